From an optimization exercise on the open Yosys and OpenROAD flow, aimed at small area, a short achievable clock period and few clock cycles; shortcuts taken in it are not production practice. RTL that was checked went through simulation tests only; none was proved equivalent to the original. Order is by start time. A run may have started before the one above it ended, and the first run may already hold edits. The series may have gaps, and a smaller design here may also do less where the tests do not look. The RTL of runs 2 to 6, 9, 11, 13, 15, 19 and 24 was laid out without a check of its function. Power figures rest on the tool's default switching activity, not on a simulated workload.

**flow/design.v**
```verilog
`default_nettype none
module swt_front #(
	parameter int NUM_TIMERS = 32
) (
	input  wire logic         clk,
	input  wire logic         arst_n,
	input  wire logic         push,
	output      logic         full,
	input  wire logic [1:0]   mode,
	input  wire logic [4:0]   timer_id,
	input  wire logic [15:0]  deadline,
	input  wire logic [7:0]   payload,
	input  wire logic         cmd_pop,
	output      logic         cmd_empty,
	output      logic [1:0]   cmd_op,
	output      logic [4:0]   cmd_id,
	output      logic [15:0]  cmd_deadline,
	output      logic [7:0]   cmd_payload
);
	localparam int CMD_DEPTH = 2;
	localparam int PW = (CMD_DEPTH > 1) ? $clog2(CMD_DEPTH) : 1;
	localparam int CW = $clog2(CMD_DEPTH + 1);
	localparam logic [1:0] MODE_TICK   = 2'd0;
	localparam logic [1:0] MODE_ARM    = 2'd1;
	localparam logic [1:0] MODE_CANCEL = 2'd2;
	localparam logic [1:0] OP_TICK     = 2'd0;
	localparam logic [1:0] OP_ARM      = 2'd1;
	localparam logic [1:0] OP_CANCEL   = 2'd2;
	logic [1:0]      op_q [0:CMD_DEPTH-1];
	logic [4:0]      id_q [0:CMD_DEPTH-1];
	logic [15:0]     dl_q [0:CMD_DEPTH-1];
	logic [7:0]      pl_q [0:CMD_DEPTH-1];
	logic [PW-1:0]   wr_ptr_q;
	logic [PW-1:0]   rd_ptr_q;
	logic [CW-1:0]   count_q;
	logic [1:0]      dec_op;
	logic            keep;
	logic            wr;
	logic            rd;
	logic            id_ok;
	always_comb begin
		id_ok  = ({27'd0, timer_id} < NUM_TIMERS);
		dec_op = OP_TICK;
		keep   = 1'b0;
		case (mode)
			MODE_TICK: begin
				keep = 1'b1;
			end
			MODE_ARM: begin
				dec_op = OP_ARM;
				keep   = id_ok;
			end
			MODE_CANCEL: begin
				dec_op = OP_CANCEL;
				keep   = id_ok;
			end
			default: begin
				keep = 1'b0;
			end
		endcase
	end
	assign full         = (count_q == CW'(CMD_DEPTH));
	assign cmd_empty    = (count_q == '0);
	assign wr           = push && !full && keep;
	assign rd           = cmd_pop && !cmd_empty;
	assign cmd_op       = op_q[rd_ptr_q];
	assign cmd_id       = id_q[rd_ptr_q];
	assign cmd_deadline = dl_q[rd_ptr_q];
	assign cmd_payload  = pl_q[rd_ptr_q];
	always_ff @(posedge clk) begin
		if (wr) begin
			op_q[wr_ptr_q] <= dec_op;
			id_q[wr_ptr_q] <= timer_id;
			dl_q[wr_ptr_q] <= deadline;
			pl_q[wr_ptr_q] <= payload;
		end
	end
	always_ff @(posedge clk or negedge arst_n) begin
		if (!arst_n) begin
			wr_ptr_q <= '0;
			rd_ptr_q <= '0;
			count_q  <= '0;
		end else begin
			if (wr) begin
				wr_ptr_q <= (wr_ptr_q == PW'(CMD_DEPTH - 1)) ? '0 : wr_ptr_q + 1'b1;
			end
			if (rd) begin
				rd_ptr_q <= (rd_ptr_q == PW'(CMD_DEPTH - 1)) ? '0 : rd_ptr_q + 1'b1;
			end
			if (wr && !rd) begin
				count_q <= count_q + 1'b1;
			end else if (rd && !wr) begin
				count_q <= count_q - 1'b1;
			end
		end
	end
endmodule
`default_nettype wire
`default_nettype none
module swt_res_fifo (
	input  wire logic         clk,
	input  wire logic         arst_n,
	input  wire logic         res_push,
	input  wire logic [4:0]   res_id,
	input  wire logic [7:0]   res_payload,
	input  wire logic         res_last,
	output      logic         res_full,
	input  wire logic         pop,
	output      logic         empty,
	output      logic [4:0]   out_id,
	output      logic [7:0]   out_payload,
	output      logic         out_last
);
	localparam int RES_DEPTH = 4;
	localparam int PW = $clog2(RES_DEPTH);
	localparam int CW = $clog2(RES_DEPTH + 1);
	logic [4:0]    id_q   [0:RES_DEPTH-1];
	logic [7:0]    pl_q   [0:RES_DEPTH-1];
	logic          last_q [0:RES_DEPTH-1];
	logic [PW-1:0] wr_ptr_q;
	logic [PW-1:0] rd_ptr_q;
	logic [CW-1:0] count_q;
	logic          wr;
	logic          rd;
	assign res_full    = (count_q == CW'(RES_DEPTH));
	assign empty       = (count_q == '0);
	assign wr          = res_push && !res_full;
	assign rd          = pop && !empty;
	assign out_id      = id_q[rd_ptr_q];
	assign out_payload = pl_q[rd_ptr_q];
	assign out_last    = last_q[rd_ptr_q];
	always_ff @(posedge clk) begin
		if (wr) begin
			id_q[wr_ptr_q]   <= res_id;
			pl_q[wr_ptr_q]   <= res_payload;
			last_q[wr_ptr_q] <= res_last;
		end
	end
	always_ff @(posedge clk or negedge arst_n) begin
		if (!arst_n) begin
			wr_ptr_q <= '0;
			rd_ptr_q <= '0;
			count_q  <= '0;
		end else begin
			if (wr) begin
				wr_ptr_q <= wr_ptr_q + 1'b1;
			end
			if (rd) begin
				rd_ptr_q <= rd_ptr_q + 1'b1;
			end
			if (wr && !rd) begin
				count_q <= count_q + 1'b1;
			end else if (rd && !wr) begin
				count_q <= count_q - 1'b1;
			end
		end
	end
endmodule
`default_nettype wire
`default_nettype none
module swt_back #(
	parameter int NUM_TIMERS = 32
) (
	input  wire logic         clk,
	input  wire logic         arst_n,
	input  wire logic         cmd_empty,
	input  wire logic [1:0]   cmd_op,
	input  wire logic [4:0]   cmd_id,
	input  wire logic [15:0]  cmd_deadline,
	input  wire logic [7:0]   cmd_payload,
	output      logic         cmd_pop,
	input  wire logic         res_full,
	output      logic         res_push,
	output      logic [4:0]   res_id,
	output      logic [7:0]   res_payload,
	output      logic         res_last
);
	localparam int IW = (NUM_TIMERS > 1) ? $clog2(NUM_TIMERS) : 1;
	localparam int CW = $clog2(NUM_TIMERS + 1);
	localparam logic [15:0] NO_DEADLINE = 16'hFFFF;
	localparam logic [1:0]  OP_TICK     = 2'd0;
	localparam logic [1:0]  OP_ARM      = 2'd1;
	localparam logic [1:0]  OP_CANCEL   = 2'd2;
	localparam logic [1:0]  ST_IDLE  = 2'd0;
	localparam logic [1:0]  ST_SCAN  = 2'd1;
	localparam logic [1:0]  ST_FLUSH = 2'd2;
	logic [1:0]             state_q;
	logic [15:0]            tick_q;
	logic [15:0]            next_dl_q;
	logic [15:0]            min_q;
	logic [NUM_TIMERS-1:0]  active_q;
	logic [CW-1:0]          rd_cnt_q;
	logic                   v_s1;
	logic [IW-1:0]          idx_s1;
	logic                   pend_v_q;
	logic [4:0]             pend_id_q;
	logic [7:0]             pend_pl_q;
	logic [15:0]            dl_mem [0:NUM_TIMERS-1];
	logic [7:0]             pl_mem [0:NUM_TIMERS-1];
	logic [15:0]            rd_dl_s1;
	logic [7:0]             rd_pl_s1;
	logic [IW-1:0]          cmd_idx;
	logic [15:0]            tick_nxt;
	logic                   issue;
	logic                   fire;
	logic                   stall;
	logic                   adv;
	logic                   rd_en;
	logic                   mem_wr;
	assign cmd_idx  = cmd_id[IW-1:0];
	assign tick_nxt = tick_q + 1'b1;
	assign cmd_pop  = (state_q == ST_IDLE) && !cmd_empty;
	assign mem_wr   = cmd_pop && (cmd_op == OP_ARM);
	assign issue = (state_q == ST_SCAN) && (rd_cnt_q < CW'(NUM_TIMERS));
	assign fire  = v_s1 && active_q[idx_s1] && (rd_dl_s1 <= tick_q);
	assign stall = fire && pend_v_q && res_full;
	assign adv   = !stall;
	assign rd_en = issue && adv;
	always_comb begin
		res_push    = 1'b0;
		res_id      = pend_id_q;
		res_payload = pend_pl_q;
		res_last    = (state_q == ST_FLUSH);
		if (state_q == ST_SCAN) begin
			res_push = fire && pend_v_q && !res_full;
		end else if (state_q == ST_FLUSH) begin
			res_push = pend_v_q && !res_full;
		end
	end
	always_ff @(posedge clk) begin
		if (mem_wr) begin
			dl_mem[cmd_idx] <= cmd_deadline;
			pl_mem[cmd_idx] <= cmd_payload;
		end
		if (rd_en) begin
			rd_dl_s1 <= dl_mem[rd_cnt_q[IW-1:0]];
			rd_pl_s1 <= pl_mem[rd_cnt_q[IW-1:0]];
		end
	end
	always_ff @(posedge clk or negedge arst_n) begin
		if (!arst_n) begin
			state_q   <= ST_IDLE;
			tick_q    <= '0;
			next_dl_q <= NO_DEADLINE;
			min_q     <= NO_DEADLINE;
			active_q  <= '0;
			rd_cnt_q  <= '0;
			v_s1      <= 1'b0;
			idx_s1    <= '0;
			pend_v_q  <= 1'b0;
			pend_id_q <= '0;
			pend_pl_q <= '0;
		end else begin
			case (state_q)
				ST_IDLE: begin
					if (cmd_pop) begin
						case (cmd_op)
							OP_TICK: begin
								tick_q <= tick_nxt;
								if (next_dl_q <= tick_nxt) begin
									state_q  <= ST_SCAN;
									rd_cnt_q <= '0;
									v_s1     <= 1'b0;
									min_q    <= NO_DEADLINE;
									pend_v_q <= 1'b0;
								end
							end
							OP_ARM: begin
								active_q[cmd_idx] <= 1'b1;
								if (cmd_deadline < next_dl_q) begin
									next_dl_q <= cmd_deadline;
								end
							end
							OP_CANCEL: begin
								active_q[cmd_idx] <= 1'b0;
							end
							default: begin
							end
						endcase
					end
				end
				ST_SCAN: begin
					if (adv) begin
						v_s1   <= issue;
						idx_s1 <= rd_cnt_q[IW-1:0];
						if (issue) begin
							rd_cnt_q <= rd_cnt_q + 1'b1;
						end
						if (v_s1) begin
							if (fire) begin
								active_q[idx_s1] <= 1'b0;
								pend_v_q         <= 1'b1;
								pend_id_q        <= 5'(idx_s1);
								pend_pl_q        <= rd_pl_s1;
							end else if (active_q[idx_s1] && (rd_dl_s1 < min_q)) begin
								min_q <= rd_dl_s1;
							end
						end
						if (!v_s1 && !issue) begin
							next_dl_q <= min_q;
							state_q   <= ST_FLUSH;
						end
					end
				end
				ST_FLUSH: begin
					if (!pend_v_q) begin
						state_q <= ST_IDLE;
					end else if (!res_full) begin
						pend_v_q <= 1'b0;
						state_q  <= ST_IDLE;
					end
				end
				default: begin
					state_q <= ST_IDLE;
				end
			endcase
		end
	end
endmodule
`default_nettype wire
`default_nettype none
module software_timer_expiry_scan #(
	parameter int NUM_TIMERS = 32
) (
	input  wire logic         clk,
	input  wire logic         arst_n,
	input  wire logic         push,
	output      logic         full,
	input  wire logic [1:0]   mode,
	input  wire logic [4:0]   timer_id,
	input  wire logic [15:0]  deadline,
	input  wire logic [7:0]   payload,
	output      logic         empty,
	input  wire logic         pop,
	output      logic [4:0]   fired_timer,
	output      logic [7:0]   fired_payload,
	output      logic         last
);
	logic [1:0]  cmd_op;
	logic [4:0]  cmd_id;
	logic [15:0] cmd_deadline;
	logic [7:0]  cmd_payload;
	logic        cmd_empty;
	logic        cmd_pop;
	logic [4:0]  res_id;
	logic [7:0]  res_payload;
	logic        res_last;
	logic        res_push;
	logic        res_full;
	swt_front #(
		.NUM_TIMERS(NUM_TIMERS)
	) u_front (
		.clk          (clk),
		.arst_n       (arst_n),
		.push         (push),
		.full         (full),
		.mode         (mode),
		.timer_id     (timer_id),
		.deadline     (deadline),
		.payload      (payload),
		.cmd_pop      (cmd_pop),
		.cmd_empty    (cmd_empty),
		.cmd_op       (cmd_op),
		.cmd_id       (cmd_id),
		.cmd_deadline (cmd_deadline),
		.cmd_payload  (cmd_payload)
	);
	swt_back #(
		.NUM_TIMERS(NUM_TIMERS)
	) u_back (
		.clk          (clk),
		.arst_n       (arst_n),
		.cmd_empty    (cmd_empty),
		.cmd_op       (cmd_op),
		.cmd_id       (cmd_id),
		.cmd_deadline (cmd_deadline),
		.cmd_payload  (cmd_payload),
		.cmd_pop      (cmd_pop),
		.res_full     (res_full),
		.res_push     (res_push),
		.res_id       (res_id),
		.res_payload  (res_payload),
		.res_last     (res_last)
	);
	swt_res_fifo u_res_fifo (
		.clk         (clk),
		.arst_n      (arst_n),
		.res_push    (res_push),
		.res_id      (res_id),
		.res_payload (res_payload),
		.res_last    (res_last),
		.res_full    (res_full),
		.pop         (pop),
		.empty       (empty),
		.out_id      (fired_timer),
		.out_payload (fired_payload),
		.out_last    (last)
	);
endmodule
`default_nettype wire
```
**flow/run.sh**
```bash
#!/bin/bash
# synth_recipe.tcl (not shown) runs the flow's synth.tcl, then flattens the netlist and writes it again
# the make line also repeats each setting of config.mk as NAME=value (left out here)
make -C /OpenROAD-flow-scripts/flow DESIGN_CONFIG=/design/flow/config.mk WORK_HOME=/design/flow/orfs CLKGATE_MAP_FILE= SYNTH_SCRIPT=/design/flow/synth_recipe.tcl finish
```
**flow/config.mk**
```make
export PLATFORM = sky130hd
export DESIGN_NAME = software_timer_expiry_scan
export DESIGN_NICKNAME = software_timer_expiry_scan
export VERILOG_FILES = /design/flow/design.v
export SDC_FILE = /design/flow/constraint.sdc
export NUM_CORES = 4
export LEC_CHECK = 0
export CAP_MARGIN = 20
export CORE_MARGIN = 2
export CORE_UTILIZATION = 40
export SLEW_MARGIN = 20
```
**flow/constraint.sdc**
```tcl
create_clock -name core_clock -period 6.0 [get_ports {clk}]
set_input_delay 1.2000 -clock core_clock [delete_from_list [all_inputs] [get_ports {clk}]]
set_output_delay 1.2000 -clock core_clock [all_outputs]
set_load 0.01 [all_outputs]
```
==> results of run 1 <==
worst max path at each step:
| stage | from | end | cells past startpoint |
|---|---|---|---|
| after floorplan | u_back.tick_q[2] | u_back.min_q[0] | 16 |
| after CTS | u_front.rd_ptr_q | flip-flop | 9 |
| after global placement | u_back.tick_q[0] | u_back.rd_cnt_q[3] | 16 |
| final | u_front.rd_ptr_q | flip-flop | 9 |
| after detailed placement | u_front.rd_ptr_q | flip-flop | 9 |
| after global routing | u_front.rd_ptr_q | flip-flop | 9 |
layer usage:
layer	up-vias	share of wire
met5	-	0.00011
met3	205	0.063
met2	1004	0.49
met4	2	0.025
li1	10850	-
met1	13030	0.43
where the power goes:
group	switching, mW	internal, mW	total [mW]
logic	5.10	2.86	7.97
clock network	2.75	3.54	6.29
registers	0.864	9.18	10.0
total	8.72	15.6	24.3
cell families after synthesis:
| group | count (synthesis) | share of synthesized area |
|---|---|---|
| xor+xnor | 47 | 0.009460 |
| simple gates | 402 | 0.04348 |
| flops | 1029 | 0.6974 |
| compound gates | 539 | 0.08322 |
| buf+inv | 229 | 0.02039 |
| fa+ha+maj | 86 | 0.02490 |
| mux | 365 | 0.1212 |
per-stage QoR:
| stage | area (sq um) | util |
|---|---|---|
| after floorplan | 43510 | - |
| after global placement | 45920 | 0.4272 |
| after detailed placement | 45950 | 0.4274 |
| after CTS | 49230 | 0.4580 |
| after global routing | 49320 | 0.4588 |
| final | 49320 | 0.4588 |
cell type report:
cell class | count | area (sq um) | area share
sequential | 1029 | 30360 | 0.6156
tap | 1403 | 1755 | 0.03559
timing repair buffer | 106 | 1028 | 0.02085
multi-input combinational | 1439 | 12600 | 0.2555
inverter | 78 | 292.8 | 0.005937
clock buffer | 130 | 2741 | 0.05559
clock inverter | 62 | 541.8 | 0.01099
critical path, cell delays in order (launching register included):
cell and delay (ps):
dfrtp_2 1060, mux2_2 460, inv_1 130, ha_1 450
nand2_1 180, xnor2_1 340, and2_1 400, nor3b_1 900
a32oi_1 140, o31ai_1 290
cell usage after synthesis (5+ instances only):
| master | count | area, sq um |
|---|---|---|
| dfrtp_1 | 87 | 2177 |
| a21oi_1 | 131 | 655.6 |
| nand2b_1 | 16 | 100.1 |
| a211oi_1 | 7 | 52.55 |
| o221a_2 | 11 | 123.9 |
| buf_1 | 39 | 146.4 |
| nand4_1 | 14 | 87.58 |
| xnor2_1 | 42 | 367.9 |
| o21ai_0 | 134 | 670.6 |
| nor3_1 | 16 | 80.08 |
| a32oi_1 | 32 | 280.3 |
| o22ai_1 | 25 | 156.4 |
| o21ai_1 | 6 | 30.03 |
| mux2_2 | 91 | 1025 |
| nor3b_1 | 9 | 67.56 |
| mux2i_1 | 153 | 1531 |
| nor2_1 | 67 | 251.5 |
| and3_1 | 12 | 75.07 |
| buf_2 | 12 | 60.06 |
| inv_1 | 77 | 289.0 |
| nand2_1 | 196 | 735.7 |
| o31ai_1 | 33 | 247.7 |
| o221a_1 | 5 | 56.30 |
| xor2_1 | 5 | 43.79 |
| a22o_1 | 13 | 113.9 |
| and2_1 | 18 | 112.6 |
| nor4_1 | 5 | 31.28 |
| dfstp_2 | 32 | 840.8 |
| o32ai_1 | 5 | 43.79 |
| a22oi_1 | 8 | 60.06 |
| o221ai_1 | 84 | 735.7 |
| clkbuf_1 | 97 | 364.1 |
| a21o_1 | 15 | 112.6 |
| a221o_1 | 5 | 50.05 |
| nand3_1 | 16 | 80.08 |
| ha_1 | 85 | 1064 |
| nand4b_1 | 16 | 140.1 |
| edfxtp_1 | 910 | 27330 |
| mux4_2 | 120 | 2703 |
state kept, by name, summed over array words and instances (netlist names), 3 cells and up, named ones only:
register and count:
u_back.pend_pl_q 8, u_back.min_q 16, u_res_fifo.pl_q 32, u_front.op_q 4, u_back.next_dl_q 16, u_back.tick_q 16, u_back.rd_pl_s1 8, u_back.dl_mem 512
u_back.idx_s1 5, u_res_fifo.count_q 3, u_front.dl_q 32, u_back.rd_cnt_q 6, u_res_fifo.last_q 4, u_front.id_q 10, u_res_fifo.id_q 20, u_back.pl_mem 256
u_front.pl_q 16, u_back.rd_dl_s1 16, u_back.pend_id_q 5
==> results.toml, run 1 <==
[status]
status = "timing/DRC/antenna clean"

[sta]
relSlewSlack = 0.2239
finalCriticalPeriod_ps = 4526
fin_tns_setup_ps = 0
setup_violations = 0
max_slew.worst_pin.slew_ps = 1157
whs_ps = 464.5
rsz0062_at_grt = "false"
fmax_mhz = 220.9
fin_ws_ps = 1474
report.final.slew_viol_count = 0
min_period_over_period = 0.7544
clock_skew_ps = 31.48
finalHoldViolCount = 0

[clock_tree]
path_clk_slew_ps = 60
cts_buffer_depth = 3
numCtsBuffers = 103
cts_sinks = 1029
cts_tree = "done"
cts_hold_buf = 0
cts-root-buf = "clkbuf_16"
cts.htree.levels = 3
cts-resized-gates = 0
cts_setup_buffers = 0
worstSkewPairLatency_ps = 690

[detailed_routing]
via_per_inst = 5.906
drcViolationCount = 0
wl_per_cell_um = 27.34
via_count = 25080
wirelength_um = 116100
drtIter0Drc = 2714
dr.pass1.iters = 5
antenna_left = 0

[setup_path]
r2r_start = "u_front.rd_ptr_q"
critPathMaxFanout = 41
rr_worst_depth = 9
worst-endpoint-arrival_ps = 5090
startpoint_type = "flip-flop"
crit_required_ps = 6570
worstSetupPathType = "flip-flop to flip-flop"
end_kind = "flip-flop"
reg2reg_slack_ps = 1470

[min_path]
min_path_cells = 1
hold_class = "flip-flop to flip-flop"
hp-start = "u_back.rd_pl_s1[7]"
whs_endpoint = "u_back.pend_pl_q[7]"

[global_routing]
grt_pass1_vias = 25070
grt_first_pass_wirelength_um = 170700
grt.total_usage = 0.2065
grtUsageMet2 = 0.3411
grt_use_met1 = 0.2859
top_usage_layer = "met2"
grt_overflow = 0
met3_usage = 0.03096
antenna_found_initial = 5
grt_max_degree = 79

[finish]
fillers = 9184
drive_above_1_share = 0.1797
area_growth_pct = 13.34
final_cells = 4247
final_common_cell = "edfxtp_1"
num_antenna_cells = 0
mostFrequentLayoutCells = "910 x edfxtp_1, 195 x nand2_1, 152 x mux2i_1, 134 x o21ai_0, 131 x a21oi_1"
nets = 2878

[place]
gp_congestion = 0.9135
dp.cells = 4052
io_buffers = 50
dp_hpwl_um = 72490
place_ws_ps = 1541

[power_and_ir_drop]
power.density_nw_per_um2 = 492.7
p_leak_nw = 16.43
finalPower_mw = 24.30
peakVddDrop_mv = 0.2567

[synth]
ys_seq_area_frac = 0.6974
synth_flop_cell = "edfxtp_1"
syn_nets = 2818
synthCells = 2697
async_flop_share = 0.1156
synth-seq-cells = 1029
netlist_area_sq_um = 43510
syn_avg_cell_area_sq_um = 16.13
yosys.cell_types.count = 70
synth-edff-count = 910
ys.warnings.count = 3

[floorplan]
die_y_um = 333.8
io-pin-count = 51
die_w_um = 333.8
core_area_sq_um = 107500
rows = 120
start_util = 0.4047
dieArea_sq_um = 111400

[flow_run]
drv_cap = 0
Testbench counts, summed over its fixed seeds: cycles 101,969.
==> run 2: changes to the inputs <==
==> flow/design.v (replaced) <==
`default_nettype none
module swt_front (
	input  wire logic         clk,
	input  wire logic         arst_n,
	input  wire logic         push,
	output      logic         full,
	input  wire logic [1:0]   mode,
	input  wire logic [4:0]   timer_id,
	input  wire logic [15:0]  deadline,
	input  wire logic [7:0]   payload,
	input  wire logic         cmd_take,
	output      logic         cmd_valid,
	output      logic [1:0]   cmd_op,
	output      logic [4:0]   cmd_id,
	output      logic [15:0]  cmd_deadline,
	output      logic [7:0]   cmd_payload
);
	logic        sk_v;
	logic [1:0]  sk_op;
	logic [4:0]  sk_id;
	logic [15:0] sk_dl;
	logic [7:0]  sk_pl;
	logic        acc;
	logic        hd_load;
	assign full    = sk_v;
	assign acc     = push && !sk_v && (mode != 2'd3);
	assign hd_load = !cmd_valid || cmd_take;
	always_ff @(posedge clk) begin
		if (hd_load) begin
			cmd_op       <= sk_v ? sk_op : mode;
			cmd_id       <= sk_v ? sk_id : timer_id;
			cmd_deadline <= sk_v ? sk_dl : deadline;
			cmd_payload  <= sk_v ? sk_pl : payload;
		end
		if (!sk_v) begin
			sk_op <= mode;
			sk_id <= timer_id;
			sk_dl <= deadline;
			sk_pl <= payload;
		end
	end
	always_ff @(posedge clk or negedge arst_n) begin
		if (!arst_n) begin
			cmd_valid <= 1'b0;
			sk_v      <= 1'b0;
		end else begin
			if (hd_load) begin
				cmd_valid <= sk_v || acc;
				sk_v      <= 1'b0;
			end else if (acc) begin
				sk_v      <= 1'b1;
			end
		end
	end
endmodule
`default_nettype wire
`default_nettype none
module swt_res_fifo (
	input  wire logic         clk,
	input  wire logic         arst_n,
	input  wire logic         res_push,
	input  wire logic [4:0]   res_id,
	input  wire logic [7:0]   res_payload,
	input  wire logic         res_last,
	output      logic         res_full,
	input  wire logic         pop,
	output      logic         empty,
	output      logic [4:0]   out_id,
	output      logic [7:0]   out_payload,
	output      logic         out_last
);
	logic       o_v;
	logic       sk_v;
	logic [4:0] sk_id;
	logic [7:0] sk_pl;
	logic       sk_last;
	logic       o_load;
	assign empty    = !o_v;
	assign res_full = sk_v;
	assign o_load   = !o_v || pop;
	always_ff @(posedge clk) begin
		if (o_load) begin
			out_id      <= sk_v ? sk_id   : res_id;
			out_payload <= sk_v ? sk_pl   : res_payload;
			out_last    <= sk_v ? sk_last : res_last;
		end
		if (!sk_v) begin
			sk_id   <= res_id;
			sk_pl   <= res_payload;
			sk_last <= res_last;
		end
	end
	always_ff @(posedge clk or negedge arst_n) begin
		if (!arst_n) begin
			o_v  <= 1'b0;
			sk_v <= 1'b0;
		end else begin
			if (o_load) begin
				o_v  <= sk_v || res_push;
				sk_v <= 1'b0;
			end else if (res_push) begin
				sk_v <= 1'b1;
			end
		end
	end
endmodule
`default_nettype wire
`default_nettype none
module swt_back #(
	parameter int NUM_TIMERS = 32
) (
	input  wire logic         clk,
	input  wire logic         arst_n,
	input  wire logic         cmd_valid,
	input  wire logic [1:0]   cmd_op,
	input  wire logic [4:0]   cmd_id,
	input  wire logic [15:0]  cmd_deadline,
	input  wire logic [7:0]   cmd_payload,
	output      logic         cmd_take,
	input  wire logic         res_full,
	output      logic         res_push,
	output      logic [4:0]   res_id,
	output      logic [7:0]   res_payload,
	output      logic         res_last
);
	localparam logic [1:0] OP_TICK   = 2'd0;
	localparam logic [1:0] OP_ARM    = 2'd1;
	localparam logic [1:0] OP_CANCEL = 2'd2;
	logic [15:0]           nxt_q;
	logic [NUM_TIMERS-1:0] active_q;
	logic [NUM_TIMERS-1:0] pend1_q;
	logic [NUM_TIMERS-1:0] pend2_q;
	logic [15:0]           dl_mem [0:NUM_TIMERS-1];
	logic [7:0]            pl_mem [0:NUM_TIMERS-1];
	logic [NUM_TIMERS-1:0] due;
	logic [NUM_TIMERS-1:0] fire;
	logic [NUM_TIMERS-1:0] sel;
	logic [NUM_TIMERS-1:0] lowest;
	logic [NUM_TIMERS-1:0] pend1_rest;
	logic [NUM_TIMERS-1:0] busy;
	logic [15:0]           wr_dl;
	logic                  p1_any;
	logic                  p2_any;
	logic                  p1_done;
	logic                  is_tick;
	logic                  is_arm;
	logic                  is_cancel;
	logic                  tick_go;
	logic                  arm_go;
	assign is_tick   = cmd_valid && (cmd_op == OP_TICK);
	assign is_arm    = cmd_valid && (cmd_op == OP_ARM);
	assign is_cancel = cmd_valid && (cmd_op == OP_CANCEL);
	assign busy      = pend1_q | pend2_q;
	assign p1_any    = |pend1_q;
	assign p2_any    = |pend2_q;
	assign tick_go   = is_tick && !p2_any;
	assign arm_go    = is_arm && !busy[cmd_id];
	assign cmd_take  = tick_go || arm_go || is_cancel;
	assign wr_dl     = (cmd_deadline < nxt_q) ? nxt_q : cmd_deadline;
	always_comb begin
		for (int i = 0; i < NUM_TIMERS; i++) begin
			due[i] = active_q[i] && (dl_mem[i] == nxt_q);
		end
		fire = tick_go ? due : '0;
	end
	always_comb begin
		logic seen;
		seen = 1'b0;
		for (int i = 0; i < NUM_TIMERS; i++) begin
			lowest[i] = pend1_q[i] && !seen;
			seen      = seen || pend1_q[i];
		end
		res_id      = '0;
		res_payload = '0;
		for (int i = 0; i < NUM_TIMERS; i++) begin
			if (lowest[i]) begin
				res_id      = res_id | 5'(i);
				res_payload = res_payload | pl_mem[i];
			end
		end
		pend1_rest = pend1_q & ~lowest;
		res_last   = !(|pend1_rest);
		res_push   = p1_any && !res_full;
		sel        = res_push ? lowest : '0;
		p1_done    = !p1_any || (res_push && res_last);
	end
	always_ff @(posedge clk) begin
		for (int i = 0; i < NUM_TIMERS; i++) begin
			if (arm_go && (cmd_id == 5'(i))) begin
				dl_mem[i] <= wr_dl;
				pl_mem[i] <= cmd_payload;
			end
		end
	end
	always_ff @(posedge clk or negedge arst_n) begin
		if (!arst_n) begin
			nxt_q    <= 16'd1;
			active_q <= '0;
			pend1_q  <= '0;
			pend2_q  <= '0;
		end else begin
			if (tick_go) begin
				nxt_q <= nxt_q + 1'b1;
			end
			for (int i = 0; i < NUM_TIMERS; i++) begin
				if (arm_go && (cmd_id == 5'(i))) begin
					active_q[i] <= 1'b1;
				end else if (is_cancel && (cmd_id == 5'(i))) begin
					active_q[i] <= 1'b0;
				end else if (fire[i]) begin
					active_q[i] <= 1'b0;
				end
			end
			if (p1_done) begin
				pend1_q <= pend2_q | fire;
				pend2_q <= '0;
			end else begin
				pend1_q <= pend1_q & ~sel;
				pend2_q <= pend2_q | fire;
			end
		end
	end
endmodule
`default_nettype wire
`default_nettype none
module software_timer_expiry_scan #(
	parameter int NUM_TIMERS = 32
) (
	input  wire logic         clk,
	input  wire logic         arst_n,
	input  wire logic         push,
	output      logic         full,
	input  wire logic [1:0]   mode,
	input  wire logic [4:0]   timer_id,
	input  wire logic [15:0]  deadline,
	input  wire logic [7:0]   payload,
	output      logic         empty,
	input  wire logic         pop,
	output      logic [4:0]   fired_timer,
	output      logic [7:0]   fired_payload,
	output      logic         last
);
	logic [1:0]  cmd_op;
	logic [4:0]  cmd_id;
	logic [15:0] cmd_deadline;
	logic [7:0]  cmd_payload;
	logic        cmd_valid;
	logic        cmd_take;
	logic [4:0]  res_id;
	logic [7:0]  res_payload;
	logic        res_last;
	logic        res_push;
	logic        res_full;
	swt_front u_front (
		.clk          (clk),
		.arst_n       (arst_n),
		.push         (push),
		.full         (full),
		.mode         (mode),
		.timer_id     (timer_id),
		.deadline     (deadline),
		.payload      (payload),
		.cmd_take     (cmd_take),
		.cmd_valid    (cmd_valid),
		.cmd_op       (cmd_op),
		.cmd_id       (cmd_id),
		.cmd_deadline (cmd_deadline),
		.cmd_payload  (cmd_payload)
	);
	swt_back #(
		.NUM_TIMERS(NUM_TIMERS)
	) u_back (
		.clk          (clk),
		.arst_n       (arst_n),
		.cmd_valid    (cmd_valid),
		.cmd_op       (cmd_op),
		.cmd_id       (cmd_id),
		.cmd_deadline (cmd_deadline),
		.cmd_payload  (cmd_payload),
		.cmd_take     (cmd_take),
		.res_full     (res_full),
		.res_push     (res_push),
		.res_id       (res_id),
		.res_payload  (res_payload),
		.res_last     (res_last)
	);
	swt_res_fifo u_res_fifo (
		.clk         (clk),
		.arst_n      (arst_n),
		.res_push    (res_push),
		.res_id      (res_id),
		.res_payload (res_payload),
		.res_last    (res_last),
		.res_full    (res_full),
		.pop         (pop),
		.empty       (empty),
		.out_id      (fired_timer),
		.out_payload (fired_payload),
		.out_last    (last)
	);
endmodule
`default_nettype wire
==> run 2 against run 1 <==
Compared with the run above: via count grew 1.1%; largest power group unchanged; register-to-register slack gained 210 ps; cell count grew 3.3%.
==> results.toml, run 2 <==
[clock_tree]
numCtsBuffers = 98
cts.htree.levels = 3
cts_tree = "done"
cts_hold_buf = 0
cts_sinks = 974
cts-resized-gates = 0
path_clk_slew_ps = 60
worstSkewPairLatency_ps = 670
cts-root-buf = "clkbuf_16"
cts_setup_buffers = 0
cts_buffer_depth = 3

[power_and_ir_drop]
peakVddDrop_mv = 0.3960
power.density_nw_per_um2 = 441.4
p_leak_nw = 16.48

[floorplan]
die_w_um = 322.6
die_y_um = 322.6
core_area_sq_um = 100400
rows = 116
dieArea_sq_um = 104100
io-pin-count = 51
start_util = 0.4044

[sta]
max_slew.worst_pin.slew_ps = 1163
report.final.slew_viol_count = 0
clock_skew_ps = 23.38
fmax_mhz = 231.6
fin_tns_setup_ps = 0
min_period_over_period = 0.7195
finalCriticalPeriod_ps = 4317
relSlewSlack = 0.2249
rsz0062_at_grt = "false"
whs_ps = 445.0
finalHoldViolCount = 0
setup_violations = 0

[synth]
synthCells = 2870
ys_top_cells_by_area = "edfxtp_1 60%, xor2_1 10%, dfrtp_1 7.1%"
ys.warnings.count = 5
yosys.cell_types.count = 74
synth_flop_cell = "edfxtp_1"
synth_top_area_frac = 0.6011
yosys.area.top_type = "edfxtp_1"
synth-seq-cells = 974
async_flop_share = 0.1191
yosys.cell_count.top_type = "edfxtp_1"
synthTopCellsByCount = "813 x edfxtp_1, 481 x xor2_1, 171 x nor2_1"
syn_avg_cell_area_sq_um = 14.15
synth-edff-count = 813
ys_seq_area_frac = 0.6948
netlist_area_sq_um = 40610
syn_nets = 2921

[finish]
num_antenna_cells = 0
nets = 2998
area_growth_pct = 14.17
mostFrequentLayoutCells = "813 x edfxtp_1, 481 x xor2_1, 139 x nor2_1, 119 x nand2_1, 119 x nor4_1"
drive_above_1_share = 0.1182
reg.largest.list = "u_back.dl_mem x512, u_back.pl_mem x256"
final_common_cell = "edfxtp_1"
final_cells = 4387
top_register = "u_back.dl_mem"
largest_register_ffs = 512

[setup_path]
end_kind = "flip-flop"
worst-endpoint-arrival_ps = 4890
critPathMaxFanout = 32
worstSetupPathType = "flip-flop to flip-flop"
startpoint_type = "flip-flop"
crit_required_ps = 6570

[global_routing]
grt.total_usage = 0.2333
antenna_found_initial = 3
grt_overflow = 0
grt_pass1_vias = 25060
grt_first_pass_wirelength_um = 175900
grt_max_degree = 67

[status]
status = "timing/DRC/antenna clean"

[detailed_routing]
drcViolationCount = 0
antenna_left = 0
wl_per_cell_um = 27.74
drtIter0Drc = 3061
via_count = 25360
wirelength_um = 121700
dr.pass1.iters = 6
via_per_inst = 5.781

[place]
io_buffers = 50
gp_congestion = 0.9402
dp_hpwl_um = 72000
dp.cells = 4203

[flow_run]
drv_cap = 0

[min_path]
hold_class = "flip-flop to flip-flop"
## run 2: changes by cell type in the layout (fill, tap and decap cells not counted), sizes merged, moves of 69 or more
cell / before / now
nand2: 196 / 119
ha: 85 / 16
a21oi: 131 / 37
xor2: 5 / 481
nor2: 67 / 171
mux4: 120 / 3
nor4: 5 / 124
mux2i: 154 / 0
edfxtp: 910 / 813
nor3: 17 / 100
o221ai: 84 / 1
## run 2: logic make-up (layout without fill, tap and decap cells)
logic type,count (synthesis),count (layout),synth area share
flip-flops,974,974,0.6948
AND/OR/NAND/NOR,713,713,0.09039
buffers and inverters,196,356,0.01876
adder cells (fa/ha/maj),19,19,0.005700
XOR/XNOR,527,527,0.1137
multiplexers,35,35,0.01054
AO/OA/AOI/OAI,406,406,0.06612
## run 2: report_power, final
group	switching (mW)	leakage [nW]	total [mW]	internal, mW
Sequential	0.367	9.34	9.56	9.19
Combinational	3.77	5.57	4.83	1.06
Clock	2.59	1.57	6.07	3.48
## run 2: path summary, 6_finish.rpt
path / from / to / slack [ps] / depth (start not counted)
setup / recovery: u_back.pend1_q[0] / u_back.pend1_q[31] / 1680 / 7
hold / removal: u_res_fifo.sk_id[2] / u_res_fifo.sk_id[2] / 440 / 2
setup reg to reg: u_back.pend1_q[0] / u_back.pend1_q[31] / 1680 / 7
hold reg to reg: u_res_fifo.sk_id[2] / u_res_fifo.sk_id[2] / 440 / 2
max in group asynchronous: arst_n / u_back.pend1_q[26] / 4220 / 2
min in group asynchronous: arst_n / u_res_fifo.o_v / 540 / 1
## run 2: stage by stage
stage / util / power [mW] / setup WS (ps) / instance area (sq um)
global route: 0.4616 / 21.15 / 1480 / 46370
global placement: 0.4295 / 14.36 / 1697 / 43140
floorplan: - / 11.91 / -180.4 / 40610
CTS: 0.4613 / 20.54 / 1817 / 46330
finish: 0.4616 / 20.47 / 1683 / 46370
detailed placement: 0.4295 / 14.51 / 1834 / 43140
## run 2: worst max-delay path: stages (launching register included)
cell and delay [ps]:
dfrtp_1 720, nor4_4 540, nand4_2 640, nor3_1 770
o221ai_1 210, or4_1 590, o21a_2 490, o21ai_0 260
## run 2: layout make-up
class	instances	area, sq um
repair buffers	142	1212
clock buffers	137	2765
well taps	1357	1698
multi-input cells	1700	11910
fillers	8910	54070
flip-flops and latches	974	28240
clock inverters	46	422.9
inverters	31	116.4
## run 2: per-layer routing
metal	part of all wire	routed length [um]	global-route usage	up-vias
met5	0.00016	19	0	-
met4	0.035	4202	0.07659	2
met3	0.070	8535	0.03585	245
met2	0.47	57120	0.3735	1103
met1	0.43	51830	0.3264	13100
li1	-	-	-	10910
==> run 3: changes to the inputs <==
--- a/flow/config.mk
+++ b/flow/config.mk
@@ -5,7 +5,9 @@
 export SDC_FILE = /design/flow/constraint.sdc
 export NUM_CORES = 4
 export LEC_CHECK = 0
+export ABC_CLOCK_PERIOD_IN_PS = 3500
 export CAP_MARGIN = 20
 export CORE_MARGIN = 2
 export CORE_UTILIZATION = 40
+export SETUP_SLACK_MARGIN = 2.0
 export SLEW_MARGIN = 20
==> run 3 against run 2 <==
Compared with the run above: utilization is 0.097 points higher; final area grew 0.21%; maximum frequency increased by 7.2%; clock-buffer cell count is 1 lower; total power grew 0.21%; register-to-register slack gained 290 ps; setup slack improved by 290 ps.
==> results.toml, run 3 <==
[status]
status = "timing/DRC/antenna clean"

[clock_tree]
path_clk_slew_ps = 60
cts_hold_buf = 0
cts-root-buf = "clkbuf_16"
worstSkewPairLatency_ps = 670
numCtsBuffers = 95
cts_sinks = 974
cts_tree = "done"
cts_buffer_depth = 3
cts.htree.levels = 3

[min_path]
hp-start = "u_res_fifo.sk_pl[6]"
whs_endpoint = "u_res_fifo.sk_pl[6]"
min_path_cells = 2
hold_class = "flip-flop to flip-flop"

[sta]
rsz0062_at_grt = "true"
setup_violations = 0
clock_skew_ps = 28.05
report.final.slew_viol_count = 0
max_slew.worst_pin.slew_ps = 1076
fin_tns_setup_ps = 0
relSlewSlack = 0.2788
min_period_over_period = 0.6714
fmax_mhz = 248.2
finalHoldViolCount = 0
finalCriticalPeriod_ps = 4028

[global_routing]
antenna_found_initial = 0
grt_max_degree = 76
grt.total_usage = 0.2286
grt_overflow = 0
grt_pass1_vias = 24890
grt_first_pass_wirelength_um = 172900

[setup_path]
reg2reg_to = "u_back.dl_mem[31][11]"
rr_worst_depth = 8
crit_required_ps = 6330
r2r_start = "u_front.cmd_id[2]"
worst-endpoint-arrival_ps = 4360
critPathMaxFanout = 20
reg2reg_slack_ps = 1970
end_kind = "flip-flop"
cp-startpoint = "u_front.cmd_id[2]"
worstSetupPathType = "flip-flop to flip-flop"
startpoint_type = "flip-flop"

[detailed_routing]
dr.pass1.iters = 5
drcViolationCount = 0
drtIter0Drc = 2864
wl_per_cell_um = 27.25
via_per_inst = 5.772
via_count = 25310
wirelength_um = 119500
antenna_left = 0

[floorplan]
die_y_um = 322.6
rows = 116
start_util = 0.4044
die_w_um = 322.6
dieArea_sq_um = 104100
core_area_sq_um = 100400
io-pin-count = 51

[finish]
fillers = 8863
reg.largest.list = "u_back.dl_mem x512, u_back.pl_mem x256"
top_register = "u_back.dl_mem"
nets = 3003
area_growth_pct = 14.41
mostFrequentLayoutCells = "813 x edfxtp_1, 481 x xor2_1, 139 x nor2_1, 120 x nor4_1, 119 x nand2_1"
fin_area_sq_um = 46460
largest_register_ffs = 512
final_common_cell = "edfxtp_1"
num_antenna_cells = 0
multi_input_area_sq_um = 12110
drive_above_1_share = 0.1192
area.sequential_sq_um = 28240

[synth]
yosys.cell_count.top_type = "edfxtp_1"
syn_nets = 2921
synthTopCellsByCount = "813 x edfxtp_1, 481 x xor2_1, 171 x nor2_1"
yosys.area.top_type = "edfxtp_1"
syn_avg_cell_area_sq_um = 14.15
synthCells = 2870
netlist_area_sq_um = 40610
async_flop_share = 0.1191
synth-edff-count = 813
synth_simple_gate_area_frac = 0.09039
yosys.cell_types.count = 74
synth-xor-area-share = 0.1137
synth_compound_area_frac = 0.06612
ys_top_cells_by_area = "edfxtp_1 60%, xor2_1 10%, dfrtp_1 7.1%"
synth-seq-cells = 974
synth_mux_area_frac = 0.01054
ys.warnings.count = 5
ys_seq_area_frac = 0.6948
synth_flop_cell = "edfxtp_1"
synth_comb_area_leader = "XOR/XNOR gates"
synth_top_area_frac = 0.6011
yosys.area_share.adder = 0.005700

[place]
io_buffers = 50
dpl_cell_area_sq_um = 43330
gp_congestion = 0.9453
dp_hpwl_um = 71390

[power_and_ir_drop]
peakVddDrop_mv = 0.3686
p_leak_nw = 16.51
power.density_nw_per_um2 = 441.4

[flow_run]
drv_cap = 0
[run 3: final cells by class]
type,count,share of cell area
Timing Repair Buffer,150,0.02766
Sequential cell,974,0.6078
Inverter,31,0.002504
Multi-Input combinational cell,1700,0.2606
Clock buffer,136,0.05782
Clock inverter,37,0.007055
Tap cell,1357,0.03654
[run 3: worst max-delay path, stage by stage, from the launching register on]
cell and delay (ps):
edfxtp_1 730, nand4bb_1 450, o22ai_1 150, nor3_1 220, nand4_1 120, or3_1 690, buf_4 360, nor2_2 540
buf_4 400
[run 3: through the flow]
step	power, mW	instances	utilization	setup WS (ps)	hold slack, ps
2_1_floorplan	12.08	2870	-	2055	417.5
3_3_place_gp	14.59	4205	0.4312	1598	434.9
3_5_place_dp	14.71	4206	0.4314	1622	435.8
4_1_cts	20.61	4385	0.4623	2062	452.6
5_1_grt	21.18	4385	0.4626	1864	463.4
6_report	20.51	4385	0.4626	1972	454.4
[run 3: kinds of logic after synthesis]
| logic type | Yosys count |
|---|---|
| compound gates | 406 |
| xor+xnor | 527 |
| mux | 35 |
| flops | 974 |
| simple gates | 713 |
| buf+inv | 196 |
| fa+ha+maj | 19 |
[run 3: worst max-delay path by stage]
stage	endpoint	slack [ps]	depth (start not counted)
after detailed placement	u_back.dl_mem[11][4]	1620	7
final	u_back.dl_mem[31][11]	1970	8
after global placement	u_res_fifo.out_payload[2]	1600	8
after CTS	u_back.dl_mem[5][1]	2060	10
after global routing	u_back.dl_mem[31][9]	1860	8
after floorplan	u_back.dl_mem[0][10]	2060	13
[run 3: layer usage]
metal	global-route usage	share of wire	vias up
li1	-	-	10930
met5	0	0	-
met3	0.03321	0.067	239
met4	0.07907	0.035	0
met2	0.3730	0.48	1098
met1	0.3130	0.42	13050
[run 3: timing repair]
item	CTS	global route
setup endpoints to repair	317	230
pin swaps	2	0
setup buffers	6	0
gates resized for setup	8	7
[run 3: power breakdown]
group	internal [mW]	leakage [nW]	switching, mW	total [mW]
Combinational	1.19	5.69	3.89	5.08
Clock	3.33	1.48	2.53	5.86
Sequential	9.19	9.34	0.378	9.57
==> run 4: changes to the inputs <==
--- a/flow/design.v
+++ b/flow/design.v
@@ -130,18 +130,23 @@
 	logic [NUM_TIMERS-1:0] active_q;
 	logic [NUM_TIMERS-1:0] pend1_q;
 	logic [NUM_TIMERS-1:0] pend2_q;
+	logic [NUM_TIMERS-1:0] sel_q;
+	logic                  p1v_q;
+	logic                  p2v_q;
+	logic                  selv_q;
+	logic                  last_q;
 	logic [15:0]           dl_mem [0:NUM_TIMERS-1];
 	logic [7:0]            pl_mem [0:NUM_TIMERS-1];
 	logic [NUM_TIMERS-1:0] due;
 	logic [NUM_TIMERS-1:0] fire;
-	logic [NUM_TIMERS-1:0] sel;
-	logic [NUM_TIMERS-1:0] lowest;
-	logic [NUM_TIMERS-1:0] pend1_rest;
+	logic [NUM_TIMERS-1:0] rest;
+	logic [NUM_TIMERS-1:0] src;
+	logic [NUM_TIMERS-1:0] src_low;
+	logic                  src_one;
 	logic [NUM_TIMERS-1:0] busy;
 	logic [15:0]           wr_dl;
-	logic                  p1_any;
-	logic                  p2_any;
-	logic                  p1_done;
+	logic                  any_fire;
+	logic                  p1_free;
 	logic                  is_tick;
 	logic                  is_arm;
 	logic                  is_cancel;
@@ -151,9 +156,7 @@
 	assign is_arm    = cmd_valid && (cmd_op == OP_ARM);
 	assign is_cancel = cmd_valid && (cmd_op == OP_CANCEL);
 	assign busy      = pend1_q | pend2_q;
-	assign p1_any    = |pend1_q;
-	assign p2_any    = |pend2_q;
-	assign tick_go   = is_tick && !p2_any;
+	assign tick_go   = is_tick && (!p2v_q || p1_free);
 	assign arm_go    = is_arm && !busy[cmd_id];
 	assign cmd_take  = tick_go || arm_go || is_cancel;
 	assign wr_dl     = (cmd_deadline < nxt_q) ? nxt_q : cmd_deadline;
@@ -161,28 +164,41 @@
 		for (int i = 0; i < NUM_TIMERS; i++) begin
 			due[i] = active_q[i] && (dl_mem[i] == nxt_q);
 		end
-		fire = tick_go ? due : '0;
+		fire     = tick_go ? due : '0;
+		any_fire = |fire;
 	end
 	always_comb begin
-		logic seen;
-		seen = 1'b0;
-		for (int i = 0; i < NUM_TIMERS; i++) begin
-			lowest[i] = pend1_q[i] && !seen;
-			seen      = seen || pend1_q[i];
-		end
 		res_id      = '0;
 		res_payload = '0;
 		for (int i = 0; i < NUM_TIMERS; i++) begin
-			if (lowest[i]) begin
+			if (sel_q[i]) begin
 				res_id      = res_id | 5'(i);
 				res_payload = res_payload | pl_mem[i];
 			end
 		end
-		pend1_rest = pend1_q & ~lowest;
-		res_last   = !(|pend1_rest);
-		res_push   = p1_any && !res_full;
-		sel        = res_push ? lowest : '0;
-		p1_done    = !p1_any || (res_push && res_last);
+		res_last = last_q;
+		res_push = selv_q && !res_full;
+		p1_free  = !p1v_q || (res_push && last_q);
+	end
+	always_comb begin
+		logic seen;
+		logic two;
+		rest = pend1_q & ~sel_q;
+		if (p1_free) begin
+			src = pend2_q;
+		end else if (res_push) begin
+			src = rest;
+		end else begin
+			src = pend1_q;
+		end
+		seen = 1'b0;
+		two  = 1'b0;
+		for (int i = 0; i < NUM_TIMERS; i++) begin
+			src_low[i] = src[i] && !seen;
+			two        = two || (src[i] && seen);
+			seen       = seen || src[i];
+		end
+		src_one = !two;
 	end
 	always_ff @(posedge clk) begin
 		for (int i = 0; i < NUM_TIMERS; i++) begin
@@ -198,6 +214,11 @@
 			active_q <= '0;
 			pend1_q  <= '0;
 			pend2_q  <= '0;
+			sel_q    <= '0;
+			p1v_q    <= 1'b0;
+			p2v_q    <= 1'b0;
+			selv_q   <= 1'b0;
+			last_q   <= 1'b0;
 		end else begin
 			if (tick_go) begin
 				nxt_q <= nxt_q + 1'b1;
@@ -211,12 +232,19 @@
 					active_q[i] <= 1'b0;
 				end
 			end
-			if (p1_done) begin
-				pend1_q <= pend2_q | fire;
-				pend2_q <= '0;
+			sel_q  <= src_low;
+			last_q <= src_one;
+			if (p1_free) begin
+				pend1_q <= p2v_q ? pend2_q : fire;
+				p1v_q   <= p2v_q || any_fire;
+				selv_q  <= p2v_q;
+				pend2_q <= p2v_q ? fire : '0;
+				p2v_q   <= p2v_q && any_fire;
 			end else begin
-				pend1_q <= pend1_q & ~sel;
+				pend1_q <= res_push ? rest : pend1_q;
+				selv_q  <= 1'b1;
 				pend2_q <= pend2_q | fire;
+				p2v_q   <= p2v_q || any_fire;
 			end
 		end
 	end
==> run 4 against run 3 <==
Compared with the run above: sequential cell count increased by 36; sequential power about the same; synthesized area increased by 2.7%; setup slack improved by 190 ps; critical endpoint is now u_back.dl_mem[0][12].
==> results.toml, run 4 <==
[status]
status = "timing/DRC/antenna clean"

[clock_tree]
path_clk_slew_ps = 60
cts_hold_buf = 0
cts.htree.levels = 3
cts_sinks = 1010
cts_tree = "done"
cts-root-buf = "clkbuf_16"
cts_buffer_depth = 3
numCtsBuffers = 103
worstSkewPairLatency_ps = 700

[finish]
nets = 3030
fillers = 8923
final_cells = 4446
mostFrequentLayoutCells = "813 x edfxtp_1, 402 x xor2_1, 137 x nor2_1, 134 x dfrtp_1, 125 x xnor2_1"
multi_input_area_sq_um = 11980
area_growth_pct = 14.73
num_antenna_cells = 0
largest_register_ffs = 512
drive_above_1_share = 0.1318
reg.largest.list = "u_back.dl_mem x512, u_back.pl_mem x256"
final_common_cell = "edfxtp_1"
top_register = "u_back.dl_mem"
area.sequential_sq_um = 29140

[power_and_ir_drop]
power_frac_seq = 0.472
p_comb_frac = 0.205
swShare = 0.3124
switchingPower_mw = 6.333
p_leak_nw = 17.14
p_int_mw = 13.94
power.density_nw_per_um2 = 423.8
power_frac_clock = 0.323
peakVddDrop_mv = 0.4788

[sta]
fmax_mhz = 260.3
relSlewSlack = 0.2238
fin_tns_setup_ps = 0
finalCriticalPeriod_ps = 3842
setup_violations = 0
finalHoldViolCount = 0
rsz0062_at_grt = "false"
report.final.slew_viol_count = 0
clock_skew_ps = 40.20
max_slew.worst_pin.slew_ps = 1158
min_period_over_period = 0.6404

[synth]
synthCells = 2869
synth_top_area_frac = 0.5856
ys_top_cells_by_area = "edfxtp_1 59%, dfrtp_1 9.1%, xor2_1 8.4%"
yosys.area.top_type = "edfxtp_1"
async_flop_share = 0.1505
ys.warnings.count = 5
synthTopCellsByCount = "813 x edfxtp_1, 402 x xor2_1, 169 x nor2_1"
syn_avg_cell_area_sq_um = 14.53
synth-edff-count = 813
netlist_area_sq_um = 41690
ys_seq_area_frac = 0.6984
synth-seq-cells = 1010
yosys.cell_count.top_type = "edfxtp_1"
yosys.cell_types.count = 72
synth_flop_cell = "edfxtp_1"
syn_nets = 2920

[detailed_routing]
antenna_left = 0
wirelength_um = 129700
drcViolationCount = 0
wl_per_cell_um = 29.16
drtIter0Drc = 2804
via_count = 25840
via_per_inst = 5.813
dr.pass1.iters = 5

[global_routing]
grt_pass1_vias = 25530
grt.total_usage = 0.2413
grt_first_pass_wirelength_um = 185700
grt_overflow = 0
antenna_found_initial = 1
grt_max_degree = 90

[flow_run]
drv_cap = 0

[setup_path]
startpoint_type = "flip-flop"
critPathMaxFanout = 23
end_kind = "flip-flop"
worst-endpoint-arrival_ps = 4200
worstSetupPathType = "flip-flop to flip-flop"
crit_required_ps = 6350

[place]
dp.cells = 4241
dp_hpwl_um = 80250
io_buffers = 50
gp_congestion = 0.9267

[floorplan]
core_area_sq_um = 103500
die_y_um = 326.9
die_w_um = 326.9
dieArea_sq_um = 106800
io-pin-count = 51
rows = 118
start_util = 0.4028

[min_path]
hold_class = "flip-flop to flip-flop"
==> run 4: changes by cell type after synthesis, sizes merged, moves of 18 or more <==
cell / previous run / this run
a22oi: 50 / 32
buf: 43 / 86
a22o: 13 / 40
xor2: 481 / 402
nand2: 119 / 83
o21ai: 132 / 80
a21oi: 37 / 81
mux2i: 0 / 18
clkbuf: 122 / 71
dfrtp: 115 / 151
xnor2: 46 / 125
a31oi: 21 / 2
nand3: 48 / 78
==> run 4: worst paths after layout <==
path                                startpoint                    to  slack (ps)  cells past startpoint
setup reg to reg             u_front.cmd_id[0]  u_back.dl_mem[0][12]        2160                     10
setup / recovery             u_front.cmd_id[0]  u_back.dl_mem[0][12]        2160                     10
hold / removal             u_res_fifo.sk_pl[7]   u_res_fifo.sk_pl[7]         460                      2
max in group asynchronous               arst_n      u_back.sel_q[31]        4480                      2
min in group asynchronous               arst_n     u_back.pend1_q[9]         540                      1
hold reg to reg            u_res_fifo.sk_pl[7]   u_res_fifo.sk_pl[7]         460                      2
==> run 4: metrics by stage <==
stage               hold slack [ps]  setup WS [ps]    util  power, mW  area (sq um)
CTS                           455.3           1889  0.4607      20.24         47680
global route                  474.8           2033  0.4622      20.84         47830
detailed placement            445.4           1680  0.4269      13.71         44180
finish                        455.3           2158  0.4622      20.27         47830
global placement              439.1           1633  0.4260      13.54         44090
floorplan                     424.0           2262       -      11.44         41690
==> run 4: worst max-delay path: stages (launching register included) <==
cell and delay (ps):
edfxtp_1 620, buf_4 300, nor3_1 150, a21oi_1 70
mux4_2 500, a211oi_1 310, nor2_1 130, or3_4 530
buf_4 260, nor2_4 290, buf_4 320
==> run 4: timing repair <==
action | in CTS | in global routing
pin swaps | 1 | 2
gates resized for setup | 9 | 17
setup buffers | 4 | 8
endpoints found under the setup margin | 374 | 632
==> run 4: final cells by class <==
class / count / share of cell area
sequential: 1010 / 0.6092
multi-input combinational: 1665 / 0.2505
clock buffer: 141 / 0.05920
tap: 1380 / 0.03610
timing repair buffer: 162 / 0.02953
clock inverter: 51 / 0.01256
inverter: 37 / 0.002904
==> run 4: logic make-up (layout without fill, tap and decap cells) <==
group,Yosys count,count (layout),synth area share
xor gates and xnor gates,527,527,0.1107
buffers and inverters,194,391,0.02017
adders and majority gates,19,19,0.005522
AOI/OAI and AO/OA,415,415,0.06944
and+or+nand+nor,636,636,0.07764
muxes,68,68,0.01810
DFF,1010,1010,0.6984
==> run 4: routing by layer <==
metal,routed length [um],GRT usage,vias up
met5,0,0,-
met4,3560,0.07290,0
li1,-,-,10970
met3,12710,0.05028,223
met2,59570,0.3754,1368
met1,53820,0.3410,13280
==> run 4: power groups by stage <==
stage	Clock (mW)	Sequential (mW)	Combinational, mW
after detailed placement	0	9.76	3.95
final	6.55	9.56	4.16
after global routing	6.89	9.59	4.36
after global placement	0	9.78	3.76
after CTS	6.61	9.61	4.03
after floorplan	0	9.56	1.88
==> run 5: changes to the inputs <==
--- a/flow/design.v
+++ b/flow/design.v
@@ -1,5 +1,7 @@
 `default_nettype none
-module swt_front (
+module swt_front #(
+	parameter int NUM_TIMERS = 32
+) (
 	input  wire logic         clk,
 	input  wire logic         arst_n,
 	input  wire logic         push,
@@ -11,7 +13,7 @@
 	input  wire logic         cmd_take,
 	output      logic         cmd_valid,
 	output      logic [1:0]   cmd_op,
-	output      logic [4:0]   cmd_id,
+	output      logic [NUM_TIMERS-1:0] cmd_sel,
 	output      logic [15:0]  cmd_deadline,
 	output      logic [7:0]   cmd_payload
 );
@@ -21,14 +23,18 @@
 	logic [15:0] sk_dl;
 	logic [7:0]  sk_pl;
 	logic        acc;
+	logic [4:0]  ld_id;
 	logic        hd_load;
 	assign full    = sk_v;
 	assign acc     = push && !sk_v && (mode != 2'd3);
 	assign hd_load = !cmd_valid || cmd_take;
+	assign ld_id   = sk_v ? sk_id : timer_id;
 	always_ff @(posedge clk) begin
 		if (hd_load) begin
 			cmd_op       <= sk_v ? sk_op : mode;
-			cmd_id       <= sk_v ? sk_id : timer_id;
+			for (int i = 0; i < NUM_TIMERS; i++) begin
+				cmd_sel[i] <= (ld_id == 5'(i));
+			end
 			cmd_deadline <= sk_v ? sk_dl : deadline;
 			cmd_payload  <= sk_v ? sk_pl : payload;
 		end
@@ -113,7 +119,7 @@
 	input  wire logic         arst_n,
 	input  wire logic         cmd_valid,
 	input  wire logic [1:0]   cmd_op,
-	input  wire logic [4:0]   cmd_id,
+	input  wire logic [NUM_TIMERS-1:0] cmd_sel,
 	input  wire logic [15:0]  cmd_deadline,
 	input  wire logic [7:0]   cmd_payload,
 	output      logic         cmd_take,
@@ -157,7 +163,7 @@
 	assign is_cancel = cmd_valid && (cmd_op == OP_CANCEL);
 	assign busy      = pend1_q | pend2_q;
 	assign tick_go   = is_tick && (!p2v_q || p1_free);
-	assign arm_go    = is_arm && !busy[cmd_id];
+	assign arm_go    = is_arm && !(|(busy & cmd_sel));
 	assign cmd_take  = tick_go || arm_go || is_cancel;
 	assign wr_dl     = (cmd_deadline < nxt_q) ? nxt_q : cmd_deadline;
 	always_comb begin
@@ -202,7 +208,7 @@
 	end
 	always_ff @(posedge clk) begin
 		for (int i = 0; i < NUM_TIMERS; i++) begin
-			if (arm_go && (cmd_id == 5'(i))) begin
+			if (arm_go && cmd_sel[i]) begin
 				dl_mem[i] <= wr_dl;
 				pl_mem[i] <= cmd_payload;
 			end
@@ -224,9 +230,9 @@
 				nxt_q <= nxt_q + 1'b1;
 			end
 			for (int i = 0; i < NUM_TIMERS; i++) begin
-				if (arm_go && (cmd_id == 5'(i))) begin
+				if (arm_go && cmd_sel[i]) begin
 					active_q[i] <= 1'b1;
-				end else if (is_cancel && (cmd_id == 5'(i))) begin
+				end else if (is_cancel && cmd_sel[i]) begin
 					active_q[i] <= 1'b0;
 				end else if (fire[i]) begin
 					active_q[i] <= 1'b0;
@@ -269,7 +275,7 @@
 	output      logic         last
 );
 	logic [1:0]  cmd_op;
-	logic [4:0]  cmd_id;
+	logic [NUM_TIMERS-1:0] cmd_sel;
 	logic [15:0] cmd_deadline;
 	logic [7:0]  cmd_payload;
 	logic        cmd_valid;
@@ -279,7 +285,9 @@
 	logic        res_last;
 	logic        res_push;
 	logic        res_full;
-	swt_front u_front (
+	swt_front #(
+		.NUM_TIMERS(NUM_TIMERS)
+	) u_front (
 		.clk          (clk),
 		.arst_n       (arst_n),
 		.push         (push),
@@ -291,7 +299,7 @@
 		.cmd_take     (cmd_take),
 		.cmd_valid    (cmd_valid),
 		.cmd_op       (cmd_op),
-		.cmd_id       (cmd_id),
+		.cmd_sel      (cmd_sel),
 		.cmd_deadline (cmd_deadline),
 		.cmd_payload  (cmd_payload)
 	);
@@ -302,7 +310,7 @@
 		.arst_n       (arst_n),
 		.cmd_valid    (cmd_valid),
 		.cmd_op       (cmd_op),
-		.cmd_id       (cmd_id),
+		.cmd_sel      (cmd_sel),
 		.cmd_deadline (cmd_deadline),
 		.cmd_payload  (cmd_payload),
 		.cmd_take     (cmd_take),
--- a/flow/config.mk
+++ b/flow/config.mk
@@ -5,9 +5,9 @@
 export SDC_FILE = /design/flow/constraint.sdc
 export NUM_CORES = 4
 export LEC_CHECK = 0
-export ABC_CLOCK_PERIOD_IN_PS = 3500
+export ABC_CLOCK_PERIOD_IN_PS = 2700
 export CAP_MARGIN = 20
 export CORE_MARGIN = 2
 export CORE_UTILIZATION = 40
-export SETUP_SLACK_MARGIN = 2.0
+export SETUP_SLACK_MARGIN = 3.3
 export SLEW_MARGIN = 20
==> run 5 against run 4 <==
Compared with the run above: cell count rose by 12%; sequential share of layout area down 7.1 points; register-to-register slack improved by 630 ps; die area increased by 2.6%.
==> results.toml, run 5 <==
[setup_path]
crit_required_ps = 6610
critPathMaxFanout = 10
crit_slowest_cell = "or4_4"
reg2reg_to = "u_back.p1v_q"
worstSetupPathType = "flip-flop to flip-flop"
r2r_start = "u_back.nxt_q[8]"
reg2reg_slack_ps = 2790
end_kind = "flip-flop"
crit_path_max_incr_delay_ps = 580
rr_worst_depth = 12
worst-endpoint-arrival_ps = 3820
startpoint_type = "flip-flop"
path_cells = "buf_12 -> buf_12 -> buf_4 -> xor2_1 -> nor4_2 -> nand2_1 -> nor4_1 -> nor4_2 -> a21oi_4 -> or4_4 -> buf_6 -> or2_4"

[finish]
mostFrequentLayoutCells = "840 x edfxtp_1, 311 x xor2_1, 208 x xnor2_1, 169 x buf_4, 163 x nand2_1"
multi_input_area_sq_um = 14190
final_common_cell = "edfxtp_1"
reg.largest.list = "u_back.dl_mem x512, u_back.pl_mem x256"
area_growth_pct = 30.50
top_register = "u_back.dl_mem"
drive_above_1_share = 0.2595
area.sequential_sq_um = 30030
nets = 3527
fillers = 8402
fin_area_sq_um = 55820
largest_register_ffs = 512

[synth]
synth_comb_area_leader = "XOR/XNOR gates"
synthCells = 2964
ys.warnings.count = 5
netlist_area_sq_um = 42770
async_flop_share = 0.1466
ys_seq_area_frac = 0.6998
synthTopCellsByCount = "840 x edfxtp_1, 312 x xor2_1, 212 x xnor2_1"
yosys.cell_types.count = 69
syn_avg_cell_area_sq_um = 14.43
synth_simple_gate_area_frac = 0.08659
synth_compound_area_frac = 0.06547
yosys.area.top_type = "edfxtp_1"
synth_mux_area_frac = 0.01299
synth-edff-count = 840
synth_top_area_frac = 0.5897
synth-xor-area-share = 0.1073
synth_flop_cell = "edfxtp_1"
yosys.cell_count.top_type = "edfxtp_1"
synth-seq-cells = 1037
ys_top_cells_by_area = "edfxtp_1 59%, dfrtp_1 8.8%, xor2_1 6.4%"
syn_nets = 3015
yosys.area_share.adder = 0.005383

[place]
dpl_cell_area_sq_um = 44850
io_buffers = 50
gp_congestion = 0.9380
dp_hpwl_um = 82990

[clock_tree]
cts_tree = "done"
cts_sinks = 1037
cts_buffer_depth = 3
cts-root-buf = "clkbuf_16"
cts_hold_buf = 0
path_clk_slew_ps = 70
worstSkewPairLatency_ps = 730
numCtsBuffers = 106
cts.htree.levels = 3

[global_routing]
grt.total_usage = 0.3065
grt_max_degree = 136
grt_overflow = 0
grt_pass1_vias = 28580
antenna_found_initial = 7
grt_first_pass_wirelength_um = 229900

[floorplan]
die_y_um = 331.0
io-pin-count = 51
rows = 119
die_w_um = 331.0
dieArea_sq_um = 109600
start_util = 0.4046
core_area_sq_um = 105700

[sta]
report.final.slew_viol_count = 0
fin_tns_setup_ps = 0
setup_violations = 0
relSlewSlack = 0.2520
min_period_over_period = 0.5351
finalHoldViolCount = 0
max_slew.worst_pin.slew_ps = 1122
finalCriticalPeriod_ps = 3210
clock_skew_ps = 52.20
rsz0062_at_grt = "true"
fmax_mhz = 311.5

[detailed_routing]
wl_per_cell_um = 35.51
via_count = 30890
drtIter0Drc = 5522
dr.pass1.iters = 6
antenna_left = 0
via_per_inst = 6.223
drcViolationCount = 0
wirelength_um = 176300

[status]
status = "timing/DRC/antenna clean"

[power_and_ir_drop]
p_leak_nw = 20.85
peakVddDrop_mv = 0.3194
power.density_nw_per_um2 = 500.2

[flow_run]
drv_cap = 0

[min_path]
hold_class = "input port to async pin"
run 5: through the flow:
| stage | power, mW | hold WS (ps) | cells | worst slack [ps] | utilization |
|---|---|---|---|---|---|
| after floorplan | 13.63 | 417.5 | 2964 | 3028 | - |
| after global placement | 15.88 | 448.0 | 4300 | 1981 | 0.4242 |
| after detailed placement | 16.00 | 441.7 | 4300 | 1905 | 0.4242 |
| after CTS | 26.22 | 313.4 | 4824 | 2837 | 0.5065 |
| after global routing | 28.21 | 335.5 | 4960 | 2731 | 0.5279 |
| final | 27.92 | 333.4 | 4964 | 2790 | 0.5280 |
run 5: report_power, final:
| group | internal, mW | leakage, nW | total (mW) | switching, mW |
|---|---|---|---|---|
| combinational | 3.79 | 9.04 | 9.74 | 5.95 |
| clock | 3.77 | 1.71 | 6.71 | 2.94 |
| sequential | 10.4 | 10.1 | 11.5 | 1.07 |
run 5: worst max-delay path, delay by kind of cell, from the launching register on:
kind	cells	cell delay, ps
simple gates	6	1630
xor+xnor	1	190
buf+inv	4	590
flops	1	520
compound gates	1	160
run 5: cell families (layout without fill, tap and decap cells):
| logic type | Yosys count | after routing |
|---|---|---|
| xor gates and xnor gates | 524 | 524 |
| and+or+nand+nor | 727 | 777 |
| DFF | 1037 | 1037 |
| AOI/OAI and AO/OA | 393 | 394 |
| other | 0 | 4 |
| adders and majority gates | 19 | 19 |
| buffers and inverters | 214 | 720 |
| muxes | 50 | 98 |
run 5: layer usage:
metal | GRT usage | vias up | share of wire | wire length, um
met4 | 0.1675 | 8 | 0.074 | 12960
met2 | 0.4559 | 2542 | 0.43 | 75810
met3 | 0.07901 | 624 | 0.14 | 24190
met1 | 0.4109 | 15550 | 0.36 | 63140
met5 | 0.01000 | - | 0.00091 | 161
li1 | - | 12170 | - | -
run 5: worst max-delay path by stage:
stage | cells after the start | from | end
CTS | 9 | u_back.nxt_q[12] | u_back.p2v_q
global route | 13 | u_back.nxt_q[10] | u_back.dl_mem[20][6]
floorplan | 14 | u_back.nxt_q[9] | u_back.dl_mem[0][10]
finish | 12 | u_back.nxt_q[8] | u_back.p1v_q
global placement | 9 | u_back.nxt_q[1] | u_back.dl_mem[26][2]
detailed placement | 8 | u_back.p1v_q | u_back.p2v_q
run 5: layout make-up:
type | instances | area share
Inverter | 65 | 0.004640
Timing Repair Buffer | 454 | 0.1087
Clock inverter | 63 | 0.01040
Antenna cell | 4 | 0.0001793
Tap cell | 1391 | 0.03118
Multi-Input combinational cell | 1812 | 0.2542
Sequential cell | 1037 | 0.5380
Clock buffer | 138 | 0.05263
run 5: what timing repair did:
action,in CTS,in global routing
setup endpoints to repair,1483,1325
gates resized for setup,355,188
gates cloned,97,24
setup buffers,226,107
pin swaps,52,61
==> run 6: changes to the inputs <==
--- a/flow/design.v
+++ b/flow/design.v
@@ -15,6 +15,9 @@
 	output      logic [1:0]   cmd_op,
 	output      logic [NUM_TIMERS-1:0] cmd_sel,
 	output      logic [15:0]  cmd_deadline,
+	output      logic         cmd_early,
+	input  wire logic [15:0]  nxt,
+	input  wire logic         nxt_inc,
 	output      logic [7:0]   cmd_payload
 );
 	logic        sk_v;
@@ -24,18 +27,21 @@
 	logic [7:0]  sk_pl;
 	logic        acc;
 	logic [4:0]  ld_id;
+	logic [15:0] ld_dl;
 	logic        hd_load;
 	assign full    = sk_v;
 	assign acc     = push && !sk_v && (mode != 2'd3);
 	assign hd_load = !cmd_valid || cmd_take;
 	assign ld_id   = sk_v ? sk_id : timer_id;
+	assign ld_dl   = sk_v ? sk_dl : deadline;
 	always_ff @(posedge clk) begin
 		if (hd_load) begin
 			cmd_op       <= sk_v ? sk_op : mode;
 			for (int i = 0; i < NUM_TIMERS; i++) begin
 				cmd_sel[i] <= (ld_id == 5'(i));
 			end
-			cmd_deadline <= sk_v ? sk_dl : deadline;
+			cmd_deadline <= ld_dl;
+			cmd_early    <= nxt_inc ? (ld_dl <= nxt) : (ld_dl < nxt);
 			cmd_payload  <= sk_v ? sk_pl : payload;
 		end
 		if (!sk_v) begin
@@ -121,6 +127,9 @@
 	input  wire logic [1:0]   cmd_op,
 	input  wire logic [NUM_TIMERS-1:0] cmd_sel,
 	input  wire logic [15:0]  cmd_deadline,
+	input  wire logic         cmd_early,
+	output      logic [15:0]  nxt,
+	output      logic         nxt_inc,
 	input  wire logic [7:0]   cmd_payload,
 	output      logic         cmd_take,
 	input  wire logic         res_full,
@@ -165,7 +174,9 @@
 	assign tick_go   = is_tick && (!p2v_q || p1_free);
 	assign arm_go    = is_arm && !(|(busy & cmd_sel));
 	assign cmd_take  = tick_go || arm_go || is_cancel;
-	assign wr_dl     = (cmd_deadline < nxt_q) ? nxt_q : cmd_deadline;
+	assign wr_dl     = cmd_early ? nxt_q : cmd_deadline;
+	assign nxt       = nxt_q;
+	assign nxt_inc   = tick_go;
 	always_comb begin
 		for (int i = 0; i < NUM_TIMERS; i++) begin
 			due[i] = active_q[i] && (dl_mem[i] == nxt_q);
@@ -277,6 +288,9 @@
 	logic [1:0]  cmd_op;
 	logic [NUM_TIMERS-1:0] cmd_sel;
 	logic [15:0] cmd_deadline;
+	logic        cmd_early;
+	logic [15:0] nxt;
+	logic        nxt_inc;
 	logic [7:0]  cmd_payload;
 	logic        cmd_valid;
 	logic        cmd_take;
@@ -301,6 +315,9 @@
 		.cmd_op       (cmd_op),
 		.cmd_sel      (cmd_sel),
 		.cmd_deadline (cmd_deadline),
+		.cmd_early    (cmd_early),
+		.nxt          (nxt),
+		.nxt_inc      (nxt_inc),
 		.cmd_payload  (cmd_payload)
 	);
 	swt_back #(
@@ -312,6 +329,9 @@
 		.cmd_op       (cmd_op),
 		.cmd_sel      (cmd_sel),
 		.cmd_deadline (cmd_deadline),
+		.cmd_early    (cmd_early),
+		.nxt          (nxt),
+		.nxt_inc      (nxt_inc),
 		.cmd_payload  (cmd_payload),
 		.cmd_take     (cmd_take),
 		.res_full     (res_full),
==> run 6 against run 5 <==
Compared with the run above: still clean; utilization is 3.3 points lower; sequential power is 3% lower; clock power hardly changed; total power is 14% lower; combinational power is 36% lower.
==> results.toml, run 6 <==
[detailed_routing]
via_per_inst = 6.085
drcViolationCount = 0
wl_per_cell_um = 32.67
drtIter0Drc = 4303
via_count = 29010
antenna_left = 0
dr.pass1.iters = 8
wirelength_um = 155700

[flow_run]
drv_cap = 0

[clock_tree]
numCtsBuffers = 104
cts-root-buf = "clkbuf_16"
cts_sinks = 1038
cts.htree.levels = 3
cts_buffer_depth = 3
path_clk_slew_ps = 60
worstSkewPairLatency_ps = 700
cts_tree = "done"
cts_hold_buf = 0

[sta]
report.final.slew_viol_count = 0
max_slew.worst_pin.slew_ps = 1273
setup_violations = 0
rsz0062_at_grt = "true"
clock_skew_ps = 38.56
fin_tns_setup_ps = 0
finalHoldViolCount = 0
whs_ps = 454.2
finalCriticalPeriod_ps = 3008
min_period_over_period = 0.5013
relSlewSlack = 0.1514
fmax_mhz = 332.4

[floorplan]
rows = 120
io-pin-count = 51
core_area_sq_um = 106800
dieArea_sq_um = 109900
die_w_um = 331.5
die_y_um = 331.5
start_util = 0.4018

[setup_path]
end_kind = "flip-flop"
crit_path_max_incr_delay_ps = 610
critPathMaxFanout = 16
path_cells = "nand2b_2 -> a311o_2 -> buf_12 -> nor3_2 -> nor4_2 -> nand2_1 -> or4_4 -> maj3_2"
worstSetupPathType = "flip-flop to flip-flop"
cp_top_family = "simple AND/OR/NAND/NOR gates"
path_buf_inv = 1
crit_slowest_cell = "or4_4"
startpoint_type = "flip-flop"
crit_required_ps = 6580
worst-endpoint-arrival_ps = 3590

[power_and_ir_drop]
peakVddDrop_mv = 0.5160
p_leak_nw = 19.76
power.density_nw_per_um2 = 456.6

[synth]
synthTopCellsByCount = "841 x edfxtp_1, 396 x xor2_1, 151 x dfrtp_1"
ys_top_cells_by_area = "edfxtp_1 59%, dfrtp_1 8.8%, xor2_1 8.1%"
ys.warnings.count = 5
synthCells = 2950
syn_avg_cell_area_sq_um = 14.54
netlist_area_sq_um = 42890
yosys.cell_count.top_type = "edfxtp_1"
ys_seq_area_frac = 0.6985
synth_top_area_frac = 0.5888
synth-edff-count = 841
yosys.area.top_type = "edfxtp_1"
syn_nets = 3002
yosys.cell_types.count = 69
synth_flop_cell = "edfxtp_1"
async_flop_share = 0.1464
synth-seq-cells = 1038

[global_routing]
grt_max_degree = 80
grt.total_usage = 0.2748
grt_pass1_vias = 28200
antenna_found_initial = 8
grt_overflow = 0
grt_first_pass_wirelength_um = 213700

[status]
status = "timing/DRC/antenna clean"

[place]
io_buffers = 50
gp_congestion = 0.9133
dpl_cell_area_sq_um = 44900
dp_hpwl_um = 83060

[finish]
fin_area_sq_um = 52810
largest_register_ffs = 512
final_common_cell = "edfxtp_1"
nets = 3325
mostFrequentLayoutCells = "841 x edfxtp_1, 389 x xor2_1, 155 x buf_4, 146 x nor2_1, 132 x nand2_1"
reg.largest.list = "u_back.dl_mem x512, u_back.pl_mem x256"
top_register = "u_back.dl_mem"
area_growth_pct = 23.11
drive_above_1_share = 0.2157

[min_path]
hold_class = "flip-flop to flip-flop"
[run 6: cell types whose count changed in the layout (fill, tap and decap cells not counted), moves of 22 or more]
cell and change:
xnor2_1 -81, o21bai_1 +25, xor2_1 +78, a21oi_1 +22, mux2_4 -41, nand4_1 -47, nand2_1 -31, inv_1 -22
nand3_1 +28, dfrtp_2 -22, buf_12 -53, buf_6 -32
[run 6: cell type report]
cell class                      instances  area, sq um
Clock inverter                         61        704.4
Tap cell                             1403         1755
Antenna cell                            3        7.507
Timing Repair Buffer                  321         3826
Inverter                               39        146.4
Sequential cell                      1038        30040
Multi-Input combinational cell       1769        13530
Fill cell                            8916        53950
Clock buffer                          133         2795
[run 6: tightest hold or removal path, cell delays in order, from the launching register on]
cell and delay, ps:
dfxtp_1 300, inv_1 40, a21oi_1 60
[run 6: worst paths after layout]
path                                      from                   to  slack, ps  cells past startpoint
min in group asynchronous               arst_n   u_back.pend2_q[28]        600                      1
max in group asynchronous               arst_n      u_back.sel_q[9]       4200                      2
setup reg to reg             u_front.cmd_valid         u_back.p2v_q       2990                      8
hold reg to reg            u_res_fifo.sk_id[0]  u_res_fifo.sk_id[0]        450                      2
hold / removal             u_res_fifo.sk_id[0]  u_res_fifo.sk_id[0]        450                      2
setup / recovery             u_front.cmd_valid         u_back.p2v_q       2990                      8
[run 6: repair_timing]
item | CTS | global route
hold endpoints to repair | 0 | 0
gates resized for setup | 270 | 106
setup buffers | 156 | 57
pin swaps | 51 | 60
cloned | 46 | 7
endpoints found under the setup margin | 1044 | 892
[run 6: routing by layer]
layer | global-route usage | up-vias | wire (um)
met5 | 0 | - | 23
met4 | 0.1381 | 4 | 9208
met3 | 0.06758 | 463 | 19110
met2 | 0.4283 | 2101 | 70370
met1 | 0.3586 | 14740 | 57020
li1 | - | 11690 | -
[run 6: cells by family (layout without fill, tap and decap cells)]
kind of cell	Yosys count	in the layout	synth area share
AND/OR/NAND/NOR	705	748	0.08360
buffers and inverters	187	554	0.02126
AO/OA/AOI/OAI	406	407	0.06645
other	0	3	0
multiplexers	70	70	0.01756
XOR/XNOR	524	524	0.1070
flip-flops	1038	1038	0.6985
adder cells (fa/ha/maj)	20	20	0.005659
[run 6: where the power goes]
| group | internal [mW] | switching, mW | leakage, nW | total, mW |
|---|---|---|---|---|
| Clock | 3.87 | 2.85 | 1.71 | 6.73 |
| Sequential | 10.3 | 0.888 | 10.2 | 11.1 |
| Combinational | 2.01 | 4.24 | 7.89 | 6.25 |
| Total | 16.1 | 7.98 | 19.8 | 24.1 |
[run 6: per-stage QoR]
| step | power (mW) | cells | setup slack, ps | util |
|---|---|---|---|---|
| detailed placement | 15.48 | 4300 | 2046 | 0.4206 |
| floorplan | 13.16 | 2950 | 2999 | - |
| global placement | 15.31 | 4298 | 2037 | 0.4199 |
| global route | 24.68 | 4765 | 2962 | 0.4946 |
| CTS | 23.38 | 4696 | 3024 | 0.4828 |
| finish | 24.11 | 4767 | 2992 | 0.4947 |
==> run 7: changes to the inputs <==
--- a/flow/design.v
+++ b/flow/design.v
@@ -15,8 +15,9 @@
 	output      logic [1:0]   cmd_op,
 	output      logic [NUM_TIMERS-1:0] cmd_sel,
 	output      logic [15:0]  cmd_deadline,
-	output      logic         cmd_early,
+	output      logic         cmd_due,
 	input  wire logic [15:0]  nxt,
+	input  wire logic [15:0]  nxt2,
 	input  wire logic         nxt_inc,
 	output      logic [7:0]   cmd_payload
 );
@@ -41,7 +42,7 @@
 				cmd_sel[i] <= (ld_id == 5'(i));
 			end
 			cmd_deadline <= ld_dl;
-			cmd_early    <= nxt_inc ? (ld_dl <= nxt) : (ld_dl < nxt);
+			cmd_due      <= nxt_inc ? (ld_dl <= nxt2) : (ld_dl <= nxt);
 			cmd_payload  <= sk_v ? sk_pl : payload;
 		end
 		if (!sk_v) begin
@@ -127,8 +128,9 @@
 	input  wire logic [1:0]   cmd_op,
 	input  wire logic [NUM_TIMERS-1:0] cmd_sel,
 	input  wire logic [15:0]  cmd_deadline,
-	input  wire logic         cmd_early,
+	input  wire logic         cmd_due,
 	output      logic [15:0]  nxt,
+	output      logic [15:0]  nxt2,
 	output      logic         nxt_inc,
 	input  wire logic [7:0]   cmd_payload,
 	output      logic         cmd_take,
@@ -142,7 +144,9 @@
 	localparam logic [1:0] OP_ARM    = 2'd1;
 	localparam logic [1:0] OP_CANCEL = 2'd2;
 	logic [15:0]           nxt_q;
+	logic [15:0]           nxt2_q;
 	logic [NUM_TIMERS-1:0] active_q;
+	logic [NUM_TIMERS-1:0] match_q;
 	logic [NUM_TIMERS-1:0] pend1_q;
 	logic [NUM_TIMERS-1:0] pend2_q;
 	logic [NUM_TIMERS-1:0] sel_q;
@@ -152,37 +156,61 @@
 	logic                  last_q;
 	logic [15:0]           dl_mem [0:NUM_TIMERS-1];
 	logic [7:0]            pl_mem [0:NUM_TIMERS-1];
-	logic [NUM_TIMERS-1:0] due;
+	logic [NUM_TIMERS-1:0] hit2;
 	logic [NUM_TIMERS-1:0] fire;
-	logic [NUM_TIMERS-1:0] rest;
-	logic [NUM_TIMERS-1:0] src;
-	logic [NUM_TIMERS-1:0] src_low;
-	logic                  src_one;
+	logic [NUM_TIMERS-1:0] we;
 	logic [NUM_TIMERS-1:0] busy;
-	logic [15:0]           wr_dl;
+	logic [NUM_TIMERS-1:0] rest;
 	logic                  any_fire;
 	logic                  p1_free;
+	logic                  adv;
 	logic                  is_tick;
 	logic                  is_arm;
 	logic                  is_cancel;
 	logic                  tick_go;
 	logic                  arm_go;
+	function automatic logic [NUM_TIMERS-1:0] lowest(input logic [NUM_TIMERS-1:0] v);
+		logic [NUM_TIMERS-1:0] p;
+		p = v;
+		for (int s = 1; s < NUM_TIMERS; s = s * 2) begin
+			p = p | (p << s);
+		end
+		lowest = v & ~(p << 1);
+	endfunction
+	function automatic logic single(input logic [NUM_TIMERS-1:0] v);
+		logic [NUM_TIMERS-1:0] a;
+		logic [NUM_TIMERS-1:0] m;
+		a = v;
+		m = '0;
+		for (int w = 1; w < NUM_TIMERS; w = w * 2) begin
+			for (int i = 0; i + w < NUM_TIMERS; i = i + 2 * w) begin
+				m[i] = m[i] || m[i + w] || (a[i] && a[i + w]);
+				a[i] = a[i] || a[i + w];
+			end
+		end
+		single = !m[0];
+	endfunction
 	assign is_tick   = cmd_valid && (cmd_op == OP_TICK);
 	assign is_arm    = cmd_valid && (cmd_op == OP_ARM);
 	assign is_cancel = cmd_valid && (cmd_op == OP_CANCEL);
 	assign busy      = pend1_q | pend2_q;
+	assign res_push  = selv_q && !res_full;
+	assign p1_free   = !p1v_q || (res_push && last_q);
+	assign adv       = res_push || !selv_q;
 	assign tick_go   = is_tick && (!p2v_q || p1_free);
 	assign arm_go    = is_arm && !(|(busy & cmd_sel));
 	assign cmd_take  = tick_go || arm_go || is_cancel;
-	assign wr_dl     = cmd_early ? nxt_q : cmd_deadline;
+	assign we        = (is_arm ? cmd_sel : '0) & ~busy;
+	assign fire      = tick_go ? (active_q & match_q) : '0;
+	assign any_fire  = tick_go && (|(active_q & match_q));
+	assign rest      = pend1_q & ~sel_q;
 	assign nxt       = nxt_q;
+	assign nxt2      = nxt2_q;
 	assign nxt_inc   = tick_go;
 	always_comb begin
 		for (int i = 0; i < NUM_TIMERS; i++) begin
-			due[i] = active_q[i] && (dl_mem[i] == nxt_q);
+			hit2[i] = (dl_mem[i] == nxt2_q);
 		end
-		fire     = tick_go ? due : '0;
-		any_fire = |fire;
 	end
 	always_comb begin
 		res_id      = '0;
@@ -194,40 +222,22 @@
 			end
 		end
 		res_last = last_q;
-		res_push = selv_q && !res_full;
-		p1_free  = !p1v_q || (res_push && last_q);
-	end
-	always_comb begin
-		logic seen;
-		logic two;
-		rest = pend1_q & ~sel_q;
-		if (p1_free) begin
-			src = pend2_q;
-		end else if (res_push) begin
-			src = rest;
-		end else begin
-			src = pend1_q;
-		end
-		seen = 1'b0;
-		two  = 1'b0;
-		for (int i = 0; i < NUM_TIMERS; i++) begin
-			src_low[i] = src[i] && !seen;
-			two        = two || (src[i] && seen);
-			seen       = seen || src[i];
-		end
-		src_one = !two;
 	end
 	always_ff @(posedge clk) begin
 		for (int i = 0; i < NUM_TIMERS; i++) begin
-			if (arm_go && cmd_sel[i]) begin
-				dl_mem[i] <= wr_dl;
+			if (we[i]) begin
+				dl_mem[i] <= cmd_deadline;
 				pl_mem[i] <= cmd_payload;
+				match_q[i] <= cmd_due;
+			end else if (tick_go) begin
+				match_q[i] <= hit2[i];
 			end
 		end
 	end
 	always_ff @(posedge clk or negedge arst_n) begin
 		if (!arst_n) begin
 			nxt_q    <= 16'd1;
+			nxt2_q   <= 16'd2;
 			active_q <= '0;
 			pend1_q  <= '0;
 			pend2_q  <= '0;
@@ -238,10 +248,11 @@
 			last_q   <= 1'b0;
 		end else begin
 			if (tick_go) begin
-				nxt_q <= nxt_q + 1'b1;
+				nxt_q  <= nxt2_q;
+				nxt2_q <= nxt2_q + 1'b1;
 			end
 			for (int i = 0; i < NUM_TIMERS; i++) begin
-				if (arm_go && cmd_sel[i]) begin
+				if (we[i]) begin
 					active_q[i] <= 1'b1;
 				end else if (is_cancel && cmd_sel[i]) begin
 					active_q[i] <= 1'b0;
@@ -249,17 +260,23 @@
 					active_q[i] <= 1'b0;
 				end
 			end
-			sel_q  <= src_low;
-			last_q <= src_one;
 			if (p1_free) begin
+				sel_q   <= lowest(pend2_q);
+				last_q  <= single(pend2_q);
+				selv_q  <= p2v_q;
 				pend1_q <= p2v_q ? pend2_q : fire;
 				p1v_q   <= p2v_q || any_fire;
-				selv_q  <= p2v_q;
 				pend2_q <= p2v_q ? fire : '0;
 				p2v_q   <= p2v_q && any_fire;
 			end else begin
-				pend1_q <= res_push ? rest : pend1_q;
-				selv_q  <= 1'b1;
+				if (adv) begin
+					sel_q  <= lowest(rest);
+					last_q <= single(rest);
+					selv_q <= 1'b1;
+				end
+				if (res_push) begin
+					pend1_q <= rest;
+				end
 				pend2_q <= pend2_q | fire;
 				p2v_q   <= p2v_q || any_fire;
 			end
@@ -288,8 +305,9 @@
 	logic [1:0]  cmd_op;
 	logic [NUM_TIMERS-1:0] cmd_sel;
 	logic [15:0] cmd_deadline;
-	logic        cmd_early;
+	logic        cmd_due;
 	logic [15:0] nxt;
+	logic [15:0] nxt2;
 	logic        nxt_inc;
 	logic [7:0]  cmd_payload;
 	logic        cmd_valid;
@@ -315,8 +333,9 @@
 		.cmd_op       (cmd_op),
 		.cmd_sel      (cmd_sel),
 		.cmd_deadline (cmd_deadline),
-		.cmd_early    (cmd_early),
+		.cmd_due      (cmd_due),
 		.nxt          (nxt),
+		.nxt2         (nxt2),
 		.nxt_inc      (nxt_inc),
 		.cmd_payload  (cmd_payload)
 	);
@@ -329,8 +348,9 @@
 		.cmd_op       (cmd_op),
 		.cmd_sel      (cmd_sel),
 		.cmd_deadline (cmd_deadline),
-		.cmd_early    (cmd_early),
+		.cmd_due      (cmd_due),
 		.nxt          (nxt),
+		.nxt2         (nxt2),
 		.nxt_inc      (nxt_inc),
 		.cmd_payload  (cmd_payload),
 		.cmd_take     (cmd_take),
--- a/flow/config.mk
+++ b/flow/config.mk
@@ -5,9 +5,9 @@
 export SDC_FILE = /design/flow/constraint.sdc
 export NUM_CORES = 4
 export LEC_CHECK = 0
-export ABC_CLOCK_PERIOD_IN_PS = 2700
 export CAP_MARGIN = 20
 export CORE_MARGIN = 2
 export CORE_UTILIZATION = 40
-export SETUP_SLACK_MARGIN = 3.3
+export SETUP_SLACK_MARGIN = 3.0
 export SLEW_MARGIN = 20
+export TNS_END_PERCENT = 5
==> run 7 against run 6 <==
Compared with the run above: total power rose by 8.3%; first-iteration DRC count fell by 19%; register-to-register slack barely moved; sequential cell count rose by 48; critical endpoint is now u_back.match_q[17]; critical path type unchanged.
==> results.toml, run 7 <==
[power_and_ir_drop]
finalPower_mw = 26.11
peakVddDrop_mv = 0.2950
power.density_nw_per_um2 = 505.5
p_leak_nw = 19.21

[detailed_routing]
via_count = 29040
wl_met1_um = 57530
wirelength_um = 139500
dr.pass1.iters = 6
antenna_left = 0
wl_per_cell_um = 27.83
drtIter0Drc = 3472
route.met2.wl_um = 66250
topRoutingLayerUsed = "met5"
wl_met3_um = 10560
drcViolationCount = 0
via_per_inst = 5.792

[finish]
largest_register_ffs = 512
area_growth_pct = 13.38
final_cells = 5014
final_common_cell = "edfxtp_1"
reg.largest.list = "u_back.dl_mem x512, u_back.pl_mem x256"
fin_area_sq_um = 51660
drive_above_1_share = 0.09655
mostFrequentLayoutCells = "873 x edfxtp_1, 513 x xor2_1, 306 x nand2_1, 165 x o21ai_0, 151 x nor4_1"
top_register = "u_back.dl_mem"
nets = 3484

[clock_tree]
cts_hold_buf = 0
cts_buffer_depth = 3
cts-root-buf = "clkbuf_16"
cts_tree = "done"
cts_sinks = 1086
numCtsBuffers = 111
cts.htree.levels = 3
path_clk_slew_ps = 70
worstSkewPairLatency_ps = 720

[synth]
async_flop_share = 0.1547
netlist_area_sq_um = 45560
syn_nets = 3409
synth-edff-count = 873
ys_seq_area_frac = 0.6874
synth-seq-cells = 1086
yosys.cell_count.top_type = "edfxtp_1"
ys.warnings.count = 5
ys_top_cells_by_area = "edfxtp_1 58%, xor2_1 9.9%, dfrtp_1 9.1%"
synth_flop_cell = "edfxtp_1"
syn_avg_cell_area_sq_um = 13.64
synthCells = 3341
synthTopCellsByCount = "873 x edfxtp_1, 513 x xor2_1, 306 x nand2_1"
synth_top_area_frac = 0.5754
yosys.area.top_type = "edfxtp_1"
yosys.cell_types.count = 77

[setup_path]
crit_path_max_incr_delay_ps = 1100
crit_required_ps = 6550
end_kind = "flip-flop"
cp-startpoint = "u_back.nxt2_q[1]"
worst-endpoint-arrival_ps = 3570
reg2reg_slack_ps = 2980
reg2reg_to = "u_back.match_q[17]"
cp_top_family = "flip-flops"
crit_cells = 5
rr_worst_depth = 5
path_buf_inv = 1
cp-endpoint = "u_back.match_q[17]"
critPathMaxFanout = 19
r2r_start = "u_back.nxt2_q[1]"
startpoint_type = "flip-flop"
worstSetupPathType = "flip-flop to flip-flop"
path_cells = "buf_4 -> xor2_1 -> nor4_1 -> nand4_1 -> o21ai_0"
crit_slowest_cell = "dfstp_2"

[place]
dp.cells = 4799
dpl_cell_area_sq_um = 47950
io_buffers = 50
gp_congestion = 0.9579
dp_hpwl_um = 84540

[global_routing]
grt_overflow = 0
grt.total_usage = 0.2367
grt_first_pass_wirelength_um = 200600
grt_max_degree = 91
antenna_found_initial = 4
grt_pass1_vias = 28140

[floorplan]
core_area_sq_um = 112800
rows = 123
dieArea_sq_um = 116600
die_y_um = 341.5
start_util = 0.4039
io-pin-count = 51
die_w_um = 341.5

[sta]
max_slew.worst_pin.slew_ps = 1097
fin_tns_setup_ps = 0
finalCriticalPeriod_ps = 3020
finalHoldViolCount = 0
whs_ps = 457.6
report.final.slew_viol_count = 0
fmax_mhz = 331.1
min_period_over_period = 0.5034
rsz0062_at_grt = "true"
relSlewSlack = 0.2672
setup_violations = 0
clock_skew_ps = 30.88

[flow_run]
drv_cap = 0

[status]
status = "timing/DRC/antenna clean"

[min_path]
hold_class = "flip-flop to flip-flop"
[run 7: worst min path at each step]
stage	start	end	slack, ps	cells past startpoint
after floorplan	u_res_fifo.sk_id[3]	u_res_fifo.sk_id[3]	420	2
after global placement	u_res_fifo.sk_id[3]	u_res_fifo.sk_id[3]	440	2
after detailed placement	u_res_fifo.sk_id[3]	u_res_fifo.sk_id[3]	450	2
after CTS	u_res_fifo.sk_id[3]	u_res_fifo.sk_id[3]	460	2
after global routing	u_front.sk_pl[3]	u_front.sk_pl[3]	500	1
final	u_res_fifo.sk_id[3]	u_res_fifo.sk_id[3]	460	2
[run 7: kinds of logic after synthesis]
kind of cell,count (synthesis),share of synthesized area
DFF,1086,0.6874
and+or+nand+nor,922,0.1022
buffers and inverters,264,0.02241
adders and majority gates,36,0.009721
muxes,33,0.008018
xor gates and xnor gates,527,0.1013
AOI/OAI and AO/OA,473,0.06890
[run 7: power by group]
part	switching [mW]	internal (mW)
sequential	1.49	11.0
combinational	4.88	1.85
clock	2.96	3.94
total	9.33	16.8
[run 7: routing by layer]
layer / vias to the layer above / global-route usage
li1: 12540 / -
met2: 1363 / 0.3876
met5: - / 0
met3: 272 / 0.03394
met4: 2 / 0.08306
met1: 14860 / 0.3226
[run 7: final cells by class]
class                   count  area, sq um
diodes                      3        7.507
clock buffers             152         3032
clock inverters            56        596.8
fillers                  9971        61150
inverters                  79        296.5
multi-input cells        1992        13240
flip-flops and latches   1086        31350
well taps                1500         1877
repair buffers            146         1252
[run 7: through the flow]
| step | worst slack, ps | utilization |
|---|---|---|
| 2_1_floorplan | 2105 | - |
| 3_3_place_gp | 2422 | 0.4251 |
| 3_5_place_dp | 2482 | 0.4251 |
| 4_1_cts | 2842 | 0.4574 |
| 5_1_grt | 2886 | 0.4579 |
| 6_report | 2980 | 0.4579 |
[run 7: worst min-delay path, delay by kind of cell, from the launching register on]
kind | cells | cell delay, ps
flip-flops | 1 | 300
buffers and inverters | 1 | 50
AO/OA/AOI/OAI | 1 | 60
[run 7: what timing repair did]
action                     4_1_cts  5_1_grt
setup buffers                    1        0
gates cloned                     0        1
setup endpoints to repair       85      111
resized for setup                3        8
Testbench counts for the RTL of run 7, summed over its fixed seeds: cycles 16,363.
==> run 8: changes to the inputs <==
--- a/flow/config.mk
+++ b/flow/config.mk
@@ -5,9 +5,10 @@
 export SDC_FILE = /design/flow/constraint.sdc
 export NUM_CORES = 4
 export LEC_CHECK = 0
+export ABC_CLOCK_PERIOD_IN_PS = 2600
 export CAP_MARGIN = 20
 export CORE_MARGIN = 2
 export CORE_UTILIZATION = 40
-export SETUP_SLACK_MARGIN = 3.0
+export SETUP_SLACK_MARGIN = 3.4
 export SLEW_MARGIN = 20
 export TNS_END_PERCENT = 5
==> run 8 against run 7 <==
Compared with the run above: sequential cell count stayed put; largest cell class unchanged; largest power group unchanged; critical path depth increased by 1; total power is 1.1% higher; utilization is 0.40 points higher.
==> results.toml, run 8 <==
[synth]
synth-edff-count = 873
synth_flop_cell = "edfxtp_1"
synth_top_area_frac = 0.5754
netlist_area_sq_um = 45560
ys_top_cells_by_area = "edfxtp_1 58%, xor2_1 9.9%, dfrtp_1 9.1%"
yosys.cell_count.top_type = "edfxtp_1"
yosys.cell_types.count = 77
synthCells = 3341
async_flop_share = 0.1547
synthTopCellsByCount = "873 x edfxtp_1, 513 x xor2_1, 306 x nand2_1"
syn_avg_cell_area_sq_um = 13.64
ys.warnings.count = 5
ys_seq_area_frac = 0.6874
syn_nets = 3409
synth-seq-cells = 1086
yosys.area.top_type = "edfxtp_1"

[finish]
fillers = 9926
area_growth_pct = 14.36
final_cells = 5026
final_common_cell = "edfxtp_1"
reg.largest.list = "u_back.dl_mem x512, u_back.pl_mem x256"
utilization = 0.4619
nets = 3498
top_register = "u_back.dl_mem"
drive_above_1_share = 0.1087
largest_register_ffs = 512
mostFrequentLayoutCells = "873 x edfxtp_1, 513 x xor2_1, 305 x nand2_1, 161 x o21ai_0, 151 x nor4_1"
fin_area_sq_um = 52110

[sta]
setup_violations = 0
finalHoldViolCount = 0
relSlewSlack = 0.3001
rsz0062_at_grt = "true"
finalCriticalPeriod_ps = 2790
clock_skew_ps = 34.34
fmax_mhz = 358.4
min_period_over_period = 0.4651
max_slew.worst_pin.slew_ps = 1046
report.final.slew_viol_count = 0
whs_ps = 462.3
fin_tns_setup_ps = 0

[place]
io_buffers = 50
dpl_cell_area_sq_um = 47950
dp.cells = 4799
dp_hpwl_um = 84540
gp_congestion = 0.9579

[global_routing]
grt.total_usage = 0.2376
grt_max_degree = 91
grt_first_pass_wirelength_um = 201400
antenna_found_initial = 5
grt_pass1_vias = 28170
grt_overflow = 0

[setup_path]
crit_slowest_cell = "dfrtp_1"
path_cells = "nand2b_1 -> nor2_1 -> a211oi_1 -> o2111ai_1 -> or4_1 -> o41ai_1"
worstSetupPathType = "flip-flop to flip-flop"
r2r_start = "u_back.sel_q[31]"
cp-startpoint = "u_back.sel_q[31]"
startpoint_type = "flip-flop"
worst-endpoint-arrival_ps = 3350
crit_required_ps = 6560
end_kind = "flip-flop"
rr_worst_depth = 6
critPathMaxFanout = 13
crit_path_max_incr_delay_ps = 950

[floorplan]
die_y_um = 341.5
start_util = 0.4039
dieArea_sq_um = 116600
io-pin-count = 51
rows = 123
die_w_um = 341.5
core_area_sq_um = 112800

[clock_tree]
cts_tree = "done"
cts-root-buf = "clkbuf_16"
cts.htree.levels = 3
path_clk_slew_ps = 60
cts_sinks = 1086
numCtsBuffers = 111
cts_buffer_depth = 3
worstSkewPairLatency_ps = 720

[detailed_routing]
drtIter0Drc = 3541
wirelength_um = 140700
drcViolationCount = 0
via_per_inst = 5.811
via_count = 29210
dr.pass1.iters = 6
antenna_left = 0
wl_per_cell_um = 28.00

[power_and_ir_drop]
power.density_nw_per_um2 = 506.7
peakVddDrop_mv = 0.2981
p_leak_nw = 19.34

[min_path]
hold_class = "flip-flop to flip-flop"
min_path_cells = 2
hp-start = "u_back.nxt_q[0]"

[status]
status = "timing/DRC/antenna clean"

[flow_run]
drv_cap = 0
[run 8: cell count changes in the layout (fill, tap and decap cells not counted), sizes merged]
cell	before	now
and2	4	5
diode	3	1
dlygate4sd2	0	4
clkdlybuf4s50	48	42
buf	97	109
clkdlybuf4s15	0	1
clkbuf	152	153
dlymetal6s2s	1	2
[run 8: routing by layer]
layer	global-route usage	up-vias	part of all wire
met5	0	-	0.000092
met4	0.08343	4	0.037
met3	0.03417	261	0.074
met2	0.3877	1406	0.47
met1	0.3249	14980	0.41
li1	-	12560	-
[run 8: report_power, final]
group	switching, mW	internal [mW]
Combinational	5.00	2.00
Clock	2.97	3.94
Sequential	1.49	11.0
[run 8: layout make-up]
cell class              instances  area, sq um  area share
well taps                    1500         1877     0.03602
clock buffers                 152         3032     0.05818
flip-flops and latches       1086        31400      0.6026
clock inverters                56        596.8     0.01145
repair buffers                159         1463     0.02807
multi-input cells            1993        13440      0.2580
inverters                      79        296.5    0.005691
diodes                          1        2.502  0.00004802
[run 8: worst paths after layout]
| check | endpoint | slack, ps |
|---|---|---|
| max in group asynchronous | u_back.nxt2_q[5] | 4170 |
| setup reg to reg | u_back.last_q | 3210 |
| min in group asynchronous | u_back.sel_q[12] | 580 |
| hold / removal | u_back.nxt_q[0] | 460 |
| hold reg to reg | u_back.nxt_q[0] | 460 |
| setup / recovery | u_back.last_q | 3210 |
[run 8: per-stage QoR]
step           power [mW]  setup WS (ps)
2_1_floorplan       15.95           2105
3_3_place_gp        19.14           2422
3_5_place_dp        19.23           2482
4_1_cts             26.19           3181
5_1_grt             27.37           3177
6_report            26.40           3210
[run 8: kinds of logic (layout without fill, tap and decap cells)]
kind of cell    after synthesis  after routing  synth area share
flops                      1086           1086            0.6874
simple gates                922            924            0.1022
xor+xnor                    527            527            0.1013
compound gates              473            473           0.06890
buf+inv                     264            446           0.02241
fa+ha+maj                    36             36          0.009721
mux                          33             33          0.008018
other cells                   0              1                 0
[run 8: what timing repair did]
action / CTS / global route
setup endpoints to repair: 240 / 228
setup buffers: 5 / 7
hold buffers: 0 / 0
pin swaps: 1 / 14
resized for setup: 33 / 59
gates cloned: 2 / 2
[run 8: worst max-delay path, delay by kind of cell, from the launching register on]
kind	cells	cell delay, ps
flip-flops	1	950
AND/OR/NAND/NOR	3	890
AO/OA/AOI/OAI	3	790
==> run 9: changes to the inputs <==
--- a/flow/design.v
+++ b/flow/design.v
@@ -17,7 +17,6 @@
 	output      logic [15:0]  cmd_deadline,
 	output      logic         cmd_due,
 	input  wire logic [15:0]  nxt,
-	input  wire logic [15:0]  nxt2,
 	input  wire logic         nxt_inc,
 	output      logic [7:0]   cmd_payload
 );
@@ -29,12 +28,16 @@
 	logic        acc;
 	logic [4:0]  ld_id;
 	logic [15:0] ld_dl;
+	logic        ld_lt;
+	logic        ld_eq;
 	logic        hd_load;
 	assign full    = sk_v;
 	assign acc     = push && !sk_v && (mode != 2'd3);
 	assign hd_load = !cmd_valid || cmd_take;
 	assign ld_id   = sk_v ? sk_id : timer_id;
 	assign ld_dl   = sk_v ? sk_dl : deadline;
+	assign ld_lt   = (ld_dl < nxt);
+	assign ld_eq   = (ld_dl == nxt);
 	always_ff @(posedge clk) begin
 		if (hd_load) begin
 			cmd_op       <= sk_v ? sk_op : mode;
@@ -42,7 +45,7 @@
 				cmd_sel[i] <= (ld_id == 5'(i));
 			end
 			cmd_deadline <= ld_dl;
-			cmd_due      <= nxt_inc ? (ld_dl <= nxt2) : (ld_dl <= nxt);
+			cmd_due      <= nxt_inc ? (ld_lt || ld_eq) : (ld_lt || (nxt == 16'd0));
 			cmd_payload  <= sk_v ? sk_pl : payload;
 		end
 		if (!sk_v) begin
@@ -82,38 +85,21 @@
 	output      logic [7:0]   out_payload,
 	output      logic         out_last
 );
-	logic       o_v;
-	logic       sk_v;
-	logic [4:0] sk_id;
-	logic [7:0] sk_pl;
-	logic       sk_last;
-	logic       o_load;
+	logic o_v;
 	assign empty    = !o_v;
-	assign res_full = sk_v;
-	assign o_load   = !o_v || pop;
+	assign res_full = o_v && !pop;
 	always_ff @(posedge clk) begin
-		if (o_load) begin
-			out_id      <= sk_v ? sk_id   : res_id;
-			out_payload <= sk_v ? sk_pl   : res_payload;
-			out_last    <= sk_v ? sk_last : res_last;
-		end
-		if (!sk_v) begin
-			sk_id   <= res_id;
-			sk_pl   <= res_payload;
-			sk_last <= res_last;
+		if (!res_full) begin
+			out_id      <= res_id;
+			out_payload <= res_payload;
+			out_last    <= res_last;
 		end
 	end
 	always_ff @(posedge clk or negedge arst_n) begin
 		if (!arst_n) begin
-			o_v  <= 1'b0;
-			sk_v <= 1'b0;
-		end else begin
-			if (o_load) begin
-				o_v  <= sk_v || res_push;
-				sk_v <= 1'b0;
-			end else if (res_push) begin
-				sk_v <= 1'b1;
-			end
+			o_v <= 1'b0;
+		end else if (!res_full) begin
+			o_v <= res_push;
 		end
 	end
 endmodule
@@ -130,7 +116,6 @@
 	input  wire logic [15:0]  cmd_deadline,
 	input  wire logic         cmd_due,
 	output      logic [15:0]  nxt,
-	output      logic [15:0]  nxt2,
 	output      logic         nxt_inc,
 	input  wire logic [7:0]   cmd_payload,
 	output      logic         cmd_take,
@@ -143,11 +128,10 @@
 	localparam logic [1:0] OP_TICK   = 2'd0;
 	localparam logic [1:0] OP_ARM    = 2'd1;
 	localparam logic [1:0] OP_CANCEL = 2'd2;
-	logic [15:0]           nxt_q;
 	logic [15:0]           nxt2_q;
 	logic [NUM_TIMERS-1:0] active_q;
 	logic [NUM_TIMERS-1:0] match_q;
-	logic [NUM_TIMERS-1:0] pend1_q;
+	logic [NUM_TIMERS-1:0] rest_q;
 	logic [NUM_TIMERS-1:0] pend2_q;
 	logic [NUM_TIMERS-1:0] sel_q;
 	logic                  p1v_q;
@@ -160,7 +144,6 @@
 	logic [NUM_TIMERS-1:0] fire;
 	logic [NUM_TIMERS-1:0] we;
 	logic [NUM_TIMERS-1:0] busy;
-	logic [NUM_TIMERS-1:0] rest;
 	logic                  any_fire;
 	logic                  p1_free;
 	logic                  adv;
@@ -177,6 +160,14 @@
 		end
 		lowest = v & ~(p << 1);
 	endfunction
+	function automatic logic [NUM_TIMERS-1:0] above(input logic [NUM_TIMERS-1:0] v);
+		logic [NUM_TIMERS-1:0] p;
+		p = v;
+		for (int s = 1; s < NUM_TIMERS; s = s * 2) begin
+			p = p | (p << s);
+		end
+		above = v & (p << 1);
+	endfunction
 	function automatic logic single(input logic [NUM_TIMERS-1:0] v);
 		logic [NUM_TIMERS-1:0] a;
 		logic [NUM_TIMERS-1:0] m;
@@ -193,7 +184,7 @@
 	assign is_tick   = cmd_valid && (cmd_op == OP_TICK);
 	assign is_arm    = cmd_valid && (cmd_op == OP_ARM);
 	assign is_cancel = cmd_valid && (cmd_op == OP_CANCEL);
-	assign busy      = pend1_q | pend2_q;
+	assign busy      = sel_q | rest_q | pend2_q;
 	assign res_push  = selv_q && !res_full;
 	assign p1_free   = !p1v_q || (res_push && last_q);
 	assign adv       = res_push || !selv_q;
@@ -203,9 +194,7 @@
 	assign we        = (is_arm ? cmd_sel : '0) & ~busy;
 	assign fire      = tick_go ? (active_q & match_q) : '0;
 	assign any_fire  = tick_go && (|(active_q & match_q));
-	assign rest      = pend1_q & ~sel_q;
-	assign nxt       = nxt_q;
-	assign nxt2      = nxt2_q;
+	assign nxt       = nxt2_q;
 	assign nxt_inc   = tick_go;
 	always_comb begin
 		for (int i = 0; i < NUM_TIMERS; i++) begin
@@ -236,10 +225,9 @@
 	end
 	always_ff @(posedge clk or negedge arst_n) begin
 		if (!arst_n) begin
-			nxt_q    <= 16'd1;
 			nxt2_q   <= 16'd2;
 			active_q <= '0;
-			pend1_q  <= '0;
+			rest_q   <= '0;
 			pend2_q  <= '0;
 			sel_q    <= '0;
 			p1v_q    <= 1'b0;
@@ -248,7 +236,6 @@
 			last_q   <= 1'b0;
 		end else begin
 			if (tick_go) begin
-				nxt_q  <= nxt2_q;
 				nxt2_q <= nxt2_q + 1'b1;
 			end
 			for (int i = 0; i < NUM_TIMERS; i++) begin
@@ -262,21 +249,19 @@
 			end
 			if (p1_free) begin
 				sel_q   <= lowest(pend2_q);
+				rest_q  <= p2v_q ? above(pend2_q) : fire;
 				last_q  <= single(pend2_q);
 				selv_q  <= p2v_q;
-				pend1_q <= p2v_q ? pend2_q : fire;
 				p1v_q   <= p2v_q || any_fire;
 				pend2_q <= p2v_q ? fire : '0;
 				p2v_q   <= p2v_q && any_fire;
 			end else begin
 				if (adv) begin
-					sel_q  <= lowest(rest);
-					last_q <= single(rest);
+					sel_q  <= lowest(rest_q);
+					rest_q <= above(rest_q);
+					last_q <= single(rest_q);
 					selv_q <= 1'b1;
 				end
-				if (res_push) begin
-					pend1_q <= rest;
-				end
 				pend2_q <= pend2_q | fire;
 				p2v_q   <= p2v_q || any_fire;
 			end
@@ -307,7 +292,6 @@
 	logic [15:0] cmd_deadline;
 	logic        cmd_due;
 	logic [15:0] nxt;
-	logic [15:0] nxt2;
 	logic        nxt_inc;
 	logic [7:0]  cmd_payload;
 	logic        cmd_valid;
@@ -335,7 +319,6 @@
 		.cmd_deadline (cmd_deadline),
 		.cmd_due      (cmd_due),
 		.nxt          (nxt),
-		.nxt2         (nxt2),
 		.nxt_inc      (nxt_inc),
 		.cmd_payload  (cmd_payload)
 	);
@@ -350,7 +333,6 @@
 		.cmd_deadline (cmd_deadline),
 		.cmd_due      (cmd_due),
 		.nxt          (nxt),
-		.nxt2         (nxt2),
 		.nxt_inc      (nxt_inc),
 		.cmd_payload  (cmd_payload),
 		.cmd_take     (cmd_take),
--- a/flow/config.mk
+++ b/flow/config.mk
@@ -9,6 +9,8 @@
 export CAP_MARGIN = 20
 export CORE_MARGIN = 2
 export CORE_UTILIZATION = 40
+export CTS_CLUSTER_DIAMETER = 80
+export CTS_CLUSTER_SIZE = 24
 export SETUP_SLACK_MARGIN = 3.4
 export SLEW_MARGIN = 20
 export TNS_END_PERCENT = 5
==> run 9 against run 8 <==
Compared with the run above: still clean on timing, DRC and antenna; clock-buffer cell count fell by 66; total power fell by 22%; sequential power fell by 7%; non-clock buffer count rose by 23; cell count fell by 6.2%; die area fell by 2.5%; utilization fell by 1.5 points; clock power fell by 39%; largest power group unchanged.
==> results.toml, run 9 <==
[status]
status = "timing/DRC/antenna clean"

[detailed_routing]
dr.pass1.iters = 5
drtIter0Drc = 3675
wl_met3_um = 11850
wl_per_cell_um = 29.80
wl_met1_um = 60040
via_per_inst = 5.910
antenna_left = 0
route.met2.wl_um = 63260
wirelength_um = 140500
topRoutingLayerUsed = "met4"
drcViolationCount = 0
via_count = 27860

[synth]
synth_comb_area_leader = "XOR/XNOR gates"
synthTopCellsByCount = "873 x edfxtp_1, 495 x xnor2_1, 261 x nand2_1"
netlist_area_sq_um = 44410
synth_top_area_frac = 0.5903
synth_simple_gate_area_frac = 0.09573
async_flop_share = 0.1431
synth-xor-area-share = 0.1039
synth_flop_cell = "edfxtp_1"
syn_avg_cell_area_sq_um = 14.11
ys_top_cells_by_area = "edfxtp_1 59%, xnor2_1 9.8%, dfrtp_1 8.5%"
synth_compound_area_frac = 0.06393
yosys.cell_count.top_type = "edfxtp_1"
synthCells = 3148
synth_mux_area_frac = 0.01530
yosys.area.top_type = "edfxtp_1"
synth-edff-count = 873
ys_seq_area_frac = 0.6894
synth-seq-cells = 1055
syn_nets = 3201
yosys.cell_types.count = 73
ys.warnings.count = 5
yosys.area_share.adder = 0.005973

[clock_tree]
cts_buffer_depth = 3
cts.htree.levels = 2
cts-root-buf = "clkbuf_16"
path_clk_slew_ps = 100
numCtsBuffers = 53
cts_tree = "done"
worstSkewPairLatency_ps = 690
cts_sinks = 1055
cts_hold_buf = 0

[setup_path]
worstSetupPathType = "flip-flop to output port"
worst-endpoint-arrival_ps = 1580
path_cells = "buf_12 -> dlygate4sd2_1"
crit_required_ps = 4800
end_kind = "output port"
crit_slowest_cell = "dfrtp_2"
path_buf_inv = 2
critPathMaxFanout = 17
rr_worst_depth = 5
crit_cells = 2
startpoint_type = "flip-flop"
crit_path_max_incr_delay_ps = 440
cp_top_family = "buffers and inverters"

[sta]
max_slew.worst_pin.slew_ps = 1148
finalHoldViolCount = 0
rsz0062_at_grt = "true"
clock_skew_ps = 33.66
relSlewSlack = 0.2346
fmax_mhz = 359.6
min_period_over_period = 0.4635
fin_tns_setup_ps = 0
setup_violations = 0
report.final.slew_viol_count = 0
finalCriticalPeriod_ps = 2781

[place]
io_buffers = 50
gp_congestion = 0.9827
dp_hpwl_um = 84790

[floorplan]
io-pin-count = 51
die_y_um = 337.2
dieArea_sq_um = 113700
core_area_sq_um = 110400
start_util = 0.4024
rows = 122
die_w_um = 337.2

[min_path]
hold_class = "flip-flop to flip-flop"
min_path_cells = 1

[finish]
top_register = "u_back.dl_mem"
area_growth_pct = 10.97
reg.largest.list = "u_back.dl_mem x512, u_back.pl_mem x256"
final_common_cell = "edfxtp_1"
largest_register_ffs = 512
nets = 3234
num_antenna_cells = 0
utilization = 0.4465
mostFrequentLayoutCells = "873 x edfxtp_1, 495 x xnor2_1, 261 x nand2_1, 166 x nand4_1, 118 x nand3_1"
drive_above_1_share = 0.1197

[global_routing]
grt_max_degree = 78
grt.total_usage = 0.2457
grt_first_pass_wirelength_um = 198800
grt_pass1_vias = 26670
antenna_found_initial = 5
grt_overflow = 0

[power_and_ir_drop]
p_leak_nw = 16.04
peakVddDrop_mv = 0.2945
power.density_nw_per_um2 = 419.0

[flow_run]
drv_cap = 0
## run 9: repair_timing
action	CTS	global route
setup buffers	9	8
gates cloned	5	0
setup endpoints to repair	375	295
pin swaps	9	7
gates resized for setup	102	44
## run 9: metrics by stage
stage | area (sq um) | power (mW) | worst slack [ps] | instances | hold slack (ps)
2_1_floorplan | 44420 | 13.57 | 1526 | 3148 | 446.1
3_3_place_gp | 46780 | 15.94 | 1876 | 4592 | 458.3
3_5_place_dp | 46780 | 16.01 | 1882 | 4592 | 462.9
4_1_cts | 49010 | 20.59 | 3146 | 4706 | 488.4
5_1_grt | 49280 | 21.34 | 3164 | 4714 | 497.4
6_report | 49280 | 20.65 | 3219 | 4714 | 485.2
## run 9: area by class of cell
cell class                      count  area [sq um]
Tap cell                         1488          1862
Clock inverter                     14         175.2
Inverter                           73         275.3
Multi-Input combinational cell   1816         13140
Timing Repair Buffer              182          1657
Sequential cell                  1055         30710
Fill cell                        9844         61080
Clock buffer                       86          1460
## run 9: per-layer routing
layer	vias up	GRT usage
met5	-	0
met4	0	0.08321
met3	232	0.03734
met2	1404	0.3833
met1	14390	0.3511
li1	11830	-
## run 9: path summary, 6_finish.rpt
path                                  startpoint                  to  slack, ps
worst max-delay path                u_front.sk_v                full       3220
worst min-delay path            u_front.sk_op[1]    u_front.sk_op[1]        490
worst max register to register  u_back.nxt2_q[6]  u_back.match_q[15]       3220
worst min register to register  u_front.sk_op[1]    u_front.sk_op[1]        490
max in group asynchronous                 arst_n    u_back.sel_q[21]       4240
min in group asynchronous                 arst_n     u_back.sel_q[7]        580
## run 9: cells by family (layout without fill, tap and decap cells)
kind of cell / Yosys count / in the layout
flip-flops: 1055 / 1055
AND/OR/NAND/NOR: 831 / 831
adder cells (fa/ha/maj): 22 / 22
AO/OA/AOI/OAI: 374 / 375
XOR/XNOR: 527 / 527
buffers and inverters: 278 / 355
multiplexers: 61 / 61
## run 9: where the power goes
part	total (mW)	internal, mW	switching, mW
combinational	4.83	1.61	3.22
sequential	11.6	10.1	1.51
clock	4.20	1.78	2.43
==> run 10: changes to the inputs <==
--- a/flow/design.v
+++ b/flow/design.v
@@ -14,6 +14,8 @@
 	output      logic         cmd_valid,
 	output      logic [1:0]   cmd_op,
 	output      logic [NUM_TIMERS-1:0] cmd_sel,
+	output      logic         cmd_wait,
+	input  wire logic [NUM_TIMERS-1:0] busy_nx,
 	output      logic [15:0]  cmd_deadline,
 	output      logic         cmd_due,
 	input  wire logic [15:0]  nxt,
@@ -27,6 +29,7 @@
 	logic [7:0]  sk_pl;
 	logic        acc;
 	logic [4:0]  ld_id;
+	logic [NUM_TIMERS-1:0] ld_sel;
 	logic [15:0] ld_dl;
 	logic        ld_lt;
 	logic        ld_eq;
@@ -36,14 +39,17 @@
 	assign hd_load = !cmd_valid || cmd_take;
 	assign ld_id   = sk_v ? sk_id : timer_id;
 	assign ld_dl   = sk_v ? sk_dl : deadline;
+	always_comb begin
+		for (int i = 0; i < NUM_TIMERS; i++) begin
+			ld_sel[i] = (ld_id == 5'(i));
+		end
+	end
 	assign ld_lt   = (ld_dl < nxt);
 	assign ld_eq   = (ld_dl == nxt);
 	always_ff @(posedge clk) begin
 		if (hd_load) begin
 			cmd_op       <= sk_v ? sk_op : mode;
-			for (int i = 0; i < NUM_TIMERS; i++) begin
-				cmd_sel[i] <= (ld_id == 5'(i));
-			end
+			cmd_sel      <= ld_sel;
 			cmd_deadline <= ld_dl;
 			cmd_due      <= nxt_inc ? (ld_lt || ld_eq) : (ld_lt || (nxt == 16'd0));
 			cmd_payload  <= sk_v ? sk_pl : payload;
@@ -55,6 +61,9 @@
 			sk_pl <= payload;
 		end
 	end
+	always_ff @(posedge clk) begin
+		cmd_wait <= |(busy_nx & (hd_load ? ld_sel : cmd_sel));
+	end
 	always_ff @(posedge clk or negedge arst_n) begin
 		if (!arst_n) begin
 			cmd_valid <= 1'b0;
@@ -113,6 +122,8 @@
 	input  wire logic         cmd_valid,
 	input  wire logic [1:0]   cmd_op,
 	input  wire logic [NUM_TIMERS-1:0] cmd_sel,
+	input  wire logic         cmd_wait,
+	output      logic [NUM_TIMERS-1:0] busy_nx,
 	input  wire logic [15:0]  cmd_deadline,
 	input  wire logic         cmd_due,
 	output      logic [15:0]  nxt,
@@ -143,7 +154,6 @@
 	logic [NUM_TIMERS-1:0] hit2;
 	logic [NUM_TIMERS-1:0] fire;
 	logic [NUM_TIMERS-1:0] we;
-	logic [NUM_TIMERS-1:0] busy;
 	logic                  any_fire;
 	logic                  p1_free;
 	logic                  adv;
@@ -184,14 +194,15 @@
 	assign is_tick   = cmd_valid && (cmd_op == OP_TICK);
 	assign is_arm    = cmd_valid && (cmd_op == OP_ARM);
 	assign is_cancel = cmd_valid && (cmd_op == OP_CANCEL);
-	assign busy      = sel_q | rest_q | pend2_q;
 	assign res_push  = selv_q && !res_full;
 	assign p1_free   = !p1v_q || (res_push && last_q);
 	assign adv       = res_push || !selv_q;
 	assign tick_go   = is_tick && (!p2v_q || p1_free);
-	assign arm_go    = is_arm && !(|(busy & cmd_sel));
+	assign arm_go    = is_arm && !cmd_wait;
 	assign cmd_take  = tick_go || arm_go || is_cancel;
-	assign we        = (is_arm ? cmd_sel : '0) & ~busy;
+	assign we        = arm_go ? cmd_sel : '0;
+	assign busy_nx   = (res_push ? rest_q : (sel_q | rest_q)) | pend2_q |
+	                   (is_tick ? (active_q & match_q) : '0);
 	assign fire      = tick_go ? (active_q & match_q) : '0;
 	assign any_fire  = tick_go && (|(active_q & match_q));
 	assign nxt       = nxt2_q;
@@ -289,6 +300,8 @@
 );
 	logic [1:0]  cmd_op;
 	logic [NUM_TIMERS-1:0] cmd_sel;
+	logic        cmd_wait;
+	logic [NUM_TIMERS-1:0] busy_nx;
 	logic [15:0] cmd_deadline;
 	logic        cmd_due;
 	logic [15:0] nxt;
@@ -316,6 +329,8 @@
 		.cmd_valid    (cmd_valid),
 		.cmd_op       (cmd_op),
 		.cmd_sel      (cmd_sel),
+		.cmd_wait     (cmd_wait),
+		.busy_nx      (busy_nx),
 		.cmd_deadline (cmd_deadline),
 		.cmd_due      (cmd_due),
 		.nxt          (nxt),
@@ -330,6 +345,8 @@
 		.cmd_valid    (cmd_valid),
 		.cmd_op       (cmd_op),
 		.cmd_sel      (cmd_sel),
+		.cmd_wait     (cmd_wait),
+		.busy_nx      (busy_nx),
 		.cmd_deadline (cmd_deadline),
 		.cmd_due      (cmd_due),
 		.nxt          (nxt),
==> flow/flow/run.sh (new file) <==
#!/bin/bash
# Layout flow: the standard flow (standard synthesis, ORFS place, CTS,
# route) with two changes: the port buffers are plain buf_4 cells instead of
# ORFS's default pick (a slow delay cell), and CTS inserts no dummy loads.
# Each tool's output goes to standard.log in this folder (and ORFS's own logs
# under orfs/logs).
set -o pipefail
export BUFFER_PORTS_ARGS="-buffer_cell sky130_fd_sc_hd__buf_4"
export CTS_ARGS="-sink_clustering_enable -repair_clock_nets -sink_clustering_size 24 -sink_clustering_max_diameter 80 -dont_use_dummy_load"
bash standard.sh > standard.log 2>&1
==> flow/standard.sh (new file) <==
#!/bin/bash
# synth_recipe.tcl (not shown) runs the flow's synth.tcl, then flattens the netlist and writes it again
# the make line also repeats each setting of config.mk as NAME=value (left out here)
make -C /OpenROAD-flow-scripts/flow DESIGN_CONFIG=/design/flow/config.mk WORK_HOME=/design/flow/orfs CLKGATE_MAP_FILE= SYNTH_SCRIPT=/design/flow/synth_recipe.tcl "${@:-finish}"
removed: flow/run.sh
==> run 10 against run 9 <==
Compared with the run above: largest cell class unchanged; clock-buffer cell count down 34; critical endpoint is now u_front.cmd_wait; synthesized cell count increased by 4.3%; register-to-register slack gained 20 ps.
==> results.toml, run 10 <==
[status]
status = "timing/DRC/antenna clean"

[detailed_routing]
wl_per_cell_um = 29.81
drcViolationCount = 0
antenna_left = 0
drtIter0Drc = 3837
wirelength_um = 143700
via_count = 29020
dr.pass1.iters = 6
via_per_inst = 6.022

[sta]
fin_tns_setup_ps = 0
min_period_over_period = 0.4605
relSlewSlack = 0.2148
clock_skew_ps = 57.09
finalHoldViolCount = 0
fmax_mhz = 361.9
max_slew.worst_pin.slew_ps = 1178
report.final.slew_viol_count = 0
whs_ps = 479.5
finalCriticalPeriod_ps = 2763
rsz0062_at_grt = "true"
setup_violations = 0

[floorplan]
rows = 122
die_y_um = 337.7
io-pin-count = 51
die_w_um = 337.7
start_util = 0.4029
core_area_sq_um = 110500
dieArea_sq_um = 114000

[synth]
synthCells = 3283
ys_seq_area_frac = 0.6808
netlist_area_sq_um = 44530
yosys.cell_types.count = 77
yosys.area.top_type = "edfxtp_1"
ys_top_cells_by_area = "edfxtp_1 57%, xor2_1 10%, dfrtp_1 8.4%"
async_flop_share = 0.1430
synthTopCellsByCount = "841 x edfxtp_1, 512 x xor2_1, 276 x nand2_1"
ys.warnings.count = 5
yosys.cell_count.top_type = "edfxtp_1"
syn_avg_cell_area_sq_um = 13.56
syn_nets = 3336
synth_flop_cell = "edfxtp_1"
synth_top_area_frac = 0.5671
synth-seq-cells = 1056
synth-edff-count = 841

[global_routing]
grt_overflow = 0
grt_pass1_vias = 27260
antenna_found_initial = 3
grt.total_usage = 0.2480
grt_max_degree = 75
grt_first_pass_wirelength_um = 201600

[place]
gp_congestion = 0.9833
io_buffers = 50
dp_hpwl_um = 86320
dpl_cell_area_sq_um = 46730

[clock_tree]
cts_sinks = 1056
cts_buffer_depth = 3
cts-root-buf = "clkbuf_16"
worstSkewPairLatency_ps = 680
cts_tree = "done"
path_clk_slew_ps = 100
numCtsBuffers = 52
cts.htree.levels = 2

[flow_run]
drv_cap = 0

[setup_path]
path_cells = "buf_6 -> nor2_4 -> clkinv_8 -> a311oi_4 -> or4_4 -> a22oi_2 -> or4_4 -> nor4b_4 -> nand4_1"
path_buf_inv = 2
end_kind = "flip-flop"
crit_required_ps = 6520
startpoint_type = "input port"
cp_top_family = "simple AND/OR/NAND/NOR gates"
crit_path_max_incr_delay_ps = 560
worstSetupPathType = "input port to flip-flop"
worst-endpoint-arrival_ps = 3280
crit_top_cell = "or4_4"
crit_slowest_cell = "or4_4"
critPathMaxFanout = 8

[power_and_ir_drop]
peakVddDrop_mv = 0.2696
finalPower_mw = 17.40
p_leak_nw = 17.51
power.density_nw_per_um2 = 355.6

[finish]
utilization = 0.4427
largest_register_ffs = 512
nets = 3385
reg.largest.list = "u_back.dl_mem x512, u_back.pl_mem x256"
final_common_cell = "edfxtp_1"
top_register = "u_back.dl_mem"
mostFrequentLayoutCells = "841 x edfxtp_1, 512 x xor2_1, 273 x nand2_1, 177 x o21ai_0, 175 x buf_4"
area_growth_pct = 9.868
fin_area_sq_um = 48930
drive_above_1_share = 0.1147

[min_path]
hold_class = "flip-flop to flip-flop"
run 10: cell count changes after synthesis, sizes merged, moves of 32 or more:
cell    previous run  this run
dfxtp             31        64
edfxtp           873       841
buf               78        37
nand4            167        84
clkbuf           127       167
a211oi             0        32
nor4              74       161
o21ai             42       187
xnor2            495        16
xor2              32       512
run 10: per-layer routing:
layer / vias to the layer above / routed length, um / track usage
met5: - / 23 / 0
met4: 4 / 5378 / 0.08047
met3: 283 / 12800 / 0.03751
li1: 12350 / - / -
met2: 1515 / 65290 / 0.3907
met1: 14860 / 60170 / 0.3524
run 10: per-stage QoR:
| step | cells | setup slack [ps] |
|---|---|---|
| 2_1_floorplan | 3283 | 3039 |
| 3_3_place_gp | 4706 | 1645 |
| 3_5_place_dp | 4706 | 1534 |
| 4_1_cts | 4777 | 3237 |
| 5_1_grt | 4818 | 3174 |
| 6_report | 4819 | 3237 |
run 10: cell type report:
class / instances / area [sq um]
fill: 9968 / 61590
timing repair inverter: 2 / 16.27
sequential: 1056 / 30390
inverter: 68 / 292.8
multi-input combinational: 1956 / 13420
timing repair buffer: 196 / 1648
antenna: 1 / 2.502
clock buffer: 52 / 1301
tap: 1488 / 1862
run 10: worst paths after layout:
kind / startpoint / end / slack (ps) / cells after the start
max: pop / u_front.cmd_wait / 3240 / 9
min: u_front.sk_pl[2] / u_front.sk_pl[2] / 480 / 1
max reg2reg: u_back.nxt2_q[8] / u_back.match_q[18] / 3240 / 5
min reg2reg: u_front.sk_pl[2] / u_front.sk_pl[2] / 480 / 1
max in group asynchronous: arst_n / u_back.pend2_q[6] / 4300 / 2
min in group asynchronous: arst_n / u_back.sel_q[25] / 590 / 1
run 10: cell families (layout without fill, tap and decap cells):
kind of cell / after synthesis / after routing / synth area share
flip-flops: 1056 / 1056 / 0.6808
AND/OR/NAND/NOR: 802 / 802 / 0.09193
AO/OA/AOI/OAI: 574 / 575 / 0.08662
XOR/XNOR: 528 / 528 / 0.1038
buffers and inverters: 272 / 318 / 0.02357
multiplexers: 31 / 31 / 0.007755
adder cells (fa/ha/maj): 20 / 20 / 0.005507
other: 0 / 1 / 0
run 10: repair_timing:
| item | in CTS | in global routing |
|---|---|---|
| resized for setup | 54 | 50 |
| hold buffers | 0 | 0 |
| pin swaps | 4 | 21 |
| gates cloned | 3 | 1 |
| setup buffers | 16 | 40 |
| endpoints found under the setup margin | 192 | 83 |
run 10: power by group:
part	total, mW	switching [mW]	internal [mW]
clock network	3.80	2.26	1.55
registers	9.64	0.910	8.73
logic	3.96	2.65	1.31
total	17.4	5.82	11.6
Testbench counts for the RTL of run 10, summed over its fixed seeds: cycles 16,363.
==> run 11: changes to the inputs <==
--- a/flow/design.v
+++ b/flow/design.v
@@ -16,6 +16,8 @@
 	output      logic [NUM_TIMERS-1:0] cmd_sel,
 	output      logic         cmd_wait,
 	input  wire logic [NUM_TIMERS-1:0] busy_nx,
+	input  wire logic [NUM_TIMERS-1:0] busy_sel,
+	input  wire logic         sent,
 	output      logic [15:0]  cmd_deadline,
 	output      logic         cmd_due,
 	input  wire logic [15:0]  nxt,
@@ -30,6 +32,9 @@
 	logic        acc;
 	logic [4:0]  ld_id;
 	logic [NUM_TIMERS-1:0] ld_sel;
+	logic [4:0]  cmd_id;
+	logic        wait_ld;
+	logic        wait_hd;
 	logic [15:0] ld_dl;
 	logic        ld_lt;
 	logic        ld_eq;
@@ -41,7 +46,8 @@
 	assign ld_dl   = sk_v ? sk_dl : deadline;
 	always_comb begin
 		for (int i = 0; i < NUM_TIMERS; i++) begin
-			ld_sel[i] = (ld_id == 5'(i));
+			ld_sel[i]  = (ld_id == 5'(i));
+			cmd_sel[i] = (cmd_id == 5'(i));
 		end
 	end
 	assign ld_lt   = (ld_dl < nxt);
@@ -49,7 +55,7 @@
 	always_ff @(posedge clk) begin
 		if (hd_load) begin
 			cmd_op       <= sk_v ? sk_op : mode;
-			cmd_sel      <= ld_sel;
+			cmd_id       <= ld_id;
 			cmd_deadline <= ld_dl;
 			cmd_due      <= nxt_inc ? (ld_lt || ld_eq) : (ld_lt || (nxt == 16'd0));
 			cmd_payload  <= sk_v ? sk_pl : payload;
@@ -61,8 +67,10 @@
 			sk_pl <= payload;
 		end
 	end
+	assign wait_ld = (|(busy_nx & ld_sel)) || (!sent && (|(busy_sel & ld_sel)));
+	assign wait_hd = (|(busy_nx & cmd_sel)) || (!sent && (|(busy_sel & cmd_sel)));
 	always_ff @(posedge clk) begin
-		cmd_wait <= |(busy_nx & (hd_load ? ld_sel : cmd_sel));
+		cmd_wait <= hd_load ? wait_ld : wait_hd;
 	end
 	always_ff @(posedge clk or negedge arst_n) begin
 		if (!arst_n) begin
@@ -124,6 +132,7 @@
 	input  wire logic [NUM_TIMERS-1:0] cmd_sel,
 	input  wire logic         cmd_wait,
 	output      logic [NUM_TIMERS-1:0] busy_nx,
+	output      logic [NUM_TIMERS-1:0] busy_sel,
 	input  wire logic [15:0]  cmd_deadline,
 	input  wire logic         cmd_due,
 	output      logic [15:0]  nxt,
@@ -201,8 +210,8 @@
 	assign arm_go    = is_arm && !cmd_wait;
 	assign cmd_take  = tick_go || arm_go || is_cancel;
 	assign we        = arm_go ? cmd_sel : '0;
-	assign busy_nx   = (res_push ? rest_q : (sel_q | rest_q)) | pend2_q |
-	                   (is_tick ? (active_q & match_q) : '0);
+	assign busy_nx   = rest_q | pend2_q | (is_tick ? (active_q & match_q) : '0);
+	assign busy_sel  = sel_q;
 	assign fire      = tick_go ? (active_q & match_q) : '0;
 	assign any_fire  = tick_go && (|(active_q & match_q));
 	assign nxt       = nxt2_q;
@@ -302,6 +311,7 @@
 	logic [NUM_TIMERS-1:0] cmd_sel;
 	logic        cmd_wait;
 	logic [NUM_TIMERS-1:0] busy_nx;
+	logic [NUM_TIMERS-1:0] busy_sel;
 	logic [15:0] cmd_deadline;
 	logic        cmd_due;
 	logic [15:0] nxt;
@@ -331,6 +341,8 @@
 		.cmd_sel      (cmd_sel),
 		.cmd_wait     (cmd_wait),
 		.busy_nx      (busy_nx),
+		.busy_sel     (busy_sel),
+		.sent         (res_push),
 		.cmd_deadline (cmd_deadline),
 		.cmd_due      (cmd_due),
 		.nxt          (nxt),
@@ -347,6 +359,7 @@
 		.cmd_sel      (cmd_sel),
 		.cmd_wait     (cmd_wait),
 		.busy_nx      (busy_nx),
+		.busy_sel     (busy_sel),
 		.cmd_deadline (cmd_deadline),
 		.cmd_due      (cmd_due),
 		.nxt          (nxt),
==> run 11 against run 10 <==
Compared with the run above: critical endpoint is now u_back.pl_mem[23][4]; clock power about the same; still clean; highest routed layer is now met4; largest cell class unchanged; combinational power increased by 18%; total power increased by 3.0%.
==> results.toml, run 11 <==
[synth]
yosys.area.top_type = "edfxtp_1"
synth-seq-cells = 1029
netlist_area_sq_um = 44580
ys.warnings.count = 5
synthTopCellsByCount = "846 x edfxtp_1, 512 x xor2_1, 268 x nand2_1"
syn_nets = 3388
synth_top_area_frac = 0.5698
syn_avg_cell_area_sq_um = 13.37
yosys.cell_count.top_type = "edfxtp_1"
synth_flop_cell = "edfxtp_1"
yosys.cell_types.count = 82
ys_seq_area_frac = 0.6690
synthCells = 3335
synth-edff-count = 846
ys_top_cells_by_area = "edfxtp_1 57%, xor2_1 10%, dfrtp_1 8.4%"
async_flop_share = 0.1467

[setup_path]
crit_slowest_cell = "edfxtp_1"
startpoint_type = "flip-flop"
crit_path_max_incr_delay_ps = 600
r2r_start = "u_front.cmd_id[0]"
critPathMaxFanout = 19
reg2reg_slack_ps = 3190
crit_required_ps = 6350
path_cells = "and2_1 -> nand2_1 -> nor2_4 -> buf_4"
end_kind = "flip-flop"
rr_worst_depth = 4
worstSetupPathType = "flip-flop to flip-flop"
worst-endpoint-arrival_ps = 3160
reg2reg_to = "u_back.pl_mem[23][4]"

[sta]
relSlewSlack = 0.2052
finalHoldViolCount = 0
fmax_mhz = 356.3
rsz0062_at_grt = "true"
setup_violations = 0
report.final.slew_viol_count = 0
fin_ws_ps = 3194
fin_tns_setup_ps = 0
min_period_over_period = 0.4677
max_slew.worst_pin.slew_ps = 1192
whs_ps = 472.7
clock_skew_ps = 66.06
finalCriticalPeriod_ps = 2806

[clock_tree]
path_clk_slew_ps = 90
cts_tree = "done"
cts_buffer_depth = 3
cts-root-buf = "clkbuf_16"
numCtsBuffers = 54
cts.htree.levels = 2
worstSkewPairLatency_ps = 670
cts_sinks = 1029

[power_and_ir_drop]
p_comb_frac = 0.260
finalPower_mw = 17.91
p_leak_nw = 17.69
power_frac_clock = 0.213
swShare = 0.3460
power.density_nw_per_um2 = 364.5
p_int_mw = 11.72
peakVddDrop_mv = 0.2712
switchingPower_mw = 6.198
power_frac_seq = 0.527

[detailed_routing]
dr.pass1.iters = 6
wirelength_um = 149400
via_per_inst = 6.041
antenna_left = 0
wl_per_cell_um = 30.55
drcViolationCount = 0
drtIter0Drc = 3795
via_count = 29550

[floorplan]
die_w_um = 337.8
io-pin-count = 51
start_util = 0.4028
core_area_sq_um = 110700
rows = 122
dieArea_sq_um = 114100
die_y_um = 337.8

[place]
dp_hpwl_um = 91110
dp.cells = 4789
gp_congestion = 1.011
place_ws_ps = 1982
io_buffers = 50
dpl_cell_area_sq_um = 46970

[global_routing]
grt_max_degree = 79
grt_first_pass_wirelength_um = 209100
grt.total_usage = 0.2578
grt_pass1_vias = 28000
grt_overflow = 0
antenna_found_initial = 3

[min_path]
hp-start = "u_front.sk_pl[3]"
min_path_cells = 1
whs_endpoint = "u_front.sk_pl[3]"
hold_class = "flip-flop to flip-flop"

[status]
status = "timing/DRC/antenna clean"

[finish]
top_register = "u_back.dl_mem"
utilization = 0.4440
multi_input_area_sq_um = 14030
mostFrequentLayoutCells = "846 x edfxtp_1, 512 x xor2_1, 267 x nand2_1, 179 x buf_4, 164 x o21ai_0"
drive_above_1_share = 0.1135
fin_area_sq_um = 49140
largest_register_ffs = 512
area_growth_pct = 10.23
nets = 3456
final_common_cell = "edfxtp_1"
fillers = 9986
area.sequential_sq_um = 29900
reg.largest.list = "u_back.dl_mem x512, u_back.pl_mem x256"
final_cells = 4891

[flow_run]
drv_cap = 0
## run 11: layer usage
metal,GRT usage,vias up,wire length [um]
li1,-,12600,-
met4,0.1042,0,7211
met5,0,-,0
met3,0.03861,338,12250
met1,0.3532,15100,61220
met2,0.4125,1502,68740
## run 11: cell type report
class / count / share of cell area
diodes: 2 / 0.0001018
clock buffers: 54 / 0.02750
inverters: 66 / 0.005474
multi-input cells: 2050 / 0.2855
flip-flops and latches: 1029 / 0.6084
well taps: 1488 / 0.03789
repair buffers: 202 / 0.03511
## run 11: what timing repair did
item / in CTS / in global routing
hold buffers: 0 / 0
setup buffers: 23 / 21
setup endpoints to repair: 381 / 216
cloned: 2 / 0
endpoints found under the hold margin: 0 / 0
pin swaps: 11 / 10
resized for setup: 57 / 50
## run 11: worst max-delay path by stage
| stage | cells past startpoint | slack [ps] | endpoint | start |
|---|---|---|---|---|
| 2_1_floorplan | 9 | 2870 | u_front.cmd_wait | pop |
| 3_3_place_gp | 7 | 2100 | u_back.pend2_q[8] | pop |
| 3_5_place_dp | 7 | 1980 | u_back.pend2_q[15] | pop |
| 6_report | 4 | 3190 | u_back.pl_mem[23][4] | u_front.cmd_id[0] |
| 5_1_grt | 7 | 3170 | u_back.match_q[8] | u_front.cmd_id[2] |
| 4_1_cts | 8 | 3240 | u_back.rest_q[17] | u_back.rest_q[1] |
## run 11: kinds of logic (layout without fill, tap and decap cells)
logic type / count (synthesis) / count (layout) / synth area share
other cells: 0 / 2 / 0
buf+inv: 256 / 322 / 0.02198
mux: 30 / 30 / 0.007550
xor+xnor: 528 / 528 / 0.1037
flops: 1029 / 1029 / 0.6690
compound gates: 584 / 584 / 0.09071
simple gates: 887 / 887 / 0.1013
fa+ha+maj: 21 / 21 / 0.005725
## run 11: worst max-delay path: cells and delay by family (launching register included)
| family | cells | cell delay, ps |
|---|---|---|
| buffers and inverters | 1 | 390 |
| DFF | 1 | 600 |
| and+or+nand+nor | 3 | 1490 |
## run 11: power by group through the flow
stage	Clock (mW)	Combinational (mW)	Sequential, mW
after detailed placement	0	4.21	9.61
after global placement	0	4.19	9.61
final	3.81	4.67	9.43
after CTS	3.89	4.40	9.44
after global routing	4.11	4.94	9.47
after floorplan	0	2.57	9.19
==> run 12: changes to the inputs <==
==> flow/design.v: back to that of run 10 <==
--- a/flow/config.mk
+++ b/flow/config.mk
@@ -8,7 +8,7 @@
 export ABC_CLOCK_PERIOD_IN_PS = 2600
 export CAP_MARGIN = 20
 export CORE_MARGIN = 2
-export CORE_UTILIZATION = 40
+export CORE_UTILIZATION = 55
 export CTS_CLUSTER_DIAMETER = 80
 export CTS_CLUSTER_SIZE = 24
 export SETUP_SLACK_MARGIN = 3.4
==> run 12 against run 11 <==
Compared with the run above: sequential power is 1% higher; highest routed layer unchanged; setup slack better by 11 ps; largest power group unchanged; still clean; non-clock buffer count is 8 lower; largest cell class unchanged; die area is 27% lower; clock power hardly changed; combinational power is 9.2% lower; critical endpoint is now u_front.cmd_wait.
==> results.toml, run 12 <==
[setup_path]
worst-endpoint-arrival_ps = 3250
crit_slowest_cell = "or4_4"
cp-startpoint = "pop"
startpoint_type = "input port"
r2r_start = "u_front.cmd_op[0]"
cp-endpoint = "u_front.cmd_wait"
path_cells = "buf_4 -> nor2_4 -> inv_8 -> a311oi_4 -> buf_12 -> bufbuf_16 -> o21ai_1 -> a22oi_1 -> or4_4 -> nor4b_4 -> nand4_1"
rr_worst_depth = 8
reg2reg_to = "u_front.cmd_wait"
crit_path_max_incr_delay_ps = 580
worstSetupPathType = "input port to flip-flop"
reg2reg_slack_ps = 3220
critPathMaxFanout = 15
crit_required_ps = 6460
end_kind = "flip-flop"

[detailed_routing]
dr.pass1.iters = 6
drtIter0Drc = 3480
wl_per_cell_um = 31.86
antenna_left = 0
via_per_inst = 6.546
wirelength_um = 139900
drcViolationCount = 0
via_count = 28740

[synth]
yosys.cell_count.top_type = "edfxtp_1"
syn_avg_cell_area_sq_um = 13.56
ys.warnings.count = 5
synth-seq-cells = 1056
yosys.area.top_type = "edfxtp_1"
synthCells = 3283
synth_top_area_frac = 0.5671
synth-edff-count = 841
async_flop_share = 0.1430
yosys.cell_types.count = 77
ys_seq_area_frac = 0.6808
synthTopCellsByCount = "841 x edfxtp_1, 512 x xor2_1, 276 x nand2_1"
netlist_area_sq_um = 44530
syn_nets = 3336
ys_top_cells_by_area = "edfxtp_1 57%, xor2_1 10%, dfrtp_1 8.4%"
synth_flop_cell = "edfxtp_1"

[power_and_ir_drop]
peakVddDrop_mv = 0.2915
p_leak_nw = 17.66
finalPower_mw = 17.58
power.density_nw_per_um2 = 361.0

[flow_run]
drv_cap = 0

[sta]
report.final.slew_viol_count = 0
setup_violations = 0
finalHoldViolCount = 0
rsz0062_at_grt = "true"
clock_skew_ps = 69.70
relSlewSlack = 0.2427
fmax_mhz = 357.8
fin_tns_setup_ps = 0
max_slew.worst_pin.slew_ps = 1136
fin_ws_ps = 3205
finalCriticalPeriod_ps = 2795
min_period_over_period = 0.4659

[finish]
drive_above_1_share = 0.1210
nets = 3385
largest_register_ffs = 512
top_register = "u_back.dl_mem"
area_growth_pct = 9.359
final_common_cell = "edfxtp_1"
num_antenna_cells = 0
mostFrequentLayoutCells = "841 x edfxtp_1, 512 x xor2_1, 272 x nand2_1, 177 x o21ai_0, 172 x buf_4"
reg.largest.list = "u_back.dl_mem x512, u_back.pl_mem x256"

[global_routing]
grt_first_pass_wirelength_um = 197500
antenna_found_initial = 0
grt.total_usage = 0.3351
grt_max_degree = 75
grt_pass1_vias = 27600
grt_overflow = 0

[place]
io_buffers = 50
place_ws_ps = 1761
gp_congestion = 1.032
dp_hpwl_um = 84790

[clock_tree]
path_clk_slew_ps = 90
cts-root-buf = "clkbuf_16"
cts_sinks = 1056
worstSkewPairLatency_ps = 650
cts_hold_buf = 0
cts_tree = "done"
cts.htree.levels = 2
numCtsBuffers = 54
cts_buffer_depth = 3

[floorplan]
start_util = 0.5547
io-pin-count = 51
core_area_sq_um = 80290
dieArea_sq_um = 83260
die_w_um = 288.5
rows = 104
die_y_um = 288.5

[min_path]
hold_class = "flip-flop to flip-flop"

[status]
status = "timing/DRC/antenna clean"
[run 12: cell count changes after synthesis, sizes merged, moves of 13 or more]
cell	delta
nor2	-67
clkbuf	+18
o21ai	+15
nand3	-13
o211ai	+29
a21oi	-13
a211oi	+32
dfxtp	+32
o221ai	-27
[run 12: per-layer routing]
metal / vias up / track usage / routed length [um]
li1: 12330 / - / -
met4: 0 / 0.1242 / 5991
met5: - / 0 / 0
met3: 265 / 0.04076 / 10510
met2: 1391 / 0.5582 / 68010
met1: 14750 / 0.4556 / 55360
[run 12: layout make-up]
| type | count | area, sq um |
|---|---|---|
| sequential | 1056 | 30370 |
| tap | 1060 | 1326 |
| clock buffer | 54 | 1351 |
| multi-input combinational | 1956 | 13700 |
| inverter | 68 | 285.3 |
| fill | 6161 | 31590 |
| timing repair inverter | 2 | 13.76 |
| timing repair buffer | 194 | 1657 |
[run 12: what timing repair did]
item | CTS | global route
setup buffers | 19 | 34
gates cloned | 4 | 1
pin swaps | 6 | 23
endpoints found under the setup margin | 625 | 228
gates resized for setup | 49 | 83
[run 12: cell families (layout without fill, tap and decap cells)]
logic type | after synthesis | in the layout | synth area share
flip-flops | 1056 | 1056 | 0.6808
AND/OR/NAND/NOR | 802 | 803 | 0.09193
AO/OA/AOI/OAI | 574 | 574 | 0.08662
XOR/XNOR | 528 | 528 | 0.1038
buffers and inverters | 272 | 318 | 0.02357
multiplexers | 31 | 31 | 0.007755
adder cells (fa/ha/maj) | 20 | 20 | 0.005507
[run 12: worst min-delay path by stage]
| stage | start | to | slack [ps] | cells past startpoint |
|---|---|---|---|---|
| after floorplan | u_front.sk_op[1] | u_front.sk_op[1] | 450 | 1 |
| after global placement | u_front.sk_pl[1] | u_front.sk_pl[1] | 450 | 1 |
| after detailed placement | u_front.sk_pl[2] | u_front.sk_pl[2] | 460 | 1 |
| after CTS | u_front.cmd_sel[22] | u_back.active_q[22] | 470 | 2 |
| after global routing | u_front.cmd_sel[22] | u_back.active_q[22] | 490 | 2 |
| final | u_front.sk_pl[2] | u_front.sk_pl[2] | 480 | 1 |
[run 12: stage by stage]
stage / utilization / instance area, sq um / hold slack [ps] / instances
6_report: 0.6066 / 48700 / 483.1 / 4390
5_1_grt: 0.6066 / 48700 / 486.9 / 4390
4_1_cts: 0.5977 / 47980 / 474.7 / 4352
3_5_place_dp: 0.5751 / 46170 / 461.0 / 4275
3_3_place_gp: 0.5751 / 46170 / 452.7 / 4275
2_1_floorplan: - / 44570 / 446.1 / 3283
[run 12: worst max-delay path: cells and delay by family]
kind | cells | cell delay, ps
AOI/OAI and AO/OA | 3 | 410
buffers and inverters | 4 | 640
and+or+nand+nor | 4 | 990
[run 12: report_power, final]
group / total (mW) / internal, mW / switching [mW]
logic: 4.24 / 1.39 / 2.85
clock network: 3.79 / 1.60 / 2.20
registers: 9.54 / 8.72 / 0.826
Testbench counts for the RTL of run 12, summed over its fixed seeds: cycles 16,363.
==> run 13: changes to the inputs <==
--- a/flow/design.v
+++ b/flow/design.v
@@ -14,12 +14,7 @@
 	output      logic         cmd_valid,
 	output      logic [1:0]   cmd_op,
 	output      logic [NUM_TIMERS-1:0] cmd_sel,
-	output      logic         cmd_wait,
-	input  wire logic [NUM_TIMERS-1:0] busy_nx,
 	output      logic [15:0]  cmd_deadline,
-	output      logic         cmd_due,
-	input  wire logic [15:0]  nxt,
-	input  wire logic         nxt_inc,
 	output      logic [7:0]   cmd_payload
 );
 	logic        sk_v;
@@ -27,33 +22,19 @@
 	logic [4:0]  sk_id;
 	logic [15:0] sk_dl;
 	logic [7:0]  sk_pl;
-	logic        acc;
-	logic [4:0]  ld_id;
-	logic [NUM_TIMERS-1:0] ld_sel;
-	logic [15:0] ld_dl;
-	logic        ld_lt;
-	logic        ld_eq;
-	logic        hd_load;
-	assign full    = sk_v;
-	assign acc     = push && !sk_v && (mode != 2'd3);
-	assign hd_load = !cmd_valid || cmd_take;
-	assign ld_id   = sk_v ? sk_id : timer_id;
-	assign ld_dl   = sk_v ? sk_dl : deadline;
+	logic [4:0]  cmd_id;
+	assign full         = sk_v;
+	assign cmd_valid    = sk_v || (push && (mode != 2'd3));
+	assign cmd_op       = sk_v ? sk_op : mode;
+	assign cmd_id       = sk_v ? sk_id : timer_id;
+	assign cmd_deadline = sk_v ? sk_dl : deadline;
+	assign cmd_payload  = sk_v ? sk_pl : payload;
 	always_comb begin
 		for (int i = 0; i < NUM_TIMERS; i++) begin
-			ld_sel[i] = (ld_id == 5'(i));
+			cmd_sel[i] = (cmd_id == 5'(i));
 		end
 	end
-	assign ld_lt   = (ld_dl < nxt);
-	assign ld_eq   = (ld_dl == nxt);
 	always_ff @(posedge clk) begin
-		if (hd_load) begin
-			cmd_op       <= sk_v ? sk_op : mode;
-			cmd_sel      <= ld_sel;
-			cmd_deadline <= ld_dl;
-			cmd_due      <= nxt_inc ? (ld_lt || ld_eq) : (ld_lt || (nxt == 16'd0));
-			cmd_payload  <= sk_v ? sk_pl : payload;
-		end
 		if (!sk_v) begin
 			sk_op <= mode;
 			sk_id <= timer_id;
@@ -61,20 +42,11 @@
 			sk_pl <= payload;
 		end
 	end
-	always_ff @(posedge clk) begin
-		cmd_wait <= |(busy_nx & (hd_load ? ld_sel : cmd_sel));
-	end
 	always_ff @(posedge clk or negedge arst_n) begin
 		if (!arst_n) begin
-			cmd_valid <= 1'b0;
-			sk_v      <= 1'b0;
+			sk_v <= 1'b0;
 		end else begin
-			if (hd_load) begin
-				cmd_valid <= sk_v || acc;
-				sk_v      <= 1'b0;
-			end else if (acc) begin
-				sk_v      <= 1'b1;
-			end
+			sk_v <= cmd_valid && !cmd_take;
 		end
 	end
 endmodule
@@ -122,12 +94,7 @@
 	input  wire logic         cmd_valid,
 	input  wire logic [1:0]   cmd_op,
 	input  wire logic [NUM_TIMERS-1:0] cmd_sel,
-	input  wire logic         cmd_wait,
-	output      logic [NUM_TIMERS-1:0] busy_nx,
 	input  wire logic [15:0]  cmd_deadline,
-	input  wire logic         cmd_due,
-	output      logic [15:0]  nxt,
-	output      logic         nxt_inc,
 	input  wire logic [7:0]   cmd_payload,
 	output      logic         cmd_take,
 	input  wire logic         res_full,
@@ -162,6 +129,8 @@
 	logic                  is_cancel;
 	logic                  tick_go;
 	logic                  arm_go;
+	logic [NUM_TIMERS-1:0] busy;
+	logic                  cmd_due;
 	function automatic logic [NUM_TIMERS-1:0] lowest(input logic [NUM_TIMERS-1:0] v);
 		logic [NUM_TIMERS-1:0] p;
 		p = v;
@@ -198,15 +167,13 @@
 	assign p1_free   = !p1v_q || (res_push && last_q);
 	assign adv       = res_push || !selv_q;
 	assign tick_go   = is_tick && (!p2v_q || p1_free);
-	assign arm_go    = is_arm && !cmd_wait;
+	assign busy      = sel_q | rest_q | pend2_q;
+	assign arm_go    = is_arm && !(|(busy & cmd_sel));
+	assign cmd_due   = (cmd_deadline < nxt2_q) || (nxt2_q == 16'd0);
 	assign cmd_take  = tick_go || arm_go || is_cancel;
-	assign we        = arm_go ? cmd_sel : '0;
-	assign busy_nx   = (res_push ? rest_q : (sel_q | rest_q)) | pend2_q |
-	                   (is_tick ? (active_q & match_q) : '0);
+	assign we        = (is_arm ? cmd_sel : '0) & ~busy;
 	assign fire      = tick_go ? (active_q & match_q) : '0;
 	assign any_fire  = tick_go && (|(active_q & match_q));
-	assign nxt       = nxt2_q;
-	assign nxt_inc   = tick_go;
 	always_comb begin
 		for (int i = 0; i < NUM_TIMERS; i++) begin
 			hit2[i] = (dl_mem[i] == nxt2_q);
@@ -259,10 +226,9 @@
 				end
 			end
 			if (p1_free) begin
-				sel_q   <= lowest(pend2_q);
-				rest_q  <= p2v_q ? above(pend2_q) : fire;
-				last_q  <= single(pend2_q);
-				selv_q  <= p2v_q;
+				sel_q   <= '0;
+				rest_q  <= p2v_q ? pend2_q : fire;
+				selv_q  <= 1'b0;
 				p1v_q   <= p2v_q || any_fire;
 				pend2_q <= p2v_q ? fire : '0;
 				p2v_q   <= p2v_q && any_fire;
@@ -300,12 +266,7 @@
 );
 	logic [1:0]  cmd_op;
 	logic [NUM_TIMERS-1:0] cmd_sel;
-	logic        cmd_wait;
-	logic [NUM_TIMERS-1:0] busy_nx;
 	logic [15:0] cmd_deadline;
-	logic        cmd_due;
-	logic [15:0] nxt;
-	logic        nxt_inc;
 	logic [7:0]  cmd_payload;
 	logic        cmd_valid;
 	logic        cmd_take;
@@ -329,12 +290,7 @@
 		.cmd_valid    (cmd_valid),
 		.cmd_op       (cmd_op),
 		.cmd_sel      (cmd_sel),
-		.cmd_wait     (cmd_wait),
-		.busy_nx      (busy_nx),
 		.cmd_deadline (cmd_deadline),
-		.cmd_due      (cmd_due),
-		.nxt          (nxt),
-		.nxt_inc      (nxt_inc),
 		.cmd_payload  (cmd_payload)
 	);
 	swt_back #(
@@ -345,12 +301,7 @@
 		.cmd_valid    (cmd_valid),
 		.cmd_op       (cmd_op),
 		.cmd_sel      (cmd_sel),
-		.cmd_wait     (cmd_wait),
-		.busy_nx      (busy_nx),
 		.cmd_deadline (cmd_deadline),
-		.cmd_due      (cmd_due),
-		.nxt          (nxt),
-		.nxt_inc      (nxt_inc),
 		.cmd_payload  (cmd_payload),
 		.cmd_take     (cmd_take),
 		.res_full     (res_full),
--- a/flow/config.mk
+++ b/flow/config.mk
@@ -8,7 +8,7 @@
 export ABC_CLOCK_PERIOD_IN_PS = 2600
 export CAP_MARGIN = 20
 export CORE_MARGIN = 2
-export CORE_UTILIZATION = 55
+export CORE_UTILIZATION = 40
 export CTS_CLUSTER_DIAMETER = 80
 export CTS_CLUSTER_SIZE = 24
 export SETUP_SLACK_MARGIN = 3.4
==> run 13 against run 12 <==
Compared with the run above: still clean; total power decreased by 2.9%; first-iteration DRC count increased by 1.1%; setup slack got worse by 150 ps; via count decreased by 8.4%; critical path depth decreased by 8; clock-buffer cell count decreased by 4; utilization decreased by 15 points; synthesized cell count decreased by 11%; sequential cell count decreased by 61; non-clock buffer count increased by 17; largest cell class unchanged.
==> results.toml, run 13 <==
[status]
status = "timing/DRC/antenna clean"

[place]
place_ws_ps = 1953
gp_congestion = 0.9356
io_buffers = 50
dp_hpwl_um = 75860
dpl_cell_area_sq_um = 44010
dp.cells = 4260

[setup_path]
cp-startpoint = "u_back.sel_q[23]"
worst-endpoint-arrival_ps = 3220
crit_slowest_cell = "nor3_1"
crit_required_ps = 6280
path_buf_inv = 1
path_cells = "nor3_1 -> nand3_1 -> inv_4"
end_kind = "flip-flop"
crit_path_max_incr_delay_ps = 1000
startpoint_type = "flip-flop"
critPathMaxFanout = 24
worstSetupPathType = "flip-flop to flip-flop"
r2r_start = "u_back.sel_q[23]"
cp_top_family = "simple AND/OR/NAND/NOR gates"

[sta]
relSlewSlack = 0.2830
finalCriticalPeriod_ps = 2945
fin_ws_ps = 3055
clock_skew_ps = 99.81
fmax_mhz = 339.5
setup_violations = 0
max_slew.worst_pin.slew_ps = 1067
finalHoldViolCount = 0
report.final.slew_viol_count = 0
fin_tns_setup_ps = 0
whs_ps = 480.8
min_period_over_period = 0.4909
rsz0062_at_grt = "true"

[synth]
yosys.cell_types.count = 78
yosys.cell_count.top_type = "edfxtp_1"
synth-edff-count = 814
ys_seq_area_frac = 0.6879
ys.warnings.count = 5
yosys.area.top_type = "edfxtp_1"
synth-seq-cells = 995
syn_nets = 2983
synth_flop_cell = "edfxtp_1"
syn_avg_cell_area_sq_um = 14.29
synthTopCellsByCount = "814 x edfxtp_1, 401 x xor2_1, 186 x nand2_1"
synth_top_area_frac = 0.5835
synthCells = 2931
ys_top_cells_by_area = "edfxtp_1 58%, dfrtp_1 8.9%, xor2_1 8.4%"
netlist_area_sq_um = 41890
async_flop_share = 0.1508

[flow_run]
drv_cap = 0

[clock_tree]
cts-root-buf = "clkbuf_16"
worstSkewPairLatency_ps = 670
cts_sinks = 995
path_clk_slew_ps = 100
cts_tree = "done"
numCtsBuffers = 50
cts_buffer_depth = 3
cts.htree.levels = 2
cts_hold_buf = 0

[power_and_ir_drop]
swShare = 0.3301
p_int_mw = 11.44
p_leak_nw = 16.45
power.density_nw_per_um2 = 364.1
finalPower_mw = 17.07
peakVddDrop_mv = 0.2865
power_frac_clock = 0.210
p_comb_frac = 0.273
power_frac_seq = 0.518
switchingPower_mw = 5.635

[floorplan]
die_y_um = 327.6
dieArea_sq_um = 107300
io-pin-count = 51
die_w_um = 327.6
rows = 118
core_area_sq_um = 103600
start_util = 0.4042

[finish]
final_common_cell = "edfxtp_1"
utilization = 0.4524
final_cells = 4399
area.sequential_sq_um = 28850
area_growth_pct = 11.93
mostFrequentLayoutCells = "814 x edfxtp_1, 401 x xor2_1, 183 x nand2_1, 155 x buf_4, 132 x dfrtp_1"
fillers = 9218
top_register = "u_back.dl_mem"
drive_above_1_share = 0.1431
fin_area_sq_um = 46890
reg.largest.list = "u_back.dl_mem x512, u_back.pl_mem x256"
largest_register_ffs = 512
nets = 3072
multi_input_area_sq_um = 12820

[detailed_routing]
drtIter0Drc = 3519
dr.pass1.iters = 5
wirelength_um = 133700
wl_per_cell_um = 30.38
drcViolationCount = 0
via_per_inst = 5.982
antenna_left = 0
via_count = 26320

[min_path]
hold_class = "input port to async pin"

[global_routing]
grt_first_pass_wirelength_um = 188400
grt_pass1_vias = 25280
grt.total_usage = 0.2438
grt_overflow = 0
antenna_found_initial = 3
grt_max_degree = 61
run 13: worst register-to-register path: stages (launching register included):
cell	delay, ps
dfrtp_1	700
nor3_1	1000
nand3_1	430
inv_4	450
run 13: area by class of cell:
| cell class | count | share of cell area |
|---|---|---|
| flip-flops and latches | 995 | 0.6151 |
| multi-input cells | 1724 | 0.2734 |
| clock buffers | 50 | 0.02668 |
| well taps | 1380 | 0.03682 |
| inverters | 36 | 0.003335 |
| repair inverters | 2 | 0.0003202 |
| diodes | 1 | 0.00005336 |
| repair buffers | 211 | 0.04429 |
run 13: final timing paths:
| check | endpoint | slack (ps) | cells after the start |
|---|---|---|---|
| setup / recovery | u_back.dl_mem[23][4] | 3050 | 3 |
| hold / removal | u_back.sel_q[10] | 480 | 1 |
| setup reg to reg | u_back.dl_mem[23][4] | 3050 | 3 |
| hold reg to reg | u_back.active_q[26] | 480 | 1 |
| max in group asynchronous | u_back.pend2_q[30] | 4270 | 2 |
| min in group core_clock | u_back.active_q[26] | 480 | 1 |
run 13: cell families after synthesis:
kind of cell,synth area share
AOI/OAI and AO/OA,0.07264
xor gates and xnor gates,0.1104
adders and majority gates,0.005316
buffers and inverters,0.02132
DFF,0.6879
muxes,0.01404
and+or+nand+nor,0.08838
run 13: power by group through the flow:
| stage | combinational [mW] | sequential, mW | clock [mW] |
|---|---|---|---|
| 3_5_place_dp | 3.82 | 8.99 | 0 |
| 5_1_grt | 4.89 | 8.88 | 3.86 |
| 3_3_place_gp | 3.76 | 8.97 | 0 |
| 6_report | 4.66 | 8.84 | 3.58 |
| 4_1_cts | 4.47 | 8.84 | 3.64 |
| 2_1_floorplan | 2.33 | 8.77 | 0 |
run 13: timing repair:
item	CTS	global route
pin swaps	14	5
setup buffers	61	8
endpoints found under the setup margin	883	743
gates resized for setup	130	51
cloned	15	4
run 13: routing by layer:
layer	GRT usage	share of wire
met2	0.3856	0.46
met4	0.07629	0.036
met1	0.3462	0.42
met5	0	0.000097
met3	0.03895	0.081
==> run 14: changes to the inputs <==
--- a/flow/design.v
+++ b/flow/design.v
@@ -14,7 +14,12 @@
 	output      logic         cmd_valid,
 	output      logic [1:0]   cmd_op,
 	output      logic [NUM_TIMERS-1:0] cmd_sel,
+	output      logic         cmd_wait,
+	input  wire logic [NUM_TIMERS-1:0] busy_nx,
 	output      logic [15:0]  cmd_deadline,
+	output      logic         cmd_due,
+	input  wire logic [15:0]  nxt,
+	input  wire logic         nxt_inc,
 	output      logic [7:0]   cmd_payload
 );
 	logic        sk_v;
@@ -22,19 +27,33 @@
 	logic [4:0]  sk_id;
 	logic [15:0] sk_dl;
 	logic [7:0]  sk_pl;
-	logic [4:0]  cmd_id;
-	assign full         = sk_v;
-	assign cmd_valid    = sk_v || (push && (mode != 2'd3));
-	assign cmd_op       = sk_v ? sk_op : mode;
-	assign cmd_id       = sk_v ? sk_id : timer_id;
-	assign cmd_deadline = sk_v ? sk_dl : deadline;
-	assign cmd_payload  = sk_v ? sk_pl : payload;
+	logic        acc;
+	logic [4:0]  ld_id;
+	logic [NUM_TIMERS-1:0] ld_sel;
+	logic [15:0] ld_dl;
+	logic        ld_lt;
+	logic        ld_eq;
+	logic        hd_load;
+	assign full    = sk_v;
+	assign acc     = push && !sk_v && (mode != 2'd3);
+	assign hd_load = !cmd_valid || cmd_take;
+	assign ld_id   = sk_v ? sk_id : timer_id;
+	assign ld_dl   = sk_v ? sk_dl : deadline;
 	always_comb begin
 		for (int i = 0; i < NUM_TIMERS; i++) begin
-			cmd_sel[i] = (cmd_id == 5'(i));
+			ld_sel[i] = (ld_id == 5'(i));
 		end
 	end
+	assign ld_lt   = (ld_dl < nxt);
+	assign ld_eq   = (ld_dl == nxt);
 	always_ff @(posedge clk) begin
+		if (hd_load) begin
+			cmd_op       <= sk_v ? sk_op : mode;
+			cmd_sel      <= ld_sel;
+			cmd_deadline <= ld_dl;
+			cmd_due      <= nxt_inc ? (ld_lt || ld_eq) : (ld_lt || (nxt == 16'd0));
+			cmd_payload  <= sk_v ? sk_pl : payload;
+		end
 		if (!sk_v) begin
 			sk_op <= mode;
 			sk_id <= timer_id;
@@ -42,11 +61,20 @@
 			sk_pl <= payload;
 		end
 	end
+	always_ff @(posedge clk) begin
+		cmd_wait <= |(busy_nx & (hd_load ? ld_sel : cmd_sel));
+	end
 	always_ff @(posedge clk or negedge arst_n) begin
 		if (!arst_n) begin
-			sk_v <= 1'b0;
+			cmd_valid <= 1'b0;
+			sk_v      <= 1'b0;
 		end else begin
-			sk_v <= cmd_valid && !cmd_take;
+			if (hd_load) begin
+				cmd_valid <= sk_v || acc;
+				sk_v      <= 1'b0;
+			end else if (acc) begin
+				sk_v      <= 1'b1;
+			end
 		end
 	end
 endmodule
@@ -94,7 +122,12 @@
 	input  wire logic         cmd_valid,
 	input  wire logic [1:0]   cmd_op,
 	input  wire logic [NUM_TIMERS-1:0] cmd_sel,
+	input  wire logic         cmd_wait,
+	output      logic [NUM_TIMERS-1:0] busy_nx,
 	input  wire logic [15:0]  cmd_deadline,
+	input  wire logic         cmd_due,
+	output      logic [15:0]  nxt,
+	output      logic         nxt_inc,
 	input  wire logic [7:0]   cmd_payload,
 	output      logic         cmd_take,
 	input  wire logic         res_full,
@@ -129,8 +162,6 @@
 	logic                  is_cancel;
 	logic                  tick_go;
 	logic                  arm_go;
-	logic [NUM_TIMERS-1:0] busy;
-	logic                  cmd_due;
 	function automatic logic [NUM_TIMERS-1:0] lowest(input logic [NUM_TIMERS-1:0] v);
 		logic [NUM_TIMERS-1:0] p;
 		p = v;
@@ -167,13 +198,15 @@
 	assign p1_free   = !p1v_q || (res_push && last_q);
 	assign adv       = res_push || !selv_q;
 	assign tick_go   = is_tick && (!p2v_q || p1_free);
-	assign busy      = sel_q | rest_q | pend2_q;
-	assign arm_go    = is_arm && !(|(busy & cmd_sel));
-	assign cmd_due   = (cmd_deadline < nxt2_q) || (nxt2_q == 16'd0);
+	assign arm_go    = is_arm && !cmd_wait;
 	assign cmd_take  = tick_go || arm_go || is_cancel;
-	assign we        = (is_arm ? cmd_sel : '0) & ~busy;
+	assign we        = arm_go ? cmd_sel : '0;
+	assign busy_nx   = (res_push ? rest_q : (sel_q | rest_q)) | pend2_q |
+	                   (is_tick ? (active_q & match_q) : '0);
 	assign fire      = tick_go ? (active_q & match_q) : '0;
 	assign any_fire  = tick_go && (|(active_q & match_q));
+	assign nxt       = nxt2_q;
+	assign nxt_inc   = tick_go;
 	always_comb begin
 		for (int i = 0; i < NUM_TIMERS; i++) begin
 			hit2[i] = (dl_mem[i] == nxt2_q);
@@ -266,7 +299,12 @@
 );
 	logic [1:0]  cmd_op;
 	logic [NUM_TIMERS-1:0] cmd_sel;
+	logic        cmd_wait;
+	logic [NUM_TIMERS-1:0] busy_nx;
 	logic [15:0] cmd_deadline;
+	logic        cmd_due;
+	logic [15:0] nxt;
+	logic        nxt_inc;
 	logic [7:0]  cmd_payload;
 	logic        cmd_valid;
 	logic        cmd_take;
@@ -290,7 +328,12 @@
 		.cmd_valid    (cmd_valid),
 		.cmd_op       (cmd_op),
 		.cmd_sel      (cmd_sel),
+		.cmd_wait     (cmd_wait),
+		.busy_nx      (busy_nx),
 		.cmd_deadline (cmd_deadline),
+		.cmd_due      (cmd_due),
+		.nxt          (nxt),
+		.nxt_inc      (nxt_inc),
 		.cmd_payload  (cmd_payload)
 	);
 	swt_back #(
@@ -301,7 +344,12 @@
 		.cmd_valid    (cmd_valid),
 		.cmd_op       (cmd_op),
 		.cmd_sel      (cmd_sel),
+		.cmd_wait     (cmd_wait),
+		.busy_nx      (busy_nx),
 		.cmd_deadline (cmd_deadline),
+		.cmd_due      (cmd_due),
+		.nxt          (nxt),
+		.nxt_inc      (nxt_inc),
 		.cmd_payload  (cmd_payload),
 		.cmd_take     (cmd_take),
 		.res_full     (res_full),
==> run 14 against run 13 <==
Compared with the run above: die area up 4.0%; final area up 1.6%; critical path depth up 2; clock-buffer cell count up 2; first-iteration DRC count down 8.1%; via count up 0.60%; register-to-register slack better by 250 ps; sequential cell count up 61; cell count up 3.6%; global-route usage down 1.7 points; critical endpoint is now u_back.match_q[5]; largest cell class unchanged; highest routed layer unchanged.
==> results.toml, run 14 <==
[global_routing]
grt.total_usage = 0.2271
grt_overflow = 0
grt_first_pass_wirelength_um = 183500
grt_max_degree = 69
grt_pass1_vias = 25170
antenna_found_initial = 2

[clock_tree]
worstSkewPairLatency_ps = 670
path_clk_slew_ps = 100
numCtsBuffers = 52
cts_sinks = 1056
cts.htree.levels = 2
cts_tree = "done"
cts_buffer_depth = 3
cts-root-buf = "clkbuf_16"
cts_hold_buf = 0

[finish]
fin_area_sq_um = 47630
fillers = 9629
multi_input_area_sq_um = 12370
largest_register_ffs = 512
drive_above_1_share = 0.09742
area.sequential_sq_um = 30370
reg.largest.list = "u_back.dl_mem x512, u_back.pl_mem x256"
final_common_cell = "edfxtp_1"
top_register = "u_back.dl_mem"
nets = 3196
area_growth_pct = 9.244
mostFrequentLayoutCells = "841 x edfxtp_1, 512 x xor2_1, 200 x nand2_1, 148 x nor4_1, 142 x o21ai_0"

[synth]
synthCells = 3105
ys_top_cells_by_area = "edfxtp_1 58%, xor2_1 10%, dfrtp_1 8.6%"
yosys.cell_types.count = 65
yosys.area.top_type = "edfxtp_1"
ys.warnings.count = 5
synth_top_area_frac = 0.5793
synth-edff-count = 841
syn_avg_cell_area_sq_um = 14.04
yosys.cell_count.top_type = "edfxtp_1"
syn_nets = 3158
ys_seq_area_frac = 0.6954
synth_flop_cell = "edfxtp_1"
netlist_area_sq_um = 43600
synth-seq-cells = 1056
synthTopCellsByCount = "841 x edfxtp_1, 512 x xor2_1, 203 x nand2_1"
async_flop_share = 0.1430

[setup_path]
crit_path_max_incr_delay_ps = 780
end_kind = "flip-flop"
startpoint_type = "flip-flop"
crit_required_ps = 6430
critPathMaxFanout = 20
cp-startpoint = "u_back.nxt2_q[7]"
crit_slowest_cell = "dfrtp_4"
r2r_start = "u_back.nxt2_q[7]"
worst-endpoint-arrival_ps = 3120
worstSetupPathType = "flip-flop to flip-flop"
path_cells = "buf_4 -> xor2_1 -> nor4_1 -> nand4_1 -> o21ai_1"

[floorplan]
die_w_um = 334.1
die_y_um = 334.1
io-pin-count = 51
start_util = 0.4016
core_area_sq_um = 108600
rows = 121
dieArea_sq_um = 111700

[detailed_routing]
antenna_left = 0
drtIter0Drc = 3233
via_count = 26470
drcViolationCount = 0
wirelength_um = 128200
dr.pass1.iters = 6
via_per_inst = 5.808
wl_per_cell_um = 28.13

[sta]
finalCriticalPeriod_ps = 2698
fin_tns_setup_ps = 0
setup_violations = 0
fmax_mhz = 370.6
relSlewSlack = 0.2671
report.final.slew_viol_count = 0
finalHoldViolCount = 0
max_slew.worst_pin.slew_ps = 1099
clock_skew_ps = 69.58
rsz0062_at_grt = "true"
min_period_over_period = 0.4497

[place]
io_buffers = 50
dpl_cell_area_sq_um = 45720
gp_congestion = 0.9612
dp_hpwl_um = 75690

[power_and_ir_drop]
power.density_nw_per_um2 = 339.8
peakVddDrop_mv = 0.2635
p_leak_nw = 17.79

[status]
status = "timing/DRC/antenna clean"

[flow_run]
drv_cap = 0

[min_path]
hold_class = "input port to async pin"
-- run 14: changes by cell type after synthesis, sizes merged, moves of 29 or more --
cell     before  now
nor3         72   12
o21ai        97  149
inv          36  128
nor2         42  113
xnor2       127   16
dfxtp        31   64
a2111oi       3   32
o211ai        2   32
xor2        401  512
-- run 14: metrics by stage --
stage	utilization	total power [mW]	worst slack, ps	hold slack (ps)	instances
final	0.4388	16.18	3302	477.5	4558
after global routing	0.4387	16.77	3268	494.4	4555
after CTS	0.4350	16.13	3243	472.4	4542
after detailed placement	0.4212	12.39	1993	462.1	4481
after global placement	0.4212	12.36	2050	456.5	4481
after floorplan	-	11.01	3217	438.3	3105
-- run 14: kinds of logic (layout without fill, tap and decap cells) --
group           Yosys count  count (layout)  share of synthesized area
compound gates          494             494                    0.07640
xor+xnor                528             528                     0.1061
fa+ha+maj                19              19                   0.005396
buf+inv                 297             332                    0.02692
flops                  1056            1056                     0.6954
mux                      63              63                    0.01527
other cells               0               3                          0
simple gates            648             649                    0.07459
-- run 14: layout make-up --
| cell class | count | share of cell area |
|---|---|---|
| repair buffers | 151 | 0.02719 |
| inverters | 129 | 0.01069 |
| well taps | 1414 | 0.03715 |
| diodes | 3 | 0.0001576 |
| clock buffers | 52 | 0.02732 |
| flip-flops and latches | 1056 | 0.6377 |
| multi-input cells | 1753 | 0.2598 |
-- run 14: path summary, 6_finish.rpt --
check / to / slack, ps / depth (start not counted)
max: u_back.match_q[5] / 3300 / 5
min: u_res_fifo.o_v / 480 / 1
max reg2reg: u_back.match_q[5] / 3300 / 5
min reg2reg: u_front.sk_pl[5] / 480 / 1
max in group asynchronous: u_back.pend2_q[30] / 4300 / 2
min in group core_clock: u_front.sk_pl[5] / 480 / 1
-- run 14: repair_timing --
action,in CTS,in global routing
pin swaps,2,9
setup buffers,8,10
gates resized for setup,31,58
gates cloned,1,2
endpoints found under the setup margin,334,104
-- run 14: critical path, delay by kind of cell (launching register included) --
family,cells,cell delay [ps]
XOR/XNOR,1,130
AO/OA/AOI/OAI,1,440
flip-flops,1,780
AND/OR/NAND/NOR,2,620
buffers and inverters,1,490
-- run 14: power breakdown --
group,switching [mW],total (mW),internal [mW]
clock,2.21,3.76,1.55
combinational,2.14,3.10,0.952
sequential,0.630,9.33,8.70
-- run 14: routing by layer --
layer  up-vias  part of all wire  track usage
met5         -           0.00010            0
met4         2             0.026      0.05568
met3       176             0.080      0.03137
met2      1132              0.47       0.3681
met1     13650              0.43       0.3233
li1      11510                 -            -
Testbench counts for the RTL of run 14, summed over its fixed seeds: cycles 16,436.
==> run 15: changes to the inputs <==
==> flow/design.v: back to that of run 13 <==
--- a/flow/config.mk
+++ b/flow/config.mk
@@ -11,6 +11,6 @@
 export CORE_UTILIZATION = 40
 export CTS_CLUSTER_DIAMETER = 80
 export CTS_CLUSTER_SIZE = 24
-export SETUP_SLACK_MARGIN = 3.4
+export SETUP_SLACK_MARGIN = 3.5
 export SLEW_MARGIN = 20
-export TNS_END_PERCENT = 5
+export TNS_END_PERCENT = 20
==> run 15 against run 14 <==
Compared with the run above: critical endpoint is now u_back.match_q[10]; wire length up 13%; via count rose by 3.6%; setup slack got worse by 170 ps; sequential power decreased by 4.5%; cell count shrank 2.2%.
==> results.toml, run 15 <==
[power_and_ir_drop]
switchingPower_mw = 5.858
p_comb_frac = 0.283
p_leak_nw = 16.96
power_frac_seq = 0.510
power.density_nw_per_um2 = 360.8
power_frac_clock = 0.207
finalPower_mw = 17.47
swShare = 0.3353
peakVddDrop_mv = 0.4239
p_int_mw = 11.61

[setup_path]
worstSetupPathType = "flip-flop to flip-flop"
worst-endpoint-arrival_ps = 3220
r2r_start = "u_back.nxt2_q[15]"
crit_required_ps = 6350
reg2reg_to = "u_back.match_q[10]"
cp_top_family = "flip-flops"
crit_path_max_incr_delay_ps = 1010
path_cells = "inv_1 -> ha_4 -> nand4_1 -> nor2_1 -> o21a_4 -> o21a_4 -> mux2i_1"
crit_top_cell = "o21a_4"
end_kind = "flip-flop"
rr_worst_depth = 7
reg2reg_slack_ps = 3130
startpoint_type = "flip-flop"
critPathMaxFanout = 20
path_buf_inv = 1
crit_slowest_cell = "dfrtp_2"

[finish]
reg.largest.list = "u_back.dl_mem x512, u_back.pl_mem x256"
nets = 3131
final_common_cell = "edfxtp_1"
area_growth_pct = 15.57
final_cells = 4459
mostFrequentLayoutCells = "814 x edfxtp_1, 401 x xor2_1, 180 x nand2_1, 150 x buf_4, 132 x dfrtp_1"
utilization = 0.4671
largest_register_ffs = 512
drive_above_1_share = 0.1709
top_register = "u_back.dl_mem"

[min_path]
whs_endpoint = "u_back.active_q[10]"
min_path_cells = 1
hold_class = "flip-flop to flip-flop"
hp-start = "u_back.active_q[10]"

[clock_tree]
cts-root-buf = "clkbuf_16"
worstSkewPairLatency_ps = 670
numCtsBuffers = 51
cts_sinks = 995
path_clk_slew_ps = 70
cts_buffer_depth = 3
cts_tree = "done"
cts.htree.levels = 2

[synth]
yosys.cell_count.top_type = "edfxtp_1"
yosys.cell_types.count = 78
ys_seq_area_frac = 0.6879
synth_mux_area_frac = 0.01404
synth_flop_cell = "edfxtp_1"
synthTopCellsByCount = "814 x edfxtp_1, 401 x xor2_1, 186 x nand2_1"
synth-edff-count = 814
synth-seq-cells = 995
synth_simple_gate_area_frac = 0.08838
netlist_area_sq_um = 41890
ys_top_cells_by_area = "edfxtp_1 58%, dfrtp_1 8.9%, xor2_1 8.4%"
yosys.area.top_type = "edfxtp_1"
yosys.area_share.adder = 0.005316
async_flop_share = 0.1508
synth_top_area_frac = 0.5835
syn_nets = 2983
synthCells = 2931
synth_compound_area_frac = 0.07264
synth_comb_area_leader = "XOR/XNOR gates"
synth-xor-area-share = 0.1104
syn_avg_cell_area_sq_um = 14.29
ys.warnings.count = 5

[detailed_routing]
via_per_inst = 6.153
drcViolationCount = 0
dr.pass1.iters = 6
wl_per_cell_um = 32.44
via_count = 27440
drtIter0Drc = 4406
antenna_left = 0
wirelength_um = 144700

[sta]
finalCriticalPeriod_ps = 2868
clock_skew_ps = 75.16
fmax_mhz = 348.7
report.final.slew_viol_count = 0
rsz0062_at_grt = "true"
fin_tns_setup_ps = 0
finalHoldViolCount = 0
min_period_over_period = 0.4780
relSlewSlack = 0.2877
setup_violations = 0
max_slew.worst_pin.slew_ps = 1060

[status]
status = "timing/DRC/antenna clean"

[global_routing]
grt_max_degree = 101
grt.total_usage = 0.2604
grt_first_pass_wirelength_um = 198200
antenna_found_initial = 7
grt_pass1_vias = 26210
grt_overflow = 0

[floorplan]
rows = 118
dieArea_sq_um = 107300
io-pin-count = 51
core_area_sq_um = 103600
start_util = 0.4042
die_w_um = 327.6
die_y_um = 327.6

[place]
dp.cells = 4234
gp_congestion = 0.9065
io_buffers = 50
dp_hpwl_um = 75400

[flow_run]
drv_cap = 0
[run 15: cell types whose count changed in the layout (fill, tap and decap cells not counted), sizes merged, moves of 52 or more]
cell,change
buf,+84
inv,-90
nor2,-71
nor3,+60
o21ai,-52
xnor2,+111
xor2,-111
[run 15: area by class of cell]
class                   count  area, sq um
diodes                      2        5.005
clock buffers              51         1276
fillers                  9001        55230
inverters                  36        157.7
multi-input cells        1742        13370
flip-flops and latches    995        28850
well taps                1380         1727
repair buffers            249         2999
repair inverters            4        30.03
[run 15: worst max path at each step]
stage,startpoint,end,slack (ps),depth (start not counted)
6_report,u_back.nxt2_q[15],u_back.match_q[10],3130,7
5_1_grt,u_front.sk_v,u_back.match_q[10],3100,10
4_1_cts,u_back.nxt2_q[2],u_back.nxt2_q[15],3180,7
3_5_place_dp,deadline[5],u_back.match_q[25],1540,9
3_3_place_gp,deadline[5],u_back.match_q[21],1640,9
2_1_floorplan,timer_id[2],u_back.match_q[8],2660,6
[run 15: stage by stage]
step	cell area [sq um]	setup WS (ps)	hold slack [ps]
floorplan	42390	2664	447.3
global placement	43890	1636	458.9
detailed placement	43920	1541	466.0
CTS	47300	3176	482.5
global route	48410	3101	501.4
finish	48410	3132	479.1
[run 15: cells by family after synthesis]
group | Yosys count
flops | 995
simple gates | 682
xor+xnor | 528
compound gates | 433
buf+inv | 221
mux | 54
fa+ha+maj | 18
[run 15: what timing repair did]
action,in CTS,in global routing
cloned,36,14
hold buffers,0,0
pin swaps,36,18
resized for setup,178,93
setup buffers,82,40
endpoints found under the setup margin,1000,875
[run 15: routing by layer]
| layer | track usage | routed length (um) | vias to the layer above |
|---|---|---|---|
| met5 | 0 | 22 | - |
| met4 | 0.1148 | 7375 | 4 |
| met3 | 0.04004 | 14610 | 335 |
| met2 | 0.4068 | 65300 | 1708 |
| met1 | 0.3616 | 57340 | 14100 |
| li1 | - | - | 11290 |
[run 15: worst reg2reg max path, cell delays in order, from the launching register on]
cell	delay (ps)
dfrtp_2	1010
inv_1	300
ha_4	360
nand4_1	160
nor2_1	210
o21a_4	240
o21a_4	220
mux2i_1	110
[run 15: power by group through the flow]
| stage | Clock (mW) | Combinational (mW) | Sequential [mW] |
|---|---|---|---|
| floorplan | 0 | 2.36 | 8.77 |
| global placement | 0 | 3.65 | 9.04 |
| detailed placement | 0 | 3.72 | 9.05 |
| CTS | 3.65 | 4.61 | 8.91 |
| global route | 3.87 | 5.16 | 8.94 |
| finish | 3.62 | 4.94 | 8.91 |
==> run 16: changes to the inputs <==
==> flow/design.v: back to that of run 14 <==
--- a/flow/config.mk
+++ b/flow/config.mk
@@ -11,6 +11,6 @@
 export CORE_UTILIZATION = 40
 export CTS_CLUSTER_DIAMETER = 80
 export CTS_CLUSTER_SIZE = 24
-export SETUP_SLACK_MARGIN = 3.5
+export SETUP_SLACK_MARGIN = 3.3
 export SLEW_MARGIN = 20
-export TNS_END_PERCENT = 20
+export TNS_END_PERCENT = 0
==> run 16 against run 15 <==
Compared with the run above: die area rose by 4.0%; maximum frequency is 1.3% lower; critical path depth is 2 lower; synthesized cell count is 5.9% higher; largest power group unchanged; synthesized area rose by 4.1%; wire length decreased by 12%; cell count rose by 1.8%; sequential power grew 4.8%; clock skew down 7.8 ps; setup slack got worse by 37 ps; register-to-register slack worse by 40 ps; total power is 8.2% lower.
==> results.toml, run 16 <==
[synth]
ys.warnings.count = 5
synth-edff-count = 841
synth-seq-cells = 1056
synth_top_area_frac = 0.5793
synthCells = 3105
ys_seq_area_frac = 0.6954
yosys.cell_count.top_type = "edfxtp_1"
syn_nets = 3158
ys_top_cells_by_area = "edfxtp_1 58%, xor2_1 10%, dfrtp_1 8.6%"
yosys.cell_types.count = 65
netlist_area_sq_um = 43600
synth_flop_cell = "edfxtp_1"
async_flop_share = 0.1430
syn_avg_cell_area_sq_um = 14.04
yosys.area.top_type = "edfxtp_1"
synthTopCellsByCount = "841 x edfxtp_1, 512 x xor2_1, 203 x nand2_1"

[finish]
largest_register_ffs = 512
area_growth_pct = 8.116
top_register = "u_back.dl_mem"
area.sequential_sq_um = 30360
final_common_cell = "edfxtp_1"
drive_above_1_share = 0.08357
nets = 3178
reg.largest.list = "u_back.dl_mem x512, u_back.pl_mem x256"
mostFrequentLayoutCells = "841 x edfxtp_1, 512 x xor2_1, 201 x nand2_1, 152 x nor4_1, 144 x o21ai_0"
fillers = 9666
multi_input_area_sq_um = 12170

[power_and_ir_drop]
power_frac_seq = 0.582
swShare = 0.3070
p_comb_frac = 0.183
p_leak_nw = 17.69
switchingPower_mw = 4.924
power_frac_clock = 0.235
power.density_nw_per_um2 = 340.3
peakVddDrop_mv = 0.2638
p_int_mw = 11.11

[sta]
finalCriticalPeriod_ps = 2905
finalHoldViolCount = 0
relSlewSlack = 0.2711
setup_violations = 0
report.final.slew_viol_count = 0
clock_skew_ps = 67.35
fmax_mhz = 344.2
fin_tns_setup_ps = 0
min_period_over_period = 0.4842
rsz0062_at_grt = "true"
max_slew.worst_pin.slew_ps = 1093
fin_ws_ps = 3095

[detailed_routing]
antenna_left = 0
drcViolationCount = 0
via_per_inst = 5.801
wirelength_um = 126700
via_count = 26330
drtIter0Drc = 3158
dr.pass1.iters = 5
wl_per_cell_um = 27.92

[setup_path]
worst-endpoint-arrival_ps = 3290
critPathMaxFanout = 19
crit_slowest_cell = "dfrtp_2"
worstSetupPathType = "flip-flop to flip-flop"
path_cells = "buf_4 -> xor2_1 -> nor4_1 -> nand4_1 -> o21ai_0"
cp-startpoint = "u_back.nxt2_q[11]"
cp_top_family = "flip-flops"
crit_required_ps = 6390
r2r_start = "u_back.nxt2_q[11]"
end_kind = "flip-flop"
crit_path_max_incr_delay_ps = 870
reg2reg_to = "u_back.match_q[5]"
startpoint_type = "flip-flop"
rr_worst_depth = 5
reg2reg_slack_ps = 3090
path_buf_inv = 1

[flow_run]
drv_cap = 0

[place]
dp_hpwl_um = 75690
io_buffers = 50
place_ws_ps = 1993
gp_congestion = 0.9612

[clock_tree]
worstSkewPairLatency_ps = 680
cts-root-buf = "clkbuf_16"
numCtsBuffers = 52
cts_tree = "done"
cts_hold_buf = 0
cts.htree.levels = 2
cts_buffer_depth = 3
path_clk_slew_ps = 100
cts_sinks = 1056

[global_routing]
grt_first_pass_wirelength_um = 182100
grt_max_degree = 69
grt.total_usage = 0.2253
grt_overflow = 0
antenna_found_initial = 5
grt_pass1_vias = 25050

[min_path]
hold_class = "input port to async pin"

[floorplan]
io-pin-count = 51
core_area_sq_um = 108600
dieArea_sq_um = 111700
die_w_um = 334.1
start_util = 0.4016
die_y_um = 334.1
rows = 121

[status]
status = "timing/DRC/antenna clean"
==> run 16: cell count changes in the layout (fill, tap and decap cells not counted), sizes merged, moves of 29 or more <==
cell     delta
nor3       -60
nor2       +71
inv        +93
o211ai     +30
xnor2     -111
buf       -100
dfxtp      +33
o21ai      +52
and3       -35
xor2      +111
a2111oi    +29
==> run 16: worst max path at each step <==
stage / slack (ps) / cells after the start / to
final: 3090 / 5 / u_back.match_q[5]
after global routing: 3040 / 5 / u_back.match_q[5]
after CTS: 2910 / 5 / u_back.match_q[5]
after detailed placement: 1990 / 8 / u_front.cmd_wait
after global placement: 2050 / 10 / u_front.cmd_wait
after floorplan: 3220 / 9 / u_front.cmd_due
==> run 16: repair_timing <==
action,CTS,global route
setup buffers,0,3
endpoints found under the setup margin,244,282
pin swaps,0,1
resized for setup,6,16
==> run 16: per-layer routing <==
metal / global-route usage / vias up / routed length (um)
li1: - / 11470 / -
met1: 0.3209 / 13590 / 54360
met2: 0.3640 / 1100 / 59310
met3: 0.03276 / 163 / 10090
met4: 0.05482 / 2 / 2951
met5: 0 / - / 13
==> run 16: layout make-up <==
cell class	instances	share of cell area
repair buffers	134	0.02193
multi-input cells	1752	0.2582
flip-flops and latches	1056	0.6442
inverters	129	0.01046
diodes	2	0.0001062
clock buffers	52	0.02761
well taps	1414	0.03753
==> run 16: worst register-to-register path, cell delays in order (launching register included) <==
cell and delay, ps:
dfrtp_2 870, buf_4 540, xor2_1 150, nor4_1 280, nand4_1 200, o21ai_0 600
==> run 16: logic make-up after synthesis <==
kind of cell	synth area share
multiplexers	0.01527
AO/OA/AOI/OAI	0.07640
buffers and inverters	0.02692
AND/OR/NAND/NOR	0.07459
flip-flops	0.6954
adder cells (fa/ha/maj)	0.005396
XOR/XNOR	0.1061
==> run 16: power by group through the flow <==
stage,clock (mW),combinational (mW),sequential (mW)
floorplan,0,1.79,9.22
global placement,0,2.85,9.50
detailed placement,0,2.88,9.51
CTS,3.82,2.90,9.35
global route,4.05,3.18,9.39
finish,3.76,2.93,9.34
==> run 16: stage by stage <==
stage	power (mW)	cells	cell area [sq um]	hold WS (ps)	utilization
2_1_floorplan	11.01	3105	43630	438.3	-
3_3_place_gp	12.36	4481	45720	456.5	0.4212
3_5_place_dp	12.39	4481	45720	462.1	0.4212
4_1_cts	16.06	4533	47040	472.4	0.4333
5_1_grt	16.62	4537	47130	494.5	0.4342
6_report	16.04	4539	47140	472.6	0.4342
Testbench counts for the RTL of run 16, summed over its fixed seeds: cycles 16,436.
==> run 17: changes to the inputs <==
--- a/flow/config.mk
+++ b/flow/config.mk
@@ -5,12 +5,12 @@
 export SDC_FILE = /design/flow/constraint.sdc
 export NUM_CORES = 4
 export LEC_CHECK = 0
-export ABC_CLOCK_PERIOD_IN_PS = 2600
+export ABC_CLOCK_PERIOD_IN_PS = 2200
 export CAP_MARGIN = 20
 export CORE_MARGIN = 2
 export CORE_UTILIZATION = 40
 export CTS_CLUSTER_DIAMETER = 80
 export CTS_CLUSTER_SIZE = 24
-export SETUP_SLACK_MARGIN = 3.3
+export SETUP_SLACK_MARGIN = 3.4
 export SLEW_MARGIN = 20
-export TNS_END_PERCENT = 0
+export TNS_END_PERCENT = 5
==> run 17 against run 16 <==
Compared with the run above: still clean; clock power barely moved; first-iteration DRC count up 2.4%; via count increased by 0.54%; global-route usage is 0.18 points higher; sequential power barely moved; setup slack improved by 210 ps; die area is the same; maximum frequency rose by 7.7%; synthesized area unchanged; cell count grew 0.42%; combinational power up 6%; final area grew 1.0%; largest cell class unchanged; highest routed layer unchanged.
==> results.toml, run 17 <==
[synth]
synth-edff-count = 841
synthCells = 3105
async_flop_share = 0.1430
yosys.cell_types.count = 65
ys.warnings.count = 5
synth-seq-cells = 1056
ys_seq_area_frac = 0.6954
yosys.area.top_type = "edfxtp_1"
synthTopCellsByCount = "841 x edfxtp_1, 512 x xor2_1, 203 x nand2_1"
syn_nets = 3158
yosys.cell_count.top_type = "edfxtp_1"
synth_top_area_frac = 0.5793
ys_top_cells_by_area = "edfxtp_1 58%, xor2_1 10%, dfrtp_1 8.6%"
synth_flop_cell = "edfxtp_1"
netlist_area_sq_um = 43600
syn_avg_cell_area_sq_um = 14.04

[status]
status = "timing/DRC/antenna clean"

[setup_path]
worst-endpoint-arrival_ps = 3120
reg2reg_slack_ps = 3300
critPathMaxFanout = 20
startpoint_type = "flip-flop"
crit_required_ps = 6430
end_kind = "flip-flop"
rr_worst_depth = 5
worstSetupPathType = "flip-flop to flip-flop"

[sta]
setup_violations = 0
max_slew.worst_pin.slew_ps = 1099
relSlewSlack = 0.2671
report.final.slew_viol_count = 0
clock_skew_ps = 69.58
fin_tns_setup_ps = 0
fmax_mhz = 370.6
finalHoldViolCount = 0
rsz0062_at_grt = "true"
min_period_over_period = 0.4497
finalCriticalPeriod_ps = 2698

[clock_tree]
cts_hold_buf = 0
cts_sinks = 1056
cts-root-buf = "clkbuf_16"
numCtsBuffers = 52
path_clk_slew_ps = 100
cts_buffer_depth = 3
cts.htree.levels = 2
worstSkewPairLatency_ps = 670
cts_tree = "done"

[detailed_routing]
drtIter0Drc = 3233
antenna_left = 0
via_count = 26470
via_per_inst = 5.808
dr.pass1.iters = 6
wl_per_cell_um = 28.13
wirelength_um = 128200
drcViolationCount = 0

[power_and_ir_drop]
power.density_nw_per_um2 = 339.8
switchingPower_mw = 4.986
p_comb_frac = 0.191
swShare = 0.3081
peakVddDrop_mv = 0.2635
power_frac_seq = 0.576
p_int_mw = 11.20
power_frac_clock = 0.232
p_leak_nw = 17.79

[finish]
reg.largest.list = "u_back.dl_mem x512, u_back.pl_mem x256"
top_register = "u_back.dl_mem"
drive_above_1_share = 0.09742
largest_register_ffs = 512
area_growth_pct = 9.244
fillers = 9629
fin_area_sq_um = 47630
mostFrequentLayoutCells = "841 x edfxtp_1, 512 x xor2_1, 200 x nand2_1, 148 x nor4_1, 142 x o21ai_0"
final_common_cell = "edfxtp_1"
nets = 3196

[global_routing]
grt_overflow = 0
grt.total_usage = 0.2271
grt_pass1_vias = 25170
grt_first_pass_wirelength_um = 183500
antenna_found_initial = 2
grt_max_degree = 69

[min_path]
hold_class = "input port to async pin"

[flow_run]
drv_cap = 0

[place]
gp_congestion = 0.9612
dp_hpwl_um = 75690
dpl_cell_area_sq_um = 45720
io_buffers = 50

[floorplan]
core_area_sq_um = 108600
die_y_um = 334.1
io-pin-count = 51
start_util = 0.4016
dieArea_sq_um = 111700
die_w_um = 334.1
rows = 121
## run 17: cell count changes in the layout (fill, tap and decap cells not counted), sizes merged
cell | before | now
buf | 134 | 150
clkbuf | 52 | 53
clkinv | 5 | 7
inv | 123 | 120
clkinvlp | 1 | 2
diode | 2 | 3
and4bb | 1 | 2
## run 17: power groups by stage
stage | Combinational (mW) | Sequential (mW) | Clock (mW)
floorplan | 1.79 | 9.22 | 0
global placement | 2.85 | 9.50 | 0
detailed placement | 2.88 | 9.51 | 0
CTS | 2.97 | 9.33 | 3.82
global route | 3.33 | 9.39 | 4.05
finish | 3.10 | 9.33 | 3.76
## run 17: cell families (layout without fill, tap and decap cells)
| logic type | count (synthesis) | in the layout | share of synthesized area |
|---|---|---|---|
| flops | 1056 | 1056 | 0.6954 |
| simple gates | 648 | 649 | 0.07459 |
| xor+xnor | 528 | 528 | 0.1061 |
| compound gates | 494 | 494 | 0.07640 |
| buf+inv | 297 | 332 | 0.02692 |
| mux | 63 | 63 | 0.01527 |
| fa+ha+maj | 19 | 19 | 0.005396 |
| other cells | 0 | 3 | 0 |
## run 17: what timing repair did
action,4_1_cts,5_1_grt
cloned,1,2
setup endpoints to repair,334,104
gates resized for setup,31,58
setup buffers,8,10
pin swaps,2,9
## run 17: per-layer routing
layer	track usage	vias to the layer above	share of wire
met2	0.3681	1132	0.47
met1	0.3233	13650	0.43
met4	0.05568	2	0.026
met3	0.03137	176	0.080
li1	-	11510	-
met5	0	-	0.00010
## run 17: critical path: stages (launching register included)
cell and delay, ps:
dfrtp_4 780, buf_4 490, xor2_1 130, nor4_1 390
nand4_1 230, o21ai_1 440
## run 17: area by class of cell
type / instances / area (sq um) / share of cell area
well taps: 1414 / 1769 / 0.03715
diodes: 3 / 7.507 / 0.0001576
repair buffers: 151 / 1295 / 0.02719
clock buffers: 52 / 1301 / 0.02732
flip-flops and latches: 1056 / 30370 / 0.6377
multi-input cells: 1753 / 12370 / 0.2598
inverters: 129 / 509.2 / 0.01069
## run 17: stage by stage
| step | power, mW | util | hold WS (ps) | setup slack [ps] | std cells |
|---|---|---|---|---|---|
| floorplan | 11.01 | - | 438.3 | 3217 | 3105 |
| global placement | 12.36 | 0.4212 | 456.5 | 2050 | 4481 |
| detailed placement | 12.39 | 0.4212 | 462.1 | 1993 | 4481 |
| CTS | 16.13 | 0.4350 | 472.4 | 3243 | 4542 |
| global route | 16.77 | 0.4387 | 494.4 | 3268 | 4555 |
| finish | 16.18 | 0.4388 | 477.5 | 3302 | 4558 |
## run 17: worst paths after layout
path / from / to
hold reg to reg: u_front.sk_pl[5] / u_front.sk_pl[5]
setup reg to reg: u_back.nxt2_q[7] / u_back.match_q[5]
setup / recovery: u_back.nxt2_q[7] / u_back.match_q[5]
min in group core_clock: u_front.sk_pl[5] / u_front.sk_pl[5]
max in group asynchronous: arst_n / u_back.pend2_q[30]
hold / removal: arst_n / u_res_fifo.o_v
==> run 18: changes to the inputs <==
--- a/flow/config.mk
+++ b/flow/config.mk
@@ -5,12 +5,12 @@
 export SDC_FILE = /design/flow/constraint.sdc
 export NUM_CORES = 4
 export LEC_CHECK = 0
-export ABC_CLOCK_PERIOD_IN_PS = 2200
+export ABC_CLOCK_PERIOD_IN_PS = 2600
 export CAP_MARGIN = 20
 export CORE_MARGIN = 2
 export CORE_UTILIZATION = 40
 export CTS_CLUSTER_DIAMETER = 80
 export CTS_CLUSTER_SIZE = 24
-export SETUP_SLACK_MARGIN = 3.4
+export SETUP_SLACK_MARGIN = 3.6
 export SLEW_MARGIN = 20
 export TNS_END_PERCENT = 5
==> run 18 against run 17 <==
Compared with the run above: highest routed layer unchanged; clock power barely moved; first-iteration DRC count rose by 2.5%; critical path depth rose by 5; largest cell class unchanged.
==> results.toml, run 18 <==
[sta]
finalCriticalPeriod_ps = 2656
fmax_mhz = 376.5
finalHoldViolCount = 0
setup_violations = 0
min_period_over_period = 0.4427
rsz0062_at_grt = "true"
report.final.slew_viol_count = 0
relSlewSlack = 0.2685
max_slew.worst_pin.slew_ps = 1097
fin_ws_ps = 3344
whs_ps = 471.7
fin_tns_setup_ps = 0
clock_skew_ps = 67.89

[clock_tree]
cts.htree.levels = 2
path_clk_slew_ps = 100
cts_sinks = 1056
worstSkewPairLatency_ps = 670
cts-root-buf = "clkbuf_16"
cts_buffer_depth = 3
numCtsBuffers = 52
cts_tree = "done"

[setup_path]
worst-endpoint-arrival_ps = 3170
end_kind = "flip-flop"
cp-endpoint = "u_front.cmd_wait"
critPathMaxFanout = 8
crit_path_max_incr_delay_ps = 410
cp-startpoint = "pop"
rr_worst_depth = 8
crit_required_ps = 6520
reg2reg_slack_ps = 3390
reg2reg_to = "u_front.cmd_wait"
r2r_start = "u_back.selv_q"
crit_slowest_cell = "nor4_1"
startpoint_type = "input port"
worstSetupPathType = "input port to flip-flop"
path_cells = "buf_6 -> nor2_4 -> clkinv_8 -> a211oi_4 -> o21ai_4 -> clkbuf_16 -> mux2i_2 -> o22ai_1 -> nor4_1 -> nand4_1"

[synth]
synth_comb_area_leader = "XOR/XNOR gates"
synth_top_area_frac = 0.5793
syn_nets = 3158
netlist_area_sq_um = 43600
async_flop_share = 0.1430
yosys.area.top_type = "edfxtp_1"
synth_flop_cell = "edfxtp_1"
ys_top_cells_by_area = "edfxtp_1 58%, xor2_1 10%, dfrtp_1 8.6%"
synth-edff-count = 841
synthCells = 3105
ys_seq_area_frac = 0.6954
synthTopCellsByCount = "841 x edfxtp_1, 512 x xor2_1, 203 x nand2_1"
yosys.cell_count.top_type = "edfxtp_1"
synth_compound_area_frac = 0.07640
syn_avg_cell_area_sq_um = 14.04
synth_mux_area_frac = 0.01527
yosys.cell_types.count = 65
synth-seq-cells = 1056
yosys.area_share.adder = 0.005395
synth_simple_gate_area_frac = 0.07459
ys.warnings.count = 5
synth-xor-area-share = 0.1061

[global_routing]
grt_overflow = 0
antenna_found_initial = 4
grt_pass1_vias = 25180
grt.total_usage = 0.2239
grt_max_degree = 85
grt_first_pass_wirelength_um = 181100

[place]
dpl_cell_area_sq_um = 45760
io_buffers = 50
gp_congestion = 0.9103
place_ws_ps = 2001
dp.cells = 4481
dp_hpwl_um = 75380

[detailed_routing]
dr.pass1.iters = 7
topRoutingLayerUsed = "met5"
wl_per_cell_um = 27.92
route.met2.wl_um = 60000
drcViolationCount = 0
wl_met1_um = 54390
drtIter0Drc = 3314
via_per_inst = 5.811
wl_met3_um = 10290
wirelength_um = 128000
antenna_left = 0
via_count = 26640

[power_and_ir_drop]
p_int_mw = 11.31
power_frac_seq = 0.568
switchingPower_mw = 5.039
swShare = 0.3082
power_frac_clock = 0.231
peakVddDrop_mv = 0.2846
finalPower_mw = 16.35
power.density_nw_per_um2 = 338.4
p_comb_frac = 0.201
p_leak_nw = 17.95

[finish]
multi_input_area_sq_um = 12610
area.sequential_sq_um = 30370
utilization = 0.4450
mostFrequentLayoutCells = "841 x edfxtp_1, 512 x xor2_1, 200 x nand2_1, 148 x nor4_1, 141 x o21ai_0"
area_growth_pct = 10.79
nets = 3223
drive_above_1_share = 0.1149
largest_register_ffs = 512
reg.largest.list = "u_back.dl_mem x512, u_back.pl_mem x256"
final_cells = 4584
top_register = "u_back.dl_mem"
fillers = 9621
final_common_cell = "edfxtp_1"
fin_area_sq_um = 48300

[floorplan]
io-pin-count = 51
die_y_um = 334.1
start_util = 0.4016
dieArea_sq_um = 111700
die_w_um = 334.1
rows = 121
core_area_sq_um = 108600

[status]
status = "timing/DRC/antenna clean"

[min_path]
hold_class = "flip-flop to flip-flop"

[flow_run]
drv_cap = 0
-- run 18: cell counts after synthesis --
No cell type changed its count.
-- run 18: kinds of logic (layout without fill, tap and decap cells) --
group | Yosys count | in the layout
compound gates | 494 | 494
xor+xnor | 528 | 528
fa+ha+maj | 19 | 19
buf+inv | 297 | 359
flops | 1056 | 1056
simple gates | 648 | 649
mux | 63 | 63
other cells | 0 | 2
-- run 18: cell type report --
type                    count  area share
diodes                      2   0.0001036
clock buffers              52     0.02694
inverters                 129     0.01080
multi-input cells        1753      0.2610
flip-flops and latches   1056      0.6287
well taps                1414     0.03663
repair buffers            178     0.03585
-- run 18: layer usage --
| layer | up-vias | GRT usage |
|---|---|---|
| met5 | - | 0 |
| met1 | 13680 | 0.3201 |
| met3 | 175 | 0.03172 |
| li1 | 11580 | - |
| met2 | 1200 | 0.3608 |
| met4 | 2 | 0.05482 |
-- run 18: worst min path at each step --
stage,start,to,cells past startpoint
floorplan,u_back.last_q,u_res_fifo.out_last,0
global placement,u_front.sk_pl[1],u_front.sk_pl[1],1
detailed placement,u_front.sk_pl[7],u_front.sk_pl[7],1
CTS,u_front.cmd_sel[12],u_back.active_q[12],2
global route,u_front.cmd_sel[12],u_back.active_q[12],2
finish,u_front.cmd_sel[12],u_back.active_q[12],2
-- run 18: power groups by stage --
| stage | logic [mW] | registers (mW) | clock network (mW) |
|---|---|---|---|
| finish | 3.29 | 9.29 | 3.77 |
| floorplan | 1.80 | 9.22 | 0 |
| global placement | 2.82 | 9.49 | 0 |
| global route | 3.53 | 9.34 | 4.07 |
| CTS | 3.02 | 9.32 | 3.83 |
| detailed placement | 2.88 | 9.48 | 0 |
-- run 18: timing repair --
action,CTS,global route
cloned,1,6
resized for setup,63,96
setup buffers,15,23
hold buffers,0,0
endpoints found under the setup margin,641,313
pin swaps,13,15
-- run 18: worst max-delay path: cells and delay by family --
kind	cells	cell delay (ps)
buffers and inverters	3	430
multiplexers	1	190
AND/OR/NAND/NOR	3	710
AO/OA/AOI/OAI	3	620
==> run 19: changes to the inputs <==
--- a/flow/design.v
+++ b/flow/design.v
@@ -140,6 +140,7 @@
 	localparam logic [1:0] OP_ARM    = 2'd1;
 	localparam logic [1:0] OP_CANCEL = 2'd2;
 	logic [15:0]           nxt2_q;
+	logic [15:0]           nxt2n_q;
 	logic [NUM_TIMERS-1:0] active_q;
 	logic [NUM_TIMERS-1:0] match_q;
 	logic [NUM_TIMERS-1:0] rest_q;
@@ -209,7 +210,11 @@
 	assign nxt_inc   = tick_go;
 	always_comb begin
 		for (int i = 0; i < NUM_TIMERS; i++) begin
-			hit2[i] = (dl_mem[i] == nxt2_q);
+			if (i < NUM_TIMERS / 2) begin
+				hit2[i] = (dl_mem[i] == nxt2_q);
+			end else begin
+				hit2[i] = (dl_mem[i] == nxt2n_q);
+			end
 		end
 	end
 	always_comb begin
@@ -226,7 +231,7 @@
 	always_ff @(posedge clk) begin
 		for (int i = 0; i < NUM_TIMERS; i++) begin
 			if (we[i]) begin
-				dl_mem[i] <= cmd_deadline;
+				dl_mem[i] <= (i < NUM_TIMERS / 2) ? cmd_deadline : ~cmd_deadline;
 				pl_mem[i] <= cmd_payload;
 				match_q[i] <= cmd_due;
 			end else if (tick_go) begin
@@ -237,6 +242,7 @@
 	always_ff @(posedge clk or negedge arst_n) begin
 		if (!arst_n) begin
 			nxt2_q   <= 16'd2;
+			nxt2n_q  <= ~16'd2;
 			active_q <= '0;
 			rest_q   <= '0;
 			pend2_q  <= '0;
@@ -247,7 +253,8 @@
 			last_q   <= 1'b0;
 		end else begin
 			if (tick_go) begin
-				nxt2_q <= nxt2_q + 1'b1;
+				nxt2_q  <= nxt2_q + 1'b1;
+				nxt2n_q <= nxt2n_q - 1'b1;
 			end
 			for (int i = 0; i < NUM_TIMERS; i++) begin
 				if (we[i]) begin
--- a/flow/config.mk
+++ b/flow/config.mk
@@ -11,6 +11,6 @@
 export CORE_UTILIZATION = 40
 export CTS_CLUSTER_DIAMETER = 80
 export CTS_CLUSTER_SIZE = 24
-export SETUP_SLACK_MARGIN = 3.6
+export SETUP_SLACK_MARGIN = 3.4
 export SLEW_MARGIN = 20
-export TNS_END_PERCENT = 5
+export TNS_END_PERCENT = 20
==> run 19 against run 18 <==
Compared with the run above: final area rose by 0.96%; critical path depth fell by 4; via count rose by 2.6%; sequential cell count rose by 16; die area rose by 1.5%; global-route usage rose by 0.99 points; largest cell class unchanged; largest power group unchanged.
==> results.toml, run 19 <==
[place]
gp_congestion = 0.9285
dp_hpwl_um = 80370
dpl_cell_area_sq_um = 46580
dp.cells = 4628
io_buffers = 50

[setup_path]
crit_path_max_incr_delay_ps = 480
worst-endpoint-arrival_ps = 3090
worstSetupPathType = "flip-flop to flip-flop"
path_cells = "nor4bb_4 -> buf_6 -> nand2_1 -> inv_1 -> buf_4 -> o21ai_0"
cp_top_family = "buffers and inverters"
cp-endpoint = "u_back.match_q[31]"
reg2reg_to = "u_back.match_q[31]"
rr_worst_depth = 6
cp-startpoint = "u_front.cmd_op[0]"
crit_cells = 6
crit_slowest_cell = "edfxtp_1"
startpoint_type = "flip-flop"
critPathMaxFanout = 32
r2r_start = "u_front.cmd_op[0]"
crit_required_ps = 6370
reg2reg_slack_ps = 3280
path_buf_inv = 3
end_kind = "flip-flop"

[sta]
fin_tns_setup_ps = 0
relSlewSlack = 0.1995
clock_skew_ps = 96.32
finalHoldViolCount = 0
setup_violations = 0
fmax_mhz = 367.0
min_period_over_period = 0.4542
finalCriticalPeriod_ps = 2725
rsz0062_at_grt = "true"
max_slew.worst_pin.slew_ps = 1201
report.final.slew_viol_count = 0

[detailed_routing]
dr.pass1.iters = 10
drcViolationCount = 0
via_count = 27330
wl_per_cell_um = 28.52
via_per_inst = 5.786
drtIter0Drc = 3626
wirelength_um = 134700
antenna_left = 0

[clock_tree]
cts.htree.levels = 2
cts_sinks = 1072
cts-root-buf = "clkbuf_16"
path_clk_slew_ps = 100
cts_hold_buf = 0
worstSkewPairLatency_ps = 680
numCtsBuffers = 55
cts_tree = "done"
cts_buffer_depth = 3

[power_and_ir_drop]
power.density_nw_per_um2 = 366.5
p_leak_nw = 18.14
peakVddDrop_mv = 0.2848

[global_routing]
grt_pass1_vias = 25390
antenna_found_initial = 4
grt_first_pass_wirelength_um = 189300
grt.total_usage = 0.2338
grt_max_degree = 88
grt_overflow = 0

[synth]
synth_top_area_frac = 0.5703
yosys.area.top_type = "edfxtp_1"
synthCells = 3173
yosys.cell_count.top_type = "edfxtp_1"
syn_avg_cell_area_sq_um = 13.95
ys_seq_area_frac = 0.6941
ys_top_cells_by_area = "edfxtp_1 57%, xor2_1 10%, dfrtp_1 8.5%"
synthTopCellsByCount = "841 x edfxtp_1, 519 x xor2_1, 218 x nand2_1"
syn_nets = 3227
synth-edff-count = 841
synth-seq-cells = 1072
netlist_area_sq_um = 44280
async_flop_share = 0.1558
synth_flop_cell = "edfxtp_1"
ys.warnings.count = 5
yosys.cell_types.count = 57

[floorplan]
dieArea_sq_um = 113400
die_y_um = 336.7
rows = 122
start_util = 0.4018
io-pin-count = 51
core_area_sq_um = 110200
die_w_um = 336.7

[finish]
mostFrequentLayoutCells = "841 x edfxtp_1, 519 x xor2_1, 212 x nand2_1, 154 x buf_4, 153 x nor4_1"
drive_above_1_share = 0.1052
reg.largest.list = "u_back.dl_mem x512, u_back.pl_mem x256"
largest_register_ffs = 512
fin_area_sq_um = 48770
final_common_cell = "edfxtp_1"
nets = 3289
top_register = "u_back.dl_mem"
area_growth_pct = 10.14
final_cells = 4723

[status]
status = "timing/DRC/antenna clean"

[min_path]
hold_class = "flip-flop to flip-flop"
hp-start = "u_front.sk_pl[0]"

[flow_run]
drv_cap = 0
-- run 19: cell count changes after synthesis, moves of 6 or more --
cell,previous run,this run
clkbuf_1,120,136
nor3_1,11,23
nand3_1,63,69
buf_2,13,5
buf_1,30,24
dfstp_2,1,16
xnor2_1,16,22
inv_1,124,150
xor2_1,512,519
nand2_1,203,218
nor2_1,110,95
-- run 19: metal layers --
metal	part of all wire	vias up	GRT usage
met5	0.00015	-	0
met4	0.029	2	0.06383
met3	0.084	196	0.03353
met2	0.45	1230	0.3579
met1	0.44	14130	0.3478
li1	-	11770	-
-- run 19: worst min-delay path by stage --
stage / end / depth (start not counted)
finish: u_front.sk_pl[0] / 1
global route: u_front.sk_pl[0] / 1
CTS: u_front.sk_pl[0] / 1
detailed placement: u_front.sk_pl[2] / 1
global placement: u_front.sk_op[0] / 1
floorplan: u_res_fifo.out_last / 0
-- run 19: repair_timing --
action	CTS	global route
gates cloned	2	1
setup buffers	15	18
pin swaps	9	9
gates resized for setup	46	54
endpoints found under the setup margin	174	116
-- run 19: through the flow --
| stage | utilization | hold WS, ps | power (mW) | worst slack [ps] |
|---|---|---|---|---|
| detailed placement | 0.4227 | 461.2 | 13.82 | 1982 |
| finish | 0.4425 | 481.2 | 17.87 | 3275 |
| floorplan | - | 438.3 | 12.04 | 3100 |
| global placement | 0.4227 | 455.2 | 13.77 | 2018 |
| global route | 0.4424 | 496.3 | 18.53 | 3179 |
| CTS | 0.4389 | 482.5 | 17.77 | 3210 |
-- run 19: final cells by class --
type / instances / area, sq um
Inverter: 150 / 604.3
Sequential cell: 1072 / 30780
Fill cell: 9909 / 61440
Tap cell: 1488 / 1862
Antenna cell: 2 / 5.005
Clock buffer: 55 / 1376
Timing Repair Buffer: 169 / 1438
Multi-Input combinational cell: 1787 / 12700
-- run 19: power breakdown --
group | total [mW] | internal, mW | switching (mW)
Combinational | 3.86 | 1.35 | 2.51
Clock | 3.92 | 1.63 | 2.29
Sequential | 10.1 | 8.94 | 1.15
-- run 19: kinds of logic after synthesis --
| family | share of synthesized area |
|---|---|
| adder cells (fa/ha/maj) | 0.005821 |
| flip-flops | 0.6941 |
| multiplexers | 0.01495 |
| XOR/XNOR | 0.1074 |
| AND/OR/NAND/NOR | 0.07553 |
| AO/OA/AOI/OAI | 0.07536 |
| buffers and inverters | 0.02684 |
==> run 20: changes to the inputs <==
--- a/flow/design.v
+++ b/flow/design.v
@@ -140,7 +140,6 @@
 	localparam logic [1:0] OP_ARM    = 2'd1;
 	localparam logic [1:0] OP_CANCEL = 2'd2;
 	logic [15:0]           nxt2_q;
-	logic [15:0]           nxt2n_q;
 	logic [NUM_TIMERS-1:0] active_q;
 	logic [NUM_TIMERS-1:0] match_q;
 	logic [NUM_TIMERS-1:0] rest_q;
@@ -210,11 +209,7 @@
 	assign nxt_inc   = tick_go;
 	always_comb begin
 		for (int i = 0; i < NUM_TIMERS; i++) begin
-			if (i < NUM_TIMERS / 2) begin
-				hit2[i] = (dl_mem[i] == nxt2_q);
-			end else begin
-				hit2[i] = (dl_mem[i] == nxt2n_q);
-			end
+			hit2[i] = (dl_mem[i] == nxt2_q);
 		end
 	end
 	always_comb begin
@@ -231,7 +226,7 @@
 	always_ff @(posedge clk) begin
 		for (int i = 0; i < NUM_TIMERS; i++) begin
 			if (we[i]) begin
-				dl_mem[i] <= (i < NUM_TIMERS / 2) ? cmd_deadline : ~cmd_deadline;
+				dl_mem[i] <= cmd_deadline;
 				pl_mem[i] <= cmd_payload;
 				match_q[i] <= cmd_due;
 			end else if (tick_go) begin
@@ -242,7 +237,6 @@
 	always_ff @(posedge clk or negedge arst_n) begin
 		if (!arst_n) begin
 			nxt2_q   <= 16'd2;
-			nxt2n_q  <= ~16'd2;
 			active_q <= '0;
 			rest_q   <= '0;
 			pend2_q  <= '0;
@@ -253,8 +247,7 @@
 			last_q   <= 1'b0;
 		end else begin
 			if (tick_go) begin
-				nxt2_q  <= nxt2_q + 1'b1;
-				nxt2n_q <= nxt2n_q - 1'b1;
+				nxt2_q <= nxt2_q + 1'b1;
 			end
 			for (int i = 0; i < NUM_TIMERS; i++) begin
 				if (we[i]) begin
--- a/flow/config.mk
+++ b/flow/config.mk
@@ -11,6 +11,6 @@
 export CORE_UTILIZATION = 40
 export CTS_CLUSTER_DIAMETER = 80
 export CTS_CLUSTER_SIZE = 24
-export SETUP_SLACK_MARGIN = 3.4
+export SETUP_SLACK_MARGIN = 3.5
 export SLEW_MARGIN = 20
-export TNS_END_PERCENT = 20
+export TNS_END_PERCENT = 50
==> run 20 against run 19 <==
Compared with the run above: wire length is 3.6% lower; global-route usage decreased by 0.50 points; sequential cell count is 16 lower; total power shrank 8.6%; combinational power decreased by 16%; maximum frequency rose by 5.1%; sequential share of layout area is 0.082 points lower; first-iteration DRC count shrank 5.3%; synthesized cell count decreased by 2.1%; via count decreased by 2.5%.
==> results.toml, run 20 <==
[status]
status = "timing/DRC/antenna clean"

[sta]
relSlewSlack = 0.2929
setup_violations = 0
max_slew.worst_pin.slew_ps = 1061
finalCriticalPeriod_ps = 2593
clock_skew_ps = 81.52
min_period_over_period = 0.4321
report.final.slew_viol_count = 0
fin_tns_setup_ps = 0
finalHoldViolCount = 0
fmax_mhz = 385.7
rsz0062_at_grt = "true"

[synth]
syn_nets = 3158
yosys.cell_count.top_type = "edfxtp_1"
ys_top_cells_by_area = "edfxtp_1 58%, xor2_1 10%, dfrtp_1 8.6%"
synth_flop_cell = "edfxtp_1"
synthCells = 3105
yosys.area.top_type = "edfxtp_1"
ys_seq_area_frac = 0.6954
yosys.cell_types.count = 65
ys.warnings.count = 5
async_flop_share = 0.1430
synth-edff-count = 841
syn_avg_cell_area_sq_um = 14.04
synth-seq-cells = 1056
synth_top_area_frac = 0.5793
netlist_area_sq_um = 43600
synthTopCellsByCount = "841 x edfxtp_1, 512 x xor2_1, 203 x nand2_1"

[min_path]
whs_endpoint = "u_front.sk_pl[2]"
hp-start = "u_front.sk_pl[2]"
min_path_cells = 1
hold_class = "flip-flop to flip-flop"

[finish]
largest_register_ffs = 512
fillers = 9654
final_common_cell = "edfxtp_1"
multi_input_area_sq_um = 12450
area.sequential_sq_um = 30380
drive_above_1_share = 0.1114
area_growth_pct = 10.52
mostFrequentLayoutCells = "841 x edfxtp_1, 512 x xor2_1, 201 x nand2_1, 152 x buf_4, 148 x nor4_1"
nets = 3233
top_register = "u_back.dl_mem"
reg.largest.list = "u_back.dl_mem x512, u_back.pl_mem x256"
final_cells = 4593

[floorplan]
io-pin-count = 51
die_w_um = 334.1
core_area_sq_um = 108600
start_util = 0.4016
dieArea_sq_um = 111700
rows = 121
die_y_um = 334.1

[detailed_routing]
via_count = 26650
drtIter0Drc = 3435
wirelength_um = 129900
antenna_left = 0
drcViolationCount = 0
dr.pass1.iters = 6
wl_per_cell_um = 28.28
via_per_inst = 5.801

[setup_path]
end_kind = "flip-flop"
crit_path_max_incr_delay_ps = 320
startpoint_type = "input port"
worst-endpoint-arrival_ps = 3080
crit_required_ps = 6490
crit_slowest_cell = "nor4_1"
r2r_start = "u_front.cmd_op[1]"
reg2reg_to = "u_back.match_q[16]"
path_cells = "buf_6 -> nor2_4 -> clkinv_8 -> a211oi_4 -> o21ai_4 -> buf_12 -> clkbuf_16 -> mux2i_4 -> o22ai_1 -> nor4_1 -> nand4_1"
path_buf_inv = 4
cp-startpoint = "pop"
critPathMaxFanout = 6
rr_worst_depth = 6
cp_top_family = "simple AND/OR/NAND/NOR gates"
worstSetupPathType = "input port to flip-flop"
reg2reg_slack_ps = 3430

[place]
io_buffers = 50
dp.cells = 4481
gp_congestion = 0.9480
dp_hpwl_um = 76470

[clock_tree]
numCtsBuffers = 52
path_clk_slew_ps = 90
cts_sinks = 1056
cts.htree.levels = 2
cts_hold_buf = 0
cts_tree = "done"
worstSkewPairLatency_ps = 670
cts_buffer_depth = 3
cts-root-buf = "clkbuf_16"

[global_routing]
grt_first_pass_wirelength_um = 184500
antenna_found_initial = 1
grt.total_usage = 0.2288
grt_overflow = 0
grt_max_degree = 76
grt_pass1_vias = 25350

[power_and_ir_drop]
p_leak_nw = 17.99
power.density_nw_per_um2 = 339.0
peakVddDrop_mv = 0.2916

[flow_run]
drv_cap = 0
==> run 20: cells by family (layout without fill, tap and decap cells) <==
family,after synthesis,after routing,share of synthesized area
adder cells (fa/ha/maj),19,19,0.005396
other,0,1,0
AND/OR/NAND/NOR,648,650,0.07459
XOR/XNOR,528,528,0.1061
AO/OA/AOI/OAI,494,494,0.07640
multiplexers,63,63,0.01527
buffers and inverters,297,368,0.02692
flip-flops,1056,1056,0.6954
==> run 20: metrics by stage <==
stage / hold slack, ps / util / total power, mW / setup slack (ps) / cell area (sq um)
2_1_floorplan: 438.3 / - / 11.02 / 3217 / 43650
3_3_place_gp: 456.7 / 0.4213 / 12.33 / 2156 / 45740
3_5_place_dp: 462.1 / 0.4213 / 12.36 / 2062 / 45740
4_1_cts: 482.3 / 0.4391 / 16.20 / 3372 / 47660
5_1_grt: 490.7 / 0.4438 / 16.94 / 3332 / 48180
6_report: 477.3 / 0.4439 / 16.33 / 3407 / 48180
==> run 20: layout make-up <==
cell class,count,share of cell area
clock buffer,52,0.02701
multi-input combinational,1754,0.2584
tap,1414,0.03672
sequential,1056,0.6304
inverter,129,0.01127
antenna,1,0.00005194
timing repair buffer,187,0.03615
==> run 20: power breakdown <==
group	internal [mW]	switching (mW)
logic	1.06	2.17
clock network	1.55	2.22
registers	8.70	0.645
total	11.3	5.03
==> run 20: per-layer routing <==
layer,global-route usage,vias up,wire [um]
met2,0.3654,1141,60090
met5,0,-,0
li1,-,11600,-
met4,0.06498,0,4093
met1,0.3276,13730,55650
met3,0.03067,173,10040
==> run 20: what timing repair did <==
action	4_1_cts	5_1_grt
resized for setup	60	71
setup buffers	32	20
pin swaps	4	14
gates cloned	3	2
endpoints found under the setup margin	407	100
==> run 20: worst max-delay path by stage <==
| stage | end | slack (ps) | depth (start not counted) |
|---|---|---|---|
| 5_1_grt | u_front.cmd_wait | 3330 | 11 |
| 3_5_place_dp | u_front.cmd_wait | 2060 | 8 |
| 3_3_place_gp | u_front.cmd_wait | 2160 | 10 |
| 4_1_cts | u_front.cmd_wait | 3370 | 10 |
| 2_1_floorplan | u_front.cmd_due | 3220 | 9 |
| 6_report | u_front.cmd_wait | 3410 | 11 |
Testbench counts for the RTL of run 20, summed over its fixed seeds: cycles 16,436.
==> run 21: changes to the inputs <==
--- a/flow/config.mk
+++ b/flow/config.mk
@@ -11,6 +11,6 @@
 export CORE_UTILIZATION = 40
 export CTS_CLUSTER_DIAMETER = 80
 export CTS_CLUSTER_SIZE = 24
-export SETUP_SLACK_MARGIN = 3.5
+export SETUP_SLACK_MARGIN = 3.4
 export SLEW_MARGIN = 20
-export TNS_END_PERCENT = 50
+export TNS_END_PERCENT = 20
==> run 21 against run 20 <==
Compared with the run above: utilization down 0.12 points; non-clock buffer count fell by 19; die area is the same; final area is 0.27% lower; setup slack worse by 34 ps; critical path depth is 5 lower; synthesized cell count stayed put; maximum frequency decreased by 1.3%; global-route usage is 0.085 points lower; combinational power barely moved; register-to-register slack worse by 60 ps; largest power group unchanged; highest routed layer is now met5.
==> results.toml, run 21 <==
[floorplan]
io-pin-count = 51
die_y_um = 334.1
rows = 121
core_area_sq_um = 108600
start_util = 0.4016
dieArea_sq_um = 111700
die_w_um = 334.1

[finish]
largest_register_ffs = 512
final_common_cell = "edfxtp_1"
reg.largest.list = "u_back.dl_mem x512, u_back.pl_mem x256"
fillers = 9517
area_growth_pct = 10.22
top_register = "u_back.dl_mem"
mostFrequentLayoutCells = "841 x edfxtp_1, 512 x xor2_1, 200 x nand2_1, 149 x nor4_1, 141 x o21ai_0"
drive_above_1_share = 0.1054
nets = 3213
final_cells = 4573

[synth]
synth_top_area_frac = 0.5793
synth-edff-count = 841
syn_avg_cell_area_sq_um = 14.04
synth-seq-cells = 1056
ys_seq_area_frac = 0.6954
yosys.area.top_type = "edfxtp_1"
synthTopCellsByCount = "841 x edfxtp_1, 512 x xor2_1, 203 x nand2_1"
yosys.cell_count.top_type = "edfxtp_1"
syn_nets = 3158
synth_flop_cell = "edfxtp_1"
async_flop_share = 0.1430
ys_top_cells_by_area = "edfxtp_1 58%, xor2_1 10%, dfrtp_1 8.6%"
netlist_area_sq_um = 43600
synthCells = 3105
yosys.cell_types.count = 65
ys.warnings.count = 5

[clock_tree]
numCtsBuffers = 52
cts_hold_buf = 0
worstSkewPairLatency_ps = 660
cts.htree.levels = 2
cts_sinks = 1056
path_clk_slew_ps = 110
cts-root-buf = "clkbuf_16"
cts_tree = "done"
cts_buffer_depth = 3

[setup_path]
crit_required_ps = 6400
path_cells = "and4bb_4 -> nand2_1 -> clkinv_1 -> buf_4 -> nand2_1 -> o21ai_0"
crit_slowest_cell = "clkinv_1"
startpoint_type = "flip-flop"
crit_path_max_incr_delay_ps = 640
critPathMaxFanout = 18
worstSetupPathType = "flip-flop to flip-flop"
reg2reg_slack_ps = 3370
worst-endpoint-arrival_ps = 3030
end_kind = "flip-flop"
crit_top_cell = "nand2_1"

[place]
io_buffers = 50
dp.cells = 4486
dp_hpwl_um = 75550
gp_congestion = 0.9389

[global_routing]
grt_max_degree = 72
antenna_found_initial = 5
grt_first_pass_wirelength_um = 183400
grt_pass1_vias = 25040
grt.total_usage = 0.2280
grt_overflow = 0

[detailed_routing]
antenna_left = 0
wl_per_cell_um = 28.40
via_per_inst = 5.826
dr.pass1.iters = 6
drtIter0Drc = 3265
drcViolationCount = 0
wirelength_um = 129900
via_count = 26640

[sta]
relSlewSlack = 0.2803
min_period_over_period = 0.4377
fmax_mhz = 380.7
report.final.slew_viol_count = 0
setup_violations = 0
max_slew.worst_pin.slew_ps = 1080
finalCriticalPeriod_ps = 2626
rsz0062_at_grt = "true"
fin_tns_setup_ps = 0
clock_skew_ps = 36.80
finalHoldViolCount = 0

[power_and_ir_drop]
power.density_nw_per_um2 = 338.9
p_leak_nw = 17.90
peakVddDrop_mv = 0.2920

[status]
status = "timing/DRC/antenna clean"

[flow_run]
drv_cap = 0

[min_path]
hold_class = "input port to async pin"
## run 21: kinds of logic (layout without fill, tap and decap cells)
| group | after synthesis | count (layout) | share of synthesized area |
|---|---|---|---|
| flops | 1056 | 1056 | 0.6954 |
| simple gates | 648 | 649 | 0.07459 |
| xor+xnor | 528 | 528 | 0.1061 |
| compound gates | 494 | 494 | 0.07640 |
| buf+inv | 297 | 349 | 0.02692 |
| mux | 63 | 63 | 0.01527 |
| fa+ha+maj | 19 | 19 | 0.005396 |
| other cells | 0 | 1 | 0 |
## run 21: layout make-up
type                            count  area, sq um  share of cell area
Antenna cell                        1        2.502          0.00005208
Multi-Input combinational cell   1753        12520              0.2606
Timing Repair Buffer              168         1578             0.03283
Tap cell                         1414         1769             0.03682
Inverter                          129        511.7             0.01065
Sequential cell                  1056        30370              0.6320
Clock buffer                       52         1301             0.02708
## run 21: worst paths after layout
kind,startpoint,to,cells after the start
min reg2reg,u_front.sk_pl[5],u_front.sk_pl[5],1
max reg2reg,u_front.cmd_op[0],u_back.match_q[22],6
max in group asynchronous,arst_n,u_back.active_q[0],2
min in group core_clock,u_front.sk_pl[5],u_front.sk_pl[5],1
min,arst_n,u_back.pend2_q[1],1
max,u_front.cmd_op[0],u_back.match_q[22],6
## run 21: worst max-delay path, delay by kind of cell (launching register included)
family                 cells  cell delay (ps)
AO/OA/AOI/OAI              1               70
buffers and inverters      2             1130
flip-flops                 1              560
AND/OR/NAND/NOR            3              600
## run 21: routing by layer
metal,routed length [um],vias to the layer above,global-route usage
li1,-,11550,-
met1,54740,13660,0.3236
met2,61110,1261,0.3715
met3,10690,176,0.02986
met4,3328,2,0.05683
met5,13,-,0
## run 21: where the power goes
part	internal (mW)	total (mW)	switching, mW
Combinational	1.02	3.25	2.23
Sequential	8.70	9.28	0.586
Clock	1.55	3.75	2.20
## run 21: stage by stage
step	setup WS [ps]	cell area, sq um	util	total power, mW	hold WS [ps]
floorplan	3217	43630	-	11.01	438.3
global placement	2125	45760	0.4215	12.35	456.4
detailed placement	2074	45760	0.4216	12.38	459.0
CTS	3367	47450	0.4372	16.16	468.0
global route	3278	48050	0.4427	16.85	485.2
finish	3374	48050	0.4427	16.28	467.9
## run 21: what timing repair did
action                     in CTS  in global routing
setup endpoints to repair     243                 40
gates resized for setup        49                 71
gates cloned                    3                  5
setup buffers                  11                 12
pin swaps                       4                 15
==> run 22: changes to the inputs <==
--- a/flow/config.mk
+++ b/flow/config.mk
@@ -11,6 +11,7 @@
 export CORE_UTILIZATION = 40
 export CTS_CLUSTER_DIAMETER = 80
 export CTS_CLUSTER_SIZE = 24
+export PLACE_DENSITY = 0.75
 export SETUP_SLACK_MARGIN = 3.4
 export SLEW_MARGIN = 20
 export TNS_END_PERCENT = 20
==> run 22 against run 21 <==
Compared with the run above: sequential cell count stayed put; utilization fell by 0.43 points; total power down 1.3%; clock power decreased by 3%; final area down 0.98%; register-to-register slack better by 20 ps; wire length is 4.7% lower; worst hold slack improved by 8.7 ps; cell count shrank 0.37%; sequential power hardly changed; setup slack got worse by 60 ps; critical path type is now input port to flip-flop; highest routed layer is now met4.
==> results.toml, run 22 <==
[floorplan]
start_util = 0.4016
die_y_um = 334.1
die_w_um = 334.1
rows = 121
core_area_sq_um = 108600
dieArea_sq_um = 111700
io-pin-count = 51

[synth]
synth_top_area_frac = 0.5793
yosys.area.top_type = "edfxtp_1"
ys_top_cells_by_area = "edfxtp_1 58%, xor2_1 10%, dfrtp_1 8.6%"
ys_seq_area_frac = 0.6954
netlist_area_sq_um = 43600
yosys.cell_count.top_type = "edfxtp_1"
syn_avg_cell_area_sq_um = 14.04
async_flop_share = 0.1430
synthCells = 3105
synth-seq-cells = 1056
yosys.cell_types.count = 65
ys.warnings.count = 5
synthTopCellsByCount = "841 x edfxtp_1, 512 x xor2_1, 203 x nand2_1"
synth-edff-count = 841
synth_flop_cell = "edfxtp_1"
syn_nets = 3158

[setup_path]
crit_top_cell = "buf_4"
startpoint_type = "input port"
path_cells = "buf_4 -> nor2_4 -> inv_8 -> a211oi_4 -> o21ai_4 -> buf_4 -> buf_12 -> mux2i_1 -> o22ai_1 -> nor4_2 -> nand4_1"
end_kind = "flip-flop"
worstSetupPathType = "input port to flip-flop"
worst-endpoint-arrival_ps = 3200
critPathMaxFanout = 19
crit_required_ps = 6520
reg2reg_slack_ps = 3390
crit_path_max_incr_delay_ps = 400
crit_slowest_cell = "nor4_2"

[place]
gp_congestion = 0.9607
io_buffers = 50
dp.cells = 4480
dp_hpwl_um = 73020

[sta]
finalHoldViolCount = 0
whs_ps = 476.5
fin_tns_setup_ps = 0
report.final.slew_viol_count = 0
setup_violations = 0
rsz0062_at_grt = "true"
relSlewSlack = 0.3031
max_slew.worst_pin.slew_ps = 1045
fmax_mhz = 372.2
finalCriticalPeriod_ps = 2687
min_period_over_period = 0.4478
clock_skew_ps = 64.15

[global_routing]
antenna_found_initial = 2
grt.total_usage = 0.2168
grt_overflow = 0
grt_pass1_vias = 25510
grt_max_degree = 72
grt_first_pass_wirelength_um = 176700

[power_and_ir_drop]
finalPower_mw = 16.06
power.density_nw_per_um2 = 337.6
peakVddDrop_mv = 0.2431
p_leak_nw = 17.84

[flow_run]
drv_cap = 0

[detailed_routing]
wirelength_um = 123700
antenna_left = 0
via_per_inst = 5.937
wl_per_cell_um = 27.16
drtIter0Drc = 3904
dr.pass1.iters = 8
drcViolationCount = 0
via_count = 27050

[finish]
reg.largest.list = "u_back.dl_mem x512, u_back.pl_mem x256"
drive_above_1_share = 0.09357
top_register = "u_back.dl_mem"
nets = 3197
mostFrequentLayoutCells = "841 x edfxtp_1, 512 x xor2_1, 200 x nand2_1, 149 x nor4_1, 138 x o21ai_0"
utilization = 0.4383
num_antenna_cells = 0
final_common_cell = "edfxtp_1"
final_cells = 4556
largest_register_ffs = 512
fillers = 9446
area_growth_pct = 9.141

[status]
status = "timing/DRC/antenna clean"

[clock_tree]
numCtsBuffers = 50
cts_tree = "done"
worstSkewPairLatency_ps = 670
path_clk_slew_ps = 100
cts_sinks = 1056
cts-root-buf = "clkbuf_16"
cts.htree.levels = 2
cts_hold_buf = 0
cts_buffer_depth = 3

[min_path]
hold_class = "input port to async pin"
-- run 22: cell counts after synthesis --
No cell type changed its count.
-- run 22: where the power goes --
group	leakage, nW	total [mW]	internal, mW	switching, mW
sequential	10.2	9.26	8.70	0.563
combinational	7.04	3.15	0.959	2.19
clock	0.616	3.65	1.49	2.16
total	17.8	16.1	11.1	4.92
-- run 22: cells by family (layout without fill, tap and decap cells) --
logic type,count (synthesis),in the layout,synth area share
fa+ha+maj,19,19,0.005396
compound gates,494,494,0.07640
buf+inv,297,332,0.02692
mux,63,63,0.01527
simple gates,648,650,0.07459
xor+xnor,528,528,0.1061
flops,1056,1056,0.6954
-- run 22: cell type report --
cell class	count	area (sq um)	share of cell area
clock buffers	50	1251	0.02630
inverters	129	529.3	0.01112
repair buffers	153	1400	0.02942
flip-flops and latches	1056	30360	0.6381
multi-input cells	1754	12270	0.2579
well taps	1414	1769	0.03718
-- run 22: metal layers --
layer	share of wire	track usage	wire length (um)	vias to the layer above
met2	0.45	0.3387	56120	1723
met5	0	0	0	-
met1	0.39	0.3052	48390	13550
met3	0.12	0.04071	14610	260
li1	-	-	-	11520
met4	0.037	0.07246	4619	0
-- run 22: path summary, 6_finish.rpt --
check,start,to,cells past startpoint
worst max register to register,u_front.sk_v,u_front.cmd_wait,10
worst max-delay path,pop,u_front.cmd_wait,11
min in group core_clock,u_front.sk_pl[1],u_front.sk_pl[1],1
worst min register to register,u_front.sk_pl[1],u_front.sk_pl[1],1
max in group asynchronous,arst_n,u_front.sk_v,2
worst min-delay path,arst_n,u_back.pend2_q[9],1
-- run 22: timing repair --
action / 4_1_cts / 5_1_grt
setup buffers: 11 / 9
pin swaps: 2 / 6
cloned: 4 / 0
setup endpoints to repair: 256 / 72
resized for setup: 46 / 19
-- run 22: worst max-delay path, delay by kind of cell --
family	cells	cell delay [ps]
compound gates	3	500
buf+inv	4	570
mux	1	200
simple gates	3	710
-- run 22: per-stage QoR --
step	cell area, sq um	worst slack (ps)
detailed placement	45760	1930
global route	47580	3238
finish	47580	3313
global placement	45700	2039
CTS	47370	3310
floorplan	43630	3217
==> run 23: changes to the inputs <==
--- a/flow/config.mk
+++ b/flow/config.mk
@@ -11,7 +11,6 @@
 export CORE_UTILIZATION = 40
 export CTS_CLUSTER_DIAMETER = 80
 export CTS_CLUSTER_SIZE = 24
-export PLACE_DENSITY = 0.75
-export SETUP_SLACK_MARGIN = 3.4
+export SETUP_SLACK_MARGIN = 3.45
 export SLEW_MARGIN = 20
-export TNS_END_PERCENT = 20
+export TNS_END_PERCENT = 30
==> run 23 against run 22 <==
Compared with the run above: cell count rose by 0.40%; die area did not move; critical path type unchanged; via count fell by 1.9%; maximum frequency rose by 2.6%; highest routed layer is now met5; setup slack improved by 67 ps; largest cell class unchanged; still clean on timing, DRC and antenna.
==> results.toml, run 23 <==
[synth]
ys_seq_area_frac = 0.6954
synth-seq-cells = 1056
yosys.cell_count.top_type = "edfxtp_1"
synthCells = 3105
synth_flop_cell = "edfxtp_1"
syn_nets = 3158
async_flop_share = 0.1430
synth-edff-count = 841
ys.warnings.count = 5
yosys.area.top_type = "edfxtp_1"
ys_top_cells_by_area = "edfxtp_1 58%, xor2_1 10%, dfrtp_1 8.6%"
yosys.cell_types.count = 65
netlist_area_sq_um = 43600
syn_avg_cell_area_sq_um = 14.04
synthTopCellsByCount = "841 x edfxtp_1, 512 x xor2_1, 203 x nand2_1"
synth_top_area_frac = 0.5793

[floorplan]
die_y_um = 334.1
io-pin-count = 51
rows = 121
dieArea_sq_um = 111700
die_w_um = 334.1
start_util = 0.4016
core_area_sq_um = 108600

[detailed_routing]
drtIter0Drc = 3360
wirelength_um = 129100
wl_per_cell_um = 28.23
drcViolationCount = 0
dr.pass1.iters = 5
via_per_inst = 5.804
antenna_left = 0
via_count = 26550

[finish]
reg.largest.list = "u_back.dl_mem x512, u_back.pl_mem x256"
largest_register_ffs = 512
final_cells = 4574
area_growth_pct = 9.890
top_register = "u_back.dl_mem"
nets = 3215
drive_above_1_share = 0.1047
utilization = 0.4413
final_common_cell = "edfxtp_1"
num_antenna_cells = 0
mostFrequentLayoutCells = "841 x edfxtp_1, 512 x xor2_1, 202 x nand2_1, 148 x nor4_1, 142 x o21ai_0"

[setup_path]
critPathMaxFanout = 6
r2r_start = "u_front.cmd_valid"
worst-endpoint-arrival_ps = 3140
end_kind = "flip-flop"
reg2reg_slack_ps = 3410
crit_required_ps = 6520
reg2reg_to = "u_back.match_q[25]"
worstSetupPathType = "input port to flip-flop"
startpoint_type = "input port"
rr_worst_depth = 6

[sta]
finalHoldViolCount = 0
relSlewSlack = 0.2837
setup_violations = 0
max_slew.worst_pin.slew_ps = 1074
fin_tns_setup_ps = 0
fmax_mhz = 381.7
finalCriticalPeriod_ps = 2620
clock_skew_ps = 73.50
min_period_over_period = 0.4366
report.final.slew_viol_count = 0
rsz0062_at_grt = "true"

[global_routing]
grt_overflow = 0
grt_first_pass_wirelength_um = 183200
grt_pass1_vias = 25290
grt.total_usage = 0.2261
grt_max_degree = 70
antenna_found_initial = 3

[clock_tree]
cts.htree.levels = 2
cts_tree = "done"
cts_hold_buf = 0
numCtsBuffers = 52
worstSkewPairLatency_ps = 670
cts_buffer_depth = 3
cts_sinks = 1056
path_clk_slew_ps = 110
cts-root-buf = "clkbuf_16"

[status]
status = "timing/DRC/antenna clean"

[power_and_ir_drop]
p_leak_nw = 17.84
peakVddDrop_mv = 0.2521
power.density_nw_per_um2 = 339.7
finalPower_mw = 16.28

[min_path]
whs_endpoint = "u_back.active_q[0]"
min_path_cells = 2
hp-start = "u_front.cmd_sel[0]"
hold_class = "flip-flop to flip-flop"

[place]
dp_hpwl_um = 76750
dp.cells = 4482
io_buffers = 50
gp_congestion = 0.9352

[flow_run]
drv_cap = 0
## run 23: kinds of logic (layout without fill, tap and decap cells)
group / count (synthesis) / in the layout / synth area share
muxes: 63 / 63 / 0.01527
xor gates and xnor gates: 528 / 528 / 0.1061
and+or+nand+nor: 648 / 648 / 0.07459
buffers and inverters: 297 / 351 / 0.02692
adders and majority gates: 19 / 19 / 0.005396
DFF: 1056 / 1056 / 0.6954
AOI/OAI and AO/OA: 494 / 495 / 0.07640
## run 23: cell type report
cell class / count / area [sq um]
inverter: 129 / 545.5
tap: 1414 / 1769
clock buffer: 52 / 1301
timing repair buffer: 170 / 1518
sequential: 1056 / 30370
multi-input combinational: 1753 / 12400
fill: 9555 / 60640
## run 23: critical path, cell delays in order
cell	delay [ps]
buf_6	90
nor2_4	180
clkinv_8	100
a211oi_4	310
o21ai_4	130
buf_12	160
buf_12	140
mux2i_4	190
o22ai_2	120
nor4_2	390
nand4_1	130
## run 23: per-stage QoR
step                hold WS (ps)  area (sq um)  setup WS (ps)
floorplan                  438.3         43630           3217
global placement           456.7         45730           1846
detailed placement         461.4         45730           1846
CTS                        461.3         47370           3289
global route               498.4         47910           3317
finish                     473.8         47910           3380
## run 23: power breakdown
part / leakage, nW / switching (mW) / internal, mW
Sequential: 10.2 / 0.603 / 8.70
Clock: 0.641 / 2.22 / 1.54
Combinational: 7.02 / 2.19 / 1.01
Total: 17.8 / 5.02 / 11.3
## run 23: worst max path at each step
| stage | startpoint | to | slack (ps) | cells past startpoint |
|---|---|---|---|---|
| 2_1_floorplan | deadline[9] | u_front.cmd_due | 3220 | 9 |
| 3_3_place_gp | pop | u_front.cmd_wait | 1850 | 10 |
| 3_5_place_dp | pop | u_front.cmd_wait | 1850 | 10 |
| 4_1_cts | u_front.cmd_valid | u_back.pl_mem[20][6] | 3290 | 5 |
| 5_1_grt | u_front.cmd_valid | u_back.match_q[25] | 3320 | 7 |
| 6_report | pop | u_front.cmd_wait | 3380 | 11 |
## run 23: per-layer routing
metal | part of all wire | routed length [um] | up-vias | GRT usage
met1 | 0.43 | 55480 | 13680 | 0.3230
met3 | 0.075 | 9726 | 157 | 0.03073
met2 | 0.47 | 61000 | 1143 | 0.3683
li1 | - | - | 11560 | -
met5 | 0.00010 | 13 | - | 0
met4 | 0.023 | 2930 | 2 | 0.04945
## run 23: repair_timing
| action | CTS | global route |
|---|---|---|
| setup buffers | 15 | 22 |
| endpoints found under the setup margin | 210 | 106 |
| resized for setup | 51 | 63 |
| pin swaps | 3 | 10 |
| gates cloned | 1 | 0 |
==> run 24: changes to the inputs <==
--- a/flow/design.v
+++ b/flow/design.v
@@ -16,7 +16,8 @@
 	output      logic [NUM_TIMERS-1:0] cmd_sel,
 	output      logic         cmd_wait,
 	input  wire logic [NUM_TIMERS-1:0] busy_nx,
-	output      logic [15:0]  cmd_deadline,
+	output      logic [NUM_TIMERS-1:0] dl_we,
+	output      logic [15:0]  dl_wdata,
 	output      logic         cmd_due,
 	input  wire logic [15:0]  nxt,
 	input  wire logic         nxt_inc,
@@ -46,11 +47,12 @@
 	end
 	assign ld_lt   = (ld_dl < nxt);
 	assign ld_eq   = (ld_dl == nxt);
+	assign dl_wdata = ld_dl;
+	assign dl_we    = (hd_load && (sk_v || acc) && ((sk_v ? sk_op : mode) == 2'd1)) ? ld_sel : '0;
 	always_ff @(posedge clk) begin
 		if (hd_load) begin
 			cmd_op       <= sk_v ? sk_op : mode;
 			cmd_sel      <= ld_sel;
-			cmd_deadline <= ld_dl;
 			cmd_due      <= nxt_inc ? (ld_lt || ld_eq) : (ld_lt || (nxt == 16'd0));
 			cmd_payload  <= sk_v ? sk_pl : payload;
 		end
@@ -124,7 +126,8 @@
 	input  wire logic [NUM_TIMERS-1:0] cmd_sel,
 	input  wire logic         cmd_wait,
 	output      logic [NUM_TIMERS-1:0] busy_nx,
-	input  wire logic [15:0]  cmd_deadline,
+	input  wire logic [NUM_TIMERS-1:0] dl_we,
+	input  wire logic [15:0]  dl_wdata,
 	input  wire logic         cmd_due,
 	output      logic [15:0]  nxt,
 	output      logic         nxt_inc,
@@ -225,8 +228,10 @@
 	end
 	always_ff @(posedge clk) begin
 		for (int i = 0; i < NUM_TIMERS; i++) begin
+			if (dl_we[i]) begin
+				dl_mem[i] <= dl_wdata;
+			end
 			if (we[i]) begin
-				dl_mem[i] <= cmd_deadline;
 				pl_mem[i] <= cmd_payload;
 				match_q[i] <= cmd_due;
 			end else if (tick_go) begin
@@ -301,7 +306,8 @@
 	logic [NUM_TIMERS-1:0] cmd_sel;
 	logic        cmd_wait;
 	logic [NUM_TIMERS-1:0] busy_nx;
-	logic [15:0] cmd_deadline;
+	logic [NUM_TIMERS-1:0] dl_we;
+	logic [15:0] dl_wdata;
 	logic        cmd_due;
 	logic [15:0] nxt;
 	logic        nxt_inc;
@@ -330,7 +336,8 @@
 		.cmd_sel      (cmd_sel),
 		.cmd_wait     (cmd_wait),
 		.busy_nx      (busy_nx),
-		.cmd_deadline (cmd_deadline),
+		.dl_we        (dl_we),
+		.dl_wdata     (dl_wdata),
 		.cmd_due      (cmd_due),
 		.nxt          (nxt),
 		.nxt_inc      (nxt_inc),
@@ -346,7 +353,8 @@
 		.cmd_sel      (cmd_sel),
 		.cmd_wait     (cmd_wait),
 		.busy_nx      (busy_nx),
-		.cmd_deadline (cmd_deadline),
+		.dl_we        (dl_we),
+		.dl_wdata     (dl_wdata),
 		.cmd_due      (cmd_due),
 		.nxt          (nxt),
 		.nxt_inc      (nxt_inc),
--- a/flow/config.mk
+++ b/flow/config.mk
@@ -11,6 +11,6 @@
 export CORE_UTILIZATION = 40
 export CTS_CLUSTER_DIAMETER = 80
 export CTS_CLUSTER_SIZE = 24
-export SETUP_SLACK_MARGIN = 3.45
+export SETUP_SLACK_MARGIN = 3.4
 export SLEW_MARGIN = 20
-export TNS_END_PERCENT = 30
+export TNS_END_PERCENT = 20
==> run 24 against run 23 <==
Compared with the run above: sequential power shrank 3.0%; largest cell class unchanged; cell count grew 3.2%; critical path type unchanged; critical endpoint unchanged; still clean on timing, DRC and antenna; maximum frequency shrank 14%.
==> results.toml, run 24 <==
[finish]
nets = 3359
top_register = "u_back.dl_mem"
drive_above_1_share = 0.1265
final_common_cell = "edfxtp_1"
reg.largest.list = "u_back.dl_mem x512, u_back.pl_mem x256"
largest_register_ffs = 512
fillers = 9709
mostFrequentLayoutCells = "825 x edfxtp_1, 512 x xor2_1, 268 x nand2_1, 162 x o21ai_0, 153 x nor4_1"
fin_area_sq_um = 49150
area_growth_pct = 12.30
utilization = 0.4522

[detailed_routing]
via_count = 27680
antenna_left = 0
wirelength_um = 135900
wl_per_cell_um = 28.79
dr.pass1.iters = 8
via_per_inst = 5.864
drcViolationCount = 0
drtIter0Drc = 3337

[place]
dp_hpwl_um = 80430
gp_congestion = 0.9660
io_buffers = 50
place_ws_ps = 1262
dpl_cell_area_sq_um = 45980

[setup_path]
crit_path_max_incr_delay_ps = 520
cp_top_family = "simple AND/OR/NAND/NOR gates"
worst-endpoint-arrival_ps = 3610
path_buf_inv = 4
end_kind = "flip-flop"
worstSetupPathType = "input port to flip-flop"
r2r_start = "u_front.sk_v"
path_cells = "buf_4 -> nor2b_4 -> inv_8 -> a31oi_4 -> a21o_1 -> inv_6 -> buf_12 -> mux2_2 -> a22o_1 -> or4_4 -> or4_1"
reg2reg_to = "u_front.cmd_wait"
rr_worst_depth = 10
critPathMaxFanout = 9
reg2reg_slack_ps = 2960
crit_required_ps = 6550
startpoint_type = "input port"
crit_slowest_cell = "or4_4"

[synth]
synth-edff-count = 825
syn_nets = 3278
synth_top_area_frac = 0.5661
synth-seq-cells = 1040
synthCells = 3225
yosys.cell_count.top_type = "edfxtp_1"
syn_avg_cell_area_sq_um = 13.57
async_flop_share = 0.1452
netlist_area_sq_um = 43770
yosys.area.top_type = "edfxtp_1"
yosys.cell_types.count = 68
synthTopCellsByCount = "825 x edfxtp_1, 512 x xor2_1, 275 x nand2_1"
ys.warnings.count = 5
synth_flop_cell = "edfxtp_1"
ys_top_cells_by_area = "edfxtp_1 57%, xor2_1 10%, dfrtp_1 8.6%"
ys_seq_area_frac = 0.6817

[min_path]
hold_class = "flip-flop to flip-flop"
whs_endpoint = "u_front.cmd_payload[1]"
min_path_cells = 1
hp-start = "u_front.sk_pl[1]"

[flow_run]
drv_cap = 0

[clock_tree]
path_clk_slew_ps = 90
cts-root-buf = "clkbuf_16"
cts_hold_buf = 0
numCtsBuffers = 54
cts_buffer_depth = 3
cts.htree.levels = 2
worstSkewPairLatency_ps = 690
cts_sinks = 1040
cts_tree = "done"

[global_routing]
grt_overflow = 0
antenna_found_initial = 9
grt_pass1_vias = 26150
grt.total_usage = 0.2372
grt_use_met1 = 0.3252
grtUsageMet2 = 0.3839
grt_first_pass_wirelength_um = 190900
top_usage_layer = "met2"
met3_usage = 0.03094
grt_max_degree = 69

[power_and_ir_drop]
power.density_nw_per_um2 = 339.0
p_comb_frac = 0.230
swShare = 0.3176
power_frac_clock = 0.229
power_frac_seq = 0.541
switchingPower_mw = 5.293
peakVddDrop_mv = 0.2489
p_int_mw = 11.37
p_leak_nw = 17.44

[floorplan]
start_util = 0.4026
rows = 121
die_y_um = 334.8
io-pin-count = 51
dieArea_sq_um = 112100
die_w_um = 334.8
core_area_sq_um = 108700

[sta]
finalCriticalPeriod_ps = 3064
fmax_mhz = 326.4
report.final.slew_viol_count = 0
rsz0062_at_grt = "true"
relSlewSlack = 0.2853
max_slew.worst_pin.slew_ps = 1072
fin_ws_ps = 2936
setup_violations = 0
fin_tns_setup_ps = 0
finalHoldViolCount = 0
clock_skew_ps = 99.37
min_period_over_period = 0.5107

[status]
status = "timing/DRC/antenna clean"
-- run 24: cell count changes in the layout (fill, tap and decap cells not counted), sizes merged, moves of 9 or more --
cell	before	now
mux2i	38	18
nand2	205	275
a211oi	2	12
o22ai	29	13
mux2	25	37
o21ai	150	176
a2111oi	32	11
buf	170	202
nor2	113	136
inv	116	84
edfxtp	841	825
clkinvlp	9	0
-- run 24: timing repair --
action / in CTS / in global routing
pin swaps: 25 / 16
setup endpoints to repair: 715 / 628
cloned: 1 / 4
resized for setup: 78 / 90
setup buffers: 47 / 37
-- run 24: worst max-delay path by stage --
stage | from | end | depth (start not counted)
after global routing | pop | u_front.cmd_wait | 11
after CTS | pop | u_front.cmd_wait | 11
after detailed placement | pop | u_front.cmd_wait | 11
final | pop | u_front.cmd_wait | 11
after global placement | pop | u_front.cmd_wait | 11
after floorplan | pop | u_front.cmd_wait | 11
-- run 24: cell families (layout without fill, tap and decap cells) --
logic type | count (synthesis) | count (layout) | synth area share
flops | 1040 | 1040 | 0.6817
simple gates | 777 | 777 | 0.08628
compound gates | 538 | 538 | 0.08359
xor+xnor | 528 | 528 | 0.1057
buf+inv | 267 | 346 | 0.02327
mux | 55 | 55 | 0.01389
fa+ha+maj | 20 | 20 | 0.005603
other cells | 0 | 2 | 0
-- run 24: through the flow --
step / std cells / power [mW] / hold slack (ps)
2_1_floorplan: 3225 / 11.01 / 446.1
3_3_place_gp: 4570 / 12.45 / 461.1
3_5_place_dp: 4570 / 12.51 / 459.0
4_1_cts: 4672 / 16.44 / 450.2
5_1_grt: 4719 / 17.26 / 486.9
6_report: 4720 / 16.66 / 449.3
-- run 24: power groups by stage --
stage	Sequential (mW)	Combinational, mW	Clock (mW)
6_report	9.02	3.83	3.82
5_1_grt	9.06	4.09	4.11
4_1_cts	9.15	3.41	3.87
3_5_place_dp	9.32	3.19	0
3_3_place_gp	9.30	3.15	0
2_1_floorplan	8.92	2.10	0
-- run 24: layout make-up --
cell class	count	area (sq um)	area share
diodes	2	5.005	0.0001018
clock buffers	54	1351	0.02749
inverters	85	331.6	0.006746
multi-input cells	1918	13510	0.2749
flip-flops and latches	1040	29890	0.6082
well taps	1414	1769	0.03600
repair buffers	206	2281	0.04641
repair inverters	1	6.256	0.0001273
-- run 24: metal layers --
layer / vias up / share of wire
li1: 12080 / -
met1: 14020 / 0.41
met2: 1318 / 0.46
met3: 256 / 0.077
met4: 0 / 0.045
met5: - / 0
-- run 24: worst register-to-register path, cell delays in order (launching register included) --
cell and delay (ps):
dfrtp_4 520, buf_6 170, buf_12 180, nor2b_2 200, a22oi_2 180, buf_6 140
nor2_1 50, mux2_2 280, a22o_1 200, or4_4 520, or4_1 470
==> run 25: changes to the inputs <==
--- a/flow/design.v
+++ b/flow/design.v
@@ -16,8 +16,7 @@
 	output      logic [NUM_TIMERS-1:0] cmd_sel,
 	output      logic         cmd_wait,
 	input  wire logic [NUM_TIMERS-1:0] busy_nx,
-	output      logic [NUM_TIMERS-1:0] dl_we,
-	output      logic [15:0]  dl_wdata,
+	output      logic [15:0]  cmd_deadline,
 	output      logic         cmd_due,
 	input  wire logic [15:0]  nxt,
 	input  wire logic         nxt_inc,
@@ -47,12 +46,11 @@
 	end
 	assign ld_lt   = (ld_dl < nxt);
 	assign ld_eq   = (ld_dl == nxt);
-	assign dl_wdata = ld_dl;
-	assign dl_we    = (hd_load && (sk_v || acc) && ((sk_v ? sk_op : mode) == 2'd1)) ? ld_sel : '0;
 	always_ff @(posedge clk) begin
 		if (hd_load) begin
 			cmd_op       <= sk_v ? sk_op : mode;
 			cmd_sel      <= ld_sel;
+			cmd_deadline <= ld_dl;
 			cmd_due      <= nxt_inc ? (ld_lt || ld_eq) : (ld_lt || (nxt == 16'd0));
 			cmd_payload  <= sk_v ? sk_pl : payload;
 		end
@@ -126,8 +124,7 @@
 	input  wire logic [NUM_TIMERS-1:0] cmd_sel,
 	input  wire logic         cmd_wait,
 	output      logic [NUM_TIMERS-1:0] busy_nx,
-	input  wire logic [NUM_TIMERS-1:0] dl_we,
-	input  wire logic [15:0]  dl_wdata,
+	input  wire logic [15:0]  cmd_deadline,
 	input  wire logic         cmd_due,
 	output      logic [15:0]  nxt,
 	output      logic         nxt_inc,
@@ -228,10 +225,8 @@
 	end
 	always_ff @(posedge clk) begin
 		for (int i = 0; i < NUM_TIMERS; i++) begin
-			if (dl_we[i]) begin
-				dl_mem[i] <= dl_wdata;
-			end
 			if (we[i]) begin
+				dl_mem[i] <= cmd_deadline;
 				pl_mem[i] <= cmd_payload;
 				match_q[i] <= cmd_due;
 			end else if (tick_go) begin
@@ -306,8 +301,7 @@
 	logic [NUM_TIMERS-1:0] cmd_sel;
 	logic        cmd_wait;
 	logic [NUM_TIMERS-1:0] busy_nx;
-	logic [NUM_TIMERS-1:0] dl_we;
-	logic [15:0] dl_wdata;
+	logic [15:0] cmd_deadline;
 	logic        cmd_due;
 	logic [15:0] nxt;
 	logic        nxt_inc;
@@ -336,8 +330,7 @@
 		.cmd_sel      (cmd_sel),
 		.cmd_wait     (cmd_wait),
 		.busy_nx      (busy_nx),
-		.dl_we        (dl_we),
-		.dl_wdata     (dl_wdata),
+		.cmd_deadline (cmd_deadline),
 		.cmd_due      (cmd_due),
 		.nxt          (nxt),
 		.nxt_inc      (nxt_inc),
@@ -353,8 +346,7 @@
 		.cmd_sel      (cmd_sel),
 		.cmd_wait     (cmd_wait),
 		.busy_nx      (busy_nx),
-		.dl_we        (dl_we),
-		.dl_wdata     (dl_wdata),
+		.cmd_deadline (cmd_deadline),
 		.cmd_due      (cmd_due),
 		.nxt          (nxt),
 		.nxt_inc      (nxt_inc),
--- a/flow/config.mk
+++ b/flow/config.mk
@@ -8,7 +8,7 @@
 export ABC_CLOCK_PERIOD_IN_PS = 2600
 export CAP_MARGIN = 20
 export CORE_MARGIN = 2
-export CORE_UTILIZATION = 40
+export CORE_UTILIZATION = 45
 export CTS_CLUSTER_DIAMETER = 80
 export CTS_CLUSTER_SIZE = 24
 export SETUP_SLACK_MARGIN = 3.4
==> run 25 against run 24 <==
Compared with the run above: still clean; sequential cell count increased by 16; synthesized cell count fell by 3.7%; maximum frequency grew 13%; first-iteration DRC count down 11%; total power down 1.3%; register-to-register slack better by 410 ps; clock power about the same; setup slack gained 360 ps.
==> results.toml, run 25 <==
[status]
status = "timing/DRC/antenna clean"

[synth]
ys.warnings.count = 5
syn_avg_cell_area_sq_um = 14.04
synthCells = 3105
yosys.cell_count.top_type = "edfxtp_1"
ys_seq_area_frac = 0.6954
synth_flop_cell = "edfxtp_1"
synth-edff-count = 841
syn_nets = 3158
netlist_area_sq_um = 43600
synthTopCellsByCount = "841 x edfxtp_1, 512 x xor2_1, 203 x nand2_1"
synth_top_area_frac = 0.5793
yosys.cell_types.count = 65
synth-seq-cells = 1056
ys_top_cells_by_area = "edfxtp_1 58%, xor2_1 10%, dfrtp_1 8.6%"
async_flop_share = 0.1430
yosys.area.top_type = "edfxtp_1"

[sta]
fmax_mhz = 369.8
setup_violations = 0
report.final.slew_viol_count = 0
fin_ws_ps = 3296
max_slew.worst_pin.slew_ps = 1127
finalHoldViolCount = 0
rsz0062_at_grt = "true"
min_period_over_period = 0.4507
relSlewSlack = 0.2488
finalCriticalPeriod_ps = 2704
fin_tns_setup_ps = 0
clock_skew_ps = 97.69
whs_ps = 448.5

[detailed_routing]
via_count = 26990
antenna_left = 0
via_per_inst = 6.078
dr.pass1.iters = 5
drcViolationCount = 0
drtIter0Drc = 2964
wl_per_cell_um = 29.98
wirelength_um = 133200

[clock_tree]
cts-root-buf = "clkbuf_16"
path_clk_slew_ps = 100
cts.htree.levels = 2
worstSkewPairLatency_ps = 670
cts_tree = "done"
cts_buffer_depth = 3
cts_sinks = 1056
cts_hold_buf = 0
numCtsBuffers = 55

[floorplan]
io-pin-count = 51
dieArea_sq_um = 99390
core_area_sq_um = 96420
rows = 114
start_util = 0.4521
die_w_um = 315.3
die_y_um = 315.3

[power_and_ir_drop]
peakVddDrop_mv = 0.2696
p_leak_nw = 17.94
power.density_nw_per_um2 = 342.8
finalPower_mw = 16.45

[global_routing]
grt.total_usage = 0.2629
grt_first_pass_wirelength_um = 187700
grt_use_met1 = 0.3717
met3_usage = 0.03065
grt_max_degree = 72
grtUsageMet2 = 0.4240
grt_overflow = 0
grt_pass1_vias = 26330
top_usage_layer = "met2"
antenna_found_initial = 4

[finish]
largest_register_ffs = 512
final_common_cell = "edfxtp_1"
final_cells = 4441
nets = 3219
reg.largest.list = "u_back.dl_mem x512, u_back.pl_mem x256"
utilization = 0.4976
fin_area_sq_um = 47980
area_growth_pct = 10.05
top_register = "u_back.dl_mem"
mostFrequentLayoutCells = "841 x edfxtp_1, 512 x xor2_1, 202 x nand2_1, 149 x nor4_1, 142 x buf_4"
drive_above_1_share = 0.1071

[place]
io_buffers = 50
place_ws_ps = 1900
dp.cells = 4341
dpl_cell_area_sq_um = 45550
dp_hpwl_um = 78340
gp_congestion = 0.9400

[setup_path]
crit_path_max_incr_delay_ps = 340
r2r_start = "u_front.cmd_valid"
reg2reg_to = "u_front.cmd_wait"
worstSetupPathType = "input port to flip-flop"
rr_worst_depth = 8
path_cells = "buf_4 -> nor2_4 -> clkinv_8 -> a211oi_4 -> o21ai_4 -> buf_12 -> mux2i_1 -> o22ai_2 -> nor4_4 -> nand4_1"
startpoint_type = "input port"
reg2reg_slack_ps = 3370
cp-startpoint = "pop"
crit_slowest_cell = "nor4_4"
critPathMaxFanout = 8
worst-endpoint-arrival_ps = 3180
end_kind = "flip-flop"
crit_required_ps = 6470

[min_path]
hold_class = "input port to async pin"

[flow_run]
drv_cap = 0
-- run 25: cell count changes in the layout (fill, tap and decap cells not counted), sizes merged, moves of 21 or more --
| cell | before | now |
|---|---|---|
| inv | 84 | 117 |
| o21ai | 176 | 149 |
| a2111oi | 11 | 32 |
| nor2 | 136 | 113 |
| nand2 | 275 | 205 |
| buf | 202 | 166 |
-- run 25: what timing repair did --
item	4_1_cts	5_1_grt
endpoints found under the setup margin	161	70
cloned	1	6
setup buffers	9	28
resized for setup	45	66
pin swaps	1	14
hold endpoints to repair	0	0
-- run 25: worst max-delay path by stage --
| stage | to | cells after the start |
|---|---|---|
| 2_1_floorplan | u_front.cmd_due | 9 |
| 4_1_cts | u_back.match_q[14] | 5 |
| 3_5_place_dp | u_front.cmd_wait | 8 |
| 5_1_grt | u_front.cmd_wait | 8 |
| 3_3_place_gp | u_front.cmd_wait | 8 |
| 6_report | u_front.cmd_wait | 10 |
-- run 25: cell families (layout without fill, tap and decap cells) --
logic type,after synthesis,count (layout),share of synthesized area
mux,63,63,0.01527
compound gates,494,494,0.07640
flops,1056,1056,0.6954
fa+ha+maj,19,19,0.005396
simple gates,648,648,0.07459
other cells,0,1,0
xor+xnor,528,528,0.1061
buf+inv,297,356,0.02692
-- run 25: where the power goes --
| part | switching (mW) | leakage [nW] | internal [mW] |
|---|---|---|---|
| Combinational | 2.20 | 7.09 | 1.04 |
| Sequential | 0.650 | 10.2 | 8.70 |
| Clock | 2.22 | 0.678 | 1.63 |
-- run 25: cell type report --
| type | count | area (sq um) |
|---|---|---|
| fillers | 8170 | 48450 |
| flip-flops and latches | 1056 | 30380 |
| multi-input cells | 1752 | 12470 |
| repair buffers | 172 | 1637 |
| well taps | 1276 | 1597 |
| clock buffers | 55 | 1376 |
| inverters | 129 | 511.7 |
| diodes | 1 | 2.502 |
-- run 25: worst max-delay path: cells and delay by family --
| kind | cells | cell delay (ps) |
|---|---|---|
| compound gates | 3 | 630 |
| mux | 1 | 250 |
| simple gates | 3 | 660 |
| buf+inv | 3 | 430 |
-- run 25: routing by layer --
layer  routed length [um]  vias up
li1                     -    11570
met1                55730    13930
met2                62850     1253
met3                 9818      235
met4                 4729        4
met5                   34        -
Testbench counts for the RTL of run 25, summed over its fixed seeds: cycles 16,436.
==> run 26: changes to the inputs <==
--- a/flow/config.mk
+++ b/flow/config.mk
@@ -8,9 +8,9 @@
 export ABC_CLOCK_PERIOD_IN_PS = 2600
 export CAP_MARGIN = 20
 export CORE_MARGIN = 2
-export CORE_UTILIZATION = 45
+export CORE_UTILIZATION = 40
 export CTS_CLUSTER_DIAMETER = 80
 export CTS_CLUSTER_SIZE = 24
-export SETUP_SLACK_MARGIN = 3.4
+export SETUP_SLACK_MARGIN = 3.5
 export SLEW_MARGIN = 20
 export TNS_END_PERCENT = 20
==> run 26 against run 25 <==
Compared with the run above: register-to-register slack improved by 90 ps; still clean on timing, DRC and antenna; clock-buffer cell count decreased by 2; cell count increased by 2.6%; clock power decreased by 1%; global-route usage decreased by 3.6 points; largest cell class unchanged; sequential share of layout area increased by 0.53 points.
==> results.toml, run 26 <==
[status]
status = "timing/DRC/antenna clean"

[detailed_routing]
via_count = 26320
wirelength_um = 128000
drcViolationCount = 0
dr.pass1.iters = 5
drtIter0Drc = 3534
via_per_inst = 5.775
wl_per_cell_um = 28.09
antenna_left = 0

[clock_tree]
path_clk_slew_ps = 100
worstSkewPairLatency_ps = 660
cts-root-buf = "clkbuf_16"
cts_sinks = 1056
cts.htree.levels = 2
cts_tree = "done"
numCtsBuffers = 53
cts_buffer_depth = 3

[sta]
fmax_mhz = 385.2
rsz0062_at_grt = "true"
fin_ws_ps = 3404
finalHoldViolCount = 0
setup_violations = 0
max_slew.worst_pin.slew_ps = 1063
whs_ps = 479.6
report.final.slew_viol_count = 0
finalCriticalPeriod_ps = 2596
clock_skew_ps = 53.08
fin_tns_setup_ps = 0
relSlewSlack = 0.2912
min_period_over_period = 0.4327

[finish]
reg.largest.list = "u_back.dl_mem x512, u_back.pl_mem x256"
utilization = 0.4381
largest_register_ffs = 512
fin_area_sq_um = 47550
area_growth_pct = 9.078
final_cells = 4557
drive_above_1_share = 0.09450
final_common_cell = "edfxtp_1"
top_register = "u_back.dl_mem"
fillers = 9627
mostFrequentLayoutCells = "841 x edfxtp_1, 512 x xor2_1, 201 x nand2_1, 149 x nor4_1, 143 x o21ai_0"
nets = 3198
num_antenna_cells = 0

[synth]
synth-seq-cells = 1056
synth-edff-count = 841
ys.warnings.count = 5
yosys.cell_types.count = 65
async_flop_share = 0.1430
synth_flop_cell = "edfxtp_1"
synthTopCellsByCount = "841 x edfxtp_1, 512 x xor2_1, 203 x nand2_1"
synth_top_area_frac = 0.5793
yosys.cell_count.top_type = "edfxtp_1"
yosys.area.top_type = "edfxtp_1"
netlist_area_sq_um = 43600
syn_nets = 3158
ys_top_cells_by_area = "edfxtp_1 58%, xor2_1 10%, dfrtp_1 8.6%"
synthCells = 3105
ys_seq_area_frac = 0.6954
syn_avg_cell_area_sq_um = 14.04

[setup_path]
path_cells = "buf_4 -> nor2_4 -> inv_8 -> a211oi_2 -> o21ai_4 -> buf_4 -> mux2i_1 -> o22ai_1 -> nor4_2 -> nand4_1"
critPathMaxFanout = 20
crit_top_cell = "buf_4"
reg2reg_slack_ps = 3460
crit_slowest_cell = "nor4_2"
worstSetupPathType = "input port to flip-flop"
worst-endpoint-arrival_ps = 3130
crit_required_ps = 6530
end_kind = "flip-flop"
cp_top_family = "simple AND/OR/NAND/NOR gates"
startpoint_type = "input port"
path_buf_inv = 3
crit_path_max_incr_delay_ps = 350

[global_routing]
grt_overflow = 0
antenna_found_initial = 0
grt_max_degree = 72
grt_first_pass_wirelength_um = 183600
grt.total_usage = 0.2269
grt_pass1_vias = 25180

[floorplan]
rows = 121
start_util = 0.4016
io-pin-count = 51
dieArea_sq_um = 111700
die_y_um = 334.1
die_w_um = 334.1
core_area_sq_um = 108600

[power_and_ir_drop]
power.density_nw_per_um2 = 340.0
peakVddDrop_mv = 0.2696
p_leak_nw = 17.84
finalPower_mw = 16.17

[place]
gp_congestion = 0.9387
dp.cells = 4483
dp_hpwl_um = 75920
io_buffers = 50
place_ws_ps = 1927
dpl_cell_area_sq_um = 45740

[flow_run]
drv_cap = 0

[min_path]
hold_class = "flip-flop to flip-flop"
run 26: layout make-up:
type / instances / area [sq um] / share of cell area
Inverter: 129 / 518.0 / 0.01089
Tap cell: 1414 / 1769 / 0.03720
Multi-Input combinational cell: 1752 / 12260 / 0.2578
Timing Repair Buffer: 153 / 1315 / 0.02765
Clock buffer: 53 / 1326 / 0.02789
Sequential cell: 1056 / 30370 / 0.6385
run 26: path summary, 6_finish.rpt:
kind | start | end | cells past startpoint
max | pop | u_front.cmd_wait | 10
min | u_front.sk_op[1] | u_front.sk_op[1] | 1
max reg2reg | u_front.cmd_valid | u_front.cmd_wait | 8
min reg2reg | u_front.sk_op[1] | u_front.sk_op[1] | 1
max in group asynchronous | arst_n | u_back.nxt2_q[13] | 2
min in group asynchronous | arst_n | u_back.rest_q[10] | 1
run 26: cells by family after synthesis:
family / after synthesis / share of synthesized area
AO/OA/AOI/OAI: 494 / 0.07640
XOR/XNOR: 528 / 0.1061
adder cells (fa/ha/maj): 19 / 0.005396
buffers and inverters: 297 / 0.02692
flip-flops: 1056 / 0.6954
multiplexers: 63 / 0.01527
AND/OR/NAND/NOR: 648 / 0.07459
run 26: layer usage:
metal / up-vias / GRT usage / routed length [um]
met4: 0 / 0.05070 / 3053
li1: 11510 / - / -
met3: 170 / 0.03212 / 9837
met1: 13500 / 0.3280 / 55580
met2: 1137 / 0.3637 / 59560
met5: - / 0 / 0
run 26: what timing repair did:
| item | in CTS | in global routing |
|---|---|---|
| hold buffers | 0 | 0 |
| setup buffers | 8 | 10 |
| pin swaps | 1 | 8 |
| endpoints found under the setup margin | 415 | 134 |
| resized for setup | 55 | 25 |
| cloned | 1 | 0 |
run 26: where the power goes:
part           switching (mW)  internal, mW
clock network            2.24          1.57
logic                    2.14         0.939
registers               0.582          8.70
total                    4.96          11.2
==> run 27: changes to the inputs <==
--- a/flow/flow/run.sh
+++ b/flow/flow/run.sh
@@ -6,5 +6,5 @@
 # under orfs/logs).
 set -o pipefail
 export BUFFER_PORTS_ARGS="-buffer_cell sky130_fd_sc_hd__buf_4"
-export CTS_ARGS="-sink_clustering_enable -repair_clock_nets -sink_clustering_size 24 -sink_clustering_max_diameter 80 -dont_use_dummy_load"
+export CTS_ARGS="-sink_clustering_enable -repair_clock_nets -sink_clustering_size 20 -sink_clustering_max_diameter 70 -dont_use_dummy_load"
 bash standard.sh > standard.log 2>&1
--- a/flow/config.mk
+++ b/flow/config.mk
@@ -9,8 +9,8 @@
 export CAP_MARGIN = 20
 export CORE_MARGIN = 2
 export CORE_UTILIZATION = 40
-export CTS_CLUSTER_DIAMETER = 80
-export CTS_CLUSTER_SIZE = 24
-export SETUP_SLACK_MARGIN = 3.5
+export CTS_CLUSTER_DIAMETER = 70
+export CTS_CLUSTER_SIZE = 20
+export SETUP_SLACK_MARGIN = 3.4
 export SLEW_MARGIN = 20
 export TNS_END_PERCENT = 20
==> run 27 against run 26 <==
Compared with the run above: sequential cell count unchanged; wire length is 1.6% higher; sequential share of layout area down 1.1 points; register-to-register slack got worse by 90 ps; utilization grew 0.74 points; clock skew up 3.4 ps; still clean.
==> results.toml, run 27 <==
[synth]
synthCells = 3105
synth_flop_cell = "edfxtp_1"
syn_nets = 3158
synthTopCellsByCount = "841 x edfxtp_1, 512 x xor2_1, 203 x nand2_1"
yosys.cell_count.top_type = "edfxtp_1"
synth-edff-count = 841
syn_avg_cell_area_sq_um = 14.04
netlist_area_sq_um = 43600
ys_top_cells_by_area = "edfxtp_1 58%, xor2_1 10%, dfrtp_1 8.6%"
yosys.cell_types.count = 65
synth-seq-cells = 1056
async_flop_share = 0.1430
yosys.area.top_type = "edfxtp_1"
synth_top_area_frac = 0.5793
ys_seq_area_frac = 0.6954
ys.warnings.count = 5

[finish]
num_antenna_cells = 0
fin_area_sq_um = 48360
final_cells = 4586
drive_above_1_share = 0.1110
final_common_cell = "edfxtp_1"
nets = 3227
reg.largest.list = "u_back.dl_mem x512, u_back.pl_mem x256"
largest_register_ffs = 512
mostFrequentLayoutCells = "841 x edfxtp_1, 512 x xor2_1, 199 x nand2_1, 150 x nor4_1, 141 x o21ai_0"
top_register = "u_back.dl_mem"
area_growth_pct = 10.92
utilization = 0.4455

[flow_run]
drv_cap = 0

[power_and_ir_drop]
p_leak_nw = 18.02
power.density_nw_per_um2 = 343.8
peakVddDrop_mv = 0.2707
finalPower_mw = 16.62

[detailed_routing]
drcViolationCount = 0
wirelength_um = 130000
via_count = 26600
antenna_left = 0
via_per_inst = 5.801
drtIter0Drc = 3361
dr.pass1.iters = 5
wl_per_cell_um = 28.35

[clock_tree]
cts.htree.levels = 2
path_clk_slew_ps = 80
cts_tree = "done"
worstSkewPairLatency_ps = 690
cts_buffer_depth = 3
numCtsBuffers = 61
cts_sinks = 1056
cts-root-buf = "clkbuf_16"

[place]
dp_hpwl_um = 75550
place_ws_ps = 2074
dpl_cell_area_sq_um = 45760
gp_congestion = 0.9389
dp.cells = 4486
io_buffers = 50

[setup_path]
r2r_start = "u_front.cmd_op[1]"
rr_worst_depth = 6
worst-endpoint-arrival_ps = 3020
crit_required_ps = 6380
worstSetupPathType = "flip-flop to flip-flop"
end_kind = "flip-flop"
reg2reg_slack_ps = 3370
critPathMaxFanout = 18
startpoint_type = "flip-flop"
reg2reg_to = "u_back.match_q[22]"

[floorplan]
dieArea_sq_um = 111700
die_y_um = 334.1
start_util = 0.4016
rows = 121
io-pin-count = 51
core_area_sq_um = 108600
die_w_um = 334.1

[sta]
rsz0062_at_grt = "true"
max_slew.worst_pin.slew_ps = 1039
fmax_mhz = 379.5
fin_ws_ps = 3365
finalCriticalPeriod_ps = 2635
finalHoldViolCount = 0
min_period_over_period = 0.4392
whs_ps = 454.8
relSlewSlack = 0.3076
clock_skew_ps = 56.49
setup_violations = 0
fin_tns_setup_ps = 0
report.final.slew_viol_count = 0

[global_routing]
grt_max_degree = 72
grt_pass1_vias = 25150
grt.total_usage = 0.2278
antenna_found_initial = 5
grt_overflow = 0
grt_first_pass_wirelength_um = 183200

[min_path]
hold_class = "input port to async pin"

[status]
status = "timing/DRC/antenna clean"
-- run 27: cell count changes in the layout (fill, tap and decap cells not counted), moves of 9 or more --
| cell | delta |
|---|---|
| mux2i_4 | +16 |
| buf_4 | +11 |
| mux2i_1 | -25 |
| clkbuf_16 | +12 |
| mux2i_2 | +9 |
-- run 27: kinds of logic (layout without fill, tap and decap cells) --
logic type      count (synthesis)  count (layout)  share of synthesized area
xor+xnor                      528             528                     0.1061
fa+ha+maj                      19              19                   0.005396
compound gates                494             494                    0.07640
mux                            63              63                    0.01527
flops                        1056            1056                     0.6954
simple gates                  648             649                    0.07459
buf+inv                       297             363                    0.02692
-- run 27: worst max path at each step --
stage          slack, ps                  to              start
6_report            3370  u_back.match_q[22]  u_front.cmd_op[1]
5_1_grt             3310    u_front.cmd_wait                pop
2_1_floorplan       3220     u_front.cmd_due        deadline[9]
4_1_cts             3400  u_back.match_q[25]  u_front.cmd_op[1]
3_3_place_gp        2120    u_front.cmd_wait                pop
3_5_place_dp        2070    u_front.cmd_wait                pop
-- run 27: power by group --
| group | internal [mW] | switching (mW) | leakage [nW] |
|---|---|---|---|
| sequential | 8.70 | 0.549 | 10.2 |
| clock | 1.79 | 2.28 | 0.752 |
| combinational | 1.04 | 2.27 | 7.09 |
| total | 11.5 | 5.10 | 18.0 |
-- run 27: area by class of cell --
type                       instances  area (sq um)
clock buffer                      61          1526
sequential                      1056         30370
multi-input combinational       1753         12530
fill                            9503         60190
inverter                         129         515.5
timing repair buffer             173          1647
tap                             1414          1769
-- run 27: routing by layer --
layer  share of wire  GRT usage  up-vias  wire length (um)
li1                -          -    11610                 -
met1            0.43     0.3204    13610             55370
met2            0.47     0.3713     1179             60850
met3           0.075    0.03137      206              9755
met4           0.031    0.06124        2              4034
met5         0.00012          0        -                16
-- run 27: critical path, stage by stage, from the launching register on --
cell      delay (ps)
edfxtp_1         550
and4bb_4         370
nand2_1          140
clkinv_1         640
buf_4            500
nand2_1           90
o21ai_0           70
-- run 27: what timing repair did --
| item | CTS | global route |
|---|---|---|
| hold buffers | 0 | 0 |
| pin swaps | 3 | 15 |
| resized for setup | 49 | 79 |
| setup buffers | 12 | 17 |
| endpoints found under the setup margin | 211 | 48 |
| cloned | 1 | 6 |
==> run 28: changes to the inputs <==
--- a/flow/flow/run.sh
+++ b/flow/flow/run.sh
@@ -6,5 +6,5 @@
 # under orfs/logs).
 set -o pipefail
 export BUFFER_PORTS_ARGS="-buffer_cell sky130_fd_sc_hd__buf_4"
-export CTS_ARGS="-sink_clustering_enable -repair_clock_nets -sink_clustering_size 20 -sink_clustering_max_diameter 70 -dont_use_dummy_load"
+export CTS_ARGS="-sink_clustering_enable -repair_clock_nets -sink_clustering_size 24 -sink_clustering_max_diameter 80 -dont_use_dummy_load"
 bash standard.sh > standard.log 2>&1
--- a/flow/config.mk
+++ b/flow/config.mk
@@ -6,11 +6,11 @@
 export NUM_CORES = 4
 export LEC_CHECK = 0
 export ABC_CLOCK_PERIOD_IN_PS = 2600
-export CAP_MARGIN = 20
+export CAP_MARGIN = 5
 export CORE_MARGIN = 2
 export CORE_UTILIZATION = 40
-export CTS_CLUSTER_DIAMETER = 70
-export CTS_CLUSTER_SIZE = 20
+export CTS_CLUSTER_DIAMETER = 80
+export CTS_CLUSTER_SIZE = 24
 export SETUP_SLACK_MARGIN = 3.4
-export SLEW_MARGIN = 20
+export SLEW_MARGIN = 5
 export TNS_END_PERCENT = 20
==> run 28 against run 27 <==
Compared with the run above: maximum frequency decreased by 1.1%; still clean on timing, DRC and antenna; clock skew fell by 6.3 ps; largest power group unchanged; utilization down 0.48 points; die area unchanged; first-iteration DRC count grew 2.0%; global-route usage down 0.080 points; total power down 2.5%; synthesized area stayed put; non-clock buffer count down 11.
==> results.toml, run 28 <==
[status]
status = "timing/DRC/antenna clean"

[detailed_routing]
dr.pass1.iters = 6
wl_met3_um = 10710
via_count = 26580
wirelength_um = 129200
via_per_inst = 5.819
drcViolationCount = 0
antenna_left = 0
route.met2.wl_um = 60190
drtIter0Drc = 3428
wl_met1_um = 54520
wl_per_cell_um = 28.30
topRoutingLayerUsed = "met4"

[clock_tree]
worstSkewPairLatency_ps = 660
cts_sinks = 1056
cts_hold_buf = 0
path_clk_slew_ps = 100
cts.htree.levels = 2
cts-root-buf = "clkbuf_16"
cts_buffer_depth = 3
numCtsBuffers = 52
cts_tree = "done"

[synth]
synth-seq-cells = 1056
async_flop_share = 0.1430
syn_nets = 3158
synthCells = 3105
ys.warnings.count = 5
netlist_area_sq_um = 43600
yosys.area.top_type = "edfxtp_1"
yosys.cell_count.top_type = "edfxtp_1"
synth-edff-count = 841
ys_top_cells_by_area = "edfxtp_1 58%, xor2_1 10%, dfrtp_1 8.6%"
synth_top_area_frac = 0.5793
synth_flop_cell = "edfxtp_1"
ys_seq_area_frac = 0.6954
synthTopCellsByCount = "841 x edfxtp_1, 512 x xor2_1, 203 x nand2_1"
yosys.cell_types.count = 65
syn_avg_cell_area_sq_um = 14.04

[setup_path]
critPathMaxFanout = 24
crit_required_ps = 6360
worst-endpoint-arrival_ps = 3020
startpoint_type = "flip-flop"
end_kind = "flip-flop"
worstSetupPathType = "flip-flop to flip-flop"
rr_worst_depth = 5

[floorplan]
die_y_um = 334.1
dieArea_sq_um = 111700
start_util = 0.4016
rows = 121
core_area_sq_um = 108600
die_w_um = 334.1
io-pin-count = 51

[finish]
area_growth_pct = 9.726
final_cells = 4567
top_register = "u_back.dl_mem"
multi_input_area_sq_um = 12420
reg.largest.list = "u_back.dl_mem x512, u_back.pl_mem x256"
drive_above_1_share = 0.1018
fillers = 9584
area.sequential_sq_um = 30370
mostFrequentLayoutCells = "841 x edfxtp_1, 512 x xor2_1, 201 x nand2_1, 149 x nor4_1, 143 x o21ai_0"
final_common_cell = "edfxtp_1"
largest_register_ffs = 512
fin_area_sq_um = 47840
nets = 3207
utilization = 0.4407

[global_routing]
grt_pass1_vias = 25020
antenna_found_initial = 7
grt_overflow = 0
grt.total_usage = 0.2270
grt_max_degree = 72
grt_first_pass_wirelength_um = 182800

[flow_run]
drv_cap = 0

[place]
gp_congestion = 0.9389
dpl_cell_area_sq_um = 45760
dp.cells = 4486
dp_hpwl_um = 75530
io_buffers = 50

[sta]
fmax_mhz = 375.5
max_slew.worst_pin.slew_ps = 1212
finalCriticalPeriod_ps = 2663
clock_skew_ps = 50.20
report.final.slew_viol_count = 0
setup_violations = 0
min_period_over_period = 0.4439
fin_tns_setup_ps = 0
relSlewSlack = 0.1899
rsz0062_at_grt = "true"
finalHoldViolCount = 0

[min_path]
hold_class = "input port to async pin"

[power_and_ir_drop]
power.density_nw_per_um2 = 338.7
peakVddDrop_mv = 0.2911
p_leak_nw = 17.85
==> run 28: changes by cell type in the layout (fill, tap and decap cells not counted), sizes merged <==
cell and delta:
clkinv +1, clkinvlp -1, diode +1, buf -10
clkbuf -10
==> run 28: power by group <==
part           switching, mW  internal (mW)
Combinational           2.18          0.963
Clock                   2.20           1.55
Sequential             0.612           8.70
Total                   4.99           11.2
==> run 28: worst max-delay path, stage by stage, from the launching register on <==
cell and delay, ps:
dfrtp_2 660, buf_4 580, xor2_1 150, nor4_1 290, nand4_1 140, o21ai_0 530
==> run 28: repair_timing <==
action / CTS / global route
setup endpoints to repair: 282 / 52
resized for setup: 43 / 59
pin swaps: 4 / 11
setup buffers: 10 / 11
cloned: 2 / 5
==> run 28: cells by family (layout without fill, tap and decap cells) <==
group	Yosys count	after routing	synth area share
buffers and inverters	297	343	0.02692
AND/OR/NAND/NOR	648	649	0.07459
AO/OA/AOI/OAI	494	494	0.07640
XOR/XNOR	528	528	0.1061
adder cells (fa/ha/maj)	19	19	0.005396
other	0	1	0
flip-flops	1056	1056	0.6954
multiplexers	63	63	0.01527
==> run 28: cell type report <==
cell class,count,share of cell area
diodes,1,0.00005231
clock buffers,52,0.02720
inverters,129,0.01070
multi-input cells,1753,0.2596
flip-flops and latches,1056,0.6348
well taps,1414,0.03698
repair buffers,162,0.03063
==> run 28: per-layer routing <==
| metal | GRT usage | up-vias |
|---|---|---|
| met5 | 0 | - |
| li1 | - | 11550 |
| met1 | 0.3224 | 13620 |
| met3 | 0.02980 | 179 |
| met2 | 0.3663 | 1231 |
| met4 | 0.06364 | 0 |
==> run 28: through the flow <==
stage	hold WS, ps	setup slack [ps]	total power, mW
2_1_floorplan	438.3	3217	11.01
3_3_place_gp	456.4	2125	12.35
3_5_place_dp	459.0	2062	12.38
4_1_cts	468.9	3280	16.12
5_1_grt	494.9	3309	16.75
6_report	472.6	3337	16.20
==> run 28: final timing paths <==
kind                             startpoint                  to  slack (ps)
min in group core_clock    u_front.sk_pl[5]    u_front.sk_pl[5]         480
setup / recovery           u_back.nxt2_q[6]   u_back.match_q[3]        3340
setup reg to reg           u_back.nxt2_q[6]   u_back.match_q[3]        3340
hold / removal                       arst_n   u_back.rest_q[14]         470
hold reg to reg            u_front.sk_pl[5]    u_front.sk_pl[5]         480
max in group asynchronous            arst_n  u_back.active_q[0]        4310
==> run 29: changes to the inputs <==
--- a/flow/config.mk
+++ b/flow/config.mk
@@ -6,11 +6,11 @@
 export NUM_CORES = 4
 export LEC_CHECK = 0
 export ABC_CLOCK_PERIOD_IN_PS = 2600
-export CAP_MARGIN = 5
+export CAP_MARGIN = 10
 export CORE_MARGIN = 2
 export CORE_UTILIZATION = 40
 export CTS_CLUSTER_DIAMETER = 80
 export CTS_CLUSTER_SIZE = 24
-export SETUP_SLACK_MARGIN = 3.4
-export SLEW_MARGIN = 5
+export SETUP_SLACK_MARGIN = 3.5
+export SLEW_MARGIN = 10
 export TNS_END_PERCENT = 20
==> run 29 against run 28 <==
Compared with the run above: still clean on timing, DRC and antenna; cell count down 0.26%; maximum frequency grew 2.6%; sequential cell count is the same; clock power increased by 2%; worst hold slack gained 7.2 ps; clock skew up 12 ps; via count down 0.45%; die area stayed put; sequential share of layout area up 0.42 points; final area is 0.66% lower; wire length shrank 0.85%; non-clock buffer count fell by 11; critical endpoint is now u_front.cmd_wait; largest cell class unchanged.
==> results.toml, run 29 <==
[synth]
yosys.cell_count.top_type = "edfxtp_1"
synth_top_area_frac = 0.5793
synthCells = 3105
syn_avg_cell_area_sq_um = 14.04
ys.warnings.count = 5
yosys.area.top_type = "edfxtp_1"
syn_nets = 3158
yosys.cell_types.count = 65
netlist_area_sq_um = 43600
ys_seq_area_frac = 0.6954
async_flop_share = 0.1430
synth-seq-cells = 1056
synth-edff-count = 841
synth_flop_cell = "edfxtp_1"
synthTopCellsByCount = "841 x edfxtp_1, 512 x xor2_1, 203 x nand2_1"
ys_top_cells_by_area = "edfxtp_1 58%, xor2_1 10%, dfrtp_1 8.6%"

[setup_path]
end_kind = "flip-flop"
worstSetupPathType = "input port to flip-flop"
cp-startpoint = "pop"
crit_top_cell = "buf_4"
reg2reg_slack_ps = 3480
critPathMaxFanout = 20
crit_slowest_cell = "nor4_2"
cp_top_family = "simple AND/OR/NAND/NOR gates"
crit_path_max_incr_delay_ps = 340
path_buf_inv = 3
crit_cells = 10
cp-endpoint = "u_front.cmd_wait"
reg2reg_to = "u_back.match_q[17]"
crit_required_ps = 6530
worst-endpoint-arrival_ps = 3120
startpoint_type = "input port"
r2r_start = "u_front.cmd_op[1]"
rr_worst_depth = 5
path_cells = "buf_4 -> nor2_4 -> inv_8 -> a211oi_2 -> o21ai_4 -> buf_4 -> mux2i_1 -> o22ai_1 -> nor4_2 -> nand4_1"

[sta]
whs_ps = 479.9
min_period_over_period = 0.4325
clock_skew_ps = 62.44
fin_ws_ps = 3405
fin_tns_setup_ps = 0
max_slew.worst_pin.slew_ps = 1157
finalHoldViolCount = 0
setup_violations = 0
report.final.slew_viol_count = 0
fmax_mhz = 385.3
finalCriticalPeriod_ps = 2595
rsz0062_at_grt = "true"
relSlewSlack = 0.2284

[flow_run]
drv_cap = 0

[place]
dp_hpwl_um = 75920
place_ws_ps = 1927
gp_congestion = 0.9387
io_buffers = 50

[clock_tree]
numCtsBuffers = 53
cts_tree = "done"
cts_buffer_depth = 3
path_clk_slew_ps = 100
cts-root-buf = "clkbuf_16"
worstSkewPairLatency_ps = 660
cts_sinks = 1056
cts.htree.levels = 2

[finish]
top_register = "u_back.dl_mem"
largest_register_ffs = 512
drive_above_1_share = 0.09424
final_common_cell = "edfxtp_1"
mostFrequentLayoutCells = "841 x edfxtp_1, 512 x xor2_1, 201 x nand2_1, 149 x nor4_1, 143 x o21ai_0"
num_antenna_cells = 0
nets = 3196
reg.largest.list = "u_back.dl_mem x512, u_back.pl_mem x256"
area_growth_pct = 9.003

[power_and_ir_drop]
power.density_nw_per_um2 = 340.1
p_leak_nw = 17.82
peakVddDrop_mv = 0.2684
finalPower_mw = 16.16

[floorplan]
start_util = 0.4016
core_area_sq_um = 108600
rows = 121
die_w_um = 334.1
die_y_um = 334.1
io-pin-count = 51
dieArea_sq_um = 111700

[detailed_routing]
drtIter0Drc = 3289
wirelength_um = 128100
via_count = 26460
wl_per_cell_um = 28.13
drcViolationCount = 0
via_per_inst = 5.809
dr.pass1.iters = 8
antenna_left = 0

[global_routing]
grt_first_pass_wirelength_um = 183600
grt_max_degree = 72
grt_overflow = 0
grt.total_usage = 0.2269
antenna_found_initial = 0
grt_pass1_vias = 25180

[min_path]
min_path_cells = 1
hold_class = "flip-flop to flip-flop"

[status]
status = "timing/DRC/antenna clean"
[run 29: how the worst min path moves through the flow]
stage	start	endpoint	slack, ps
4_1_cts	u_front.sk_pl[4]	u_front.sk_pl[4]	490
5_1_grt	u_front.sk_pl[6]	u_front.sk_pl[6]	500
2_1_floorplan	u_back.last_q	u_res_fifo.out_last	440
3_5_place_dp	u_front.sk_pl[4]	u_front.sk_pl[4]	460
6_report	u_front.sk_op[1]	u_front.sk_op[1]	480
3_3_place_gp	u_front.sk_pl[5]	u_front.sk_pl[5]	450
[run 29: worst reg2reg max path: stages, from the launching register on]
cell and delay (ps):
edfxtp_1 480, and4bb_4 670, nand2_1 220, clkinv_2 300
buf_4 360, o21ai_0 220
[run 29: area by class of cell]
| type | instances | area (sq um) |
|---|---|---|
| sequential | 1056 | 30370 |
| tap | 1414 | 1769 |
| fill | 9631 | 61030 |
| clock buffer | 53 | 1326 |
| inverter | 129 | 518.0 |
| timing repair buffer | 151 | 1285 |
| multi-input combinational | 1752 | 12260 |
[run 29: kinds of logic (layout without fill, tap and decap cells)]
kind of cell	after synthesis	in the layout	share of synthesized area
muxes	63	63	0.01527
DFF	1056	1056	0.6954
buffers and inverters	297	333	0.02692
adders and majority gates	19	19	0.005396
AOI/OAI and AO/OA	494	494	0.07640
xor gates and xnor gates	528	528	0.1061
and+or+nand+nor	648	648	0.07459
[run 29: power breakdown]
part	leakage (nW)	switching (mW)	internal [mW]
combinational	7.00	2.12	0.929
sequential	10.2	0.607	8.70
clock	0.653	2.23	1.57
total	17.8	4.96	11.2
[run 29: repair_timing]
action,4_1_cts,5_1_grt
cloned,1,0
setup buffers,8,10
hold buffers,0,0
gates resized for setup,55,26
pin swaps,1,8
setup endpoints to repair,415,133
[run 29: routing by layer]
metal | up-vias | global-route usage | wire, um
met3 | 186 | 0.03212 | 10550
li1 | 11510 | - | -
met4 | 0 | 0.05070 | 3249
met1 | 13540 | 0.3280 | 54920
met5 | - | 0 | 0
met2 | 1219 | 0.3637 | 59410
[run 29: metrics by stage]
| stage | util | instances | instance area, sq um |
|---|---|---|---|
| finish | 0.4378 | 4555 | 47520 |
| CTS | 0.4361 | 4545 | 47340 |
| floorplan | - | 3105 | 43640 |
| global placement | 0.4214 | 4483 | 45740 |
| global route | 0.4378 | 4555 | 47520 |
| detailed placement | 0.4214 | 4483 | 45740 |

-- afterwards: timing with drivers on the ports --
Ports are ideal in the flow. The routed layouts listed here were re-timed in OpenROAD. Step 1: set_driving_cell puts a clkbuf_16 on clk and a buf_2 on each other input, an assumption about the parent block. Step 2 moves the port delays by t, midway between the first and last clock arrival at a register: inputs arrive t later, outputs are due t later. That takes back most of the time a late clock gives input paths. a / b / c = no drivers / after step 1 / after step 2; a / b = the first two.
| run | t, ns | setup slack, ns | worst setup path after step 2 | clock arrival spread, ns |
|---|---|---|---|---|
| run 1 | 0.740 | 1.474 / 1.474 / 1.474 | register to register | 0.033 / 0.033 |
| run 2 | 0.731 | 1.683 / 1.683 / 1.683 | register to register | 0.028 / 0.028 |
| run 3 | 0.725 | 1.972 / 1.972 / 1.972 | register to register | 0.030 / 0.030 |
| run 4 | 0.742 | 2.158 / 2.158 / 2.158 | register to register | 0.041 / 0.041 |
| run 5 | 0.772 | 2.790 / 2.790 / 2.790 | register to register | 0.052 / 0.052 |
| run 6 | 0.758 | 2.992 / 2.992 / 2.701 | input to register | 0.040 / 0.040 |
| run 7 | 0.778 | 2.980 / 2.980 / 2.436 | input to register | 0.031 / 0.032 |
| run 8 | 0.778 | 3.210 / 3.152 / 2.613 | input to register | 0.037 / 0.037 |
| run 9 | 0.744 | 3.219 / 3.152 / 2.673 | input to register | 0.033 / 0.033 |
| run 10 | 0.719 | 3.237 / 3.244 / 2.556 | input to register | 0.068 / 0.068 |
| run 11 | 0.712 | 3.194 / 3.194 / 2.707 | input to register | 0.069 / 0.070 |
| run 12 | 0.683 | 3.205 / 3.224 / 2.556 | input to register | 0.070 / 0.071 |
| run 13 | 0.680 | 3.055 / 3.055 / 2.504 | input to register | 0.103 / 0.102 |
| run 14 | 0.702 | 3.302 / 3.233 / 2.802 | input to register | 0.086 / 0.085 |
| run 15 | 0.701 | 3.132 / 3.132 / 2.525 | input to register | 0.075 / 0.075 |
| run 16 | 0.704 | 3.095 / 3.095 / 2.465 | input to register | 0.081 / 0.081 |
| run 17 | 0.702 | 3.302 / 3.233 / 2.802 | input to register | 0.086 / 0.085 |
| run 18 | 0.710 | 3.344 / 3.340 / 2.674 | input to register | 0.071 / 0.071 |
| run 19 | 0.707 | 3.275 / 3.268 / 2.640 | input to register | 0.104 / 0.105 |
| run 20 | 0.705 | 3.407 / 3.429 / 2.742 | input to register | 0.081 / 0.081 |
| run 21 | 0.710 | 3.374 / 3.327 / 2.745 | input to register | 0.037 / 0.037 |
| run 22 | 0.710 | 3.313 / 3.355 / 2.649 | input to register | 0.067 / 0.067 |
| run 23 | 0.706 | 3.380 / 3.406 / 2.716 | input to register | 0.073 / 0.074 |
| run 24 | 0.711 | 2.936 / 2.963 / 2.263 | input to register | 0.111 / 0.110 |
| run 25 | 0.695 | 3.296 / 3.267 / 2.648 | input to register | 0.100 / 0.100 |
| run 26 | 0.709 | 3.404 / 3.388 / 2.741 | input to register | 0.059 / 0.059 |
| run 27 | 0.730 | 3.365 / 3.365 / 2.680 | input to register | 0.058 / 0.057 |
| run 28 | 0.711 | 3.337 / 3.292 / 2.682 | input to register | 0.059 / 0.059 |
| run 29 | 0.706 | 3.405 / 3.396 / 2.745 | input to register | 0.068 / 0.067 |
After both steps every run listed still meets setup and hold. The setup slack of run 27, which loses most, moves by 0.000 ns with the drivers and by -0.685 ns with both steps.
